Context: an optimization exercise on an open-source flow, tuned for small area and few clock cycles per item. The choices shown serve that exercise and are no tape-out recipe.
RTL that was checked went through simulation tests only; none was proved equivalent to the original.
Order is by start time. A run may have started before the one above it ended, and the first run may already hold edits.
The series may have gaps, and a smaller design here may also do less where the tests do not look.
No functional check of the RTL was part of runs 16, 18 and 19.
Power and IR drop assume default switching activity.

### flow/config.mk
export PLATFORM = sky130hd
export DESIGN_NAME = threshold_outer_boundary_marker
export DESIGN_NICKNAME = threshold_outer_boundary_marker
export VERILOG_FILES = /design/flow/design.v
export SDC_FILE = /design/flow/constraint.sdc
export NUM_CORES = 4
export LEC_CHECK = 0
export CAP_MARGIN = 35
export CORE_MARGIN = 2
export CORE_UTILIZATION = 40
export PLACE_DENSITY = 0.6
export SLEW_MARGIN = 45
### flow/run.sh
#!/bin/bash
# synth_recipe.tcl (not shown) runs the flow's synth.tcl, then flattens the netlist and writes it again
# the make line also repeats each setting of config.mk as NAME=value (left out here)
make -C /OpenROAD-flow-scripts/flow DESIGN_CONFIG=/design/flow/config.mk WORK_HOME=/design/flow/orfs CLKGATE_MAP_FILE= SYNTH_SCRIPT=/design/flow/synth_recipe.tcl finish
### flow/constraint.sdc
create_clock -name core_clock -period 8.0 [get_ports {clk}]
set_input_delay 1.6000 -clock core_clock [delete_from_list [all_inputs] [get_ports {clk}]]
set_output_delay 1.6000 -clock core_clock [all_outputs]
set_load 0.01 [all_outputs]
### flow/design.v
`default_nettype none
package tobm_pkg;
  localparam int MAX_WIDTH  = 1024;
  localparam int COL_W      = $clog2(MAX_WIDTH);
  localparam int IWIDTH_W   = 11;
  localparam int LW         = (COL_W + 1 > IWIDTH_W) ? COL_W + 1 : IWIDTH_W;
  localparam int CH_W       = 8;
  localparam int SUM_W      = 10;
  localparam int THRESH_W   = 10;
  localparam int COLUMN_W   = 10;
  localparam int ROWS_W     = 2;
  localparam int CFG_IDX_W  = 2;
  localparam int CFG_DATA_W = 11;
  localparam logic [THRESH_W-1:0] THRESHOLD_RESET = THRESH_W'(300);
  localparam logic [IWIDTH_W-1:0] WIDTH_RESET     = IWIDTH_W'(650);
  localparam logic [ROWS_W-1:0]   ROWS_FULL       = ROWS_W'(2);
  typedef enum logic [CFG_IDX_W-1:0] {
    REG_SUM_THRESHOLD = CFG_IDX_W'(0),
    REG_IMAGE_WIDTH   = CFG_IDX_W'(1)
  } cfg_reg_t;
  typedef struct packed {
    logic fg;
    logic up;
  } line_bits_t;
  localparam int LINE_BITS_W = 2;   
  typedef struct packed {
    logic [COL_W-1:0] col;
    logic             first_col;
    logic             last_col;
    logic             rows_valid;
    logic             top;
    logic             center;
    logic             upper;
    logic             left;
    logic             right;
  } win_t;
endpackage
`default_nettype wire
`default_nettype none
module tobm_ram #(
  parameter int WIDTH = 2,
  parameter int DEPTH = 1024
) (
  input  wire logic                     clk,
  input  wire logic                     we,
  input  wire logic [$clog2(DEPTH)-1:0] waddr,
  input  wire logic [WIDTH-1:0]         wdata,
  input  wire logic [$clog2(DEPTH)-1:0] raddr,
  output logic      [WIDTH-1:0]         rdata
);
  logic [WIDTH-1:0] mem [DEPTH];
  always_ff @(posedge clk) begin
    if (we) begin
      mem[waddr] <= wdata;
    end
    rdata <= mem[raddr];
  end
endmodule
`default_nettype wire
`default_nettype none
import tobm_pkg::*;
module tobm_cfg_regs (
  input  wire logic                    clk,
  input  wire logic                    rst_n,
  input  wire logic                    cfg_valid,
  output logic                         cfg_ready,
  input  wire logic [tobm_pkg::CFG_IDX_W-1:0]  cfg_index,
  input  wire logic [tobm_pkg::CFG_DATA_W-1:0] cfg_data,
  output logic [tobm_pkg::THRESH_W-1:0] sum_threshold,
  output logic [tobm_pkg::IWIDTH_W-1:0] image_width
);
  logic [THRESH_W-1:0] thr_r;
  logic [THRESH_W-1:0] thr_nxt;
  logic [IWIDTH_W-1:0] width_r;
  logic [IWIDTH_W-1:0] width_nxt;
  assign cfg_ready = 1'b1;
  always_comb begin
    thr_nxt   = thr_r;
    width_nxt = width_r;
    if (cfg_valid) begin
      case (cfg_index)
        REG_SUM_THRESHOLD: thr_nxt   = cfg_data[THRESH_W-1:0];
        REG_IMAGE_WIDTH:   width_nxt = cfg_data[IWIDTH_W-1:0];
        default:           ;
      endcase
    end
  end
  always_ff @(posedge clk) begin
    if (!rst_n) begin
      thr_r   <= THRESHOLD_RESET;
      width_r <= WIDTH_RESET;
    end else begin
      thr_r   <= thr_nxt;
      width_r <= width_nxt;
    end
  end
  assign sum_threshold = thr_r;
  assign image_width   = width_r;
endmodule
`default_nettype wire
`default_nettype none
import tobm_pkg::*;
module tobm_window (
  input  wire logic                     clk,
  input  wire logic                     rst_n,
  input  wire logic [tobm_pkg::IWIDTH_W-1:0] image_width,
  input  wire logic                     step,
  input  wire logic                     flush,
  input  wire logic                     cur,
  output tobm_pkg::win_t                win
);
  logic [COL_W-1:0]  cnt_r;
  logic [COL_W-1:0]  cnt_nxt;
  logic [ROWS_W-1:0] rows_r;
  logic [ROWS_W-1:0] rows_nxt;
  logic [COL_W-1:0]  rd_addr_r;
  logic [COL_W-1:0]  rd_addr;
  logic              fwd_r;
  tobm_pkg::line_bits_t        fwd_bits_r;
  tobm_pkg::line_bits_t        e0_r;
  tobm_pkg::line_bits_t        cen_r;
  logic              left_r;
  tobm_pkg::line_bits_t        rd_data;
  tobm_pkg::line_bits_t        center;
  tobm_pkg::line_bits_t        right;
  tobm_pkg::line_bits_t        wr_bits;
  logic [LW-1:0]     w_ext;
  logic [LW-1:0]     w_act;
  logic [LW-1:0]     col_ext;
  logic              last;
  logic              first;
  always_comb begin
    w_ext = LW'(image_width);
    if (w_ext == '0) begin
      w_act = LW'(1);
    end else if (w_ext > LW'(MAX_WIDTH)) begin
      w_act = LW'(MAX_WIDTH);
    end else begin
      w_act = w_ext;
    end
    col_ext = LW'(cnt_r);
    last    = (col_ext + LW'(1)) >= w_act;
    first   = (cnt_r == '0);
  end
  assign center     = first ? e0_r : cen_r;
  assign right      = fwd_r ? fwd_bits_r : rd_data;
  assign wr_bits.fg = cur;
  assign wr_bits.up = center.fg;
  always_comb begin
    cnt_nxt  = cnt_r;
    rows_nxt = rows_r;
    rd_addr  = rd_addr_r;
    if (step) begin
      if (last) begin
        cnt_nxt = '0;
        rd_addr = COL_W'(1);
        if (flush) begin
          rows_nxt = '0;
        end else if (rows_r < ROWS_FULL) begin
          rows_nxt = rows_r + ROWS_W'(1);
        end
      end else begin
        cnt_nxt = cnt_r + COL_W'(1);
        rd_addr = cnt_r + COL_W'(2);
      end
    end
  end
  tobm_ram #(
    .WIDTH (LINE_BITS_W),
    .DEPTH (MAX_WIDTH)
  ) u_line_ram (
    .clk   (clk),
    .we    (step),
    .waddr (cnt_r),
    .wdata (wr_bits),
    .raddr (rd_addr),
    .rdata (rd_data)
  );
  always_ff @(posedge clk) begin
    if (!rst_n) begin
      cnt_r     <= '0;
      rows_r    <= '0;
      rd_addr_r <= COL_W'(1);
      fwd_r     <= 1'b0;
    end else begin
      cnt_r     <= cnt_nxt;
      rows_r    <= rows_nxt;
      rd_addr_r <= rd_addr;
      fwd_r     <= step && (cnt_r == rd_addr);
    end
  end
  always_ff @(posedge clk) begin
    fwd_bits_r <= wr_bits;
    if (step) begin
      left_r <= center.fg;
      if (!last) begin
        cen_r <= right;
      end
      if (first) begin
        e0_r <= wr_bits;
      end
    end
  end
  always_comb begin
    win.col        = cnt_r;
    win.first_col  = first;
    win.last_col   = last;
    win.rows_valid = (rows_r != '0);
    win.top        = (rows_r == ROWS_W'(1));
    win.center     = center.fg;
    win.upper      = center.up;
    win.left       = left_r;
    win.right      = right.fg;
  end
endmodule
`default_nettype wire
`default_nettype none
import tobm_pkg::*;
module threshold_outer_boundary_marker (
  input  wire logic clk,
  input  wire logic rst_n,
  input  wire logic                           in_valid,
  output logic                                in_ready,
  input  wire logic [tobm_pkg::CH_W-1:0]      in_red,
  input  wire logic [tobm_pkg::CH_W-1:0]      in_green,
  input  wire logic [tobm_pkg::CH_W-1:0]      in_blue,
  input  wire logic                           in_flush,
  output logic                                out_valid,
  input  wire logic                           out_ready,
  output logic                                out_edge,
  output logic [tobm_pkg::COLUMN_W-1:0]       out_column,
  output logic                                out_frame_end,
  input  wire logic                           cfg_valid,
  output logic                                cfg_ready,
  input  wire logic [tobm_pkg::CFG_IDX_W-1:0]  cfg_index,
  input  wire logic [tobm_pkg::CFG_DATA_W-1:0] cfg_data
);
  logic [THRESH_W-1:0] sum_threshold;
  logic [IWIDTH_W-1:0] image_width;
  tobm_pkg::win_t              win;
  logic [SUM_W-1:0]    sum;
  logic                cur;
  logic                in_acc;
  logic                step;
  logic                produce;
  logic                edge_nxt;
  logic [LW-1:0]       col_ext;
  logic                out_valid_r;
  logic                out_valid_nxt;
  logic                out_edge_r;
  logic [COLUMN_W-1:0] out_column_r;
  logic                out_frame_end_r;
  tobm_cfg_regs u_cfg_regs (
    .clk           (clk),
    .rst_n         (rst_n),
    .cfg_valid     (cfg_valid),
    .cfg_ready     (cfg_ready),
    .cfg_index     (cfg_index),
    .cfg_data      (cfg_data),
    .sum_threshold (sum_threshold),
    .image_width   (image_width)
  );
  assign in_ready     = !out_valid_r || out_ready;
  assign in_acc       = in_valid && in_ready;
  assign step         = in_acc && !(in_flush && !win.rows_valid);
  assign produce      = step && win.rows_valid;
  assign sum = SUM_W'(in_red) + SUM_W'(in_green) + SUM_W'(in_blue);
  assign cur = !in_flush && (sum >= sum_threshold);
  tobm_window u_window (
    .clk         (clk),
    .rst_n       (rst_n),
    .image_width (image_width),
    .step        (step),
    .flush       (in_flush),
    .cur         (cur),
    .win         (win)
  );
  always_comb begin
    if (win.center) begin
      edge_nxt = win.top || in_flush || win.first_col || win.last_col;
    end else begin
      edge_nxt = (!win.top && win.upper) || cur ||
                 (!win.first_col && win.left) || (!win.last_col && win.right);
    end
    col_ext = LW'(win.col);
  end
  always_comb begin
    out_valid_nxt = out_valid_r;
    if (produce) begin
      out_valid_nxt = 1'b1;
    end else if (out_ready) begin
      out_valid_nxt = 1'b0;
    end
  end
  always_ff @(posedge clk) begin
    if (!rst_n) begin
      out_valid_r <= 1'b0;
    end else begin
      out_valid_r <= out_valid_nxt;
    end
  end
  always_ff @(posedge clk) begin
    if (produce) begin
      out_edge_r      <= edge_nxt;
      out_column_r    <= COLUMN_W'(col_ext);
      out_frame_end_r <= in_flush && win.last_col;
    end
  end
  assign out_valid     = out_valid_r;
  assign out_edge      = out_edge_r;
  assign out_column    = out_column_r;
  assign out_frame_end = out_frame_end_r;
endmodule
`default_nettype wire
==> results of run 1 <==
-- cells by family after synthesis --
| family | Yosys count | share of synthesized area |
|---|---|---|
| simple gates | 2913 | 0.1383 |
| flops | 2114 | 0.7059 |
| compound gates | 1099 | 0.08625 |
| buf+inv | 617 | 0.02855 |
| mux | 279 | 0.03135 |
| fa+ha+maj | 44 | 0.006927 |
| xor+xnor | 27 | 0.002650 |
| other cells | 1 | 0.00004202 |
-- area by class of cell --
type | instances | area, sq um | area share
flip-flops and latches | 2114 | 62990 | 0.6171
multi-input cells | 4363 | 24470 | 0.2398
clock buffers | 278 | 5771 | 0.05653
repair buffers | 385 | 3871 | 0.03793
well taps | 2975 | 3722 | 0.03647
clock inverters | 120 | 1109 | 0.01086
inverters | 28 | 106.4 | 0.001042
diodes | 12 | 30.03 | 0.0002942
-- how the worst max path moves through the flow --
stage	from	endpoint	slack (ns)	depth (start not counted)
after global placement	u_window.cnt_r[1]	u_window.u_line_ram.rdata[0]	0.37	19
after CTS	u_window.cnt_r[3]	u_window.u_line_ram.rdata[1]	0.58	18
after floorplan	in_blue[1]	u_window.e0_r[1]	-5.69	14
final	u_window.cnt_r[3]	u_window.u_line_ram.rdata[1]	0.23	18
after detailed placement	u_window.cnt_r[3]	u_window.u_line_ram.rdata[1]	0.64	19
after global routing	u_window.cnt_r[3]	u_window.u_line_ram.rdata[1]	0.24	18
-- power breakdown --
part           internal (uW)  switching [uW]  leakage [uW]
Sequential             12700            11.4        0.0182
Combinational            559            1740        0.0104
Clock                   5600            4410       0.00336
-- cells in the final DEF, fill, tap and decap left out, types with 138 or more instances in the layout --
| master | netlist | routed |
|---|---|---|
| sky130_fd_sc_hd__edfxtp_1 | 2065 | 2065 |
| sky130_fd_sc_hd__a211oi_1 | 249 | 248 |
| sky130_fd_sc_hd__clkbuf_16 | 0 | 218 |
| sky130_fd_sc_hd__buf_4 | 2 | 252 |
| sky130_fd_sc_hd__nor2_1 | 1099 | 1091 |
| sky130_fd_sc_hd__mux2i_1 | 275 | 275 |
| sky130_fd_sc_hd__a31oi_1 | 140 | 138 |
| sky130_fd_sc_hd__nand2_1 | 1111 | 1102 |
| sky130_fd_sc_hd__and3_1 | 214 | 214 |
| sky130_fd_sc_hd__a21oi_1 | 194 | 189 |
| sky130_fd_sc_hd__nand3_1 | 298 | 266 |
-- per-stage QoR --
step | setup TNS [ns] | utilization | instance area (sq um) | total power [uW] | hold WS [ns]
after floorplan | -5836.59 | - | 89260 | 14390 | 0.4064
after global placement | 0 | 0.4255 | 94500 | 15150 | 0.4438
after detailed placement | 0 | 0.4280 | 95050 | 15190 | 0.4484
after CTS | 0 | 0.4590 | 101900 | 24980 | 0.4569
after global routing | 0 | 0.4595 | 102000 | 25550 | 0.4824
final | 0 | 0.4596 | 102100 | 25030 | 0.4563
-- state kept, by name (all words and copies together), names as in the netlist --
signal,count
out_column_r,10
out_edge_r,1
out_frame_end_r,1
out_valid_r,1
u_cfg_regs.thr_r,10
u_cfg_regs.width_r,11
u_window.cen_r,2
u_window.cnt_r,10
u_window.e0_r,2
u_window.fwd_bits_r,2
u_window.fwd_r,1
u_window.left_r,1
u_window.rd_addr_r,10
u_window.rows_r,2
u_window.u_line_ram.mem,2048
u_window.u_line_ram.rdata,2
-- per-layer routing --
| metal | global-route usage | wire length, um |
|---|---|---|
| met1 | 0.3778 | 124300 |
| met2 | 0.4226 | 145400 |
| met3 | 0.07689 | 42920 |
| met4 | 0.1500 | 20990 |
| met5 | 0 | 116 |
-- worst register-to-register path, delay by kind of cell (launching register included) --
| kind | cells | cell delay, ns |
|---|---|---|
| and+or+nand+nor | 10 | 3.92 |
| AOI/OAI and AO/OA | 4 | 1.65 |
| DFF | 1 | 0.84 |
| buffers and inverters | 2 | 0.69 |
| adders and majority gates | 1 | 0.31 |
| xor gates and xnor gates | 1 | 0.20 |
==> impl_table.tex, run 1 <==
\begin{tabular}{lr}
\hline
Metric & Value \\
\hline
\multicolumn{2}{l}{\textbf{Status}} \\
Outcome & complete, no violations \\
\multicolumn{2}{l}{\textbf{Timing}} \\
Final Critical Period & 7.772 ns \\
Number of pins with negative max-slew slack in the final report & 0 \\
Final setup violation count & 0 \\
Hold Fails Final Rpt & 0 \\
Highest achievable clock rate & 0.1287 GHz \\
Unrepaired setup endpoints after global routing & false \\
Worst setup skew after layout & 0.03717 ns \\
Final cycle utilization of the critical path & 0.9715 \\
Max-slew headroom at the worst pin & 0.3580 \\
Transition at the pin with the smallest max-transition slack & 0.9629 ns \\
Setup WS post-layout & 0.2277 ns \\
\multicolumn{2}{l}{\textbf{Detailed routing}} \\
Post-route ant nets & 0 \\
Number of DRC violations after detailed-routing iteration 0 & 10650 \\
Average wire length per cell after detail routing & 32.49 um \\
Detailed-router iteration count before antenna repair & 8 \\
Total wirelength of the detailed-routed design & 333800 um \\
Vias per inst & 6.272 \\
Via total after detailed routing & 64440 \\
DRC & 0 \\
\multicolumn{2}{l}{\textbf{Global route}} \\
Via count of the first global-routing pass & 60040 \\
Total congestion overflow after global routing & 0 \\
Wire length of the first global-routing pass & 460800 um \\
Total routing resource utilization after global routing & 0.2834 \\
Largest net degree at the start of global routing & 198 \\
Antenna violations before repair & 24 \\
\multicolumn{2}{l}{\textbf{Floorplan}} \\
Row count & 173 \\
Die area & 0.2269 sq mm \\
Starting density of the core & 0.4018 \\
\# IOs & 58 \\
Die Y-Extent & 476.3 um \\
Core Area & 0.2221 sq mm \\
Die Width & 476.3 um \\
\multicolumn{2}{l}{\textbf{Synthesis}} \\
Mapped Area & 0.08923 sq mm \\
Post-Synthesis Mean Instance Area & 12.58 sq um \\
Most frequently used cell type in the post-synthesis netlist & sky130\_fd\_sc\_hd\_\_edfxtp\_1 \\
Most instantiated cells after synthesis & sky130\_fd\_sc\_hd\_\_edfxtp\_1 (2065), sky130\_fd\_sc\_hd\_\_nand2\_1 (1111), sky130\_fd\_sc\_hd\_\_nor2\_1 (1099) \\
Count of mapped cells out of synthesis & 7094 \\
Largest area contributor in the synthesized netlist & sky130\_fd\_sc\_hd\_\_edfxtp\_1 \\
Distinct cell type count of the synthesized netlist & 84 \\
Asr flop ratio synth & 0 \\
Synthesis-stage register bit count & 2114 \\
Sequential element share of the synthesized area & 0.7059 \\
Ranking of synthesized cells by area & sky130\_fd\_sc\_hd\_\_edfxtp\_1 (69\%), sky130\_fd\_sc\_hd\_\_nand2\_1 (4.7\%), sky130\_fd\_sc\_hd\_\_nor2\_1 (4.6\%) \\
YS warnings & 4 \\
Post-synth top flop & sky130\_fd\_sc\_hd\_\_edfxtp\_1 \\
Fraction of post-synthesis cell area in the top cell type by area & 0.6949 \\
EDFF count, synth & 2065 \\
Post-synth net total & 7181 \\
\multicolumn{2}{l}{\textbf{Placement}} \\
Routability congestion estimate & 0.9575 \\
Port Buf Inserts & 56 \\
Number of cells after detailed placement & 9863 \\
Post-Place Setup Slack & 0.6361 ns \\
HPWL after DPL & 202600 um \\
\multicolumn{2}{l}{\textbf{Critical path}} \\
CP delay by family, top & simple AND/OR/NAND/NOR gates \\
Delay of the slowest cell on the worst path & 0.84 ns \\
Required time reported for the critical path endpoint & 8.75 ns \\
Crit path cell chain & and3\_1 > nand4\_1 > xnor2\_1 > ha\_1 > nand3\_1 > a211oi\_1 > nor3\_1 > a21boi\_0 > buf\_4 > nor2\_4 > buf\_4 > nand3\_1 > a211oi\_1 > nor4\_1 > nand4\_1 > nor2\_1 > or4b\_1 > a2111oi\_1 \\
Crit Reg-Reg Endpoint & u\_window.u\_line\_ram.rdata[1] \\
Worst EP arrival & 8.52 ns \\
Buffers \& Inverters on Critical Path & 2 \\
Element type at the critical path start & register \\
Cells on worst reg2reg path & 18 \\
Cell with the largest stage delay on the worst path & sky130\_fd\_sc\_hd\_\_dfxtp\_1 \\
Startpoint of the worst-slack reg-to-reg timing path & u\_window.cnt\_r[3] \\
Biggest fanout along the worst timing path & 19 \\
Slack of the worst reg-to-reg path & 0.23 ns \\
Worst Path Class, Setup & reg -> reg \\
Capturing element type of the critical path & register \\
\multicolumn{2}{l}{\textbf{Clocking}} \\
CTS clk-pin slew, worst paths & 0.06 ns \\
Depth of the CTS H-tree & 4 \\
Number of buffers on the longest clock path & 3 \\
Number of CTS-inserted buffers & 215 \\
Buffer type at the clock tree root & sky130\_fd\_sc\_hd\_\_clkbuf\_16 \\
Cells resized by post-CTS repair & 0 \\
Clock tree from TritonCTS & done \\
TritonCTS Sinks & 2114 \\
Setup bufs post-CTS & 0 \\
Quantity of hold-fixing buffers added after cts & 0 \\
Clock insertion delay at the later pin of the skew report & 0.89 ns \\
\multicolumn{2}{l}{\textbf{Power}} \\
Leakage power summed over all cells & 0.03202 uW \\
Power per standard cell area & 245.2 mW/mm\^{}2 \\
Maximum VDD drop & 0.2056 mV \\
\multicolumn{2}{l}{\textbf{Cells and area}} \\
Final Net Count & 7194 \\
Area added between synthesis and finish & 14.39\% \\
Filler-free cell count of the finished design & 10280 \\
Proportion of layout cells with a drive suffix above 1 & 0.1029 \\
Filler cells & 19900 \\
\multicolumn{2}{l}{\textbf{Hold path}} \\
Worst Hold Class & reg -> reg \\
Cell depth of the worst min-delay path & 2 \\
Hold Crit Start & u\_cfg\_regs.thr\_r[6] \\
Destination of the worst hold path & u\_cfg\_regs.thr\_r[6] \\
\multicolumn{2}{l}{\textbf{Run}} \\
Count of max-cap constraint violations & 0 \\
\hline
\end{tabular}
Testbench counts, summed over its fixed seeds: cycles 70,032, pixels 70,024.
==> run 2: changes to the inputs <==
==> flow/design.v (replaced) <==
`default_nettype none
package tobm_pkg;
  localparam int MAX_WIDTH  = 1024;
  localparam int COL_W      = $clog2(MAX_WIDTH);
  localparam int IWIDTH_W   = 11;
  localparam int LW         = (COL_W + 1 > IWIDTH_W) ? COL_W + 1 : IWIDTH_W;
  localparam int CH_W       = 8;
  localparam int SUM_W      = 10;
  localparam int THRESH_W   = 10;
  localparam int COLUMN_W   = 10;
  localparam int ROWS_W     = 2;
  localparam int CFG_IDX_W  = 2;
  localparam int CFG_DATA_W = 11;
  localparam logic [THRESH_W-1:0] THRESHOLD_RESET = THRESH_W'(300);
  localparam logic [IWIDTH_W-1:0] WIDTH_RESET     = IWIDTH_W'(650);
  localparam logic [ROWS_W-1:0]   ROWS_FULL       = ROWS_W'(2);
  typedef enum logic [CFG_IDX_W-1:0] {
    REG_SUM_THRESHOLD = CFG_IDX_W'(0),
    REG_IMAGE_WIDTH   = CFG_IDX_W'(1)
  } cfg_reg_t;
  typedef struct packed {
    logic fg;
    logic up;
  } line_bits_t;
  localparam int LINE_BITS_W = 2;   
  typedef struct packed {
    logic [COL_W-1:0] col;
    logic             first_col;
    logic             last_col;
    logic             rows_valid;
    logic             top;
    logic             center;
    logic             upper;
    logic             left;
    logic             right;
  } win_t;
endpackage
`default_nettype wire
`default_nettype none
module tobm_ram #(
  parameter int WIDTH = 3,
  parameter int LEN   = 1
) (
  input  wire logic             clk,
  input  wire logic             en,
  input  wire logic [WIDTH-1:0] din,
  output logic      [WIDTH-1:0] dout
);
  logic [WIDTH-1:0] sr [LEN];
  always_ff @(posedge clk) begin
    if (en) begin
      sr[0] <= din;
      for (int i = 1; i < LEN; i++) begin
        sr[i] <= sr[i-1];
      end
    end
  end
  assign dout = sr[LEN-1];
endmodule
`default_nettype wire
`default_nettype none
import tobm_pkg::*;
module tobm_cfg_regs (
  input  wire logic                    clk,
  input  wire logic                    rst_n,
  input  wire logic                    cfg_valid,
  output logic                         cfg_ready,
  input  wire logic [tobm_pkg::CFG_IDX_W-1:0]  cfg_index,
  input  wire logic [tobm_pkg::CFG_DATA_W-1:0] cfg_data,
  output logic [tobm_pkg::THRESH_W-1:0] sum_threshold,
  output logic [tobm_pkg::COL_W-1:0]    last_col
);
  logic [THRESH_W-1:0] thr_r;
  logic [COL_W-1:0]    wm1_r;
  logic [COL_W-1:0]    wm1_wr;
  assign cfg_ready = 1'b1;
  always_comb begin
    if (cfg_data == '0) begin
      wm1_wr = '0;
    end else if (cfg_data > CFG_DATA_W'(MAX_WIDTH)) begin
      wm1_wr = COL_W'(MAX_WIDTH - 1);
    end else begin
      wm1_wr = COL_W'(cfg_data - CFG_DATA_W'(1));
    end
  end
  always_ff @(posedge clk) begin
    if (!rst_n) begin
      thr_r <= THRESHOLD_RESET;
      wm1_r <= COL_W'(WIDTH_RESET - IWIDTH_W'(1));
    end else if (cfg_valid) begin
      if (cfg_index == REG_SUM_THRESHOLD) thr_r <= cfg_data[THRESH_W-1:0];
      if (cfg_index == REG_IMAGE_WIDTH)   wm1_r <= wm1_wr;
    end
  end
  assign sum_threshold = thr_r;
  assign last_col      = wm1_r;
endmodule
`default_nettype wire
`default_nettype none
import tobm_pkg::*;
module tobm_window (
  input  wire logic                       clk,
  input  wire logic [tobm_pkg::COL_W-1:0] last_col,    
  input  wire logic                       adv,         
  input  wire logic [2:0]                 x_in,        
  output logic      [2:0]                 head,        
  output logic      [2:0]                 next         
);
  localparam int NSEG = COL_W - 1;
  logic [NSEG-1:0] use_seg;
  logic            p_one;
  logic [2:0]      f0_r;
  logic [2:0]      f1_r;
  logic [2:0]      f1_d;
  logic [2:0]      node [NSEG+1];
  logic [2:0]      seg_out [NSEG];
  assign p_one   = (last_col[COL_W-1:1] == '0);
  assign use_seg = last_col[COL_W-1:1] - NSEG'(1);    
  assign node[0] = f0_r;
  for (genvar k = 0; k < NSEG; k++) begin : g_seg
    tobm_ram #(
      .WIDTH (3),
      .LEN   (1 << k)
    ) u_seg (
      .clk  (clk),
      .en   (adv),
      .din  (node[k]),
      .dout (seg_out[k])
    );
    assign node[k+1] = use_seg[k] ? seg_out[k] : node[k];
  end
  assign f1_d = p_one ? x_in : node[NSEG];
  always_ff @(posedge clk) begin
    if (adv) begin
      f0_r <= x_in;
      f1_r <= f1_d;
    end
  end
  assign head = f1_r;
  assign next = f1_d;
endmodule
`default_nettype wire
`default_nettype none
import tobm_pkg::*;
module threshold_outer_boundary_marker (
  input  wire logic clk,
  input  wire logic rst_n,
  input  wire logic                           in_valid,
  output logic                                in_ready,
  input  wire logic [tobm_pkg::CH_W-1:0]      in_red,
  input  wire logic [tobm_pkg::CH_W-1:0]      in_green,
  input  wire logic [tobm_pkg::CH_W-1:0]      in_blue,
  input  wire logic                           in_flush,
  output logic                                out_valid,
  input  wire logic                           out_ready,
  output logic                                out_edge,
  output logic [tobm_pkg::COLUMN_W-1:0]       out_column,
  output logic                                out_frame_end,
  input  wire logic                           cfg_valid,
  output logic                                cfg_ready,
  input  wire logic [tobm_pkg::CFG_IDX_W-1:0]  cfg_index,
  input  wire logic [tobm_pkg::CFG_DATA_W-1:0] cfg_data
);
  logic [THRESH_W-1:0] sum_threshold;
  logic [COL_W-1:0]    last_col;
  logic [SUM_W-1:0]    sum;
  logic                cur;
  logic                in_acc;
  logic                step;
  logic                produce;
  logic                adv;
  logic                edge_nxt;
  logic [COL_W-1:0]    cnt_r;
  logic [ROWS_W-1:0]   rows_r;
  logic                left_r;
  logic                pend_a_r;
  logic                pend_u_r;
  logic [2:0]          head;
  logic [2:0]          next;
  logic [2:0]          x_in;
  logic                odd;
  logic                cen_a;
  logic                cen_u;
  logic                right_fg;
  logic                new_u;
  logic                ea;
  logic                eu;
  logic                oa;
  logic                ou;
  logic                a0;
  logic                a1;
  logic                u0;
  logic                u1;
  logic                first;
  logic                last;
  logic                top;
  logic                rows_valid;
  logic                out_valid_r;
  logic                out_edge_r;
  logic [COLUMN_W-1:0] out_column_r;
  logic                out_frame_end_r;
  tobm_cfg_regs u_cfg_regs (
    .clk           (clk),
    .rst_n         (rst_n),
    .cfg_valid     (cfg_valid),
    .cfg_ready     (cfg_ready),
    .cfg_index     (cfg_index),
    .cfg_data      (cfg_data),
    .sum_threshold (sum_threshold),
    .last_col      (last_col)
  );
  assign first      = (cnt_r == '0);
  assign last       = (cnt_r == last_col);
  assign odd        = cnt_r[0];
  assign rows_valid = (rows_r != '0);
  assign top        = (rows_r == ROWS_W'(1));
  assign in_ready = !out_valid_r || out_ready;
  assign in_acc   = in_valid && in_ready;
  assign step     = in_acc && !(in_flush && !rows_valid);
  assign produce  = step && rows_valid;
  assign adv      = step && (odd || last);
  assign sum = SUM_W'(in_red) + SUM_W'(in_green) + SUM_W'(in_blue);
  assign cur = !in_flush && (sum >= sum_threshold);
  tobm_window u_window (
    .clk      (clk),
    .last_col (last_col),
    .adv      (adv),
    .x_in     (x_in),
    .head     (head),
    .next     (next)
  );
  assign a0       = head[2] && head[1];
  assign a1       = head[2] && head[0];
  assign u0       = !head[2] && head[1];
  assign u1       = !head[2] && head[0];
  assign cen_a    = odd ? a1 : a0;
  assign cen_u    = odd ? u1 : u0;
  assign right_fg = odd ? (next[2] && next[1]) : a1;
  assign new_u = rows_valid && cen_a;
  always_comb begin
    if (odd) begin
      ea = pend_a_r;
      eu = pend_u_r;
      oa = cur;
      ou = new_u;
    end else begin
      ea = cur;
      eu = new_u;
      oa = 1'b0;
      ou = 1'b0;
    end
    if (ea || oa) begin
      x_in = {1'b1, ea, oa};
    end else begin
      x_in = {1'b0, eu, ou};
    end
  end
  always_comb begin
    if (cen_a) begin
      edge_nxt = top || in_flush || first || last;
    end else begin
      edge_nxt = cen_u || cur ||
                 (!first && left_r) || (!last && right_fg);
    end
  end
  always_ff @(posedge clk) begin
    if (!rst_n) begin
      cnt_r       <= '0;
      rows_r      <= '0;
      out_valid_r <= 1'b0;
    end else begin
      if (step) begin
        if (last) begin
          cnt_r <= '0;
          if (in_flush) begin
            rows_r <= '0;
          end else if (rows_r != ROWS_FULL) begin
            rows_r <= rows_r + ROWS_W'(1);
          end
        end else begin
          cnt_r <= cnt_r + COL_W'(1);
        end
      end
      if (produce) begin
        out_valid_r <= 1'b1;
      end else if (out_ready) begin
        out_valid_r <= 1'b0;
      end
    end
  end
  always_ff @(posedge clk) begin
    if (step) begin
      left_r   <= cen_a;
      pend_a_r <= cur;
      pend_u_r <= new_u;
    end
    if (produce) begin
      out_edge_r      <= edge_nxt;
      out_column_r    <= cnt_r;
      out_frame_end_r <= in_flush && last;
    end
  end
  assign out_valid     = out_valid_r;
  assign out_edge      = out_edge_r;
  assign out_column    = out_column_r;
  assign out_frame_end = out_frame_end_r;
endmodule
`default_nettype wire
==> impl_table.tex, run 2 <==
\begin{tabular}{lr}
\hline
Metric & Value \\
\hline
\multicolumn{2}{l}{\textbf{Status}} \\
Outcome & complete, no violations (unchanged) \\
\multicolumn{2}{l}{\textbf{Critical path}} \\
Capturing instance or port of the critical path & out\_edge\_r (was u\_window.u\_line\_ram.rdata[1]) \\
Cells on worst reg2reg path & 7 (was 18) \\
Cell with the largest stage delay on the worst path & sky130\_fd\_sc\_hd\_\_clkdlybuf4s50\_1 (was sky130\_fd\_sc\_hd\_\_dfxtp\_1) \\
Element type at the critical path start & input port (was register) \\
CP delay by family, top & compound AO/OA/AOI/OAI gates (was simple AND/OR/NAND/NOR gates) \\
Startpoint of the worst-slack reg-to-reg timing path & u\_cfg\_regs.wm1\_r[6] (was u\_window.cnt\_r[3]) \\
Number of gates on the worst path with buffers counted & 22 (was 18) \\
Worst EP arrival & 6.35 ns (was 8.52 ns) \\
Crit Reg-Reg Endpoint & u\_window.g\_seg[8].u\_seg.sr[238][2] (was u\_window.u\_line\_ram.rdata[1]) \\
Capturing element type of the critical path & register (unchanged) \\
Buffers \& Inverters on Critical Path & 5 (was 2) \\
Crit path cell chain & clkdlybuf4s50\_1 > inv\_1 > fa\_1 > inv\_1 > ha\_1 > inv\_1 > fa\_1 > nor2b\_1 > o21ai\_0 > a21boi\_0 > o21ai\_0 > nand2b\_1 > xor2\_1 > ha\_1 > a21o\_1 > a211oi\_1 > o21ai\_0 > nand2\_1 > inv\_1 > o311a\_1 > a311o\_2 > a41o\_1 (was and3\_1 > nand4\_1 > xnor2\_1 > ha\_1 > nand3\_1 > a211oi\_1 > nor3\_1 > a21boi\_0 > buf\_4 > nor2\_4 > buf\_4 > nand3\_1 > a211oi\_1 > nor4\_1 > nand4\_1 > nor2\_1 > or4b\_1 > a2111oi\_1) \\
Required time reported for the critical path endpoint & 8.48 ns (was 8.75 ns) \\
Slack of the worst reg-to-reg path & 4.33 ns (was 0.23 ns) \\
Worst path most repeated cell & sky130\_fd\_sc\_hd\_\_inv\_1 \\
Delay of the slowest cell on the worst path & 0.46 ns (was 0.84 ns) \\
Critical path origin & in\_red[1] (was u\_window.cnt\_r[3]) \\
Worst Path Class, Setup & in -> reg (was reg -> reg) \\
Biggest fanout along the worst timing path & 5 (was 19) \\
\multicolumn{2}{l}{\textbf{Cells and area}} \\
Proportion of layout cells with a drive suffix above 1 & 0.1092 (was 0.1029) \\
Final Net Count & 2289 (was 7194) \\
Util after Layout & 0.4642 (was 0.4596) \\
Area added between synthesis and finish & 15.04\% (was 14.39\%) \\
Max reg flops & 1533 (was 2048) \\
Filler cells & 9981 (was 19900) \\
Register with the most flip-flops & u\_window.g\_seg.u\_seg.sr (was u\_window.u\_line\_ram.mem) \\
Leading cell type in the layout, fill and taps excluded & sky130\_fd\_sc\_hd\_\_edfxtp\_1 (unchanged) \\
Count of inserted antenna diode cells & 0 (was 12) \\
Highest-count cells in the layout ignoring fill and taps & sky130\_fd\_sc\_hd\_\_edfxtp\_1 (1554), sky130\_fd\_sc\_hd\_\_clkbuf\_16 (152), sky130\_fd\_sc\_hd\_\_nand2\_1 (57) (was sky130\_fd\_sc\_hd\_\_edfxtp\_1 (2065), sky130\_fd\_sc\_hd\_\_nand2\_1 (1102), sky130\_fd\_sc\_hd\_\_nor2\_1 (1091)) \\
\multicolumn{2}{l}{\textbf{Run}} \\
Count of max-cap constraint violations & 0 (unchanged) \\
\multicolumn{2}{l}{\textbf{Clocking}} \\
Depth of the CTS H-tree & 4 (unchanged) \\
Quantity of hold-fixing buffers added after cts & 0 (unchanged) \\
Clock insertion delay at the later pin of the skew report & 0.72 ns (was 0.89 ns) \\
Number of buffers on the longest clock path & 3 (unchanged) \\
TritonCTS Sinks & 1587 (was 2114) \\
Clock tree from TritonCTS & done (unchanged) \\
Buffer type at the clock tree root & sky130\_fd\_sc\_hd\_\_clkbuf\_16 (unchanged) \\
Setup bufs post-CTS & 0 (unchanged) \\
Cells resized by post-CTS repair & 0 (unchanged) \\
CTS clk-pin slew, worst paths & 0.06 ns (about the same) \\
Number of CTS-inserted buffers & 148 (was 215) \\
\multicolumn{2}{l}{\textbf{Timing}} \\
Final Critical Period & 5.868 ns (was 7.772 ns) \\
Final cycle utilization of the critical path & 0.7335 (was 0.9715) \\
Worst setup skew after layout & 0.02856 ns (was 0.03717 ns) \\
Hold Fails Final Rpt & 0 (unchanged) \\
Transition at the pin with the smallest max-transition slack & 0.7168 ns (was 0.9629 ns) \\
Max-slew headroom at the worst pin & 0.5098 (was 0.3580) \\
Final setup violation count & 0 (unchanged) \\
Number of pins with negative max-slew slack in the final report & 0 (unchanged) \\
Unrepaired setup endpoints after global routing & false (unchanged) \\
Setup TNS & 0 ns (unchanged) \\
Highest achievable clock rate & 0.1704 GHz (was 0.1287 GHz) \\
\multicolumn{2}{l}{\textbf{Floorplan}} \\
Die area & 0.1279 sq mm (was 0.2269 sq mm) \\
Die Width & 357.6 um (was 476.3 um) \\
Starting density of the core & 0.4035 (was 0.4018) \\
Core Area & 0.1240 sq mm (was 0.2221 sq mm) \\
\# IOs & 58 (unchanged) \\
Row count & 129 (was 173) \\
Die Y-Extent & 357.6 um (was 476.3 um) \\
\multicolumn{2}{l}{\textbf{Detailed routing}} \\
Total wirelength of the detailed-routed design & 63410 um (was 333800 um) \\
Detailed-router iteration count before antenna repair & 5 (was 8) \\
Average wire length per cell after detail routing & 16.00 um (was 32.49 um) \\
Via total after detailed routing & 18310 (was 64440) \\
Post-route ant nets & 0 (unchanged) \\
Vias per inst & 4.619 (was 6.272) \\
DRC & 0 (unchanged) \\
Number of DRC violations after detailed-routing iteration 0 & 1894 (was 10650) \\
\multicolumn{2}{l}{\textbf{Placement}} \\
Routability congestion estimate & 0.7864 (was 0.9575) \\
Port Buf Inserts & 56 (unchanged) \\
HPWL after DPL & 29220 um (was 202600 um) \\
\multicolumn{2}{l}{\textbf{Synthesis}} \\
Area share of fa/ha/maj cells after synthesis & 0.009606 (was 0.006927) \\
Distinct cell type count of the synthesized netlist & 64 (was 84) \\
Count of mapped cells out of synthesis & 2002 (was 7094) \\
Post-Synthesis Mean Instance Area & 24.98 sq um (was 12.58 sq um) \\
Post-synth top flop & sky130\_fd\_sc\_hd\_\_edfxtp\_1 (unchanged) \\
EDFF count, synth & 1554 (was 2065) \\
Largest area contributor in the synthesized netlist & sky130\_fd\_sc\_hd\_\_edfxtp\_1 (unchanged) \\
Mux share of post-synthesis cell area & 0.001701 (was 0.03135) \\
Asr flop ratio synth & 0 (unchanged) \\
Most instantiated cells after synthesis & sky130\_fd\_sc\_hd\_\_edfxtp\_1 (1554), sky130\_fd\_sc\_hd\_\_nand2\_1 (57), sky130\_fd\_sc\_hd\_\_inv\_1 (46) (was sky130\_fd\_sc\_hd\_\_edfxtp\_1 (2065), sky130\_fd\_sc\_hd\_\_nand2\_1 (1111), sky130\_fd\_sc\_hd\_\_nor2\_1 (1099)) \\
Main combinational cell family by area after synthesis & compound AO/OA/AOI/OAI gates (was simple AND/OR/NAND/NOR gates) \\
Post-synth net total & 2078 (was 7181) \\
Post-synthesis share of cell area spent on xor and xnor gates & 0.005604 (was 0.002650) \\
Area fraction in compound gates after synthesis & 0.01586 (was 0.08625) \\
Most frequently used cell type in the post-synthesis netlist & sky130\_fd\_sc\_hd\_\_edfxtp\_1 (unchanged) \\
Ranking of synthesized cells by area & sky130\_fd\_sc\_hd\_\_edfxtp\_1 (93\%), sky130\_fd\_sc\_hd\_\_dfxtp\_1 (1.3\%), sky130\_fd\_sc\_hd\_\_ha\_1 (0.60\%) (was sky130\_fd\_sc\_hd\_\_edfxtp\_1 (69\%), sky130\_fd\_sc\_hd\_\_nand2\_1 (4.7\%), sky130\_fd\_sc\_hd\_\_nor2\_1 (4.6\%)) \\
Fraction of post-synthesis cell area in the top cell type by area & 0.9330 (was 0.6949) \\
Sequential element share of the synthesized area & 0.9462 (was 0.7059) \\
Synthesis-stage register bit count & 1587 (was 2114) \\
Mapped Area & 0.05002 sq mm (was 0.08923 sq mm) \\
Post-synthesis simple-gate area fraction & 0.01556 (was 0.1383) \\
YS warnings & 24 (was 4) \\
\multicolumn{2}{l}{\textbf{Hold path}} \\
Worst Hold Class & reg -> reg (unchanged) \\
\multicolumn{2}{l}{\textbf{Global route}} \\
Antenna violations before repair & 0 (was 24) \\
Total congestion overflow after global routing & 0 (unchanged) \\
Total routing resource utilization after global routing & 0.09855 (was 0.2834) \\
Via count of the first global-routing pass & 18170 (was 60040) \\
Largest net degree at the start of global routing & 120 (was 198) \\
Wire length of the first global-routing pass & 101100 um (was 460800 um) \\
\multicolumn{2}{l}{\textbf{Power}} \\
Leakage power summed over all cells & 0.01819 uW (was 0.03202 uW) \\
Maximum VDD drop & 0.1904 mV (was 0.2056 mV) \\
Power per standard cell area & 281.1 mW/mm\^{}2 (was 245.2 mW/mm\^{}2) \\
\hline
\end{tabular}
==> run 2: cell types whose count changed after synthesis, sizes merged, moves of 61 or more <==
cell,previous run,this run
a21oi,195,31
a31oi,140,2
nand2,1111,57
and3,214,3
nor2,1103,35
edfxtp,2065,1554
a211oi,250,6
buf,189,5
nand3,298,7
o22ai,61,0
mux2i,275,4
clkbuf,400,14
==> run 2: logic make-up after synthesis <==
logic type,count (synthesis)
AND/OR/NAND/NOR,156
adder cells (fa/ha/maj),33
XOR/XNOR,32
buffers and inverters,66
flip-flops,1587
other,1
AO/OA/AOI/OAI,119
multiplexers,8
==> run 2: worst register-to-register path, cell delays in order, from the launching register on <==
cell                      delay, ns
sky130_fd_sc_hd__dfxtp_1       0.56
sky130_fd_sc_hd__xor2_1        0.12
sky130_fd_sc_hd__nor4_1        0.28
sky130_fd_sc_hd__nand4_1       0.38
sky130_fd_sc_hd__a21oi_4       0.56
sky130_fd_sc_hd__buf_6         0.26
sky130_fd_sc_hd__buf_12        0.48
sky130_fd_sc_hd__buf_12        0.57
==> run 2: layer usage <==
| metal | up-vias | global-route usage | wire [um] |
|---|---|---|---|
| met1 | 9424 | 0.1523 | 32490 |
| met3 | 157 | 0.02631 | 3074 |
| met2 | 379 | 0.1309 | 25940 |
| li1 | 8351 | - | - |
| met5 | - | 0 | 0 |
| met4 | 0 | 0.04209 | 1905 |
==> run 2: cell type report <==
cell class	instances	area, sq um	share of cell area
repair buffers	80	928.4	0.01613
clock inverters	81	666.9	0.01159
clock buffers	183	3934	0.06837
multi-input cells	349	2461	0.04277
flip-flops and latches	1587	47330	0.8225
well taps	1637	2048	0.03560
inverters	47	176.4	0.003066
==> run 2: worst min path at each step <==
| stage | start | end | cells past startpoint |
|---|---|---|---|
| detailed placement | u_window.g_seg[3].u_seg.sr[4][1] | u_window.g_seg[3].u_seg.sr[5][1] | 0 |
| finish | u_window.g_seg[7].u_seg.sr[105][2] | u_window.g_seg[7].u_seg.sr[106][2] | 0 |
| global placement | u_window.g_seg[6].u_seg.sr[39][2] | u_window.g_seg[6].u_seg.sr[40][2] | 0 |
| CTS | u_window.g_seg[8].u_seg.sr[225][2] | u_window.g_seg[8].u_seg.sr[226][2] | 0 |
| floorplan | u_window.g_seg[1].u_seg.sr[0][0] | u_window.g_seg[1].u_seg.sr[1][0] | 0 |
| global route | u_window.g_seg[7].u_seg.sr[105][2] | u_window.g_seg[7].u_seg.sr[106][2] | 0 |
==> run 2: power breakdown <==
group | total, uW | leakage, uW | internal (uW) | switching (uW)
combinational | 317 | 0.00158 | 108 | 208
sequential | 9280 | 0.0143 | 9220 | 50.9
clock | 6580 | 0.00227 | 3690 | 2900
==> run 2: metrics by stage <==
stage / total power [uW] / area [sq um] / std cells / setup slack (ns) / hold WS [ns]
6_report: 16170 / 57540 / 3964 / 2.132 / 0.4049
3_5_place_dp: 9765 / 52940 / 3700 / 1.451 / 0.4045
4_1_cts: 16440 / 57540 / 3964 / 2.216 / 0.4036
3_3_place_gp: 9751 / 52840 / 3696 / 1.554 / 0.4004
5_1_grt: 16800 / 57540 / 3964 / 1.787 / 0.4150
2_1_floorplan: 9831 / 50050 / 2002 / -19.42 / 0.4003
Testbench counts for the RTL of run 2, summed over its fixed seeds: cycles 70,032, pixels 70,024.
==> run 3: changes to the inputs <==
--- a/flow/config.mk
+++ b/flow/config.mk
@@ -8,5 +8,7 @@
 export CAP_MARGIN = 35
 export CORE_MARGIN = 2
 export CORE_UTILIZATION = 40
+export CTS_BUF_LIST = sky130_fd_sc_hd__clkbuf_8
+export CTS_CLUSTER_SIZE = 40
 export PLACE_DENSITY = 0.6
 export SLEW_MARGIN = 45
==> impl_table.tex, run 3 <==
\begin{tabular}{lr}
\hline
Metric & Value \\
\hline
\multicolumn{2}{l}{\textbf{Clocking}} \\
Clock insertion delay at the later pin of the skew report & 0.88 ns (was 0.72 ns) \\
Setup bufs post-CTS & 0 (unchanged) \\
CTS clk-pin slew, worst paths & 0.06 ns (about the same) \\
Number of buffers on the longest clock path & 3 (unchanged) \\
Clock tree from TritonCTS & done (unchanged) \\
Depth of the CTS H-tree & 4 (unchanged) \\
Quantity of hold-fixing buffers added after cts & 0 (unchanged) \\
Cells resized by post-CTS repair & 0 (unchanged) \\
TritonCTS Sinks & 1587 (unchanged) \\
Number of CTS-inserted buffers & 226 (was 148) \\
Buffer type at the clock tree root & sky130\_fd\_sc\_hd\_\_clkbuf\_8 (was sky130\_fd\_sc\_hd\_\_clkbuf\_16) \\
\multicolumn{2}{l}{\textbf{Timing}} \\
Unrepaired setup endpoints after global routing & false (unchanged) \\
Final Critical Period & 5.726 ns (was 5.868 ns) \\
Final cycle utilization of the critical path & 0.7158 (was 0.7335) \\
Final setup violation count & 0 (unchanged) \\
Number of pins with negative max-slew slack in the final report & 0 (unchanged) \\
Max-slew headroom at the worst pin & 0.4835 (was 0.5098) \\
Transition at the pin with the smallest max-transition slack & 0.7553 ns (was 0.7168 ns) \\
Highest achievable clock rate & 0.1746 GHz (was 0.1704 GHz) \\
Hold Fails Final Rpt & 0 (unchanged) \\
Setup TNS & 0 ns (unchanged) \\
Worst setup skew after layout & 0.03649 ns (was 0.02856 ns) \\
\multicolumn{2}{l}{\textbf{Detailed routing}} \\
Vias per inst & 4.552 (was 4.619) \\
Via total after detailed routing & 18790 (was 18310) \\
Average wire length per cell after detail routing & 15.67 um (was 16.00 um) \\
Total wirelength of the detailed-routed design & 64690 um (was 63410 um) \\
Detailed-router iteration count before antenna repair & 5 (unchanged) \\
Number of DRC violations after detailed-routing iteration 0 & 1716 (was 1894) \\
DRC & 0 (unchanged) \\
Post-route ant nets & 0 (unchanged) \\
\multicolumn{2}{l}{\textbf{Synthesis}} \\
Mapped Area & 0.05002 sq mm (unchanged) \\
EDFF count, synth & 1554 (unchanged) \\
Post-Synthesis Mean Instance Area & 24.98 sq um (unchanged) \\
Sequential element share of the synthesized area & 0.9462 (unchanged) \\
Most frequently used cell type in the post-synthesis netlist & sky130\_fd\_sc\_hd\_\_edfxtp\_1 (unchanged) \\
Fraction of post-synthesis cell area in the top cell type by area & 0.9330 (unchanged) \\
Ranking of synthesized cells by area & sky130\_fd\_sc\_hd\_\_edfxtp\_1 (93\%), sky130\_fd\_sc\_hd\_\_dfxtp\_1 (1.3\%), sky130\_fd\_sc\_hd\_\_ha\_1 (0.60\%) (unchanged) \\
YS warnings & 24 (unchanged) \\
Synthesis-stage register bit count & 1587 (unchanged) \\
Count of mapped cells out of synthesis & 2002 (unchanged) \\
Post-synth top flop & sky130\_fd\_sc\_hd\_\_edfxtp\_1 (unchanged) \\
Asr flop ratio synth & 0 (unchanged) \\
Distinct cell type count of the synthesized netlist & 64 (unchanged) \\
Most instantiated cells after synthesis & sky130\_fd\_sc\_hd\_\_edfxtp\_1 (1554), sky130\_fd\_sc\_hd\_\_nand2\_1 (57), sky130\_fd\_sc\_hd\_\_inv\_1 (46) (unchanged) \\
Largest area contributor in the synthesized netlist & sky130\_fd\_sc\_hd\_\_edfxtp\_1 (unchanged) \\
Post-synth net total & 2078 (unchanged) \\
\multicolumn{2}{l}{\textbf{Power}} \\
Maximum VDD drop & 0.1613 mV (was 0.1904 mV) \\
Power Total & 15490 uW (was 16170 uW) \\
Power per standard cell area & 270.8 mW/mm\^{}2 (was 281.1 mW/mm\^{}2) \\
Leakage power summed over all cells & 0.01834 uW (was 0.01819 uW) \\
\multicolumn{2}{l}{\textbf{Cells and area}} \\
Register with the most flip-flops & u\_window.g\_seg.u\_seg.sr (unchanged) \\
Proportion of layout cells with a drive suffix above 1 & 0.1307 (was 0.1092) \\
Area added between synthesis and finish & 14.39\% (was 15.04\%) \\
Highest-count cells in the layout ignoring fill and taps & sky130\_fd\_sc\_hd\_\_edfxtp\_1 (1554), sky130\_fd\_sc\_hd\_\_clkbuf\_8 (226), sky130\_fd\_sc\_hd\_\_inv\_1 (110) (was sky130\_fd\_sc\_hd\_\_edfxtp\_1 (1554), sky130\_fd\_sc\_hd\_\_clkbuf\_16 (152), sky130\_fd\_sc\_hd\_\_nand2\_1 (57)) \\
Max reg flops & 1533 (unchanged) \\
Final Net Count & 2367 (was 2289) \\
Leading cell type in the layout, fill and taps excluded & sky130\_fd\_sc\_hd\_\_edfxtp\_1 (unchanged) \\
Design area & 0.05721 sq mm (was 0.05754 sq mm) \\
\multicolumn{2}{l}{\textbf{Floorplan}} \\
Row count & 129 (unchanged) \\
Die Width & 357.6 um (unchanged) \\
Die Y-Extent & 357.6 um (unchanged) \\
Core Area & 0.1240 sq mm (unchanged) \\
Die area & 0.1279 sq mm (unchanged) \\
Starting density of the core & 0.4035 (unchanged) \\
\# IOs & 58 (unchanged) \\
\multicolumn{2}{l}{\textbf{Critical path}} \\
Element type at the critical path start & input port (unchanged) \\
Required time reported for the critical path endpoint & 8.61 ns (was 8.48 ns) \\
Worst Path Class, Setup & in -> reg (unchanged) \\
Biggest fanout along the worst timing path & 5 (unchanged) \\
Cell with the largest stage delay on the worst path & sky130\_fd\_sc\_hd\_\_clkdlybuf4s50\_1 (unchanged) \\
Crit path cell chain & clkdlybuf4s50\_1 > inv\_1 > fa\_1 > inv\_1 > ha\_1 > inv\_1 > fa\_1 > nor2b\_1 > o21ai\_0 > a21boi\_0 > o21ai\_0 > nand2b\_1 > xor2\_1 > ha\_1 > a21o\_1 > a211oi\_1 > o21ai\_0 > nand2\_1 > inv\_1 > o311a\_1 > a311o\_2 > a41o\_1 (unchanged) \\
Delay of the slowest cell on the worst path & 0.46 ns (about the same) \\
Worst path most repeated cell & sky130\_fd\_sc\_hd\_\_inv\_1 (unchanged) \\
Worst EP arrival & 6.34 ns (was 6.35 ns) \\
Capturing element type of the critical path & register (unchanged) \\
\multicolumn{2}{l}{\textbf{Placement}} \\
Port Buf Inserts & 56 (unchanged) \\
HPWL after DPL & 29220 um (unchanged) \\
Placement Cell Area & 0.05294 sq mm (unchanged) \\
Routability congestion estimate & 0.7864 (unchanged) \\
\multicolumn{2}{l}{\textbf{Global route}} \\
Wire length of the first global-routing pass & 103000 um (was 101100 um) \\
Total routing resource utilization after global routing & 0.1006 (was 0.09855) \\
Total congestion overflow after global routing & 0 (unchanged) \\
Antenna violations before repair & 1 (was 0) \\
Via count of the first global-routing pass & 18810 (was 18170) \\
Largest net degree at the start of global routing & 120 (unchanged) \\
\multicolumn{2}{l}{\textbf{Hold path}} \\
Worst Hold Class & reg -> reg (unchanged) \\
\multicolumn{2}{l}{\textbf{Run}} \\
Count of max-cap constraint violations & 0 (unchanged) \\
\multicolumn{2}{l}{\textbf{Status}} \\
Outcome & complete, no violations (unchanged) \\
\hline
\end{tabular}
==> run 3: cell counts after synthesis <==
No cell type changed its count.
==> run 3: final timing paths <==
kind	from	to	slack, ns	cells past startpoint
worst max register to register	u_cfg_regs.wm1_r[8]	u_window.g_seg[8].u_seg.sr[91][0]	4.29	7
worst min-delay path	u_window.g_seg[7].u_seg.sr[19][2]	u_window.g_seg[7].u_seg.sr[20][2]	0.38	0
worst max-delay path	in_red[1]	out_edge_r	2.27	22
worst min register to register	u_window.g_seg[7].u_seg.sr[19][2]	u_window.g_seg[7].u_seg.sr[20][2]	0.38	0
==> run 3: cell type report <==
| class | count | area, sq um |
|---|---|---|
| antenna | 5 | 12.51 |
| clock buffer | 226 | 3110 |
| clock inverter | 197 | 1149 |
| fill | 10080 | 66750 |
| inverter | 47 | 176.4 |
| multi-input combinational | 349 | 2461 |
| sequential | 1587 | 47330 |
| tap | 1637 | 2048 |
| timing repair buffer | 80 | 928.4 |
==> run 3: report_power, final <==
| group | switching, uW | internal [uW] | leakage (uW) |
|---|---|---|---|
| logic | 209 | 108 | 0.00158 |
| clock network | 2960 | 2940 | 0.00242 |
| registers | 51.1 | 9230 | 0.0143 |
==> run 3: cell families (layout without fill, tap and decap cells) <==
group,count (synthesis),after routing,synth area share
simple gates,156,156,0.01556
mux,8,8,0.001701
flops,1587,1587,0.9462
xor+xnor,32,32,0.005604
buf+inv,66,550,0.005379
compound gates,119,119,0.01586
fa+ha+maj,33,33,0.009606
other cells,1,6,0.00007498
==> run 3: through the flow <==
stage               std cells  setup WS [ns]  utilization  hold slack, ns
finish                   4128          2.274       0.4615          0.3827
global route             4128          1.970       0.4615          0.3907
CTS                      4123          2.409       0.4614          0.3788
detailed placement       3700          1.451       0.4271          0.4045
global placement         3696          1.554       0.4263          0.4004
floorplan                2002         -19.42            -          0.4003
==> run 3: critical path, delay by kind of cell <==
kind                     cells  cell delay (ns)
adder cells (fa/ha/maj)      4             1.27
AO/OA/AOI/OAI                9             2.11
XOR/XNOR                     1             0.17
AND/OR/NAND/NOR              3             0.43
buffers and inverters        5             0.74
==> run 3: per-layer routing <==
| layer | track usage | share of wire | vias up |
|---|---|---|---|
| li1 | - | - | 8595 |
| met1 | 0.1543 | 0.51 | 9575 |
| met2 | 0.1309 | 0.41 | 455 |
| met4 | 0.04586 | 0.027 | 0 |
| met5 | 0 | 0 | - |
| met3 | 0.03048 | 0.053 | 166 |
==> run 4: changes to the inputs <==
--- a/flow/config.mk
+++ b/flow/config.mk
@@ -9,6 +9,7 @@
 export CORE_MARGIN = 2
 export CORE_UTILIZATION = 40
 export CTS_BUF_LIST = sky130_fd_sc_hd__clkbuf_8
-export CTS_CLUSTER_SIZE = 40
+export CTS_CLUSTER_DIAMETER = 60
+export CTS_CLUSTER_SIZE = 20
 export PLACE_DENSITY = 0.6
 export SLEW_MARGIN = 45
==> impl_table.tex, run 4 <==
\begin{tabular}{lr}
\hline
Metric & Value \\
\hline
\multicolumn{2}{l}{\textbf{Synthesis}} \\
Fraction of post-synthesis cell area in the top cell type by area & 0.9330 (unchanged) \\
Post-Synthesis Mean Instance Area & 24.98 sq um (unchanged) \\
Ranking of synthesized cells by area & sky130\_fd\_sc\_hd\_\_edfxtp\_1 (93\%), sky130\_fd\_sc\_hd\_\_dfxtp\_1 (1.3\%), sky130\_fd\_sc\_hd\_\_ha\_1 (0.60\%) (unchanged) \\
Post-synth net total & 2078 (unchanged) \\
YS warnings & 24 (unchanged) \\
Post-synth top flop & sky130\_fd\_sc\_hd\_\_edfxtp\_1 (unchanged) \\
Most instantiated cells after synthesis & sky130\_fd\_sc\_hd\_\_edfxtp\_1 (1554), sky130\_fd\_sc\_hd\_\_nand2\_1 (57), sky130\_fd\_sc\_hd\_\_inv\_1 (46) (unchanged) \\
Most frequently used cell type in the post-synthesis netlist & sky130\_fd\_sc\_hd\_\_edfxtp\_1 (unchanged) \\
Post-synthesis simple-gate area fraction & 0.01556 (unchanged) \\
EDFF count, synth & 1554 (unchanged) \\
Area fraction in compound gates after synthesis & 0.01586 (unchanged) \\
Mapped Area & 0.05002 sq mm (unchanged) \\
Asr flop ratio synth & 0 (unchanged) \\
Synthesis-stage register bit count & 1587 (unchanged) \\
Area share of fa/ha/maj cells after synthesis & 0.009606 (unchanged) \\
Count of mapped cells out of synthesis & 2002 (unchanged) \\
Sequential element share of the synthesized area & 0.9462 (unchanged) \\
Post-synthesis share of cell area spent on xor and xnor gates & 0.005604 (unchanged) \\
Largest area contributor in the synthesized netlist & sky130\_fd\_sc\_hd\_\_edfxtp\_1 (unchanged) \\
Main combinational cell family by area after synthesis & compound AO/OA/AOI/OAI gates (unchanged) \\
Distinct cell type count of the synthesized netlist & 64 (unchanged) \\
Mux share of post-synthesis cell area & 0.001701 (unchanged) \\
\multicolumn{2}{l}{\textbf{Power}} \\
Seq pwr share & 0.703 (was 0.599) \\
Power per standard cell area & 241.0 mW/mm\^{}2 (was 270.8 mW/mm\^{}2) \\
Power spent charging and discharging nets & 2584 uW (was 3219 uW) \\
Fraction of power spent switching nets & 0.1962 (was 0.2078) \\
Portion of total power attributed to combinational logic & 0.024 (was 0.020) \\
Cell-internal power & 10590 uW (was 12270 uW) \\
Clock group share of total power & 0.273 (was 0.381) \\
Maximum VDD drop & 0.1540 mV (was 0.1613 mV) \\
Leakage power summed over all cells & 0.01682 uW (was 0.01834 uW) \\
\multicolumn{2}{l}{\textbf{Critical path}} \\
Crit Reg-Reg Endpoint & u\_window.g\_seg[8].u\_seg.sr[78][0] (was u\_window.g\_seg[8].u\_seg.sr[91][0]) \\
Worst EP arrival & 6.34 ns (about the same) \\
Cell with the largest stage delay on the worst path & sky130\_fd\_sc\_hd\_\_clkdlybuf4s50\_1 (unchanged) \\
Biggest fanout along the worst timing path & 5 (unchanged) \\
Element type at the critical path start & input port (unchanged) \\
Delay of the slowest cell on the worst path & 0.46 ns (about the same) \\
CP delay by family, top & compound AO/OA/AOI/OAI gates (unchanged) \\
Buffers \& Inverters on Critical Path & 5 (unchanged) \\
Slack of the worst reg-to-reg path & 4.31 ns (was 4.29 ns) \\
Worst Path Class, Setup & in -> reg (unchanged) \\
Crit path cell chain & clkdlybuf4s50\_1 > inv\_1 > fa\_1 > inv\_1 > ha\_1 > inv\_1 > fa\_1 > nor2b\_1 > o21ai\_0 > a21boi\_0 > o21ai\_0 > nand2b\_1 > xor2\_1 > ha\_1 > a21o\_1 > a211oi\_1 > o21ai\_0 > nand2\_1 > inv\_1 > o311a\_1 > a311o\_2 > a41o\_1 (unchanged) \\
Startpoint of the worst-slack reg-to-reg timing path & u\_cfg\_regs.wm1\_r[8] (unchanged) \\
Required time reported for the critical path endpoint & 8.51 ns (was 8.61 ns) \\
Cells on worst reg2reg path & 7 (unchanged) \\
Worst path most repeated cell & sky130\_fd\_sc\_hd\_\_inv\_1 (unchanged) \\
Capturing element type of the critical path & register (unchanged) \\
\multicolumn{2}{l}{\textbf{Timing}} \\
Final setup violation count & 0 (unchanged) \\
Final cycle utilization of the critical path & 0.7290 (was 0.7158) \\
Worst setup skew after layout & 0.03250 ns (was 0.03649 ns) \\
Number of pins with negative max-slew slack in the final report & 0 (unchanged) \\
Setup TNS & 0 ns (unchanged) \\
Hold Fails Final Rpt & 0 (unchanged) \\
Max-slew headroom at the worst pin & 0.4664 (was 0.4835) \\
Final Critical Period & 5.832 ns (was 5.726 ns) \\
Highest achievable clock rate & 0.1715 GHz (was 0.1746 GHz) \\
Worst slack on hold paths & 0.4104 ns (was 0.3827 ns) \\
Unrepaired setup endpoints after global routing & false (unchanged) \\
Transition at the pin with the smallest max-transition slack & 0.7803 ns (was 0.7553 ns) \\
\multicolumn{2}{l}{\textbf{Floorplan}} \\
\# IOs & 58 (unchanged) \\
Starting density of the core & 0.4035 (unchanged) \\
Die Width & 357.6 um (unchanged) \\
Row count & 129 (unchanged) \\
Core Area & 0.1240 sq mm (unchanged) \\
Die Y-Extent & 357.6 um (unchanged) \\
Die area & 0.1279 sq mm (unchanged) \\
\multicolumn{2}{l}{\textbf{Global route}} \\
Wire length of the first global-routing pass & 97390 um (was 103000 um) \\
Largest net degree at the start of global routing & 120 (unchanged) \\
Via count of the first global-routing pass & 17400 (was 18810) \\
Antenna violations before repair & 2 (was 1) \\
Total congestion overflow after global routing & 0 (unchanged) \\
Total routing resource utilization after global routing & 0.09407 (was 0.1006) \\
\multicolumn{2}{l}{\textbf{Clocking}} \\
Clock tree from TritonCTS & done (unchanged) \\
Buffer type at the clock tree root & sky130\_fd\_sc\_hd\_\_clkbuf\_8 (unchanged) \\
Quantity of hold-fixing buffers added after cts & 0 (unchanged) \\
CTS clk-pin slew, worst paths & 0.12 ns (was 0.06 ns) \\
Number of buffers on the longest clock path & 3 (unchanged) \\
Setup bufs post-CTS & 0 (unchanged) \\
Depth of the CTS H-tree & 3 (was 4) \\
Clock insertion delay at the later pin of the skew report & 0.74 ns (was 0.88 ns) \\
TritonCTS Sinks & 1587 (unchanged) \\
Cells resized by post-CTS repair & 0 (unchanged) \\
Number of CTS-inserted buffers & 96 (was 226) \\
\multicolumn{2}{l}{\textbf{Cells and area}} \\
Util after Layout & 0.4410 (was 0.4615) \\
Register with the most flip-flops & u\_window.g\_seg.u\_seg.sr (unchanged) \\
Max reg flops & 1533 (unchanged) \\
Multi-input combinational cell area & 0.002461 sq mm (unchanged) \\
Final Net Count & 2237 (was 2367) \\
Leading cell type in the layout, fill and taps excluded & sky130\_fd\_sc\_hd\_\_edfxtp\_1 (unchanged) \\
Area taken by flip-flops and latches & 0.04733 sq mm (unchanged) \\
Proportion of layout cells with a drive suffix above 1 & 0.07849 (was 0.1307) \\
Filler cells & 10210 (was 10080) \\
Area added between synthesis and finish & 9.294\% (was 14.39\%) \\
Highest-count cells in the layout ignoring fill and taps & sky130\_fd\_sc\_hd\_\_edfxtp\_1 (1554), sky130\_fd\_sc\_hd\_\_clkbuf\_8 (98), sky130\_fd\_sc\_hd\_\_nand2\_1 (57) (was sky130\_fd\_sc\_hd\_\_edfxtp\_1 (1554), sky130\_fd\_sc\_hd\_\_clkbuf\_8 (226), sky130\_fd\_sc\_hd\_\_inv\_1 (110)) \\
\multicolumn{2}{l}{\textbf{Detailed routing}} \\
Via total after detailed routing & 17820 (was 18790) \\
Detailed-router iteration count before antenna repair & 5 (unchanged) \\
Vias per inst & 4.633 (was 4.552) \\
Average wire length per cell after detail routing & 16.03 um (was 15.67 um) \\
DRC & 0 (unchanged) \\
Total wirelength of the detailed-routed design & 61680 um (was 64690 um) \\
Post-route ant nets & 0 (unchanged) \\
Number of DRC violations after detailed-routing iteration 0 & 1776 (was 1716) \\
\multicolumn{2}{l}{\textbf{Hold path}} \\
Destination of the worst hold path & u\_window.g\_seg[6].u\_seg.sr[3][0] (was u\_window.g\_seg[7].u\_seg.sr[20][2]) \\
Cell depth of the worst min-delay path & 0 (unchanged) \\
Worst Hold Class & reg -> reg (unchanged) \\
Hold Crit Start & u\_window.g\_seg[6].u\_seg.sr[2][0] (was u\_window.g\_seg[7].u\_seg.sr[19][2]) \\
\multicolumn{2}{l}{\textbf{Placement}} \\
Port Buf Inserts & 56 (unchanged) \\
Routability congestion estimate & 0.7864 (unchanged) \\
HPWL after DPL & 29220 um (unchanged) \\
\multicolumn{2}{l}{\textbf{Run}} \\
Count of max-cap constraint violations & 0 (unchanged) \\
\multicolumn{2}{l}{\textbf{Status}} \\
Outcome & complete, no violations (unchanged) \\
\hline
\end{tabular}
## run 4: how the worst max path moves through the flow
| stage | from | to | slack [ns] | cells after the start |
|---|---|---|---|---|
| 6_report | in_red[1] | out_edge_r | 2.17 | 22 |
| 3_3_place_gp | in_red[1] | out_edge_r | 1.55 | 22 |
| 5_1_grt | in_red[1] | out_edge_r | 1.84 | 22 |
| 2_1_floorplan | out_ready | u_window.f0_r[0] | -19.42 | 3 |
| 3_5_place_dp | in_red[1] | out_edge_r | 1.45 | 22 |
| 4_1_cts | in_red[1] | out_edge_r | 2.26 | 22 |
## run 4: final cells by class
cell class	count	share of cell area
diodes	6	0.0002747
clock buffers	98	0.02467
clock inverters	43	0.006592
inverters	47	0.003227
multi-input cells	349	0.04502
flip-flops and latches	1587	0.8658
well taps	1637	0.03747
repair buffers	80	0.01698
## run 4: logic make-up after synthesis
group | Yosys count
multiplexers | 8
buffers and inverters | 66
AND/OR/NAND/NOR | 156
AO/OA/AOI/OAI | 119
other | 1
flip-flops | 1587
adder cells (fa/ha/maj) | 33
XOR/XNOR | 32
## run 4: per-layer routing
layer	vias up	track usage	wire, um
met4	0	0.03054	1385
met3	117	0.02097	2761
li1	8162	-	-
met2	295	0.1272	25170
met5	-	0	0
met1	9250	0.1503	32360
## run 4: power groups by stage
| stage | sequential, uW | clock, uW | combinational, uW |
|---|---|---|---|
| 2_1_floorplan | 9620 | 0 | 214 |
| 3_3_place_gp | 9450 | 0 | 302 |
| 3_5_place_dp | 9450 | 0 | 318 |
| 4_1_cts | 9260 | 3820 | 320 |
| 5_1_grt | 9280 | 4110 | 355 |
| 6_report | 9260 | 3590 | 317 |
## run 4: metrics by stage
stage	std cells	worst slack, ns	power [uW]	area [sq um]
4_1_cts	3841	2.262	13400	54650
2_1_floorplan	2002	-19.42	9831	50050
6_report	3847	2.168	13170	54660
3_5_place_dp	3700	1.451	9765	52940
3_3_place_gp	3696	1.554	9751	52840
5_1_grt	3847	1.836	13740	54660
==> run 5: changes to the inputs <==
--- a/flow/config.mk
+++ b/flow/config.mk
@@ -8,8 +8,8 @@
 export CAP_MARGIN = 35
 export CORE_MARGIN = 2
 export CORE_UTILIZATION = 40
-export CTS_BUF_LIST = sky130_fd_sc_hd__clkbuf_8
-export CTS_CLUSTER_DIAMETER = 60
-export CTS_CLUSTER_SIZE = 20
+export CTS_BUF_LIST = sky130_fd_sc_hd__clkbuf_4
+export CTS_CLUSTER_DIAMETER = 30
+export CTS_CLUSTER_SIZE = 10
 export PLACE_DENSITY = 0.6
 export SLEW_MARGIN = 45
==> impl_table.tex, run 5 <==
\begin{tabular}{lr}
\hline
Metric & Value \\
\hline
\multicolumn{2}{l}{\textbf{Status}} \\
Outcome & complete, no violations (unchanged) \\
\multicolumn{2}{l}{\textbf{Critical path}} \\
Required time reported for the critical path endpoint & 8.84 ns (was 8.51 ns) \\
Capturing instance or port of the critical path & out\_edge\_r (unchanged) \\
Element type at the critical path start & input port (unchanged) \\
Cells on worst reg2reg path & 7 (unchanged) \\
Cell with the largest stage delay on the worst path & sky130\_fd\_sc\_hd\_\_clkdlybuf4s50\_1 (unchanged) \\
Capturing element type of the critical path & register (unchanged) \\
Crit path cell chain & clkdlybuf4s50\_1 > inv\_1 > fa\_1 > inv\_1 > ha\_1 > inv\_1 > fa\_1 > nor2b\_1 > o21ai\_0 > a21boi\_0 > o21ai\_0 > nand2b\_1 > xor2\_1 > ha\_1 > a21o\_1 > a211oi\_1 > o21ai\_0 > nand2\_1 > inv\_1 > o311a\_1 > a311o\_2 > a41o\_1 (unchanged) \\
Worst path most repeated cell & sky130\_fd\_sc\_hd\_\_inv\_1 (unchanged) \\
Biggest fanout along the worst timing path & 5 (unchanged) \\
CP delay by family, top & compound AO/OA/AOI/OAI gates (unchanged) \\
Critical path origin & in\_red[1] (unchanged) \\
Buffers \& Inverters on Critical Path & 5 (unchanged) \\
Worst EP arrival & 6.33 ns (was 6.34 ns) \\
Delay of the slowest cell on the worst path & 0.46 ns (about the same) \\
Slack of the worst reg-to-reg path & 4.35 ns (was 4.31 ns) \\
Number of gates on the worst path with buffers counted & 22 (unchanged) \\
Worst Path Class, Setup & in -> reg (unchanged) \\
Startpoint of the worst-slack reg-to-reg timing path & u\_cfg\_regs.wm1\_r[8] (unchanged) \\
Crit Reg-Reg Endpoint & u\_window.g\_seg[8].u\_seg.sr[79][0] (was u\_window.g\_seg[8].u\_seg.sr[78][0]) \\
\multicolumn{2}{l}{\textbf{Synthesis}} \\
EDFF count, synth & 1554 (unchanged) \\
Most instantiated cells after synthesis & sky130\_fd\_sc\_hd\_\_edfxtp\_1 (1554), sky130\_fd\_sc\_hd\_\_nand2\_1 (57), sky130\_fd\_sc\_hd\_\_inv\_1 (46) (unchanged) \\
Count of mapped cells out of synthesis & 2002 (unchanged) \\
Largest area contributor in the synthesized netlist & sky130\_fd\_sc\_hd\_\_edfxtp\_1 (unchanged) \\
Mapped Area & 0.05002 sq mm (unchanged) \\
Most frequently used cell type in the post-synthesis netlist & sky130\_fd\_sc\_hd\_\_edfxtp\_1 (unchanged) \\
Sequential element share of the synthesized area & 0.9462 (unchanged) \\
Post-synth top flop & sky130\_fd\_sc\_hd\_\_edfxtp\_1 (unchanged) \\
Ranking of synthesized cells by area & sky130\_fd\_sc\_hd\_\_edfxtp\_1 (93\%), sky130\_fd\_sc\_hd\_\_dfxtp\_1 (1.3\%), sky130\_fd\_sc\_hd\_\_ha\_1 (0.60\%) (unchanged) \\
Post-synth net total & 2078 (unchanged) \\
Synthesis-stage register bit count & 1587 (unchanged) \\
Distinct cell type count of the synthesized netlist & 64 (unchanged) \\
Fraction of post-synthesis cell area in the top cell type by area & 0.9330 (unchanged) \\
Post-Synthesis Mean Instance Area & 24.98 sq um (unchanged) \\
YS warnings & 24 (unchanged) \\
Asr flop ratio synth & 0 (unchanged) \\
\multicolumn{2}{l}{\textbf{Global route}} \\
Antenna violations before repair & 2 (unchanged) \\
Total routing resource utilization after global routing & 0.1009 (was 0.09407) \\
Via count of the first global-routing pass & 19310 (was 17400) \\
Largest net degree at the start of global routing & 120 (unchanged) \\
Wire length of the first global-routing pass & 103600 um (was 97390 um) \\
Total congestion overflow after global routing & 0 (unchanged) \\
\multicolumn{2}{l}{\textbf{Placement}} \\
HPWL after DPL & 29220 um (unchanged) \\
Routability congestion estimate & 0.7864 (unchanged) \\
Port Buf Inserts & 56 (unchanged) \\
\multicolumn{2}{l}{\textbf{Cells and area}} \\
Final Net Count & 2416 (was 2237) \\
Proportion of layout cells with a drive suffix above 1 & 0.1875 (was 0.07849) \\
Max reg flops & 1533 (unchanged) \\
Area added between synthesis and finish & 13.76\% (was 9.294\%) \\
Filler cells & 10140 (was 10210) \\
Register with the most flip-flops & u\_window.g\_seg.u\_seg.sr (unchanged) \\
Leading cell type in the layout, fill and taps excluded & sky130\_fd\_sc\_hd\_\_edfxtp\_1 (unchanged) \\
Util after Layout & 0.4590 (was 0.4410) \\
Highest-count cells in the layout ignoring fill and taps & sky130\_fd\_sc\_hd\_\_edfxtp\_1 (1554), sky130\_fd\_sc\_hd\_\_clkbuf\_4 (304), sky130\_fd\_sc\_hd\_\_nand2\_1 (57) (was sky130\_fd\_sc\_hd\_\_edfxtp\_1 (1554), sky130\_fd\_sc\_hd\_\_clkbuf\_8 (98), sky130\_fd\_sc\_hd\_\_nand2\_1 (57)) \\
\multicolumn{2}{l}{\textbf{Timing}} \\
Unrepaired setup endpoints after global routing & false (unchanged) \\
Setup TNS & 0 ns (unchanged) \\
Final setup violation count & 0 (unchanged) \\
Highest achievable clock rate & 0.1821 GHz (was 0.1715 GHz) \\
Transition at the pin with the smallest max-transition slack & 0.7446 ns (was 0.7803 ns) \\
Max-slew headroom at the worst pin & 0.4907 (was 0.4664) \\
Worst setup skew after layout & 0.09556 ns (was 0.03250 ns) \\
Final cycle utilization of the critical path & 0.6865 (was 0.7290) \\
Final Critical Period & 5.492 ns (was 5.832 ns) \\
Hold Fails Final Rpt & 0 (unchanged) \\
Number of pins with negative max-slew slack in the final report & 0 (unchanged) \\
\multicolumn{2}{l}{\textbf{Clocking}} \\
Depth of the CTS H-tree & 5 (was 3) \\
Quantity of hold-fixing buffers added after cts & 0 (unchanged) \\
Number of buffers on the longest clock path & 4 (was 3) \\
TritonCTS Sinks & 1587 (unchanged) \\
CTS clk-pin slew, worst paths & 0.09 ns (was 0.12 ns) \\
Clock tree from TritonCTS & done (unchanged) \\
Cells resized by post-CTS repair & 0 (unchanged) \\
Clock insertion delay at the later pin of the skew report & 1.12 ns (was 0.74 ns) \\
Setup bufs post-CTS & 0 (unchanged) \\
Number of CTS-inserted buffers & 275 (was 96) \\
Buffer type at the clock tree root & sky130\_fd\_sc\_hd\_\_clkbuf\_4 (was sky130\_fd\_sc\_hd\_\_clkbuf\_8) \\
\multicolumn{2}{l}{\textbf{Power}} \\
Cell-internal power & 12260 uW (was 10590 uW) \\
Power Total & 15440 uW (was 13170 uW) \\
Fraction of power spent switching nets & 0.2063 (was 0.1962) \\
Power per standard cell area & 271.4 mW/mm\^{}2 (was 241.0 mW/mm\^{}2) \\
Seq pwr share & 0.600 (was 0.703) \\
Maximum VDD drop & 0.1304 mV (was 0.1540 mV) \\
Power spent charging and discharging nets & 3186 uW (was 2584 uW) \\
Portion of total power attributed to combinational logic & 0.021 (was 0.024) \\
Clock group share of total power & 0.380 (was 0.273) \\
Leakage power summed over all cells & 0.01809 uW (was 0.01682 uW) \\
\multicolumn{2}{l}{\textbf{Detailed routing}} \\
Via total after detailed routing & 18960 (was 17820) \\
DRC & 0 (unchanged) \\
Post-route ant nets & 0 (unchanged) \\
Total wirelength of the detailed-routed design & 64890 um (was 61680 um) \\
Average wire length per cell after detail routing & 15.59 um (was 16.03 um) \\
Vias per inst & 4.556 (was 4.633) \\
Number of DRC violations after detailed-routing iteration 0 & 1719 (was 1776) \\
Detailed-router iteration count before antenna repair & 5 (unchanged) \\
\multicolumn{2}{l}{\textbf{Floorplan}} \\
Die Width & 357.6 um (unchanged) \\
Die Y-Extent & 357.6 um (unchanged) \\
Core Area & 0.1240 sq mm (unchanged) \\
Row count & 129 (unchanged) \\
Die area & 0.1279 sq mm (unchanged) \\
\# IOs & 58 (unchanged) \\
Starting density of the core & 0.4035 (unchanged) \\
\multicolumn{2}{l}{\textbf{Run}} \\
Count of max-cap constraint violations & 0 (unchanged) \\
\multicolumn{2}{l}{\textbf{Hold path}} \\
Worst Hold Class & reg -> reg (unchanged) \\
\hline
\end{tabular}
[run 5: logic make-up after synthesis]
logic type                 after synthesis  share of synthesized area
xor gates and xnor gates                32                   0.005604
and+or+nand+nor                        156                    0.01556
adders and majority gates               33                   0.009606
muxes                                    8                   0.001701
DFF                                   1587                     0.9462
AOI/OAI and AO/OA                      119                    0.01586
other                                    1                 0.00007498
buffers and inverters                   66                   0.005379
[run 5: worst reg2reg max path, stage by stage (launching register included)]
cell and delay, ns:
sky130_fd_sc_hd__dfxtp_1 0.55, sky130_fd_sc_hd__xor2_1 0.13, sky130_fd_sc_hd__nor4_1 0.30, sky130_fd_sc_hd__nand4_1 0.38, sky130_fd_sc_hd__a21oi_4 0.55, sky130_fd_sc_hd__buf_6 0.26, sky130_fd_sc_hd__buf_12 0.46, sky130_fd_sc_hd__buf_12 0.62
[run 5: per-layer routing]
layer,routed length [um],up-vias,GRT usage
li1,-,8754,-
met1,33330,9622,0.1523
met2,26370,435,0.1315
met3,3569,152,0.03440
met4,1613,0,0.04519
met5,0,-,0
[run 5: stage by stage]
| step | worst slack (ns) | area (sq um) | hold WS (ns) | cells |
|---|---|---|---|---|
| 6_report | 2.508 | 56900 | 0.3664 | 4162 |
| 4_1_cts | 2.683 | 56900 | 0.3373 | 4160 |
| 3_3_place_gp | 1.554 | 52840 | 0.4004 | 3696 |
| 3_5_place_dp | 1.451 | 52940 | 0.4045 | 3700 |
| 5_1_grt | 2.258 | 56900 | 0.3656 | 4162 |
| 2_1_floorplan | -19.42 | 50050 | 0.4003 | 2002 |
[run 5: worst min path at each step]
stage / start / cells after the start / to / slack, ns
final: u_window.g_seg[8].u_seg.sr[243][2] / 0 / u_window.g_seg[8].u_seg.sr[244][2] / 0.37
after global routing: u_window.g_seg[8].u_seg.sr[243][2] / 0 / u_window.g_seg[8].u_seg.sr[244][2] / 0.37
after CTS: u_window.g_seg[8].u_seg.sr[243][2] / 0 / u_window.g_seg[8].u_seg.sr[244][2] / 0.34
after detailed placement: u_window.g_seg[3].u_seg.sr[4][1] / 0 / u_window.g_seg[3].u_seg.sr[5][1] / 0.40
after global placement: u_window.g_seg[6].u_seg.sr[39][2] / 0 / u_window.g_seg[6].u_seg.sr[40][2] / 0.40
after floorplan: u_window.g_seg[1].u_seg.sr[0][0] / 0 / u_window.g_seg[1].u_seg.sr[1][0] / 0.40
[run 5: cell type report]
class / count / area [sq um] / share of cell area
Clock inverter: 156 / 1673 / 0.02940
Timing Repair Buffer: 80 / 928.4 / 0.01632
Multi-Input combinational cell: 349 / 2461 / 0.04325
Inverter: 47 / 176.4 / 0.003101
Sequential cell: 1587 / 47330 / 0.8317
Antenna cell: 2 / 5.005 / 0.00008796
Clock buffer: 304 / 2282 / 0.04011
Tap cell: 1637 / 2048 / 0.03600
[run 5: power by group through the flow]
stage | Combinational, uW | Sequential, uW | Clock [uW]
4_1_cts | 320 | 9260 | 6160
5_1_grt | 356 | 9280 | 6540
3_5_place_dp | 318 | 9450 | 0
2_1_floorplan | 214 | 9620 | 0
6_report | 318 | 9260 | 5860
3_3_place_gp | 302 | 9450 | 0
==> run 6: changes to the inputs <==
--- a/flow/design.v
+++ b/flow/design.v
@@ -39,23 +39,30 @@
 `default_nettype none
 module tobm_ram #(
   parameter int WIDTH = 3,
-  parameter int LEN   = 1
+  parameter int M     = 4,
+  parameter int NGRP  = 1
 ) (
   input  wire logic             clk,
-  input  wire logic             en,
+  input  wire logic             shift,
   input  wire logic [WIDTH-1:0] din,
   output logic      [WIDTH-1:0] dout
 );
-  logic [WIDTH-1:0] sr [LEN];
-  always_ff @(posedge clk) begin
-    if (en) begin
-      sr[0] <= din;
-      for (int i = 1; i < LEN; i++) begin
-        sr[i] <= sr[i-1];
+  logic [WIDTH-1:0] sr [NGRP*M];
+  logic [WIDTH-1:0] gin [NGRP];
+  for (genvar g = 0; g < NGRP; g++) begin : g_grp
+    if (g == 0) begin : g_first
+      assign gin[g] = din;
+    end else begin : g_next
+      assign gin[g] = sr[g*M-1];
+    end
+    always_ff @(posedge clk) begin
+      sr[g*M] <= shift ? gin[g] : sr[g*M+M-1];
+      for (int i = 1; i < M; i++) begin
+        sr[g*M+i] <= sr[g*M+i-1];
       end
     end
   end
-  assign dout = sr[LEN-1];
+  assign dout = sr[NGRP*M-1];
 endmodule
 `default_nettype wire
 `default_nettype none
@@ -100,44 +107,121 @@
 import tobm_pkg::*;
 module tobm_window (
   input  wire logic                       clk,
+  input  wire logic                       rst_n,
   input  wire logic [tobm_pkg::COL_W-1:0] last_col,    
   input  wire logic                       adv,         
-  input  wire logic [2:0]                 x_in,        
+  input  wire logic [2:0]                 x_new,       
   output logic      [2:0]                 head,        
   output logic      [2:0]                 next         
 );
-  localparam int NSEG = COL_W - 1;
-  logic [NSEG-1:0] use_seg;
-  logic            p_one;
+  localparam int M    = 4;
+  localparam int H    = M + 1;
+  localparam int NROT = 7;                  
+  localparam int LW_  = $clog2(M);
+  logic [8:0]      half;                    
+  logic            p_small;
+  logic [8:0]      sel;                     
+  logic            plain;
+  logic            shift;
+  logic [LW_-1:0]  rot_r;
+  logic [LW_-1:0]  lag_r;
+  logic [2:0]      pend_r [M-1];
+  logic [2:0]      x_in;
   logic [2:0]      f0_r;
-  logic [2:0]      f1_r;
-  logic [2:0]      f1_d;
-  logic [2:0]      node [NSEG+1];
-  logic [2:0]      seg_out [NSEG];
-  assign p_one   = (last_col[COL_W-1:1] == '0);
-  assign use_seg = last_col[COL_W-1:1] - NSEG'(1);    
-  assign node[0] = f0_r;
-  for (genvar k = 0; k < NSEG; k++) begin : g_seg
+  logic [2:0]      e1_r;
+  logic [2:0]      e2_r [2];
+  logic [2:0]      n1;
+  logic [2:0]      n2;
+  logic [2:0]      rnode [NROT+1];
+  logic [2:0]      rout [NROT];
+  logic [2:0]      h_r [H];
+  logic [2:0]      h_d [H];
+  assign half  = last_col[COL_W-1:1];
+  assign p_small = (half < 9'd5);
+  assign sel   = half - 9'd5;
+  assign plain = p_small || (sel[8:2] == '0);
+  assign shift = plain ? adv : ((rot_r == '0) && ((lag_r != '0) || adv));
+  assign x_in  = (lag_r != '0) ? pend_r[0] : x_new;
+  always_ff @(posedge clk) begin
+    if (!rst_n) begin
+      rot_r <= '0;
+      lag_r <= '0;
+    end else begin
+      if (!shift) begin
+        rot_r <= rot_r + LW_'(1);
+      end
+      if (shift && !adv) begin
+        lag_r <= lag_r - LW_'(1);
+      end else if (!shift && adv) begin
+        lag_r <= lag_r + LW_'(1);
+      end
+    end
+  end
+  always_ff @(posedge clk) begin
+    for (int i = 0; i < M-1; i++) begin
+      if (shift && (lag_r != '0)) begin
+        if (adv && (LW_'(i + 1) == lag_r)) begin
+          pend_r[i] <= x_new;
+        end else if (i < M-2) begin
+          pend_r[i] <= pend_r[(i < M-2) ? i + 1 : i];
+        end
+      end else if (!shift && adv && (LW_'(i) == lag_r)) begin
+        pend_r[i] <= x_new;
+      end
+    end
+  end
+  assign n1 = sel[0] ? e1_r : f0_r;
+  assign n2 = sel[1] ? e2_r[1] : n1;
+  always_ff @(posedge clk) begin
+    if (shift) begin
+      f0_r    <= x_in;
+      e1_r    <= f0_r;
+      e2_r[0] <= n1;
+      e2_r[1] <= e2_r[0];
+    end
+  end
+  assign rnode[0] = n2;
+  for (genvar k = 0; k < NROT; k++) begin : g_rot
     tobm_ram #(
       .WIDTH (3),
-      .LEN   (1 << k)
+      .M     (M),
+      .NGRP  ((4 << k) / M)
     ) u_seg (
-      .clk  (clk),
-      .en   (adv),
-      .din  (node[k]),
-      .dout (seg_out[k])
+      .clk   (clk),
+      .shift (shift),
+      .din   (rnode[k]),
+      .dout  (rout[k])
     );
-    assign node[k+1] = use_seg[k] ? seg_out[k] : node[k];
+    assign rnode[k+1] = sel[k+2] ? rout[k] : rnode[k];
+  end
+  always_comb begin
+    for (int i = 0; i < H; i++) begin
+      if (p_small && (half == 9'(H - 1 - i))) begin
+        h_d[i] = x_in;
+      end else if (i == 0) begin
+        h_d[i] = rnode[NROT];
+      end else begin
+        h_d[i] = h_r[(i > 0) ? i - 1 : 0];
+      end
+    end
   end
-  assign f1_d = p_one ? x_in : node[NSEG];
   always_ff @(posedge clk) begin
-    if (adv) begin
-      f0_r <= x_in;
-      f1_r <= f1_d;
+    if (shift) begin
+      for (int i = 0; i < H; i++) begin
+        h_r[i] <= h_d[i];
+      end
+    end
+  end
+  always_comb begin
+    head = h_r[H-1];
+    next = h_r[H-2];
+    for (int k = 1; k < M; k++) begin
+      if (lag_r == LW_'(k)) begin
+        head = h_r[H-1-k];
+        next = h_r[H-2-k];
+      end
     end
   end
-  assign head = f1_r;
-  assign next = f1_d;
 endmodule
 `default_nettype wire
 `default_nettype none
@@ -223,9 +307,10 @@
   assign cur = !in_flush && (sum >= sum_threshold);
   tobm_window u_window (
     .clk      (clk),
+    .rst_n    (rst_n),
     .last_col (last_col),
     .adv      (adv),
-    .x_in     (x_in),
+    .x_new    (x_in),
     .head     (head),
     .next     (next)
   );
--- a/flow/config.mk
+++ b/flow/config.mk
@@ -8,8 +8,5 @@
 export CAP_MARGIN = 35
 export CORE_MARGIN = 2
 export CORE_UTILIZATION = 40
-export CTS_BUF_LIST = sky130_fd_sc_hd__clkbuf_4
-export CTS_CLUSTER_DIAMETER = 30
-export CTS_CLUSTER_SIZE = 10
 export PLACE_DENSITY = 0.6
 export SLEW_MARGIN = 45
==> impl_table.tex, run 6 <==
\begin{tabular}{lr}
\hline
Metric & Value \\
\hline
\multicolumn{2}{l}{\textbf{Clocking}} \\
Setup bufs post-CTS & 0 (unchanged) \\
Cells resized by post-CTS repair & 0 (unchanged) \\
Clock insertion delay at the later pin of the skew report & 0.74 ns (was 1.12 ns) \\
CTS clk-pin slew, worst paths & 0.06 ns (was 0.09 ns) \\
Number of CTS-inserted buffers & 151 (was 275) \\
Clock tree from TritonCTS & done (unchanged) \\
Quantity of hold-fixing buffers added after cts & 0 (unchanged) \\
Buffer type at the clock tree root & sky130\_fd\_sc\_hd\_\_clkbuf\_16 (was sky130\_fd\_sc\_hd\_\_clkbuf\_4) \\
Depth of the CTS H-tree & 4 (was 5) \\
Number of buffers on the longest clock path & 3 (was 4) \\
TritonCTS Sinks & 1612 (was 1587) \\
\multicolumn{2}{l}{\textbf{Power}} \\
Leakage power summed over all cells & 0.02034 uW (was 0.01809 uW) \\
Fraction of power spent switching nets & 0.2274 (was 0.2063) \\
Clock group share of total power & 0.426 (was 0.380) \\
Portion of total power attributed to combinational logic & 0.062 (was 0.021) \\
Power spent charging and discharging nets & 3895 uW (was 3186 uW) \\
Power Total & 17130 uW (was 15440 uW) \\
Maximum VDD drop & 0.1877 mV (was 0.1304 mV) \\
Cell-internal power & 13230 uW (was 12260 uW) \\
Seq pwr share & 0.512 (was 0.600) \\
Power per standard cell area & 357.7 mW/mm\^{}2 (was 271.4 mW/mm\^{}2) \\
\multicolumn{2}{l}{\textbf{Critical path}} \\
Delay of the slowest cell on the worst path & 0.46 ns (about the same) \\
Required time reported for the critical path endpoint & 8.48 ns (was 8.84 ns) \\
Biggest fanout along the worst timing path & 7 (was 5) \\
Cell with the largest stage delay on the worst path & sky130\_fd\_sc\_hd\_\_fa\_1 (was sky130\_fd\_sc\_hd\_\_clkdlybuf4s50\_1) \\
Worst Path Class, Setup & in -> reg (unchanged) \\
Crit Reg-Reg Endpoint & u\_window.lag\_r[1] (was u\_window.g\_seg[8].u\_seg.sr[79][0]) \\
Startpoint of the worst-slack reg-to-reg timing path & u\_cfg\_regs.wm1\_r[1] (was u\_cfg\_regs.wm1\_r[8]) \\
Slack of the worst reg-to-reg path & 3.54 ns (was 4.35 ns) \\
Capturing element type of the critical path & register (unchanged) \\
Worst EP arrival & 6.13 ns (was 6.33 ns) \\
Cells on worst reg2reg path & 13 (was 7) \\
Element type at the critical path start & input port (unchanged) \\
Crit path cell chain & clkdlybuf4s50\_1 > inv\_1 > fa\_1 > inv\_1 > ha\_1 > inv\_1 > fa\_1 > nor2b\_1 > o21ai\_0 > a21boi\_0 > o21ai\_0 > nand2b\_1 > xor2\_1 > ha\_1 > a21o\_1 > a21o\_1 > a221oi\_1 > a21o\_1 > a21oi\_1 > mux2\_2 > mux2\_2 (was clkdlybuf4s50\_1 > inv\_1 > fa\_1 > inv\_1 > ha\_1 > inv\_1 > fa\_1 > nor2b\_1 > o21ai\_0 > a21boi\_0 > o21ai\_0 > nand2b\_1 > xor2\_1 > ha\_1 > a21o\_1 > a211oi\_1 > o21ai\_0 > nand2\_1 > inv\_1 > o311a\_1 > a311o\_2 > a41o\_1) \\
\multicolumn{2}{l}{\textbf{Global route}} \\
Wire length of the first global-routing pass & 100200 um (was 103600 um) \\
Antenna violations before repair & 1 (was 2) \\
Busiest layer in global routing & met2 (was met1) \\
Via count of the first global-routing pass & 20530 (was 19310) \\
Global routing met2 resource utilization & 0.1750 (was 0.1315) \\
Largest net degree at the start of global routing & 155 (was 120) \\
Total routing resource utilization after global routing & 0.1169 (was 0.1009) \\
Met1 demand-to-capacity share in global routing & 0.1601 (was 0.1523) \\
Met3 global-route usage & 0.02936 (was 0.03440) \\
Total congestion overflow after global routing & 0 (unchanged) \\
\multicolumn{2}{l}{\textbf{Timing}} \\
Hold Fails Final Rpt & 0 (unchanged) \\
Transition at the pin with the smallest max-transition slack & 0.8233 ns (was 0.7446 ns) \\
Unrepaired setup endpoints after global routing & false (unchanged) \\
Setup WS post-layout & 2.349 ns (was 2.508 ns) \\
Highest achievable clock rate & 0.1770 GHz (was 0.1821 GHz) \\
Final cycle utilization of the critical path & 0.7063 (was 0.6865) \\
Worst setup skew after layout & 0.02936 ns (was 0.09556 ns) \\
Final setup violation count & 0 (unchanged) \\
Max-slew headroom at the worst pin & 0.4434 (was 0.4907) \\
Worst slack on hold paths & 0.3008 ns (was 0.3664 ns) \\
Number of pins with negative max-slew slack in the final report & 0 (unchanged) \\
Setup TNS & 0 ns (unchanged) \\
Final Critical Period & 5.651 ns (was 5.492 ns) \\
\multicolumn{2}{l}{\textbf{Synthesis}} \\
EDFF count, synth & 51 (was 1554) \\
Fraction of post-synthesis cell area in the top cell type by area & 0.7678 (was 0.9330) \\
Distinct cell type count of the synthesized netlist & 59 (was 64) \\
Ranking of synthesized cells by area & sky130\_fd\_sc\_hd\_\_dfxtp\_1 (77\%), sky130\_fd\_sc\_hd\_\_nand2\_1 (11\%), sky130\_fd\_sc\_hd\_\_edfxtp\_1 (3.8\%) (was sky130\_fd\_sc\_hd\_\_edfxtp\_1 (93\%), sky130\_fd\_sc\_hd\_\_dfxtp\_1 (1.3\%), sky130\_fd\_sc\_hd\_\_ha\_1 (0.60\%)) \\
Most frequently used cell type in the post-synthesis netlist & sky130\_fd\_sc\_hd\_\_dfxtp\_1 (was sky130\_fd\_sc\_hd\_\_edfxtp\_1) \\
Post-synth top flop & sky130\_fd\_sc\_hd\_\_dfxtp\_1 (was sky130\_fd\_sc\_hd\_\_edfxtp\_1) \\
Largest area contributor in the synthesized netlist & sky130\_fd\_sc\_hd\_\_dfxtp\_1 (was sky130\_fd\_sc\_hd\_\_edfxtp\_1) \\
YS warnings & 35 (was 24) \\
Post-synth net total & 3375 (was 2078) \\
Sequential element share of the synthesized area & 0.8055 (was 0.9462) \\
Synthesis-stage register bit count & 1612 (was 1587) \\
Most instantiated cells after synthesis & sky130\_fd\_sc\_hd\_\_dfxtp\_1 (1561), sky130\_fd\_sc\_hd\_\_nand2\_1 (1145), sky130\_fd\_sc\_hd\_\_buf\_2 (82) (was sky130\_fd\_sc\_hd\_\_edfxtp\_1 (1554), sky130\_fd\_sc\_hd\_\_nand2\_1 (57), sky130\_fd\_sc\_hd\_\_inv\_1 (46)) \\
Mapped Area & 0.04070 sq mm (was 0.05002 sq mm) \\
Post-Synthesis Mean Instance Area & 12.38 sq um (was 24.98 sq um) \\
Asr flop ratio synth & 0 (unchanged) \\
Count of mapped cells out of synthesis & 3288 (was 2002) \\
\multicolumn{2}{l}{\textbf{Status}} \\
Outcome & complete, no violations (unchanged) \\
\multicolumn{2}{l}{\textbf{Floorplan}} \\
Row count & 117 (was 129) \\
Core Area & 0.1013 sq mm (was 0.1240 sq mm) \\
Die Y-Extent & 323.0 um (was 357.6 um) \\
Die area & 0.1043 sq mm (was 0.1279 sq mm) \\
Die Width & 323.0 um (was 357.6 um) \\
\# IOs & 58 (unchanged) \\
Starting density of the core & 0.4018 (was 0.4035) \\
\multicolumn{2}{l}{\textbf{Placement}} \\
Post-Place Setup Slack & 1.594 ns (was 1.451 ns) \\
HPWL after DPL & 32020 um (was 29220 um) \\
Port Buf Inserts & 56 (unchanged) \\
Routability congestion estimate & 0.7839 (was 0.7864) \\
\multicolumn{2}{l}{\textbf{Detailed routing}} \\
Number of DRC violations after detailed-routing iteration 0 & 988 (was 1719) \\
Average wire length per cell after detail routing & 12.11 um (was 15.59 um) \\
DRC & 0 (unchanged) \\
Post-route ant nets & 0 (unchanged) \\
Total wirelength of the detailed-routed design & 59250 um (was 64890 um) \\
Detailed-router iteration count before antenna repair & 5 (unchanged) \\
Via total after detailed routing & 20510 (was 18960) \\
Vias per inst & 4.192 (was 4.556) \\
\multicolumn{2}{l}{\textbf{Cells and area}} \\
Area taken by flip-flops and latches & 0.03278 sq mm (was 0.04733 sq mm) \\
Filler cells & 9067 (was 10140) \\
Leading cell type in the layout, fill and taps excluded & sky130\_fd\_sc\_hd\_\_dfxtp\_1 (was sky130\_fd\_sc\_hd\_\_edfxtp\_1) \\
Final Net Count & 3491 (was 2416) \\
Multi-input combinational cell area & 0.007251 sq mm (was 0.002461 sq mm) \\
Util after Layout & 0.4727 (was 0.4590) \\
Highest-count cells in the layout ignoring fill and taps & sky130\_fd\_sc\_hd\_\_dfxtp\_1 (1561), sky130\_fd\_sc\_hd\_\_nand2\_1 (1145), sky130\_fd\_sc\_hd\_\_clkbuf\_16 (158) (was sky130\_fd\_sc\_hd\_\_edfxtp\_1 (1554), sky130\_fd\_sc\_hd\_\_clkbuf\_4 (304), sky130\_fd\_sc\_hd\_\_nand2\_1 (57)) \\
Area added between synthesis and finish & 17.66\% (was 13.76\%) \\
Register with the most flip-flops & u\_window.g\_rot.u\_seg.sr (was u\_window.g\_seg.u\_seg.sr) \\
Max reg flops & 1524 (was 1533) \\
Largest registers ranked by flip-flop count & u\_window.g\_rot.u\_seg.sr: 1524 flops, u\_window.h\_r: 15 flops \\
Proportion of layout cells with a drive suffix above 1 & 0.08149 (was 0.1875) \\
\multicolumn{2}{l}{\textbf{Hold path}} \\
Destination of the worst hold path & u\_window.g\_rot[6].u\_seg.sr[238][1] (was u\_window.g\_seg[8].u\_seg.sr[244][2]) \\
Cell depth of the worst min-delay path & 0 (unchanged) \\
Worst Hold Class & reg -> reg (unchanged) \\
Hold Crit Start & u\_window.g\_rot[6].u\_seg.sr[237][1] (was u\_window.g\_seg[8].u\_seg.sr[243][2]) \\
\multicolumn{2}{l}{\textbf{Run}} \\
Count of max-cap constraint violations & 0 (unchanged) \\
\hline
\end{tabular}
[run 6: worst max path at each step]
stage,from,endpoint,cells after the start
6_report,in_red[1],u_window.h_r[2][0],21
3_5_place_dp,in_red[1],u_window.h_r[1][0],21
4_1_cts,in_red[1],u_window.h_r[2][0],21
3_3_place_gp,in_red[1],u_window.h_r[1][0],21
5_1_grt,in_red[1],u_window.h_r[2][0],21
2_1_floorplan,in_red[1],u_window.h_r[1][0],20
[run 6: critical path, delay by kind of cell]
family | cells | cell delay (ns)
compound gates | 8 | 1.57
simple gates | 2 | 0.23
xor+xnor | 1 | 0.15
fa+ha+maj | 4 | 1.29
buf+inv | 4 | 0.63
mux | 2 | 0.63
[run 6: cell type report]
class | instances | area share
Sequential cell | 1612 | 0.6846
Timing Repair Buffer | 67 | 0.01427
Multi-Input combinational cell | 1520 | 0.1514
Clock inverter | 59 | 0.01777
Clock buffer | 212 | 0.09181
Antenna cell | 2 | 0.0001045
Inverter | 52 | 0.004337
Tap cell | 1368 | 0.03574
[run 6: metal layers]
metal / routed length [um] / up-vias
li1: - / 10540
met1: 30280 / 9574
met2: 25040 / 267
met3: 2232 / 131
met4: 1704 / 0
met5: 0 / -
[run 6: metrics by stage]
stage	instances	instance area [sq um]
2_1_floorplan	3288	40700
3_3_place_gp	4619	42600
3_5_place_dp	4619	42620
4_1_cts	4890	47870
5_1_grt	4892	47890
6_report	4892	47890
[run 6: cells by family (layout without fill, tap and decap cells)]
kind of cell	Yosys count	count (layout)	share of synthesized area
adders and majority gates	45	45	0.01543
xor gates and xnor gates	40	40	0.008608
AOI/OAI and AO/OA	143	143	0.02303
buffers and inverters	156	390	0.01700
other	1	3	0.00009214
muxes	31	31	0.008823
DFF	1612	1612	0.8055
and+or+nand+nor	1260	1260	0.1216
[run 6: power groups by stage]
stage          logic (uW)  clock network, uW  registers, uW
2_1_floorplan         817                  0           8870
3_3_place_gp         1070                  0           8930
3_5_place_dp         1090                  0           8940
4_1_cts              1090               7520           8770
5_1_grt              1210               7860           8810
6_report             1060               7300           8770
Testbench counts for the RTL of run 6, summed over its fixed seeds: cycles 70,032, pixels 70,024.
==> run 7: changes to the inputs <==
--- a/flow/config.mk
+++ b/flow/config.mk
@@ -8,5 +8,8 @@
 export CAP_MARGIN = 35
 export CORE_MARGIN = 2
 export CORE_UTILIZATION = 40
+export CTS_BUF_LIST = sky130_fd_sc_hd__clkbuf_8
+export CTS_CLUSTER_DIAMETER = 50
+export CTS_CLUSTER_SIZE = 16
 export PLACE_DENSITY = 0.6
 export SLEW_MARGIN = 45
==> impl_table.tex, run 7 <==
\begin{tabular}{lr}
\hline
Metric & Value \\
\hline
\multicolumn{2}{l}{\textbf{Clocking}} \\
Cells resized by post-CTS repair & 0 (unchanged) \\
TritonCTS Sinks & 1612 (unchanged) \\
Clock tree from TritonCTS & done (unchanged) \\
Number of buffers on the longest clock path & 3 (unchanged) \\
Depth of the CTS H-tree & 4 (unchanged) \\
CTS clk-pin slew, worst paths & 0.09 ns (was 0.06 ns) \\
Clock insertion delay at the later pin of the skew report & 0.79 ns (was 0.74 ns) \\
Number of CTS-inserted buffers & 133 (was 151) \\
Quantity of hold-fixing buffers added after cts & 0 (unchanged) \\
Setup bufs post-CTS & 0 (unchanged) \\
Buffer type at the clock tree root & sky130\_fd\_sc\_hd\_\_clkbuf\_8 (was sky130\_fd\_sc\_hd\_\_clkbuf\_16) \\
\multicolumn{2}{l}{\textbf{Detailed routing}} \\
Number of DRC violations after detailed-routing iteration 0 & 974 (was 988) \\
Post-route ant nets & 0 (unchanged) \\
Vias per inst & 4.192 (about the same) \\
Detailed-router iteration count before antenna repair & 4 (was 5) \\
Via total after detailed routing & 20200 (was 20510) \\
Total wirelength of the detailed-routed design & 57830 um (was 59250 um) \\
DRC & 0 (unchanged) \\
Average wire length per cell after detail routing & 12.01 um (was 12.11 um) \\
\multicolumn{2}{l}{\textbf{Critical path}} \\
Startpoint of the worst-slack reg-to-reg timing path & u\_cfg\_regs.wm1\_r[1] (unchanged) \\
Crit Reg-Reg Endpoint & u\_window.lag\_r[1] (unchanged) \\
Biggest fanout along the worst timing path & 7 (unchanged) \\
Capturing element type of the critical path & register (unchanged) \\
Element type at the critical path start & input port (unchanged) \\
Slack of the worst reg-to-reg path & 3.52 ns (was 3.54 ns) \\
Required time reported for the critical path endpoint & 8.54 ns (was 8.48 ns) \\
Worst EP arrival & 6.12 ns (was 6.13 ns) \\
Cells on worst reg2reg path & 13 (unchanged) \\
Worst Path Class, Setup & in -> reg (unchanged) \\
\multicolumn{2}{l}{\textbf{Power}} \\
Portion of total power attributed to combinational logic & 0.075 (was 0.062) \\
Clock group share of total power & 0.306 (was 0.426) \\
Power Total & 14130 uW (was 17130 uW) \\
Fraction of power spent switching nets & 0.2455 (was 0.2274) \\
Cell-internal power & 10660 uW (was 13230 uW) \\
Seq pwr share & 0.619 (was 0.512) \\
Leakage power summed over all cells & 0.01903 uW (was 0.02034 uW) \\
Power per standard cell area & 313.5 mW/mm\^{}2 (was 357.7 mW/mm\^{}2) \\
Power spent charging and discharging nets & 3470 uW (was 3895 uW) \\
Maximum VDD drop & 0.1632 mV (was 0.1877 mV) \\
\multicolumn{2}{l}{\textbf{Floorplan}} \\
Core Area & 0.1013 sq mm (unchanged) \\
\# IOs & 58 (unchanged) \\
Die Y-Extent & 323.0 um (unchanged) \\
Die area & 0.1043 sq mm (unchanged) \\
Row count & 117 (unchanged) \\
Die Width & 323.0 um (unchanged) \\
Starting density of the core & 0.4018 (unchanged) \\
\multicolumn{2}{l}{\textbf{Cells and area}} \\
Highest-count cells in the layout ignoring fill and taps & sky130\_fd\_sc\_hd\_\_dfxtp\_1 (1561), sky130\_fd\_sc\_hd\_\_nand2\_1 (1145), sky130\_fd\_sc\_hd\_\_clkbuf\_8 (144) (was sky130\_fd\_sc\_hd\_\_dfxtp\_1 (1561), sky130\_fd\_sc\_hd\_\_nand2\_1 (1145), sky130\_fd\_sc\_hd\_\_clkbuf\_16 (158)) \\
Max reg flops & 1524 (unchanged) \\
Largest registers ranked by flip-flop count & u\_window.g\_rot.u\_seg.sr: 1524 flops, u\_window.h\_r: 15 flops (unchanged) \\
Register with the most flip-flops & u\_window.g\_rot.u\_seg.sr (unchanged) \\
Area added between synthesis and finish & 10.78\% (was 17.66\%) \\
Design area & 0.04509 sq mm (was 0.04789 sq mm) \\
Final Net Count & 3473 (was 3491) \\
Proportion of layout cells with a drive suffix above 1 & 0.06820 (was 0.08149) \\
Leading cell type in the layout, fill and taps excluded & sky130\_fd\_sc\_hd\_\_dfxtp\_1 (unchanged) \\
Filler cells & 9388 (was 9067) \\
\multicolumn{2}{l}{\textbf{Timing}} \\
Number of pins with negative max-slew slack in the final report & 0 (unchanged) \\
Hold Fails Final Rpt & 0 (unchanged) \\
Highest achievable clock rate & 0.1792 GHz (was 0.1770 GHz) \\
Final Critical Period & 5.582 ns (was 5.651 ns) \\
Worst setup skew after layout & 0.03260 ns (was 0.02936 ns) \\
Setup TNS & 0 ns (unchanged) \\
Worst slack on hold paths & 0.3081 ns (was 0.3008 ns) \\
Transition at the pin with the smallest max-transition slack & 0.8754 ns (was 0.8233 ns) \\
Max-slew headroom at the worst pin & 0.4164 (was 0.4434) \\
Unrepaired setup endpoints after global routing & false (unchanged) \\
Final setup violation count & 0 (unchanged) \\
Final cycle utilization of the critical path & 0.6977 (was 0.7063) \\
\multicolumn{2}{l}{\textbf{Synthesis}} \\
Mapped Area & 0.04070 sq mm (unchanged) \\
Post-Synthesis Mean Instance Area & 12.38 sq um (unchanged) \\
EDFF count, synth & 51 (unchanged) \\
Largest area contributor in the synthesized netlist & sky130\_fd\_sc\_hd\_\_dfxtp\_1 (unchanged) \\
Most frequently used cell type in the post-synthesis netlist & sky130\_fd\_sc\_hd\_\_dfxtp\_1 (unchanged) \\
Post-synth top flop & sky130\_fd\_sc\_hd\_\_dfxtp\_1 (unchanged) \\
Synthesis-stage register bit count & 1612 (unchanged) \\
Ranking of synthesized cells by area & sky130\_fd\_sc\_hd\_\_dfxtp\_1 (77\%), sky130\_fd\_sc\_hd\_\_nand2\_1 (11\%), sky130\_fd\_sc\_hd\_\_edfxtp\_1 (3.8\%) (unchanged) \\
Count of mapped cells out of synthesis & 3288 (unchanged) \\
YS warnings & 35 (unchanged) \\
Distinct cell type count of the synthesized netlist & 59 (unchanged) \\
Fraction of post-synthesis cell area in the top cell type by area & 0.7678 (unchanged) \\
Most instantiated cells after synthesis & sky130\_fd\_sc\_hd\_\_dfxtp\_1 (1561), sky130\_fd\_sc\_hd\_\_nand2\_1 (1145), sky130\_fd\_sc\_hd\_\_buf\_2 (82) (unchanged) \\
Post-synth net total & 3375 (unchanged) \\
Sequential element share of the synthesized area & 0.8055 (unchanged) \\
Asr flop ratio synth & 0 (unchanged) \\
\multicolumn{2}{l}{\textbf{Status}} \\
Outcome & complete, no violations (unchanged) \\
\multicolumn{2}{l}{\textbf{Global route}} \\
Total routing resource utilization after global routing & 0.1138 (was 0.1169) \\
Via count of the first global-routing pass & 20050 (was 20530) \\
Wire length of the first global-routing pass & 97560 um (was 100200 um) \\
Antenna violations before repair & 2 (was 1) \\
Total congestion overflow after global routing & 0 (unchanged) \\
Largest net degree at the start of global routing & 155 (unchanged) \\
\multicolumn{2}{l}{\textbf{Hold path}} \\
Hold Crit Start & u\_window.g\_rot[6].u\_seg.sr[130][2] (was u\_window.g\_rot[6].u\_seg.sr[237][1]) \\
Destination of the worst hold path & u\_window.g\_rot[6].u\_seg.sr[131][2] (was u\_window.g\_rot[6].u\_seg.sr[238][1]) \\
Worst Hold Class & reg -> reg (unchanged) \\
Cell depth of the worst min-delay path & 0 (unchanged) \\
\multicolumn{2}{l}{\textbf{Placement}} \\
Routability congestion estimate & 0.7839 (unchanged) \\
HPWL after DPL & 32020 um (unchanged) \\
Port Buf Inserts & 56 (unchanged) \\
Placement Cell Area & 0.04262 sq mm (unchanged) \\
\multicolumn{2}{l}{\textbf{Run}} \\
Count of max-cap constraint violations & 0 (unchanged) \\
\hline
\end{tabular}
-- run 7: cell counts after synthesis --
Identical to the previous run, type by type.
-- run 7: cell type report --
type / count / area (sq um) / area share
multi-input combinational: 1520 / 7251 / 0.1608
tap: 1368 / 1712 / 0.03796
clock inverter: 51 / 461.7 / 0.01024
antenna: 3 / 7.507 / 0.0001665
inverter: 52 / 207.7 / 0.004607
sequential: 1612 / 32780 / 0.7271
timing repair buffer: 67 / 683.2 / 0.01515
clock buffer: 144 / 1982 / 0.04396
-- run 7: worst max path at each step --
stage / slack, ns / from / end
after floorplan: 2.53 / in_red[1] / u_window.h_r[1][0]
after CTS: 2.48 / in_red[1] / u_window.h_r[4][0]
final: 2.42 / in_red[1] / u_window.h_r[2][0]
after global routing: 2.07 / in_red[1] / u_window.h_r[2][0]
after detailed placement: 1.59 / in_red[1] / u_window.h_r[1][0]
after global placement: 1.58 / in_red[1] / u_window.h_r[1][0]
-- run 7: stage by stage --
stage	setup slack [ns]	instances	utilization
finish	2.418	4817	0.4451
CTS	2.483	4814	0.4448
floorplan	2.531	3288	-
global route	2.073	4817	0.4451
global placement	1.580	4619	0.4205
detailed placement	1.594	4619	0.4207
-- run 7: worst max-delay path, stage by stage --
cell and delay [ns]:
sky130_fd_sc_hd__clkdlybuf4s50_1 0.45, sky130_fd_sc_hd__inv_1 0.05, sky130_fd_sc_hd__fa_1 0.46, sky130_fd_sc_hd__inv_1 0.07
sky130_fd_sc_hd__ha_1 0.17, sky130_fd_sc_hd__inv_1 0.06, sky130_fd_sc_hd__fa_1 0.40, sky130_fd_sc_hd__nor2b_1 0.12
sky130_fd_sc_hd__o21ai_0 0.10, sky130_fd_sc_hd__a21boi_0 0.24, sky130_fd_sc_hd__o21ai_0 0.11, sky130_fd_sc_hd__nand2b_1 0.11
sky130_fd_sc_hd__xor2_1 0.15, sky130_fd_sc_hd__ha_1 0.26, sky130_fd_sc_hd__a21o_1 0.18, sky130_fd_sc_hd__a21o_1 0.16
sky130_fd_sc_hd__a221oi_1 0.27, sky130_fd_sc_hd__a21o_1 0.33, sky130_fd_sc_hd__a21oi_1 0.19, sky130_fd_sc_hd__mux2_2 0.35
sky130_fd_sc_hd__mux2_2 0.27
-- run 7: layer usage --
metal,routed length [um],GRT usage
met1,29860,0.1573
met2,24370,0.1695
met3,2043,0.02830
met5,0,0
met4,1559,0.04837
-- run 7: logic make-up after synthesis --
logic type | synth area share
adder cells (fa/ha/maj) | 0.01543
AND/OR/NAND/NOR | 0.1216
buffers and inverters | 0.01700
multiplexers | 0.008823
XOR/XNOR | 0.008608
flip-flops | 0.8055
other | 0.00009214
AO/OA/AOI/OAI | 0.02303
-- run 7: power groups by stage --
stage | clock network, uW | logic (uW) | registers [uW]
after floorplan | 0 | 817 | 8870
after global placement | 0 | 1070 | 8930
after detailed placement | 0 | 1090 | 8940
after CTS | 4520 | 1100 | 8760
after global routing | 4830 | 1220 | 8810
final | 4320 | 1060 | 8750
==> run 8: changes to the inputs <==
--- a/flow/design.v
+++ b/flow/design.v
@@ -105,7 +105,9 @@
 `default_nettype wire
 `default_nettype none
 import tobm_pkg::*;
-module tobm_window (
+module tobm_window #(
+  parameter int M = 8
+) (
   input  wire logic                       clk,
   input  wire logic                       rst_n,
   input  wire logic [tobm_pkg::COL_W-1:0] last_col,    
@@ -114,100 +116,100 @@
   output logic      [2:0]                 head,        
   output logic      [2:0]                 next         
 );
-  localparam int M    = 4;
   localparam int H    = M + 1;
-  localparam int NROT = 7;                  
-  localparam int LW_  = $clog2(M);
+  localparam int LGM  = $clog2(M);
+  localparam int NSEG = 9;                  
   logic [8:0]      half;                    
   logic            p_small;
   logic [8:0]      sel;                     
   logic            plain;
   logic            shift;
-  logic [LW_-1:0]  rot_r;
-  logic [LW_-1:0]  lag_r;
-  logic [2:0]      pend_r [M-1];
+  logic            lagging;
+  logic [LGM-1:0]  rot_r;
+  logic [LGM-1:0]  lag_r;
   logic [2:0]      x_in;
   logic [2:0]      f0_r;
-  logic [2:0]      e1_r;
-  logic [2:0]      e2_r [2];
-  logic [2:0]      n1;
-  logic [2:0]      n2;
-  logic [2:0]      rnode [NROT+1];
-  logic [2:0]      rout [NROT];
+  logic [2:0]      node [NSEG+1];
+  logic [2:0]      sout [NSEG];
   logic [2:0]      h_r [H];
   logic [2:0]      h_d [H];
-  assign half  = last_col[COL_W-1:1];
-  assign p_small = (half < 9'd5);
-  assign sel   = half - 9'd5;
-  assign plain = p_small || (sel[8:2] == '0);
-  assign shift = plain ? adv : ((rot_r == '0) && ((lag_r != '0) || adv));
-  assign x_in  = (lag_r != '0) ? pend_r[0] : x_new;
+  logic            h_en [H];
+  assign half    = last_col[COL_W-1:1];
+  assign p_small = (half < 9'(H));
+  assign sel     = half - 9'(H);
+  assign plain   = p_small || (sel[8:LGM] == '0);
+  assign lagging = (lag_r != '0);
+  assign shift = plain ? adv : ((rot_r == '0) && (lagging || adv));
+  assign x_in  = lagging ? h_r[H-1] : x_new;
   always_ff @(posedge clk) begin
     if (!rst_n) begin
       rot_r <= '0;
       lag_r <= '0;
     end else begin
       if (!shift) begin
-        rot_r <= rot_r + LW_'(1);
+        rot_r <= rot_r + LGM'(1);
       end
       if (shift && !adv) begin
-        lag_r <= lag_r - LW_'(1);
+        lag_r <= lag_r - LGM'(1);
       end else if (!shift && adv) begin
-        lag_r <= lag_r + LW_'(1);
+        lag_r <= lag_r + LGM'(1);
       end
     end
   end
   always_ff @(posedge clk) begin
-    for (int i = 0; i < M-1; i++) begin
-      if (shift && (lag_r != '0)) begin
-        if (adv && (LW_'(i + 1) == lag_r)) begin
-          pend_r[i] <= x_new;
-        end else if (i < M-2) begin
-          pend_r[i] <= pend_r[(i < M-2) ? i + 1 : i];
-        end
-      end else if (!shift && adv && (LW_'(i) == lag_r)) begin
-        pend_r[i] <= x_new;
-      end
-    end
-  end
-  assign n1 = sel[0] ? e1_r : f0_r;
-  assign n2 = sel[1] ? e2_r[1] : n1;
-  always_ff @(posedge clk) begin
     if (shift) begin
-      f0_r    <= x_in;
-      e1_r    <= f0_r;
-      e2_r[0] <= n1;
-      e2_r[1] <= e2_r[0];
+      f0_r <= x_in;
     end
   end
-  assign rnode[0] = n2;
-  for (genvar k = 0; k < NROT; k++) begin : g_rot
-    tobm_ram #(
-      .WIDTH (3),
-      .M     (M),
-      .NGRP  ((4 << k) / M)
-    ) u_seg (
-      .clk   (clk),
-      .shift (shift),
-      .din   (rnode[k]),
-      .dout  (rout[k])
-    );
-    assign rnode[k+1] = sel[k+2] ? rout[k] : rnode[k];
+  assign node[0] = f0_r;
+  for (genvar k = 0; k < NSEG; k++) begin : g_seg
+    if (k < LGM) begin : g_en
+      logic [2:0] e_r [1 << k];
+      always_ff @(posedge clk) begin
+        if (shift) begin
+          e_r[0] <= node[k];
+          for (int i = 1; i < (1 << k); i++) begin
+            e_r[i] <= e_r[i-1];
+          end
+        end
+      end
+      assign sout[k] = e_r[(1 << k) - 1];
+    end else begin : g_rot
+      tobm_ram #(
+        .WIDTH (3),
+        .M     (M),
+        .NGRP  ((1 << k) / M)
+      ) u_seg (
+        .clk   (clk),
+        .shift (shift),
+        .din   (node[k]),
+        .dout  (sout[k])
+      );
+    end
+    assign node[k+1] = sel[k] ? sout[k] : node[k];
   end
   always_comb begin
     for (int i = 0; i < H; i++) begin
+      h_en[i] = shift;
       if (p_small && (half == 9'(H - 1 - i))) begin
         h_d[i] = x_in;
       end else if (i == 0) begin
-        h_d[i] = rnode[NROT];
+        h_d[i] = node[NSEG];
       end else begin
         h_d[i] = h_r[(i > 0) ? i - 1 : 0];
       end
+      if (adv && lagging && shift && (i == H - int'(lag_r))) begin
+        h_d[i] = x_new;
+      end
+      if (adv && !shift && (i == H - 1 - int'(lag_r))) begin
+        h_d[i] = x_new;
+        h_en[i] = 1'b1;
+      end
     end
   end
   always_ff @(posedge clk) begin
-    if (shift) begin
-      for (int i = 0; i < H; i++) begin
+    for (int i = 0; i < H; i++) begin
+      if (h_en[i]) begin
         h_r[i] <= h_d[i];
       end
     end
@@ -216,7 +218,7 @@
     head = h_r[H-1];
     next = h_r[H-2];
     for (int k = 1; k < M; k++) begin
-      if (lag_r == LW_'(k)) begin
+      if (lag_r == LGM'(k)) begin
         head = h_r[H-1-k];
         next = h_r[H-2-k];
       end
@@ -281,8 +283,6 @@
   logic                rows_valid;
   logic                out_valid_r;
   logic                out_edge_r;
-  logic [COLUMN_W-1:0] out_column_r;
-  logic                out_frame_end_r;
   tobm_cfg_regs u_cfg_regs (
     .clk           (clk),
     .rst_n         (rst_n),
@@ -380,14 +380,12 @@
       pend_u_r <= new_u;
     end
     if (produce) begin
-      out_edge_r      <= edge_nxt;
-      out_column_r    <= cnt_r;
-      out_frame_end_r <= in_flush && last;
+      out_edge_r <= edge_nxt;
     end
   end
   assign out_valid     = out_valid_r;
   assign out_edge      = out_edge_r;
-  assign out_column    = out_column_r;
-  assign out_frame_end = out_frame_end_r;
+  assign out_column    = (cnt_r == '0) ? last_col : cnt_r - COL_W'(1);
+  assign out_frame_end = !rows_valid;
 endmodule
 `default_nettype wire
==> impl_table.tex, run 8 <==
\begin{tabular}{lr}
\hline
Metric & Value \\
\hline
\multicolumn{2}{l}{\textbf{Cells and area}} \\
Register with the most flip-flops & u\_window.g\_seg.g\_rot.u\_seg.sr (was u\_window.g\_rot.u\_seg.sr) \\
Area added between synthesis and finish & 9.760\% (was 10.78\%) \\
Final Net Count & 2807 (was 3473) \\
Max reg flops & 1512 (was 1524) \\
Leading cell type in the layout, fill and taps excluded & sky130\_fd\_sc\_hd\_\_dfxtp\_1 (unchanged) \\
Largest registers ranked by flip-flop count & u\_window.g\_seg.g\_rot.u\_seg.sr: 1512 flops, u\_window.h\_r: 27 flops, u\_window.g\_seg.g\_en.e\_r: 21 flops (was u\_window.g\_rot.u\_seg.sr: 1524 flops, u\_window.h\_r: 15 flops) \\
Design area & 0.04423 sq mm (was 0.04509 sq mm) \\
Util after Layout & 0.4423 (was 0.4451) \\
Filler-free cell count of the finished design & 4046 (was 4817) \\
Highest-count cells in the layout ignoring fill and taps & sky130\_fd\_sc\_hd\_\_dfxtp\_1 (1551), sky130\_fd\_sc\_hd\_\_clkbuf\_8 (123), sky130\_fd\_sc\_hd\_\_nand2\_1 (109) (was sky130\_fd\_sc\_hd\_\_dfxtp\_1 (1561), sky130\_fd\_sc\_hd\_\_nand2\_1 (1145), sky130\_fd\_sc\_hd\_\_clkbuf\_8 (144)) \\
Proportion of layout cells with a drive suffix above 1 & 0.1351 (was 0.06820) \\
\multicolumn{2}{l}{\textbf{Critical path}} \\
Worst path most repeated cell & sky130\_fd\_sc\_hd\_\_o21ai\_0 \\
Crit path cell chain & clkdlybuf4s50\_1 > inv\_1 > fa\_1 > inv\_1 > ha\_1 > inv\_1 > fa\_1 > nor2b\_1 > o21ai\_0 > a21boi\_0 > o21ai\_0 > nand2b\_1 > a21oi\_1 > nor2\_1 > ha\_1 > a211oi\_1 > o21ai\_0 > a21oi\_1 > o21ai\_0 > a2bb2oi\_4 > a211oi\_1 > o31ai\_1 (was clkdlybuf4s50\_1 > inv\_1 > fa\_1 > inv\_1 > ha\_1 > inv\_1 > fa\_1 > nor2b\_1 > o21ai\_0 > a21boi\_0 > o21ai\_0 > nand2b\_1 > xor2\_1 > ha\_1 > a21o\_1 > a21o\_1 > a221oi\_1 > a21o\_1 > a21oi\_1 > mux2\_2 > mux2\_2) \\
CP delay by family, top & compound AO/OA/AOI/OAI gates (unchanged) \\
Capturing element type of the critical path & register (unchanged) \\
Element type at the critical path start & input port (unchanged) \\
Buffers \& Inverters on Critical Path & 4 (unchanged) \\
Required time reported for the critical path endpoint & 8.60 ns (was 8.54 ns) \\
Biggest fanout along the worst timing path & 18 (was 7) \\
Delay of the slowest cell on the worst path & 0.53 ns (was 0.46 ns) \\
Worst Path Class, Setup & in -> reg (unchanged) \\
Worst EP arrival & 6.42 ns (was 6.12 ns) \\
Cell with the largest stage delay on the worst path & sky130\_fd\_sc\_hd\_\_a2bb2oi\_4 (was sky130\_fd\_sc\_hd\_\_fa\_1) \\
\multicolumn{2}{l}{\textbf{Timing}} \\
Setup TNS & 0 ns (unchanged) \\
Number of pins with negative max-slew slack in the final report & 0 (unchanged) \\
Highest achievable clock rate & 0.1716 GHz (was 0.1792 GHz) \\
Final setup violation count & 0 (unchanged) \\
Hold Fails Final Rpt & 0 (unchanged) \\
Final cycle utilization of the critical path & 0.7283 (was 0.6977) \\
Worst setup skew after layout & 0.04326 ns (was 0.03260 ns) \\
Final Critical Period & 5.826 ns (was 5.582 ns) \\
Transition at the pin with the smallest max-transition slack & 0.7722 ns (was 0.8754 ns) \\
Max-slew headroom at the worst pin & 0.4852 (was 0.4164) \\
Unrepaired setup endpoints after global routing & false (unchanged) \\
\multicolumn{2}{l}{\textbf{Synthesis}} \\
Fraction of post-synthesis cell area in the top cell type by area & 0.7706 (was 0.7678) \\
YS warnings & 37 (was 35) \\
Post-synth top flop & sky130\_fd\_sc\_hd\_\_dfxtp\_1 (unchanged) \\
Count of mapped cells out of synthesis & 2594 (was 3288) \\
Post-Synthesis Mean Instance Area & 15.53 sq um (was 12.38 sq um) \\
Most frequently used cell type in the post-synthesis netlist & sky130\_fd\_sc\_hd\_\_dfxtp\_1 (unchanged) \\
Largest area contributor in the synthesized netlist & sky130\_fd\_sc\_hd\_\_dfxtp\_1 (unchanged) \\
Ranking of synthesized cells by area & sky130\_fd\_sc\_hd\_\_dfxtp\_1 (77\%), sky130\_fd\_sc\_hd\_\_edfxtp\_1 (4.1\%), sky130\_fd\_sc\_hd\_\_mux2\_4 (3.2\%) (was sky130\_fd\_sc\_hd\_\_dfxtp\_1 (77\%), sky130\_fd\_sc\_hd\_\_nand2\_1 (11\%), sky130\_fd\_sc\_hd\_\_edfxtp\_1 (3.8\%)) \\
Asr flop ratio synth & 0 (unchanged) \\
Most instantiated cells after synthesis & sky130\_fd\_sc\_hd\_\_dfxtp\_1 (1551), sky130\_fd\_sc\_hd\_\_nand2\_1 (109), sky130\_fd\_sc\_hd\_\_mux2\_2 (88) (was sky130\_fd\_sc\_hd\_\_dfxtp\_1 (1561), sky130\_fd\_sc\_hd\_\_nand2\_1 (1145), sky130\_fd\_sc\_hd\_\_buf\_2 (82)) \\
Post-synth net total & 2690 (was 3375) \\
Mapped Area & 0.04029 sq mm (was 0.04070 sq mm) \\
EDFF count, synth & 55 (was 51) \\
Sequential element share of the synthesized area & 0.8116 (was 0.8055) \\
Distinct cell type count of the synthesized netlist & 77 (was 59) \\
Synthesis-stage register bit count & 1606 (was 1612) \\
\multicolumn{2}{l}{\textbf{Clocking}} \\
Buffer type at the clock tree root & sky130\_fd\_sc\_hd\_\_clkbuf\_8 (unchanged) \\
TritonCTS Sinks & 1606 (was 1612) \\
Number of buffers on the longest clock path & 3 (unchanged) \\
CTS clk-pin slew, worst paths & 0.09 ns (about the same) \\
Quantity of hold-fixing buffers added after cts & 0 (unchanged) \\
Cells resized by post-CTS repair & 0 (unchanged) \\
Depth of the CTS H-tree & 3 (was 4) \\
Clock tree from TritonCTS & done (unchanged) \\
Number of CTS-inserted buffers & 121 (was 133) \\
Setup bufs post-CTS & 0 (unchanged) \\
Clock insertion delay at the later pin of the skew report & 0.79 ns (about the same) \\
\multicolumn{2}{l}{\textbf{Floorplan}} \\
Core Area & 0.1000 sq mm (was 0.1013 sq mm) \\
Die Y-Extent & 321.4 um (was 323.0 um) \\
Die area & 0.1033 sq mm (was 0.1043 sq mm) \\
\# IOs & 58 (unchanged) \\
Die Width & 321.4 um (was 323.0 um) \\
Starting density of the core & 0.4029 (was 0.4018) \\
Row count & 116 (was 117) \\
\multicolumn{2}{l}{\textbf{Detailed routing}} \\
Total wirelength of the detailed-routed design & 61860 um (was 57830 um) \\
Post-route ant nets & 0 (unchanged) \\
Number of DRC violations after detailed-routing iteration 0 & 816 (was 974) \\
DRC & 0 (unchanged) \\
Detailed-router iteration count before antenna repair & 5 (was 4) \\
Vias per inst & 4.368 (was 4.192) \\
Via total after detailed routing & 17670 (was 20200) \\
Average wire length per cell after detail routing & 15.29 um (was 12.01 um) \\
\multicolumn{2}{l}{\textbf{Placement}} \\
HPWL after DPL & 38010 um (was 32020 um) \\
Routability congestion estimate & 0.8002 (was 0.7839) \\
Port Buf Inserts & 56 (unchanged) \\
Placement Cell Area & 0.04214 sq mm (was 0.04262 sq mm) \\
Number of cells after detailed placement & 3886 (was 4619) \\
\multicolumn{2}{l}{\textbf{Status}} \\
Outcome & complete, no violations (unchanged) \\
\multicolumn{2}{l}{\textbf{Power}} \\
Power Total & 13970 uW (was 14130 uW) \\
Leakage power summed over all cells & 0.01761 uW (was 0.01903 uW) \\
Power per standard cell area & 316.0 mW/mm\^{}2 (was 313.5 mW/mm\^{}2) \\
Maximum VDD drop & 0.1908 mV (was 0.1632 mV) \\
\multicolumn{2}{l}{\textbf{Hold path}} \\
Worst Hold Class & reg -> reg (unchanged) \\
\multicolumn{2}{l}{\textbf{Global route}} \\
Largest net degree at the start of global routing & 83 (was 155) \\
Antenna violations before repair & 1 (was 2) \\
Total routing resource utilization after global routing & 0.1216 (was 0.1138) \\
Wire length of the first global-routing pass & 100900 um (was 97560 um) \\
Via count of the first global-routing pass & 18450 (was 20050) \\
Total congestion overflow after global routing & 0 (unchanged) \\
\multicolumn{2}{l}{\textbf{Run}} \\
Count of max-cap constraint violations & 0 (unchanged) \\
\hline
\end{tabular}
[run 8: cell count changes after synthesis, moves of 16 or more]
| cell | before | now |
|---|---|---|
| sky130_fd_sc_hd__mux2_2 | 19 | 88 |
| sky130_fd_sc_hd__nor2b_1 | 5 | 21 |
| sky130_fd_sc_hd__nand2_1 | 1145 | 109 |
| sky130_fd_sc_hd__mux2_4 | 0 | 87 |
| sky130_fd_sc_hd__a21oi_1 | 29 | 64 |
| sky130_fd_sc_hd__o21ai_0 | 27 | 50 |
| sky130_fd_sc_hd__nor2_1 | 38 | 74 |
| sky130_fd_sc_hd__buf_2 | 82 | 15 |
[run 8: cell type report]
class | count | area [sq um]
clock buffer | 123 | 1693
multi-input combinational | 859 | 6922
fill | 8823 | 55770
antenna | 2 | 5.005
inverter | 55 | 206.4
sequential | 1606 | 32700
clock inverter | 35 | 367.9
tap | 1298 | 1624
timing repair buffer | 68 | 706.9
[run 8: metal layers]
layer | up-vias | routed length, um | track usage
met1 | 8500 | 30660 | 0.1708
met4 | 0 | 1876 | 0.04486
li1 | 8762 | - | -
met3 | 151 | 2446 | 0.02739
met2 | 259 | 26880 | 0.1832
met5 | - | 0 | 0
[run 8: metrics by stage]
step                worst slack, ns  hold WS (ns)
floorplan                     2.745        0.3096
global placement              1.278        0.3096
detailed placement            1.420        0.3121
CTS                           2.220        0.2823
global route                  1.860        0.3009
finish                        2.174        0.2979
[run 8: path summary, 6_finish.rpt]
kind,start,end,slack [ns],depth (start not counted)
setup / recovery,in_red[1],u_window.h_r[4][1],2.17,22
hold reg to reg,u_window.g_seg[6].g_rot.u_seg.sr[59][0],u_window.g_seg[6].g_rot.u_seg.sr[60][0],0.30,0
hold / removal,u_window.g_seg[6].g_rot.u_seg.sr[59][0],u_window.g_seg[6].g_rot.u_seg.sr[60][0],0.30,0
setup reg to reg,u_cfg_regs.wm1_r[1],u_window.h_r[0][2],3.10,15
[run 8: cells by family after synthesis]
family / Yosys count / synth area share
adders and majority gates: 53 / 0.01813
DFF: 1606 / 0.8116
buffers and inverters: 129 / 0.01810
other: 1 / 0.00009307
muxes: 189 / 0.06049
xor gates and xnor gates: 41 / 0.008912
and+or+nand+nor: 316 / 0.03816
AOI/OAI and AO/OA: 259 / 0.04453
[run 8: power breakdown]
group / switching [uW] / internal [uW] / leakage, uW
sequential: 181 / 8540 / 0.0130
combinational: 834 / 497 / 0.00351
clock: 2450 / 1470 / 0.00108
Testbench counts for the RTL of run 8, summed over its fixed seeds: cycles 70,032, pixels 70,024.
==> run 9: changes to the inputs <==
--- a/flow/config.mk
+++ b/flow/config.mk
@@ -7,9 +7,9 @@
 export LEC_CHECK = 0
 export CAP_MARGIN = 35
 export CORE_MARGIN = 2
-export CORE_UTILIZATION = 40
+export CORE_UTILIZATION = 65
 export CTS_BUF_LIST = sky130_fd_sc_hd__clkbuf_8
 export CTS_CLUSTER_DIAMETER = 50
 export CTS_CLUSTER_SIZE = 16
-export PLACE_DENSITY = 0.6
+export PLACE_DENSITY = 0.8
 export SLEW_MARGIN = 45
==> impl_table.tex, run 9 <==
\begin{tabular}{lr}
\hline
Metric & Value \\
\hline
\multicolumn{2}{l}{\textbf{Timing}} \\
Transition at the pin with the smallest max-transition slack & 0.7094 ns (was 0.7722 ns) \\
Final Critical Period & 5.541 ns (was 5.826 ns) \\
Final setup violation count & 0 (unchanged) \\
Setup TNS & 0 ns (unchanged) \\
Highest achievable clock rate & 0.1805 GHz (was 0.1716 GHz) \\
Final cycle utilization of the critical path & 0.6926 (was 0.7283) \\
Hold Fails Final Rpt & 0 (unchanged) \\
Unrepaired setup endpoints after global routing & false (unchanged) \\
Max-slew headroom at the worst pin & 0.5271 (was 0.4852) \\
Number of pins with negative max-slew slack in the final report & 0 (unchanged) \\
Worst setup skew after layout & 0.04572 ns (was 0.04326 ns) \\
\multicolumn{2}{l}{\textbf{Floorplan}} \\
Die area & 0.06400 sq mm (was 0.1033 sq mm) \\
Core Area & 0.06148 sq mm (was 0.1000 sq mm) \\
Die Width & 253.0 um (was 321.4 um) \\
\# IOs & 58 (unchanged) \\
Die Y-Extent & 253.0 um (was 321.4 um) \\
Starting density of the core & 0.6554 (was 0.4029) \\
Row count & 91 (was 116) \\
\multicolumn{2}{l}{\textbf{Clocking}} \\
Buffer type at the clock tree root & sky130\_fd\_sc\_hd\_\_clkbuf\_8 (unchanged) \\
Setup bufs post-CTS & 0 (unchanged) \\
Cells resized by post-CTS repair & 0 (unchanged) \\
Clock tree from TritonCTS & done (unchanged) \\
Depth of the CTS H-tree & 3 (unchanged) \\
Quantity of hold-fixing buffers added after cts & 0 (unchanged) \\
Clock insertion delay at the later pin of the skew report & 0.75 ns (was 0.79 ns) \\
CTS clk-pin slew, worst paths & 0.11 ns (was 0.09 ns) \\
Number of CTS-inserted buffers & 117 (was 121) \\
Number of buffers on the longest clock path & 3 (unchanged) \\
TritonCTS Sinks & 1606 (unchanged) \\
\multicolumn{2}{l}{\textbf{Synthesis}} \\
Ranking of synthesized cells by area & sky130\_fd\_sc\_hd\_\_dfxtp\_1 (77\%), sky130\_fd\_sc\_hd\_\_edfxtp\_1 (4.1\%), sky130\_fd\_sc\_hd\_\_mux2\_4 (3.2\%) (unchanged) \\
Largest area contributor in the synthesized netlist & sky130\_fd\_sc\_hd\_\_dfxtp\_1 (unchanged) \\
Distinct cell type count of the synthesized netlist & 77 (unchanged) \\
Most frequently used cell type in the post-synthesis netlist & sky130\_fd\_sc\_hd\_\_dfxtp\_1 (unchanged) \\
EDFF count, synth & 55 (unchanged) \\
Asr flop ratio synth & 0 (unchanged) \\
Sequential element share of the synthesized area & 0.8116 (unchanged) \\
YS warnings & 37 (unchanged) \\
Count of mapped cells out of synthesis & 2594 (unchanged) \\
Mapped Area & 0.04029 sq mm (unchanged) \\
Synthesis-stage register bit count & 1606 (unchanged) \\
Fraction of post-synthesis cell area in the top cell type by area & 0.7706 (unchanged) \\
Post-synth top flop & sky130\_fd\_sc\_hd\_\_dfxtp\_1 (unchanged) \\
Post-synth net total & 2690 (unchanged) \\
Most instantiated cells after synthesis & sky130\_fd\_sc\_hd\_\_dfxtp\_1 (1551), sky130\_fd\_sc\_hd\_\_nand2\_1 (109), sky130\_fd\_sc\_hd\_\_mux2\_2 (88) (unchanged) \\
Post-Synthesis Mean Instance Area & 15.53 sq um (unchanged) \\
\multicolumn{2}{l}{\textbf{Power}} \\
Cell-internal power & 10440 uW (was 10510 uW) \\
Portion of total power attributed to combinational logic & 0.095 (about the same) \\
Maximum VDD drop & 0.2365 mV (was 0.1908 mV) \\
Leakage power summed over all cells & 0.01751 uW (was 0.01761 uW) \\
Power Total & 13800 uW (was 13970 uW) \\
Power spent charging and discharging nets & 3365 uW (was 3466 uW) \\
Seq pwr share & 0.633 (was 0.624) \\
Power per standard cell area & 318.2 mW/mm\^{}2 (was 316.0 mW/mm\^{}2) \\
Fraction of power spent switching nets & 0.2438 (was 0.2480) \\
Clock group share of total power & 0.271 (was 0.280) \\
\multicolumn{2}{l}{\textbf{Cells and area}} \\
Register with the most flip-flops & u\_window.g\_seg.g\_rot.u\_seg.sr (unchanged) \\
Largest registers ranked by flip-flop count & u\_window.g\_seg.g\_rot.u\_seg.sr: 1512 flops, u\_window.h\_r: 27 flops, u\_window.g\_seg.g\_en.e\_r: 21 flops (unchanged) \\
Final Net Count & 2801 (was 2807) \\
Area added between synthesis and finish & 7.639\% (was 9.760\%) \\
Util after Layout & 0.7054 (was 0.4423) \\
Proportion of layout cells with a drive suffix above 1 & 0.1312 (was 0.1351) \\
Max reg flops & 1512 (unchanged) \\
Leading cell type in the layout, fill and taps excluded & sky130\_fd\_sc\_hd\_\_dfxtp\_1 (unchanged) \\
Highest-count cells in the layout ignoring fill and taps & sky130\_fd\_sc\_hd\_\_dfxtp\_1 (1551), sky130\_fd\_sc\_hd\_\_clkbuf\_8 (121), sky130\_fd\_sc\_hd\_\_nand2\_1 (109) (was sky130\_fd\_sc\_hd\_\_dfxtp\_1 (1551), sky130\_fd\_sc\_hd\_\_clkbuf\_8 (123), sky130\_fd\_sc\_hd\_\_nand2\_1 (109)) \\
\multicolumn{2}{l}{\textbf{Placement}} \\
HPWL after DPL & 38700 um (was 38010 um) \\
Port Buf Inserts & 56 (unchanged) \\
Routability congestion estimate & 0.8733 (was 0.8002) \\
\multicolumn{2}{l}{\textbf{Critical path}} \\
Delay of the slowest cell on the worst path & 0.47 ns (was 0.53 ns) \\
Element type at the critical path start & input port (unchanged) \\
Crit path cell chain & clkdlybuf4s50\_1 > inv\_1 > fa\_1 > inv\_1 > ha\_1 > inv\_1 > fa\_1 > nor2b\_1 > o21ai\_0 > a21boi\_0 > o21ai\_0 > nand2b\_1 > a21oi\_1 > nor2\_1 > ha\_1 > a211oi\_1 > o21ai\_0 > a21oi\_1 > o21ai\_0 > a2bb2oi\_2 > buf\_4 > a211oi\_1 > o31ai\_1 (was clkdlybuf4s50\_1 > inv\_1 > fa\_1 > inv\_1 > ha\_1 > inv\_1 > fa\_1 > nor2b\_1 > o21ai\_0 > a21boi\_0 > o21ai\_0 > nand2b\_1 > a21oi\_1 > nor2\_1 > ha\_1 > a211oi\_1 > o21ai\_0 > a21oi\_1 > o21ai\_0 > a2bb2oi\_4 > a211oi\_1 > o31ai\_1) \\
Worst path most repeated cell & sky130\_fd\_sc\_hd\_\_o21ai\_0 (unchanged) \\
CP delay by family, top & compound AO/OA/AOI/OAI gates (unchanged) \\
Critical path origin & in\_red[1] (unchanged) \\
Buffers \& Inverters on Critical Path & 5 (was 4) \\
Biggest fanout along the worst timing path & 19 (was 18) \\
Worst EP arrival & 6.00 ns (was 6.42 ns) \\
Startpoint of the worst-slack reg-to-reg timing path & u\_cfg\_regs.wm1\_r[1] (unchanged) \\
Worst Path Class, Setup & in -> reg (unchanged) \\
Required time reported for the critical path endpoint & 8.46 ns (was 8.60 ns) \\
Cell with the largest stage delay on the worst path & sky130\_fd\_sc\_hd\_\_clkdlybuf4s50\_1 (was sky130\_fd\_sc\_hd\_\_a2bb2oi\_4) \\
Capturing element type of the critical path & register (unchanged) \\
\multicolumn{2}{l}{\textbf{Detailed routing}} \\
Via total after detailed routing & 17710 (was 17670) \\
Total wirelength of the detailed-routed design & 63200 um (was 61860 um) \\
Detailed-router iteration count before antenna repair & 5 (unchanged) \\
Number of DRC violations after detailed-routing iteration 0 & 995 (was 816) \\
Post-route ant nets & 0 (unchanged) \\
DRC & 0 (unchanged) \\
Average wire length per cell after detail routing & 17.96 um (was 15.29 um) \\
Vias per inst & 5.032 (was 4.368) \\
\multicolumn{2}{l}{\textbf{Global route}} \\
Wire length of the first global-routing pass & 100800 um (was 100900 um) \\
Total congestion overflow after global routing & 0 (unchanged) \\
Antenna violations before repair & 2 (was 1) \\
Global routing met2 resource utilization & 0.3174 (was 0.1832) \\
Met1 demand-to-capacity share in global routing & 0.2771 (was 0.1708) \\
Largest net degree at the start of global routing & 68 (was 83) \\
Via count of the first global-routing pass & 18610 (was 18450) \\
Busiest layer in global routing & met2 (unchanged) \\
Total routing resource utilization after global routing & 0.2003 (was 0.1216) \\
Met3 global-route usage & 0.04153 (was 0.02739) \\
\multicolumn{2}{l}{\textbf{Hold path}} \\
Hold Crit Start & u\_window.g\_seg[4].g\_rot.u\_seg.sr[14][2] (was u\_window.g\_seg[6].g\_rot.u\_seg.sr[59][0]) \\
Worst Hold Class & reg -> reg (unchanged) \\
\multicolumn{2}{l}{\textbf{Run}} \\
Count of max-cap constraint violations & 0 (unchanged) \\
\multicolumn{2}{l}{\textbf{Status}} \\
Outcome & complete, no violations (unchanged) \\
\hline
\end{tabular}
-- run 9: kinds of logic (layout without fill, tap and decap cells) --
group                      Yosys count  after routing  synth area share
muxes                              189            189           0.06049
other                                1              2        0.00009307
DFF                               1606           1606            0.8116
xor gates and xnor gates            41             41          0.008912
buffers and inverters              129            264           0.01810
AOI/OAI and AO/OA                  259            259           0.04453
and+or+nand+nor                    316            316           0.03816
adders and majority gates           53             53           0.01813
-- run 9: worst paths after layout --
check	end	slack (ns)	cells after the start
worst max-delay path	u_window.h_r[1][1]	2.46	23
worst min-delay path	u_window.g_seg[4].g_rot.u_seg.sr[15][2]	0.30	0
worst max register to register	u_window.h_r[0][2]	3.51	15
worst min register to register	u_window.g_seg[4].g_rot.u_seg.sr[15][2]	0.30	0
-- run 9: final cells by class --
class / count / area (sq um)
tap: 790 / 988.4
inverter: 55 / 206.4
antenna: 1 / 2.502
clock buffer: 120 / 1652
fill: 3831 / 18110
multi-input combinational: 859 / 6910
sequential: 1606 / 32700
timing repair buffer: 66 / 689.4
clock inverter: 23 / 221.5
-- run 9: metrics by stage --
step,area [sq um],setup WS [ns],cells,hold WS [ns]
after global placement,41400,1.865,3374,0.3097
after global routing,43370,2.201,3520,0.3069
after CTS,43340,2.510,3519,0.3038
after floorplan,40290,2.745,2594,0.3096
after detailed placement,41470,1.751,3376,0.3121
final,43370,2.459,3520,0.2954
-- run 9: layer usage --
| metal | routed length, um | vias up |
|---|---|---|
| li1 | - | 8735 |
| met1 | 29350 | 8511 |
| met2 | 29390 | 341 |
| met3 | 2868 | 124 |
| met4 | 1581 | 2 |
| met5 | 13 | - |
-- run 9: power by group through the flow --
stage / Sequential (uW) / Combinational [uW] / Clock, uW
3_5_place_dp: 8920 / 1300 / 0
4_1_cts: 8740 / 1310 / 3870
3_3_place_gp: 8890 / 1240 / 0
5_1_grt: 8780 / 1420 / 4160
6_report: 8740 / 1320 / 3750
2_1_floorplan: 8820 / 1050 / 0
==> run 10: changes to the inputs <==
--- a/flow/design.v
+++ b/flow/design.v
@@ -116,8 +116,10 @@
   output logic      [2:0]                 head,        
   output logic      [2:0]                 next         
 );
-  localparam int H    = M + 1;
-  localparam int LGM  = $clog2(M);
+  localparam int LAGMAX = M / 2;
+  localparam int H      = LAGMAX + 2;
+  localparam int LGM    = $clog2(M);
+  localparam int LGL    = $clog2(LAGMAX + 1);
   localparam int NSEG = 9;                  
   logic [8:0]      half;                    
   logic            p_small;
@@ -126,7 +128,7 @@
   logic            shift;
   logic            lagging;
   logic [LGM-1:0]  rot_r;
-  logic [LGM-1:0]  lag_r;
+  logic [LGL-1:0]  lag_r;
   logic [2:0]      x_in;
   logic [2:0]      f0_r;
   logic [2:0]      node [NSEG+1];
@@ -138,7 +140,7 @@
   assign p_small = (half < 9'(H));
   assign sel     = half - 9'(H);
   assign plain   = p_small || (sel[8:LGM] == '0);
-  assign lagging = (lag_r != '0);
+  assign lagging = !plain && (lag_r != '0);
   assign shift = plain ? adv : ((rot_r == '0) && (lagging || adv));
   assign x_in  = lagging ? h_r[H-1] : x_new;
   always_ff @(posedge clk) begin
@@ -149,10 +151,12 @@
       if (!shift) begin
         rot_r <= rot_r + LGM'(1);
       end
-      if (shift && !adv) begin
-        lag_r <= lag_r - LGM'(1);
+      if (plain) begin
+        lag_r <= '0;
+      end else if (shift && !adv) begin
+        lag_r <= lag_r - LGL'(1);
       end else if (!shift && adv) begin
-        lag_r <= lag_r + LGM'(1);
+        lag_r <= lag_r + LGL'(1);
       end
     end
   end
@@ -201,7 +205,7 @@
       if (adv && lagging && shift && (i == H - int'(lag_r))) begin
         h_d[i] = x_new;
       end
-      if (adv && !shift && (i == H - 1 - int'(lag_r))) begin
+      if (adv && !shift && !plain && (i == H - 1 - int'(lag_r))) begin
         h_d[i] = x_new;
         h_en[i] = 1'b1;
       end
@@ -217,8 +221,8 @@
   always_comb begin
     head = h_r[H-1];
     next = h_r[H-2];
-    for (int k = 1; k < M; k++) begin
-      if (lag_r == LGM'(k)) begin
+    for (int k = 1; k <= LAGMAX; k++) begin
+      if (lagging && (lag_r == LGL'(k))) begin
         head = h_r[H-1-k];
         next = h_r[H-2-k];
       end
==> impl_table.tex, run 10 <==
\begin{tabular}{lr}
\hline
Metric & Value \\
\hline
\multicolumn{2}{l}{\textbf{Status}} \\
Outcome & complete, no violations (unchanged) \\
\multicolumn{2}{l}{\textbf{Floorplan}} \\
Core Area & 0.05902 sq mm (was 0.06148 sq mm) \\
Die Y-Extent & 248.5 um (was 253.0 um) \\
Starting density of the core & 0.6583 (was 0.6554) \\
\# IOs & 58 (unchanged) \\
Row count & 89 (was 91) \\
Die area & 0.06175 sq mm (was 0.06400 sq mm) \\
Die Width & 248.5 um (was 253.0 um) \\
\multicolumn{2}{l}{\textbf{Timing}} \\
Setup TNS & 0 ns (unchanged) \\
Number of pins with negative max-slew slack in the final report & 0 (unchanged) \\
Final Critical Period & 5.407 ns (was 5.541 ns) \\
Transition at the pin with the smallest max-transition slack & 0.7363 ns (was 0.7094 ns) \\
Max-slew headroom at the worst pin & 0.4964 (was 0.5271) \\
Worst setup skew after layout & 0.03522 ns (was 0.04572 ns) \\
Unrepaired setup endpoints after global routing & false (unchanged) \\
Final setup violation count & 0 (unchanged) \\
Final cycle utilization of the critical path & 0.6758 (was 0.6926) \\
Hold Fails Final Rpt & 0 (unchanged) \\
Highest achievable clock rate & 0.1850 GHz (was 0.1805 GHz) \\
\multicolumn{2}{l}{\textbf{Critical path}} \\
Worst Path Class, Setup & in -> reg (unchanged) \\
CP delay by family, top & compound AO/OA/AOI/OAI gates (unchanged) \\
Required time reported for the critical path endpoint & 8.48 ns (was 8.46 ns) \\
Worst path most repeated cell & sky130\_fd\_sc\_hd\_\_inv\_1 (was sky130\_fd\_sc\_hd\_\_o21ai\_0) \\
Delay of the slowest cell on the worst path & 0.46 ns (was 0.47 ns) \\
Element type at the critical path start & input port (unchanged) \\
Buffers \& Inverters on Critical Path & 5 (unchanged) \\
Crit path cell chain & clkdlybuf4s50\_1 > inv\_1 > fa\_1 > inv\_1 > ha\_1 > inv\_1 > fa\_1 > inv\_1 > a21oi\_1 > o21ai\_0 > a21oi\_1 > o21bai\_1 > xor2\_1 > ha\_1 > nor3\_1 > a21boi\_0 > o21ai\_0 > a32o\_1 > mux2\_1 (was clkdlybuf4s50\_1 > inv\_1 > fa\_1 > inv\_1 > ha\_1 > inv\_1 > fa\_1 > nor2b\_1 > o21ai\_0 > a21boi\_0 > o21ai\_0 > nand2b\_1 > a21oi\_1 > nor2\_1 > ha\_1 > a211oi\_1 > o21ai\_0 > a21oi\_1 > o21ai\_0 > a2bb2oi\_2 > buf\_4 > a211oi\_1 > o31ai\_1) \\
Worst EP arrival & 5.89 ns (was 6.00 ns) \\
Cell with the largest stage delay on the worst path & sky130\_fd\_sc\_hd\_\_fa\_1 (was sky130\_fd\_sc\_hd\_\_clkdlybuf4s50\_1) \\
Capturing element type of the critical path & register (unchanged) \\
Slack of the worst reg-to-reg path & 3.61 ns (was 3.51 ns) \\
Biggest fanout along the worst timing path & 7 (was 19) \\
\multicolumn{2}{l}{\textbf{Power}} \\
Maximum VDD drop & 0.2502 mV (was 0.2365 mV) \\
Power Total & 13920 uW (was 13800 uW) \\
Portion of total power attributed to combinational logic & 0.094 (was 0.095) \\
Leakage power summed over all cells & 0.01740 uW (was 0.01751 uW) \\
Power per standard cell area & 331.8 mW/mm\^{}2 (was 318.2 mW/mm\^{}2) \\
Fraction of power spent switching nets & 0.2478 (was 0.2438) \\
Seq pwr share & 0.646 (was 0.633) \\
Clock group share of total power & 0.260 (was 0.271) \\
Power spent charging and discharging nets & 3449 uW (was 3365 uW) \\
Cell-internal power & 10470 uW (was 10440 uW) \\
\multicolumn{2}{l}{\textbf{Placement}} \\
Routability congestion estimate & 0.8062 (was 0.8733) \\
HPWL after DPL & 33080 um (was 38700 um) \\
Number of cells after detailed placement & 3563 (was 3376) \\
Port Buf Inserts & 56 (unchanged) \\
\multicolumn{2}{l}{\textbf{Synthesis}} \\
YS warnings & 37 (unchanged) \\
Fraction of post-synthesis cell area in the top cell type by area & 0.7991 (was 0.7706) \\
Post-Synthesis Mean Instance Area & 13.82 sq um (was 15.53 sq um) \\
Post-synth top flop & sky130\_fd\_sc\_hd\_\_dfxtp\_1 (unchanged) \\
Count of mapped cells out of synthesis & 2812 (was 2594) \\
Most instantiated cells after synthesis & sky130\_fd\_sc\_hd\_\_dfxtp\_1 (1551), sky130\_fd\_sc\_hd\_\_nand2\_1 (599), sky130\_fd\_sc\_hd\_\_nor2\_1 (60) (was sky130\_fd\_sc\_hd\_\_dfxtp\_1 (1551), sky130\_fd\_sc\_hd\_\_nand2\_1 (109), sky130\_fd\_sc\_hd\_\_mux2\_2 (88)) \\
Sequential element share of the synthesized area & 0.8347 (was 0.8116) \\
Most frequently used cell type in the post-synthesis netlist & sky130\_fd\_sc\_hd\_\_dfxtp\_1 (unchanged) \\
Ranking of synthesized cells by area & sky130\_fd\_sc\_hd\_\_dfxtp\_1 (80\%), sky130\_fd\_sc\_hd\_\_nand2\_1 (5.8\%), sky130\_fd\_sc\_hd\_\_edfxtp\_1 (3.6\%) (was sky130\_fd\_sc\_hd\_\_dfxtp\_1 (77\%), sky130\_fd\_sc\_hd\_\_edfxtp\_1 (4.1\%), sky130\_fd\_sc\_hd\_\_mux2\_4 (3.2\%)) \\
Mapped Area & 0.03885 sq mm (was 0.04029 sq mm) \\
Post-synth net total & 2902 (was 2690) \\
Synthesis-stage register bit count & 1597 (was 1606) \\
Largest area contributor in the synthesized netlist & sky130\_fd\_sc\_hd\_\_dfxtp\_1 (unchanged) \\
Distinct cell type count of the synthesized netlist & 84 (was 77) \\
EDFF count, synth & 46 (was 55) \\
Asr flop ratio synth & 0 (unchanged) \\
\multicolumn{2}{l}{\textbf{Detailed routing}} \\
Total wirelength of the detailed-routed design & 57260 um (was 63200 um) \\
Post-route ant nets & 0 (unchanged) \\
DRC & 0 (unchanged) \\
Detailed-router iteration count before antenna repair & 5 (unchanged) \\
Via total after detailed routing & 18050 (was 17710) \\
Vias per inst & 4.875 (was 5.032) \\
Average wire length per cell after detail routing & 15.46 um (was 17.96 um) \\
Number of DRC violations after detailed-routing iteration 0 & 735 (was 995) \\
\multicolumn{2}{l}{\textbf{Global route}} \\
Largest net degree at the start of global routing & 160 (was 68) \\
Via count of the first global-routing pass & 18860 (was 18610) \\
Antenna violations before repair & 3 (was 2) \\
Wire length of the first global-routing pass & 94760 um (was 100800 um) \\
Total congestion overflow after global routing & 0 (unchanged) \\
Total routing resource utilization after global routing & 0.1869 (was 0.2003) \\
\multicolumn{2}{l}{\textbf{Cells and area}} \\
Proportion of layout cells with a drive suffix above 1 & 0.06115 (was 0.1312) \\
Filler-free cell count of the finished design & 3703 (was 3520) \\
Max reg flops & 1512 (unchanged) \\
Area added between synthesis and finish & 7.976\% (was 7.639\%) \\
Leading cell type in the layout, fill and taps excluded & sky130\_fd\_sc\_hd\_\_dfxtp\_1 (unchanged) \\
Highest-count cells in the layout ignoring fill and taps & sky130\_fd\_sc\_hd\_\_dfxtp\_1 (1550), sky130\_fd\_sc\_hd\_\_nand2\_1 (599), sky130\_fd\_sc\_hd\_\_clkbuf\_8 (115) (was sky130\_fd\_sc\_hd\_\_dfxtp\_1 (1551), sky130\_fd\_sc\_hd\_\_clkbuf\_8 (121), sky130\_fd\_sc\_hd\_\_nand2\_1 (109)) \\
Largest registers ranked by flip-flop count & u\_window.g\_seg.g\_rot.u\_seg.sr: 1512 flops, u\_window.g\_seg.g\_en.e\_r: 21 flops, u\_window.h\_r: 18 flops (was u\_window.g\_seg.g\_rot.u\_seg.sr: 1512 flops, u\_window.h\_r: 27 flops, u\_window.g\_seg.g\_en.e\_r: 21 flops) \\
Register with the most flip-flops & u\_window.g\_seg.g\_rot.u\_seg.sr (unchanged) \\
Final Net Count & 2997 (was 2801) \\
\multicolumn{2}{l}{\textbf{Clocking}} \\
Number of buffers on the longest clock path & 3 (unchanged) \\
Depth of the CTS H-tree & 3 (unchanged) \\
Cells resized by post-CTS repair & 0 (unchanged) \\
Number of CTS-inserted buffers & 114 (was 117) \\
Clock insertion delay at the later pin of the skew report & 0.75 ns (about the same) \\
Setup bufs post-CTS & 0 (unchanged) \\
TritonCTS Sinks & 1597 (was 1606) \\
CTS clk-pin slew, worst paths & 0.09 ns (was 0.11 ns) \\
Buffer type at the clock tree root & sky130\_fd\_sc\_hd\_\_clkbuf\_8 (unchanged) \\
Quantity of hold-fixing buffers added after cts & 0 (unchanged) \\
Clock tree from TritonCTS & done (unchanged) \\
\multicolumn{2}{l}{\textbf{Hold path}} \\
Worst Hold Class & reg -> reg (unchanged) \\
\multicolumn{2}{l}{\textbf{Run}} \\
Count of max-cap constraint violations & 0 (unchanged) \\
\hline
\end{tabular}
==> run 10: cell types whose count changed in the layout (fill, tap and decap cells not counted), moves of 9 or more <==
cell | previous run | this run
sky130_fd_sc_hd__nor2b_1 | 20 | 8
sky130_fd_sc_hd__nor2_1 | 73 | 60
sky130_fd_sc_hd__mux2_2 | 88 | 19
sky130_fd_sc_hd__mux2_4 | 87 | 0
sky130_fd_sc_hd__a21oi_1 | 63 | 40
sky130_fd_sc_hd__edfxtp_1 | 55 | 46
sky130_fd_sc_hd__a211oi_1 | 18 | 9
sky130_fd_sc_hd__o21ai_0 | 50 | 40
sky130_fd_sc_hd__nand2_1 | 109 | 599
==> run 10: per-layer routing <==
layer  share of wire  wire length (um)  track usage  up-vias
met5               0                 0            0        -
met4           0.023              1339      0.06228        0
met3           0.035              1982      0.03664      119
met2            0.47             26760       0.3052      277
met1            0.47             27180       0.2523     8598
li1                -                 -            -     9057
==> run 10: final timing paths <==
| path | from | end | cells after the start |
|---|---|---|---|
| worst max register to register | u_cfg_regs.wm1_r[3] | u_window.h_r[1][1] | 9 |
| worst min-delay path | u_window.g_seg[6].g_rot.u_seg.sr[56][1] | u_window.g_seg[6].g_rot.u_seg.sr[57][1] | 0 |
| worst min register to register | u_window.g_seg[6].g_rot.u_seg.sr[56][1] | u_window.g_seg[6].g_rot.u_seg.sr[57][1] | 0 |
| worst max-delay path | in_red[1] | u_window.h_r[1][0] | 19 |
==> run 10: power by group through the flow <==
stage	Sequential, uW	Clock [uW]	Combinational [uW]
global placement	9150	0	1210
finish	9000	3620	1310
detailed placement	9180	0	1290
floorplan	9050	0	899
CTS	9010	3710	1290
global route	9070	4000	1440
==> run 10: worst reg2reg max path, cell delays in order (launching register included) <==
cell and delay (ns):
sky130_fd_sc_hd__dfxtp_1 0.72, sky130_fd_sc_hd__ha_1 0.60, sky130_fd_sc_hd__nor3b_1 0.17, sky130_fd_sc_hd__o211ai_1 0.58, sky130_fd_sc_hd__nand2_1 0.35, sky130_fd_sc_hd__o22ai_4 0.44
sky130_fd_sc_hd__ha_1 0.25, sky130_fd_sc_hd__and4_1 0.39, sky130_fd_sc_hd__a221o_1 0.29, sky130_fd_sc_hd__mux2_1 0.33
==> run 10: area by class of cell <==
| cell class | instances | area (sq um) |
|---|---|---|
| Multi-Input combinational cell | 1080 | 5878 |
| Timing Repair Buffer | 64 | 705.7 |
| Fill cell | 3736 | 17070 |
| Antenna cell | 3 | 7.507 |
| Sequential cell | 1597 | 32430 |
| Clock inverter | 21 | 187.7 |
| Clock buffer | 115 | 1583 |
| Inverter | 50 | 192.7 |
| Tap cell | 773 | 967.2 |
==> run 10: kinds of logic (layout without fill, tap and decap cells) <==
group,Yosys count,count (layout),share of synthesized area
flip-flops,1597,1597,0.8347
XOR/XNOR,43,43,0.009693
other,1,4,0.00009651
multiplexers,31,31,0.008759
adder cells (fa/ha/maj),47,47,0.01687
buffers and inverters,135,250,0.01427
AO/OA/AOI/OAI,184,184,0.03220
AND/OR/NAND/NOR,774,774,0.08344
==> run 10: stage by stage <==
stage | hold slack [ns] | setup slack, ns | utilization | instance area [sq um]
after floorplan | 0.3096 | 2.930 | - | 38850
after global placement | 0.3099 | 2.107 | 0.6792 | 40080
after detailed placement | 0.3121 | 1.951 | 0.6802 | 40150
after CTS | 0.3181 | 2.604 | 0.7102 | 41920
after global routing | 0.3168 | 2.316 | 0.7109 | 41950
final | 0.3136 | 2.593 | 0.7109 | 41950
Testbench counts for the RTL of run 10, summed over its fixed seeds: cycles 70,032, pixels 70,024.
==> run 11: changes to the inputs <==
--- a/flow/config.mk
+++ b/flow/config.mk
@@ -7,9 +7,9 @@
 export LEC_CHECK = 0
 export CAP_MARGIN = 35
 export CORE_MARGIN = 2
-export CORE_UTILIZATION = 65
+export CORE_UTILIZATION = 70
 export CTS_BUF_LIST = sky130_fd_sc_hd__clkbuf_8
-export CTS_CLUSTER_DIAMETER = 50
-export CTS_CLUSTER_SIZE = 16
-export PLACE_DENSITY = 0.8
+export CTS_CLUSTER_DIAMETER = 40
+export CTS_CLUSTER_SIZE = 20
+export PLACE_DENSITY = 0.85
 export SLEW_MARGIN = 45
==> impl_table.tex, run 11 <==
\begin{tabular}{lr}
\hline
Metric & Value \\
\hline
\multicolumn{2}{l}{\textbf{Timing}} \\
Final cycle utilization of the critical path & 0.6754 (was 0.6758) \\
Setup TNS & 0 ns (unchanged) \\
Unrepaired setup endpoints after global routing & false (unchanged) \\
Worst setup skew after layout & 0.06062 ns (was 0.03522 ns) \\
Highest achievable clock rate & 0.1851 GHz (was 0.1850 GHz) \\
Max-slew headroom at the worst pin & 0.4764 (was 0.4964) \\
Transition at the pin with the smallest max-transition slack & 0.7844 ns (was 0.7363 ns) \\
Final setup violation count & 0 (unchanged) \\
Hold Fails Final Rpt & 0 (unchanged) \\
Worst slack on hold paths & 0.2902 ns (was 0.3136 ns) \\
Final Critical Period & 5.403 ns (was 5.407 ns) \\
Number of pins with negative max-slew slack in the final report & 0 (unchanged) \\
\multicolumn{2}{l}{\textbf{Floorplan}} \\
Row count & 86 (was 89) \\
Starting density of the core & 0.7066 (was 0.6583) \\
Core Area & 0.05499 sq mm (was 0.05902 sq mm) \\
Die Y-Extent & 239.6 um (was 248.5 um) \\
Die Width & 239.6 um (was 248.5 um) \\
\# IOs & 58 (unchanged) \\
Die area & 0.05741 sq mm (was 0.06175 sq mm) \\
\multicolumn{2}{l}{\textbf{Synthesis}} \\
YS warnings & 37 (unchanged) \\
Post-synth net total & 2902 (unchanged) \\
Mapped Area & 0.03885 sq mm (unchanged) \\
Sequential element share of the synthesized area & 0.8347 (unchanged) \\
Post-Synthesis Mean Instance Area & 13.82 sq um (unchanged) \\
Fraction of post-synthesis cell area in the top cell type by area & 0.7991 (unchanged) \\
Synthesis-stage register bit count & 1597 (unchanged) \\
EDFF count, synth & 46 (unchanged) \\
Most instantiated cells after synthesis & sky130\_fd\_sc\_hd\_\_dfxtp\_1 (1551), sky130\_fd\_sc\_hd\_\_nand2\_1 (599), sky130\_fd\_sc\_hd\_\_nor2\_1 (60) (unchanged) \\
Asr flop ratio synth & 0 (unchanged) \\
Count of mapped cells out of synthesis & 2812 (unchanged) \\
Post-synth top flop & sky130\_fd\_sc\_hd\_\_dfxtp\_1 (unchanged) \\
Most frequently used cell type in the post-synthesis netlist & sky130\_fd\_sc\_hd\_\_dfxtp\_1 (unchanged) \\
Largest area contributor in the synthesized netlist & sky130\_fd\_sc\_hd\_\_dfxtp\_1 (unchanged) \\
Ranking of synthesized cells by area & sky130\_fd\_sc\_hd\_\_dfxtp\_1 (80\%), sky130\_fd\_sc\_hd\_\_nand2\_1 (5.8\%), sky130\_fd\_sc\_hd\_\_edfxtp\_1 (3.6\%) (unchanged) \\
Distinct cell type count of the synthesized netlist & 84 (unchanged) \\
\multicolumn{2}{l}{\textbf{Detailed routing}} \\
Total wirelength of the detailed-routed design & 67780 um (was 57260 um) \\
Detailed-router iteration count before antenna repair & 5 (unchanged) \\
Vias per inst & 4.998 (was 4.875) \\
Average wire length per cell after detail routing & 18.03 um (was 15.46 um) \\
Number of DRC violations after detailed-routing iteration 0 & 1116 (was 735) \\
Via total after detailed routing & 18790 (was 18050) \\
Post-route ant nets & 0 (unchanged) \\
DRC & 0 (unchanged) \\
\multicolumn{2}{l}{\textbf{Placement}} \\
Port Buf Inserts & 56 (unchanged) \\
Routability congestion estimate & 0.8102 (was 0.8062) \\
HPWL after DPL & 36640 um (was 33080 um) \\
\multicolumn{2}{l}{\textbf{Global route}} \\
Total congestion overflow after global routing & 0 (unchanged) \\
Via count of the first global-routing pass & 20370 (was 18860) \\
Antenna violations before repair & 0 (was 3) \\
Total routing resource utilization after global routing & 0.2439 (was 0.1869) \\
Largest net degree at the start of global routing & 145 (was 160) \\
Wire length of the first global-routing pass & 109100 um (was 94760 um) \\
\multicolumn{2}{l}{\textbf{Power}} \\
Maximum VDD drop & 0.3276 mV (was 0.2502 mV) \\
Power Total & 15060 uW (was 13920 uW) \\
Leakage power summed over all cells & 0.01788 uW (was 0.01740 uW) \\
Power per standard cell area & 351.1 mW/mm\^{}2 (was 331.8 mW/mm\^{}2) \\
\multicolumn{2}{l}{\textbf{Cells and area}} \\
Area added between synthesis and finish & 10.40\% (was 7.976\%) \\
Proportion of layout cells with a drive suffix above 1 & 0.08469 (was 0.06115) \\
Register with the most flip-flops & u\_window.g\_seg.g\_rot.u\_seg.sr (unchanged) \\
Highest-count cells in the layout ignoring fill and taps & sky130\_fd\_sc\_hd\_\_dfxtp\_1 (1551), sky130\_fd\_sc\_hd\_\_nand2\_1 (599), sky130\_fd\_sc\_hd\_\_clkbuf\_8 (130) (was sky130\_fd\_sc\_hd\_\_dfxtp\_1 (1550), sky130\_fd\_sc\_hd\_\_nand2\_1 (599), sky130\_fd\_sc\_hd\_\_clkbuf\_8 (115)) \\
Largest registers ranked by flip-flop count & u\_window.g\_seg.g\_rot.u\_seg.sr: 1512 flops, u\_window.g\_seg.g\_en.e\_r: 21 flops, u\_window.h\_r: 18 flops (unchanged) \\
Max reg flops & 1512 (unchanged) \\
Filler cells & 2827 (was 3736) \\
Final Net Count & 3001 (was 2997) \\
Leading cell type in the layout, fill and taps excluded & sky130\_fd\_sc\_hd\_\_dfxtp\_1 (unchanged) \\
Util after Layout & 0.7801 (was 0.7109) \\
Count of inserted antenna diode cells & 0 (was 3) \\
\multicolumn{2}{l}{\textbf{Critical path}} \\
Element type at the critical path start & input port (unchanged) \\
Required time reported for the critical path endpoint & 8.47 ns (was 8.48 ns) \\
Cells on worst reg2reg path & 9 (unchanged) \\
Slack of the worst reg-to-reg path & 3.51 ns (was 3.61 ns) \\
Startpoint of the worst-slack reg-to-reg timing path & u\_cfg\_regs.wm1\_r[3] (unchanged) \\
Biggest fanout along the worst timing path & 7 (unchanged) \\
Crit Reg-Reg Endpoint & u\_window.h\_r[1][1] (unchanged) \\
Worst Path Class, Setup & in -> reg (unchanged) \\
Worst EP arrival & 5.87 ns (was 5.89 ns) \\
Capturing element type of the critical path & register (unchanged) \\
\multicolumn{2}{l}{\textbf{Clocking}} \\
Clock tree from TritonCTS & done (unchanged) \\
TritonCTS Sinks & 1597 (unchanged) \\
Setup bufs post-CTS & 0 (unchanged) \\
Depth of the CTS H-tree & 3 (unchanged) \\
Quantity of hold-fixing buffers added after cts & 0 (unchanged) \\
CTS clk-pin slew, worst paths & 0.12 ns (was 0.09 ns) \\
Number of CTS-inserted buffers & 118 (was 114) \\
Buffer type at the clock tree root & sky130\_fd\_sc\_hd\_\_clkbuf\_8 (unchanged) \\
Cells resized by post-CTS repair & 0 (unchanged) \\
Clock insertion delay at the later pin of the skew report & 0.77 ns (was 0.75 ns) \\
Number of buffers on the longest clock path & 3 (unchanged) \\
\multicolumn{2}{l}{\textbf{Hold path}} \\
Destination of the worst hold path & u\_window.g\_seg[8].g\_rot.u\_seg.sr[5][1] (was u\_window.g\_seg[6].g\_rot.u\_seg.sr[57][1]) \\
Cell depth of the worst min-delay path & 0 (unchanged) \\
Hold Crit Start & u\_window.g\_seg[8].g\_rot.u\_seg.sr[4][1] (was u\_window.g\_seg[6].g\_rot.u\_seg.sr[56][1]) \\
Worst Hold Class & reg -> reg (unchanged) \\
\multicolumn{2}{l}{\textbf{Run}} \\
Count of max-cap constraint violations & 0 (unchanged) \\
\multicolumn{2}{l}{\textbf{Status}} \\
Outcome & complete, no violations (unchanged) \\
\hline
\end{tabular}
[run 11: cell count changes in the layout (fill, tap and decap cells not counted), sizes merged]
cell / before / now
clkbuf: 115 / 130
diode: 3 / 0
clkinv: 4 / 22
bufinv: 0 / 11
inv: 66 / 94
clkinvlp: 1 / 13
[run 11: layout make-up]
cell class	count	area (sq um)	area share
clock buffer	130	1789	0.04171
tap	748	935.9	0.02182
clock inverter	90	1036	0.02415
sequential	1597	32430	0.7560
multi-input combinational	1080	5876	0.1370
timing repair buffer	64	633.1	0.01476
inverter	50	195.2	0.004550
[run 11: logic make-up after synthesis]
logic type,share of synthesized area
adders and majority gates,0.01687
muxes,0.008759
and+or+nand+nor,0.08344
buffers and inverters,0.01427
DFF,0.8347
other,0.00009651
AOI/OAI and AO/OA,0.03220
xor gates and xnor gates,0.009693
[run 11: per-layer routing]
metal / global-route usage / wire length, um / part of all wire / up-vias
met3: 0.04011 / 2319 / 0.034 / 141
li1: - / - / - / 9148
met2: 0.4375 / 35170 / 0.52 / 364
met1: 0.3013 / 28530 / 0.42 / 9133
met4: 0.07727 / 1759 / 0.026 / 0
met5: 0 / 0 / 0 / -
[run 11: critical path, stage by stage]
cell	delay, ns
sky130_fd_sc_hd__clkdlybuf4s50_1	0.45
sky130_fd_sc_hd__inv_1	0.05
sky130_fd_sc_hd__fa_1	0.46
sky130_fd_sc_hd__inv_1	0.07
sky130_fd_sc_hd__ha_1	0.16
sky130_fd_sc_hd__inv_1	0.06
sky130_fd_sc_hd__fa_1	0.40
sky130_fd_sc_hd__inv_1	0.07
sky130_fd_sc_hd__a21oi_1	0.05
sky130_fd_sc_hd__o21ai_0	0.28
sky130_fd_sc_hd__a21oi_1	0.12
sky130_fd_sc_hd__o21bai_1	0.22
sky130_fd_sc_hd__a21oi_1	0.10
sky130_fd_sc_hd__nor2_1	0.11
sky130_fd_sc_hd__ha_1	0.16
sky130_fd_sc_hd__a21oi_1	0.08
sky130_fd_sc_hd__or2_2	0.31
sky130_fd_sc_hd__a31oi_1	0.23
sky130_fd_sc_hd__nand3b_1	0.13
sky130_fd_sc_hd__o2bb2ai_1	0.34
sky130_fd_sc_hd__mux2_1	0.40
[run 11: how the worst max path moves through the flow]
stage / start / to / slack, ns / cells past startpoint
floorplan: in_red[1] / u_window.h_r[1][0] / 2.93 / 18
CTS: cnt_r[0] / out_column[9] / 2.64 / 7
detailed placement: in_red[1] / u_window.h_r[1][1] / 1.90 / 21
global placement: in_red[1] / u_window.h_r[1][0] / 2.09 / 19
finish: in_red[1] / u_window.h_r[1][1] / 2.60 / 21
global route: in_red[1] / u_window.h_r[1][0] / 2.35 / 19
[run 11: power breakdown]
| group | leakage, uW | internal, uW | switching, uW |
|---|---|---|---|
| Combinational | 0.00348 | 346 | 911 |
| Clock | 0.00144 | 2010 | 2770 |
| Sequential | 0.0130 | 8750 | 283 |
[run 11: metrics by stage]
| step | area [sq um] | cells | worst slack (ns) |
|---|---|---|---|
| finish | 42900 | 3759 | 2.597 |
| global route | 42900 | 3759 | 2.351 |
| CTS | 42890 | 3759 | 2.641 |
| detailed placement | 40070 | 3539 | 1.897 |
| global placement | 40060 | 3539 | 2.088 |
| floorplan | 38850 | 2812 | 2.930 |
==> run 12: changes to the inputs <==
==> flow/config.mk (replaced) <==
export PLATFORM = sky130hd
export DESIGN_NAME = threshold_outer_boundary_marker
export DESIGN_NICKNAME = threshold_outer_boundary_marker
export VERILOG_FILES = /design/flow/design.v
export SDC_FILE = /design/flow/constraint.sdc
export NUM_CORES = 4
export LEC_CHECK = 0
export ABC_AREA = 1
export CAP_MARGIN = 35
export CORE_MARGIN = 2
export CORE_UTILIZATION = 65
export CTS_BUF_LIST = sky130_fd_sc_hd__clkbuf_8
export CTS_CLUSTER_DIAMETER = 50
export CTS_CLUSTER_SIZE = 16
export PLACE_DENSITY = 0.8
export SLEW_MARGIN = 45
==> impl_table.tex, run 12 <==
\begin{tabular}{lr}
\hline
Metric & Value \\
\hline
\multicolumn{2}{l}{\textbf{Critical path}} \\
Buffers \& Inverters on Critical Path & 7 (was 5) \\
Required time reported for the critical path endpoint & 8.60 ns (was 8.47 ns) \\
Capturing element type of the critical path & register (unchanged) \\
Worst EP arrival & 6.58 ns (was 5.87 ns) \\
Worst Path Class, Setup & in -> reg (unchanged) \\
Cell with the largest stage delay on the worst path & sky130\_fd\_sc\_hd\_\_o21ai\_1 (was sky130\_fd\_sc\_hd\_\_fa\_1) \\
Worst path most repeated cell & sky130\_fd\_sc\_hd\_\_inv\_1 \\
Element type at the critical path start & input port (unchanged) \\
CP delay by family, top & compound AO/OA/AOI/OAI gates (unchanged) \\
Delay of the slowest cell on the worst path & 0.50 ns (was 0.46 ns) \\
Biggest fanout along the worst timing path & 7 (unchanged) \\
\multicolumn{2}{l}{\textbf{Cells and area}} \\
Filler-free cell count of the finished design & 3801 (was 3759) \\
Max reg flops & 1512 (unchanged) \\
Highest-count cells in the layout ignoring fill and taps & sky130\_fd\_sc\_hd\_\_dfxtp\_1 (1551), sky130\_fd\_sc\_hd\_\_nand2\_1 (574), sky130\_fd\_sc\_hd\_\_inv\_1 (155) (was sky130\_fd\_sc\_hd\_\_dfxtp\_1 (1551), sky130\_fd\_sc\_hd\_\_nand2\_1 (599), sky130\_fd\_sc\_hd\_\_clkbuf\_8 (130)) \\
Final Net Count & 3093 (was 3001) \\
Filler cells & 3842 (was 2827) \\
Area taken by flip-flops and latches & 0.03243 sq mm (unchanged) \\
Leading cell type in the layout, fill and taps excluded & sky130\_fd\_sc\_hd\_\_dfxtp\_1 (unchanged) \\
Area added between synthesis and finish & 8.261\% (was 10.40\%) \\
Largest registers ranked by flip-flop count & u\_window.g\_seg.g\_rot.u\_seg.sr: 1512 flops, u\_window.g\_seg.g\_en.e\_r: 21 flops, u\_window.h\_r: 18 flops (unchanged) \\
Multi-input combinational cell area & 0.005308 sq mm (was 0.005876 sq mm) \\
Proportion of layout cells with a drive suffix above 1 & 0.05847 (was 0.08469) \\
Register with the most flip-flops & u\_window.g\_seg.g\_rot.u\_seg.sr (unchanged) \\
\multicolumn{2}{l}{\textbf{Global route}} \\
Via count of the first global-routing pass & 18700 (was 20370) \\
Antenna violations before repair & 1 (was 0) \\
Met1 demand-to-capacity share in global routing & 0.2710 (was 0.3013) \\
Wire length of the first global-routing pass & 93390 um (was 109100 um) \\
Global routing met2 resource utilization & 0.2875 (was 0.4375) \\
Total routing resource utilization after global routing & 0.1887 (was 0.2439) \\
Largest net degree at the start of global routing & 136 (was 145) \\
Met3 global-route usage & 0.03612 (was 0.04011) \\
Total congestion overflow after global routing & 0 (unchanged) \\
Busiest layer in global routing & met2 (unchanged) \\
\multicolumn{2}{l}{\textbf{Detailed routing}} \\
Number of DRC violations after detailed-routing iteration 0 & 1093 (was 1116) \\
Post-route ant nets & 0 (unchanged) \\
Via total after detailed routing & 18230 (was 18790) \\
Total wirelength of the detailed-routed design & 56190 um (was 67780 um) \\
Vias per inst & 4.796 (was 4.998) \\
DRC & 0 (unchanged) \\
Average wire length per cell after detail routing & 14.78 um (was 18.03 um) \\
Detailed-router iteration count before antenna repair & 5 (unchanged) \\
\multicolumn{2}{l}{\textbf{Clocking}} \\
Depth of the CTS H-tree & 3 (unchanged) \\
Clock insertion delay at the later pin of the skew report & 0.76 ns (was 0.77 ns) \\
Buffer type at the clock tree root & sky130\_fd\_sc\_hd\_\_clkbuf\_8 (unchanged) \\
TritonCTS Sinks & 1597 (unchanged) \\
CTS clk-pin slew, worst paths & 0.09 ns (was 0.12 ns) \\
Setup bufs post-CTS & 0 (unchanged) \\
Cells resized by post-CTS repair & 0 (unchanged) \\
Clock tree from TritonCTS & done (unchanged) \\
Number of buffers on the longest clock path & 3 (unchanged) \\
Quantity of hold-fixing buffers added after cts & 0 (unchanged) \\
Number of CTS-inserted buffers & 115 (was 118) \\
\multicolumn{2}{l}{\textbf{Run}} \\
Count of max-cap constraint violations & 0 (unchanged) \\
\multicolumn{2}{l}{\textbf{Placement}} \\
Port Buf Inserts & 56 (unchanged) \\
Routability congestion estimate & 0.8468 (was 0.8102) \\
Number of cells after detailed placement & 3659 (was 3539) \\
HPWL after DPL & 32940 um (was 36640 um) \\
\multicolumn{2}{l}{\textbf{Power}} \\
Leakage power summed over all cells & 0.01769 uW (was 0.01788 uW) \\
Maximum VDD drop & 0.3452 mV (was 0.3276 mV) \\
Power per standard cell area & 376.2 mW/mm\^{}2 (was 351.1 mW/mm\^{}2) \\
\multicolumn{2}{l}{\textbf{Synthesis}} \\
Largest area contributor in the synthesized netlist & sky130\_fd\_sc\_hd\_\_dfxtp\_1 (unchanged) \\
Asr flop ratio synth & 0 (unchanged) \\
Fraction of post-synthesis cell area in the top cell type by area & 0.8055 (was 0.7991) \\
Ranking of synthesized cells by area & sky130\_fd\_sc\_hd\_\_dfxtp\_1 (81\%), sky130\_fd\_sc\_hd\_\_nand2\_1 (5.6\%), sky130\_fd\_sc\_hd\_\_edfxtp\_1 (3.6\%) (was sky130\_fd\_sc\_hd\_\_dfxtp\_1 (80\%), sky130\_fd\_sc\_hd\_\_nand2\_1 (5.8\%), sky130\_fd\_sc\_hd\_\_edfxtp\_1 (3.6\%)) \\
Synthesis-stage register bit count & 1597 (unchanged) \\
Count of mapped cells out of synthesis & 2878 (was 2812) \\
Sequential element share of the synthesized area & 0.8413 (was 0.8347) \\
Most frequently used cell type in the post-synthesis netlist & sky130\_fd\_sc\_hd\_\_dfxtp\_1 (unchanged) \\
Distinct cell type count of the synthesized netlist & 51 (was 84) \\
Post-synth net total & 2968 (was 2902) \\
Mapped Area & 0.03855 sq mm (was 0.03885 sq mm) \\
EDFF count, synth & 46 (unchanged) \\
Post-Synthesis Mean Instance Area & 13.39 sq um (was 13.82 sq um) \\
Post-synth top flop & sky130\_fd\_sc\_hd\_\_dfxtp\_1 (unchanged) \\
YS warnings & 37 (unchanged) \\
Most instantiated cells after synthesis & sky130\_fd\_sc\_hd\_\_dfxtp\_1 (1551), sky130\_fd\_sc\_hd\_\_nand2\_1 (574), sky130\_fd\_sc\_hd\_\_inv\_1 (150) (was sky130\_fd\_sc\_hd\_\_dfxtp\_1 (1551), sky130\_fd\_sc\_hd\_\_nand2\_1 (599), sky130\_fd\_sc\_hd\_\_nor2\_1 (60)) \\
\multicolumn{2}{l}{\textbf{Timing}} \\
Final Critical Period & 5.978 ns (was 5.403 ns) \\
Worst setup skew after layout & 0.03317 ns (was 0.06062 ns) \\
Hold Fails Final Rpt & 0 (unchanged) \\
Final setup violation count & 0 (unchanged) \\
Max-slew headroom at the worst pin & 0.4976 (was 0.4764) \\
Setup TNS & 0 ns (unchanged) \\
Unrepaired setup endpoints after global routing & false (unchanged) \\
Final cycle utilization of the critical path & 0.7473 (was 0.6754) \\
Highest achievable clock rate & 0.1673 GHz (was 0.1851 GHz) \\
Transition at the pin with the smallest max-transition slack & 0.7536 ns (was 0.7844 ns) \\
Number of pins with negative max-slew slack in the final report & 0 (unchanged) \\
\multicolumn{2}{l}{\textbf{Floorplan}} \\
\# IOs & 58 (unchanged) \\
Core Area & 0.05880 sq mm (was 0.05499 sq mm) \\
Die Width & 247.5 um (was 239.6 um) \\
Starting density of the core & 0.6556 (was 0.7066) \\
Die Y-Extent & 247.5 um (was 239.6 um) \\
Die area & 0.06127 sq mm (was 0.05741 sq mm) \\
Row count & 89 (was 86) \\
\multicolumn{2}{l}{\textbf{Status}} \\
Outcome & complete, no violations (unchanged) \\
\multicolumn{2}{l}{\textbf{Hold path}} \\
Worst Hold Class & reg -> reg (unchanged) \\
\hline
\end{tabular}
-- run 12: cell families (layout without fill, tap and decap cells) --
family | Yosys count | in the layout | synth area share
AO/OA/AOI/OAI | 224 | 224 | 0.03148
AND/OR/NAND/NOR | 776 | 776 | 0.08332
buffers and inverters | 209 | 358 | 0.02126
XOR/XNOR | 23 | 23 | 0.005226
flip-flops | 1597 | 1597 | 0.8413
other | 1 | 2 | 0.00009728
multiplexers | 1 | 1 | 0.0002597
adder cells (fa/ha/maj) | 47 | 47 | 0.01701
-- run 12: through the flow --
stage          total power [uW]  hold WS [ns]  utilization  setup WS (ns)  instance area, sq um
6_report                  15700        0.3083       0.7098          2.022                 41730
2_1_floorplan             11520        0.3096            -          2.499                 38550
3_3_place_gp              12070        0.3099       0.6787          1.381                 39910
4_1_cts                   15870        0.3032       0.7097          2.103                 41730
3_5_place_dp              12180        0.3121       0.6788          1.293                 39910
5_1_grt                   16500        0.3102       0.7098          1.586                 41730
-- run 12: layout make-up --
class | instances | area share
clock buffers | 115 | 0.03793
well taps | 773 | 0.02318
inverters | 156 | 0.01421
clock inverters | 26 | 0.005577
multi-input cells | 1072 | 0.1272
flip-flops and latches | 1597 | 0.7771
diodes | 1 | 0.00005996
repair buffers | 61 | 0.01472
-- run 12: path summary, 6_finish.rpt --
check | to | start | depth (start not counted) | slack (ns)
setup / recovery | u_window.h_r[0][2] | in_red[1] | 27 | 2.02
hold / removal | u_window.g_seg[8].g_rot.u_seg.sr[28][2] | u_window.g_seg[8].g_rot.u_seg.sr[27][2] | 0 | 0.31
hold reg to reg | u_window.g_seg[8].g_rot.u_seg.sr[28][2] | u_window.g_seg[8].g_rot.u_seg.sr[27][2] | 0 | 0.31
setup reg to reg | u_window.h_r[2][0] | u_cfg_regs.wm1_r[2] | 12 | 3.80
-- run 12: per-layer routing --
metal  share of wire  wire [um]
met2            0.43      24400
met1            0.50      27920
met3           0.046       2586
met4           0.023       1278
met5               0          0
-- run 12: worst reg2reg max path, delay by kind of cell, from the launching register on --
kind            cells  cell delay (ns)
compound gates      1             0.46
fa+ha+maj           1             0.32
buf+inv             3             1.36
flops               1             0.70
simple gates        7             1.08
-- run 12: report_power, final --
part	internal (uW)	leakage (uW)	switching (uW)
sequential	9990	0.0132	555
combinational	424	0.00358	1060
clock	1370	0.000955	2300
==> run 13: changes to the inputs <==
==> flow/flow/run.sh (new file) <==
#!/bin/bash
# The standard layout (standard.sh: ORFS synthesis to finish, same
# settings), except that the port buffers are the smallest buffer cell,
# buf_1, instead of the cell ORFS picks. Every port still gets its buffer.
set -euo pipefail
bash standard.sh 'BUFFER_PORTS_ARGS=-buffer_cell sky130_fd_sc_hd__buf_1' finish > standard.log 2>&1
==> flow/standard.sh (new file) <==
#!/bin/bash
# synth_recipe.tcl (not shown) runs the flow's synth.tcl, then flattens the netlist and writes it again
# the make line also repeats each setting of config.mk as NAME=value (left out here)
make -C /OpenROAD-flow-scripts/flow DESIGN_CONFIG=/design/flow/config.mk WORK_HOME=/design/flow/orfs CLKGATE_MAP_FILE= SYNTH_SCRIPT=/design/flow/synth_recipe.tcl "${@:-finish}"
--- a/flow/config.mk
+++ b/flow/config.mk
@@ -5,7 +5,6 @@
 export SDC_FILE = /design/flow/constraint.sdc
 export NUM_CORES = 4
 export LEC_CHECK = 0
-export ABC_AREA = 1
 export CAP_MARGIN = 35
 export CORE_MARGIN = 2
 export CORE_UTILIZATION = 65
removed: flow/run.sh
==> impl_table.tex, run 13 <==
\begin{tabular}{lr}
\hline
Metric & Value \\
\hline
\multicolumn{2}{l}{\textbf{Placement}} \\
Routability congestion estimate & 0.8438 (was 0.8468) \\
Port Buf Inserts & 56 (unchanged) \\
HPWL after DPL & 33320 um (was 32940 um) \\
Post-Place Setup Slack & 2.441 ns (was 1.293 ns) \\
\multicolumn{2}{l}{\textbf{Critical path}} \\
Worst path most repeated cell & sky130\_fd\_sc\_hd\_\_inv\_1 (unchanged) \\
Capturing element type of the critical path & register (unchanged) \\
Startpoint of the worst-slack reg-to-reg timing path & u\_cfg\_regs.wm1\_r[3] (was u\_cfg\_regs.wm1\_r[2]) \\
Delay of the slowest cell on the worst path & 0.46 ns (was 0.50 ns) \\
Worst Path Class, Setup & in -> reg (unchanged) \\
Worst EP arrival & 5.32 ns (was 6.58 ns) \\
Crit path cell chain & buf\_1 > inv\_1 > fa\_1 > inv\_1 > ha\_1 > inv\_1 > fa\_1 > inv\_1 > a21oi\_1 > o21ai\_0 > a21oi\_1 > o21bai\_1 > xor2\_1 > ha\_1 > o21a\_1 > o21ai\_0 > o21ai\_0 > a32o\_1 > mux2\_1 \\
Required time reported for the critical path endpoint & 8.51 ns (was 8.60 ns) \\
Element type at the critical path start & input port (unchanged) \\
Cell with the largest stage delay on the worst path & sky130\_fd\_sc\_hd\_\_fa\_1 (was sky130\_fd\_sc\_hd\_\_o21ai\_1) \\
Critical path origin & in\_red[1] (unchanged) \\
Buffers \& Inverters on Critical Path & 5 (was 7) \\
Biggest fanout along the worst timing path & 7 (unchanged) \\
CP delay by family, top & compound AO/OA/AOI/OAI gates (unchanged) \\
\multicolumn{2}{l}{\textbf{Timing}} \\
Setup WS post-layout & 3.189 ns (was 2.022 ns) \\
Final Critical Period & 4.811 ns (was 5.978 ns) \\
Worst setup skew after layout & 0.03848 ns (was 0.03317 ns) \\
Highest achievable clock rate & 0.2079 GHz (was 0.1673 GHz) \\
Number of pins with negative max-slew slack in the final report & 0 (unchanged) \\
Final cycle utilization of the critical path & 0.6014 (was 0.7473) \\
Setup TNS & 0 ns (unchanged) \\
Unrepaired setup endpoints after global routing & false (unchanged) \\
Final setup violation count & 0 (unchanged) \\
Transition at the pin with the smallest max-transition slack & 0.7519 ns (was 0.7536 ns) \\
Max-slew headroom at the worst pin & 0.4946 (was 0.4976) \\
Hold Fails Final Rpt & 0 (unchanged) \\
\multicolumn{2}{l}{\textbf{Detailed routing}} \\
Detailed-router iteration count before antenna repair & 5 (unchanged) \\
Average wire length per cell after detail routing & 15.46 um (was 14.78 um) \\
Total wirelength of the detailed-routed design & 57310 um (was 56190 um) \\
DRC & 0 (unchanged) \\
Number of DRC violations after detailed-routing iteration 0 & 879 (was 1093) \\
Via total after detailed routing & 18040 (was 18230) \\
Post-route ant nets & 0 (unchanged) \\
Vias per inst & 4.868 (was 4.796) \\
\multicolumn{2}{l}{\textbf{Run}} \\
Count of max-cap constraint violations & 0 (unchanged) \\
\multicolumn{2}{l}{\textbf{Cells and area}} \\
Area added between synthesis and finish & 7.088\% (was 8.261\%) \\
Register with the most flip-flops & u\_window.g\_seg.g\_rot.u\_seg.sr (unchanged) \\
Multi-input combinational cell area & 0.005876 sq mm (was 0.005308 sq mm) \\
Final Net Count & 2997 (was 3093) \\
Area taken by flip-flops and latches & 0.03243 sq mm (unchanged) \\
Filler cells & 3793 (was 3842) \\
Largest registers ranked by flip-flop count & u\_window.g\_seg.g\_rot.u\_seg.sr: 1512 flops, u\_window.g\_seg.g\_en.e\_r: 21 flops, u\_window.h\_r: 18 flops (unchanged) \\
Proportion of layout cells with a drive suffix above 1 & 0.06173 (was 0.05847) \\
Highest-count cells in the layout ignoring fill and taps & sky130\_fd\_sc\_hd\_\_dfxtp\_1 (1551), sky130\_fd\_sc\_hd\_\_nand2\_1 (599), sky130\_fd\_sc\_hd\_\_clkbuf\_8 (117) (was sky130\_fd\_sc\_hd\_\_dfxtp\_1 (1551), sky130\_fd\_sc\_hd\_\_nand2\_1 (574), sky130\_fd\_sc\_hd\_\_inv\_1 (155)) \\
Leading cell type in the layout, fill and taps excluded & sky130\_fd\_sc\_hd\_\_dfxtp\_1 (unchanged) \\
Max reg flops & 1512 (unchanged) \\
\multicolumn{2}{l}{\textbf{Clocking}} \\
Cells resized by post-CTS repair & 0 (unchanged) \\
Buffer type at the clock tree root & sky130\_fd\_sc\_hd\_\_clkbuf\_8 (unchanged) \\
Number of buffers on the longest clock path & 3 (unchanged) \\
Setup bufs post-CTS & 0 (unchanged) \\
Clock tree from TritonCTS & done (unchanged) \\
CTS clk-pin slew, worst paths & 0.09 ns (about the same) \\
Quantity of hold-fixing buffers added after cts & 0 (unchanged) \\
Number of CTS-inserted buffers & 114 (was 115) \\
Clock insertion delay at the later pin of the skew report & 0.77 ns (was 0.76 ns) \\
TritonCTS Sinks & 1597 (unchanged) \\
Depth of the CTS H-tree & 3 (unchanged) \\
\multicolumn{2}{l}{\textbf{Synthesis}} \\
Largest area contributor in the synthesized netlist & sky130\_fd\_sc\_hd\_\_dfxtp\_1 (unchanged) \\
Post-Synthesis Mean Instance Area & 13.82 sq um (was 13.39 sq um) \\
Count of mapped cells out of synthesis & 2812 (was 2878) \\
Most frequently used cell type in the post-synthesis netlist & sky130\_fd\_sc\_hd\_\_dfxtp\_1 (unchanged) \\
EDFF count, synth & 46 (unchanged) \\
Most instantiated cells after synthesis & sky130\_fd\_sc\_hd\_\_dfxtp\_1 (1551), sky130\_fd\_sc\_hd\_\_nand2\_1 (599), sky130\_fd\_sc\_hd\_\_nor2\_1 (60) (was sky130\_fd\_sc\_hd\_\_dfxtp\_1 (1551), sky130\_fd\_sc\_hd\_\_nand2\_1 (574), sky130\_fd\_sc\_hd\_\_inv\_1 (150)) \\
Post-synth net total & 2902 (was 2968) \\
Ranking of synthesized cells by area & sky130\_fd\_sc\_hd\_\_dfxtp\_1 (80\%), sky130\_fd\_sc\_hd\_\_nand2\_1 (5.8\%), sky130\_fd\_sc\_hd\_\_edfxtp\_1 (3.6\%) (was sky130\_fd\_sc\_hd\_\_dfxtp\_1 (81\%), sky130\_fd\_sc\_hd\_\_nand2\_1 (5.6\%), sky130\_fd\_sc\_hd\_\_edfxtp\_1 (3.6\%)) \\
Distinct cell type count of the synthesized netlist & 84 (was 51) \\
Mapped Area & 0.03885 sq mm (was 0.03855 sq mm) \\
Asr flop ratio synth & 0 (unchanged) \\
YS warnings & 37 (unchanged) \\
Synthesis-stage register bit count & 1597 (unchanged) \\
Post-synth top flop & sky130\_fd\_sc\_hd\_\_dfxtp\_1 (unchanged) \\
Sequential element share of the synthesized area & 0.8347 (was 0.8413) \\
Fraction of post-synthesis cell area in the top cell type by area & 0.7991 (was 0.8055) \\
\multicolumn{2}{l}{\textbf{Power}} \\
Leakage power summed over all cells & 0.01727 uW (was 0.01769 uW) \\
Maximum VDD drop & 0.2444 mV (was 0.3452 mV) \\
Power per standard cell area & 334.7 mW/mm\^{}2 (was 376.2 mW/mm\^{}2) \\
\multicolumn{2}{l}{\textbf{Global route}} \\
Total congestion overflow after global routing & 0 (unchanged) \\
Antenna violations before repair & 1 (unchanged) \\
Total routing resource utilization after global routing & 0.1896 (was 0.1887) \\
Largest net degree at the start of global routing & 125 (was 136) \\
Wire length of the first global-routing pass & 96230 um (was 93390 um) \\
Via count of the first global-routing pass & 19140 (was 18700) \\
\multicolumn{2}{l}{\textbf{Floorplan}} \\
Core Area & 0.05902 sq mm (was 0.05880 sq mm) \\
Die area & 0.06175 sq mm (was 0.06127 sq mm) \\
Die Y-Extent & 248.5 um (was 247.5 um) \\
Starting density of the core & 0.6583 (was 0.6556) \\
Die Width & 248.5 um (was 247.5 um) \\
\# IOs & 58 (unchanged) \\
Row count & 89 (unchanged) \\
\multicolumn{2}{l}{\textbf{Hold path}} \\
Hold Crit Start & u\_window.g\_seg[8].g\_rot.u\_seg.sr[73][2] (was u\_window.g\_seg[8].g\_rot.u\_seg.sr[27][2]) \\
Worst Hold Class & reg -> reg (unchanged) \\
\multicolumn{2}{l}{\textbf{Status}} \\
Outcome & complete, no violations (unchanged) \\
\hline
\end{tabular}
-- run 13: cell count changes after synthesis, sizes merged, moves of 9 or more --
cell / delta
inv: -106
o21ai: -75
mux2: +24
clkbuf: +30
xnor2: +15
and3: +9
nand3: -46
a21boi: +11
nand2: +20
or3: +11
a21oi: -27
nor2: -30
-- run 13: area by class of cell --
cell class	instances	area share
inverters	50	0.004811
diodes	1	0.00006014
repair buffers	64	0.006766
clock buffers	116	0.03837
well taps	773	0.02324
multi-input cells	1080	0.1412
flip-flops and latches	1597	0.7794
clock inverters	25	0.006104
-- run 13: metal layers --
layer | track usage | share of wire
met1 | 0.2586 | 0.48
met2 | 0.3067 | 0.46
met3 | 0.03329 | 0.035
met4 | 0.06980 | 0.022
met5 | 0 | 0
-- run 13: metrics by stage --
stage          instances  power, uW  utilization  cell area (sq um)  hold WS (ns)
6_report            3706      13930       0.7050              41610        0.3016
5_1_grt             3706      14530       0.7050              41610        0.3084
4_1_cts             3705      14040       0.7048              41590        0.3042
3_5_place_dp        3564      10380       0.6734              39740        0.3121
3_3_place_gp        3564      10320       0.6732              39730        0.3098
2_1_floorplan       2812       9952            -              38850        0.3096
-- run 13: cell families (layout without fill, tap and decap cells) --
kind of cell | count (synthesis) | after routing | synth area share
flip-flops | 1597 | 1597 | 0.8347
AND/OR/NAND/NOR | 774 | 774 | 0.08344
AO/OA/AOI/OAI | 184 | 184 | 0.03220
buffers and inverters | 135 | 255 | 0.01427
adder cells (fa/ha/maj) | 47 | 47 | 0.01687
XOR/XNOR | 43 | 43 | 0.009693
multiplexers | 31 | 31 | 0.008759
other | 1 | 2 | 0.00009651
-- run 13: power by group --
group | switching [uW] | total (uW) | internal, uW | leakage, uW
Sequential | 251 | 8990 | 8740 | 0.0130
Clock | 2330 | 3720 | 1390 | 0.000982
Combinational | 896 | 1220 | 322 | 0.00333
Total | 3480 | 13900 | 10500 | 0.0173
-- run 13: worst reg2reg max path: stages, from the launching register on --
cell	delay, ns
sky130_fd_sc_hd__dfxtp_1	0.74
sky130_fd_sc_hd__ha_1	0.64
sky130_fd_sc_hd__nor3b_1	0.17
sky130_fd_sc_hd__o211ai_1	0.41
sky130_fd_sc_hd__nand2_1	0.29
sky130_fd_sc_hd__o22ai_4	0.25
sky130_fd_sc_hd__buf_6	0.48
sky130_fd_sc_hd__clkinv_8	0.60
sky130_fd_sc_hd__buf_4	0.47
sky130_fd_sc_hd__or3_1	0.35
sky130_fd_sc_hd__a21boi_1	0.14
-- run 13: worst paths after layout --
| path | end | slack, ns | cells after the start |
|---|---|---|---|
| max | u_window.h_r[1][0] | 3.19 | 19 |
| min | u_window.g_seg[8].g_rot.u_seg.sr[74][2] | 0.30 | 0 |
| max reg2reg | u_window.rot_r[2] | 3.35 | 10 |
| min reg2reg | u_window.g_seg[8].g_rot.u_seg.sr[74][2] | 0.30 | 0 |
==> run 14: changes to the inputs <==
==> flow/run.sh (new file) <==
#!/bin/bash
# synth_recipe.tcl (not shown) runs the flow's synth.tcl, then flattens the netlist and writes it again
# the make line also repeats each setting of config.mk as NAME=value (left out here)
make -C /OpenROAD-flow-scripts/flow DESIGN_CONFIG=/design/flow/config.mk WORK_HOME=/design/flow/orfs CLKGATE_MAP_FILE= SYNTH_SCRIPT=/design/flow/synth_recipe.tcl finish
==> flow/config.mk (replaced) <==
export PLATFORM = sky130hd
export DESIGN_NAME = threshold_outer_boundary_marker
export DESIGN_NICKNAME = threshold_outer_boundary_marker
export VERILOG_FILES = /design/flow/design.v
export SDC_FILE = /design/flow/constraint.sdc
export NUM_CORES = 4
export LEC_CHECK = 0
export ABC_AREA = 1
export CAP_MARGIN = 35
export CORE_MARGIN = 2
export CORE_UTILIZATION = 65
export CTS_BUF_LIST = sky130_fd_sc_hd__clkbuf_16
export CTS_CLUSTER_DIAMETER = 60
export CTS_CLUSTER_SIZE = 30
export PLACE_DENSITY = 0.8
export SLEW_MARGIN = 45
removed: flow/flow/run.sh
removed: flow/standard.sh
==> impl_table.tex, run 14 <==
\begin{tabular}{lr}
\hline
Metric & Value \\
\hline
\multicolumn{2}{l}{\textbf{Timing}} \\
Final cycle utilization of the critical path & 0.7594 (was 0.6014) \\
Highest achievable clock rate & 0.1646 GHz (was 0.2079 GHz) \\
Setup TNS & 0 ns (unchanged) \\
Unrepaired setup endpoints after global routing & false (unchanged) \\
Final setup violation count & 0 (unchanged) \\
Number of pins with negative max-slew slack in the final report & 0 (unchanged) \\
Worst slack on hold paths & 0.3127 ns (was 0.3016 ns) \\
Worst setup skew after layout & 0.03463 ns (was 0.03848 ns) \\
Setup WS post-layout & 1.925 ns (was 3.189 ns) \\
Max-slew headroom at the worst pin & 0.5133 (was 0.4946) \\
Transition at the pin with the smallest max-transition slack & 0.7277 ns (was 0.7519 ns) \\
Hold Fails Final Rpt & 0 (unchanged) \\
Final Critical Period & 6.075 ns (was 4.811 ns) \\
\multicolumn{2}{l}{\textbf{Placement}} \\
HPWL after DPL & 32940 um (was 33320 um) \\
Post-Place Setup Slack & 1.293 ns (was 2.441 ns) \\
Routability congestion estimate & 0.8468 (was 0.8438) \\
Port Buf Inserts & 56 (unchanged) \\
Number of cells after detailed placement & 3659 (was 3564) \\
\multicolumn{2}{l}{\textbf{Global route}} \\
Largest net degree at the start of global routing & 136 (was 125) \\
Wire length of the first global-routing pass & 93260 um (was 96230 um) \\
Total routing resource utilization after global routing & 0.1889 (was 0.1896) \\
Total congestion overflow after global routing & 0 (unchanged) \\
Antenna violations before repair & 0 (was 1) \\
Via count of the first global-routing pass & 18350 (was 19140) \\
\multicolumn{2}{l}{\textbf{Clocking}} \\
Clock insertion delay at the later pin of the skew report & 0.64 ns (was 0.77 ns) \\
Buffer type at the clock tree root & sky130\_fd\_sc\_hd\_\_clkbuf\_16 (was sky130\_fd\_sc\_hd\_\_clkbuf\_8) \\
Quantity of hold-fixing buffers added after cts & 0 (unchanged) \\
TritonCTS Sinks & 1597 (unchanged) \\
Depth of the CTS H-tree & 3 (unchanged) \\
CTS clk-pin slew, worst paths & 0.10 ns (was 0.09 ns) \\
Cells resized by post-CTS repair & 0 (unchanged) \\
Number of CTS-inserted buffers & 67 (was 114) \\
Setup bufs post-CTS & 0 (unchanged) \\
Clock tree from TritonCTS & done (unchanged) \\
Number of buffers on the longest clock path & 3 (unchanged) \\
\multicolumn{2}{l}{\textbf{Hold path}} \\
Hold Crit Start & u\_window.g\_seg[7].g\_rot.u\_seg.sr[60][1] (was u\_window.g\_seg[8].g\_rot.u\_seg.sr[73][2]) \\
Destination of the worst hold path & u\_window.g\_seg[7].g\_rot.u\_seg.sr[61][1] (was u\_window.g\_seg[8].g\_rot.u\_seg.sr[74][2]) \\
Cell depth of the worst min-delay path & 0 (unchanged) \\
Worst Hold Class & reg -> reg (unchanged) \\
\multicolumn{2}{l}{\textbf{Power}} \\
Power per standard cell area & 382.1 mW/mm\^{}2 (was 334.7 mW/mm\^{}2) \\
Leakage power summed over all cells & 0.01773 uW (was 0.01727 uW) \\
Maximum VDD drop & 0.2744 mV (was 0.2444 mV) \\
\multicolumn{2}{l}{\textbf{Cells and area}} \\
Max reg flops & 1512 (unchanged) \\
Util after Layout & 0.7129 (was 0.7050) \\
Register with the most flip-flops & u\_window.g\_seg.g\_rot.u\_seg.sr (unchanged) \\
Leading cell type in the layout, fill and taps excluded & sky130\_fd\_sc\_hd\_\_dfxtp\_1 (unchanged) \\
Area added between synthesis and finish & 8.741\% (was 7.088\%) \\
Final Net Count & 3045 (was 2997) \\
Count of inserted antenna diode cells & 0 (was 1) \\
Proportion of layout cells with a drive suffix above 1 & 0.04237 (was 0.06173) \\
Highest-count cells in the layout ignoring fill and taps & sky130\_fd\_sc\_hd\_\_dfxtp\_1 (1551), sky130\_fd\_sc\_hd\_\_nand2\_1 (574), sky130\_fd\_sc\_hd\_\_inv\_1 (153) (was sky130\_fd\_sc\_hd\_\_dfxtp\_1 (1551), sky130\_fd\_sc\_hd\_\_nand2\_1 (599), sky130\_fd\_sc\_hd\_\_clkbuf\_8 (117)) \\
Largest registers ranked by flip-flop count & u\_window.g\_seg.g\_rot.u\_seg.sr: 1512 flops, u\_window.g\_seg.g\_en.e\_r: 21 flops, u\_window.h\_r: 18 flops (unchanged) \\
Filler-free cell count of the finished design & 3747 (was 3706) \\
\multicolumn{2}{l}{\textbf{Synthesis}} \\
Fraction of post-synthesis cell area in the top cell type by area & 0.8055 (was 0.7991) \\
YS warnings & 37 (unchanged) \\
Area fraction in compound gates after synthesis & 0.03149 (was 0.03220) \\
EDFF count, synth & 46 (unchanged) \\
Post-synthesis simple-gate area fraction & 0.08332 (was 0.08344) \\
Post-synth net total & 2968 (was 2902) \\
Ranking of synthesized cells by area & sky130\_fd\_sc\_hd\_\_dfxtp\_1 (81\%), sky130\_fd\_sc\_hd\_\_nand2\_1 (5.6\%), sky130\_fd\_sc\_hd\_\_edfxtp\_1 (3.6\%) (was sky130\_fd\_sc\_hd\_\_dfxtp\_1 (80\%), sky130\_fd\_sc\_hd\_\_nand2\_1 (5.8\%), sky130\_fd\_sc\_hd\_\_edfxtp\_1 (3.6\%)) \\
Synthesis-stage register bit count & 1597 (unchanged) \\
Area share of fa/ha/maj cells after synthesis & 0.01701 (was 0.01687) \\
Count of mapped cells out of synthesis & 2878 (was 2812) \\
Post-synthesis share of cell area spent on xor and xnor gates & 0.005226 (was 0.009693) \\
Most frequently used cell type in the post-synthesis netlist & sky130\_fd\_sc\_hd\_\_dfxtp\_1 (unchanged) \\
Distinct cell type count of the synthesized netlist & 51 (was 84) \\
Main combinational cell family by area after synthesis & simple AND/OR/NAND/NOR gates (unchanged) \\
Most instantiated cells after synthesis & sky130\_fd\_sc\_hd\_\_dfxtp\_1 (1551), sky130\_fd\_sc\_hd\_\_nand2\_1 (574), sky130\_fd\_sc\_hd\_\_inv\_1 (150) (was sky130\_fd\_sc\_hd\_\_dfxtp\_1 (1551), sky130\_fd\_sc\_hd\_\_nand2\_1 (599), sky130\_fd\_sc\_hd\_\_nor2\_1 (60)) \\
Sequential element share of the synthesized area & 0.8413 (was 0.8347) \\
Largest area contributor in the synthesized netlist & sky130\_fd\_sc\_hd\_\_dfxtp\_1 (unchanged) \\
Asr flop ratio synth & 0 (unchanged) \\
Mux share of post-synthesis cell area & 0.0002597 (was 0.008759) \\
Mapped Area & 0.03855 sq mm (was 0.03885 sq mm) \\
Post-Synthesis Mean Instance Area & 13.39 sq um (was 13.82 sq um) \\
Post-synth top flop & sky130\_fd\_sc\_hd\_\_dfxtp\_1 (unchanged) \\
\multicolumn{2}{l}{\textbf{Floorplan}} \\
Die Y-Extent & 247.5 um (was 248.5 um) \\
\# IOs & 58 (unchanged) \\
Starting density of the core & 0.6556 (was 0.6583) \\
Row count & 89 (unchanged) \\
Die area & 0.06127 sq mm (was 0.06175 sq mm) \\
Die Width & 247.5 um (was 248.5 um) \\
Core Area & 0.05880 sq mm (was 0.05902 sq mm) \\
\multicolumn{2}{l}{\textbf{Run}} \\
Count of max-cap constraint violations & 0 (unchanged) \\
\multicolumn{2}{l}{\textbf{Critical path}} \\
Element type at the critical path start & input port (unchanged) \\
Crit Reg-Reg Endpoint & u\_window.g\_seg[7].g\_rot.u\_seg.sr[96][2] (was u\_window.rot\_r[2]) \\
Required time reported for the critical path endpoint & 8.48 ns (was 8.51 ns) \\
Capturing element type of the critical path & register (unchanged) \\
Biggest fanout along the worst timing path & 7 (unchanged) \\
Worst EP arrival & 6.56 ns (was 5.32 ns) \\
Worst Path Class, Setup & in -> reg (unchanged) \\
Cells on worst reg2reg path & 14 (was 10) \\
Startpoint of the worst-slack reg-to-reg timing path & u\_cfg\_regs.wm1\_r[2] (was u\_cfg\_regs.wm1\_r[3]) \\
Slack of the worst reg-to-reg path & 3.82 ns (was 3.35 ns) \\
Critical path origin & in\_red[1] (unchanged) \\
\multicolumn{2}{l}{\textbf{Detailed routing}} \\
Via total after detailed routing & 18030 (was 18040) \\
Total wirelength of the detailed-routed design & 56460 um (was 57310 um) \\
Detailed-router iteration count before antenna repair & 5 (unchanged) \\
Average wire length per cell after detail routing & 15.07 um (was 15.46 um) \\
Post-route ant nets & 0 (unchanged) \\
Vias per inst & 4.813 (was 4.868) \\
Number of DRC violations after detailed-routing iteration 0 & 1173 (was 879) \\
DRC & 0 (unchanged) \\
\multicolumn{2}{l}{\textbf{Status}} \\
Outcome & complete, no violations (unchanged) \\
\hline
\end{tabular}
run 14: logic make-up (layout without fill, tap and decap cells):
| kind of cell | Yosys count | in the layout |
|---|---|---|
| AO/OA/AOI/OAI | 224 | 224 |
| XOR/XNOR | 23 | 23 |
| adder cells (fa/ha/maj) | 47 | 47 |
| buffers and inverters | 209 | 305 |
| flip-flops | 1597 | 1597 |
| multiplexers | 1 | 1 |
| other | 1 | 1 |
| AND/OR/NAND/NOR | 776 | 776 |
run 14: worst max-delay path by stage:
stage	slack, ns	endpoint	cells after the start
finish	1.92	u_window.h_r[0][2]	27
global route	1.48	u_window.h_r[0][2]	27
CTS	1.96	u_window.h_r[0][2]	27
detailed placement	1.29	u_window.h_r[0][2]	27
global placement	1.38	u_window.h_r[0][2]	27
floorplan	2.50	u_window.h_r[0][2]	25
run 14: critical path, cell delays in order:
cell	delay, ns
sky130_fd_sc_hd__clkdlybuf4s50_1	0.45
sky130_fd_sc_hd__inv_1	0.05
sky130_fd_sc_hd__fa_1	0.47
sky130_fd_sc_hd__inv_1	0.07
sky130_fd_sc_hd__ha_1	0.17
sky130_fd_sc_hd__inv_1	0.06
sky130_fd_sc_hd__fa_1	0.40
sky130_fd_sc_hd__o21ai_0	0.28
sky130_fd_sc_hd__a21oi_1	0.11
sky130_fd_sc_hd__o21ai_0	0.27
sky130_fd_sc_hd__xnor2_1	0.17
sky130_fd_sc_hd__inv_1	0.06
sky130_fd_sc_hd__ha_1	0.29
sky130_fd_sc_hd__nand2_1	0.07
sky130_fd_sc_hd__nor2_1	0.14
sky130_fd_sc_hd__o211ai_1	0.10
sky130_fd_sc_hd__and3_1	0.17
sky130_fd_sc_hd__o41ai_1	0.09
sky130_fd_sc_hd__nand2_1	0.16
sky130_fd_sc_hd__inv_1	0.17
sky130_fd_sc_hd__o21bai_1	0.13
sky130_fd_sc_hd__nand2_1	0.09
sky130_fd_sc_hd__inv_1	0.13
sky130_fd_sc_hd__o21ai_1	0.51
sky130_fd_sc_hd__and2_0	0.21
sky130_fd_sc_hd__o21ai_0	0.07
sky130_fd_sc_hd__o21ai_0	0.08
run 14: report_power, final:
group | internal [uW] | switching [uW]
Sequential | 9990 | 558
Combinational | 424 | 1060
Clock | 1660 | 2320
Total | 12100 | 3940
run 14: area by class of cell:
type                            count  area [sq um]
Clock buffer                       70          1752
Clock inverter                     18         251.5
Fill cell                        3780         16880
Inverter                          156         593.1
Multi-Input combinational cell   1072          5308
Sequential cell                  1597         32430
Tap cell                          773         967.2
Timing Repair Buffer               61         614.3
run 14: metal layers:
metal,wire [um],global-route usage
met1,27760,0.2712
met2,24980,0.2945
met3,2414,0.03287
met4,1305,0.06129
met5,0,0
run 14: per-stage QoR:
step / power, uW / area, sq um
2_1_floorplan: 11520 / 38550
3_3_place_gp: 12070 / 39910
3_5_place_dp: 12180 / 39910
4_1_cts: 16160 / 41910
5_1_grt: 16780 / 41920
6_report: 16020 / 41920
==> run 15: changes to the inputs <==
==> flow/flow/run.sh (new file) <==
#!/bin/bash
# The standard layout (standard.sh: ORFS synthesis to finish, same
# settings), except that the port buffers are the smallest buffer cell,
# buf_1, instead of the cell ORFS picks. Every port still gets its buffer.
set -euo pipefail
bash standard.sh 'BUFFER_PORTS_ARGS=-buffer_cell sky130_fd_sc_hd__buf_1' finish > standard.log 2>&1
==> flow/standard.sh (new file) <==
#!/bin/bash
# synth_recipe.tcl (not shown) runs the flow's synth.tcl, then flattens the netlist and writes it again
# the make line also repeats each setting of config.mk as NAME=value (left out here)
make -C /OpenROAD-flow-scripts/flow DESIGN_CONFIG=/design/flow/config.mk WORK_HOME=/design/flow/orfs CLKGATE_MAP_FILE= SYNTH_SCRIPT=/design/flow/synth_recipe.tcl "${@:-finish}"
--- a/flow/config.mk
+++ b/flow/config.mk
@@ -9,8 +9,8 @@
 export CAP_MARGIN = 35
 export CORE_MARGIN = 2
 export CORE_UTILIZATION = 65
-export CTS_BUF_LIST = sky130_fd_sc_hd__clkbuf_16
-export CTS_CLUSTER_DIAMETER = 60
-export CTS_CLUSTER_SIZE = 30
+export CTS_BUF_LIST = sky130_fd_sc_hd__clkbuf_8
+export CTS_CLUSTER_DIAMETER = 50
+export CTS_CLUSTER_SIZE = 16
 export PLACE_DENSITY = 0.8
 export SLEW_MARGIN = 45
removed: flow/run.sh
==> impl_table.tex, run 15 <==
\begin{tabular}{lr}
\hline
Metric & Value \\
\hline
\multicolumn{2}{l}{\textbf{Status}} \\
Outcome & complete, no violations (unchanged) \\
\multicolumn{2}{l}{\textbf{Clocking}} \\
Setup bufs post-CTS & 0 (unchanged) \\
TritonCTS Sinks & 1597 (unchanged) \\
Cells resized by post-CTS repair & 0 (unchanged) \\
Buffer type at the clock tree root & sky130\_fd\_sc\_hd\_\_clkbuf\_8 (was sky130\_fd\_sc\_hd\_\_clkbuf\_16) \\
Clock insertion delay at the later pin of the skew report & 0.74 ns (was 0.64 ns) \\
CTS clk-pin slew, worst paths & 0.10 ns (about the same) \\
Clock tree from TritonCTS & done (unchanged) \\
Depth of the CTS H-tree & 3 (unchanged) \\
Number of buffers on the longest clock path & 3 (unchanged) \\
Number of CTS-inserted buffers & 115 (was 67) \\
Quantity of hold-fixing buffers added after cts & 0 (unchanged) \\
\multicolumn{2}{l}{\textbf{Cells and area}} \\
Final Net Count & 3093 (was 3045) \\
Filler-free cell count of the finished design & 3801 (was 3747) \\
Register with the most flip-flops & u\_window.g\_seg.g\_rot.u\_seg.sr (unchanged) \\
Highest-count cells in the layout ignoring fill and taps & sky130\_fd\_sc\_hd\_\_dfxtp\_1 (1551), sky130\_fd\_sc\_hd\_\_nand2\_1 (574), sky130\_fd\_sc\_hd\_\_inv\_1 (157) (was sky130\_fd\_sc\_hd\_\_dfxtp\_1 (1551), sky130\_fd\_sc\_hd\_\_nand2\_1 (574), sky130\_fd\_sc\_hd\_\_inv\_1 (153)) \\
Proportion of layout cells with a drive suffix above 1 & 0.05783 (was 0.04237) \\
Leading cell type in the layout, fill and taps excluded & sky130\_fd\_sc\_hd\_\_dfxtp\_1 (unchanged) \\
Max reg flops & 1512 (unchanged) \\
Area added between synthesis and finish & 7.472\% (was 8.741\%) \\
Largest registers ranked by flip-flop count & u\_window.g\_seg.g\_rot.u\_seg.sr: 1512 flops, u\_window.g\_seg.g\_en.e\_r: 21 flops, u\_window.h\_r: 18 flops (unchanged) \\
\multicolumn{2}{l}{\textbf{Synthesis}} \\
Post-synth top flop & sky130\_fd\_sc\_hd\_\_dfxtp\_1 (unchanged) \\
Mapped Area & 0.03855 sq mm (unchanged) \\
Sequential element share of the synthesized area & 0.8413 (unchanged) \\
Asr flop ratio synth & 0 (unchanged) \\
Fraction of post-synthesis cell area in the top cell type by area & 0.8055 (unchanged) \\
Ranking of synthesized cells by area & sky130\_fd\_sc\_hd\_\_dfxtp\_1 (81\%), sky130\_fd\_sc\_hd\_\_nand2\_1 (5.6\%), sky130\_fd\_sc\_hd\_\_edfxtp\_1 (3.6\%) (unchanged) \\
Most instantiated cells after synthesis & sky130\_fd\_sc\_hd\_\_dfxtp\_1 (1551), sky130\_fd\_sc\_hd\_\_nand2\_1 (574), sky130\_fd\_sc\_hd\_\_inv\_1 (150) (unchanged) \\
YS warnings & 37 (unchanged) \\
Most frequently used cell type in the post-synthesis netlist & sky130\_fd\_sc\_hd\_\_dfxtp\_1 (unchanged) \\
Post-synth net total & 2968 (unchanged) \\
Synthesis-stage register bit count & 1597 (unchanged) \\
Count of mapped cells out of synthesis & 2878 (unchanged) \\
Largest area contributor in the synthesized netlist & sky130\_fd\_sc\_hd\_\_dfxtp\_1 (unchanged) \\
Distinct cell type count of the synthesized netlist & 51 (unchanged) \\
EDFF count, synth & 46 (unchanged) \\
Post-Synthesis Mean Instance Area & 13.39 sq um (unchanged) \\
\multicolumn{2}{l}{\textbf{Critical path}} \\
Element type at the critical path start & input port (unchanged) \\
Worst path most repeated cell & sky130\_fd\_sc\_hd\_\_inv\_1 (unchanged) \\
Worst Path Class, Setup & in -> reg (unchanged) \\
Cells on worst reg2reg path & 20 (was 14) \\
Slack of the worst reg-to-reg path & 3.70 ns (was 3.82 ns) \\
Delay of the slowest cell on the worst path & 0.56 ns (was 0.51 ns) \\
Worst EP arrival & 6.18 ns (was 6.56 ns) \\
Crit Reg-Reg Endpoint & u\_window.h\_r[2][2] (was u\_window.g\_seg[7].g\_rot.u\_seg.sr[96][2]) \\
Required time reported for the critical path endpoint & 8.59 ns (was 8.48 ns) \\
Startpoint of the worst-slack reg-to-reg timing path & u\_cfg\_regs.wm1\_r[2] (unchanged) \\
Biggest fanout along the worst timing path & 7 (unchanged) \\
Cell with the largest stage delay on the worst path & sky130\_fd\_sc\_hd\_\_o21ai\_1 (unchanged) \\
Capturing element type of the critical path & register (unchanged) \\
\multicolumn{2}{l}{\textbf{Detailed routing}} \\
Detailed-router iteration count before antenna repair & 5 (unchanged) \\
Post-route ant nets & 0 (unchanged) \\
Vias per inst & 4.844 (was 4.813) \\
Via total after detailed routing & 18410 (was 18030) \\
Average wire length per cell after detail routing & 14.89 um (was 15.07 um) \\
Total wirelength of the detailed-routed design & 56580 um (was 56460 um) \\
Number of DRC violations after detailed-routing iteration 0 & 1294 (was 1173) \\
DRC & 0 (unchanged) \\
\multicolumn{2}{l}{\textbf{Power}} \\
Leakage power summed over all cells & 0.01757 uW (was 0.01773 uW) \\
Power spent charging and discharging nets & 3941 uW (was 3939 uW) \\
Fraction of power spent switching nets & 0.2503 (was 0.2459) \\
Cell-internal power & 11800 uW (was 12080 uW) \\
Clock group share of total power & 0.234 (was 0.249) \\
Portion of total power attributed to combinational logic & 0.097 (was 0.093) \\
Seq pwr share & 0.670 (was 0.659) \\
Power per standard cell area & 380.1 mW/mm\^{}2 (was 382.1 mW/mm\^{}2) \\
Maximum VDD drop & 0.2620 mV (was 0.2744 mV) \\
\multicolumn{2}{l}{\textbf{Timing}} \\
Transition at the pin with the smallest max-transition slack & 0.7180 ns (was 0.7277 ns) \\
Final Critical Period & 5.590 ns (was 6.075 ns) \\
Hold Fails Final Rpt & 0 (unchanged) \\
Number of pins with negative max-slew slack in the final report & 0 (unchanged) \\
Final setup violation count & 0 (unchanged) \\
Max-slew headroom at the worst pin & 0.5213 (was 0.5133) \\
Final cycle utilization of the critical path & 0.6988 (was 0.7594) \\
Unrepaired setup endpoints after global routing & false (unchanged) \\
Setup TNS & 0 ns (unchanged) \\
Worst setup skew after layout & 0.04029 ns (was 0.03463 ns) \\
Highest achievable clock rate & 0.1789 GHz (was 0.1646 GHz) \\
\multicolumn{2}{l}{\textbf{Floorplan}} \\
Core Area & 0.05880 sq mm (unchanged) \\
Die Width & 247.5 um (unchanged) \\
\# IOs & 58 (unchanged) \\
Die area & 0.06127 sq mm (unchanged) \\
Row count & 89 (unchanged) \\
Starting density of the core & 0.6556 (unchanged) \\
Die Y-Extent & 247.5 um (unchanged) \\
\multicolumn{2}{l}{\textbf{Global route}} \\
Wire length of the first global-routing pass & 94050 um (was 93260 um) \\
Total routing resource utilization after global routing & 0.1906 (was 0.1889) \\
Total congestion overflow after global routing & 0 (unchanged) \\
Via count of the first global-routing pass & 18930 (was 18350) \\
Antenna violations before repair & 2 (was 0) \\
Largest net degree at the start of global routing & 113 (was 136) \\
\multicolumn{2}{l}{\textbf{Hold path}} \\
Destination of the worst hold path & u\_window.g\_seg[8].g\_rot.u\_seg.sr[78][0] (was u\_window.g\_seg[7].g\_rot.u\_seg.sr[61][1]) \\
Worst Hold Class & reg -> reg (unchanged) \\
Hold Crit Start & u\_window.g\_seg[8].g\_rot.u\_seg.sr[77][0] (was u\_window.g\_seg[7].g\_rot.u\_seg.sr[60][1]) \\
Cell depth of the worst min-delay path & 0 (unchanged) \\
\multicolumn{2}{l}{\textbf{Placement}} \\
HPWL after DPL & 33640 um (was 32940 um) \\
Number of cells after detailed placement & 3659 (unchanged) \\
Port Buf Inserts & 56 (unchanged) \\
Routability congestion estimate & 0.8507 (was 0.8468) \\
\multicolumn{2}{l}{\textbf{Run}} \\
Count of max-cap constraint violations & 0 (unchanged) \\
\hline
\end{tabular}
-- run 15: critical path, delay by kind of cell --
| kind | cells | cell delay, ns |
|---|---|---|
| xor gates and xnor gates | 1 | 0.16 |
| buffers and inverters | 7 | 0.58 |
| adders and majority gates | 4 | 1.32 |
| and+or+nand+nor | 7 | 0.97 |
| AOI/OAI and AO/OA | 8 | 1.56 |
-- run 15: through the flow --
step	worst slack [ns]	util	power (uW)	hold WS, ns	cell area (sq um)
4_1_cts	2.533	0.7044	15890	0.2991	41420
5_1_grt	2.046	0.7046	16530	0.3114	41430
3_3_place_gp	1.871	0.6725	12060	0.3099	39540
2_1_floorplan	2.499	-	11520	0.3096	38550
3_5_place_dp	1.768	0.6735	12220	0.3121	39600
6_report	2.410	0.7046	15740	0.3026	41430
-- run 15: how the worst max path moves through the flow --
stage / start / end / slack, ns / cells past startpoint
after floorplan: in_red[1] / u_window.h_r[0][2] / 2.50 / 25
after global placement: in_red[1] / u_window.h_r[0][2] / 1.87 / 26
after detailed placement: in_red[1] / u_window.h_r[0][2] / 1.77 / 26
after CTS: in_red[1] / u_window.h_r[0][2] / 2.53 / 27
after global routing: in_red[1] / u_window.h_r[0][2] / 2.05 / 27
final: in_red[1] / u_window.h_r[0][2] / 2.41 / 27
-- run 15: layer usage --
layer,share of wire,vias to the layer above,GRT usage,wire length [um]
li1,-,9202,-,-
met3,0.052,118,0.03644,2943
met1,0.48,8667,0.2690,27380
met5,0,-,0,0
met2,0.44,426,0.2942,24830
met4,0.025,0,0.07503,1430
-- run 15: final cells by class --
class                      instances  area, sq um
sequential                      1597        32430
fill                            3808        17370
multi-input combinational       1072         5308
clock buffer                     117         1610
tap                              773        967.2
inverter                         156        595.6
timing repair buffer              61        301.5
clock inverter                    23        209.0
antenna                            2        5.005
-- run 15: power by group through the flow --
| stage | registers, uW | clock network (uW) | logic [uW] |
|---|---|---|---|
| floorplan | 10500 | 0 | 1060 |
| detailed placement | 10700 | 0 | 1510 |
| finish | 10500 | 3680 | 1520 |
| global placement | 10600 | 0 | 1420 |
| global route | 10700 | 4070 | 1720 |
| CTS | 10600 | 3790 | 1530 |
-- run 15: logic make-up after synthesis --
group | after synthesis | synth area share
flops | 1597 | 0.8413
simple gates | 776 | 0.08332
compound gates | 224 | 0.03148
buf+inv | 209 | 0.02126
fa+ha+maj | 47 | 0.01701
xor+xnor | 23 | 0.005226
other cells | 1 | 0.00009728
mux | 1 | 0.0002597
==> run 16: changes to the inputs <==
--- a/flow/design.v
+++ b/flow/design.v
@@ -106,7 +106,7 @@
 `default_nettype none
 import tobm_pkg::*;
 module tobm_window #(
-  parameter int M = 8
+  parameter int M = 16
 ) (
   input  wire logic                       clk,
   input  wire logic                       rst_n,
==> impl_table.tex, run 16 <==
\begin{tabular}{lr}
\hline
Metric & Value \\
\hline
\multicolumn{2}{l}{\textbf{Status}} \\
Outcome & complete, no violations (unchanged) \\
\multicolumn{2}{l}{\textbf{Global route}} \\
Total congestion overflow after global routing & 0 (unchanged) \\
Wire length of the first global-routing pass & 105000 um (was 94050 um) \\
Antenna violations before repair & 2 (unchanged) \\
Via count of the first global-routing pass & 19320 (was 18930) \\
Largest net degree at the start of global routing & 85 (was 113) \\
Total routing resource utilization after global routing & 0.2151 (was 0.1906) \\
\multicolumn{2}{l}{\textbf{Synthesis}} \\
Most frequently used cell type in the post-synthesis netlist & sky130\_fd\_sc\_hd\_\_dfxtp\_1 (unchanged) \\
Fraction of post-synthesis cell area in the top cell type by area & 0.7826 (was 0.8055) \\
Count of mapped cells out of synthesis & 2788 (was 2878) \\
Most instantiated cells after synthesis & sky130\_fd\_sc\_hd\_\_dfxtp\_1 (1529), sky130\_fd\_sc\_hd\_\_nand2\_1 (369), sky130\_fd\_sc\_hd\_\_inv\_1 (170) (was sky130\_fd\_sc\_hd\_\_dfxtp\_1 (1551), sky130\_fd\_sc\_hd\_\_nand2\_1 (574), sky130\_fd\_sc\_hd\_\_inv\_1 (150)) \\
Asr flop ratio synth & 0 (unchanged) \\
Synthesis-stage register bit count & 1611 (was 1597) \\
EDFF count, synth & 82 (was 46) \\
Post-synth net total & 2877 (was 2968) \\
Sequential element share of the synthesized area & 0.8456 (was 0.8413) \\
Ranking of synthesized cells by area & sky130\_fd\_sc\_hd\_\_dfxtp\_1 (78\%), sky130\_fd\_sc\_hd\_\_edfxtp\_1 (6.3\%), sky130\_fd\_sc\_hd\_\_nand2\_1 (3.5\%) (was sky130\_fd\_sc\_hd\_\_dfxtp\_1 (81\%), sky130\_fd\_sc\_hd\_\_nand2\_1 (5.6\%), sky130\_fd\_sc\_hd\_\_edfxtp\_1 (3.6\%)) \\
YS warnings & 36 (was 37) \\
Largest area contributor in the synthesized netlist & sky130\_fd\_sc\_hd\_\_dfxtp\_1 (unchanged) \\
Mapped Area & 0.03911 sq mm (was 0.03855 sq mm) \\
Distinct cell type count of the synthesized netlist & 55 (was 51) \\
Post-Synthesis Mean Instance Area & 14.03 sq um (was 13.39 sq um) \\
Post-synth top flop & sky130\_fd\_sc\_hd\_\_dfxtp\_1 (unchanged) \\
\multicolumn{2}{l}{\textbf{Floorplan}} \\
Die Y-Extent & 249.3 um (was 247.5 um) \\
Core Area & 0.05924 sq mm (was 0.05880 sq mm) \\
Die Width & 249.3 um (was 247.5 um) \\
Starting density of the core & 0.6602 (was 0.6556) \\
\# IOs & 58 (unchanged) \\
Die area & 0.06215 sq mm (was 0.06127 sq mm) \\
Row count & 89 (unchanged) \\
\multicolumn{2}{l}{\textbf{Cells and area}} \\
Area added between synthesis and finish & 7.703\% (was 7.472\%) \\
Register with the most flip-flops & u\_window.g\_seg.g\_rot.u\_seg.sr (unchanged) \\
Highest-count cells in the layout ignoring fill and taps & sky130\_fd\_sc\_hd\_\_dfxtp\_1 (1529), sky130\_fd\_sc\_hd\_\_nand2\_1 (369), sky130\_fd\_sc\_hd\_\_inv\_1 (180) (was sky130\_fd\_sc\_hd\_\_dfxtp\_1 (1551), sky130\_fd\_sc\_hd\_\_nand2\_1 (574), sky130\_fd\_sc\_hd\_\_inv\_1 (157)) \\
Final Net Count & 3018 (was 3093) \\
Filler cells & 3645 (was 3808) \\
Largest registers ranked by flip-flop count & u\_window.g\_seg.g\_rot.u\_seg.sr: 1488 flops, u\_window.g\_seg.g\_en.e\_r: 45 flops, u\_window.h\_r: 30 flops (was u\_window.g\_seg.g\_rot.u\_seg.sr: 1512 flops, u\_window.g\_seg.g\_en.e\_r: 21 flops, u\_window.h\_r: 18 flops) \\
Max reg flops & 1488 (was 1512) \\
Leading cell type in the layout, fill and taps excluded & sky130\_fd\_sc\_hd\_\_dfxtp\_1 (unchanged) \\
Proportion of layout cells with a drive suffix above 1 & 0.07872 (was 0.05783) \\
\multicolumn{2}{l}{\textbf{Detailed routing}} \\
Routed wire length on met3 & 2601 um (was 2943 um) \\
Post-route ant nets & 0 (unchanged) \\
Uppermost metal layer occupied by signal nets & met4 (unchanged) \\
DRC & 0 (unchanged) \\
Detailed-router iteration count before antenna repair & 5 (unchanged) \\
Met1 wire length & 30040 um (was 27380 um) \\
Vias per inst & 4.908 (was 4.844) \\
Total wirelength of the detailed-routed design & 65040 um (was 56580 um) \\
Detailed route wirelength on metal2 & 30760 um (was 24830 um) \\
Average wire length per cell after detail routing & 17.42 um (was 14.89 um) \\
Number of DRC violations after detailed-routing iteration 0 & 1184 (was 1294) \\
Via total after detailed routing & 18330 (was 18410) \\
\multicolumn{2}{l}{\textbf{Critical path}} \\
Required time reported for the critical path endpoint & 8.56 ns (was 8.59 ns) \\
Capturing element type of the critical path & register (unchanged) \\
Worst EP arrival & 6.01 ns (was 6.18 ns) \\
Element type at the critical path start & input port (unchanged) \\
Biggest fanout along the worst timing path & 11 (was 7) \\
Crit Reg-Reg Endpoint & u\_window.h\_r[5][0] (was u\_window.h\_r[2][2]) \\
Worst Path Class, Setup & in -> reg (unchanged) \\
Slack of the worst reg-to-reg path & 3.68 ns (was 3.70 ns) \\
Startpoint of the worst-slack reg-to-reg timing path & u\_cfg\_regs.wm1\_r[2] (unchanged) \\
Cells on worst reg2reg path & 18 (was 20) \\
\multicolumn{2}{l}{\textbf{Run}} \\
Count of max-cap constraint violations & 0 (unchanged) \\
\multicolumn{2}{l}{\textbf{Clocking}} \\
Clock tree from TritonCTS & done (unchanged) \\
TritonCTS Sinks & 1611 (was 1597) \\
Buffer type at the clock tree root & sky130\_fd\_sc\_hd\_\_clkbuf\_8 (unchanged) \\
Setup bufs post-CTS & 0 (unchanged) \\
Number of CTS-inserted buffers & 117 (was 115) \\
Quantity of hold-fixing buffers added after cts & 0 (unchanged) \\
Number of buffers on the longest clock path & 3 (unchanged) \\
Depth of the CTS H-tree & 3 (unchanged) \\
CTS clk-pin slew, worst paths & 0.09 ns (was 0.10 ns) \\
Cells resized by post-CTS repair & 0 (unchanged) \\
Clock insertion delay at the later pin of the skew report & 0.77 ns (was 0.74 ns) \\
\multicolumn{2}{l}{\textbf{Timing}} \\
Max-slew headroom at the worst pin & 0.4813 (was 0.5213) \\
Unrepaired setup endpoints after global routing & false (unchanged) \\
Final cycle utilization of the critical path & 0.6813 (was 0.6988) \\
Final setup violation count & 0 (unchanged) \\
Setup TNS & 0 ns (unchanged) \\
Number of pins with negative max-slew slack in the final report & 0 (unchanged) \\
Hold Fails Final Rpt & 0 (unchanged) \\
Transition at the pin with the smallest max-transition slack & 0.7699 ns (was 0.7180 ns) \\
Highest achievable clock rate & 0.1835 GHz (was 0.1789 GHz) \\
Final Critical Period & 5.451 ns (was 5.590 ns) \\
Worst setup skew after layout & 0.04824 ns (was 0.04029 ns) \\
\multicolumn{2}{l}{\textbf{Hold path}} \\
Cell depth of the worst min-delay path & 0 (unchanged) \\
Worst Hold Class & reg -> reg (unchanged) \\
Destination of the worst hold path & u\_window.g\_seg[7].g\_rot.u\_seg.sr[114][2] (was u\_window.g\_seg[8].g\_rot.u\_seg.sr[78][0]) \\
Hold Crit Start & u\_window.g\_seg[7].g\_rot.u\_seg.sr[113][2] (was u\_window.g\_seg[8].g\_rot.u\_seg.sr[77][0]) \\
\multicolumn{2}{l}{\textbf{Placement}} \\
HPWL after DPL & 38480 um (was 33640 um) \\
Port Buf Inserts & 56 (unchanged) \\
Routability congestion estimate & 0.9010 (was 0.8507) \\
\multicolumn{2}{l}{\textbf{Power}} \\
Power per standard cell area & 384.5 mW/mm\^{}2 (was 380.1 mW/mm\^{}2) \\
Power Total & 16200 uW (was 15740 uW) \\
Leakage power summed over all cells & 0.01743 uW (was 0.01757 uW) \\
Maximum VDD drop & 0.2578 mV (was 0.2620 mV) \\
\hline
\end{tabular}
run 16: changes by cell type in the layout (fill, tap and decap cells not counted), sizes merged, moves of 12 or more:
cell / change
nor2: +44
nand2: -191
inv: +27
a21oi: +35
nor3: +12
o21ai: -22
dfxtp: -22
edfxtp: +36
run 16: layer usage:
metal,vias up,global-route usage
met5,-,0
met4,0,0.07831
met3,115,0.03553
met2,345,0.3533
met1,8846,0.2913
li1,9022,-
run 16: per-stage QoR:
stage	utilization	setup WS [ns]	hold slack, ns	instances	instance area (sq um)
floorplan	-	2.862	0.3096	2788	39110
global placement	0.6778	1.886	0.3099	3582	40150
detailed placement	0.6781	1.847	0.3121	3582	40170
CTS	0.7107	2.613	0.3010	3732	42100
global route	0.7111	2.307	0.3181	3734	42130
finish	0.7111	2.549	0.3141	3734	42130
run 16: kinds of logic after synthesis:
group,synth area share
flops,0.8456
fa+ha+maj,0.01644
xor+xnor,0.005150
compound gates,0.03474
buf+inv,0.02223
simple gates,0.07354
other cells,0.00009588
mux,0.002239
run 16: worst max-delay path, cell delays in order:
cell and delay, ns:
sky130_fd_sc_hd__buf_1 0.10, sky130_fd_sc_hd__fa_1 0.54, sky130_fd_sc_hd__ha_1 0.18, sky130_fd_sc_hd__inv_1 0.06, sky130_fd_sc_hd__fa_1 0.40, sky130_fd_sc_hd__o21ai_0 0.28
sky130_fd_sc_hd__a21oi_1 0.11, sky130_fd_sc_hd__o21ai_0 0.28, sky130_fd_sc_hd__xnor2_1 0.17, sky130_fd_sc_hd__inv_1 0.07, sky130_fd_sc_hd__ha_1 0.26, sky130_fd_sc_hd__inv_1 0.04
sky130_fd_sc_hd__o21bai_1 0.13, sky130_fd_sc_hd__a21oi_1 0.07, sky130_fd_sc_hd__o21bai_1 0.16, sky130_fd_sc_hd__nand2_1 0.11, sky130_fd_sc_hd__o21ai_0 0.12, sky130_fd_sc_hd__inv_1 0.27
sky130_fd_sc_hd__o21ai_0 0.55, sky130_fd_sc_hd__buf_4 0.27, sky130_fd_sc_hd__a21oi_1 0.08, sky130_fd_sc_hd__a22oi_1 0.17
run 16: power by group:
group	switching (uW)	internal, uW	total (uW)
sequential	593	10100	10700
clock	2390	1430	3820
combinational	1250	442	1690
run 16: worst max-delay path by stage:
stage / end / slack (ns) / from / cells past startpoint
3_3_place_gp: u_window.h_r[4][2] / 1.89 / in_red[1] / 22
4_1_cts: u_window.h_r[3][2] / 2.61 / in_red[1] / 22
2_1_floorplan: u_window.h_r[3][2] / 2.86 / in_red[1] / 21
5_1_grt: u_window.h_r[4][2] / 2.31 / in_red[1] / 22
6_report: u_window.h_r[3][2] / 2.55 / in_red[1] / 22
3_5_place_dp: u_window.h_r[4][2] / 1.85 / in_red[1] / 22
run 16: layout make-up:
type / instances / area [sq um] / area share
antenna: 1 / 2.502 / 0.00005940
clock buffer: 119 / 1638 / 0.03888
clock inverter: 31 / 289.0 / 0.006861
inverter: 180 / 680.7 / 0.01616
multi-input combinational: 956 / 5199 / 0.1234
sequential: 1611 / 33070 / 0.7851
tap: 773 / 967.2 / 0.02296
timing repair buffer: 63 / 277.8 / 0.006594
==> run 17: changes to the inputs <==
--- a/flow/design.v
+++ b/flow/design.v
@@ -106,7 +106,7 @@
 `default_nettype none
 import tobm_pkg::*;
 module tobm_window #(
-  parameter int M = 16
+  parameter int M = 8
 ) (
   input  wire logic                       clk,
   input  wire logic                       rst_n,
@@ -130,7 +130,6 @@
   logic [LGM-1:0]  rot_r;
   logic [LGL-1:0]  lag_r;
   logic [2:0]      x_in;
-  logic [2:0]      f0_r;
   logic [2:0]      node [NSEG+1];
   logic [2:0]      sout [NSEG];
   logic [2:0]      h_r [H];
@@ -138,7 +137,7 @@
   logic            h_en [H];
   assign half    = last_col[COL_W-1:1];
   assign p_small = (half < 9'(H));
-  assign sel     = half - 9'(H);
+  assign sel     = half - 9'(H - 1);
   assign plain   = p_small || (sel[8:LGM] == '0);
   assign lagging = !plain && (lag_r != '0);
   assign shift = plain ? adv : ((rot_r == '0) && (lagging || adv));
@@ -160,12 +159,7 @@
       end
     end
   end
-  always_ff @(posedge clk) begin
-    if (shift) begin
-      f0_r <= x_in;
-    end
-  end
-  assign node[0] = f0_r;
+  assign node[0] = x_in;
   for (genvar k = 0; k < NSEG; k++) begin : g_seg
     if (k < LGM) begin : g_en
       logic [2:0] e_r [1 << k];
==> impl_table.tex, run 17 <==
\begin{tabular}{lr}
\hline
Metric & Value \\
\hline
\multicolumn{2}{l}{\textbf{Cells and area}} \\
Leading cell type in the layout, fill and taps excluded & sky130\_fd\_sc\_hd\_\_dfxtp\_1 (unchanged) \\
Highest-count cells in the layout ignoring fill and taps & sky130\_fd\_sc\_hd\_\_dfxtp\_1 (1551), sky130\_fd\_sc\_hd\_\_nand2\_1 (558), sky130\_fd\_sc\_hd\_\_inv\_1 (166) (was sky130\_fd\_sc\_hd\_\_dfxtp\_1 (1529), sky130\_fd\_sc\_hd\_\_nand2\_1 (369), sky130\_fd\_sc\_hd\_\_inv\_1 (180)) \\
Design area & 0.04163 sq mm (was 0.04213 sq mm) \\
Filler-free cell count of the finished design & 3807 (was 3734) \\
Proportion of layout cells with a drive suffix above 1 & 0.07155 (was 0.07872) \\
Register with the most flip-flops & u\_window.g\_seg.g\_rot.u\_seg.sr (unchanged) \\
Final Net Count & 3099 (was 3018) \\
Max reg flops & 1512 (was 1488) \\
Largest registers ranked by flip-flop count & u\_window.g\_seg.g\_rot.u\_seg.sr: 1512 flops, u\_window.g\_seg.g\_en.e\_r: 21 flops, u\_window.h\_r: 18 flops (was u\_window.g\_seg.g\_rot.u\_seg.sr: 1488 flops, u\_window.g\_seg.g\_en.e\_r: 45 flops, u\_window.h\_r: 30 flops) \\
Area added between synthesis and finish & 7.754\% (was 7.703\%) \\
Util after Layout & 0.7067 (was 0.7111) \\
\multicolumn{2}{l}{\textbf{Hold path}} \\
Cell depth of the worst min-delay path & 0 (unchanged) \\
Worst Hold Class & reg -> reg (unchanged) \\
Destination of the worst hold path & u\_window.g\_seg[8].g\_rot.u\_seg.sr[127][2] (was u\_window.g\_seg[7].g\_rot.u\_seg.sr[114][2]) \\
Hold Crit Start & u\_window.g\_seg[8].g\_rot.u\_seg.sr[126][2] (was u\_window.g\_seg[7].g\_rot.u\_seg.sr[113][2]) \\
\multicolumn{2}{l}{\textbf{Synthesis}} \\
YS warnings & 37 (was 36) \\
EDFF count, synth & 43 (was 82) \\
Mapped Area & 0.03863 sq mm (was 0.03911 sq mm) \\
Ranking of synthesized cells by area & sky130\_fd\_sc\_hd\_\_dfxtp\_1 (80\%), sky130\_fd\_sc\_hd\_\_nand2\_1 (5.4\%), sky130\_fd\_sc\_hd\_\_edfxtp\_1 (3.3\%) (was sky130\_fd\_sc\_hd\_\_dfxtp\_1 (78\%), sky130\_fd\_sc\_hd\_\_edfxtp\_1 (6.3\%), sky130\_fd\_sc\_hd\_\_nand2\_1 (3.5\%)) \\
Synthesis-stage register bit count & 1594 (was 1611) \\
Sequential element share of the synthesized area & 0.8372 (was 0.8456) \\
Asr flop ratio synth & 0 (unchanged) \\
Post-synth net total & 2972 (was 2877) \\
Most instantiated cells after synthesis & sky130\_fd\_sc\_hd\_\_dfxtp\_1 (1551), sky130\_fd\_sc\_hd\_\_nand2\_1 (558), sky130\_fd\_sc\_hd\_\_inv\_1 (159) (was sky130\_fd\_sc\_hd\_\_dfxtp\_1 (1529), sky130\_fd\_sc\_hd\_\_nand2\_1 (369), sky130\_fd\_sc\_hd\_\_inv\_1 (170)) \\
Most frequently used cell type in the post-synthesis netlist & sky130\_fd\_sc\_hd\_\_dfxtp\_1 (unchanged) \\
Fraction of post-synthesis cell area in the top cell type by area & 0.8037 (was 0.7826) \\
Post-Synthesis Mean Instance Area & 13.42 sq um (was 14.03 sq um) \\
Post-synth top flop & sky130\_fd\_sc\_hd\_\_dfxtp\_1 (unchanged) \\
Count of mapped cells out of synthesis & 2879 (was 2788) \\
Distinct cell type count of the synthesized netlist & 55 (unchanged) \\
Largest area contributor in the synthesized netlist & sky130\_fd\_sc\_hd\_\_dfxtp\_1 (unchanged) \\
\multicolumn{2}{l}{\textbf{Clocking}} \\
CTS clk-pin slew, worst paths & 0.09 ns (about the same) \\
Clock insertion delay at the later pin of the skew report & 0.74 ns (was 0.77 ns) \\
Number of CTS-inserted buffers & 115 (was 117) \\
Clock tree from TritonCTS & done (unchanged) \\
Buffer type at the clock tree root & sky130\_fd\_sc\_hd\_\_clkbuf\_8 (unchanged) \\
TritonCTS Sinks & 1594 (was 1611) \\
Cells resized by post-CTS repair & 0 (unchanged) \\
Number of buffers on the longest clock path & 3 (unchanged) \\
Depth of the CTS H-tree & 3 (unchanged) \\
Quantity of hold-fixing buffers added after cts & 0 (unchanged) \\
Setup bufs post-CTS & 0 (unchanged) \\
\multicolumn{2}{l}{\textbf{Floorplan}} \\
Die Y-Extent & 247.8 um (was 249.3 um) \\
Die Width & 247.8 um (was 249.3 um) \\
Core Area & 0.05891 sq mm (was 0.05924 sq mm) \\
Die area & 0.06140 sq mm (was 0.06215 sq mm) \\
\# IOs & 58 (unchanged) \\
Starting density of the core & 0.6558 (was 0.6602) \\
Row count & 89 (unchanged) \\
\multicolumn{2}{l}{\textbf{Placement}} \\
Routability congestion estimate & 0.8705 (was 0.9010) \\
Port Buf Inserts & 56 (unchanged) \\
Number of cells after detailed placement & 3662 (was 3582) \\
Placement Cell Area & 0.03968 sq mm (was 0.04017 sq mm) \\
HPWL after DPL & 35050 um (was 38480 um) \\
\multicolumn{2}{l}{\textbf{Critical path}} \\
Cell with the largest stage delay on the worst path & sky130\_fd\_sc\_hd\_\_fa\_1 (was sky130\_fd\_sc\_hd\_\_o21ai\_0) \\
Slack of the worst reg-to-reg path & 3.62 ns (was 3.68 ns) \\
Required time reported for the critical path endpoint & 8.49 ns (was 8.56 ns) \\
Crit Reg-Reg Endpoint & u\_window.h\_r[0][1] (was u\_window.h\_r[5][0]) \\
Biggest fanout along the worst timing path & 7 (was 11) \\
Worst EP arrival & 6.92 ns (was 6.01 ns) \\
Element type at the critical path start & input port (unchanged) \\
Delay of the slowest cell on the worst path & 0.46 ns (was 0.55 ns) \\
Cells on worst reg2reg path & 29 (was 18) \\
Worst path most repeated cell & sky130\_fd\_sc\_hd\_\_nand2\_1 \\
Capturing element type of the critical path & register (unchanged) \\
Worst Path Class, Setup & in -> reg (unchanged) \\
Startpoint of the worst-slack reg-to-reg timing path & u\_cfg\_regs.wm1\_r[1] (was u\_cfg\_regs.wm1\_r[2]) \\
\multicolumn{2}{l}{\textbf{Power}} \\
Leakage power summed over all cells & 0.01765 uW (was 0.01743 uW) \\
Seq pwr share & 0.664 (was 0.660) \\
Maximum VDD drop & 0.2191 mV (was 0.2578 mV) \\
Power per standard cell area & 379.8 mW/mm\^{}2 (was 384.5 mW/mm\^{}2) \\
Fraction of power spent switching nets & 0.2515 (was 0.2616) \\
Cell-internal power & 11840 uW (was 11960 uW) \\
Clock group share of total power & 0.241 (was 0.236) \\
Portion of total power attributed to combinational logic & 0.095 (was 0.104) \\
Power spent charging and discharging nets & 3976 uW (was 4238 uW) \\
\multicolumn{2}{l}{\textbf{Global route}} \\
Wire length of the first global-routing pass & 96100 um (was 105000 um) \\
Antenna violations before repair & 2 (unchanged) \\
Total routing resource utilization after global routing & 0.1968 (was 0.2151) \\
Via count of the first global-routing pass & 18960 (was 19320) \\
Largest net degree at the start of global routing & 115 (was 85) \\
Total congestion overflow after global routing & 0 (unchanged) \\
\multicolumn{2}{l}{\textbf{Status}} \\
Outcome & complete, no violations (unchanged) \\
\multicolumn{2}{l}{\textbf{Timing}} \\
Worst setup skew after layout & 0.03737 ns (was 0.04824 ns) \\
Number of pins with negative max-slew slack in the final report & 0 (unchanged) \\
Highest achievable clock rate & 0.1556 GHz (was 0.1835 GHz) \\
Max-slew headroom at the worst pin & 0.4732 (was 0.4813) \\
Transition at the pin with the smallest max-transition slack & 0.7901 ns (was 0.7699 ns) \\
Worst slack on hold paths & 0.3090 ns (was 0.3141 ns) \\
Unrepaired setup endpoints after global routing & false (unchanged) \\
Hold Fails Final Rpt & 0 (unchanged) \\
Final setup violation count & 0 (unchanged) \\
Final cycle utilization of the critical path & 0.8032 (was 0.6813) \\
Final Critical Period & 6.426 ns (was 5.451 ns) \\
Setup TNS & 0 ns (unchanged) \\
\multicolumn{2}{l}{\textbf{Run}} \\
Count of max-cap constraint violations & 0 (unchanged) \\
\multicolumn{2}{l}{\textbf{Detailed routing}} \\
Average wire length per cell after detail routing & 15.42 um (was 17.42 um) \\
Number of DRC violations after detailed-routing iteration 0 & 1071 (was 1184) \\
DRC & 0 (unchanged) \\
Via total after detailed routing & 18200 (was 18330) \\
Post-route ant nets & 0 (unchanged) \\
Detailed-router iteration count before antenna repair & 5 (unchanged) \\
Vias per inst & 4.780 (was 4.908) \\
Total wirelength of the detailed-routed design & 58700 um (was 65040 um) \\
\hline
\end{tabular}
## run 17: changes by cell type in the layout (fill, tap and decap cells not counted), sizes merged, moves of 5 or more
cell / delta
nand2: +181
nor2: -45
a21oi: -39
edfxtp: -39
dfxtp: +22
inv: -18
o21ai: +16
nor3: -9
or2: +9
nor4: -8
mux2: -6
a22oi: +5
## run 17: power groups by stage
| stage | sequential [uW] | clock, uW | combinational (uW) |
|---|---|---|---|
| 2_1_floorplan | 10400 | 0 | 1050 |
| 3_3_place_gp | 10600 | 0 | 1430 |
| 3_5_place_dp | 10700 | 0 | 1510 |
| 4_1_cts | 10500 | 3910 | 1520 |
| 5_1_grt | 10700 | 4200 | 1700 |
| 6_report | 10500 | 3810 | 1510 |
## run 17: worst max-delay path by stage
stage,from,endpoint,cells past startpoint,slack [ns]
2_1_floorplan,in_red[1],u_window.h_r[0][2],37,1.80
3_3_place_gp,in_red[1],u_window.h_r[0][2],36,0.99
3_5_place_dp,in_red[1],u_window.h_r[0][2],39,0.90
4_1_cts,in_red[1],u_window.h_r[0][2],39,1.70
5_1_grt,in_blue[1],u_window.h_r[0][2],39,1.07
6_report,in_red[1],u_window.h_r[0][2],39,1.57
## run 17: per-layer routing
| layer | global-route usage | vias to the layer above | part of all wire |
|---|---|---|---|
| met2 | 0.3161 | 269 | 0.46 |
| li1 | - | 9181 | - |
| met5 | 0 | - | 0 |
| met4 | 0.06675 | 0 | 0.025 |
| met3 | 0.03947 | 114 | 0.038 |
| met1 | 0.2693 | 8633 | 0.48 |
## run 17: final cells by class
cell class | instances | area [sq um]
inverter | 166 | 630.6
tap | 773 | 967.2
multi-input combinational | 1067 | 5480
antenna | 1 | 2.502
clock inverter | 26 | 304.0
sequential | 1594 | 32340
fill | 3792 | 17280
clock buffer | 118 | 1624
timing repair buffer | 62 | 277.8
## run 17: metrics by stage
step | total power, uW | setup slack [ns]
5_1_grt | 16580 | 1.069
6_report | 15810 | 1.574
4_1_cts | 15960 | 1.696
3_5_place_dp | 12160 | 0.9000
2_1_floorplan | 11430 | 1.804
3_3_place_gp | 12010 | 0.9918
## run 17: kinds of logic (layout without fill, tap and decap cells)
kind of cell | count (synthesis) | in the layout | synth area share
xor gates and xnor gates | 25 | 25 | 0.005668
and+or+nand+nor | 766 | 766 | 0.08440
buffers and inverters | 218 | 372 | 0.02180
adders and majority gates | 50 | 50 | 0.01794
DFF | 1594 | 1594 | 0.8372
other | 1 | 2 | 0.00009707
AOI/OAI and AO/OA | 225 | 225 | 0.03294
## run 17: worst max-delay path, delay by kind of cell
family | cells | cell delay (ns)
adders and majority gates | 4 | 1.31
and+or+nand+nor | 12 | 1.11
xor gates and xnor gates | 1 | 0.16
buffers and inverters | 7 | 0.50
AOI/OAI and AO/OA | 15 | 2.22
Testbench counts for the RTL of run 17, summed over its fixed seeds: cycles 70,032, pixels 70,024.
==> run 18: changes to the inputs <==
--- a/flow/design.v
+++ b/flow/design.v
@@ -44,6 +44,7 @@
 ) (
   input  wire logic             clk,
   input  wire logic             shift,
+  input  wire logic             shift_n,    
   input  wire logic [WIDTH-1:0] din,
   output logic      [WIDTH-1:0] dout
 );
@@ -56,7 +57,7 @@
       assign gin[g] = sr[g*M-1];
     end
     always_ff @(posedge clk) begin
-      sr[g*M] <= shift ? gin[g] : sr[g*M+M-1];
+      sr[g*M] <= (gin[g] & {WIDTH{shift}}) | (sr[g*M+M-1] & {WIDTH{shift_n}});
       for (int i = 1; i < M; i++) begin
         sr[g*M+i] <= sr[g*M+i-1];
       end
@@ -180,6 +181,7 @@
       ) u_seg (
         .clk   (clk),
         .shift (shift),
+        .shift_n (!shift),
         .din   (node[k]),
         .dout  (sout[k])
       );
--- a/flow/config.mk
+++ b/flow/config.mk
@@ -5,7 +5,6 @@
 export SDC_FILE = /design/flow/constraint.sdc
 export NUM_CORES = 4
 export LEC_CHECK = 0
-export ABC_AREA = 1
 export CAP_MARGIN = 35
 export CORE_MARGIN = 2
 export CORE_UTILIZATION = 65
@@ -14,3 +13,5 @@
 export CTS_CLUSTER_SIZE = 16
 export PLACE_DENSITY = 0.8
 export SLEW_MARGIN = 45
+export SYNTH_HIERARCHICAL = 1
+export SYNTH_MINIMUM_KEEP_SIZE = 0
==> impl_table.tex, run 18 <==
\begin{tabular}{lr}
\hline
Metric & Value \\
\hline
\multicolumn{2}{l}{\textbf{Cells and area}} \\
Highest-count cells in the layout ignoring fill and taps & sky130\_fd\_sc\_hd\_\_dfxtp\_1 (1551), sky130\_fd\_sc\_hd\_\_a22o\_1 (183), sky130\_fd\_sc\_hd\_\_clkbuf\_8 (115) (was sky130\_fd\_sc\_hd\_\_dfxtp\_1 (1551), sky130\_fd\_sc\_hd\_\_nand2\_1 (558), sky130\_fd\_sc\_hd\_\_inv\_1 (166)) \\
Area added between synthesis and finish & 6.821\% (was 7.754\%) \\
Largest registers ranked by flip-flop count & u\_window.g\_seg.g\_rot.u\_seg.sr: 1512 flops, u\_window.g\_seg.g\_en.e\_r: 21 flops, u\_window.h\_r: 18 flops (unchanged) \\
Filler cells & 3664 (was 3792) \\
Max reg flops & 1512 (unchanged) \\
Leading cell type in the layout, fill and taps excluded & sky130\_fd\_sc\_hd\_\_dfxtp\_1 (unchanged) \\
Filler-free cell count of the finished design & 3388 (was 3807) \\
Final Net Count & 2682 (was 3099) \\
Register with the most flip-flops & u\_window.g\_seg.g\_rot.u\_seg.sr (unchanged) \\
Proportion of layout cells with a drive suffix above 1 & 0.07460 (was 0.07155) \\
\multicolumn{2}{l}{\textbf{Detailed routing}} \\
DRC & 0 (unchanged) \\
Via total after detailed routing & 17140 (was 18200) \\
Number of DRC violations after detailed-routing iteration 0 & 853 (was 1071) \\
Average wire length per cell after detail routing & 17.02 um (was 15.42 um) \\
Total wirelength of the detailed-routed design & 57670 um (was 58700 um) \\
Post-route ant nets & 0 (unchanged) \\
Vias per inst & 5.058 (was 4.780) \\
Detailed-router iteration count before antenna repair & 5 (unchanged) \\
\multicolumn{2}{l}{\textbf{Critical path}} \\
Delay of the slowest cell on the worst path & 0.46 ns (about the same) \\
Startpoint of the worst-slack reg-to-reg timing path & u\_cfg\_regs.wm1\_r[1] (unchanged) \\
Cell with the largest stage delay on the worst path & sky130\_fd\_sc\_hd\_\_fa\_1 (unchanged) \\
Capturing element type of the critical path & register (unchanged) \\
Element type at the critical path start & input port (unchanged) \\
Biggest fanout along the worst timing path & 7 (unchanged) \\
Worst path most repeated cell & sky130\_fd\_sc\_hd\_\_inv\_1 (was sky130\_fd\_sc\_hd\_\_nand2\_1) \\
Worst Path Class, Setup & in -> reg (unchanged) \\
Crit path cell chain & buf\_1 > inv\_1 > fa\_1 > inv\_1 > ha\_1 > inv\_1 > fa\_1 > nor2b\_1 > o21ai\_0 > a21boi\_0 > o31ai\_1 > a21boi\_0 > ha\_1 > nand4\_1 > o41a\_1 > a21oi\_1 > a2bb2oi\_2 > nand3\_1 > a31oi\_1 > a21oi\_1 > o211ai\_1 > a22o\_1 \\
Slack of the worst reg-to-reg path & 2.61 ns (was 3.62 ns) \\
Buffers \& Inverters on Critical Path & 4 (was 7) \\
Critical path origin & in\_red[1] (unchanged) \\
Worst EP arrival & 6.73 ns (was 6.92 ns) \\
CP delay by family, top & compound AO/OA/AOI/OAI gates (unchanged) \\
Crit Reg-Reg Endpoint & u\_window.g\_seg[5].g\_rot.u\_seg.sr[0][1] (was u\_window.h\_r[0][1]) \\
Cells on worst reg2reg path & 18 (was 29) \\
Required time reported for the critical path endpoint & 8.69 ns (was 8.49 ns) \\
\multicolumn{2}{l}{\textbf{Clocking}} \\
Clock tree from TritonCTS & done (unchanged) \\
Depth of the CTS H-tree & 3 (unchanged) \\
CTS clk-pin slew, worst paths & 0.10 ns (was 0.09 ns) \\
Number of CTS-inserted buffers & 113 (was 115) \\
Quantity of hold-fixing buffers added after cts & 0 (unchanged) \\
Clock insertion delay at the later pin of the skew report & 0.74 ns (about the same) \\
TritonCTS Sinks & 1594 (unchanged) \\
Cells resized by post-CTS repair & 0 (unchanged) \\
Buffer type at the clock tree root & sky130\_fd\_sc\_hd\_\_clkbuf\_8 (unchanged) \\
Number of buffers on the longest clock path & 3 (unchanged) \\
Setup bufs post-CTS & 0 (unchanged) \\
\multicolumn{2}{l}{\textbf{Global route}} \\
Total routing resource utilization after global routing & 0.1934 (was 0.1968) \\
Antenna violations before repair & 1 (was 2) \\
Wire length of the first global-routing pass & 94110 um (was 96100 um) \\
Via count of the first global-routing pass & 17870 (was 18960) \\
Total congestion overflow after global routing & 0 (unchanged) \\
Largest net degree at the start of global routing & 155 (was 115) \\
\multicolumn{2}{l}{\textbf{Timing}} \\
Worst setup skew after layout & 0.03004 ns (was 0.03737 ns) \\
Setup WS post-layout & 1.960 ns (was 1.574 ns) \\
Final setup violation count & 0 (unchanged) \\
Number of pins with negative max-slew slack in the final report & 0 (unchanged) \\
Highest achievable clock rate & 0.1656 GHz (was 0.1556 GHz) \\
Final cycle utilization of the critical path & 0.7551 (was 0.8032) \\
Setup TNS & 0 ns (unchanged) \\
Unrepaired setup endpoints after global routing & false (unchanged) \\
Transition at the pin with the smallest max-transition slack & 0.7081 ns (was 0.7901 ns) \\
Max-slew headroom at the worst pin & 0.5279 (was 0.4732) \\
Hold Fails Final Rpt & 0 (unchanged) \\
Final Critical Period & 6.040 ns (was 6.426 ns) \\
\multicolumn{2}{l}{\textbf{Synthesis}} \\
Count of mapped cells out of synthesis & 2471 (was 2879) \\
Post-synth net total & 2564 (was 2972) \\
Post-Synthesis Mean Instance Area & 15.65 sq um (was 13.42 sq um) \\
Mapped Area & 0.03867 sq mm (was 0.03863 sq mm) \\
YS warnings & 43 (was 37) \\
\multicolumn{2}{l}{\textbf{Placement}} \\
Routability congestion estimate & 0.8359 (was 0.8705) \\
Post-Place Setup Slack & 0.9210 ns (was 0.9000 ns) \\
Port Buf Inserts & 56 (unchanged) \\
Number of cells after detailed placement & 3246 (was 3662) \\
HPWL after DPL & 33040 um (was 35050 um) \\
\multicolumn{2}{l}{\textbf{Power}} \\
Power per standard cell area & 367.1 mW/mm\^{}2 (was 379.8 mW/mm\^{}2) \\
Maximum VDD drop & 0.8085 mV (was 0.2191 mV) \\
Power Total & 15160 uW (was 15810 uW) \\
Leakage power summed over all cells & 0.01665 uW (was 0.01765 uW) \\
\multicolumn{2}{l}{\textbf{Floorplan}} \\
Core Area & 0.05891 sq mm (unchanged) \\
Row count & 89 (unchanged) \\
Die Y-Extent & 247.9 um (was 247.8 um) \\
\# IOs & 58 (unchanged) \\
Die Width & 247.9 um (was 247.8 um) \\
Die area & 0.06145 sq mm (was 0.06140 sq mm) \\
Starting density of the core & 0.6564 (was 0.6558) \\
\multicolumn{2}{l}{\textbf{Hold path}} \\
Hold Crit Start & u\_window.g\_seg[8].g\_rot.u\_seg.sr[26][2] (was u\_window.g\_seg[8].g\_rot.u\_seg.sr[126][2]) \\
Cell depth of the worst min-delay path & 0 (unchanged) \\
Worst Hold Class & reg -> reg (unchanged) \\
Destination of the worst hold path & u\_window.g\_seg[8].g\_rot.u\_seg.sr[27][2] (was u\_window.g\_seg[8].g\_rot.u\_seg.sr[127][2]) \\
\multicolumn{2}{l}{\textbf{Status}} \\
Outcome & complete, no violations (unchanged) \\
\multicolumn{2}{l}{\textbf{Run}} \\
Count of max-cap constraint violations & 0 (unchanged) \\
\hline
\end{tabular}
-- run 18: cell type report --
cell class,count,area [sq um],area share
Clock buffer,115,1583,0.03832
Inverter,64,247.7,0.005998
Tap cell,773,967.2,0.02342
Sequential cell,1594,32340,0.7830
Timing Repair Buffer,63,295.3,0.007149
Antenna cell,1,2.502,0.00006058
Multi-Input combinational cell,753,5650,0.1368
Clock inverter,25,217.7,0.005271
-- run 18: through the flow --
| stage | hold slack (ns) | instance area (sq um) | utilization |
|---|---|---|---|
| 6_report | 0.3127 | 41300 | 0.7012 |
| 5_1_grt | 0.3244 | 41300 | 0.7012 |
| 4_1_cts | 0.3186 | 41260 | 0.7005 |
| 3_5_place_dp | 0.3121 | 39460 | 0.6699 |
| 3_3_place_gp | 0.3096 | 39460 | 0.6698 |
| 2_1_floorplan | 0.3096 | 38670 | - |
-- run 18: worst max-delay path by stage --
stage	endpoint	cells past startpoint
3_5_place_dp	u_window.g_seg[5].g_rot.u_seg.sr[0][1]	22
2_1_floorplan	u_window.g_seg[5].g_rot.u_seg.sr[0][1]	21
3_3_place_gp	u_window.g_seg[5].g_rot.u_seg.sr[0][1]	22
4_1_cts	u_window.g_seg[5].g_rot.u_seg.sr[0][1]	22
5_1_grt	u_window.g_seg[5].g_rot.u_seg.sr[0][1]	22
6_report	u_window.g_seg[5].g_rot.u_seg.sr[0][1]	22
-- run 18: where the power goes --
part	total [uW]	internal (uW)	switching, uW
logic	1880	576	1310
registers	9640	9220	418
clock network	3640	1360	2280
-- run 18: layer usage --
layer	GRT usage	part of all wire	up-vias
li1	-	-	8449
met1	0.2673	0.48	8329
met2	0.3114	0.46	259
met3	0.03849	0.036	101
met4	0.05741	0.021	0
met5	0	0	-
==> run 19: changes to the inputs <==
--- a/flow/config.mk
+++ b/flow/config.mk
@@ -5,6 +5,7 @@
 export SDC_FILE = /design/flow/constraint.sdc
 export NUM_CORES = 4
 export LEC_CHECK = 0
+export ABC_AREA = 1
 export CAP_MARGIN = 35
 export CORE_MARGIN = 2
 export CORE_UTILIZATION = 65
==> impl_table.tex, run 19 <==
\begin{tabular}{lr}
\hline
Metric & Value \\
\hline
\multicolumn{2}{l}{\textbf{Timing}} \\
Final Critical Period & 5.551 ns (was 6.040 ns) \\
Number of pins with negative max-slew slack in the final report & 0 (unchanged) \\
Unrepaired setup endpoints after global routing & false (unchanged) \\
Transition at the pin with the smallest max-transition slack & 0.7854 ns (was 0.7081 ns) \\
Hold Fails Final Rpt & 0 (unchanged) \\
Setup WS post-layout & 2.449 ns (was 1.960 ns) \\
Highest achievable clock rate & 0.1802 GHz (was 0.1656 GHz) \\
Worst setup skew after layout & 0.04943 ns (was 0.03004 ns) \\
Max-slew headroom at the worst pin & 0.4764 (was 0.5279) \\
Final cycle utilization of the critical path & 0.6938 (was 0.7551) \\
Setup TNS & 0 ns (unchanged) \\
Final setup violation count & 0 (unchanged) \\
\multicolumn{2}{l}{\textbf{Synthesis}} \\
Post-Synthesis Mean Instance Area & 13.01 sq um (was 15.65 sq um) \\
Mapped Area & 0.03921 sq mm (was 0.03867 sq mm) \\
YS warnings & 43 (unchanged) \\
Count of mapped cells out of synthesis & 3014 (was 2471) \\
Post-synth net total & 3107 (was 2564) \\
\multicolumn{2}{l}{\textbf{Critical path}} \\
Worst EP arrival & 6.06 ns (was 6.73 ns) \\
Worst Path Class, Setup & in -> reg (unchanged) \\
Startpoint of the worst-slack reg-to-reg timing path & u\_cfg\_regs.wm1\_r[1] (unchanged) \\
Cell with the largest stage delay on the worst path & sky130\_fd\_sc\_hd\_\_fa\_1 (unchanged) \\
Delay of the slowest cell on the worst path & 0.46 ns (about the same) \\
Cells on worst reg2reg path & 33 (was 18) \\
Slack of the worst reg-to-reg path & 2.59 ns (was 2.61 ns) \\
Crit Reg-Reg Endpoint & u\_window.h\_r[0][0] (was u\_window.g\_seg[5].g\_rot.u\_seg.sr[0][1]) \\
Required time reported for the critical path endpoint & 8.51 ns (was 8.69 ns) \\
Biggest fanout along the worst timing path & 6 (was 7) \\
Capturing element type of the critical path & register (unchanged) \\
Element type at the critical path start & input port (unchanged) \\
Worst path most repeated cell & sky130\_fd\_sc\_hd\_\_nand3\_1 (was sky130\_fd\_sc\_hd\_\_inv\_1) \\
\multicolumn{2}{l}{\textbf{Clocking}} \\
TritonCTS Sinks & 1594 (unchanged) \\
Clock insertion delay at the later pin of the skew report & 0.78 ns (was 0.74 ns) \\
Number of CTS-inserted buffers & 115 (was 113) \\
Depth of the CTS H-tree & 3 (unchanged) \\
Buffer type at the clock tree root & sky130\_fd\_sc\_hd\_\_clkbuf\_8 (unchanged) \\
CTS clk-pin slew, worst paths & 0.09 ns (was 0.10 ns) \\
Setup bufs post-CTS & 0 (unchanged) \\
Number of buffers on the longest clock path & 3 (unchanged) \\
Quantity of hold-fixing buffers added after cts & 0 (unchanged) \\
Clock tree from TritonCTS & done (unchanged) \\
Cells resized by post-CTS repair & 0 (unchanged) \\
\multicolumn{2}{l}{\textbf{Detailed routing}} \\
Vias per inst & 4.797 (was 5.058) \\
Number of DRC violations after detailed-routing iteration 0 & 972 (was 853) \\
Via total after detailed routing & 19000 (was 17140) \\
DRC & 0 (unchanged) \\
Average wire length per cell after detail routing & 15.09 um (was 17.02 um) \\
Post-route ant nets & 0 (unchanged) \\
Detailed-router iteration count before antenna repair & 7 (was 5) \\
Total wirelength of the detailed-routed design & 59790 um (was 57670 um) \\
\multicolumn{2}{l}{\textbf{Power}} \\
Portion of total power attributed to combinational logic & 0.083 (was 0.124) \\
Seq pwr share & 0.643 (was 0.636) \\
Leakage power summed over all cells & 0.01797 uW (was 0.01665 uW) \\
Power spent charging and discharging nets & 3379 uW (was 4005 uW) \\
Power Total & 13710 uW (was 15160 uW) \\
Power per standard cell area & 326.1 mW/mm\^{}2 (was 367.1 mW/mm\^{}2) \\
Clock group share of total power & 0.274 (was 0.240) \\
Fraction of power spent switching nets & 0.2465 (was 0.2642) \\
Cell-internal power & 10330 uW (was 11160 uW) \\
Maximum VDD drop & 0.3456 mV (was 0.8085 mV) \\
\multicolumn{2}{l}{\textbf{Placement}} \\
Port Buf Inserts & 56 (unchanged) \\
HPWL after DPL & 36020 um (was 33040 um) \\
Routability congestion estimate & 0.8648 (was 0.8359) \\
Post-Place Setup Slack & 1.755 ns (was 0.9210 ns) \\
Placement Cell Area & 0.04012 sq mm (was 0.03946 sq mm) \\
Number of cells after detailed placement & 3813 (was 3246) \\
\multicolumn{2}{l}{\textbf{Cells and area}} \\
Area added between synthesis and finish & 7.224\% (was 6.821\%) \\
Max reg flops & 1512 (unchanged) \\
Design area & 0.04204 sq mm (was 0.04130 sq mm) \\
Register with the most flip-flops & u\_window.g\_seg.g\_rot.u\_seg.sr (unchanged) \\
Leading cell type in the layout, fill and taps excluded & sky130\_fd\_sc\_hd\_\_dfxtp\_1 (unchanged) \\
Filler-free cell count of the finished design & 3961 (was 3388) \\
Highest-count cells in the layout ignoring fill and taps & sky130\_fd\_sc\_hd\_\_dfxtp\_1 (1551), sky130\_fd\_sc\_hd\_\_nand2\_1 (777), sky130\_fd\_sc\_hd\_\_inv\_1 (137) (was sky130\_fd\_sc\_hd\_\_dfxtp\_1 (1551), sky130\_fd\_sc\_hd\_\_a22o\_1 (183), sky130\_fd\_sc\_hd\_\_clkbuf\_8 (115)) \\
Largest registers ranked by flip-flop count & u\_window.g\_seg.g\_rot.u\_seg.sr: 1512 flops, u\_window.g\_seg.g\_en.e\_r: 21 flops, u\_window.h\_r: 18 flops (unchanged) \\
Final Net Count & 3241 (was 2682) \\
Proportion of layout cells with a drive suffix above 1 & 0.07491 (was 0.07460) \\
\multicolumn{2}{l}{\textbf{Hold path}} \\
Worst Hold Class & reg -> reg (unchanged) \\
Hold Crit Start & u\_window.g\_seg[8].g\_rot.u\_seg.sr[86][2] (was u\_window.g\_seg[8].g\_rot.u\_seg.sr[26][2]) \\
Destination of the worst hold path & u\_window.g\_seg[8].g\_rot.u\_seg.sr[87][2] (was u\_window.g\_seg[8].g\_rot.u\_seg.sr[27][2]) \\
Cell depth of the worst min-delay path & 0 (unchanged) \\
\multicolumn{2}{l}{\textbf{Floorplan}} \\
Die Width & 249.6 um (was 247.9 um) \\
Die area & 0.06231 sq mm (was 0.06145 sq mm) \\
\# IOs & 58 (unchanged) \\
Row count & 90 (was 89) \\
Die Y-Extent & 249.6 um (was 247.9 um) \\
Core Area & 0.06002 sq mm (was 0.05891 sq mm) \\
Starting density of the core & 0.6533 (was 0.6564) \\
\multicolumn{2}{l}{\textbf{Global route}} \\
Total congestion overflow after global routing & 0 (unchanged) \\
Largest net degree at the start of global routing & 149 (was 155) \\
Wire length of the first global-routing pass & 100100 um (was 94110 um) \\
Via count of the first global-routing pass & 19820 (was 17870) \\
Antenna violations before repair & 1 (unchanged) \\
Total routing resource utilization after global routing & 0.1982 (was 0.1934) \\
\multicolumn{2}{l}{\textbf{Run}} \\
Count of max-cap constraint violations & 0 (unchanged) \\
\multicolumn{2}{l}{\textbf{Status}} \\
Outcome & complete, no violations (unchanged) \\
\hline
\end{tabular}
run 19: power groups by stage:
stage          clock network, uW  logic (uW)  registers, uW
6_report                    3750        1140           8820
5_1_grt                     4130        1270           8880
4_1_cts                     3850        1140           8830
3_5_place_dp                   0        1140           9010
3_3_place_gp                   0        1120           8990
2_1_floorplan                  0         913           8900
run 19: metrics by stage:
stage                     hold WS (ns)    util
after floorplan                 0.3096       -
after global placement          0.3099  0.6683
after detailed placement        0.3121  0.6685
after CTS                       0.2998  0.7003
after global routing            0.3223  0.7005
final                           0.3088  0.7005
run 19: routing by layer:
layer,GRT usage,routed length [um],vias up
met1,0.2808,29200,8992
li1,-,-,9572
met3,0.03713,2305,106
met4,0.05955,1213,0
met2,0.3137,27070,329
met5,0,0,-
run 19: worst max-delay path: cells and delay by family:
| family | cells | cell delay, ns |
|---|---|---|
| fa+ha+maj | 4 | 1.34 |
| simple gates | 19 | 2.08 |
| compound gates | 3 | 0.55 |
| buf+inv | 6 | 0.49 |
run 19: worst max path at each step:
stage	startpoint	end	cells past startpoint
final	in_red[1]	u_window.h_r[0][2]	32
after global routing	u_cfg_regs.wm1_r[1]	u_window.h_r[0][0]	33
after CTS	in_red[1]	u_window.h_r[0][2]	30
after detailed placement	in_red[1]	u_window.h_r[0][2]	30
after global placement	in_red[1]	u_window.h_r[0][2]	32
after floorplan	in_red[1]	u_window.h_r[0][2]	31
run 19: area by class of cell:
cell class,count,area [sq um]
clock buffers,118,1624
fillers,3931,17980
inverters,147,560.5
flip-flops and latches,1594,32340
diodes,2,5.005
well taps,782,978.4
clock inverters,28,287.8
repair buffers,60,256.5
multi-input cells,1230,5991
==> run 20: changes to the inputs <==
--- a/flow/design.v
+++ b/flow/design.v
@@ -256,7 +256,9 @@
   logic                produce;
   logic                adv;
   logic                edge_nxt;
-  logic [COL_W-1:0]    cnt_r;
+  logic [COL_W-1:0]    prev_r;      
+  logic                at0_r;       
+  logic [COL_W-1:0]    col;         
   logic [ROWS_W-1:0]   rows_r;
   logic                left_r;
   logic                pend_a_r;
@@ -293,9 +295,10 @@
     .sum_threshold (sum_threshold),
     .last_col      (last_col)
   );
-  assign first      = (cnt_r == '0);
-  assign last       = (cnt_r == last_col);
-  assign odd        = cnt_r[0];
+  assign col        = at0_r ? '0 : prev_r + COL_W'(1);
+  assign first      = at0_r;
+  assign last       = (col == last_col);
+  assign odd        = col[0];
   assign rows_valid = (rows_r != '0);
   assign top        = (rows_r == ROWS_W'(1));
   assign in_ready = !out_valid_r || out_ready;
@@ -350,20 +353,18 @@
   end
   always_ff @(posedge clk) begin
     if (!rst_n) begin
-      cnt_r       <= '0;
+      at0_r       <= 1'b1;
       rows_r      <= '0;
       out_valid_r <= 1'b0;
     end else begin
       if (step) begin
+        at0_r <= last;
         if (last) begin
-          cnt_r <= '0;
           if (in_flush) begin
             rows_r <= '0;
           end else if (rows_r != ROWS_FULL) begin
             rows_r <= rows_r + ROWS_W'(1);
           end
-        end else begin
-          cnt_r <= cnt_r + COL_W'(1);
         end
       end
       if (produce) begin
@@ -375,6 +376,7 @@
   end
   always_ff @(posedge clk) begin
     if (step) begin
+      prev_r   <= col;
       left_r   <= cen_a;
       pend_a_r <= cur;
       pend_u_r <= new_u;
@@ -385,7 +387,7 @@
   end
   assign out_valid     = out_valid_r;
   assign out_edge      = out_edge_r;
-  assign out_column    = (cnt_r == '0) ? last_col : cnt_r - COL_W'(1);
+  assign out_column    = prev_r;
   assign out_frame_end = !rows_valid;
 endmodule
 `default_nettype wire
--- a/flow/config.mk
+++ b/flow/config.mk
@@ -5,7 +5,6 @@
 export SDC_FILE = /design/flow/constraint.sdc
 export NUM_CORES = 4
 export LEC_CHECK = 0
-export ABC_AREA = 1
 export CAP_MARGIN = 35
 export CORE_MARGIN = 2
 export CORE_UTILIZATION = 65
==> impl_table.tex, run 20 <==
\begin{tabular}{lr}
\hline
Metric & Value \\
\hline
\multicolumn{2}{l}{\textbf{Status}} \\
Outcome & complete, no violations (unchanged) \\
\multicolumn{2}{l}{\textbf{Global route}} \\
Largest net degree at the start of global routing & 115 (was 149) \\
Via count of the first global-routing pass & 18030 (was 19820) \\
Total routing resource utilization after global routing & 0.1948 (was 0.1982) \\
Total congestion overflow after global routing & 0 (unchanged) \\
Wire length of the first global-routing pass & 94990 um (was 100100 um) \\
Antenna violations before repair & 1 (unchanged) \\
\multicolumn{2}{l}{\textbf{Placement}} \\
HPWL after DPL & 33490 um (was 36020 um) \\
Routability congestion estimate & 0.8670 (was 0.8648) \\
Port Buf Inserts & 56 (unchanged) \\
Placement Cell Area & 0.03944 sq mm (was 0.04012 sq mm) \\
Post-Place Setup Slack & 1.351 ns (was 1.755 ns) \\
\multicolumn{2}{l}{\textbf{Cells and area}} \\
Multi-input combinational cell area & 0.005502 sq mm (was 0.005991 sq mm) \\
Filler cells & 3603 (was 3931) \\
Largest registers ranked by flip-flop count & u\_window.g\_seg.g\_rot.u\_seg.sr: 1512 flops, u\_window.g\_seg.g\_en.e\_r: 21 flops, u\_window.h\_r: 18 flops (unchanged) \\
Highest-count cells in the layout ignoring fill and taps & sky130\_fd\_sc\_hd\_\_dfxtp\_1 (1540), sky130\_fd\_sc\_hd\_\_a22o\_1 (183), sky130\_fd\_sc\_hd\_\_clkbuf\_8 (115) (was sky130\_fd\_sc\_hd\_\_dfxtp\_1 (1551), sky130\_fd\_sc\_hd\_\_nand2\_1 (777), sky130\_fd\_sc\_hd\_\_inv\_1 (137)) \\
Leading cell type in the layout, fill and taps excluded & sky130\_fd\_sc\_hd\_\_dfxtp\_1 (unchanged) \\
Final Net Count & 2652 (was 3241) \\
Register with the most flip-flops & u\_window.g\_seg.g\_rot.u\_seg.sr (unchanged) \\
Area added between synthesis and finish & 6.849\% (was 7.224\%) \\
Design area & 0.04126 sq mm (was 0.04204 sq mm) \\
Proportion of layout cells with a drive suffix above 1 & 0.08240 (was 0.07491) \\
Max reg flops & 1512 (unchanged) \\
Area taken by flip-flops and latches & 0.03246 sq mm (was 0.03234 sq mm) \\
\multicolumn{2}{l}{\textbf{Critical path}} \\
Biggest fanout along the worst timing path & 7 (was 6) \\
Cells on worst reg2reg path & 15 (was 33) \\
Slack of the worst reg-to-reg path & 2.43 ns (was 2.59 ns) \\
Worst Path Class, Setup & in -> reg (unchanged) \\
Required time reported for the critical path endpoint & 8.68 ns (was 8.51 ns) \\
Element type at the critical path start & input port (unchanged) \\
Startpoint of the worst-slack reg-to-reg timing path & prev\_r[0] (was u\_cfg\_regs.wm1\_r[1]) \\
Worst EP arrival & 6.71 ns (was 6.06 ns) \\
Capturing element type of the critical path & register (unchanged) \\
Crit Reg-Reg Endpoint & u\_window.h\_r[0][1] (was u\_window.h\_r[0][0]) \\
\multicolumn{2}{l}{\textbf{Hold path}} \\
Destination of the worst hold path & u\_window.g\_seg[5].g\_rot.u\_seg.sr[3][0] (was u\_window.g\_seg[8].g\_rot.u\_seg.sr[87][2]) \\
Worst Hold Class & reg -> reg (unchanged) \\
Cell depth of the worst min-delay path & 0 (unchanged) \\
Hold Crit Start & u\_window.g\_seg[5].g\_rot.u\_seg.sr[2][0] (was u\_window.g\_seg[8].g\_rot.u\_seg.sr[86][2]) \\
\multicolumn{2}{l}{\textbf{Floorplan}} \\
Die area & 0.06138 sq mm (was 0.06231 sq mm) \\
Starting density of the core & 0.6556 (was 0.6533) \\
Die Width & 247.8 um (was 249.6 um) \\
Core Area & 0.05891 sq mm (was 0.06002 sq mm) \\
Die Y-Extent & 247.8 um (was 249.6 um) \\
Row count & 89 (was 90) \\
\# IOs & 58 (unchanged) \\
\multicolumn{2}{l}{\textbf{Clocking}} \\
Setup bufs post-CTS & 0 (unchanged) \\
Depth of the CTS H-tree & 3 (unchanged) \\
TritonCTS Sinks & 1595 (was 1594) \\
Clock tree from TritonCTS & done (unchanged) \\
Buffer type at the clock tree root & sky130\_fd\_sc\_hd\_\_clkbuf\_8 (unchanged) \\
Number of CTS-inserted buffers & 113 (was 115) \\
Quantity of hold-fixing buffers added after cts & 0 (unchanged) \\
CTS clk-pin slew, worst paths & 0.10 ns (was 0.09 ns) \\
Number of buffers on the longest clock path & 3 (unchanged) \\
Cells resized by post-CTS repair & 0 (unchanged) \\
Clock insertion delay at the later pin of the skew report & 0.76 ns (was 0.78 ns) \\
\multicolumn{2}{l}{\textbf{Detailed routing}} \\
DRC & 0 (unchanged) \\
Average wire length per cell after detail routing & 17.32 um (was 15.09 um) \\
Detailed-router iteration count before antenna repair & 7 (unchanged) \\
Post-route ant nets & 0 (unchanged) \\
Vias per inst & 5.096 (was 4.797) \\
Via total after detailed routing & 17120 (was 19000) \\
Number of DRC violations after detailed-routing iteration 0 & 1024 (was 972) \\
Total wirelength of the detailed-routed design & 58180 um (was 59790 um) \\
\multicolumn{2}{l}{\textbf{Timing}} \\
Worst setup skew after layout & 0.05172 ns (was 0.04943 ns) \\
Highest achievable clock rate & 0.1659 GHz (was 0.1802 GHz) \\
Max-slew headroom at the worst pin & 0.4910 (was 0.4764) \\
Final setup violation count & 0 (unchanged) \\
Setup WS post-layout & 1.974 ns (was 2.449 ns) \\
Worst slack on hold paths & 0.3023 ns (was 0.3088 ns) \\
Transition at the pin with the smallest max-transition slack & 0.7635 ns (was 0.7854 ns) \\
Unrepaired setup endpoints after global routing & false (unchanged) \\
Setup TNS & 0 ns (unchanged) \\
Number of pins with negative max-slew slack in the final report & 0 (unchanged) \\
Hold Fails Final Rpt & 0 (unchanged) \\
Final cycle utilization of the critical path & 0.7533 (was 0.6938) \\
Final Critical Period & 6.026 ns (was 5.551 ns) \\
\multicolumn{2}{l}{\textbf{Synthesis}} \\
Mapped Area & 0.03862 sq mm (was 0.03921 sq mm) \\
Post-synth net total & 2528 (was 3107) \\
Post-Synthesis Mean Instance Area & 15.85 sq um (was 13.01 sq um) \\
YS warnings & 43 (unchanged) \\
Count of mapped cells out of synthesis & 2436 (was 3014) \\
\multicolumn{2}{l}{\textbf{Power}} \\
Power per standard cell area & 366.4 mW/mm\^{}2 (was 326.1 mW/mm\^{}2) \\
Leakage power summed over all cells & 0.01656 uW (was 0.01797 uW) \\
Maximum VDD drop & 0.5149 mV (was 0.3456 mV) \\
Power Total & 15120 uW (was 13710 uW) \\
\multicolumn{2}{l}{\textbf{Run}} \\
Count of max-cap constraint violations & 0 (unchanged) \\
\hline
\end{tabular}
==> run 20: how the worst max path moves through the flow <==
stage               from                                endpoint  cells past startpoint
2_1_floorplan  in_red[1]                      u_window.h_r[0][1]                     22
3_3_place_gp   in_red[1]  u_window.g_seg[5].g_rot.u_seg.sr[0][1]                     24
3_5_place_dp   in_red[1]  u_window.g_seg[4].g_rot.u_seg.sr[0][1]                     24
4_1_cts        in_red[1]  u_window.g_seg[4].g_rot.u_seg.sr[0][1]                     24
5_1_grt        in_red[1]  u_window.g_seg[4].g_rot.u_seg.sr[0][1]                     24
6_report       in_red[1]  u_window.g_seg[4].g_rot.u_seg.sr[0][1]                     24
==> run 20: power breakdown <==
group / switching, uW / internal (uW) / leakage, uW
Combinational: 1290 / 533 / 0.00254
Clock: 2280 / 1390 / 0.000967
Sequential: 431 / 9200 / 0.0131
==> run 20: metrics by stage <==
stage | util | instances
after global routing | 0.7005 | 3359
final | 0.7005 | 3359
after floorplan | - | 2436
after global placement | 0.6692 | 3218
after detailed placement | 0.6695 | 3218
after CTS | 0.7003 | 3358
==> run 20: cell type report <==
class	instances	area share
clock inverters	25	0.005640
multi-input cells	723	0.1333
well taps	773	0.02344
diodes	1	0.00006064
clock buffers	115	0.03836
flip-flops and latches	1595	0.7867
inverters	65	0.006095
repair buffers	62	0.006367
==> run 20: worst max-delay path: stages <==
cell                       delay (ns)
sky130_fd_sc_hd__buf_1           0.07
sky130_fd_sc_hd__inv_1           0.05
sky130_fd_sc_hd__fa_1            0.46
sky130_fd_sc_hd__inv_1           0.07
sky130_fd_sc_hd__ha_1            0.18
sky130_fd_sc_hd__inv_1           0.06
sky130_fd_sc_hd__fa_1            0.40
sky130_fd_sc_hd__nor2b_1         0.12
sky130_fd_sc_hd__o21ai_0         0.11
sky130_fd_sc_hd__a21boi_0        0.30
sky130_fd_sc_hd__o21a_1          0.17
sky130_fd_sc_hd__nor2_1          0.05
sky130_fd_sc_hd__xnor2_1         0.12
sky130_fd_sc_hd__ha_1            0.29
sky130_fd_sc_hd__a21o_1          0.16
sky130_fd_sc_hd__a211o_1         0.28
sky130_fd_sc_hd__o221a_2         0.32
sky130_fd_sc_hd__nand2b_1        0.17
sky130_fd_sc_hd__a31oi_1         0.53
sky130_fd_sc_hd__nand3_1         0.21
sky130_fd_sc_hd__a31oi_1         0.36
sky130_fd_sc_hd__a21oi_1         0.17
sky130_fd_sc_hd__a21oi_1         0.24
sky130_fd_sc_hd__a22o_1          0.18
==> run 20: layer usage <==
metal	vias up	global-route usage	routed length, um
li1	8391	-	-
met1	8283	0.2671	27500
met2	326	0.3142	27010
met3	119	0.03579	2159
met4	0	0.06745	1518
met5	-	0	0
Testbench counts for the RTL of run 20, summed over its fixed seeds: cycles 70,032, pixels 70,024.
==> run 21: changes to the inputs <==
--- a/flow/config.mk
+++ b/flow/config.mk
@@ -5,6 +5,7 @@
 export SDC_FILE = /design/flow/constraint.sdc
 export NUM_CORES = 4
 export LEC_CHECK = 0
+export ABC_AREA = 1
 export CAP_MARGIN = 35
 export CORE_MARGIN = 2
 export CORE_UTILIZATION = 65
@@ -13,5 +14,3 @@
 export CTS_CLUSTER_SIZE = 16
 export PLACE_DENSITY = 0.8
 export SLEW_MARGIN = 45
-export SYNTH_HIERARCHICAL = 1
-export SYNTH_MINIMUM_KEEP_SIZE = 0
==> impl_table.tex, run 21 <==
\begin{tabular}{lr}
\hline
Metric & Value \\
\hline
\multicolumn{2}{l}{\textbf{Hold path}} \\
Worst Hold Class & reg -> reg (unchanged) \\
Destination of the worst hold path & u\_window.g\_seg[8].g\_rot.u\_seg.sr[130][2] (was u\_window.g\_seg[5].g\_rot.u\_seg.sr[3][0]) \\
Hold Crit Start & u\_window.g\_seg[8].g\_rot.u\_seg.sr[129][2] (was u\_window.g\_seg[5].g\_rot.u\_seg.sr[2][0]) \\
Cell depth of the worst min-delay path & 0 (unchanged) \\
\multicolumn{2}{l}{\textbf{Timing}} \\
Max-slew headroom at the worst pin & 0.5190 (was 0.4910) \\
Highest achievable clock rate & 0.1595 GHz (was 0.1659 GHz) \\
Worst setup skew after layout & 0.06407 ns (was 0.05172 ns) \\
Final setup violation count & 0 (unchanged) \\
Transition at the pin with the smallest max-transition slack & 0.7214 ns (was 0.7635 ns) \\
Worst slack on hold paths & 0.2989 ns (was 0.3023 ns) \\
Unrepaired setup endpoints after global routing & false (unchanged) \\
Hold Fails Final Rpt & 0 (unchanged) \\
Setup TNS & 0 ns (unchanged) \\
Number of pins with negative max-slew slack in the final report & 0 (unchanged) \\
Final Critical Period & 6.268 ns (was 6.026 ns) \\
Final cycle utilization of the critical path & 0.7835 (was 0.7533) \\
\multicolumn{2}{l}{\textbf{Synthesis}} \\
Most instantiated cells after synthesis & sky130\_fd\_sc\_hd\_\_dfxtp\_1 (1542), sky130\_fd\_sc\_hd\_\_nand2\_1 (555), sky130\_fd\_sc\_hd\_\_inv\_1 (170) \\
EDFF count, synth & 53 \\
Most frequently used cell type in the post-synthesis netlist & sky130\_fd\_sc\_hd\_\_dfxtp\_1 \\
Largest area contributor in the synthesized netlist & sky130\_fd\_sc\_hd\_\_dfxtp\_1 \\
Post-synthesis share of cell area spent on xor and xnor gates & 0.003632 \\
Post-synth net total & 2948 (was 2528) \\
Synthesis-stage register bit count & 1595 \\
Post-synth top flop & sky130\_fd\_sc\_hd\_\_dfxtp\_1 \\
Fraction of post-synthesis cell area in the top cell type by area & 0.8002 \\
Sequential element share of the synthesized area & 0.8414 \\
YS warnings & 37 (was 43) \\
Post-synthesis simple-gate area fraction & 0.08189 \\
Asr flop ratio synth & 0 \\
Distinct cell type count of the synthesized netlist & 53 \\
Mux share of post-synthesis cell area & 0 \\
Area fraction in compound gates after synthesis & 0.03152 \\
Post-Synthesis Mean Instance Area & 13.51 sq um (was 15.85 sq um) \\
Main combinational cell family by area after synthesis & simple AND/OR/NAND/NOR gates \\
Ranking of synthesized cells by area & sky130\_fd\_sc\_hd\_\_dfxtp\_1 (80\%), sky130\_fd\_sc\_hd\_\_nand2\_1 (5.4\%), sky130\_fd\_sc\_hd\_\_edfxtp\_1 (4.1\%) \\
Count of mapped cells out of synthesis & 2856 (was 2436) \\
Mapped Area & 0.03858 sq mm (was 0.03862 sq mm) \\
Area share of fa/ha/maj cells after synthesis & 0.01764 \\
\multicolumn{2}{l}{\textbf{Detailed routing}} \\
Post-route ant nets & 0 (unchanged) \\
Detailed-router iteration count before antenna repair & 5 (was 7) \\
Via total after detailed routing & 18170 (was 17120) \\
Average wire length per cell after detail routing & 15.25 um (was 17.32 um) \\
DRC & 0 (unchanged) \\
Total wirelength of the detailed-routed design & 57780 um (was 58180 um) \\
Number of DRC violations after detailed-routing iteration 0 & 1008 (was 1024) \\
Vias per inst & 4.798 (was 5.096) \\
\multicolumn{2}{l}{\textbf{Global route}} \\
Antenna violations before repair & 1 (unchanged) \\
Largest net degree at the start of global routing & 108 (was 115) \\
Total routing resource utilization after global routing & 0.1954 (was 0.1948) \\
Via count of the first global-routing pass & 18860 (was 18030) \\
Total congestion overflow after global routing & 0 (unchanged) \\
Wire length of the first global-routing pass & 95640 um (was 94990 um) \\
\multicolumn{2}{l}{\textbf{Critical path}} \\
Critical path origin & in\_red[1] (unchanged) \\
Cells on worst reg2reg path & 21 (was 15) \\
Biggest fanout along the worst timing path & 4 (was 7) \\
Slack of the worst reg-to-reg path & 3.36 ns (was 2.43 ns) \\
Startpoint of the worst-slack reg-to-reg timing path & prev\_r[0] (unchanged) \\
Required time reported for the critical path endpoint & 8.57 ns (was 8.68 ns) \\
Worst path most repeated cell & sky130\_fd\_sc\_hd\_\_nand2\_1 (was sky130\_fd\_sc\_hd\_\_inv\_1) \\
Cell with the largest stage delay on the worst path & sky130\_fd\_sc\_hd\_\_fa\_1 (was sky130\_fd\_sc\_hd\_\_a31oi\_1) \\
Element type at the critical path start & input port (unchanged) \\
Crit Reg-Reg Endpoint & u\_window.h\_r[0][0] (was u\_window.h\_r[0][1]) \\
Worst Path Class, Setup & in -> reg (unchanged) \\
Capturing element type of the critical path & register (unchanged) \\
Delay of the slowest cell on the worst path & 0.46 ns (was 0.53 ns) \\
Worst EP arrival & 6.84 ns (was 6.71 ns) \\
\multicolumn{2}{l}{\textbf{Cells and area}} \\
Leading cell type in the layout, fill and taps excluded & sky130\_fd\_sc\_hd\_\_dfxtp\_1 (unchanged) \\
Max reg flops & 1512 (unchanged) \\
Area added between synthesis and finish & 7.560\% (was 6.849\%) \\
Largest registers ranked by flip-flop count & u\_window.g\_seg.g\_rot.u\_seg.sr: 1512 flops, u\_window.g\_seg.g\_en.e\_r: 21 flops, u\_window.h\_r: 18 flops (unchanged) \\
Final Net Count & 3076 (was 2652) \\
Highest-count cells in the layout ignoring fill and taps & sky130\_fd\_sc\_hd\_\_dfxtp\_1 (1542), sky130\_fd\_sc\_hd\_\_nand2\_1 (554), sky130\_fd\_sc\_hd\_\_inv\_1 (180) (was sky130\_fd\_sc\_hd\_\_dfxtp\_1 (1540), sky130\_fd\_sc\_hd\_\_a22o\_1 (183), sky130\_fd\_sc\_hd\_\_clkbuf\_8 (115)) \\
Proportion of layout cells with a drive suffix above 1 & 0.06669 (was 0.08240) \\
Filler-free cell count of the finished design & 3788 (was 3359) \\
Register with the most flip-flops & u\_window.g\_seg.g\_rot.u\_seg.sr (unchanged) \\
\multicolumn{2}{l}{\textbf{Floorplan}} \\
Row count & 89 (unchanged) \\
Starting density of the core & 0.6561 (was 0.6556) \\
Core Area & 0.05880 sq mm (was 0.05891 sq mm) \\
\# IOs & 58 (unchanged) \\
Die Width & 247.6 um (was 247.8 um) \\
Die area & 0.06132 sq mm (was 0.06138 sq mm) \\
Die Y-Extent & 247.6 um (was 247.8 um) \\
\multicolumn{2}{l}{\textbf{Clocking}} \\
Clock tree from TritonCTS & done (unchanged) \\
CTS clk-pin slew, worst paths & 0.10 ns (about the same) \\
Buffer type at the clock tree root & sky130\_fd\_sc\_hd\_\_clkbuf\_8 (unchanged) \\
Number of buffers on the longest clock path & 3 (unchanged) \\
Quantity of hold-fixing buffers added after cts & 0 (unchanged) \\
Depth of the CTS H-tree & 3 (unchanged) \\
Cells resized by post-CTS repair & 0 (unchanged) \\
Clock insertion delay at the later pin of the skew report & 0.75 ns (was 0.76 ns) \\
Setup bufs post-CTS & 0 (unchanged) \\
TritonCTS Sinks & 1595 (unchanged) \\
Number of CTS-inserted buffers & 114 (was 113) \\
\multicolumn{2}{l}{\textbf{Power}} \\
Maximum VDD drop & 0.2448 mV (was 0.5149 mV) \\
Power per standard cell area & 366.1 mW/mm\^{}2 (was 366.4 mW/mm\^{}2) \\
Power Total & 15190 uW (was 15120 uW) \\
Leakage power summed over all cells & 0.01763 uW (was 0.01656 uW) \\
\multicolumn{2}{l}{\textbf{Placement}} \\
Number of cells after detailed placement & 3641 (was 3218) \\
Port Buf Inserts & 56 (unchanged) \\
Routability congestion estimate & 0.8742 (was 0.8670) \\
HPWL after DPL & 34890 um (was 33490 um) \\
\multicolumn{2}{l}{\textbf{Status}} \\
Outcome & complete, no violations (unchanged) \\
\multicolumn{2}{l}{\textbf{Run}} \\
Count of max-cap constraint violations & 0 (unchanged) \\
\hline
\end{tabular}
[run 21: cell families (layout without fill, tap and decap cells)]
kind of cell / count (synthesis) / count (layout)
DFF: 1595 / 1595
adders and majority gates: 49 / 49
other: 1 / 2
buffers and inverters: 226 / 384
AOI/OAI and AO/OA: 227 / 227
and+or+nand+nor: 742 / 742
xor gates and xnor gates: 16 / 16
[run 21: layout make-up]
type	instances	area, sq um
antenna	1	2.502
clock buffer	117	1610
sequential	1595	32460
tap	773	967.2
timing repair buffer	60	260.3
inverter	178	675.6
fill	3867	17300
multi-input combinational	1035	5213
clock inverter	29	305.3
[run 21: per-stage QoR]
stage,setup WS [ns],instance area (sq um),util
6_report,1.732,41490,0.7057
5_1_grt,1.214,41490,0.7057
4_1_cts,1.779,41490,0.7056
3_5_place_dp,1.012,39570,0.6730
3_3_place_gp,1.199,39560,0.6729
2_1_floorplan,1.994,38580,-
[run 21: worst max-delay path: cells and delay by family]
family / cells / cell delay, ns
AOI/OAI and AO/OA: 16 / 2.38
buffers and inverters: 5 / 0.31
adders and majority gates: 4 / 1.31
xor gates and xnor gates: 1 / 0.16
and+or+nand+nor: 10 / 1.07
[run 21: power breakdown]
| group | total (uW) | internal [uW] | switching, uW |
|---|---|---|---|
| sequential | 10200 | 9740 | 502 |
| combinational | 1180 | 332 | 847 |
| clock | 3770 | 1480 | 2290 |
| total | 15200 | 11600 | 3640 |
[run 21: routing by layer]
layer / GRT usage / share of wire / vias to the layer above
met5: 0 / 0 / -
met4: 0.06657 / 0.020 / 0
met3: 0.03222 / 0.036 / 97
met2: 0.3107 / 0.46 / 314
met1: 0.2752 / 0.49 / 8642
li1: - / - / 9121
[run 21: worst max path at each step]
stage / to / slack, ns / depth (start not counted)
final: u_window.h_r[0][2] / 1.73 / 36
after global routing: u_window.h_r[0][2] / 1.21 / 36
after CTS: u_window.h_r[0][2] / 1.78 / 33
after detailed placement: u_window.h_r[0][2] / 1.01 / 33
after global placement: u_window.h_r[0][2] / 1.20 / 33
after floorplan: u_window.h_r[0][2] / 1.99 / 34
==> run 22: changes to the inputs <==
--- a/flow/design.v
+++ b/flow/design.v
@@ -139,7 +139,7 @@
   assign half    = last_col[COL_W-1:1];
   assign p_small = (half < 9'(H));
   assign sel     = half - 9'(H - 1);
-  assign plain   = p_small || (sel[8:LGM] == '0);
+  assign plain   = p_small;
   assign lagging = !plain && (lag_r != '0);
   assign shift = plain ? adv : ((rot_r == '0) && (lagging || adv));
   assign x_in  = lagging ? h_r[H-1] : x_new;
@@ -162,22 +162,19 @@
   end
   assign node[0] = x_in;
   for (genvar k = 0; k < NSEG; k++) begin : g_seg
-    if (k < LGM) begin : g_en
-      logic [2:0] e_r [1 << k];
+    if (k == 0) begin : g_en
+      logic [2:0] e_r;
       always_ff @(posedge clk) begin
         if (shift) begin
-          e_r[0] <= node[k];
-          for (int i = 1; i < (1 << k); i++) begin
-            e_r[i] <= e_r[i-1];
-          end
+          e_r <= node[k];
         end
       end
-      assign sout[k] = e_r[(1 << k) - 1];
+      assign sout[k] = e_r;
     end else begin : g_rot
       tobm_ram #(
         .WIDTH (3),
-        .M     (M),
-        .NGRP  ((1 << k) / M)
+        .M     ((k < LGM) ? (1 << k) : M),
+        .NGRP  ((k < LGM) ? 1 : (1 << k) / M)
       ) u_seg (
         .clk   (clk),
         .shift (shift),
--- a/flow/config.mk
+++ b/flow/config.mk
@@ -5,7 +5,6 @@
 export SDC_FILE = /design/flow/constraint.sdc
 export NUM_CORES = 4
 export LEC_CHECK = 0
-export ABC_AREA = 1
 export CAP_MARGIN = 35
 export CORE_MARGIN = 2
 export CORE_UTILIZATION = 65
@@ -14,3 +13,5 @@
 export CTS_CLUSTER_SIZE = 16
 export PLACE_DENSITY = 0.8
 export SLEW_MARGIN = 45
+export SYNTH_HIERARCHICAL = 1
+export SYNTH_MINIMUM_KEEP_SIZE = 0
==> impl_table.tex, run 22 <==
\begin{tabular}{lr}
\hline
Metric & Value \\
\hline
\multicolumn{2}{l}{\textbf{Status}} \\
Outcome & complete, no violations (unchanged) \\
\multicolumn{2}{l}{\textbf{Power}} \\
Power Total & 13570 uW (was 15190 uW) \\
Clock group share of total power & 0.274 (was 0.248) \\
Power spent charging and discharging nets & 3308 uW (was 3637 uW) \\
Maximum VDD drop & 0.2976 mV (was 0.2448 mV) \\
Seq pwr share & 0.644 (was 0.674) \\
Fraction of power spent switching nets & 0.2437 (was 0.2395) \\
Portion of total power attributed to combinational logic & 0.082 (was 0.078) \\
Leakage power summed over all cells & 0.01635 uW (was 0.01763 uW) \\
Cell-internal power & 10260 uW (was 11550 uW) \\
Power per standard cell area & 331.5 mW/mm\^{}2 (was 366.1 mW/mm\^{}2) \\
\multicolumn{2}{l}{\textbf{Clocking}} \\
Number of buffers on the longest clock path & 3 (unchanged) \\
Setup bufs post-CTS & 0 (unchanged) \\
Number of CTS-inserted buffers & 115 (was 114) \\
TritonCTS Sinks & 1595 (unchanged) \\
Quantity of hold-fixing buffers added after cts & 0 (unchanged) \\
Depth of the CTS H-tree & 3 (unchanged) \\
CTS clk-pin slew, worst paths & 0.09 ns (was 0.10 ns) \\
Buffer type at the clock tree root & sky130\_fd\_sc\_hd\_\_clkbuf\_8 (unchanged) \\
Clock insertion delay at the later pin of the skew report & 0.75 ns (about the same) \\
Clock tree from TritonCTS & done (unchanged) \\
Cells resized by post-CTS repair & 0 (unchanged) \\
\multicolumn{2}{l}{\textbf{Critical path}} \\
Capturing element type of the critical path & register (unchanged) \\
Delay of the slowest cell on the worst path & 0.47 ns (was 0.46 ns) \\
Required time reported for the critical path endpoint & 8.65 ns (was 8.57 ns) \\
Worst path most repeated cell & sky130\_fd\_sc\_hd\_\_inv\_1 (was sky130\_fd\_sc\_hd\_\_nand2\_1) \\
Worst EP arrival & 6.59 ns (was 6.84 ns) \\
Element type at the critical path start & input port (unchanged) \\
Cell with the largest stage delay on the worst path & sky130\_fd\_sc\_hd\_\_fa\_1 (unchanged) \\
CP delay by family, top & compound AO/OA/AOI/OAI gates (unchanged) \\
Worst Path Class, Setup & in -> reg (unchanged) \\
Buffers \& Inverters on Critical Path & 5 (unchanged) \\
Biggest fanout along the worst timing path & 8 (was 4) \\
\multicolumn{2}{l}{\textbf{Global route}} \\
Antenna violations before repair & 2 (was 1) \\
Total congestion overflow after global routing & 0 (unchanged) \\
Largest net degree at the start of global routing & 151 (was 108) \\
Via count of the first global-routing pass & 17780 (was 18860) \\
Wire length of the first global-routing pass & 96860 um (was 95640 um) \\
Total routing resource utilization after global routing & 0.2030 (was 0.1954) \\
\multicolumn{2}{l}{\textbf{Cells and area}} \\
Highest-count cells in the layout ignoring fill and taps & sky130\_fd\_sc\_hd\_\_dfxtp\_1 (1559), sky130\_fd\_sc\_hd\_\_a22o\_1 (189), sky130\_fd\_sc\_hd\_\_clkbuf\_8 (117) (was sky130\_fd\_sc\_hd\_\_dfxtp\_1 (1542), sky130\_fd\_sc\_hd\_\_nand2\_1 (554), sky130\_fd\_sc\_hd\_\_inv\_1 (180)) \\
Proportion of layout cells with a drive suffix above 1 & 0.08524 (was 0.06669) \\
Largest registers ranked by flip-flop count & u\_window.g\_seg.g\_rot.u\_seg.sr: 1530 flops, u\_window.h\_r: 18 flops (was u\_window.g\_seg.g\_rot.u\_seg.sr: 1512 flops, u\_window.g\_seg.g\_en.e\_r: 21 flops, u\_window.h\_r: 18 flops) \\
Max reg flops & 1530 (was 1512) \\
Register with the most flip-flops & u\_window.g\_seg.g\_rot.u\_seg.sr (unchanged) \\
Final Net Count & 2606 (was 3076) \\
Area added between synthesis and finish & 7.075\% (was 7.560\%) \\
Leading cell type in the layout, fill and taps excluded & sky130\_fd\_sc\_hd\_\_dfxtp\_1 (unchanged) \\
\multicolumn{2}{l}{\textbf{Synthesis}} \\
Post-Synthesis Mean Instance Area & 16.01 sq um (was 13.51 sq um) \\
Count of mapped cells out of synthesis & 2388 (was 2856) \\
Mapped Area & 0.03824 sq mm (was 0.03858 sq mm) \\
YS warnings & 43 (was 37) \\
Post-synth net total & 2481 (was 2948) \\
\multicolumn{2}{l}{\textbf{Timing}} \\
Transition at the pin with the smallest max-transition slack & 0.7188 ns (was 0.7214 ns) \\
Final setup violation count & 0 (unchanged) \\
Hold Fails Final Rpt & 0 (unchanged) \\
Worst setup skew after layout & 0.03857 ns (was 0.06407 ns) \\
Highest achievable clock rate & 0.1682 GHz (was 0.1595 GHz) \\
Unrepaired setup endpoints after global routing & false (unchanged) \\
Final cycle utilization of the critical path & 0.7432 (was 0.7835) \\
Number of pins with negative max-slew slack in the final report & 0 (unchanged) \\
Final Critical Period & 5.946 ns (was 6.268 ns) \\
Max-slew headroom at the worst pin & 0.5202 (was 0.5190) \\
Setup WS post-layout & 2.054 ns (was 1.732 ns) \\
Setup TNS & 0 ns (unchanged) \\
\multicolumn{2}{l}{\textbf{Placement}} \\
Post-Place Setup Slack & 1.365 ns (was 1.012 ns) \\
Port Buf Inserts & 56 (unchanged) \\
HPWL after DPL & 34130 um (was 34890 um) \\
Routability congestion estimate & 0.8416 (was 0.8742) \\
\multicolumn{2}{l}{\textbf{Detailed routing}} \\
DRC & 0 (unchanged) \\
Via total after detailed routing & 16820 (was 18170) \\
Detailed-router iteration count before antenna repair & 7 (was 5) \\
Number of DRC violations after detailed-routing iteration 0 & 815 (was 1008) \\
Average wire length per cell after detail routing & 18.21 um (was 15.25 um) \\
Total wirelength of the detailed-routed design & 60130 um (was 57780 um) \\
Post-route ant nets & 0 (unchanged) \\
Vias per inst & 5.095 (was 4.798) \\
\multicolumn{2}{l}{\textbf{Floorplan}} \\
Row count & 88 (was 89) \\
Starting density of the core & 0.6602 (was 0.6561) \\
Die Width & 246.5 um (was 247.6 um) \\
Die Y-Extent & 246.5 um (was 247.6 um) \\
Core Area & 0.05792 sq mm (was 0.05880 sq mm) \\
Die area & 0.06078 sq mm (was 0.06132 sq mm) \\
\# IOs & 58 (unchanged) \\
\multicolumn{2}{l}{\textbf{Run}} \\
Count of max-cap constraint violations & 0 (unchanged) \\
\multicolumn{2}{l}{\textbf{Hold path}} \\
Worst Hold Class & reg -> reg (unchanged) \\
\hline
\end{tabular}
==> run 22: final timing paths <==
path                                                             start                                     end  slack, ns  depth (start not counted)
worst max-delay path                                         in_red[1]  u_window.g_seg[7].g_rot.u_seg.sr[0][1]       2.05                         25
worst min-delay path            u_window.g_seg[3].g_rot.u_seg.sr[4][0]  u_window.g_seg[3].g_rot.u_seg.sr[5][0]       0.32                          0
worst max register to register                               prev_r[0]                      u_window.h_r[0][0]       2.81                         14
worst min register to register  u_window.g_seg[3].g_rot.u_seg.sr[4][0]  u_window.g_seg[3].g_rot.u_seg.sr[5][0]       0.32                          0
==> run 22: layout make-up <==
type,count,area [sq um]
Tap cell,765,957.2
Multi-Input combinational cell,679,5324
Clock inverter,21,225.2
Timing Repair Buffer,65,319.1
Sequential cell,1595,32280
Inverter,57,219.0
Antenna cell,2,5.005
Clock buffer,117,1610
Fill cell,3565,16970
==> run 22: per-stage QoR <==
step / utilization / area, sq um / std cells / hold slack, ns
detailed placement: 0.6746 / 39070 / 3160 / 0.3121
global placement: 0.6744 / 39060 / 3159 / 0.3100
finish: 0.7069 / 40940 / 3301 / 0.3177
CTS: 0.7063 / 40910 / 3298 / 0.3198
global route: 0.7069 / 40940 / 3300 / 0.3245
floorplan: - / 38240 / 2388 / 0.3096
==> run 22: per-layer routing <==
metal / GRT usage / part of all wire / up-vias
met4: 0.06184 / 0.022 / 0
li1: - / - / 8218
met5: 0 / 0 / -
met2: 0.3262 / 0.46 / 311
met3: 0.03987 / 0.039 / 113
met1: 0.2811 / 0.47 / 8178
==> run 22: power groups by stage <==
stage,clock [uW],combinational (uW),sequential [uW]
3_5_place_dp,0,1080,8910
5_1_grt,4090,1220,8790
3_3_place_gp,0,1050,8890
6_report,3720,1110,8740
4_1_cts,3810,1100,8750
2_1_floorplan,0,896,8800
Testbench counts for the RTL of run 22, summed over its fixed seeds: cycles 70,032, pixels 70,024.
==> run 23: changes to the inputs <==
--- a/flow/config.mk
+++ b/flow/config.mk
@@ -9,8 +9,8 @@
 export CORE_MARGIN = 2
 export CORE_UTILIZATION = 65
 export CTS_BUF_LIST = sky130_fd_sc_hd__clkbuf_8
-export CTS_CLUSTER_DIAMETER = 50
-export CTS_CLUSTER_SIZE = 16
+export CTS_CLUSTER_DIAMETER = 45
+export CTS_CLUSTER_SIZE = 20
 export PLACE_DENSITY = 0.8
 export SLEW_MARGIN = 45
 export SYNTH_HIERARCHICAL = 1
==> impl_table.tex, run 23 <==
\begin{tabular}{lr}
\hline
Metric & Value \\
\hline
\multicolumn{2}{l}{\textbf{Critical path}} \\
Worst Path Class, Setup & in -> reg (unchanged) \\
Capturing element type of the critical path & register (unchanged) \\
Worst EP arrival & 6.54 ns (was 6.59 ns) \\
Element type at the critical path start & input port (unchanged) \\
Biggest fanout along the worst timing path & 8 (unchanged) \\
Required time reported for the critical path endpoint & 8.65 ns (about the same) \\
\multicolumn{2}{l}{\textbf{Cells and area}} \\
Largest registers ranked by flip-flop count & u\_window.g\_seg.g\_rot.u\_seg.sr: 1530 flops, u\_window.h\_r: 18 flops (unchanged) \\
Proportion of layout cells with a drive suffix above 1 & 0.09806 (was 0.08524) \\
Area added between synthesis and finish & 8.603\% (was 7.075\%) \\
Register with the most flip-flops & u\_window.g\_seg.g\_rot.u\_seg.sr (unchanged) \\
Max reg flops & 1530 (unchanged) \\
Leading cell type in the layout, fill and taps excluded & sky130\_fd\_sc\_hd\_\_dfxtp\_1 (unchanged) \\
Final Net Count & 2598 (was 2606) \\
Highest-count cells in the layout ignoring fill and taps & sky130\_fd\_sc\_hd\_\_dfxtp\_1 (1559), sky130\_fd\_sc\_hd\_\_a22o\_1 (189), sky130\_fd\_sc\_hd\_\_clkbuf\_8 (116) (was sky130\_fd\_sc\_hd\_\_dfxtp\_1 (1559), sky130\_fd\_sc\_hd\_\_a22o\_1 (189), sky130\_fd\_sc\_hd\_\_clkbuf\_8 (117)) \\
Design area & 0.04153 sq mm (was 0.04094 sq mm) \\
\multicolumn{2}{l}{\textbf{Timing}} \\
Setup TNS & 0 ns (unchanged) \\
Final cycle utilization of the critical path & 0.7363 (was 0.7432) \\
Final Critical Period & 5.890 ns (was 5.946 ns) \\
Transition at the pin with the smallest max-transition slack & 0.7120 ns (was 0.7188 ns) \\
Unrepaired setup endpoints after global routing & false (unchanged) \\
Max-slew headroom at the worst pin & 0.5247 (was 0.5202) \\
Hold Fails Final Rpt & 0 (unchanged) \\
Worst setup skew after layout & 0.04583 ns (was 0.03857 ns) \\
Final setup violation count & 0 (unchanged) \\
Number of pins with negative max-slew slack in the final report & 0 (unchanged) \\
Highest achievable clock rate & 0.1698 GHz (was 0.1682 GHz) \\
\multicolumn{2}{l}{\textbf{Global route}} \\
Met3 global-route usage & 0.03922 (was 0.03987) \\
Met1 demand-to-capacity share in global routing & 0.2866 (was 0.2811) \\
Busiest layer in global routing & met2 (unchanged) \\
Antenna violations before repair & 1 (was 2) \\
Total congestion overflow after global routing & 0 (unchanged) \\
Global routing met2 resource utilization & 0.3381 (was 0.3262) \\
Wire length of the first global-routing pass & 99050 um (was 96860 um) \\
Largest net degree at the start of global routing & 151 (unchanged) \\
Via count of the first global-routing pass & 17890 (was 17780) \\
Total routing resource utilization after global routing & 0.2079 (was 0.2030) \\
\multicolumn{2}{l}{\textbf{Detailed routing}} \\
Number of DRC violations after detailed-routing iteration 0 & 985 (was 815) \\
Average wire length per cell after detail routing & 18.45 um (was 18.21 um) \\
Detailed-router iteration count before antenna repair & 7 (unchanged) \\
Vias per inst & 5.048 (was 5.095) \\
DRC & 0 (unchanged) \\
Post-route ant nets & 0 (unchanged) \\
Total wirelength of the detailed-routed design & 61730 um (was 60130 um) \\
Via total after detailed routing & 16890 (was 16820) \\
\multicolumn{2}{l}{\textbf{Power}} \\
Power per standard cell area & 341.1 mW/mm\^{}2 (was 331.5 mW/mm\^{}2) \\
Leakage power summed over all cells & 0.01662 uW (was 0.01635 uW) \\
Maximum VDD drop & 0.2648 mV (was 0.2976 mV) \\
\multicolumn{2}{l}{\textbf{Clocking}} \\
Setup bufs post-CTS & 0 (unchanged) \\
CTS clk-pin slew, worst paths & 0.12 ns (was 0.09 ns) \\
Number of CTS-inserted buffers & 107 (was 115) \\
Clock insertion delay at the later pin of the skew report & 0.76 ns (was 0.75 ns) \\
Clock tree from TritonCTS & done (unchanged) \\
Cells resized by post-CTS repair & 0 (unchanged) \\
Quantity of hold-fixing buffers added after cts & 0 (unchanged) \\
Number of buffers on the longest clock path & 3 (unchanged) \\
Buffer type at the clock tree root & sky130\_fd\_sc\_hd\_\_clkbuf\_8 (unchanged) \\
Depth of the CTS H-tree & 3 (unchanged) \\
TritonCTS Sinks & 1595 (unchanged) \\
\multicolumn{2}{l}{\textbf{Floorplan}} \\
\# IOs & 58 (unchanged) \\
Starting density of the core & 0.6602 (unchanged) \\
Row count & 88 (unchanged) \\
Die Width & 246.5 um (unchanged) \\
Die area & 0.06078 sq mm (unchanged) \\
Die Y-Extent & 246.5 um (unchanged) \\
Core Area & 0.05792 sq mm (unchanged) \\
\multicolumn{2}{l}{\textbf{Synthesis}} \\
Count of mapped cells out of synthesis & 2388 (unchanged) \\
Mapped Area & 0.03824 sq mm (unchanged) \\
YS warnings & 43 (unchanged) \\
Post-Synthesis Mean Instance Area & 16.01 sq um (unchanged) \\
Post-synth net total & 2481 (unchanged) \\
\multicolumn{2}{l}{\textbf{Placement}} \\
Port Buf Inserts & 56 (unchanged) \\
Routability congestion estimate & 0.8416 (unchanged) \\
Placement Cell Area & 0.03907 sq mm (unchanged) \\
HPWL after DPL & 34130 um (unchanged) \\
\multicolumn{2}{l}{\textbf{Status}} \\
Outcome & complete, no violations (unchanged) \\
\multicolumn{2}{l}{\textbf{Run}} \\
Count of max-cap constraint violations & 0 (unchanged) \\
\multicolumn{2}{l}{\textbf{Hold path}} \\
Worst Hold Class & reg -> reg (unchanged) \\
\hline
\end{tabular}
## run 23: cell count changes in the layout (fill, tap and decap cells not counted), sizes merged
cell      previous run  this run
bufinv               1        10
clkbuf             117       116
diode                2         1
inv                 70        82
clkinv               6        22
clkinvlp             1        11
## run 23: worst paths after layout
path / startpoint / endpoint / slack [ns] / depth (start not counted)
worst max-delay path: in_red[1] / u_window.g_seg[7].g_rot.u_seg.sr[0][1] / 2.11 / 25
worst min-delay path: u_window.g_seg[5].g_rot.u_seg.sr[29][2] / u_window.g_seg[5].g_rot.u_seg.sr[30][2] / 0.31 / 0
worst max register to register: prev_r[0] / u_window.h_r[0][0] / 2.76 / 14
worst min register to register: u_window.g_seg[5].g_rot.u_seg.sr[29][2] / u_window.g_seg[5].g_rot.u_seg.sr[30][2] / 0.31 / 0
## run 23: metrics by stage
step / power (uW) / worst slack [ns] / cells / hold slack, ns / util
detailed placement: 9999 / 1.365 / 3160 / 0.3121 / 0.6746
floorplan: 9698 / 1.978 / 2388 / 0.3096 / -
global route: 14680 / 1.784 / 3346 / 0.2924 / 0.7170
finish: 14160 / 2.110 / 3346 / 0.3091 / 0.7170
CTS: 14240 / 2.162 / 3344 / 0.2988 / 0.7165
global placement: 9939 / 1.528 / 3159 / 0.3100 / 0.6744
## run 23: area by class of cell
type | instances | area [sq um]
clock buffers | 116 | 1597
flip-flops and latches | 1595 | 32280
repair buffers | 65 | 319.1
diodes | 1 | 2.502
multi-input cells | 679 | 5324
well taps | 765 | 957.2
inverters | 57 | 219.0
clock inverters | 68 | 825.8
fillers | 3462 | 16390
## run 23: where the power goes
group | internal [uW] | total (uW) | switching [uW]
Clock | 1760 | 4300 | 2540
Sequential | 8520 | 8750 | 227
Combinational | 356 | 1120 | 759
Total | 10600 | 14200 | 3530
## run 23: metal layers
layer	part of all wire	wire, um
met5	0	0
met3	0.037	2255
met4	0.022	1354
met1	0.47	28870
met2	0.47	29250
## run 23: critical path, stage by stage
cell                       delay, ns
sky130_fd_sc_hd__buf_1          0.07
sky130_fd_sc_hd__inv_1          0.05
sky130_fd_sc_hd__fa_1           0.47
sky130_fd_sc_hd__inv_1          0.07
sky130_fd_sc_hd__ha_1           0.16
sky130_fd_sc_hd__inv_1          0.05
sky130_fd_sc_hd__fa_1           0.40
sky130_fd_sc_hd__nor2b_1        0.12
sky130_fd_sc_hd__o21ai_0        0.10
sky130_fd_sc_hd__a21boi_0       0.28
sky130_fd_sc_hd__o21a_1         0.17
sky130_fd_sc_hd__nor2_1         0.05
sky130_fd_sc_hd__xnor2_1        0.16
sky130_fd_sc_hd__ha_1           0.27
sky130_fd_sc_hd__a21o_1         0.18
sky130_fd_sc_hd__a211o_1        0.29
sky130_fd_sc_hd__o221a_2        0.30
sky130_fd_sc_hd__nor3_1         0.21
sky130_fd_sc_hd__a31oi_1        0.06
sky130_fd_sc_hd__buf_4          0.17
sky130_fd_sc_hd__a311o_1        0.37
sky130_fd_sc_hd__a22oi_1        0.31
sky130_fd_sc_hd__a221oi_2       0.16
sky130_fd_sc_hd__mux2_2         0.29
sky130_fd_sc_hd__a22o_1         0.17
==> run 24: changes to the inputs <==
--- a/flow/config.mk
+++ b/flow/config.mk
@@ -9,8 +9,8 @@
 export CORE_MARGIN = 2
 export CORE_UTILIZATION = 65
 export CTS_BUF_LIST = sky130_fd_sc_hd__clkbuf_8
-export CTS_CLUSTER_DIAMETER = 45
-export CTS_CLUSTER_SIZE = 20
+export CTS_CLUSTER_DIAMETER = 40
+export CTS_CLUSTER_SIZE = 16
 export PLACE_DENSITY = 0.8
 export SLEW_MARGIN = 45
 export SYNTH_HIERARCHICAL = 1
==> impl_table.tex, run 24 <==
\begin{tabular}{lr}
\hline
Metric & Value \\
\hline
\multicolumn{2}{l}{\textbf{Cells and area}} \\
Leading cell type in the layout, fill and taps excluded & sky130\_fd\_sc\_hd\_\_dfxtp\_1 (unchanged) \\
Max reg flops & 1530 (unchanged) \\
Final Net Count & 2611 (was 2598) \\
Filler cells & 3539 (was 3462) \\
Area added between synthesis and finish & 7.781\% (was 8.603\%) \\
Largest registers ranked by flip-flop count & u\_window.g\_seg.g\_rot.u\_seg.sr: 1530 flops, u\_window.h\_r: 18 flops (unchanged) \\
Proportion of layout cells with a drive suffix above 1 & 0.09265 (was 0.09806) \\
Highest-count cells in the layout ignoring fill and taps & sky130\_fd\_sc\_hd\_\_dfxtp\_1 (1559), sky130\_fd\_sc\_hd\_\_a22o\_1 (189), sky130\_fd\_sc\_hd\_\_clkbuf\_8 (126) (was sky130\_fd\_sc\_hd\_\_dfxtp\_1 (1559), sky130\_fd\_sc\_hd\_\_a22o\_1 (189), sky130\_fd\_sc\_hd\_\_clkbuf\_8 (116)) \\
Register with the most flip-flops & u\_window.g\_seg.g\_rot.u\_seg.sr (unchanged) \\
\multicolumn{2}{l}{\textbf{Hold path}} \\
Worst Hold Class & reg -> reg (unchanged) \\
\multicolumn{2}{l}{\textbf{Clocking}} \\
Setup bufs post-CTS & 0 (unchanged) \\
Clock insertion delay at the later pin of the skew report & 0.77 ns (was 0.76 ns) \\
TritonCTS Sinks & 1595 (unchanged) \\
Cells resized by post-CTS repair & 0 (unchanged) \\
Number of CTS-inserted buffers & 120 (was 107) \\
Depth of the CTS H-tree & 3 (unchanged) \\
Number of buffers on the longest clock path & 3 (unchanged) \\
CTS clk-pin slew, worst paths & 0.09 ns (was 0.12 ns) \\
Quantity of hold-fixing buffers added after cts & 0 (unchanged) \\
Clock tree from TritonCTS & done (unchanged) \\
Buffer type at the clock tree root & sky130\_fd\_sc\_hd\_\_clkbuf\_8 (unchanged) \\
\multicolumn{2}{l}{\textbf{Timing}} \\
Highest achievable clock rate & 0.1691 GHz (was 0.1698 GHz) \\
Hold Fails Final Rpt & 0 (unchanged) \\
Max-slew headroom at the worst pin & 0.5264 (was 0.5247) \\
Worst setup skew after layout & 0.05609 ns (was 0.04583 ns) \\
Final setup violation count & 0 (unchanged) \\
Setup WS post-layout & 2.088 ns (was 2.110 ns) \\
Final Critical Period & 5.912 ns (was 5.890 ns) \\
Worst slack on hold paths & 0.2963 ns (was 0.3091 ns) \\
Setup TNS & 0 ns (unchanged) \\
Transition at the pin with the smallest max-transition slack & 0.7094 ns (was 0.7120 ns) \\
Unrepaired setup endpoints after global routing & false (unchanged) \\
Final cycle utilization of the critical path & 0.7390 (was 0.7363) \\
Number of pins with negative max-slew slack in the final report & 0 (unchanged) \\
\multicolumn{2}{l}{\textbf{Synthesis}} \\
Post-Synthesis Mean Instance Area & 16.01 sq um (unchanged) \\
Mapped Area & 0.03824 sq mm (unchanged) \\
YS warnings & 43 (unchanged) \\
Count of mapped cells out of synthesis & 2388 (unchanged) \\
Post-synth net total & 2481 (unchanged) \\
\multicolumn{2}{l}{\textbf{Floorplan}} \\
Starting density of the core & 0.6602 (unchanged) \\
Core Area & 0.05792 sq mm (unchanged) \\
Row count & 88 (unchanged) \\
Die area & 0.06078 sq mm (unchanged) \\
\# IOs & 58 (unchanged) \\
Die Y-Extent & 246.5 um (unchanged) \\
Die Width & 246.5 um (unchanged) \\
\multicolumn{2}{l}{\textbf{Placement}} \\
HPWL after DPL & 34130 um (unchanged) \\
Port Buf Inserts & 56 (unchanged) \\
Routability congestion estimate & 0.8416 (unchanged) \\
Post-Place Setup Slack & 1.365 ns (unchanged) \\
\multicolumn{2}{l}{\textbf{Critical path}} \\
Biggest fanout along the worst timing path & 8 (unchanged) \\
Worst Path Class, Setup & in -> reg (unchanged) \\
Element type at the critical path start & input port (unchanged) \\
Required time reported for the critical path endpoint & 8.65 ns (about the same) \\
Worst EP arrival & 6.56 ns (was 6.54 ns) \\
Capturing element type of the critical path & register (unchanged) \\
\multicolumn{2}{l}{\textbf{Detailed routing}} \\
Total wirelength of the detailed-routed design & 60090 um (was 61730 um) \\
Number of DRC violations after detailed-routing iteration 0 & 830 (was 985) \\
Post-route ant nets & 0 (unchanged) \\
Detailed-router iteration count before antenna repair & 5 (was 7) \\
Via total after detailed routing & 16900 (was 16890) \\
Vias per inst & 5.084 (was 5.048) \\
DRC & 0 (unchanged) \\
Average wire length per cell after detail routing & 18.08 um (was 18.45 um) \\
\multicolumn{2}{l}{\textbf{Global route}} \\
Total congestion overflow after global routing & 0 (unchanged) \\
Antenna violations before repair & 1 (unchanged) \\
Wire length of the first global-routing pass & 97320 um (was 99050 um) \\
Largest net degree at the start of global routing & 151 (unchanged) \\
Total routing resource utilization after global routing & 0.2032 (was 0.2079) \\
Via count of the first global-routing pass & 17900 (was 17890) \\
\multicolumn{2}{l}{\textbf{Power}} \\
Power per standard cell area & 335.5 mW/mm\^{}2 (was 341.1 mW/mm\^{}2) \\
Maximum VDD drop & 0.3017 mV (was 0.2648 mV) \\
Leakage power summed over all cells & 0.01649 uW (was 0.01662 uW) \\
\multicolumn{2}{l}{\textbf{Status}} \\
Outcome & complete, no violations (unchanged) \\
\multicolumn{2}{l}{\textbf{Run}} \\
Count of max-cap constraint violations & 0 (unchanged) \\
\hline
\end{tabular}
-- run 24: per-stage QoR --
step | instance area [sq um] | total power (uW) | utilization | std cells
2_1_floorplan | 38240 | 9698 | - | 2388
3_3_place_gp | 39060 | 9939 | 0.6744 | 3159
6_report | 41210 | 13830 | 0.7116 | 3324
3_5_place_dp | 39070 | 9999 | 0.6746 | 3160
5_1_grt | 41210 | 14370 | 0.7116 | 3324
4_1_cts | 41180 | 13920 | 0.7110 | 3322
-- run 24: critical path: stages --
cell and delay (ns):
sky130_fd_sc_hd__buf_1 0.07, sky130_fd_sc_hd__inv_1 0.05, sky130_fd_sc_hd__fa_1 0.47, sky130_fd_sc_hd__inv_1 0.07, sky130_fd_sc_hd__ha_1 0.16, sky130_fd_sc_hd__inv_1 0.05
sky130_fd_sc_hd__fa_1 0.40, sky130_fd_sc_hd__nor2b_1 0.12, sky130_fd_sc_hd__o21ai_0 0.10, sky130_fd_sc_hd__a21boi_0 0.28, sky130_fd_sc_hd__o21a_1 0.17, sky130_fd_sc_hd__nor2_1 0.05
sky130_fd_sc_hd__xnor2_1 0.13, sky130_fd_sc_hd__ha_1 0.30, sky130_fd_sc_hd__a21o_1 0.18, sky130_fd_sc_hd__a211o_1 0.29, sky130_fd_sc_hd__o221a_2 0.30, sky130_fd_sc_hd__nor3_1 0.21
sky130_fd_sc_hd__a31oi_1 0.06, sky130_fd_sc_hd__buf_4 0.17, sky130_fd_sc_hd__a311o_1 0.37, sky130_fd_sc_hd__a22oi_1 0.31, sky130_fd_sc_hd__a221oi_2 0.17, sky130_fd_sc_hd__mux2_2 0.30
sky130_fd_sc_hd__a22o_1 0.17
-- run 24: final timing paths --
check                                                from  cells after the start  slack [ns]                                 endpoint
setup / recovery                                in_red[1]                     25        2.09   u_window.g_seg[7].g_rot.u_seg.sr[0][1]
hold / removal    u_window.g_seg[6].g_rot.u_seg.sr[32][1]                      0        0.30  u_window.g_seg[6].g_rot.u_seg.sr[33][1]
setup reg to reg                                prev_r[0]                     14        2.77                       u_window.h_r[0][0]
hold reg to reg   u_window.g_seg[6].g_rot.u_seg.sr[32][1]                      0        0.30  u_window.g_seg[6].g_rot.u_seg.sr[33][1]
-- run 24: cell type report --
class	count	area (sq um)	area share
inverters	57	219.0	0.005313
flip-flops and latches	1595	32280	0.7833
well taps	765	957.2	0.02323
repair buffers	65	319.1	0.007742
clock buffers	126	1734	0.04208
diodes	1	2.502	0.00006072
multi-input cells	679	5324	0.1292
clock inverters	36	374.1	0.009078
-- run 24: where the power goes --
group          switching (uW)  internal (uW)
Sequential                218           8520
Combinational             751            355
Clock                    2430           1550
Total                    3400          10400
-- run 24: metal layers --
metal	routed length (um)	global-route usage	vias up
met5	0	0	-
met4	1483	0.06343	0
met3	2512	0.04248	122
met2	27620	0.3239	320
met1	28480	0.2812	8206
li1	-	-	8250
==> run 25: changes to the inputs <==
--- a/flow/config.mk
+++ b/flow/config.mk
@@ -7,11 +7,11 @@
 export LEC_CHECK = 0
 export CAP_MARGIN = 35
 export CORE_MARGIN = 2
-export CORE_UTILIZATION = 65
+export CORE_UTILIZATION = 60
 export CTS_BUF_LIST = sky130_fd_sc_hd__clkbuf_8
-export CTS_CLUSTER_DIAMETER = 40
+export CTS_CLUSTER_DIAMETER = 50
 export CTS_CLUSTER_SIZE = 16
-export PLACE_DENSITY = 0.8
+export PLACE_DENSITY = 0.75
 export SLEW_MARGIN = 45
 export SYNTH_HIERARCHICAL = 1
 export SYNTH_MINIMUM_KEEP_SIZE = 0
==> impl_table.tex, run 25 <==
\begin{tabular}{lr}
\hline
Metric & Value \\
\hline
\multicolumn{2}{l}{\textbf{Status}} \\
Outcome & complete, no violations (unchanged) \\
\multicolumn{2}{l}{\textbf{Detailed routing}} \\
Via total after detailed routing & 16700 (was 16900) \\
Total wirelength of the detailed-routed design & 56020 um (was 60090 um) \\
Average wire length per cell after detail routing & 16.58 um (was 18.08 um) \\
Post-route ant nets & 0 (unchanged) \\
Number of DRC violations after detailed-routing iteration 0 & 1044 (was 830) \\
Vias per inst & 4.942 (was 5.084) \\
Detailed-router iteration count before antenna repair & 5 (unchanged) \\
DRC & 0 (unchanged) \\
\multicolumn{2}{l}{\textbf{Critical path}} \\
Worst Path Class, Setup & in -> reg (unchanged) \\
Critical path origin & in\_red[1] (unchanged) \\
Crit Reg-Reg Endpoint & u\_window.h\_r[0][0] (unchanged) \\
Worst path most repeated cell & sky130\_fd\_sc\_hd\_\_inv\_1 (unchanged) \\
Capturing element type of the critical path & register (unchanged) \\
Capturing instance or port of the critical path & u\_window.g\_seg[7].g\_rot.u\_seg.sr[0][1] (unchanged) \\
Element type at the critical path start & input port (unchanged) \\
Biggest fanout along the worst timing path & 8 (unchanged) \\
Worst EP arrival & 6.59 ns (was 6.56 ns) \\
Required time reported for the critical path endpoint & 8.62 ns (was 8.65 ns) \\
Slack of the worst reg-to-reg path & 2.67 ns (was 2.77 ns) \\
Delay of the slowest cell on the worst path & 0.46 ns (was 0.47 ns) \\
Cells on worst reg2reg path & 14 (unchanged) \\
Cell with the largest stage delay on the worst path & sky130\_fd\_sc\_hd\_\_fa\_1 (unchanged) \\
Number of gates on the worst path with buffers counted & 25 (unchanged) \\
Startpoint of the worst-slack reg-to-reg timing path & prev\_r[0] (unchanged) \\
Buffers \& Inverters on Critical Path & 5 (unchanged) \\
CP delay by family, top & compound AO/OA/AOI/OAI gates (unchanged) \\
\multicolumn{2}{l}{\textbf{Global route}} \\
Met3 global-route usage & 0.03252 (was 0.04248) \\
Wire length of the first global-routing pass & 91890 um (was 97320 um) \\
Global routing met2 resource utilization & 0.2650 (was 0.3239) \\
Met1 demand-to-capacity share in global routing & 0.2485 (was 0.2812) \\
Antenna violations before repair & 0 (was 1) \\
Largest net degree at the start of global routing & 122 (was 151) \\
Via count of the first global-routing pass & 17370 (was 17900) \\
Total congestion overflow after global routing & 0 (unchanged) \\
Busiest layer in global routing & met2 (unchanged) \\
Total routing resource utilization after global routing & 0.1731 (was 0.2032) \\
\multicolumn{2}{l}{\textbf{Power}} \\
Power per standard cell area & 327.9 mW/mm\^{}2 (was 335.5 mW/mm\^{}2) \\
Fraction of power spent switching nets & 0.2405 (was 0.2461) \\
Portion of total power attributed to combinational logic & 0.081 (was 0.080) \\
Leakage power summed over all cells & 0.01630 uW (was 0.01649 uW) \\
Power spent charging and discharging nets & 3229 uW (was 3403 uW) \\
Clock group share of total power & 0.269 (was 0.288) \\
Maximum VDD drop & 0.3598 mV (was 0.3017 mV) \\
Seq pwr share & 0.650 (was 0.632) \\
Cell-internal power & 10200 uW (was 10420 uW) \\
\multicolumn{2}{l}{\textbf{Placement}} \\
Routability congestion estimate & 0.8844 (was 0.8416) \\
Port Buf Inserts & 56 (unchanged) \\
Number of cells after detailed placement & 3241 (was 3160) \\
HPWL after DPL & 33410 um (was 34130 um) \\
Placement Cell Area & 0.03917 sq mm (was 0.03907 sq mm) \\
\multicolumn{2}{l}{\textbf{Cells and area}} \\
Max reg flops & 1530 (unchanged) \\
Leading cell type in the layout, fill and taps excluded & sky130\_fd\_sc\_hd\_\_dfxtp\_1 (unchanged) \\
Design area & 0.04095 sq mm (was 0.04121 sq mm) \\
Multi-input combinational cell area & 0.005320 sq mm (was 0.005324 sq mm) \\
Largest registers ranked by flip-flop count & u\_window.g\_seg.g\_rot.u\_seg.sr: 1530 flops, u\_window.h\_r: 18 flops (unchanged) \\
Final Net Count & 2605 (was 2611) \\
Register with the most flip-flops & u\_window.g\_seg.g\_rot.u\_seg.sr (unchanged) \\
Proportion of layout cells with a drive suffix above 1 & 0.08330 (was 0.09265) \\
Util after Layout & 0.6492 (was 0.7116) \\
Highest-count cells in the layout ignoring fill and taps & sky130\_fd\_sc\_hd\_\_dfxtp\_1 (1559), sky130\_fd\_sc\_hd\_\_a22o\_1 (189), sky130\_fd\_sc\_hd\_\_clkbuf\_8 (114) (was sky130\_fd\_sc\_hd\_\_dfxtp\_1 (1559), sky130\_fd\_sc\_hd\_\_a22o\_1 (189), sky130\_fd\_sc\_hd\_\_clkbuf\_8 (126)) \\
Filler cells & 4384 (was 3539) \\
Count of inserted antenna diode cells & 0 (was 1) \\
Filler-free cell count of the finished design & 3379 (was 3324) \\
Area added between synthesis and finish & 7.101\% (was 7.781\%) \\
Area taken by flip-flops and latches & 0.03228 sq mm (unchanged) \\
\multicolumn{2}{l}{\textbf{Timing}} \\
Unrepaired setup endpoints after global routing & false (unchanged) \\
Transition at the pin with the smallest max-transition slack & 0.7242 ns (was 0.7094 ns) \\
Highest achievable clock rate & 0.1676 GHz (was 0.1691 GHz) \\
Setup TNS & 0 ns (unchanged) \\
Final cycle utilization of the critical path & 0.7460 (was 0.7390) \\
Max-slew headroom at the worst pin & 0.5172 (was 0.5264) \\
Worst setup skew after layout & 0.03640 ns (was 0.05609 ns) \\
Final setup violation count & 0 (unchanged) \\
Number of pins with negative max-slew slack in the final report & 0 (unchanged) \\
Final Critical Period & 5.968 ns (was 5.912 ns) \\
Hold Fails Final Rpt & 0 (unchanged) \\
\multicolumn{2}{l}{\textbf{Synthesis}} \\
Post-Synthesis Mean Instance Area & 16.01 sq um (unchanged) \\
Post-synth net total & 2481 (unchanged) \\
Mapped Area & 0.03824 sq mm (unchanged) \\
YS warnings & 43 (unchanged) \\
Count of mapped cells out of synthesis & 2388 (unchanged) \\
\multicolumn{2}{l}{\textbf{Clocking}} \\
Setup bufs post-CTS & 0 (unchanged) \\
TritonCTS Sinks & 1595 (unchanged) \\
Number of CTS-inserted buffers & 113 (was 120) \\
Depth of the CTS H-tree & 3 (unchanged) \\
Cells resized by post-CTS repair & 0 (unchanged) \\
Buffer type at the clock tree root & sky130\_fd\_sc\_hd\_\_clkbuf\_8 (unchanged) \\
CTS clk-pin slew, worst paths & 0.10 ns (was 0.09 ns) \\
Quantity of hold-fixing buffers added after cts & 0 (unchanged) \\
Clock insertion delay at the later pin of the skew report & 0.75 ns (was 0.77 ns) \\
Clock tree from TritonCTS & done (unchanged) \\
Number of buffers on the longest clock path & 3 (unchanged) \\
\multicolumn{2}{l}{\textbf{Floorplan}} \\
Die Y-Extent & 256.4 um (was 246.5 um) \\
\# IOs & 58 (unchanged) \\
Die Width & 256.4 um (was 246.5 um) \\
Die area & 0.06576 sq mm (was 0.06078 sq mm) \\
Row count & 92 (was 88) \\
Starting density of the core & 0.6062 (was 0.6602) \\
Core Area & 0.06308 sq mm (was 0.05792 sq mm) \\
\multicolumn{2}{l}{\textbf{Hold path}} \\
Worst Hold Class & reg -> reg (unchanged) \\
Cell depth of the worst min-delay path & 0 (unchanged) \\
\multicolumn{2}{l}{\textbf{Run}} \\
Count of max-cap constraint violations & 0 (unchanged) \\
\hline
\end{tabular}
-- run 25: worst register-to-register path, delay by kind of cell (launching register included) --
family / cells / cell delay (ns)
fa+ha+maj: 2 / 0.73
simple gates: 5 / 1.72
compound gates: 6 / 1.86
flops: 1 / 0.54
buf+inv: 1 / 0.26
-- run 25: power groups by stage --
stage          sequential [uW]  combinational [uW]  clock (uW)
2_1_floorplan             8800                 896           0
3_3_place_gp              8880                1070           0
3_5_place_dp              8910                1090           0
4_1_cts                   8730                1100        3720
5_1_grt                   8780                1210        4010
6_report                  8720                1090        3610
-- run 25: layout make-up --
class                           count  area share
Sequential cell                  1595      0.7883
Multi-Input combinational cell    679      0.1299
Clock buffer                      114     0.03831
Tap cell                          846     0.02585
Timing Repair Buffer               66    0.007272
Inverter                           57    0.005347
Clock inverter                     22    0.005011
-- run 25: metrics by stage --
stage	total power, uW	hold slack [ns]	setup slack, ns
after floorplan	9698	0.3096	1.978
after detailed placement	9997	0.3121	1.307
after CTS	13550	0.3077	2.129
final	13430	0.3013	2.032
after global routing	13990	0.3171	1.742
after global placement	9952	0.3097	1.504
-- run 25: worst min-delay path by stage --
| stage | endpoint | startpoint | slack (ns) |
|---|---|---|---|
| 3_5_place_dp | u_window.g_seg[6].g_rot.u_seg.sr[31][0] | u_window.g_seg[6].g_rot.u_seg.sr[30][0] | 0.31 |
| 4_1_cts | u_window.g_seg[8].g_rot.u_seg.sr[93][0] | u_window.g_seg[8].g_rot.u_seg.sr[92][0] | 0.31 |
| 5_1_grt | u_window.g_seg[8].g_rot.u_seg.sr[4][1] | u_window.g_seg[8].g_rot.u_seg.sr[3][1] | 0.32 |
| 3_3_place_gp | u_window.g_seg[5].g_rot.u_seg.sr[4][1] | u_window.g_seg[5].g_rot.u_seg.sr[3][1] | 0.31 |
| 6_report | u_window.g_seg[8].g_rot.u_seg.sr[83][0] | u_window.g_seg[8].g_rot.u_seg.sr[82][0] | 0.30 |
| 2_1_floorplan | u_window.g_seg[1].g_rot.u_seg.sr[1][0] | u_window.g_seg[1].g_rot.u_seg.sr[0][0] | 0.31 |
-- run 25: metal layers --
layer	vias up	part of all wire
li1	8228	-
met3	122	0.037
met4	0	0.026
met1	8044	0.50
met5	-	0
met2	306	0.44

port drivers added, routing unchanged:
No port has a modelled driver above. Below, the same layouts with a new extraction and two added sets of constraints.
Step 1 sets driving cells, clkbuf_16 on the clock port and buf_2 on the other inputs (assumed; they add their load-dependent delay and slew).
Step 2 moves the port delays by t, midway between the first and last clock arrival at a register: inputs arrive t later, outputs are due t later. That takes back most of the time a late clock gives input paths.
Three values: no drivers, after step 1, after step 2; two values: the first two.
run | t, ns | setup WS [ns] | worst slew at a driven data input, ns | cell pins on the clock port's net
run 1 | 0.956 | 0.228 / 0.228 / 0.228 | 0.04 | 1
run 2 | 0.786 | 2.132 / 2.176 / 1.390 | 0.04 | 1
run 3 | 0.921 | 2.274 / 2.311 / 1.389 | 0.05 | 1
run 4 | 0.793 | 2.168 / 2.204 / 1.411 | 0.04 | 1
run 5 | 1.136 | 2.508 / 2.543 / 1.407 | 0.05 | 1
run 6 | 0.783 | 2.349 / 2.387 / 1.604 | 0.07 | 1
run 7 | 0.839 | 2.418 / 2.452 / 1.613 | 0.07 | 1
run 8 | 0.826 | 2.174 / 2.198 / 1.376 | 0.05 | 1
run 9 | 0.784 | 2.459 / 2.452 / 1.692 | 0.04 | 1
run 10 | 0.794 | 2.593 / 2.628 / 1.834 | 0.08 | 1
run 11 | 0.792 | 2.597 / 2.604 / 1.831 | 0.06 | 1
run 12 | 0.786 | 2.022 / 2.049 / 1.263 | 0.06 | 1
run 13 | 0.804 | 3.189 / 3.209 / 2.418 | 0.07 | 1
run 14 | 0.682 | 1.925 / 1.955 / 1.273 | 0.05 | 1
run 15 | 0.784 | 2.410 / 2.447 / 1.663 | 0.09 | 1
run 16 | 0.806 | 2.549 / 2.582 / 1.776 | 0.06 | 1
run 17 | 0.778 | 1.574 / 1.595 / 0.817 | 0.04 | 1
run 18 | 0.784 | 1.960 / 1.989 / 1.205 | 0.03 | 1
run 19 | 0.804 | 2.449 / 2.479 / 1.674 | 0.04 | 1
run 20 | 0.786 | 1.974 / 1.999 / 1.213 | 0.03 | 1
run 21 | 0.775 | 1.732 / 1.765 / 0.990 | 0.07 | 1
run 22 | 0.784 | 2.054 / 2.084 / 1.301 | 0.04 | 1
run 23 | 0.798 | 2.110 / 2.140 / 1.341 | 0.04 | 1
run 24 | 0.794 | 2.088 / 2.118 / 1.324 | 0.04 | 1
run 25 | 0.778 | 2.032 / 2.055 / 1.276 | 0.04 | 1
After both steps every run listed still meets setup and hold. For run 5, which loses most, drivers alone change the setup slack by +0.035 ns; drivers and shift together by -1.101 ns.
